This is an optimization exercise on Yosys and OpenROAD, whose aim is small area, a short achievable clock period and few clock cycles per item, not a production implementation. RTL that was checked went through simulation tests only; none was proved equivalent to the original. Order is by start time. A run may have started before the one above it ended, and the first run may already hold edits. Not every run is shown, and edits may drop behaviour that the tests do not exercise. Function not checked in runs 2 to 18, 20, 21, 27, 35, 37, 55 to 57, 61 and 62: the RTL went through the layout flow alone. Power and IR drop assume default switching activity.

==> flow/design.v <==
package wtok_pkg;
  localparam int unsigned LENGTH_WIDTH_DEF = 16;
  localparam logic [31:0] FNV_BASIS = 32'h811C_9DC5;
  localparam logic [31:0] FNV_PRIME = 32'h0100_0193;
  localparam logic [7:0] CHR_NUL = 8'h00;
  localparam logic [7:0] CHR_TAB = 8'h09;
  localparam logic [7:0] CHR_LF  = 8'h0A;
  localparam logic [7:0] CHR_VT  = 8'h0B;
  localparam logic [7:0] CHR_FF  = 8'h0C;
  localparam logic [7:0] CHR_CR  = 8'h0D;
  localparam logic [7:0] CHR_SP  = 8'h20;
  localparam logic [15:0] EOS_LENGTH = 16'd4;
  localparam int unsigned QUEUE_DEPTH = 4;
  localparam int unsigned QUEUE_PTR_W = $clog2(QUEUE_DEPTH);
  localparam int unsigned QUEUE_CNT_W = $clog2(QUEUE_DEPTH + 1);
  typedef struct packed {
    logic [7:0] data_byte;
    logic       end_of_input;
  } byte_t;
  typedef struct packed {
    logic [31:0] word_hash;
    logic [15:0] word_length;
    logic        is_eos;
    logic        last;
  } token_t;
  localparam int unsigned TOKEN_W = 50;  
  localparam logic [31:0] EOS_HASH = 32'hD79C_9359;
endpackage
import wtok_pkg::*;
module word_tokenizer_fnv1a_hasher_top #(
  parameter int unsigned LENGTH_WIDTH = wtok_pkg::LENGTH_WIDTH_DEF
) (
  input  logic   clk,
  input  logic   rst,
  input  logic   byte_valid,
  output logic   byte_ready,
  input  wtok_pkg::byte_t  byte_data,
  output logic   token_valid,
  input  logic   token_ready,
  output wtok_pkg::token_t token_data
);
  localparam logic [1:0] C_NONE = 2'd0;
  localparam logic [1:0] C_WORD = 2'd1;
  localparam logic [1:0] C_LF   = 2'd2;
  localparam logic [1:0] C_END  = 2'd3;
  logic [1:0]  ib_cls;
  logic [7:0]  ib_byte;
  logic                    in_word;
  logic [31:0]             hash_r;
  logic [LENGTH_WIDTH-1:0] len_r;
  logic                    last_r;
  logic [1:0]  e_pre;
  logic        w_own;
  logic        e_post;
  logic        e_front;
  logic        take;
  logic [1:0]  e_pre1;
  logic        w_own1;
  logic        e_post1;
  logic        ok;
  logic        hash_upd;
  logic        word_end;
  logic        byte_xfer;
  logic        in_space;
  logic [1:0]  in_cls;
  logic [31:0] hash_sel;
  logic [31:0] mixed;
  assign e_front     = (e_pre != 2'd0);
  assign token_valid = e_front || w_own;
  assign take        = token_valid && token_ready;
  assign token_data.word_hash   = e_front ? EOS_HASH : hash_r;
  assign token_data.word_length = e_front ? EOS_LENGTH : 16'(len_r);
  assign token_data.is_eos      = e_front;
  assign token_data.last        = e_front || last_r;
  always_comb begin
    e_pre1  = e_pre;
    w_own1  = w_own;
    e_post1 = e_post;
    if (take) begin
      if (e_front) begin
        e_pre1 = e_pre - 2'd1;
      end else begin
        w_own1  = 1'b0;
        e_pre1  = {1'b0, e_post};
        e_post1 = 1'b0;
      end
    end
    case (ib_cls)
      C_WORD:  ok = !w_own1;
      C_LF:    ok = in_word || (w_own1 ? !e_post1 : (e_pre1 != 2'd2));
      C_END:   ok = 1'b1;
      default: ok = 1'b0;
    endcase
    hash_upd = (ib_cls == C_WORD) && !w_own1;
    word_end = ok && in_word && ib_cls[1];
    in_space = (byte_data.data_byte == CHR_SP)  || (byte_data.data_byte == CHR_LF) ||
               (byte_data.data_byte == CHR_CR)  || (byte_data.data_byte == CHR_TAB) ||
               (byte_data.data_byte == CHR_VT)  || (byte_data.data_byte == CHR_FF) ||
               (byte_data.data_byte == CHR_NUL);
    if (byte_data.end_of_input)                 in_cls = C_END;
    else if (byte_data.data_byte == CHR_LF)     in_cls = C_LF;
    else if (in_space)                          in_cls = C_END;
    else                                        in_cls = C_WORD;
    hash_sel = in_word ? hash_r : FNV_BASIS;
    mixed    = (hash_sel ^ {{24{ib_byte[7]}}, ib_byte}) * FNV_PRIME;
  end
  assign byte_ready = (ib_cls == C_NONE) || ok;
  assign byte_xfer  = byte_valid && byte_ready;
  always_ff @(posedge clk) begin
    if (rst) begin
      ib_cls <= C_NONE;
    end else if (byte_xfer) begin
      ib_cls <= in_cls;
    end else if (ok) begin
      ib_cls <= C_NONE;
    end
  end
  always_ff @(posedge clk) begin
    if (byte_xfer) begin
      ib_byte <= byte_data.data_byte;
    end
  end
  always_ff @(posedge clk) begin
    if (rst) begin
      in_word <= 1'b0;
      e_pre   <= 2'd0;
      w_own   <= 1'b0;
      e_post  <= 1'b0;
    end else begin
      e_pre  <= e_pre1;
      w_own  <= w_own1;
      e_post <= e_post1;
      if (ok) begin
        case (ib_cls)
          C_WORD: in_word <= 1'b1;
          C_LF: begin
            in_word <= 1'b0;
            if (in_word) begin
              w_own  <= 1'b1;
              e_post <= 1'b1;
            end else if (w_own1) begin
              e_post <= 1'b1;
            end else begin
              e_pre  <= e_pre1 + 2'd1;
            end
          end
          C_END: begin
            in_word <= 1'b0;
            if (in_word) w_own <= 1'b1;
          end
          default: ;
        endcase
      end
    end
  end
  always_ff @(posedge clk) begin
    if (hash_upd) begin
      hash_r <= mixed;
      if (!in_word) begin
        len_r <= LENGTH_WIDTH'(1);
      end else if (len_r != '1) begin
        len_r <= len_r + LENGTH_WIDTH'(1);
      end
    end
    if (word_end) begin
      last_r <= (ib_cls == C_END);
    end
  end
endmodule
==> flow/run.sh <==
#!/bin/bash
# synth_recipe.tcl (not shown) runs the flow's synth.tcl, then flattens the netlist and writes it again
# the make line also repeats each setting of config.mk as NAME=value (left out here)
make -C /OpenROAD-flow-scripts/flow DESIGN_CONFIG=/design/flow/config.mk WORK_HOME=/design/flow/orfs CLKGATE_MAP_FILE= SYNTH_SCRIPT=/design/flow/synth_recipe.tcl finish
==> flow/config.mk <==
export PLATFORM = sky130hd
export DESIGN_NAME = word_tokenizer_fnv1a_hasher_top
export DESIGN_NICKNAME = word_tokenizer_fnv1a_hasher_top
export VERILOG_FILES = /design/flow/design.v
export SDC_FILE = /design/flow/constraint.sdc
export NUM_CORES = 4
export LEC_CHECK = 0
export CAP_MARGIN = 20
export CORE_MARGIN = 2
export CORE_UTILIZATION = 40
export SLEW_MARGIN = 20
==> flow/constraint.sdc <==
create_clock -name core_clock -period 6.5 [get_ports {clk}]
set_input_delay 1.3000 -clock core_clock [delete_from_list [all_inputs] [get_ports {clk}]]
set_output_delay 1.3000 -clock core_clock [all_outputs]
set_load 0.01 [all_outputs]
==> results.txt, run 1 <==
- The flow ran to the end and the layout has no timing, DRC or antenna violations.
- In the detailed route, the total length drawn on met3 is 540 um.
- A synthesized cell averages 9.58 um^2.
- The required time of the worst setup path is 6.58 ns.
- The fraction of final layout cells with drive strength greater than 1 is 4.73%.
- The count of pins over their slew limit is 0.
- The global router's overall resource usage is 18.2%.
- TritonCTS built the clock tree.
- The final weighted congestion of routability-driven global placement is 0.871.
- The min-delay analysis places its worst path in the category flip-flop to flip-flop.
- The total of cells resized after clock tree synthesis is 0.
- The area of combinational cells with multiple inputs is 6570 um^2.
- The routed design could run at a clock period as short as 6.17 ns.
- The startpoint class of the critical path is a flip-flop.
- After global routing the overflow that remains totals 0.
- The max-cap violation count is 0.
- After floorplanning, the core was sized to cover 22600 um^2.
- The detailed-routing iteration count for the pre-antenna-repair pass is 5.
- The routed length per placed instance is 15.9 um.
- For this run, the number of Yosys warnings is 1.
- The data arrival time at the worst-slack endpoint is 6.24 ns.
- The register area is 1850 um^2.
- The clock passes through at most 2 buffers.
- Traced cell by cell, the critical path runs through buf_4 > xnor2_1 > ha_1 > ha_1 > inv_1 > fa_1 > inv_1 > ha_1 > fa_1 > inv_1 > fa_1 > fa_1 > inv_1 > ha_1 > inv_1 > nor2_1 > o21ai_0 > a21oi_1 > o31ai_2 > nand3b_1 > o211ai_1.
- Summed over all layers, the routed wires come to 21.1 mm.
- The final count of negative-setup-slack endpoints is 0.
- The DRC violation count after routing is 0.
- The worst setup path is captured at a flip-flop.
- The detailed-route via count is 6544.
- Tracing the worst setup path back leads to its startpoint at ib_byte[7].
- Of all nets on the critical path, the largest fanout is 16.
- Counting flops with an async set or reset pin after synthesis yields a share of 0%.
- The global-route wire length before repair is 34.1 mm.
- The most numerous cell on the critical path is inv_1.
- The diode insertion count for antenna repair is 0.
- The total count of hold-check failures in the final report is 0.
- The netlist uses 58 different library cells.
- The cell area after synthesis is 9180 um^2.
- The H-tree was split into 3 levels.
- Fill cells in the final layout number 2186.
- For this configuration, the core starts out at a cell density of 40.7%.
- OpenSTA, run right after detailed placement, puts the worst setup slack at 0.278 ns.
- The placement-stage cell area is 10200 um^2.
- The post-synthesis cell type with the largest combined area is ha_1.
- Synthesis produced a netlist with a net count of 1217.
- The die outline area is 24200 um^2.
- The first-iteration detailed-routing DRC count is 285.
- The latest clock arrival within the worst-skew pair is 0.34 ns.
- The maximum number of pins on one net before global-route repair is 34.
- The primary flip-flop cell chosen by synthesis mapping is edfxtp_1.
- Using the TritonRoute via totals, the vias-per-cell ratio works out to 4.95.
- The number of global-route vias before repair is 6689.
- The count of boundary I/O pins is 65.
- For the final routed database, the setup TNS stands at 0 ns.
- In the post-synthesis netlist, the cell with the most instances is inv_1.
- Based on the critical path, the design can be clocked at up to 0.162 GHz.
- The depth of the worst register-to-register path is 21.
- After clock tree synthesis, the flow added hold-fix buffers numbering 0.
- After synthesis, the cell types taking the most area are ha_1, edfxtp_1, fa_1.
- The slew of the pin with the lowest slew margin is 1.07 ns.
- The delay of the slowest cell on the worst path is 0.69 ns.
- The number of enable flip-flop cells after synthesis is 57.
- The slowest stage cell on the critical path is edfxtp_1.
- The master cell of the clock root buffer is clkbuf_16.
- After clock tree synthesis, the setup repair step added 0 buffers.
- Counting flops and latches in the post-synthesis netlist gives 64.
- The sequential cell area fraction in the yosys report is 20.2%.
- Setup repair after global routing left no endpoint under its margin.
- The area growth from synthesis to layout is 14.6%.
- In this run the tool buffered the top-level ports with 64 buffer cells.
- The cell row count is 55.
- Routed signal wires occupy layers up through met4.
- Of the post-synthesis cell area, the dominant cell type holds 23.4%.
- In the final design database the tool counted 1290 nets.
- The final period utilization is 94.9%.
- The post-synthesis cell count is 958.
- The worst clock skew is 0.00771 ns.
- The startpoint of the worst-slack reg-to-reg timing path is ib_byte[7].
- The die is 155 um tall.
- The width of the chip is 155 um.
- After legalization and detailed placement, the total HPWL measured 17.4 mm.
- Counting instances, the worst hold path has a depth of 1.
- Summing all non-filler instances in the final layout gives an area of 10500 um^2.
- The clock net in this run drives a total of 64 sinks.
- The initial antenna violation count was 0.
- The share of the core filled with cells in the final layout is 46.6%.
- Detailed routing placed a total of 10.2 mm of wire on met2.
- The minimum setup slack in the final design is 0.335 ns.
- The worst hold path begins at ib_cls[1].
- The worst setup path is of the flip-flop to flip-flop kind.
- In the final routing, the length of wire on met1 measures 9.95 mm.
- The clock transition at the registers of the reported paths is 0.06 ns.
- The remaining number of nets flagged by the antenna check after routing is 0.
- The commonest cells after synthesis are inv_1, ha_1, xnor2_1, fa_1, and2_1.
- In this run the tightest slew margin relative to its limit is 28.3%.
- The total clock buffers created by CTS is 9.
## placed cells by master (no fill, tap or decap), types with 3 or more instances in the layout
| cell | instances |
|---|---|
| and2_1 | 66 |
| nand4_1 | 5 |
| inv_1 | 176 |
| a31oi_1 | 7 |
| nor2_1 | 40 |
| a21oi_1 | 36 |
| o21bai_1 | 4 |
| nand3_1 | 12 |
| clkinv_2 | 3 |
| or3_1 | 22 |
| a21oi_2 | 4 |
| nand2_1 | 42 |
| a22oi_1 | 3 |
| nand2b_1 | 6 |
| dfxtp_1 | 6 |
| o21ai_1 | 9 |
| and3_1 | 4 |
| clkbuf_16 | 9 |
| xor2_1 | 16 |
| nor3_1 | 9 |
| buf_4 | 19 |
| o21ai_0 | 9 |
| a21o_1 | 7 |
| edfxtp_1 | 57 |
| nor2b_1 | 17 |
| o21a_1 | 8 |
| xnor2_1 | 84 |
| and4_1 | 4 |
| a211oi_1 | 3 |
| fa_1 | 74 |
| ha_1 | 172 |
| clkdlybuf4s50_1 | 64 |
## through the flow
step | cells | hold WS (ns)
2_1_floorplan | 958 | 0.458
3_3_place_gp | 1305 | 0.487
3_5_place_dp | 1305 | 0.484
4_1_cts | 1321 | 0.494
5_1_grt | 1321 | 0.515
6_report | 1321 | 0.492
## registers in the layout, summed over array words and instances (netlist names)
signal,flops
hash_r,32
in_word,1
ib_cls,2
w_own,1
len_r,16
e_pre,2
ib_byte,8
e_post,1
last_r,1
## layout make-up
type	instances	share of cell area, %
Inverter	176	6.28
Clock buffer	10	2.18
Timing Repair Buffer	83	7.45
Clock inverter	6	0.571
Sequential cell	64	17.6
Multi-Input combinational cell	697	62.5
Tap cell	285	3.39
## final timing paths
check / endpoint / slack (ns)
worst max-delay path: hash_r[31] / 0.33
worst min-delay path: in_word / 0.49
worst max register to register: hash_r[31] / 0.33
worst min register to register: in_word / 0.49
## cell families (layout without fill, tap and decap cells)
family | count (synthesis) | count (layout) | synth area share (%)
muxes | 1 | 1 | 0.109
AOI/OAI and AO/OA | 109 | 109 | 7.83
DFF | 64 | 64 | 20.2
and+or+nand+nor | 240 | 240 | 14.3
adders and majority gates | 246 | 246 | 39.6
xor gates and xnor gates | 101 | 101 | 9.79
buffers and inverters | 197 | 275 | 8.23
## worst max-delay path, delay by kind of cell, from the launching register on
| kind | cells | cell delay, ns |
|---|---|---|
| adders and majority gates | 8 | 3.25 |
| DFF | 1 | 0.69 |
| buffers and inverters | 6 | 0.62 |
| AOI/OAI and AO/OA | 4 | 0.52 |
| xor gates and xnor gates | 1 | 0.51 |
| and+or+nand+nor | 2 | 0.30 |
## per-layer routing
layer / track usage (%) / vias up
met5: 0 / -
met2: 31.5 / 103
met3: 2.42 / 27
met4: 4.98 / 0
li1: - / 3301
met1: 23.9 / 3113
Testbench counts, summed over its fixed seeds: cycles 24,023, bytes 24,000.
Power of run 1 is not shown: default switching activity piles up to over one toggle a cycle in this logic, so the estimate is an artifact.
==> run 2: too many edits to list; what changed since run 1 <==
flow/design.v: 169 -> 905 lines; modules unchanged: 0
  wtok_room: new, 35 lines
  word_tokenizer_fnv1a_hasher_top: edited, 140 -> 156 lines, not shown
  fnv_mul: new, 685 lines, shown in part
==> module wtok_room as of run 2 <==
module wtok_room (
  input  logic [1:0] cls,
  input  logic       in_word,
  input  logic [1:0] e_pre,
  input  logic       w_own,
  input  logic       e_post,
  input  logic       take,
  output logic       ok
);
  logic       e_front;
  logic [1:0] e_pre1;
  logic       w_own1;
  logic       e_post1;
  always_comb begin
    e_front = (e_pre != 2'd0);
    e_pre1  = e_pre;
    w_own1  = w_own;
    e_post1 = e_post;
    if (take) begin
      if (e_front) begin
        e_pre1 = e_pre - 2'd1;
      end else begin
        w_own1  = 1'b0;
        e_pre1  = {1'b0, e_post};
        e_post1 = 1'b0;
      end
    end
    case (cls)
      2'd1:    ok = !w_own1;
      2'd2:    ok = in_word || (w_own1 ? !e_post1 : (e_pre1 != 2'd2));
      2'd3:    ok = 1'b1;
      default: ok = 1'b0;
    endcase
  end
endmodule
==> module fnv_mul as of run 2, first 129 of 685 lines <==
module fnv_mul (
  input  logic [31:0] x,
  output logic [31:0] y
);
  logic fs0;
  logic fc0;
  logic fs1;
  logic fc1;
  logic fs2;
  logic fc2;
  logic fs3;
  logic fc3;
  logic fs4;
  logic fc4;
  logic fs5;
  logic fc5;
  logic fs6;
  logic fc6;
  logic fs7;
  logic fc7;
  logic fs8;
  logic fc8;
  logic fs9;
  logic fc9;
  logic fs10;
  logic fc10;
  logic fs11;
  logic fc11;
  logic fs12;
  logic fc12;
  logic fs13;
  logic fc13;
  logic fs14;
  logic fc14;
  logic fs15;
  logic fc15;
  logic fs16;
  logic fc16;
  logic fs17;
  logic fc17;
  logic fs18;
  logic fc18;
  logic fs19;
  logic fc19;
  logic fs20;
  logic fc20;
  logic fs21;
  logic fc21;
  logic fs22;
  logic fc22;
  logic fs23;
  logic fc23;
  logic fs24;
  logic fc24;
  logic fs25;
  logic fc25;
  logic fs26;
  logic fc26;
  logic fs27;
  logic fc27;
  logic fs28;
  logic fc28;
  logic fs29;
  logic fc29;
  logic fs30;
  logic fc30;
  logic fs31;
  logic fc31;
  logic fs32;
  logic fc32;
  logic fs33;
  logic fc33;
  logic fs34;
  logic fc34;
  logic fs35;
  logic fc35;
  logic fs36;
  logic fc36;
  logic fs37;
  logic fc37;
  logic fs38;
  logic fc38;
  logic fs39;
  logic fc39;
  logic fs40;
  logic fc40;
  logic fs41;
  logic fc41;
  logic fs42;
  logic fc42;
  logic fs43;
  logic fc43;
  logic fs44;
  logic fc44;
  logic fs45;
  logic fc45;
  logic fs46;
  logic fc46;
  logic fs47;
  logic fc47;
  logic fs48;
  logic fc48;
  logic fs49;
  logic fc49;
  logic fs50;
  logic fc50;
  logic fs51;
  logic fc51;
  logic fs52;
  logic fc52;
  logic fs53;
  logic fc53;
  logic fs54;
  logic fc54;
  logic fs55;
  logic fc55;
  logic fs56;
  logic fc56;
  logic fs57;
  logic fc57;
  logic fs58;
  logic fc58;
  logic fs59;
  logic fc59;
  logic fs60;
  logic fc60;
  logic fs61;
  logic fc61;
  logic fs62;
--- a/flow/config.mk
+++ b/flow/config.mk
@@ -7,2 +7,3 @@
 export LEC_CHECK = 0
+export ABC_CLOCK_PERIOD_IN_PS = 3500
 export CAP_MARGIN = 20
@@ -10,2 +11,3 @@
 export CORE_UTILIZATION = 40
+export SETUP_SLACK_MARGIN = 3.0
 export SLEW_MARGIN = 20
==> run 2 against run 1 <==
  * Still clean
  * Fmax grew 38%
  * Global-route usage grew 2.2 points
  * Flip-flop and latch count grew 2
  * Utilization grew 9.8 points
  * Synthesized cell count shrank 32%
  * Cell count shrank 24%
  * Critical path type unchanged
==> results.txt, run 2 <==
- The depth of the worst register-to-register path was 20 (was 21).
- The top register by number of flip-flops is hash_r (unchanged).
- The number of filler instances in the final layout is 1363 (was 2186).
- The starting density of the core is 40.4% (was 40.7%).
- Leading registers by flop count: hash_r: 32 flops, len_r: 16 flops, ib_byte: 8 flops (unchanged).
- The setup total negative slack is 0 ns (unchanged).
- The post-synthesis cell count was 655 (was 958).
- The tightest slew margin relative to the limit is 49.2% (was 28.3%).
- The H-tree depth came to 3 (unchanged).
- The count of clock tree sinks is 66 (was 64).
- The max-cap violation count is 0 (unchanged).
- The slowest stage cell on the critical path was fa_1 (was edfxtp_1).
- The count of boundary I/O pins is 65 (unchanged).
- The type of the tightest min-delay check is flip-flop to flip-flop (unchanged).
- The latest clock arrival within the worst-skew pair is 0.35 ns (was 0.34 ns).
- The highest net fanout along the worst path is 6 (was 16).
- The cell row count is 47 (was 55).
- The commonest non-fill, non-tap cell in the layout is inv_1 (unchanged).
- Synth area leaders: edfxtp_1, fa_1, inv_1 (was ha_1, edfxtp_1, fa_1).
- The met2 track demand over resource is 35.5% (was 31.5%).
- Cells traversed along the worst timing path: buf_6 > buf_16 > nand2b_4 > xor2_4 > buf_4 > fa_2 > inv_2 > fa_1 > fa_1 > inv_1 > ha_4 > a21oi_4 > o21ai_2 > a311oi_2 > nor2_2 > a211oi_4 > buf_4 > o211ai_1 > buf_4 > xor2_1 (was buf_4 > xnor2_1 > ha_1 > ha_1 > inv_1 > fa_1 > inv_1 > ha_1 > fa_1 > inv_1 > fa_1 > fa_1 > inv_1 > ha_1 > inv_1 > nor2_1 > o21ai_0 > a21oi_1 > o31ai_2 > nand3b_1 > o211ai_1).
- The detailed-route via count is 4904 (was 6544).
- The number of vias per cell after detailed routing is 4.90 (was 4.95).
- The startpoint of the worst-slack reg-to-reg timing path is in_word (was ib_byte[7]).
- Result of the run: complete, no violations (unchanged).
- The met3 routed wirelength is 709 um (was 540 um).
- The slew of the pin with the lowest slew margin is 0.761 ns (was 1.07 ns).
- The total clock buffers created by CTS came to 9 (unchanged).
- The diode insertion count for antenna repair is 0 (unchanged).
- The beginning of the worst hold path was e_post (was ib_cls[1]).
- The routed length per placed instance is 17.4 um (was 15.9 um).
- The fraction of final layout cells with drive strength greater than 1 is 26.2% (was 4.73%).
- The post-layout minimum cycle time was 4.47 ns (was 6.17 ns).
- The average cell area after synthesis is 10.1 um^2 (was 9.58 um^2).
## run 2: cells by family (layout without fill, tap and decap cells)
logic type / Yosys count / count (layout) / share of synthesized area, %
and+or+nand+nor: 199 / 200 / 16.1
DFF: 66 / 66 / 28.6
xor gates and xnor gates: 76 / 76 / 10.1
buffers and inverters: 136 / 261 / 7.77
adders and majority gates: 114 / 114 / 31.0
muxes: 1 / 1 / 0.170
AOI/OAI and AO/OA: 63 / 63 / 6.37
## run 2: path summary, 6_finish.rpt
path,endpoint,slack (ns)
setup / recovery,hash_r[29],2.03
hold / removal,e_post,0.50
setup reg to reg,hash_r[29],2.03
hold reg to reg,e_post,0.50
## run 2: what timing repair did
action,4_1_cts,5_1_grt
endpoints found under the setup margin,58,25
gates resized for setup,62,30
pin swaps,36,24
setup buffers,42,18
cloned,2,0
## run 2: per-stage QoR
step / setup WS (ns) / utilization (%) / instance area (um^2) / std cells
finish: 2.03 / 56.3 / 9240 / 1001
global route: 1.86 / 56.3 / 9240 / 1001
CTS: 2.01 / 54.6 / 8960 / 983
detailed placement: 1.26 / 48.2 / 7910 / 923
global placement: 1.33 / 48.2 / 7910 / 923
floorplan: 2.31 / - / 7130 / 655
## run 2: final cells by class
cell class              instances  area (um^2)  area share [%]
repair buffers                132         1280            13.9
well taps                     220          275            2.98
multi-input cells             454         5010            54.2
inverters                     113          432            4.67
clock inverters                 6          115            1.25
clock buffers                  10          229            2.48
flip-flops and latches         66         1900            20.5
## run 2: worst min-delay path: stages (launching register included)
cell	delay [ns]
dfxtp_1	0.33
nand2_1	0.06
a21oi_1	0.06
Power of run 2 is not shown: the default activity estimate is doubtful for this run.
==> run 3, diff against run 2 <==
--- a/flow/config.mk
+++ b/flow/config.mk
@@ -7,3 +7,2 @@
 export LEC_CHECK = 0
-export ABC_CLOCK_PERIOD_IN_PS = 3500
 export CAP_MARGIN = 20
@@ -11,3 +10,2 @@
 export CORE_UTILIZATION = 40
-export SETUP_SLACK_MARGIN = 3.0
 export SLEW_MARGIN = 20
==> run 3 against run 2 <==
  * Area after synthesis stayed put
  * Clock-buffer cell count is 1 higher
  * Via count is 6.0% lower
  * Cell count is 5.9% lower
  * First-iteration DRC count is 3.8% lower
  * Clock skew is 0.00072 ns higher
  * Utilization is 8.7 points lower
  * Global-route usage is 1.5 points lower
  * Sequential share of layout area is 3.7 points higher
  * Largest cell class unchanged
  * Worst setup slack worse by 0.89 ns
==> results.txt, run 3 <==
- Result of the run: complete, no violations (unchanged).
- The highest net fanout along the worst path is 16 (was 6).
- The share of synthesized area spent on multiplexers is 0.170% (unchanged).
- The launching instance or port of the critical path is ib_byte[7] (was in_word).
- The maximum number of buffers from clock root to sink is 2 (unchanged).
- The data arrival time at the worst-slack endpoint is 5.44 ns (was 4.56 ns).
- The count of clock tree sinks is 66 (unchanged).
- The final count of negative-setup-slack endpoints was 0 (unchanged).
- The cell area after synthesis was 6620 um^2 (unchanged).
- The commonest non-fill, non-tap cell in the layout is inv_1 (unchanged).
- The number of warnings printed during yosys synthesis was 2 (unchanged).
- The worst clock skew is 0.00798 ns (was 0.00726 ns).
- The count of boundary I/O pins is 65 (unchanged).
- The routed length per placed instance came to 16.4 um (was 17.4 um).
- The area of the core region is 16400 um^2 (unchanged).
- The sequential cell area fraction in the yosys report is 28.6% (unchanged).
- The complex-gate fraction of the synthesized area is 6.37% (unchanged).
- The global router's overall resource usage was 18.8% (was 20.3%).
- The DRC violation count after routing came to 0 (unchanged).
- The sort of element at the end of the critical path is a flip-flop (unchanged).
- The startpoint class of the critical path is a flip-flop (unchanged).
- Most frequent cells in the layout: inv_1, fa_1, clkdlybuf4s50_1 (unchanged).
- Synth area leaders: edfxtp_1, fa_1, inv_1 (unchanged).
- The number of enable flip-flop cells after synthesis is 57 (unchanged).
- The library cell with the highest instance count after synthesis is inv_1 (unchanged).
- The detailed-route via count is 4612 (was 4904).
- The total count of hold-check failures in the final report came to 0 (unchanged).
- The depth of the worst register-to-register path came to 16 (was 20).
- The number of buffer cells added on primary ports is 64 (unchanged).
- The die outline area is 17600 um^2 (unchanged).
- The starting density of the core is 40.4% (unchanged).
- The startpoint of the worst-slack reg-to-reg timing path is ib_byte[7] (was in_word).
- The initial antenna violation count came to 1 (was 0).
- The adder-cell share of the synthesized area was 31.0% (unchanged).
- The type of the tightest min-delay check is flip-flop to flip-flop (unchanged).
- The slew of the pin with the lowest slew margin is 0.791 ns (was 0.761 ns).
- The fraction of final layout cells with drive strength greater than 1 is 4.16% (was 26.2%).
- The tightest slew margin relative to the limit is 47.3% (was 49.2%).
- The number of register bits inferred by synthesis is 66 (unchanged).
- The half-perimeter wire length of the detailed placement result is 12.1 mm (was 12.3 mm).
- The final period utilization is 82.3% (was 68.7%).
- The detailed-routing iteration count for the pre-antenna-repair pass is 4 (was 6).
- The final weighted congestion of routability-driven global placement was 0.853 (was 0.899).
- The primary flip-flop cell chosen by synthesis mapping is edfxtp_1 (unchanged).
- The post-synthesis cell count is 655 (unchanged).
- The count of pins over their slew limit was 0 (unchanged).
- The met2 track demand over resource is 32.2% (was 35.5%).
- The main combinational cell family by area after synthesis is adder cells (unchanged).
- The maximum number of pins on one net before global-route repair is 33 (unchanged).
run 3: layout make-up:
class | count | area [um^2] | area share, %
Multi-Input combinational cell | 453 | 4230 | 54.0
Sequential cell | 66 | 1890 | 24.2
Timing Repair Buffer | 74 | 716 | 9.15
Inverter | 113 | 424 | 5.42
Tap cell | 220 | 275 | 3.52
Clock buffer | 11 | 233 | 2.98
Clock inverter | 5 | 55.1 | 0.704
run 3: per-stage QoR:
stage          area [um^2]  setup slack (ns)  utilization (%)  hold slack [ns]  std cells
2_1_floorplan         6620              1.61                -            0.463        655
3_3_place_gp          7530              1.34             45.9            0.488        926
3_5_place_dp          7530              1.20             45.9            0.500        926
4_1_cts               7820              1.15             47.7            0.508        942
5_1_grt               7820             0.728             47.7            0.537        942
6_report              7820              1.15             47.7            0.517        942
run 3: path summary, 6_finish.rpt:
kind	slack (ns)	endpoint
min	0.52	e_post
max reg2reg	1.15	hash_r[31]
max	1.15	hash_r[31]
min reg2reg	0.52	e_post
run 3: worst max-delay path, stage by stage, from the launching register on:
cell and delay, ns:
edfxtp_1 0.86, xor2_1 0.47, inv_1 0.25, fa_1 0.46, inv_1 0.09, fa_1 0.39, inv_1 0.08, fa_1 0.42
ha_1 0.33, o21ai_0 0.21, a22oi_1 0.13, o21a_1 0.19, a22o_1 0.35, a211oi_4 0.33, o21ai_1 0.15, o41ai_2 0.27
xnor2_1 0.11
run 3: layer usage:
layer | part of all wire [%] | vias up
met2 | 49 | 95
met3 | 4.1 | 19
met1 | 45 | 2287
li1 | - | 2211
met5 | 0 | -
met4 | 1.7 | 0
Power of run 3 is not shown: the default activity estimate is doubtful for this run.
--- run 4: outline of the changes from run 3 ---
flow/design.v: 905 -> 1038 lines; modules unchanged: 1
  word_tokenizer_fnv1a_hasher_top: edited, 156 -> 164 lines
  fnv_mul: edited, 685 -> 810 lines, shown in part
==> module word_tokenizer_fnv1a_hasher_top, changes in run 4 <==
@@ -17,5 +17,7 @@
   logic [1:0]  ib_cls;
-  logic [7:0]  ib_byte;
+  logic [6:0]  ib_low;      
+  logic        ib_b7;
   logic                    in_word;
-  logic [31:0]             hash_r;
+  logic [31:0]             hash_t;
+  logic                    hash_k;
   logic [LENGTH_WIDTH-1:0] len_r;
@@ -36,2 +38,4 @@
   logic [31:0] hash_sel;
+  logic        k_sel;
+  logic        mix_e;
   logic [31:0] mix_in;
@@ -48,3 +52,3 @@
   assign take        = token_valid && token_ready;
-  assign token_data.word_hash   = e_front ? EOS_HASH : hash_r;
+  assign token_data.word_hash   = e_front ? EOS_HASH : (hash_t ^ {32{hash_k}});
   assign token_data.word_length = e_front ? EOS_LENGTH : 16'(len_r);
@@ -106,6 +110,8 @@
     end
-    hash_sel = in_word ? hash_r : FNV_BASIS;
-    mix_in   = hash_sel ^ {{24{ib_byte[7]}}, ib_byte};
+    hash_sel = in_word ? hash_t : FNV_BASIS;
+    k_sel    = in_word && hash_k;
+    mix_e    = k_sel ^ ib_b7;
+    mix_in   = hash_sel ^ {25'd0, ib_low};
   end
-  fnv_mul u_mul (.x(mix_in), .y(mixed));
+  fnv_mul u_mul (.x(mix_in), .e(mix_e), .y(mixed));
   wtok_room u_room_nt (
@@ -139,3 +145,4 @@
     if (byte_xfer) begin
-      ib_byte <= byte_data.data_byte;
+      ib_low <= byte_data.data_byte[6:0] ^ {7{byte_data.data_byte[7]}};
+      ib_b7  <= byte_data.data_byte[7];
     end
@@ -144,3 +151,4 @@
     if (hash_upd) begin
-      hash_r <= mixed;
+      hash_t <= mixed;
+      hash_k <= mix_e;
       if (!in_word) begin
==> module fnv_mul, changes in run 4, first 82 of 598 lines <==
@@ -2,2 +2,3 @@
   input  logic [31:0] x,
+  input  logic        e,
   output logic [31:0] y
@@ -174,237 +175,361 @@
   logic fc84;
+  logic fs85;
+  logic fc85;
+  logic fs86;
+  logic fc86;
+  logic fs87;
+  logic fc87;
+  logic fs88;
+  logic fc88;
+  logic fs89;
+  logic fc89;
+  logic fs90;
+  logic fc90;
+  logic fs91;
+  logic fc91;
+  logic fs92;
+  logic fc92;
+  logic fs93;
+  logic fc93;
+  logic fs94;
+  logic fc94;
+  logic fs95;
+  logic fc95;
+  logic fs96;
+  logic fc96;
+  logic fs97;
+  logic fc97;
+  logic fs98;
+  logic fc98;
+  logic fs99;
+  logic fc99;
+  logic fs100;
+  logic fc100;
+  logic fs101;
+  logic fc101;
+  logic fs102;
+  logic fc102;
+  logic fs103;
+  logic fc103;
+  logic fs104;
+  logic fc104;
+  logic fs105;
+  logic fc105;
+  logic fs106;
+  logic fc106;
+  logic fs107;
+  logic fc107;
+  logic fs108;
+  logic fc108;
+  logic fs109;
+  logic fc109;
+  logic fs110;
+  logic fc110;
+  logic fs111;
+  logic fc111;
+  logic fs112;
+  logic fc112;
+  logic fs113;
+  logic fc113;
+  logic fs114;
+  logic fc114;
+  logic fs115;
+  logic fc115;
   logic [31:0] ra, rb;
-  assign fs0 = x[4] ^ x[3] ^ x[0];
-  assign fc0 = (x[4] & x[3]) | (x[4] & x[0]) | (x[3] & x[0]);
-  assign fs1 = x[5] ^ x[4] ^ x[1];
-  assign fc1 = (x[5] & x[4]) | (x[5] & x[1]) | (x[4] & x[1]);
-  assign fs2 = x[6] ^ x[5] ^ x[2];
-  assign fc2 = (x[6] & x[5]) | (x[6] & x[2]) | (x[5] & x[2]);
-  assign fs3 = x[7] ^ x[6] ^ x[3];
-  assign fc3 = (x[7] & x[6]) | (x[7] & x[3]) | (x[6] & x[3]);
-  assign fs4 = x[0] ^ fc2 ^ fs3;
-  assign fc4 = (x[0] & fc2) | (x[0] & fs3) | (fc2 & fs3);
-  assign fs5 = x[8] ^ x[7] ^ x[4];
-  assign fc5 = (x[8] & x[7]) | (x[8] & x[4]) | (x[7] & x[4]);
-  assign fs6 = x[1] ^ x[0] ^ fc3;
==> run 4 against run 3 <==
  * Still clean on timing, DRC and antenna
  * Cell area increased by 11%
  * Synthesized cell count increased by 15%
  * Utilization increased by 0.15 points
  * First-iteration DRC count increased by 28%
  * Cell count increased by 11%
  * Global-route usage decreased by 1.1 points
==> results.txt, run 4 <==
- Result of the run: complete, no violations (unchanged).
- The primary flip-flop cell chosen by synthesis mapping is edfxtp_1 (unchanged).
- The required time of the worst setup path was 6.60 ns (was 6.59 ns).
- The library cell with the highest instance count after synthesis is inv_1 (unchanged).
- The maximum number of buffers from clock root to sink is 2 (unchanged).
- The final weighted congestion of routability-driven global placement came to 0.832 (was 0.853).
- The average cell area after synthesis came to 9.94 um^2 (was 10.1 um^2).
- The met1 demand-to-capacity share in global routing is 25.2% (was 24.6%).
- The delay of the slowest cell on the worst path is 0.90 ns (was 0.86 ns).
- The number of nets in the synthesized netlist is 912 (was 782).
- The highest net fanout along the worst path came to 24 (was 16).
- The async set-reset flop share out of synthesis came to 0% (unchanged).
- The number of buffer cells added on primary ports is 64 (unchanged).
- The post-synthesis cell type with the largest combined area is edfxtp_1 (unchanged).
- The commonest non-fill, non-tap cell in the layout is inv_1 (unchanged).
- The global router's overall resource usage is 17.7% (was 18.8%).
- The post-layout minimum cycle time is 5.50 ns (was 5.35 ns).
- The number of warnings printed during yosys synthesis came to 2 (unchanged).
- RSZ-0062 raised after global routing: false (unchanged).
- The final period utilization was 84.6% (was 82.3%).
- The area of the core region came to 18100 um^2 (was 16400 um^2).
- The cell area after synthesis is 7460 um^2 (was 6620 um^2).
- The flip-flop count of the largest register, all copies and words added is 32 (unchanged).
- The register area is 1920 um^2 (was 1890 um^2).
- The final routed wirelength across all metal layers was 16.2 mm (was 15.5 mm).
- The maximum number of pins on one net before global-route repair is 36 (was 33).
- The remaining number of nets flagged by the antenna check after routing came to 0 (unchanged).
- The met2 track demand over resource came to 27.7% (was 32.2%).
- The sequential cell area fraction in the yosys report is 25.8% (was 28.6%).
- The achievable frequency is 0.182 GHz (was 0.187 GHz).
- The number of filler instances in the final layout came to 1725 (was 1524).
- The global route total overflow is 0 (unchanged).
- The post-CTS setup buffer count is 0 (unchanged).
- The number of nets in the final layout is 977 (was 844).
- The area fraction of the dominant cell type after synthesis is 23.3% (was 25.9%).
- The die outline area is 19800 um^2 (was 17600 um^2).
- Cell types with the highest counts after synthesis: inv_1, fa_1, xnor2_1, ha_1, edfxtp_1 (was inv_1, fa_1, edfxtp_1, and2_1, xnor2_1).
- The area of combinational cells with multiple inputs was 4880 um^2 (was 4230 um^2).
- The met3 demand-to-capacity share in global routing is 3.40% (was 2.99%).
- The detailed-routing iteration count for the pre-antenna-repair pass is 4 (unchanged).
- The number of global-route vias before repair is 5167 (was 5027).
- The starting density of the core is 41.1% (was 40.4%).
- The half-perimeter wire length of the detailed placement result is 13.0 mm (was 12.1 mm).
- By instance count, the cell type seen most on the critical path is fa_1.
- The layer carrying the most global-route usage is met2 (unchanged).
- The setup total negative slack is 0 ns (unchanged).
- The first-iteration detailed-routing DRC count is 294 (was 230).
- Leading registers by flop count: hash_t: 32 flops, len_r: 16 flops, ib_low: 7 flops (was hash_r: 32 flops, len_r: 16 flops, ib_byte: 8 flops).
- The post-synthesis cell count is 751 (was 655).
## run 4: worst paths after layout
path                            startpoint          to  slack (ns)  cells past startpoint
worst max-delay path               in_word  hash_t[27]        1.00                     15
worst min register to register   ib_cls[1]     in_word        0.54                      1
worst min-delay path             ib_cls[1]     in_word        0.54                      1
worst max register to register     in_word  hash_t[27]        1.00                     15
## run 4: per-layer routing
metal,part of all wire (%),up-vias
li1,-,2509
met5,0,-
met3,4.1,13
met2,45,72
met4,1.3,0
met1,49,2396
## run 4: per-stage QoR
step	util (%)	cell area (um^2)	hold WS, ns	power, W	instances
2_1_floorplan	-	7460	0.471	0.00323	751
3_3_place_gp	46.2	8380	0.521	0.00399	1034
3_5_place_dp	46.2	8380	0.519	0.00402	1034
4_1_cts	47.8	8680	0.526	0.00455	1050
5_1_grt	47.8	8680	0.565	0.00501	1050
6_report	47.8	8680	0.542	0.00451	1050
## run 4: report_power, final
part	total (W)	internal [W]	switching [W]
logic	0.00314	0.00148	0.00166
clock network	0.000501	0.000288	0.000214
registers	0.000870	0.000781	0.0000887
total	0.00451	0.00255	0.00196
## run 4: kinds of logic after synthesis
| kind of cell | synth area share [%] |
|---|---|
| AND/OR/NAND/NOR | 13.5 |
| XOR/XNOR | 11.3 |
| adder cells (fa/ha/maj) | 33.4 |
| flip-flops | 25.8 |
| buffers and inverters | 8.90 |
| AO/OA/AOI/OAI | 6.84 |
| multiplexers | 0.335 |
## run 4: layout make-up
type | count | area share [%]
inverters | 159 | 6.88
multi-input cells | 508 | 56.2
clock inverters | 6 | 0.591
flip-flops and latches | 67 | 22.1
repair buffers | 71 | 7.99
well taps | 229 | 3.30
clock buffers | 10 | 2.88
==> run 5, diff against run 4 <==
==> flow/design.v: back to that of run 2 <==
--- a/flow/config.mk
+++ b/flow/config.mk
@@ -10,2 +10,3 @@
 export CORE_UTILIZATION = 40
+export SETUP_SLACK_MARGIN = 1.5
 export SLEW_MARGIN = 20
==> run 5 against run 4 <==
  * Sequential share of layout area up 1.1 points
  * Non-clock buffer count up 13
  * First-iteration DRC count down 14%
  * Clock-buffer cell count up 1
  * Fmax up 15%
  * Area after synthesis down 11%
  * Clock skew down 0.0052 ns
  * Worst setup slack better by 0.71 ns
  * Global-route usage up 1.2 points
  * Critical path type unchanged
  * Critical endpoint is now hash_r[31]
==> results.txt, run 5 <==
- The final routed wirelength across all metal layers is 15.8 mm (was 16.2 mm).
- The worst clock skew was 0.00861 ns (was 0.0138 ns).
- Result of the run: complete, no violations (unchanged).
- The number of warnings printed during yosys synthesis is 2 (unchanged).
- The delay of the slowest cell on the worst path is 0.49 ns (was 0.90 ns).
- The library cell with the highest instance count after synthesis is inv_1 (unchanged).
- The depth of the worst register-to-register path is 17 (was 15).
- The flip-flop count of the largest register, all copies and words added is 32 (unchanged).
- The critical path capture point was hash_r[31] (was hash_t[27]).
- The slew of the pin with the lowest slew margin is 0.740 ns (was 0.900 ns).
- Synth area leaders: edfxtp_1, fa_1, inv_1 (was edfxtp_1, fa_1, ha_1).
- The sort of element at the end of the critical path is a flip-flop (unchanged).
- The post-layout minimum cycle time is 4.79 ns (was 5.50 ns).
- The count of different cell masters after synthesis is 45 (was 56).
- The final standard cell count with taps included and fillers excluded is 952 (was 1050).
- The beginning of the worst hold path is e_post (was ib_cls[1]).
- The number of register bits inferred by synthesis is 66 (was 67).
- The detailed-routing iteration count for the pre-antenna-repair pass came to 4 (unchanged).
- The startpoint of the worst-slack reg-to-reg timing path was ib_byte[7] (was in_word).
- The number of vias per cell after detailed routing is 4.91 (was 4.75).
- The category of the most critical setup path was flip-flop to flip-flop (unchanged).
- The final weighted congestion of routability-driven global placement is 0.853 (was 0.832).
- The primary flip-flop cell chosen by synthesis mapping was edfxtp_1 (unchanged).
- The diode insertion count for antenna repair is 0 (unchanged).
- The combined buffer and inverter count along the critical path is 4 (was 2).
- The layer carrying the most global-route usage is met2 (unchanged).
- The initial antenna violation count is 1 (was 0).
- The setup total negative slack is 0 ns (unchanged).
- The global route total overflow is 0 (unchanged).
- The H-tree depth is 3 (unchanged).
- The starting density of the core was 40.4% (was 41.1%).
- The max-cap violation count is 0 (unchanged).
- The top register by number of flip-flops is hash_r (was hash_t).
- The cell area after synthesis came to 6620 um^2 (was 7460 um^2).
==> run 5: cell count changes after synthesis, moves of 7 or more <==
| cell | before | now |
|---|---|---|
| nand2_1 | 49 | 42 |
| clkbuf_1 | 10 | 21 |
| xnor2_1 | 75 | 44 |
| nor2_1 | 35 | 27 |
| and2_1 | 39 | 48 |
| inv_1 | 159 | 113 |
| ha_1 | 63 | 31 |
| xor2_1 | 21 | 32 |
| or3_1 | 4 | 23 |
==> run 5: kinds of logic (layout without fill, tap and decap cells) <==
kind of cell	after synthesis	count (layout)	share of synthesized area, %
AND/OR/NAND/NOR	199	199	16.1
adder cells (fa/ha/maj)	114	114	31.0
multiplexers	1	1	0.170
AO/OA/AOI/OAI	63	63	6.37
buffers and inverters	136	213	7.77
XOR/XNOR	76	76	10.1
flip-flops	66	66	28.6
==> run 5: through the flow <==
| stage | cell area [um^2] | setup WS, ns | hold WS, ns | util (%) |
|---|---|---|---|---|
| finish | 8150 | 1.71 | 0.508 | 49.7 |
| global placement | 7530 | 1.34 | 0.488 | 45.9 |
| detailed placement | 7530 | 1.20 | 0.500 | 45.9 |
| floorplan | 6620 | 1.61 | 0.463 | - |
| global route | 8150 | 1.47 | 0.537 | 49.7 |
| CTS | 7900 | 1.50 | 0.508 | 48.1 |
==> run 5: repair_timing <==
| action | CTS | global route |
|---|---|---|
| gates resized for setup | 9 | 32 |
| setup endpoints to repair | 13 | 10 |
| pin swaps | 0 | 2 |
| setup buffers | 2 | 8 |
==> run 5: final cells by class <==
cell class	instances	area (um^2)
fillers	1490	8250
multi-input cells	453	4470
flip-flops and latches	66	1900
repair buffers	84	795
inverters	113	428
well taps	220	275
clock buffers	11	233
clock inverters	5	55.1
Power of run 5 is not shown: the default activity estimate is doubtful for this run.
==> run 6: too many edits to list; what changed since run 5 <==
flow/design.v: 905 -> 1052 lines; modules unchanged: 2
  fnv_mul: edited, 685 -> 832 lines, shown in part
==> module fnv_mul, changes in run 6, first 58 of 478 lines <==
@@ -415,2 +415,5 @@
   assign pL0_1 = p0[1] & p0[0];
+  logic gL0_2, pL0_2;
+  assign gL0_2 = g0[2] | (p0[2] & g0[1]);
+  assign pL0_2 = p0[2] & p0[1];
   logic gL0_3, pL0_3;
@@ -418,2 +421,5 @@
   assign pL0_3 = p0[3] & p0[2];
+  logic gL0_4, pL0_4;
+  assign gL0_4 = g0[4] | (p0[4] & g0[3]);
+  assign pL0_4 = p0[4] & p0[3];
   logic gL0_5, pL0_5;
@@ -421,2 +427,5 @@
   assign pL0_5 = p0[5] & p0[4];
+  logic gL0_6, pL0_6;
+  assign gL0_6 = g0[6] | (p0[6] & g0[5]);
+  assign pL0_6 = p0[6] & p0[5];
   logic gL0_7, pL0_7;
@@ -424,2 +433,5 @@
   assign pL0_7 = p0[7] & p0[6];
+  logic gL0_8, pL0_8;
+  assign gL0_8 = g0[8] | (p0[8] & g0[7]);
+  assign pL0_8 = p0[8] & p0[7];
   logic gL0_9, pL0_9;
@@ -427,2 +439,5 @@
   assign pL0_9 = p0[9] & p0[8];
+  logic gL0_10, pL0_10;
+  assign gL0_10 = g0[10] | (p0[10] & g0[9]);
+  assign pL0_10 = p0[10] & p0[9];
   logic gL0_11, pL0_11;
@@ -430,2 +445,5 @@
   assign pL0_11 = p0[11] & p0[10];
+  logic gL0_12, pL0_12;
+  assign gL0_12 = g0[12] | (p0[12] & g0[11]);
+  assign pL0_12 = p0[12] & p0[11];
   logic gL0_13, pL0_13;
@@ -433,2 +451,5 @@
   assign pL0_13 = p0[13] & p0[12];
+  logic gL0_14, pL0_14;
+  assign gL0_14 = g0[14] | (p0[14] & g0[13]);
+  assign pL0_14 = p0[14] & p0[13];
   logic gL0_15, pL0_15;
@@ -436,2 +457,5 @@
   assign pL0_15 = p0[15] & p0[14];
+  logic gL0_16, pL0_16;
+  assign gL0_16 = g0[16] | (p0[16] & g0[15]);
+  assign pL0_16 = p0[16] & p0[15];
   logic gL0_17, pL0_17;
@@ -439,2 +463,5 @@
   assign pL0_17 = p0[17] & p0[16];
+  logic gL0_18, pL0_18;
+  assign gL0_18 = g0[18] | (p0[18] & g0[17]);
+  assign pL0_18 = p0[18] & p0[17];
   logic gL0_19, pL0_19;
@@ -442,2 +469,5 @@
   assign pL0_19 = p0[19] & p0[18];
+  logic gL0_20, pL0_20;
+  assign gL0_20 = g0[20] | (p0[20] & g0[19]);
==> run 6 against run 5 <==
  * Still clean on timing, DRC and antenna
  * Critical path depth fell by 1
  * Utilization shrank 1.2 points
  * Cell count rose by 6.3%
  * Critical path type unchanged
==> results.txt, run 6 <==
- The post-synthesis cell count came to 715 (was 655).
- The library cell with the highest instance count after synthesis is inv_1 (unchanged).
- The max-cap violation count is 0 (unchanged).
- Result of the run: complete, no violations (unchanged).
- The number of global-route vias before repair is 5474 (was 5060).
- The average cell area after synthesis came to 9.65 um^2 (was 10.1 um^2).
- The half-perimeter wire length of the detailed placement result was 13.2 mm (was 12.1 mm).
- The highest net fanout along the worst path came to 11 (was 5).
- The fraction of final layout cells with drive strength greater than 1 is 7.12% (was 9.56%).
- The width of the chip is 135 um (was 133 um).
- The number of enable flip-flop cells after synthesis is 57 (unchanged).
- The detailed-routing iteration count for the pre-antenna-repair pass is 5 (was 4).
- The first-iteration detailed-routing DRC count is 379 (was 253).
- The async set-reset flop share out of synthesis is 0% (unchanged).
- The delay of the slowest cell on the worst path is 0.53 ns (was 0.49 ns).
- The cell row count was 48 (was 47).
- The tightest slew margin relative to the limit came to 29.0% (was 50.5%).
- The die outline area came to 18300 um^2 (was 17600 um^2).
- The sort of element at the end of the critical path is a flip-flop (unchanged).
- The maximum number of buffers from clock root to sink came to 2 (unchanged).
- The area fraction of the dominant cell type after synthesis is 24.8% (was 25.9%).
- The top register by number of flip-flops is hash_r (unchanged).
- The maximum number of pins on one net before global-route repair came to 37 (was 33).
- Leading registers by flop count: hash_r: 32 flops, len_r: 16 flops, ib_byte: 8 flops (unchanged).
- The minimum setup slack after placement is 1.15 ns (was 1.20 ns).
- The slew of the pin with the lowest slew margin is 1.06 ns (was 0.740 ns).
- The number of buffer cells added on primary ports is 64 (unchanged).
- The required time of the worst setup path is 6.59 ns (about the same).
- The DRC violation count after routing is 0 (unchanged).
- The number of register bits inferred by synthesis is 66 (unchanged).
- The kind of cell adding the most delay to the critical path is compound AO/OA/AOI/OAI gates (unchanged).
- The area of the core region came to 17100 um^2 (was 16400 um^2).
- The startpoint class of the critical path was a flip-flop (unchanged).
- The data arrival time at the worst-slack endpoint is 4.86 ns (was 4.87 ns).
## run 6: cell type report
class | instances | area, um^2
Inverter | 106 | 398
Clock inverter | 6 | 113
Sequential cell | 66 | 1900
Tap cell | 225 | 282
Timing Repair Buffer | 73 | 724
Multi-Input combinational cell | 526 | 4630
Clock buffer | 10 | 229
Fill cell | 1590 | 8780
## run 6: repair_timing
item / 4_1_cts / 5_1_grt
gates resized for setup: 1 / 12
setup buffers: 3 / 0
setup endpoints to repair: 12 / 15
## run 6: cells by family (layout without fill, tap and decap cells)
group	count (synthesis)	after routing	synth area share [%]
AND/OR/NAND/NOR	225	225	17.4
AO/OA/AOI/OAI	104	104	10.4
multiplexers	3	3	0.435
XOR/XNOR	95	95	12.1
adder cells (fa/ha/maj)	99	99	25.6
buffers and inverters	123	195	6.76
flip-flops	66	66	27.4
## run 6: final timing paths
kind	start	slack [ns]	cells past startpoint	end
worst max-delay path	ib_byte[7]	1.73	16	hash_r[31]
worst min-delay path	ib_cls[0]	0.65	2	in_word
worst max register to register	ib_byte[7]	1.73	16	hash_r[31]
worst min register to register	ib_cls[0]	0.65	2	in_word
## run 6: per-stage QoR
stage | cells | hold slack (ns)
3_5_place_dp | 993 | 0.600
4_1_cts | 1012 | 0.649
3_3_place_gp | 993 | 0.607
2_1_floorplan | 715 | 0.496
5_1_grt | 1012 | 0.682
6_report | 1012 | 0.652
## run 6: routing by layer
metal	share of wire (%)	GRT usage (%)	wire, um
met3	4.1	3.37	696
met5	0	0	0
met4	1.9	6.94	330
met2	49	33.0	8250
met1	45	25.8	7670
Power of run 6 is not shown: the default activity estimate is doubtful for this run.
==> run 7, diff against run 6 <==
==> flow/design.v: back to that of run 2 <==
--- a/flow/config.mk
+++ b/flow/config.mk
@@ -10,3 +10,3 @@
 export CORE_UTILIZATION = 40
-export SETUP_SLACK_MARGIN = 1.5
+export SETUP_SLACK_MARGIN = 1.0
 export SLEW_MARGIN = 20
==> run 7 against run 6 <==
  * Flip-flop and latch count unchanged
  * Wire length is 8.5% lower
  * Critical path type unchanged
  * Worst setup slack got worse by 0.33 ns
  * Critical endpoint unchanged
  * Largest cell class unchanged
  * Still clean on timing, DRC and antenna
  * Clock-buffer cell count is 1 higher
  * Register-to-register slack got worse by 0.33 ns
  * Area after synthesis shrank 4.1%
  * Sequential share of layout area grew 1.1 points
  * Global-route usage fell by 0.85 points
==> results.txt, run 7 <==
- The total clock buffers created by CTS is 9 (unchanged).
- The DRC violation count after routing is 0 (unchanged).
- The layout overhead on the synthesized area was 19.0% (was 19.8%).
- The final instance area is 7880 um^2 (was 8270 um^2).
- The global-route wire length before repair is 25.7 mm (was 28.1 mm).
- The number of register bits inferred by synthesis is 66 (unchanged).
- The maximum number of pins on one net before global-route repair is 33 (was 37).
- Synth area leaders: edfxtp_1, fa_1, inv_1 (was edfxtp_1, fa_1, xnor2_1).
- Leading registers by flop count: hash_r: 32 flops, len_r: 16 flops, ib_byte: 8 flops (unchanged).
- The H-tree depth is 3 (unchanged).
- The number of buffer cells added on primary ports was 64 (unchanged).
- The count of boundary I/O pins is 65 (unchanged).
- RSZ-0062 raised after global routing: false (unchanged).
- The tightest slew margin relative to the limit is 50.4% (was 29.0%).
- The detailed-route via count is 4633 (was 5184).
- The sort of element at the end of the critical path is a flip-flop (unchanged).
- The data arrival time at the worst-slack endpoint is 5.19 ns (was 4.86 ns).
- The number of instances in the placed design is 926 (was 993).
- The post-synthesis cell count is 655 (was 715).
- The final count of negative-setup-slack endpoints is 0 (unchanged).
- The cell row count is 47 (was 48).
- The latest clock arrival within the worst-skew pair is 0.34 ns (was 0.35 ns).
- The post-synthesis cell type with the largest combined area is edfxtp_1 (unchanged).
- The minimum setup slack after placement is 1.20 ns (was 1.15 ns).
- The highest net fanout along the worst path is 17 (was 11).
- The setup total negative slack came to 0 ns (unchanged).
- The required time of the worst setup path is 6.59 ns (about the same).
- The startpoint class of the critical path is a flip-flop (unchanged).
- The primary flip-flop cell chosen by synthesis mapping is edfxtp_1 (unchanged).
- The placement-stage cell area came to 7530 um^2 (was 7810 um^2).
- The count of clock tree sinks is 66 (unchanged).
- The routed length per placed instance is 16.4 um (was 16.8 um).
- The type of the tightest min-delay check was flip-flop to flip-flop (unchanged).
- The total count of hold-check failures in the final report is 0 (unchanged).
- The die span in y was 133 um (was 135 um).
- The delay of the slowest cell on the worst path is 0.55 ns (was 0.53 ns).
- The top register by number of flip-flops was hash_r (unchanged).
- The number of buffers added to fix hold violations after cts is 0 (unchanged).
- The initial antenna violation count was 1 (was 0).
- The area of the core region is 16400 um^2 (was 17100 um^2).
- The final weighted congestion of routability-driven global placement is 0.853 (was 0.914).
- The launching instance or port of the critical path is in_word (was ib_byte[7]).
- The cell area after synthesis is 6620 um^2 (was 6900 um^2).
- The max-cap violation count is 0 (unchanged).
- The remaining number of nets flagged by the antenna check after routing was 0 (unchanged).
- The diode insertion count for antenna repair is 0 (unchanged).
- Result of the run: complete, no violations (unchanged).
- The number of nets in the synthesized netlist is 782 (was 827).
- The number of filler instances in the final layout is 1517 (was 1590).
-- run 7: changes by cell type after synthesis, sizes merged, moves of 9 or more --
cell,before,now
a21oi,35,16
xnor2,59,44
fa,70,83
nand2,55,42
nor2,37,27
o21ai,24,15
-- run 7: how the worst min path moves through the flow --
| stage | end | slack, ns | cells past startpoint |
|---|---|---|---|
| CTS | e_post | 0.51 | 2 |
| floorplan | e_post | 0.46 | 2 |
| global placement | e_post | 0.49 | 2 |
| detailed placement | e_post | 0.50 | 2 |
| global route | e_post | 0.54 | 2 |
| finish | e_post | 0.51 | 2 |
-- run 7: what timing repair did --
| action | 4_1_cts | 5_1_grt |
|---|---|---|
| resized for setup | 0 | 3 |
| endpoints found under the setup margin | 0 | 6 |
| setup buffers | 0 | 6 |
-- run 7: worst max-delay path: cells and delay by family (launching register included) --
kind / cells / cell delay [ns]
buf+inv: 3 / 0.46
compound gates: 5 / 1.23
xor+xnor: 2 / 0.56
simple gates: 3 / 0.35
flops: 1 / 0.55
fa+ha+maj: 4 / 1.68
-- run 7: routing by layer --
layer	GRT usage [%]	wire length (um)	share of wire [%]
met2	32.2	7680	50
met4	5.73	261	1.7
met5	0	0	0
met1	24.6	6890	44
met3	2.99	683	4.4
-- run 7: area by class of cell --
type	count	area [um^2]	share of cell area, %
inverters	113	424	5.38
flip-flops and latches	66	1890	24.0
clock buffers	11	233	2.95
clock inverters	5	55.1	0.698
multi-input cells	453	4240	53.8
well taps	220	275	3.49
repair buffers	80	761	9.65
-- run 7: cells by family after synthesis --
family	synth area share, %
DFF	28.6
buffers and inverters	7.77
AOI/OAI and AO/OA	6.37
and+or+nand+nor	16.1
muxes	0.170
adders and majority gates	31.0
xor gates and xnor gates	10.1
Power of run 7 is not shown: the default activity estimate is doubtful for this run.
==> run 8, diff against run 7 <==
--- a/flow/config.mk
+++ b/flow/config.mk
@@ -10,3 +10,3 @@
 export CORE_UTILIZATION = 40
-export SETUP_SLACK_MARGIN = 1.0
+export SETUP_SLACK_MARGIN = 2.0
 export SLEW_MARGIN = 20
==> run 8 against run 7 <==
  * Still clean
  * Register-to-register slack improved by 0.63 ns
  * Sequential share of layout area down 2.5 points
  * Fmax is 14% higher
  * Flip-flop and latch count did not move
  * Utilization grew 5.6 points
  * Die area stayed put
  * Global-route usage up 0.92 points
  * Cell count up 2.6%
  * Critical path type unchanged
  * Critical endpoint is now hash_r[30]
  * Largest cell class unchanged
==> results.txt, run 8 <==
- The type of the tightest min-delay check is flip-flop to flip-flop (unchanged).
- The cell row count is 47 (unchanged).
- The library cell with the highest instance count after synthesis is inv_1 (unchanged).
- The tightest hold margin came to 0.511 ns (was 0.508 ns).
- The area of the core region came to 16400 um^2 (unchanged).
- The diode insertion count for antenna repair is 0 (unchanged).
- The final instance area was 8810 um^2 (was 7880 um^2).
- The number of nets in the final layout is 875 (was 850).
- The global route total overflow is 0 (unchanged).
- The max-cap violation count is 0 (unchanged).
- The DRC violation count after routing was 0 (unchanged).
- The setup total negative slack came to 0 ns (unchanged).
- The sort of element at the end of the critical path is a flip-flop (unchanged).
- The post-synthesis cell type with the largest combined area is edfxtp_1 (unchanged).
- The number of register bits inferred by synthesis came to 66 (unchanged).
- The detailed-routing iteration count for the pre-antenna-repair pass is 6 (was 4).
- The delay of the slowest cell on the worst path is 0.50 ns (was 0.55 ns).
- The worst clock skew is 0.0100 ns (was 0.00690 ns).
- The final weighted congestion of routability-driven global placement is 0.829 (was 0.853).
- The top register by number of flip-flops is hash_r (unchanged).
- The sum of routed wire segments on met1 is 7.34 mm (was 6.89 mm).
- The commonest non-fill, non-tap cell in the layout is inv_1 (unchanged).
- The width of the chip was 133 um (unchanged).
- The layout overhead on the synthesized area came to 33.0% (was 19.0%).
- The total clock buffers created by CTS is 9 (unchanged).
- The initial antenna violation count is 0 (was 1).
- The number of buffer cells added on primary ports was 64 (unchanged).
- The die span in y is 133 um (unchanged).
- The count of clock tree sinks is 66 (unchanged).
- The final standard cell count with taps included and fillers excluded was 973 (was 948).
- The tightest slew margin relative to the limit is 33.2% (was 50.4%).
- The maximum number of pins on one net before global-route repair is 33 (unchanged).
- The most numerous cell on the critical path is fa_1 (unchanged).
- The half-perimeter wire length of the detailed placement result is 11.8 mm (was 12.1 mm).
- The combined buffer and inverter count along the critical path is 5 (was 3).
- The required time of the worst setup path was 6.59 ns (about the same).
- The startpoint class of the critical path is a flip-flop (unchanged).
- The number of instances in the placed design is 923 (was 926).
- The met3 routed wirelength was 625 um (was 683 um).
- The minimum setup slack after placement is 1.16 ns (was 1.20 ns).
- The maximum number of buffers from clock root to sink came to 2 (unchanged).
- The number of enable flip-flop cells after synthesis is 57 (unchanged).
- The minimum setup slack in the final design is 2.03 ns (was 1.40 ns).
- The count of different cell masters after synthesis is 45 (unchanged).
- Most frequent cells in the layout: inv_1, fa_1, clkdlybuf4s50_1 (unchanged).
- The H-tree depth is 3 (unchanged).
- Result of the run: complete, no violations (unchanged).
- The number of warnings printed during yosys synthesis is 2 (unchanged).
- The global-route wire length before repair is 27.0 mm (was 25.7 mm).
## run 8: cell families after synthesis
family | after synthesis | share of synthesized area, %
mux | 1 | 0.170
fa+ha+maj | 114 | 31.0
simple gates | 199 | 16.1
compound gates | 63 | 6.37
buf+inv | 136 | 7.77
xor+xnor | 76 | 10.1
flops | 66 | 28.6
## run 8: path summary, 6_finish.rpt
check	end	start	slack [ns]	depth (start not counted)
worst max-delay path	hash_r[30]	ib_byte[7]	2.03	18
worst min-delay path	e_post	e_post	0.51	2
worst max register to register	hash_r[30]	ib_byte[7]	2.03	18
worst min register to register	e_post	e_post	0.51	2
## run 8: layout make-up
cell class,instances,area (um^2),share of cell area (%)
tap,220,275,3.12
clock inverter,6,115,1.31
sequential,66,1900,21.5
timing repair buffer,105,1060,12.0
multi-input combinational,453,4800,54.5
clock buffer,10,229,2.60
inverter,113,433,4.91
## run 8: per-layer routing
metal | GRT usage [%] | vias to the layer above
met5 | 0 | -
met4 | 3.70 | 0
met3 | 3.95 | 12
met2 | 34.1 | 104
met1 | 26.0 | 2431
li1 | - | 2272
## run 8: repair_timing
action / in CTS / in global routing
setup endpoints to repair: 18 / 12
setup buffers: 26 / 5
cloned: 3 / 0
pin swaps: 24 / 21
resized for setup: 75 / 24
## run 8: worst register-to-register path, delay by kind of cell (launching register included)
family,cells,cell delay [ns]
adders and majority gates,4,1.56
buffers and inverters,5,0.60
AOI/OAI and AO/OA,5,1.11
xor gates and xnor gates,2,0.31
and+or+nand+nor,2,0.26
DFF,1,0.37
Power of run 8 is not shown: the default activity estimate is doubtful for this run.
==> run 9, diff against run 8 <==
--- a/flow/config.mk
+++ b/flow/config.mk
@@ -10,3 +10,3 @@
 export CORE_UTILIZATION = 40
-export SETUP_SLACK_MARGIN = 2.0
+export SETUP_SLACK_MARGIN = 2.5
 export SLEW_MARGIN = 20
==> run 9 against run 8 <==
  * Worst hold slack worse by 0.0017 ns
  * Worst setup slack better by 0.099 ns
  * Via count is 0.46% lower
  * Critical path type unchanged
==> results.txt, run 9 <==
- The initial antenna violation count is 0 (unchanged).
- The number of buffers added to fix hold violations after cts is 0 (unchanged).
- The count of boundary I/O pins was 65 (unchanged).
- Result of the run: complete, no violations (unchanged).
- The first-iteration detailed-routing DRC count is 237 (was 185).
- The number of buffer cells added on primary ports is 64 (unchanged).
- The routed length per placed instance was 17.1 um (about the same).
- The post-synthesis cell type with the largest combined area is edfxtp_1 (unchanged).
- The total of cells resized after clock tree synthesis came to 48 (was 75).
- The sort of element at the end of the critical path is a flip-flop (unchanged).
- The final standard cell count with taps included and fillers excluded was 983 (was 973).
- The total clock buffers created by CTS is 9 (unchanged).
- The cell area after synthesis is 6620 um^2 (unchanged).
- The die span in y came to 133 um (unchanged).
- The final period utilization was 67.2% (was 68.8%).
- The number of instances in the placed design was 924 (was 923).
- The diode insertion count for antenna repair was 0 (unchanged).
- The H-tree depth is 3 (unchanged).
- The global-route wire length before repair is 27.5 mm (was 27.0 mm).
- The post-CTS setup buffer count is 38 (was 26).
- Synth area leaders: edfxtp_1, fa_1, inv_1 (unchanged).
- The final count of negative-setup-slack endpoints came to 0 (unchanged).
- The clock transition at the registers of the reported paths is 0.06 ns (about the same).
- The half-perimeter wire length of the detailed placement result was 12.5 mm (was 11.8 mm).
- The final weighted congestion of routability-driven global placement is 0.945 (was 0.829).
- The global router's overall resource usage is 20.2% (was 19.7%).
- The flip-flop count of the largest register, all copies and words added is 32 (unchanged).
- The CTS tree was built (unchanged).
- The sequential cell area fraction in the yosys report was 28.6% (unchanged).
- The total count of hold-check failures in the final report is 0 (unchanged).
- The area fraction of the dominant cell type after synthesis is 25.9% (unchanged).
- The starting density of the core is 40.4% (unchanged).
- The met1 demand-to-capacity share in global routing is 27.1% (was 26.0%).
- The library cell with the highest instance count after synthesis is inv_1 (unchanged).
==> run 9: cell count changes in the layout (fill, tap and decap cells not counted), sizes merged <==
cell | previous run | this run
buf | 40 | 50
clkinvlp | 2 | 1
inv | 112 | 113
==> run 9: final timing paths <==
kind                               from          to  slack, ns  cells after the start
worst min register to register   e_post      e_post       0.51                      2
worst min-delay path             e_post      e_post       0.51                      2
worst max register to register  in_word  hash_r[31]       2.13                     17
worst max-delay path            in_word  hash_r[31]       2.13                     17
==> run 9: tightest hold or removal path: stages (launching register included) <==
cell and delay (ns):
dfxtp_1 0.34, nand2_1 0.07, a21oi_1 0.06
==> run 9: area by class of cell <==
cell class                      count  area, um^2
Sequential cell                    66        1900
Multi-Input combinational cell    453        4900
Timing Repair Buffer              115        1150
Fill cell                        1363        7420
Clock buffer                       10         229
Tap cell                          220         275
Inverter                          113         427
Clock inverter                      6         115
==> run 9: cell families after synthesis <==
kind of cell / Yosys count / share of synthesized area (%)
mux: 1 / 0.170
flops: 66 / 28.6
xor+xnor: 76 / 10.1
compound gates: 63 / 6.37
buf+inv: 136 / 7.77
simple gates: 199 / 16.1
fa+ha+maj: 114 / 31.0
==> run 9: per-layer routing <==
metal / vias up / share of wire, %
met4: 0 / 3.2
met3: 28 / 4.9
met5: - / 0
met2: 131 / 48
met1: 2342 / 44
li1: 2296 / -
==> run 9: per-stage QoR <==
step           setup slack [ns]  util, %  hold WS [ns]  cell area (um^2)
2_1_floorplan              2.31        -         0.463              7120
3_3_place_gp               1.50     48.2         0.480              7910
3_5_place_dp               1.31     48.2         0.497              7910
4_1_cts                    2.13     54.1         0.506              8880
5_1_grt                    1.95     54.8         0.532              8990
6_report                   2.13     54.8         0.509              8990
Power of run 9 is not shown: the default activity estimate is doubtful for this run.
==> run 10, diff against run 9 <==
--- a/flow/config.mk
+++ b/flow/config.mk
@@ -7,2 +7,3 @@
 export LEC_CHECK = 0
+export ABC_CLOCK_PERIOD_IN_PS = 4000
 export CAP_MARGIN = 20
@@ -10,3 +11,3 @@
 export CORE_UTILIZATION = 40
-export SETUP_SLACK_MARGIN = 2.5
+export SETUP_SLACK_MARGIN = 1.5
 export SLEW_MARGIN = 20
==> run 10 against run 9 <==
  * Via count down 2.6%
  * Largest cell class unchanged
  * Non-clock buffer count down 31
  * Worst hold slack worse by 0.00060 ns
  * Utilization down 5.1 points
  * Flip-flop and latch count unchanged
  * Still clean on timing, DRC and antenna
  * Critical path type unchanged
==> results.txt, run 10 <==
- The latest clock arrival within the worst-skew pair is 0.35 ns (was 0.34 ns).
- The final routed wirelength across all metal layers is 15.8 mm (was 16.8 mm).
- The global route total overflow is 0 (unchanged).
- The maximum number of pins on one net before global-route repair is 33 (unchanged).
- The slew of the pin with the lowest slew margin is 0.740 ns (was 0.687 ns).
- Result of the run: complete, no violations (unchanged).
- The count of clock tree sinks is 66 (unchanged).
- The number of buffer cells added on primary ports came to 64 (unchanged).
- The number of warnings printed during yosys synthesis is 2 (unchanged).
- The register area is 1900 um^2 (unchanged).
- The first-iteration detailed-routing DRC count came to 253 (was 237).
- RSZ-0062 raised after global routing: false (was true).
- The sequential cell area fraction in the yosys report is 28.6% (unchanged).
- The type of the tightest min-delay check is flip-flop to flip-flop (unchanged).
- The layout overhead on the synthesized area is 23.1% (was 35.8%).
- The sort of element at the end of the critical path was a flip-flop (unchanged).
- The count of different cell masters after synthesis came to 45 (unchanged).
- The final period utilization is 73.6% (was 67.2%).
- The master cell of the clock root buffer is clkbuf_16 (unchanged).
- The fraction of final layout cells with drive strength greater than 1 is 9.56% (was 21.5%).
- The flip-flop count of the largest register, all copies and words added was 32 (unchanged).
- The total count of hold-check failures in the final report is 0 (unchanged).
- The die outline area is 17600 um^2 (unchanged).
- The setup total negative slack is 0 ns (unchanged).
- The die span in y is 133 um (unchanged).
- The capture instance of the worst register-to-register path is hash_r[31] (unchanged).
- The cell row count came to 47 (unchanged).
- The library cell with the highest instance count after synthesis is inv_1 (unchanged).
- The register-to-register setup slack is 1.71 ns (was 2.13 ns).
- The count of pins over their slew limit was 0 (unchanged).
- The maximum number of buffers from clock root to sink came to 2 (unchanged).
- The detailed-routing iteration count for the pre-antenna-repair pass is 4 (was 5).
- The number of global-route vias before repair is 5060 (was 5176).
- The total of cells resized after clock tree synthesis is 9 (was 48).
- The routed length per placed instance is 16.6 um (was 17.1 um).
- The depth of the worst register-to-register path came to 17 (unchanged).
- The CTS tree was built (unchanged).
- The number of filler instances in the final layout is 1490 (was 1363).
- The total clock buffers created by CTS came to 9 (unchanged).
- The DRC violation count after routing is 0 (unchanged).
- Most frequent cells in the layout: inv_1, fa_1, clkdlybuf4s50_1 (unchanged).
- The max-cap violation count is 0 (unchanged).
- The number of vias per cell after detailed routing is 4.91 (was 4.88).
- The launching instance or port of the critical path is ib_byte[7] (was in_word).
- The critical path capture point is hash_r[31] (unchanged).
- The tightest slew margin relative to the limit is 50.5% (was 54.2%).
- The global router's overall resource usage was 18.9% (was 20.2%).
- The number of nets in the synthesized netlist is 782 (unchanged).
- The post-synthesis cell type with the largest combined area is edfxtp_1 (unchanged).
-- run 10: kinds of logic (layout without fill, tap and decap cells) --
group	Yosys count	in the layout	share of synthesized area, %
compound gates	63	63	6.37
xor+xnor	76	76	10.1
fa+ha+maj	114	114	31.0
buf+inv	136	213	7.77
flops	66	66	28.6
mux	1	1	0.170
simple gates	199	199	16.1
-- run 10: metal layers --
metal | track usage (%) | up-vias | wire (um)
met5 | 0 | - | 0
met4 | 5.73 | 0 | 263
met3 | 2.99 | 19 | 685
met2 | 32.5 | 110 | 7980
met1 | 24.7 | 2317 | 6860
li1 | - | 2225 | -
-- run 10: worst max-delay path: stages (launching register included) --
cell,delay (ns)
edfxtp_1,0.49
buf_4,0.21
xor2_4,0.24
inv_2,0.12
fa_1,0.43
inv_1,0.10
fa_1,0.40
inv_1,0.08
fa_1,0.42
ha_1,0.32
o21ai_0,0.22
a22oi_1,0.13
o21a_1,0.19
a22o_2,0.33
a211oi_4,0.33
o21ai_1,0.15
o41ai_2,0.27
xnor2_1,0.11
-- run 10: metrics by stage --
step | utilization, % | instance area, um^2 | cells | hold WS, ns | worst slack [ns]
after global routing | 49.7 | 8150 | 952 | 0.537 | 1.47
after floorplan | - | 6620 | 655 | 0.463 | 1.61
after CTS | 48.1 | 7900 | 944 | 0.508 | 1.50
final | 49.7 | 8150 | 952 | 0.508 | 1.71
after detailed placement | 45.9 | 7530 | 926 | 0.500 | 1.20
after global placement | 45.9 | 7530 | 926 | 0.488 | 1.34
-- run 10: cell type report --
type                    count  area share [%]
inverters                 113            5.25
flip-flops and latches     66            23.3
clock inverters             5           0.675
multi-input cells         453            54.8
repair buffers             84            9.75
well taps                 220            3.38
clock buffers              11            2.85
Power of run 10 is not shown: the default activity estimate is doubtful for this run.
==> run 11, diff against run 10 <==
--- a/flow/design.v
+++ b/flow/design.v
@@ -680,5 +680,2 @@
   assign pL0_31 = p0[31] & p0[30];
-  logic gL1_2, pL1_2;
-  assign gL1_2 = g0[2] | (p0[2] & gL0_1);
-  assign pL1_2 = p0[2] & pL0_1;
   logic gL1_3, pL1_3;
@@ -686,5 +683,2 @@
   assign pL1_3 = pL0_3 & pL0_1;
-  logic gL1_6, pL1_6;
-  assign gL1_6 = g0[6] | (p0[6] & gL0_5);
-  assign pL1_6 = p0[6] & pL0_5;
   logic gL1_7, pL1_7;
@@ -692,5 +686,2 @@
   assign pL1_7 = pL0_7 & pL0_5;
-  logic gL1_10, pL1_10;
-  assign gL1_10 = g0[10] | (p0[10] & gL0_9);
-  assign pL1_10 = p0[10] & pL0_9;
   logic gL1_11, pL1_11;
@@ -698,5 +689,2 @@
   assign pL1_11 = pL0_11 & pL0_9;
-  logic gL1_14, pL1_14;
-  assign gL1_14 = g0[14] | (p0[14] & gL0_13);
-  assign pL1_14 = p0[14] & pL0_13;
   logic gL1_15, pL1_15;
@@ -704,5 +692,2 @@
   assign pL1_15 = pL0_15 & pL0_13;
-  logic gL1_18, pL1_18;
-  assign gL1_18 = g0[18] | (p0[18] & gL0_17);
-  assign pL1_18 = p0[18] & pL0_17;
   logic gL1_19, pL1_19;
@@ -710,5 +695,2 @@
   assign pL1_19 = pL0_19 & pL0_17;
-  logic gL1_22, pL1_22;
-  assign gL1_22 = g0[22] | (p0[22] & gL0_21);
-  assign pL1_22 = p0[22] & pL0_21;
   logic gL1_23, pL1_23;
@@ -716,5 +698,2 @@
   assign pL1_23 = pL0_23 & pL0_21;
-  logic gL1_26, pL1_26;
-  assign gL1_26 = g0[26] | (p0[26] & gL0_25);
-  assign pL1_26 = p0[26] & pL0_25;
   logic gL1_27, pL1_27;
@@ -722,5 +701,2 @@
   assign pL1_27 = pL0_27 & pL0_25;
-  logic gL1_30, pL1_30;
-  assign gL1_30 = g0[30] | (p0[30] & gL0_29);
-  assign pL1_30 = p0[30] & pL0_29;
   logic gL1_31, pL1_31;
@@ -728,11 +704,2 @@
   assign pL1_31 = pL0_31 & pL0_29;
-  logic gL2_4, pL2_4;
-  assign gL2_4 = g0[4] | (p0[4] & gL1_3);
-  assign pL2_4 = p0[4] & pL1_3;
-  logic gL2_5, pL2_5;
-  assign gL2_5 = gL0_5 | (pL0_5 & gL1_3);
-  assign pL2_5 = pL0_5 & pL1_3;
-  logic gL2_6, pL2_6;
-  assign gL2_6 = gL1_6 | (pL1_6 & gL1_3);
-  assign pL2_6 = pL1_6 & pL1_3;
   logic gL2_7, pL2_7;
@@ -740,11 +707,2 @@
   assign pL2_7 = pL1_7 & pL1_3;
-  logic gL2_12, pL2_12;
-  assign gL2_12 = g0[12] | (p0[12] & gL1_11);
-  assign pL2_12 = p0[12] & pL1_11;
-  logic gL2_13, pL2_13;
-  assign gL2_13 = gL0_13 | (pL0_13 & gL1_11);
-  assign pL2_13 = pL0_13 & pL1_11;
-  logic gL2_14, pL2_14;
-  assign gL2_14 = gL1_14 | (pL1_14 & gL1_11);
-  assign pL2_14 = pL1_14 & pL1_11;
   logic gL2_15, pL2_15;
@@ -752,11 +710,2 @@
   assign pL2_15 = pL1_15 & pL1_11;
-  logic gL2_20, pL2_20;
-  assign gL2_20 = g0[20] | (p0[20] & gL1_19);
-  assign pL2_20 = p0[20] & pL1_19;
-  logic gL2_21, pL2_21;
-  assign gL2_21 = gL0_21 | (pL0_21 & gL1_19);
-  assign pL2_21 = pL0_21 & pL1_19;
-  logic gL2_22, pL2_22;
-  assign gL2_22 = gL1_22 | (pL1_22 & gL1_19);
-  assign pL2_22 = pL1_22 & pL1_19;
   logic gL2_23, pL2_23;
@@ -764,11 +713,2 @@
   assign pL2_23 = pL1_23 & pL1_19;
-  logic gL2_28, pL2_28;
-  assign gL2_28 = g0[28] | (p0[28] & gL1_27);
-  assign pL2_28 = p0[28] & pL1_27;
-  logic gL2_29, pL2_29;
-  assign gL2_29 = gL0_29 | (pL0_29 & gL1_27);
-  assign pL2_29 = pL0_29 & pL1_27;
-  logic gL2_30, pL2_30;
-  assign gL2_30 = gL1_30 | (pL1_30 & gL1_27);
-  assign pL2_30 = pL1_30 & pL1_27;
   logic gL2_31, pL2_31;
@@ -776,23 +716,2 @@
   assign pL2_31 = pL1_31 & pL1_27;
-  logic gL3_8, pL3_8;
-  assign gL3_8 = g0[8] | (p0[8] & gL2_7);
-  assign pL3_8 = p0[8] & pL2_7;
-  logic gL3_9, pL3_9;
-  assign gL3_9 = gL0_9 | (pL0_9 & gL2_7);
-  assign pL3_9 = pL0_9 & pL2_7;
-  logic gL3_10, pL3_10;
-  assign gL3_10 = gL1_10 | (pL1_10 & gL2_7);
-  assign pL3_10 = pL1_10 & pL2_7;
-  logic gL3_11, pL3_11;
-  assign gL3_11 = gL1_11 | (pL1_11 & gL2_7);
-  assign pL3_11 = pL1_11 & pL2_7;
-  logic gL3_12, pL3_12;
-  assign gL3_12 = gL2_12 | (pL2_12 & gL2_7);
-  assign pL3_12 = pL2_12 & pL2_7;
-  logic gL3_13, pL3_13;
-  assign gL3_13 = gL2_13 | (pL2_13 & gL2_7);
-  assign pL3_13 = pL2_13 & pL2_7;
-  logic gL3_14, pL3_14;
-  assign gL3_14 = gL2_14 | (pL2_14 & gL2_7);
-  assign pL3_14 = pL2_14 & pL2_7;
   logic gL3_15, pL3_15;
@@ -800,23 +719,2 @@
   assign pL3_15 = pL2_15 & pL2_7;
-  logic gL3_24, pL3_24;
-  assign gL3_24 = g0[24] | (p0[24] & gL2_23);
-  assign pL3_24 = p0[24] & pL2_23;
-  logic gL3_25, pL3_25;
-  assign gL3_25 = gL0_25 | (pL0_25 & gL2_23);
-  assign pL3_25 = pL0_25 & pL2_23;
-  logic gL3_26, pL3_26;
-  assign gL3_26 = gL1_26 | (pL1_26 & gL2_23);
-  assign pL3_26 = pL1_26 & pL2_23;
-  logic gL3_27, pL3_27;
-  assign gL3_27 = gL1_27 | (pL1_27 & gL2_23);
-  assign pL3_27 = pL1_27 & pL2_23;
-  logic gL3_28, pL3_28;
-  assign gL3_28 = gL2_28 | (pL2_28 & gL2_23);
-  assign pL3_28 = pL2_28 & pL2_23;
-  logic gL3_29, pL3_29;
-  assign gL3_29 = gL2_29 | (pL2_29 & gL2_23);
-  assign pL3_29 = pL2_29 & pL2_23;
-  logic gL3_30, pL3_30;
-  assign gL3_30 = gL2_30 | (pL2_30 & gL2_23);
-  assign pL3_30 = pL2_30 & pL2_23;
   logic gL3_31, pL3_31;
@@ -824,47 +722,2 @@
   assign pL3_31 = pL2_31 & pL2_23;
-  logic gL4_16, pL4_16;
-  assign gL4_16 = g0[16] | (p0[16] & gL3_15);
-  assign pL4_16 = p0[16] & pL3_15;
-  logic gL4_17, pL4_17;
-  assign gL4_17 = gL0_17 | (pL0_17 & gL3_15);
-  assign pL4_17 = pL0_17 & pL3_15;
-  logic gL4_18, pL4_18;
-  assign gL4_18 = gL1_18 | (pL1_18 & gL3_15);
-  assign pL4_18 = pL1_18 & pL3_15;
-  logic gL4_19, pL4_19;
-  assign gL4_19 = gL1_19 | (pL1_19 & gL3_15);
-  assign pL4_19 = pL1_19 & pL3_15;
-  logic gL4_20, pL4_20;
-  assign gL4_20 = gL2_20 | (pL2_20 & gL3_15);
-  assign pL4_20 = pL2_20 & pL3_15;
-  logic gL4_21, pL4_21;
-  assign gL4_21 = gL2_21 | (pL2_21 & gL3_15);
-  assign pL4_21 = pL2_21 & pL3_15;
-  logic gL4_22, pL4_22;
-  assign gL4_22 = gL2_22 | (pL2_22 & gL3_15);
-  assign pL4_22 = pL2_22 & pL3_15;
-  logic gL4_23, pL4_23;
-  assign gL4_23 = gL2_23 | (pL2_23 & gL3_15);
-  assign pL4_23 = pL2_23 & pL3_15;
-  logic gL4_24, pL4_24;
-  assign gL4_24 = gL3_24 | (pL3_24 & gL3_15);
-  assign pL4_24 = pL3_24 & pL3_15;
-  logic gL4_25, pL4_25;
-  assign gL4_25 = gL3_25 | (pL3_25 & gL3_15);
-  assign pL4_25 = pL3_25 & pL3_15;
-  logic gL4_26, pL4_26;
-  assign gL4_26 = gL3_26 | (pL3_26 & gL3_15);
-  assign pL4_26 = pL3_26 & pL3_15;
-  logic gL4_27, pL4_27;
-  assign gL4_27 = gL3_27 | (pL3_27 & gL3_15);
-  assign pL4_27 = pL3_27 & pL3_15;
-  logic gL4_28, pL4_28;
-  assign gL4_28 = gL3_28 | (pL3_28 & gL3_15);
-  assign pL4_28 = pL3_28 & pL3_15;
-  logic gL4_29, pL4_29;
-  assign gL4_29 = gL3_29 | (pL3_29 & gL3_15);
-  assign pL4_29 = pL3_29 & pL3_15;
-  logic gL4_30, pL4_30;
-  assign gL4_30 = gL3_30 | (pL3_30 & gL3_15);
-  assign pL4_30 = pL3_30 & pL3_15;
   logic gL4_31, pL4_31;
@@ -872,2 +725,80 @@
   assign pL4_31 = pL3_31 & pL3_15;
+  logic gL5_23, pL5_23;
+  assign gL5_23 = gL2_23 | (pL2_23 & gL3_15);
+  assign pL5_23 = pL2_23 & pL3_15;
+  logic gL6_11, pL6_11;
+  assign gL6_11 = gL1_11 | (pL1_11 & gL2_7);
+  assign pL6_11 = pL1_11 & pL2_7;
+  logic gL6_19, pL6_19;
+  assign gL6_19 = gL1_19 | (pL1_19 & gL3_15);
+  assign pL6_19 = pL1_19 & pL3_15;
+  logic gL6_27, pL6_27;
+  assign gL6_27 = gL1_27 | (pL1_27 & gL5_23);
+  assign pL6_27 = pL1_27 & pL5_23;
+  logic gL7_5, pL7_5;
+  assign gL7_5 = gL0_5 | (pL0_5 & gL1_3);
+  assign pL7_5 = pL0_5 & pL1_3;
+  logic gL7_9, pL7_9;
+  assign gL7_9 = gL0_9 | (pL0_9 & gL2_7);
+  assign pL7_9 = pL0_9 & pL2_7;
+  logic gL7_13, pL7_13;
+  assign gL7_13 = gL0_13 | (pL0_13 & gL6_11);
+  assign pL7_13 = pL0_13 & pL6_11;
+  logic gL7_17, pL7_17;
+  assign gL7_17 = gL0_17 | (pL0_17 & gL3_15);
+  assign pL7_17 = pL0_17 & pL3_15;
+  logic gL7_21, pL7_21;
+  assign gL7_21 = gL0_21 | (pL0_21 & gL6_19);
+  assign pL7_21 = pL0_21 & pL6_19;
+  logic gL7_25, pL7_25;
+  assign gL7_25 = gL0_25 | (pL0_25 & gL5_23);
+  assign pL7_25 = pL0_25 & pL5_23;
+  logic gL7_29, pL7_29;
+  assign gL7_29 = gL0_29 | (pL0_29 & gL6_27);
+  assign pL7_29 = pL0_29 & pL6_27;
+  logic gL8_2, pL8_2;
+  assign gL8_2 = g0[2] | (p0[2] & gL0_1);
+  assign pL8_2 = p0[2] & pL0_1;
+  logic gL8_4, pL8_4;
+  assign gL8_4 = g0[4] | (p0[4] & gL1_3);
+  assign pL8_4 = p0[4] & pL1_3;
+  logic gL8_6, pL8_6;
+  assign gL8_6 = g0[6] | (p0[6] & gL7_5);
+  assign pL8_6 = p0[6] & pL7_5;
+  logic gL8_8, pL8_8;
+  assign gL8_8 = g0[8] | (p0[8] & gL2_7);
+  assign pL8_8 = p0[8] & pL2_7;
+  logic gL8_10, pL8_10;
+  assign gL8_10 = g0[10] | (p0[10] & gL7_9);
+  assign pL8_10 = p0[10] & pL7_9;
+  logic gL8_12, pL8_12;
+  assign gL8_12 = g0[12] | (p0[12] & gL6_11);
+  assign pL8_12 = p0[12] & pL6_11;
+  logic gL8_14, pL8_14;
+  assign gL8_14 = g0[14] | (p0[14] & gL7_13);
+  assign pL8_14 = p0[14] & pL7_13;
+  logic gL8_16, pL8_16;
+  assign gL8_16 = g0[16] | (p0[16] & gL3_15);
+  assign pL8_16 = p0[16] & pL3_15;
+  logic gL8_18, pL8_18;
+  assign gL8_18 = g0[18] | (p0[18] & gL7_17);
+  assign pL8_18 = p0[18] & pL7_17;
+  logic gL8_20, pL8_20;
+  assign gL8_20 = g0[20] | (p0[20] & gL6_19);
+  assign pL8_20 = p0[20] & pL6_19;
+  logic gL8_22, pL8_22;
+  assign gL8_22 = g0[22] | (p0[22] & gL7_21);
+  assign pL8_22 = p0[22] & pL7_21;
+  logic gL8_24, pL8_24;
+  assign gL8_24 = g0[24] | (p0[24] & gL5_23);
+  assign pL8_24 = p0[24] & pL5_23;
+  logic gL8_26, pL8_26;
+  assign gL8_26 = g0[26] | (p0[26] & gL7_25);
+  assign pL8_26 = p0[26] & pL7_25;
+  logic gL8_28, pL8_28;
+  assign gL8_28 = g0[28] | (p0[28] & gL6_27);
+  assign pL8_28 = p0[28] & pL6_27;
+  logic gL8_30, pL8_30;
+  assign gL8_30 = g0[30] | (p0[30] & gL7_29);
+  assign pL8_30 = p0[30] & pL7_29;
   assign y[0] = p0[0];
@@ -875,31 +806,31 @@
   assign y[2] = p0[2] ^ gL0_1;
-  assign y[3] = p0[3] ^ gL1_2;
+  assign y[3] = p0[3] ^ gL8_2;
   assign y[4] = p0[4] ^ gL1_3;
-  assign y[5] = p0[5] ^ gL2_4;
-  assign y[6] = p0[6] ^ gL2_5;
-  assign y[7] = p0[7] ^ gL2_6;
+  assign y[5] = p0[5] ^ gL8_4;
+  assign y[6] = p0[6] ^ gL7_5;
+  assign y[7] = p0[7] ^ gL8_6;
   assign y[8] = p0[8] ^ gL2_7;
-  assign y[9] = p0[9] ^ gL3_8;
-  assign y[10] = p0[10] ^ gL3_9;
-  assign y[11] = p0[11] ^ gL3_10;
-  assign y[12] = p0[12] ^ gL3_11;
-  assign y[13] = p0[13] ^ gL3_12;
-  assign y[14] = p0[14] ^ gL3_13;
-  assign y[15] = p0[15] ^ gL3_14;
+  assign y[9] = p0[9] ^ gL8_8;
+  assign y[10] = p0[10] ^ gL7_9;
+  assign y[11] = p0[11] ^ gL8_10;
+  assign y[12] = p0[12] ^ gL6_11;
+  assign y[13] = p0[13] ^ gL8_12;
+  assign y[14] = p0[14] ^ gL7_13;
+  assign y[15] = p0[15] ^ gL8_14;
   assign y[16] = p0[16] ^ gL3_15;
-  assign y[17] = p0[17] ^ gL4_16;
-  assign y[18] = p0[18] ^ gL4_17;
-  assign y[19] = p0[19] ^ gL4_18;
-  assign y[20] = p0[20] ^ gL4_19;
-  assign y[21] = p0[21] ^ gL4_20;
-  assign y[22] = p0[22] ^ gL4_21;
-  assign y[23] = p0[23] ^ gL4_22;
-  assign y[24] = p0[24] ^ gL4_23;
-  assign y[25] = p0[25] ^ gL4_24;
-  assign y[26] = p0[26] ^ gL4_25;
-  assign y[27] = p0[27] ^ gL4_26;
-  assign y[28] = p0[28] ^ gL4_27;
-  assign y[29] = p0[29] ^ gL4_28;
-  assign y[30] = p0[30] ^ gL4_29;
-  assign y[31] = p0[31] ^ gL4_30;
+  assign y[17] = p0[17] ^ gL8_16;
+  assign y[18] = p0[18] ^ gL7_17;
+  assign y[19] = p0[19] ^ gL8_18;
+  assign y[20] = p0[20] ^ gL6_19;
+  assign y[21] = p0[21] ^ gL8_20;
+  assign y[22] = p0[22] ^ gL7_21;
+  assign y[23] = p0[23] ^ gL8_22;
+  assign y[24] = p0[24] ^ gL5_23;
+  assign y[25] = p0[25] ^ gL8_24;
+  assign y[26] = p0[26] ^ gL7_25;
+  assign y[27] = p0[27] ^ gL8_26;
+  assign y[28] = p0[28] ^ gL6_27;
+  assign y[29] = p0[29] ^ gL8_28;
+  assign y[30] = p0[30] ^ gL7_29;
+  assign y[31] = p0[31] ^ gL8_30;
 endmodule
--- a/flow/config.mk
+++ b/flow/config.mk
@@ -7,3 +7,2 @@
 export LEC_CHECK = 0
-export ABC_CLOCK_PERIOD_IN_PS = 4000
 export CAP_MARGIN = 20
==> run 11 against run 10 <==
  * Register-to-register slack worse by 0.30 ns
  * Cell area up 4.8%
  * Worst hold slack better by 0.058 ns
  * Cell count up 2.3%
==> results.txt, run 11 <==
- Result of the run: complete, no violations (unchanged).
- The width of the chip is 134 um (was 133 um).
- The primary flip-flop cell chosen by synthesis mapping is edfxtp_1 (unchanged).
- The count of boundary I/O pins is 65 (unchanged).
- The DRC violation count after routing was 0 (unchanged).
- The post-synthesis cell count was 665 (was 655).
- The tightest hold margin is 0.567 ns (was 0.508 ns).
- The maximum number of buffers from clock root to sink is 2 (unchanged).
- The number of vias per cell after detailed routing is 5.02 (was 4.91).
- The flip-flop count of the largest register, all copies and words added came to 32 (unchanged).
- The share of synthesized area spent on multiplexers is 0.315% (was 0.170%).
- The met1 demand-to-capacity share in global routing is 25.4% (was 24.7%).
- The total count of hold-check failures in the final report is 0 (unchanged).
- The adder-cell share of the synthesized area came to 30.5% (was 31.0%).
- The final weighted congestion of routability-driven global placement is 0.879 (was 0.853).
- The number of warnings printed during yosys synthesis was 2 (unchanged).
- The layout overhead on the synthesized area came to 26.7% (was 23.1%).
- The remaining number of nets flagged by the antenna check after routing is 0 (unchanged).
- The clock transition at the registers of the reported paths was 0.06 ns (about the same).
- The complex-gate fraction of the synthesized area is 6.77% (was 6.37%).
- The number of buffers added to fix hold violations after cts is 0 (unchanged).
- The top register by number of flip-flops is hash_r (unchanged).
- The global router's overall resource usage came to 19.7% (was 18.9%).
- The starting density of the core came to 40.8% (was 40.4%).
- The number of nets in the synthesized netlist is 790 (was 782).
- The final period utilization is 78.3% (was 73.6%).
- RSZ-0062 raised after global routing: true (was false).
- Cell types with the highest counts after synthesis: inv_1, fa_1, edfxtp_1, nor2_1, nand2_1 (was inv_1, fa_1, edfxtp_1, and2_1, xnor2_1).
- The latest clock arrival within the worst-skew pair is 0.35 ns (about the same).
- The global route total overflow is 0 (unchanged).
- The library cell with the highest instance count after synthesis is inv_1 (unchanged).
- The detailed-route via count is 4893 (was 4671).
- The final routed wirelength across all metal layers was 16.7 mm (was 15.8 mm).
- The global-route wire length before repair was 27.3 mm (was 25.9 mm).
[run 11: cell count changes in the layout (fill, tap and decap cells not counted), moves of 5 or more]
cell / delta
maj3_1: +5
buf_4: +6
xnor2_4: +10
xnor2_1: -7
and2_1: -14
xor2_1: +12
nor2_1: +18
nand2b_1: -6
inv_1: -17
[run 11: final cells by class]
type / count / area [um^2]
Clock buffer: 9 / 225
Clock inverter: 7 / 53.8
Fill cell: 1447 / 7980
Inverter: 96 / 363
Multi-Input combinational cell: 482 / 4810
Sequential cell: 66 / 1900
Tap cell: 220 / 275
Timing Repair Buffer: 94 / 920
[run 11: final timing paths]
path | end | slack (ns) | depth (start not counted)
hold reg to reg | in_word | 0.57 | 1
setup / recovery | hash_r[31] | 1.41 | 18
hold / removal | in_word | 0.57 | 1
setup reg to reg | hash_r[31] | 1.41 | 18
[run 11: through the flow]
stage	utilization, %	cells	instance area [um^2]	setup slack, ns	power (W)
global route	51.7	974	8550	1.23	0.00477
CTS	51.0	971	8420	1.51	0.00424
finish	51.7	974	8550	1.41	0.00434
floorplan	-	665	6860	1.51	0.00282
global placement	46.8	937	7730	0.584	0.00354
detailed placement	46.8	937	7730	0.490	0.00359
[run 11: cell families after synthesis]
| family | after synthesis |
|---|---|
| compound gates | 65 |
| flops | 66 |
| xor+xnor | 86 |
| mux | 2 |
| simple gates | 212 |
| fa+ha+maj | 117 |
| buf+inv | 117 |
[run 11: power by group]
part | switching, W | internal, W
sequential | 0.0000868 | 0.000762
clock | 0.000207 | 0.000260
combinational | 0.00158 | 0.00144
[run 11: timing repair]
action,CTS,global route
setup buffers,18,3
pin swaps,9,2
gates resized for setup,42,16
endpoints found under the setup margin,20,8
==> run 12, diff against run 11 <==
==> flow/design.v: back to that of run 2 <==
--- a/flow/config.mk
+++ b/flow/config.mk
@@ -7,2 +7,3 @@
 export LEC_CHECK = 0
+export ABC_CLOCK_PERIOD_IN_PS = 3000
 export CAP_MARGIN = 20
==> run 12 against run 11 <==
  * Still clean
  * Worst hold slack lost 0.058 ns
  * Clock skew increased by 0.00094 ns
  * Register-to-register slack gained 0.30 ns
  * Fmax increased by 6.4%
  * Flip-flop and latch count stayed put
  * Clock-buffer cell count rose by 2
  * Non-clock buffer count down 10
  * Highest routed layer unchanged
==> results.txt, run 12 <==
- The sum of routed wire segments on met1 is 6.86 mm (was 7.25 mm).
- The met3 demand-to-capacity share in global routing is 2.99% (was 2.42%).
- The tightest slew margin relative to the limit is 50.5% (was 39.1%).
- The number of nets in the synthesized netlist is 782 (was 790).
- The count of different cell masters after synthesis is 45 (was 56).
- The delay of the slowest cell on the worst path came to 0.49 ns (was 0.52 ns).
- The number of instances in the placed design is 926 (was 937).
- The first-iteration detailed-routing DRC count was 253 (was 265).
- The count of boundary I/O pins came to 65 (unchanged).
- The required time of the worst setup path is 6.59 ns (about the same).
- The number of nets in the final layout is 854 (was 874).
- The category of the most critical setup path is flip-flop to flip-flop (unchanged).
- The total number of sequential cells is 66 (unchanged).
- The area fraction of the dominant cell type after synthesis is 25.9% (was 25.4%).
- The final period utilization is 73.6% (was 78.3%).
- The tightest hold margin is 0.508 ns (was 0.567 ns).
- The global-route wire length before repair came to 25.9 mm (was 27.3 mm).
- The depth of the worst register-to-register path is 17 (was 18).
- The top metal layer carrying routed signals is met4 (unchanged).
- The final weighted congestion of routability-driven global placement is 0.853 (was 0.879).
- The async set-reset flop share out of synthesis is 0% (unchanged).
- The area-dominant cell class after layout is multi-input gates (unchanged).
- The number of clock buffer instances in the layout is 11 (was 9).
- The die span in y is 133 um (was 134 um).
- The routed length per placed instance came to 16.6 um (was 17.1 um).
- Result of the run: complete, no violations (unchanged).
- The commonest non-fill, non-tap cell in the layout was inv_1 (unchanged).
- The master cell of the clock root buffer is clkbuf_16 (unchanged).
- The met3 routed wirelength came to 685 um (was 588 um).
- The maximum number of pins on one net before global-route repair came to 33 (unchanged).
- The number of enable flip-flop cells after synthesis came to 57 (unchanged).
- The number of signal-net buffers in the layout is 84 (was 94).
- The latest clock arrival within the worst-skew pair came to 0.35 ns (about the same).
- The detailed-routing iteration count for the pre-antenna-repair pass is 4 (unchanged).
- The fraction of final layout cells with drive strength greater than 1 is 9.56% (was 13.5%).
- The startpoint of the worst-slack reg-to-reg timing path is ib_byte[7] (unchanged).
- The library cell with the highest instance count after synthesis is inv_1 (unchanged).
- The slew of the pin with the lowest slew margin is 0.740 ns (was 0.912 ns).
- The flip-flop count of the largest register, all copies and words added was 32 (unchanged).
- The proportion of cell area occupied by registers is 23.3% (was 22.2%).
- The met2 track demand over resource came to 32.5% (was 34.1%).
- The post-synthesis cell count is 655 (was 665).
- The sort of element at the end of the critical path is a flip-flop (unchanged).
- The count of multi-input gates is 453 (was 482).
- The maximum number of buffers from clock root to sink came to 2 (unchanged).
- The register area was 1900 um^2 (unchanged).
- The beginning of the worst hold path is e_post (was ib_cls[1]).
- The CTS tree is built (unchanged).
- The kind of cell adding the most delay to the critical path is compound AO/OA/AOI/OAI gates (was adder cells).
## run 12: cell types whose count changed after synthesis, sizes merged, moves of 4 or more
cell / before / now
clkbuf: 12 / 21
nor2: 46 / 27
a21oi: 22 / 16
and3: 10 / 6
inv: 96 / 113
maj3: 5 / 0
nand4: 7 / 3
and2: 34 / 48
xor2: 42 / 32
and4: 0 / 4
buf: 9 / 2
nand2b: 13 / 19
o21a: 1 / 5
## run 12: worst max path at each step
stage | startpoint | end | slack (ns) | cells after the start
after floorplan | in_word | hash_r[31] | 1.61 | 18
after global placement | ib_byte[7] | hash_r[31] | 1.34 | 16
after detailed placement | ib_byte[7] | hash_r[31] | 1.20 | 16
after CTS | ib_byte[7] | hash_r[31] | 1.50 | 16
after global routing | in_word | hash_r[31] | 1.47 | 17
final | ib_byte[7] | hash_r[31] | 1.71 | 17
## run 12: logic make-up (layout without fill, tap and decap cells)
| family | after synthesis | in the layout | synth area share, % |
|---|---|---|---|
| flops | 66 | 66 | 28.6 |
| buf+inv | 136 | 213 | 7.77 |
| xor+xnor | 76 | 76 | 10.1 |
| mux | 1 | 1 | 0.170 |
| fa+ha+maj | 114 | 114 | 31.0 |
| compound gates | 63 | 63 | 6.37 |
| simple gates | 199 | 199 | 16.1 |
## run 12: through the flow
stage	setup slack, ns	area [um^2]
floorplan	1.61	6620
global placement	1.34	7530
detailed placement	1.20	7530
CTS	1.50	7900
global route	1.47	8150
finish	1.71	8150
## run 12: what timing repair did
action	CTS	global route
setup buffers	2	8
resized for setup	9	32
setup endpoints to repair	13	10
pin swaps	0	2
hold buffers	0	0
Power of run 12 is not shown: the default activity estimate is doubtful for this run.
==> run 13: too many edits to list; what changed since run 12 <==
flow/design.v: 905 -> 912 lines; modules unchanged: 1
  word_tokenizer_fnv1a_hasher_top: edited, 156 -> 160 lines
  fnv_mul: edited, 685 -> 688 lines, shown in part
==> module word_tokenizer_fnv1a_hasher_top, changes in run 13 <==
@@ -17,3 +17,4 @@
   logic [1:0]  ib_cls;
-  logic [7:0]  ib_byte;
+  logic [6:0]  ib_low;      
+  logic        ib_b7;
   logic                    in_word;
@@ -37,2 +38,3 @@
   logic [31:0] mix_in;
+  logic [31:0] mix_out;
   logic [31:0] mixed;
@@ -107,5 +109,6 @@
     hash_sel = in_word ? hash_r : FNV_BASIS;
-    mix_in   = hash_sel ^ {{24{ib_byte[7]}}, ib_byte};
+    mix_in   = hash_sel ^ {25'd0, ib_low};
+    mixed    = mix_out ^ {32{ib_b7}};
   end
-  fnv_mul u_mul (.x(mix_in), .y(mixed));
+  fnv_mul u_mul (.x(mix_in), .e(ib_b7), .y(mix_out));
   wtok_room u_room_nt (
@@ -139,3 +142,4 @@
     if (byte_xfer) begin
-      ib_byte <= byte_data.data_byte;
+      ib_low <= byte_data.data_byte[6:0] ^ {7{byte_data.data_byte[7]}};
+      ib_b7  <= byte_data.data_byte[7];
     end
==> module fnv_mul, changes in run 13, first 44 of 624 lines <==
@@ -2,2 +2,3 @@
   input  logic [31:0] x,
+  input  logic        e,
   output logic [31:0] y
@@ -183,10 +184,10 @@
   assign fc3 = (x[7] & x[6]) | (x[7] & x[3]) | (x[6] & x[3]);
-  assign fs4 = x[0] ^ fc2 ^ fs3;
-  assign fc4 = (x[0] & fc2) | (x[0] & fs3) | (fc2 & fs3);
+  assign fs4 = x[0] ^ e ^ fc2;
+  assign fc4 = (x[0] & e) | (x[0] & fc2) | (e & fc2);
   assign fs5 = x[8] ^ x[7] ^ x[4];
   assign fc5 = (x[8] & x[7]) | (x[8] & x[4]) | (x[7] & x[4]);
-  assign fs6 = x[1] ^ x[0] ^ fc3;
-  assign fc6 = (x[1] & x[0]) | (x[1] & fc3) | (x[0] & fc3);
-  assign fs7 = fs5 ^ fc4 ^ fs6;
-  assign fc7 = (fs5 & fc4) | (fs5 & fs6) | (fc4 & fs6);
+  assign fs6 = x[1] ^ x[0] ^ e;
+  assign fc6 = (x[1] & x[0]) | (x[1] & e) | (x[0] & e);
+  assign fs7 = fc3 ^ fs5 ^ fs6;
+  assign fc7 = (fc3 & fs5) | (fc3 & fs6) | (fs5 & fs6);
   assign fs8 = x[9] ^ x[8] ^ x[5];
@@ -195,4 +196,4 @@
   assign fc9 = (x[2] & x[1]) | (x[2] & fc5) | (x[1] & fc5);
-  assign fs10 = fs8 ^ fc6 ^ fs9;
-  assign fc10 = (fs8 & fc6) | (fs8 & fs9) | (fc6 & fs9);
+  assign fs10 = fc6 ^ fs8 ^ fc7;
+  assign fc10 = (fc6 & fs8) | (fc6 & fc7) | (fs8 & fc7);
   assign fs11 = x[10] ^ x[9] ^ x[6];
@@ -285,6 +286,6 @@
   assign fc54 = (x[17] & x[16]) | (x[17] & x[0]) | (x[16] & x[0]);
-  assign fs55 = fc50 ^ fs53 ^ fs54;
-  assign fc55 = (fc50 & fs53) | (fc50 & fs54) | (fs53 & fs54);
-  assign fs56 = fc51 ^ fs55 ^ fc52;
-  assign fc56 = (fc51 & fs55) | (fc51 & fc52) | (fs55 & fc52);
+  assign fs55 = e ^ fc50 ^ fs53;
+  assign fc55 = (e & fc50) | (e & fs53) | (fc50 & fs53);
+  assign fs56 = fs54 ^ fc51 ^ fs55;
+  assign fc56 = (fs54 & fc51) | (fs54 & fs55) | (fc51 & fs55);
   assign fs57 = x[25] ^ x[24] ^ x[21];
@@ -346,3 +347,3 @@
   assign ra[0] = x[0];
-  assign rb[0] = 1'b0;
+  assign rb[0] = e;
   assign ra[1] = x[1];
--- a/flow/config.mk
+++ b/flow/config.mk
@@ -7,3 +7,2 @@
 export LEC_CHECK = 0
-export ABC_CLOCK_PERIOD_IN_PS = 3000
 export CAP_MARGIN = 20
==> run 13 against run 12 <==
  * Critical path depth down 1
  * Worst hold slack better by 0.048 ns
  * Sequential share of layout area up 0.29 points
  * Flip-flop and latch count unchanged
  * Cell count up 0.84%
  * Highest routed layer unchanged
  * Global-route usage up 0.16 points
  * Clock skew down 0.0022 ns
  * Fmax up 1.8%
  * Cell area down 1.2%
  * Area after synthesis up 3.2%
  * Critical path type unchanged
==> results.txt, run 13 <==
- The fraction of final layout cells with drive strength greater than 1 is 6.62% (was 9.56%).
- The master cell of the clock root buffer is clkbuf_16 (unchanged).
- The power attributed to combinational cells is 0.00302 W.
- The final period utilization is 72.3% (was 73.6%).
- The count of clock tree sinks is 66 (unchanged).
- The max-cap violation count was 0 (unchanged).
- The maximum number of buffers from clock root to sink is 2 (unchanged).
- The CTS tree is built (unchanged).
- The delay of the slowest cell on the worst path is 0.50 ns (was 0.49 ns).
- Cell internal power was estimated by the tool at 0.00251 W.
- The worst clock skew is 0.00638 ns (was 0.00861 ns).
- The number of register bits inferred by synthesis is 66 (unchanged).
- The required time of the worst setup path is 6.60 ns (was 6.59 ns).
- The width of the chip was 135 um (was 133 um).
- The register-to-register setup slack is 1.80 ns (was 1.71 ns).
- The power dissipated in sequential cells is 0.000873 W.
- Sequential cells account for 20.0% of the total power.
- The count of pins over their slew limit came to 0 (unchanged).
- For the clock group, total power comes out at 0.000465 W.
- The initial antenna violation count is 0 (was 1).
- The setup total negative slack is 0 ns (unchanged).
- The final count of negative-setup-slack endpoints came to 0 (unchanged).
- The H-tree depth is 3 (unchanged).
- The top register by number of flip-flops is hash_r (unchanged).
- The primary flip-flop cell chosen by synthesis mapping is edfxtp_1 (unchanged).
- Result of the run: complete, no violations (unchanged).
- The diode insertion count for antenna repair is 0 (unchanged).
- The most numerous cell on the critical path is fa_1 (unchanged).
- The maximum number of pins on one net before global-route repair is 37 (was 33).
- The remaining number of nets flagged by the antenna check after routing is 0 (unchanged).
- The slew of the pin with the lowest slew margin is 1.00 ns (was 0.740 ns).
- The overall power is 0.00435 W.
- The clock transition at the registers of the reported paths is 0.06 ns (about the same).
- The number of global-route vias before repair is 5208 (was 5060).
- The layout overhead on the synthesized area is 17.9% (was 23.1%).
- The slowest stage cell on the critical path is dfxtp_4 (was edfxtp_1).
- The adder-cell share of the synthesized area was 29.6% (was 31.0%).
- The achievable frequency was 0.213 GHz (was 0.209 GHz).
- The total clock buffers created by CTS is 9 (unchanged).
- The number of warnings printed during yosys synthesis came to 2 (unchanged).
- The sort of element at the end of the critical path is a flip-flop (unchanged).
- The category of the most critical setup path was flip-flop to flip-flop (unchanged).
- The combinational power share is 69.3%.
- The latest clock arrival within the worst-skew pair was 0.34 ns (was 0.35 ns).
- The share of synthesized area spent on multiplexers came to 0.311% (was 0.170%).
- The combined buffer and inverter count along the critical path is 2 (was 4).
- The flip-flop count of the largest register, all copies and words added is 32 (unchanged).
- The type of the tightest min-delay check is flip-flop to flip-flop (unchanged).
- The commonest non-fill, non-tap cell in the layout is inv_1 (unchanged).
[run 13: metrics by stage]
| stage | setup slack, ns | area (um^2) | hold slack (ns) | instances |
|---|---|---|---|---|
| after floorplan | 1.62 | 6830 | 0.467 | 676 |
| after global placement | 1.29 | 7720 | 0.544 | 944 |
| after detailed placement | 1.18 | 7720 | 0.553 | 944 |
| after CTS | 1.60 | 8030 | 0.553 | 960 |
| after global routing | 1.53 | 8050 | 0.598 | 960 |
| final | 1.80 | 8050 | 0.556 | 960 |
[run 13: kinds of logic (layout without fill, tap and decap cells)]
family          count (synthesis)  in the layout
compound gates                 89             89
fa+ha+maj                     115            115
simple gates                  185            185
buf+inv                       120            184
mux                             2              2
xor+xnor                       99             99
flops                          66             66
[run 13: metal layers]
layer | share of wire [%] | track usage (%)
met3 | 4.4 | 4.05
met4 | 1.9 | 6.20
met1 | 46 | 25.6
met2 | 48 | 31.0
met5 | 0 | 0
[run 13: path summary, 6_finish.rpt]
path                start         end  cells past startpoint
hold reg to reg    e_post      e_post                      2
setup reg to reg  in_word  hash_r[31]                     16
hold / removal     e_post      e_post                      2
setup / recovery  in_word  hash_r[31]                     16
[run 13: what timing repair did]
action,CTS,global route
hold endpoints to repair,0,0
setup endpoints to repair,13,7
setup buffers,0,0
gates resized for setup,4,4
hold buffers,0,0
[run 13: area by class of cell]
cell class | instances | area, um^2
fillers | 1553 | 8590
multi-input cells | 490 | 4540
flip-flops and latches | 66 | 1900
repair buffers | 71 | 697
inverters | 97 | 364
well taps | 220 | 275
clock buffers | 10 | 239
clock inverters | 6 | 41.3
[run 13: tightest hold or removal path: cells and delay by family, from the launching register on]
kind,cells,cell delay [ns]
compound gates,2,0.15
flops,1,0.36
==> run 14, diff against run 13 <==
--- a/flow/design.v
+++ b/flow/design.v
@@ -81,4 +81,3 @@
   logic [1:0]  ib_cls;
-  logic [6:0]  ib_low;      
-  logic        ib_b7;
+  logic [7:0]  ib_byte;
   logic                    in_word;
@@ -102,3 +101,2 @@
   logic [31:0] mix_in;
-  logic [31:0] mix_out;
   logic [31:0] mixed;
@@ -173,6 +171,5 @@
     hash_sel = in_word ? hash_r : FNV_BASIS;
-    mix_in   = hash_sel ^ {25'd0, ib_low};
-    mixed    = mix_out ^ {32{ib_b7}};
+    mix_in   = hash_sel ^ {{24{ib_byte[7]}}, ib_byte};
   end
-  fnv_mul u_mul (.x(mix_in), .e(ib_b7), .y(mix_out));
+  fnv_mul u_mul (.x(mix_in), .y(mixed));
   wtok_room u_room_nt (
@@ -206,4 +203,3 @@
     if (byte_xfer) begin
-      ib_low <= byte_data.data_byte[6:0] ^ {7{byte_data.data_byte[7]}};
-      ib_b7  <= byte_data.data_byte[7];
+      ib_byte <= byte_data.data_byte;
     end
@@ -226,3 +222,2 @@
   input  logic [31:0] x,
-  input  logic        e,
   output logic [31:0] y
@@ -400,4 +395,4 @@
   logic [31:0] ra, rb;
-  assign fs0 = x[4] ^ x[3] ^ x[0];
-  assign fc0 = (x[4] & x[3]) | (x[4] & x[0]) | (x[3] & x[0]);
+  assign fs0 = x[4] ^ x[3];
+  assign fc0 = x[4] & x[3];
   assign fs1 = x[5] ^ x[4] ^ x[1];
@@ -406,10 +401,10 @@
   assign fc2 = (x[6] & x[5]) | (x[6] & x[2]) | (x[5] & x[2]);
-  assign fs3 = x[7] ^ x[6] ^ x[3];
-  assign fc3 = (x[7] & x[6]) | (x[7] & x[3]) | (x[6] & x[3]);
-  assign fs4 = x[0] ^ e ^ fc2;
-  assign fc4 = (x[0] & e) | (x[0] & fc2) | (e & fc2);
-  assign fs5 = x[8] ^ x[7] ^ x[4];
-  assign fc5 = (x[8] & x[7]) | (x[8] & x[4]) | (x[7] & x[4]);
-  assign fs6 = x[1] ^ x[0] ^ e;
-  assign fc6 = (x[1] & x[0]) | (x[1] & e) | (x[0] & e);
+  assign fs3 = x[7] ^ x[6];
+  assign fc3 = x[7] & x[6];
+  assign fs4 = x[3] ^ x[0] ^ fs3;
+  assign fc4 = (x[3] & x[0]) | (x[3] & fs3) | (x[0] & fs3);
+  assign fs5 = x[8] ^ x[7];
+  assign fc5 = x[8] & x[7];
+  assign fs6 = x[4] ^ x[1] ^ x[0];
+  assign fc6 = (x[4] & x[1]) | (x[4] & x[0]) | (x[1] & x[0]);
   assign fs7 = fc3 ^ fs5 ^ fs6;
@@ -420,4 +415,4 @@
   assign fc9 = (x[2] & x[1]) | (x[2] & fc5) | (x[1] & fc5);
-  assign fs10 = fc6 ^ fs8 ^ fc7;
-  assign fc10 = (fc6 & fs8) | (fc6 & fc7) | (fs8 & fc7);
+  assign fs10 = fc6 ^ fs8 ^ fs9;
+  assign fc10 = (fc6 & fs8) | (fc6 & fs9) | (fs8 & fs9);
   assign fs11 = x[10] ^ x[9] ^ x[6];
@@ -506,8 +501,8 @@
   assign fc52 = (fs50 & fc48) | (fs50 & fs51) | (fc48 & fs51);
-  assign fs53 = x[24] ^ x[23] ^ x[20];
-  assign fc53 = (x[24] & x[23]) | (x[24] & x[20]) | (x[23] & x[20]);
-  assign fs54 = x[17] ^ x[16] ^ x[0];
-  assign fc54 = (x[17] & x[16]) | (x[17] & x[0]) | (x[16] & x[0]);
-  assign fs55 = e ^ fc50 ^ fs53;
-  assign fc55 = (e & fc50) | (e & fs53) | (fc50 & fs53);
+  assign fs53 = x[24] ^ x[23];
+  assign fc53 = x[24] & x[23];
+  assign fs54 = x[20] ^ x[17] ^ x[16];
+  assign fc54 = (x[20] & x[17]) | (x[20] & x[16]) | (x[17] & x[16]);
+  assign fs55 = x[0] ^ fs53 ^ fc50;
+  assign fc55 = (x[0] & fs53) | (x[0] & fc50) | (fs53 & fc50);
   assign fs56 = fs54 ^ fc51 ^ fs55;
@@ -571,3 +566,3 @@
   assign ra[0] = x[0];
-  assign rb[0] = e;
+  assign rb[0] = 1'b0;
   assign ra[1] = x[1];
@@ -578,3 +573,3 @@
   assign rb[3] = x[2];
-  assign ra[4] = e;
+  assign ra[4] = x[0];
   assign rb[4] = fs0;
@@ -584,3 +579,3 @@
   assign rb[6] = fs2;
-  assign ra[7] = fs3;
+  assign ra[7] = fc2;
   assign rb[7] = fs4;
@@ -588,3 +583,3 @@
   assign rb[8] = fs7;
-  assign ra[9] = fs9;
+  assign ra[9] = fc7;
   assign rb[9] = fs10;
@@ -637,6 +632,4 @@
   assign p0 = ra ^ rb;
-  logic gc0;
-  assign gc0 = g0[0] | (p0[0] & e);
   logic gn1, pn1;
-  assign gn1 = g0[1] | (p0[1] & gc0);
+  assign gn1 = g0[1] | (p0[1] & g0[0]);
   assign pn1 = p0[1] & p0[0];
@@ -879,4 +872,4 @@
   assign pn80 = pn64 & pn56;
-  assign y[0] = p0[0] ^ e;
-  assign y[1] = p0[1] ^ gc0;
+  assign y[0] = p0[0];
+  assign y[1] = p0[1] ^ g0[0];
   assign y[2] = p0[2] ^ gn1;
==> run 14 against run 13 <==
  * Still clean
  * Flip-flop and latch count did not move
  * Worst setup slack lost 0.035 ns
  * Global-route usage hardly changed
  * Clock skew is 0.0038 ns higher
  * Cell area grew 0.65%
  * Area after synthesis shrank 0.70%
  * Clock-buffer cell count shrank 1
  * Critical path depth is the same
  * Wire length fell by 0.60%
  * Via count is 1.1% lower
  * Fmax down 0.74%
  * Register-to-register slack got worse by 0.03 ns
  * Critical endpoint is now hash_r[24]
  * Largest cell class unchanged
  * Highest routed layer unchanged
==> results.txt, run 14 <==
- The post-layout minimum cycle time came to 4.74 ns (was 4.70 ns).
- The category of the most critical setup path is flip-flop to flip-flop (unchanged).
- The sequential cell area fraction in the yosys report is 27.9% (was 27.7%).
- The die outline area is 18000 um^2 (was 18100 um^2).
- The final period utilization came to 72.9% (was 72.3%).
- The CTS tree is built (unchanged).
- The sort of element at the end of the critical path is a flip-flop (unchanged).
- The launching instance or port of the critical path is ib_byte[7] (was in_word).
- The combined buffer and inverter count along the critical path is 5 (was 2).
- The data arrival time at the worst-slack endpoint came to 4.83 ns (was 4.80 ns).
- The number of buffers added to fix hold violations after cts came to 0 (unchanged).
- The H-tree depth was 3 (unchanged).
- The number of enable flip-flop cells after synthesis was 57 (unchanged).
- The final count of negative-setup-slack endpoints is 0 (unchanged).
- The layer carrying the most global-route usage is met2 (unchanged).
- The DRC violation count after routing is 0 (unchanged).
- The flip-flop count of the largest register, all copies and words added is 32 (unchanged).
- Synth area leaders: edfxtp_1, fa_1, inv_1 (was edfxtp_1, fa_1, xnor2_1).
- The layout overhead on the synthesized area is 19.5% (was 17.9%).
- The met1 demand-to-capacity share in global routing is 25.0% (was 25.6%).
- Result of the run: complete, no violations (unchanged).
- The commonest non-fill, non-tap cell in the layout is inv_1 (unchanged).
- The setup total negative slack is 0 ns (unchanged).
- The count of different cell masters after synthesis is 49 (was 60).
- The count of boundary I/O pins was 65 (unchanged).
- The top register by number of flip-flops was hash_r (unchanged).
- The half-perimeter wire length of the detailed placement result is 12.6 mm (about the same).
- The required time of the worst setup path was 6.59 ns (was 6.60 ns).
- The count of clock tree sinks was 66 (unchanged).
- Cell types with the highest counts after synthesis: inv_1, fa_1, edfxtp_1, and2_1, nand2_1 (was inv_1, fa_1, xnor2_1, edfxtp_1, nand2_1).
- The number of vias per cell after detailed routing is 4.94 (was 5.08).
- The primary flip-flop cell chosen by synthesis mapping is edfxtp_1 (unchanged).
- The slowest stage cell on the critical path was fa_1 (was dfxtp_4).
- The number of nets in the final layout was 881 (was 861).
- The final weighted congestion of routability-driven global placement came to 0.882 (was 0.946).
- The library cell with the highest instance count after synthesis is inv_1 (unchanged).
- The number of buffer cells added on primary ports is 64 (unchanged).
- The achievable frequency was 0.211 GHz (was 0.213 GHz).
- The post-synthesis cell count is 679 (was 676).
- The width of the chip came to 134 um (was 135 um).
- The cell row count is 47 (unchanged).
- The global route total overflow is 0 (unchanged).
- The worst clock skew is 0.0102 ns (was 0.00638 ns).
- The met2 track demand over resource is 31.3% (was 31.0%).
- The area fraction of the dominant cell type after synthesis is 25.2% (was 25.1%).
- Most frequent cells in the layout: inv_1, fa_1, clkdlybuf4s50_1 (unchanged).
- The number of nets in the synthesized netlist came to 809 (was 802).
- The post-synthesis cell type with the largest combined area is edfxtp_1 (unchanged).
- The kind of cell adding the most delay to the critical path was adder cells (unchanged).
-- run 14: logic make-up after synthesis --
logic type | share of synthesized area, %
xor gates and xnor gates | 10.0
DFF | 27.9
and+or+nand+nor | 15.3
buffers and inverters | 7.98
muxes | 0.166
adders and majority gates | 30.5
AOI/OAI and AO/OA | 8.10
-- run 14: final cells by class --
cell class              instances  area, um^2
well taps                     220         275
multi-input cells             470        4420
fillers                      1579        8480
repair buffers                 80         768
clock buffers                   9         225
clock inverters                 7        53.8
inverters                     124         465
flip-flops and latches         66        1900
-- run 14: timing repair --
| action | 4_1_cts | 5_1_grt |
|---|---|---|
| endpoints found under the setup margin | 14 | 14 |
| setup buffers | 4 | 5 |
| pin swaps | 0 | 1 |
| gates resized for setup | 4 | 11 |
| hold endpoints to repair | 0 | 0 |
-- run 14: path summary, 6_finish.rpt --
kind	end	slack [ns]	depth (start not counted)
setup / recovery	hash_r[24]	1.76	16
hold / removal	e_post	0.57	2
setup reg to reg	hash_r[24]	1.76	16
hold reg to reg	e_post	0.57	2
-- run 14: layer usage --
metal / vias to the layer above / part of all wire, %
li1: 2332 / -
met1: 2346 / 45
met2: 119 / 48
met3: 28 / 4.1
met4: 0 / 3.2
met5: - / 0
-- run 14: through the flow --
step	utilization, %	hold WS [ns]	std cells	cell area, um^2
2_1_floorplan	-	0.486	679	6790
3_3_place_gp	46.3	0.540	951	7690
3_5_place_dp	46.3	0.552	951	7690
4_1_cts	48.4	0.570	971	8020
5_1_grt	48.9	0.603	976	8110
6_report	48.9	0.569	976	8110
Power of run 14 is not shown: the default activity estimate is doubtful for this run.
==> run 15, diff against run 14 <==
==> flow/design.v: back to that of run 13 <==
--- a/flow/config.mk
+++ b/flow/config.mk
@@ -10,3 +10,3 @@
 export CORE_UTILIZATION = 40
-export SETUP_SLACK_MARGIN = 1.5
+export SETUP_SLACK_MARGIN = 2.5
 export SLEW_MARGIN = 20
==> run 15 against run 14 <==
  * Sequential share of layout area decreased by 2.0 points
  * Synthesized cell count fell by 0.44%
  * Still clean
  * Via count grew 4.0%
  * Utilization increased by 4.4 points
  * Cell area is 9.4% higher
  * Die area grew 0.69%
  * Flip-flop and latch count is the same
  * Fmax grew 11%
  * Clock-buffer cell count rose by 3
  * Highest routed layer unchanged
  * Wire length is 6.9% higher
  * Non-clock buffer count is 27 higher
==> results.txt, run 15 <==
- The layout overhead on the synthesized area is 29.8% (was 19.5%).
- The final routed wirelength across all metal layers is 17.1 mm (was 16.0 mm).
- The adder-cell share of the synthesized area is 29.6% (was 30.5%).
- The flip-flop count of the largest register, all copies and words added is 32 (unchanged).
- The number of nets in the synthesized netlist is 802 (was 809).
- The library cell with the highest instance count after synthesis is inv_1 (unchanged).
- RSZ-0062 raised after global routing: true (was false).
- The first-iteration detailed-routing DRC count was 228 (was 197).
- The number of nets in the final layout is 898 (was 881).
- The share of the core filled with cells in the final layout is 53.3% (was 48.9%).
- The number of warnings printed during yosys synthesis was 2 (unchanged).
- The highest net fanout along the worst path was 6 (unchanged).
- The commonest non-fill, non-tap cell in the layout was inv_1 (unchanged).
- The area of the core region came to 16600 um^2 (about the same).
- The total count of hold-check failures in the final report is 0 (unchanged).
- The maximum number of buffers from clock root to sink is 2 (unchanged).
- The area fraction of the dominant cell type after synthesis came to 25.1% (was 25.2%).
- The die outline area is 18100 um^2 (was 18000 um^2).
- The half-perimeter wire length of the detailed placement result came to 12.6 mm (about the same).
- The top register by number of flip-flops is hash_r (unchanged).
- The final period utilization is 65.8% (was 72.9%).
- The area of combinational cells with multiple inputs is 5020 um^2 (was 4420 um^2).
- The main combinational cell family by area after synthesis was adder cells (unchanged).
- The combined buffer and inverter count along the critical path is 4 (was 5).
- The max-cap violation count is 0 (unchanged).
- The clock transition at the registers of the reported paths is 0.06 ns (about the same).
- The diode insertion count for antenna repair is 0 (unchanged).
- The share of synthesized area spent on multiplexers is 0.311% (was 0.166%).
- The kind of cell adding the most delay to the critical path is adder cells (unchanged).
- The post-layout minimum cycle time is 4.28 ns (was 4.74 ns).
- The initial antenna violation count is 0 (unchanged).
- The width of the chip is 135 um (was 134 um).
- The delay of the slowest cell on the worst path was 0.51 ns (about the same).
- The final standard cell count with taps included and fillers excluded is 997 (was 976).
- The DRC violation count after routing is 0 (unchanged).
- The simple-gate area share of the yosys netlist is 14.3% (was 15.3%).
- The minimum setup slack in the final design is 2.22 ns (was 1.76 ns).
- The detailed-routing iteration count for the pre-antenna-repair pass is 4 (was 5).
- Result of the run: complete, no violations (unchanged).
- The placement-stage cell area is 7870 um^2 (was 7690 um^2).
- The number of instances in the placed design is 943 (was 951).
- The type of the tightest min-delay check is flip-flop to flip-flop (unchanged).
- The fraction of final layout cells with drive strength greater than 1 is 19.8% (was 6.61%).
- The final instance area is 8870 um^2 (was 8110 um^2).
- The global-route wire length before repair is 27.7 mm (was 26.7 mm).
- The startpoint class of the critical path is a flip-flop (unchanged).
- The register area is 1900 um^2 (unchanged).
- The sort of element at the end of the critical path was a flip-flop (unchanged).
- The H-tree depth is 3 (unchanged).
-- run 15: kinds of logic (layout without fill, tap and decap cells) --
family / count (synthesis) / after routing
adder cells (fa/ha/maj): 115 / 115
flip-flops: 66 / 66
AO/OA/AOI/OAI: 89 / 89
XOR/XNOR: 99 / 99
AND/OR/NAND/NOR: 185 / 186
multiplexers: 2 / 2
buffers and inverters: 120 / 220
-- run 15: repair_timing --
action                                  4_1_cts  5_1_grt
pin swaps                                    28       24
endpoints found under the setup margin       37       34
setup buffers                                19       16
gates cloned                                  3        0
endpoints found under the hold margin         0        0
resized for setup                            54       30
-- run 15: routing by layer --
| metal | share of wire, % | wire, um | global-route usage, % | vias to the layer above |
|---|---|---|---|---|
| met1 | 44 | 7570 | 26.5 | 2476 |
| li1 | - | - | - | 2406 |
| met4 | 1.7 | 289 | 5.56 | 0 |
| met5 | 0 | 0 | 0 | - |
| met3 | 4.4 | 743 | 3.83 | 22 |
| met2 | 50 | 8480 | 33.1 | 112 |
-- run 15: final cells by class --
type	instances	share of cell area, %
clock buffers	12	2.78
inverters	97	4.15
well taps	220	3.10
repair buffers	107	11.8
multi-input cells	491	56.6
clock inverters	4	0.282
flip-flops and latches	66	21.4
-- run 15: worst paths after layout --
kind	from	endpoint	cells after the start
hold reg to reg	e_post	e_post	2
hold / removal	e_post	e_post	2
setup / recovery	in_word	hash_r[17]	17
setup reg to reg	in_word	hash_r[17]	17
-- run 15: tightest hold or removal path, stage by stage, from the launching register on --
cell and delay (ns):
dfxtp_1 0.36, o31ai_1 0.10, a21oi_1 0.06
Power of run 15 is not shown: the default activity estimate is doubtful for this run.
==> run 16, diff against run 15 <==
--- a/flow/config.mk
+++ b/flow/config.mk
@@ -10,3 +10,2 @@
 export CORE_UTILIZATION = 40
-export SETUP_SLACK_MARGIN = 2.5
 export SLEW_MARGIN = 20
==> run 16 against run 15 <==
  * Still clean
  * Clock skew shrank 0.0038 ns
  * Utilization shrank 5.2 points
  * Clock-buffer cell count shrank 2
  * Fmax shrank 20%
  * Worst setup slack lost 1.0 ns
  * Non-clock buffer count shrank 36
  * Critical path depth shrank 1
  * Global-route usage shrank 0.78 points
  * Critical path type unchanged
  * Highest routed layer unchanged
==> results.txt, run 16 <==
- Result of the run: complete, no violations (unchanged).
- The average cell area after synthesis was 10.1 um^2 (unchanged).
- The minimum setup slack after placement came to 1.18 ns (was 1.67 ns).
- The final weighted congestion of routability-driven global placement was 0.946 (was 0.883).
- The number of vias per cell after detailed routing came to 5.09 (was 5.03).
- The worst clock skew was 0.00706 ns (was 0.0109 ns).
- The commonest non-fill, non-tap cell in the layout was inv_1 (unchanged).
- The share of the core filled with cells in the final layout is 48.1% (was 53.3%).
- The post-synthesis cell count is 676 (unchanged).
- The async set-reset flop share out of synthesis is 0% (unchanged).
- Cells traversed along the worst timing path: nand2_1 > xor2_1 > inv_1 > fa_1 > fa_1 > fa_1 > ha_1 > a21oi_1 > o22ai_1 > a221oi_1 > nand2_1 > inv_2 > o21ai_2 > a211o_1 > a31o_1 > xnor2_1 (was buf_12 > buf_16 > nand2b_4 > xor2_4 > fa_1 > fa_2 > fa_1 > ha_4 > o211ai_1 > nor2_2 > o311ai_4 > nand2_2 > inv_2 > buf_6 > fa_2 > xor2_1 > xnor2_1).
- The type of the tightest min-delay check is flip-flop to flip-flop (unchanged).
- The max-cap violation count is 0 (unchanged).
- Cell types with the highest counts after synthesis: inv_1, fa_1, xnor2_1, edfxtp_1, nand2_1 (unchanged).
- The clock transition at the registers of the reported paths is 0.06 ns (about the same).
- The sort of element at the end of the critical path is a flip-flop (unchanged).
- The final routed wirelength across all metal layers came to 16.1 mm (was 17.1 mm).
- The number of filler instances in the final layout is 1556 (was 1462).
- The total of cells resized after clock tree synthesis came to 0 (was 54).
- The latest clock arrival within the worst-skew pair was 0.35 ns (about the same).
- The required time of the worst setup path is 6.60 ns (was 6.59 ns).
- The most numerous cell type found on the critical path is fa_1.
- The first-iteration detailed-routing DRC count was 244 (was 228).
- The tightest slew margin relative to the limit is 33.3% (was 33.4%).
- The slowest stage cell on the critical path is dfxtp_1 (was fa_1).
- The area of the core region came to 16600 um^2 (unchanged).
- Overall power consumption after layout is estimated at 0.00435 W.
- The number of buffer cells added on primary ports is 64 (unchanged).
- The data arrival time at the worst-slack endpoint is 5.42 ns (was 4.37 ns).
- The detailed-routing iteration count for the pre-antenna-repair pass is 5 (was 4).
- The DRC violation count after routing was 0 (unchanged).
- The slew of the pin with the lowest slew margin is 0.999 ns (was 0.997 ns).
- The total count of hold-check failures in the final report is 0 (unchanged).
- The number of register bits inferred by synthesis is 66 (unchanged).
-- run 16: cell count changes in the layout (fill, tap and decap cells not counted), sizes merged --
cell,before,now
buf,43,7
clkbuf,12,10
clkinv,2,3
clkinvlp,1,2
nor2,34,33
-- run 16: cell families (layout without fill, tap and decap cells) --
group	Yosys count	in the layout	synth area share (%)
fa+ha+maj	115	115	29.6
xor+xnor	99	99	12.7
mux	2	2	0.311
compound gates	89	89	8.79
simple gates	185	185	14.3
flops	66	66	27.7
buf+inv	120	184	6.65
-- run 16: cell type report --
| cell class | instances | area (um^2) | area share, % |
|---|---|---|---|
| multi-input cells | 490 | 4500 | 56.2 |
| flip-flops and latches | 66 | 1890 | 23.6 |
| repair buffers | 71 | 693 | 8.66 |
| inverters | 97 | 364 | 4.55 |
| well taps | 220 | 275 | 3.44 |
| clock buffers | 10 | 239 | 2.99 |
| clock inverters | 6 | 41.3 | 0.516 |
-- run 16: path summary, 6_finish.rpt --
| path | from | endpoint | slack, ns | cells after the start |
|---|---|---|---|---|
| worst max-delay path | in_word | hash_r[31] | 1.18 | 16 |
| worst min-delay path | e_post | e_post | 0.56 | 2 |
| worst max register to register | in_word | hash_r[31] | 1.18 | 16 |
| worst min register to register | e_post | e_post | 0.56 | 2 |
-- run 16: power breakdown --
group	total [W]	switching, W	leakage, nW	internal, W
registers	0.000870	0.000113	0.614	0.000757
clock network	0.000466	0.000198	0.133	0.000268
logic	0.00301	0.00154	2.54	0.00148
total	0.00435	0.00185	3.29	0.00250
-- run 16: layer usage --
metal	vias up	part of all wire [%]	GRT usage (%)
met5	-	0	0
met4	0	1.2	6.20
met3	12	5.0	4.05
met2	113	48	31.0
met1	2424	45	25.5
li1	2336	-	-
==> run 17, diff against run 16 <==
--- a/flow/design.v
+++ b/flow/design.v
@@ -82,2 +82,3 @@
   logic [6:0]  ib_low;      
+  logic [6:0]  xlo_r;       
   logic        ib_b7;
@@ -111,2 +112,6 @@
   logic        ok_t_n;
+  logic [6:0]  in_low;
+  logic [6:0]  ib_low_n;
+  logic [6:0]  hlo_n;
+  logic [6:0]  xlo_n;
   assign e_front     = (e_pre != 2'd0);
@@ -173,4 +178,8 @@
     hash_sel = in_word ? hash_r : FNV_BASIS;
-    mix_in   = hash_sel ^ {25'd0, ib_low};
+    mix_in   = {hash_sel[31:7], xlo_r};
     mixed    = mix_out ^ {32{ib_b7}};
+    in_low   = byte_data.data_byte[6:0] ^ {7{byte_data.data_byte[7]}};
+    ib_low_n = byte_xfer ? in_low : ib_low;
+    hlo_n    = hash_upd ? mixed[6:0] : hash_r[6:0];
+    xlo_n    = (in_word_n ? hlo_n : FNV_BASIS[6:0]) ^ ib_low_n;
   end
@@ -206,3 +215,3 @@
     if (byte_xfer) begin
-      ib_low <= byte_data.data_byte[6:0] ^ {7{byte_data.data_byte[7]}};
+      ib_low <= in_low;
       ib_b7  <= byte_data.data_byte[7];
@@ -210,2 +219,5 @@
   end
+  always_ff @(posedge clk) begin
+    xlo_r <= xlo_n;
+  end
   always_ff @(posedge clk) begin
--- a/flow/config.mk
+++ b/flow/config.mk
@@ -10,2 +10,3 @@
 export CORE_UTILIZATION = 40
+export SETUP_SLACK_MARGIN = 1.5
 export SLEW_MARGIN = 20
==> run 17 against run 16 <==
  * Worst hold slack worse by 0.073 ns
  * First-iteration DRC count up 63%
  * Utilization down 0.98 points
  * Cell area up 5.4%
  * Critical path depth down 2
  * Highest routed layer unchanged
  * Fmax up 17%
  * Synthesized cell count up 10%
  * Wire length up 3.4%
  * Via count up 5.6%
  * Cell count up 7.6%
==> results.txt, run 17 <==
- The category of the most critical setup path was flip-flop to flip-flop (unchanged).
- The max-cap violation count is 0 (unchanged).
- The number of register bits inferred by synthesis came to 73 (was 66).
- The flip-flop count of the largest register, all copies and words added was 32 (unchanged).
- The clock transition at the registers of the reported paths was 0.06 ns (about the same).
- Result of the run: complete, no violations (unchanged).
- The total clock buffers created by CTS is 9 (unchanged).
- The post-layout minimum cycle time came to 4.55 ns (was 5.32 ns).
- The required time of the worst setup path came to 6.60 ns (about the same).
- The setup total negative slack is 0 ns (unchanged).
- The DRC violation count after routing is 0 (unchanged).
- The number of nets in the final layout came to 927 (was 861).
- The final weighted congestion of routability-driven global placement is 0.895 (was 0.946).
- Leading registers by flop count: hash_r: 32 flops, len_r: 16 flops (was hash_r: 32 flops, len_r: 16 flops, ib_low: 7 flops).
- The number of warnings printed during yosys synthesis was 2 (unchanged).
- The cell row count came to 49 (was 47).
- The remaining number of nets flagged by the antenna check after routing is 0 (unchanged).
- The type of the tightest min-delay check is flip-flop to flip-flop (unchanged).
- The async set-reset flop share out of synthesis is 0% (unchanged).
- The global router's overall resource usage came to 18.2% (was 19.1%).
- RSZ-0062 raised after global routing: false (unchanged).
- The slowest stage cell on the critical path is dfxtp_2 (was dfxtp_1).
- The fraction of final layout cells with drive strength greater than 1 is 4.60% (was 6.08%).
- The sort of element at the end of the critical path is a flip-flop (unchanged).
- The number of enable flip-flop cells after synthesis is 50 (was 57).
- The most numerous cell on the critical path was fa_1 (unchanged).
- The cell area after synthesis is 7270 um^2 (was 6830 um^2).
- The final period utilization is 70.0% (was 81.8%).
- The kind of cell adding the most delay to the critical path is adder cells (unchanged).
- The library cell with the highest instance count after synthesis is inv_1 (unchanged).
- The master cell of the clock root buffer is clkbuf_16 (unchanged).
- The primary flip-flop cell chosen by synthesis mapping was edfxtp_1 (unchanged).
- The latest clock arrival within the worst-skew pair is 0.35 ns (about the same).
- The maximum number of pins on one net before global-route repair is 37 (unchanged).
==> run 17: changes by cell type after synthesis, sizes merged, moves of 7 or more <==
cell	delta
dfxtp	+14
nand2	+12
xor2	-10
and2	+8
xnor2	+8
edfxtp	-7
nor3	+7
==> run 17: logic make-up after synthesis <==
logic type	synth area share (%)
simple gates	16.7
mux	0.413
xor+xnor	11.7
flops	27.0
fa+ha+maj	28.1
buf+inv	6.35
compound gates	9.74
==> run 17: cell type report <==
class	count	area, um^2
Clock inverter	3	20.0
Sequential cell	73	1960
Multi-Input combinational cell	553	4850
Inverter	93	354
Fill cell	1745	9470
Timing Repair Buffer	69	678
Clock buffer	13	283
Tap cell	229	287
==> run 17: per-stage QoR <==
step	instances	worst slack, ns	util, %	instance area, um^2	hold WS [ns]
2_1_floorplan	744	1.83	-	7270	0.436
3_3_place_gp	1017	1.66	45.4	8130	0.465
3_5_place_dp	1017	1.63	45.4	8130	0.471
4_1_cts	1033	1.63	47.1	8430	0.485
5_1_grt	1033	1.64	47.1	8430	0.532
6_report	1033	1.95	47.1	8430	0.483
==> run 17: layer usage <==
metal	vias to the layer above	routed length, um	global-route usage [%]
met2	96	8120	30.9
met4	0	250	6.01
met1	2484	7520	24.4
li1	2564	-	-
met5	-	0	0
met3	14	731	2.31
==> run 17: worst paths after layout <==
check                               start  slack (ns)  cells past startpoint    endpoint
worst max-delay path              in_word        1.95                     14  hash_r[16]
worst min-delay path            ib_low[6]        0.48                      2   ib_low[6]
worst max register to register    in_word        1.95                     14  hash_r[16]
worst min register to register  ib_low[6]        0.48                      2   ib_low[6]
Power of run 17 is not shown: the default activity estimate is doubtful for this run.
==> run 18, diff against run 17 <==
--- a/flow/config.mk
+++ b/flow/config.mk
@@ -10,3 +10,3 @@
 export CORE_UTILIZATION = 40
-export SETUP_SLACK_MARGIN = 1.5
+export SETUP_SLACK_MARGIN = 2.5
 export SLEW_MARGIN = 20
==> run 18 against run 17 <==
  * Cell area grew 10%
  * Utilization grew 4.7 points
  * Clock skew grew 0.0033 ns
  * Clock-buffer cell count shrank 2
  * Die area is the same
  * Synthesized cell count is the same
  * First-iteration DRC count shrank 14%
  * Fmax grew 12%
  * Non-clock buffer count grew 35
  * Still clean on timing, DRC and antenna
  * Area after synthesis is the same
  * Via count grew 7.5%
==> results.txt, run 18 <==
- Result of the run: complete, no violations (unchanged).
- The area of the core region is 17900 um^2 (unchanged).
- The commonest non-fill, non-tap cell in the layout is inv_1 (unchanged).
- The sort of element at the end of the critical path is a flip-flop (unchanged).
- The global route total overflow was 0 (unchanged).
- The number of nets in the final layout is 963 (was 927).
- The initial antenna violation count is 0 (unchanged).
- The cell area after synthesis is 7270 um^2 (unchanged).
- The number of nets in the synthesized netlist came to 872 (unchanged).
- The total count of hold-check failures in the final report is 0 (unchanged).
- The number of buffers added to fix hold violations after cts is 0 (unchanged).
- Cell types with the highest counts after synthesis: inv_1, fa_1, xnor2_1, nand2_1, edfxtp_1 (unchanged).
- The delay of the slowest cell on the worst path is 0.54 ns (was 0.60 ns).
- The diode insertion count for antenna repair is 0 (unchanged).
- The latest clock arrival within the worst-skew pair was 0.35 ns (about the same).
- The number of buffer cells added on primary ports is 64 (unchanged).
- The first-iteration detailed-routing DRC count is 340 (was 397).
- The count of pins over their slew limit came to 0 (unchanged).
- The post-synthesis cell count came to 744 (unchanged).
- The fraction of final layout cells with drive strength greater than 1 is 18.2% (was 4.60%).
- The number of enable flip-flop cells after synthesis came to 50 (unchanged).
- The average cell area after synthesis is 9.77 um^2 (unchanged).
- The maximum number of pins on one net before global-route repair is 37 (unchanged).
- The DRC violation count after routing is 0 (unchanged).
- The number of global-route vias before repair is 5873 (was 5382).
- The final instance area is 9270 um^2 (was 8430 um^2).
- The met3 routed wirelength is 622 um (was 731 um).
- The number of vias per cell after detailed routing is 5.19 (was 4.99).
- The post-layout minimum cycle time is 4.06 ns (was 4.55 ns).
- The final period utilization is 62.4% (was 70.0%).
- Leading registers by flop count: hash_r: 32 flops, len_r: 16 flops (unchanged).
- The post-synthesis cell type with the largest combined area is fa_1 (unchanged).
- RSZ-0062 raised after global routing: true (was false).
- Most frequent cells in the layout: inv_1, fa_1, xnor2_1 (unchanged).
- The final routed wirelength across all metal layers was 19.1 mm (was 16.6 mm).
- The setup total negative slack is 0 ns (unchanged).
- The length of routed met2 wiring is 9.26 mm (was 8.12 mm).
- The count of different cell masters after synthesis is 61 (unchanged).
- The async set-reset flop share out of synthesis is 0% (unchanged).
- The cell row count is 49 (unchanged).
- The combined buffer and inverter count along the critical path came to 4 (was 3).
- The sum of routed wire segments on met1 was 8.53 mm (was 7.52 mm).
- The layout overhead on the synthesized area came to 27.6% (was 16.0%).
- The H-tree depth is 3 (unchanged).
- The max-cap violation count came to 0 (unchanged).
- The width of the chip was 139 um (unchanged).
- The category of the most critical setup path is flip-flop to flip-flop (unchanged).
- The remaining number of nets flagged by the antenna check after routing is 0 (unchanged).
- The data arrival time at the worst-slack endpoint was 4.15 ns (was 4.65 ns).
==> run 18: changes by cell type in the layout (fill, tap and decap cells not counted), sizes merged <==
cell      change
clkbuf        -2
clkinvlp      +2
buf          +35
clkinv        +1
==> run 18: metal layers <==
metal	track usage, %	vias to the layer above
li1	-	2640
met1	27.0	2737
met2	33.9	132
met3	2.83	38
met4	8.77	0
met5	0	-
==> run 18: area by class of cell <==
class,count,area [um^2],area share [%]
Multi-Input combinational cell,553,5330,57.5
Sequential cell,73,1970,21.2
Timing Repair Buffer,104,1030,11.1
Inverter,93,368,3.97
Tap cell,229,287,3.09
Clock buffer,11,254,2.74
Clock inverter,5,33.8,0.364
Timing Repair inverter,1,5.00,0.0540
==> run 18: through the flow <==
step | instances | setup WS (ns)
after floorplan | 744 | 2.48
after global placement | 1019 | 1.87
after detailed placement | 1019 | 1.78
after CTS | 1057 | 2.50
after global routing | 1069 | 2.33
final | 1069 | 2.44
==> run 18: final timing paths <==
kind	depth (start not counted)	slack [ns]	startpoint	endpoint
setup / recovery	16	2.44	in_word	hash_r[31]
setup reg to reg	16	2.44	in_word	hash_r[31]
hold reg to reg	2	0.47	ib_low[6]	ib_low[6]
hold / removal	2	0.47	ib_low[6]	ib_low[6]
==> run 18: repair_timing <==
item	CTS	global route
setup endpoints to repair	19	16
gates resized for setup	33	48
pin swaps	14	37
gates cloned	2	0
setup buffers	20	12
==> run 18: cells by family after synthesis <==
| logic type | synth area share [%] |
|---|---|
| AOI/OAI and AO/OA | 9.74 |
| xor gates and xnor gates | 11.7 |
| adders and majority gates | 28.1 |
| buffers and inverters | 6.35 |
| DFF | 27.0 |
| muxes | 0.413 |
| and+or+nand+nor | 16.7 |
Power of run 18 is not shown: the default activity estimate is doubtful for this run.
==> run 19, diff against run 18 <==
--- a/flow/design.v
+++ b/flow/design.v
@@ -81,3 +81,2 @@
   logic [1:0]  ib_cls;
-  logic [6:0]  ib_low;      
   logic [6:0]  xlo_r;       
@@ -85,2 +84,4 @@
   logic                    in_word;
+  logic                    cont_a;    
+  logic                    cont_b;    
   logic [31:0]             hash_r;
@@ -113,3 +114,2 @@
   logic [6:0]  in_low;
-  logic [6:0]  ib_low_n;
   logic [6:0]  hlo_n;
@@ -177,3 +177,4 @@
     end
-    hash_sel = in_word ? hash_r : FNV_BASIS;
+    hash_sel[31:19] = cont_a ? hash_r[31:19] : FNV_BASIS[31:19];
+    hash_sel[18:0]  = cont_b ? hash_r[18:0]  : FNV_BASIS[18:0];
     mix_in   = {hash_sel[31:7], xlo_r};
@@ -181,5 +182,4 @@
     in_low   = byte_data.data_byte[6:0] ^ {7{byte_data.data_byte[7]}};
-    ib_low_n = byte_xfer ? in_low : ib_low;
     hlo_n    = hash_upd ? mixed[6:0] : hash_r[6:0];
-    xlo_n    = (in_word_n ? hlo_n : FNV_BASIS[6:0]) ^ ib_low_n;
+    xlo_n    = (in_word_n ? hlo_n : FNV_BASIS[6:0]) ^ in_low;
   end
@@ -214,5 +214,4 @@
   always_ff @(posedge clk) begin
-    if (byte_xfer) begin
-      ib_low <= in_low;
-      ib_b7  <= byte_data.data_byte[7];
+    if (byte_xfer || ok) begin
+      cont_b <= in_word_n;
     end
@@ -220,3 +219,7 @@
   always_ff @(posedge clk) begin
-    xlo_r <= xlo_n;
+    if (byte_xfer) begin
+      xlo_r  <= xlo_n;
+      cont_a <= in_word_n;
+      ib_b7  <= byte_data.data_byte[7];
+    end
   end
--- a/flow/config.mk
+++ b/flow/config.mk
@@ -10,3 +10,3 @@
 export CORE_UTILIZATION = 40
-export SETUP_SLACK_MARGIN = 2.5
+export SETUP_SLACK_MARGIN = 1.5
 export SLEW_MARGIN = 20
==> run 19 against run 18 <==
  * Global-route usage down 1.3 points
  * Cell area shrank 11%
  * Worst hold slack improved by 0.16 ns
  * Critical path type unchanged
  * Highest routed layer unchanged
  * Non-clock buffer count down 36
  * Cell count down 7.6%
  * Still clean
  * Synthesized cell count is 6.0% lower
  * Critical endpoint is now hash_r[17]
  * Utilization down 4.2 points
  * Worst setup slack worse by 0.59 ns
  * Largest cell class unchanged
==> results.txt, run 19 <==
- The delay of the slowest cell on the worst path is 0.57 ns (was 0.54 ns).
- The total count of hold-check failures in the final report is 0 (unchanged).
- The final instance area is 8210 um^2 (was 9270 um^2).
- The global route total overflow is 0 (unchanged).
- The number of global-route vias before repair is 5231 (was 5873).
- The slew of the pin with the lowest slew margin is 0.995 ns (was 0.554 ns).
- The number of register bits inferred by synthesis is 68 (was 73).
- The width of the chip is 137 um (was 139 um).
- The fraction of final layout cells with drive strength greater than 1 is 4.72% (was 18.2%).
- The global router's overall resource usage is 19.2% (was 20.5%).
- The kind of cell adding the most delay to the critical path is adder cells (unchanged).
- The post-synthesis cell type with the largest combined area is edfxtp_1 (was fa_1).
- The startpoint class of the critical path is a flip-flop (unchanged).
- The setup total negative slack was 0 ns (unchanged).
- The total of cells resized after clock tree synthesis was 0 (was 33).
- The library cell with the highest instance count after synthesis was inv_1 (unchanged).
- The detailed-routing iteration count for the pre-antenna-repair pass is 5 (was 4).
- The count of pins over their slew limit is 0 (unchanged).
- The final standard cell count with taps included and fillers excluded came to 988 (was 1069).
- The H-tree depth is 3 (unchanged).
- The global-route wire length before repair is 27.3 mm (was 30.9 mm).
- Result of the run: complete, no violations (unchanged).
- The area fraction of the dominant cell type after synthesis was 25.2% (was 21.8%).
- The commonest non-fill, non-tap cell in the layout is inv_1 (unchanged).
- By instance count, the cell type seen most on the critical path is fa_1.
- The type of the tightest min-delay check is flip-flop to flip-flop (unchanged).
- The count of boundary I/O pins is 65 (unchanged).
- The required time of the worst setup path is 6.59 ns (about the same).
- The async set-reset flop share out of synthesis is 0% (unchanged).
- The layout overhead on the synthesized area is 16.8% (was 27.6%).
- The number of nets in the final layout is 886 (was 963).
- The data arrival time at the worst-slack endpoint was 4.74 ns (was 4.15 ns).
- The die span in y was 137 um (was 139 um).
- The cell area after synthesis came to 7030 um^2 (was 7270 um^2).
- The total clock buffers created by CTS is 9 (unchanged).
- The launching instance or port of the critical path was cont_b (was in_word).
- The diode insertion count for antenna repair is 0 (unchanged).
- The final period utilization is 71.5% (was 62.4%).
- The number of warnings printed during yosys synthesis is 2 (unchanged).
- The minimum setup slack after placement is 1.71 ns (was 1.78 ns).
- The tightest slew margin relative to the limit is 32.8% (was 63.0%).
- The number of vias per cell after detailed routing came to 5.10 (was 5.19).
- The post-CTS setup buffer count came to 0 (was 20).
- The clock transition at the registers of the reported paths is 0.06 ns (about the same).
- The top register by number of flip-flops is hash_r (unchanged).
- The flip-flop count of the largest register, all copies and words added is 32 (unchanged).
- The post-synthesis cell count is 699 (was 744).
- The beginning of the worst hold path is e_post (was ib_low[6]).
- The placement-stage cell area came to 7890 um^2 (was 8340 um^2).
[run 19: cell count changes in the layout (fill, tap and decap cells not counted), sizes merged, moves of 6 or more]
cell / delta
and2: +9
buf: -37
dfxtp: -14
edfxtp: +9
nor2: -9
nor3: -6
o21ai: -13
xnor2: +11
xor2: -6
[run 19: cell type report]
cell class / instances / area, um^2 / area share, %
Clock buffer: 14 / 297 / 3.61
Clock inverter: 2 / 13.8 / 0.168
Inverter: 99 / 372 / 4.53
Multi-Input combinational cell: 512 / 4620 / 56.3
Sequential cell: 68 / 1950 / 23.8
Tap cell: 225 / 282 / 3.43
Timing Repair Buffer: 68 / 671 / 8.17
[run 19: path summary, 6_finish.rpt]
path / to / slack (ns) / depth (start not counted)
min: e_post / 0.63 / 3
max: hash_r[17] / 1.86 / 15
max reg2reg: hash_r[17] / 1.86 / 15
min reg2reg: e_post / 0.63 / 3
[run 19: worst reg2reg max path: cells and delay by family (launching register included)]
family          cells  cell delay, ns
fa+ha+maj           5            2.09
simple gates        4            0.77
flops               1            0.57
compound gates      2            0.50
xor+xnor            2            0.27
buf+inv             2            0.17
[run 19: kinds of logic after synthesis]
| family | Yosys count | synth area share, % |
|---|---|---|
| and+or+nand+nor | 209 | 16.0 |
| buffers and inverters | 119 | 6.43 |
| adders and majority gates | 116 | 29.1 |
| xor gates and xnor gates | 102 | 12.7 |
| AOI/OAI and AO/OA | 84 | 7.85 |
| DFF | 68 | 27.8 |
| muxes | 1 | 0.160 |
[run 19: per-layer routing]
layer	global-route usage (%)	routed length [um]	vias to the layer above
li1	-	-	2378
met1	27.1	7710	2523
met2	30.4	7900	115
met3	3.19	670	20
met4	5.73	221	0
met5	0	0	-
Testbench counts for the RTL of run 19, summed over its fixed seeds: cycles 24,023, bytes 24,000.
Power of run 19 is not shown: default switching activity piles up to over one toggle a cycle in this logic, so the estimate is an artifact.
==> run 20, diff against run 19 <==
--- a/flow/design.v
+++ b/flow/design.v
@@ -84,4 +84,2 @@
   logic                    in_word;
-  logic                    cont_a;    
-  logic                    cont_b;    
   logic [31:0]             hash_r;
@@ -177,4 +175,3 @@
     end
-    hash_sel[31:19] = cont_a ? hash_r[31:19] : FNV_BASIS[31:19];
-    hash_sel[18:0]  = cont_b ? hash_r[18:0]  : FNV_BASIS[18:0];
+    hash_sel = in_word ? hash_r : FNV_BASIS;
     mix_in   = {hash_sel[31:7], xlo_r};
@@ -214,10 +211,4 @@
   always_ff @(posedge clk) begin
-    if (byte_xfer || ok) begin
-      cont_b <= in_word_n;
-    end
-  end
-  always_ff @(posedge clk) begin
     if (byte_xfer) begin
       xlo_r  <= xlo_n;
-      cont_a <= in_word_n;
       ib_b7  <= byte_data.data_byte[7];
==> run 20 against run 19 <==
  * Die area rose by 0.29%
  * First-iteration DRC count rose by 61%
  * Clock-buffer cell count fell by 3
  * Utilization fell by 0.18 points
==> results.txt, run 20 <==
- Most frequent cells in the layout: inv_1, fa_1, xnor2_1 (was inv_1, xnor2_1, fa_1).
- The H-tree depth is 3 (unchanged).
- The library cell with the highest instance count after synthesis is inv_1 (unchanged).
- The layout overhead on the synthesized area is 16.0% (was 16.8%).
- The number of register bits inferred by synthesis came to 66 (was 68).
- The highest net fanout along the worst path is 36 (was 11).
- The most numerous cell on the critical path is fa_1 (unchanged).
- The total clock buffers created by CTS came to 9 (unchanged).
- The area of the core region is 17200 um^2 (unchanged).
- Cells traversed along the worst timing path: buf_12 > nand2b_1 > fa_1 > fa_1 > fa_1 > ha_1 > nand4_1 > o22ai_1 > nor2_1 > nand2_1 > a221o_1 > a21oi_1 > o21a_1 > fa_1 > xnor2_1 (was and2_1 > inv_1 > fa_1 > fa_1 > inv_1 > fa_1 > ha_1 > and3_1 > o2111ai_1 > a31oi_1 > or2_1 > nor2_1 > fa_1 > xnor2_1 > xnor2_1).
- The clock transition at the registers of the reported paths is 0.06 ns (about the same).
- The tightest slew margin relative to the limit is 35.8% (was 32.8%).
- The number of cells traversed by the worst hold path was 2 (was 3).
- The max-cap violation count was 0 (unchanged).
- The primary flip-flop cell chosen by synthesis mapping is edfxtp_1 (unchanged).
- The master cell of the clock root buffer is clkbuf_16 (unchanged).
- The capture instance of the worst register-to-register path is hash_r[16] (was hash_r[17]).
- The slowest stage cell on the critical path is fa_1 (was edfxtp_1).
- The half-perimeter wire length of the detailed placement result is 13.2 mm (was 13.0 mm).
- The async set-reset flop share out of synthesis is 0% (unchanged).
- The initial antenna violation count is 0 (unchanged).
- The required time of the worst setup path is 6.56 ns (was 6.59 ns).
- The maximum number of buffers from clock root to sink was 2 (unchanged).
- The category of the most critical setup path was flip-flop to flip-flop (unchanged).
- The count of clock tree sinks is 66 (was 68).
- Result of the run: complete, no violations (unchanged).
- The number of filler instances in the final layout is 1590 (was 1574).
- The slew of the pin with the lowest slew margin is 0.962 ns (was 0.995 ns).
- The sum of routed wire segments on met1 is 7.65 mm (was 7.71 mm).
- The post-synthesis cell type with the largest combined area is edfxtp_1 (unchanged).
- The total count of hold-check failures in the final report came to 0 (unchanged).
- The number of warnings printed during yosys synthesis is 2 (unchanged).
- The number of nets in the final layout is 897 (was 886).
- The area of combinational cells with multiple inputs is 4710 um^2 (was 4620 um^2).
## run 20: critical path: cells and delay by family, from the launching register on
kind / cells / cell delay (ns)
fa+ha+maj: 5 / 2.19
compound gates: 4 / 0.94
simple gates: 4 / 0.55
flops: 1 / 0.44
buf+inv: 1 / 0.22
xor+xnor: 1 / 0.14
## run 20: what timing repair did
item / in CTS / in global routing
gates resized for setup: 0 / 4
hold buffers: 0 / 0
endpoints found under the setup margin: 0 / 6
## run 20: area by class of cell
cell class              instances  share of cell area [%]
clock inverters                 5                   0.367
multi-input cells             531                    57.6
inverters                      93                    4.27
repair buffers                 68                    8.35
well taps                     225                    3.44
clock buffers                  11                    2.85
flip-flops and latches         66                    23.1
## run 20: worst max-delay path by stage
stage | from | to | slack [ns]
4_1_cts | in_word | hash_r[16] | 1.54
3_5_place_dp | in_word | hash_r[16] | 1.57
5_1_grt | in_word | hash_r[17] | 1.51
6_report | in_word | hash_r[16] | 1.73
2_1_floorplan | in_word | hash_r[31] | 1.70
3_3_place_gp | in_word | hash_r[16] | 1.69
## run 20: cells by family (layout without fill, tap and decap cells)
group	count (synthesis)	in the layout	synth area share, %
AOI/OAI and AO/OA	96	96	9.09
xor gates and xnor gates	98	98	12.2
adders and majority gates	116	116	29.0
buffers and inverters	118	177	6.37
DFF	66	66	26.8
muxes	4	4	0.586
and+or+nand+nor	217	217	16.0
## run 20: per-stage QoR
step	hold WS, ns	setup slack [ns]	area (um^2)	utilization [%]
final	0.599	1.73	8180	47.4
after global routing	0.635	1.51	8180	47.4
after CTS	0.592	1.54	8160	47.4
after detailed placement	0.579	1.57	7900	45.8
after global placement	0.576	1.69	7900	45.8
after floorplan	0.523	1.70	7050	-
Power of run 20 is not shown: the default activity estimate is doubtful for this run.
==> run 21, diff against run 20 <==
--- a/flow/config.mk
+++ b/flow/config.mk
@@ -10,3 +10,3 @@
 export CORE_UTILIZATION = 40
-export SETUP_SLACK_MARGIN = 1.5
+export SETUP_SLACK_MARGIN = 2.5
 export SLEW_MARGIN = 20
==> run 21 against run 20 <==
  * Still clean on timing, DRC and antenna
  * Synthesized cell count is the same
  * Area after synthesis is the same
  * Register-to-register slack gained 0.57 ns
  * First-iteration DRC count shrank 9.4%
  * Worst hold slack lost 0.0039 ns
  * Sequential share of layout area shrank 2.1 points
  * Fmax grew 14%
  * Via count grew 6.5%
  * Flip-flop and latch count is the same
  * Global-route usage grew 1.3 points
  * Clock skew grew 0.0011 ns
  * Worst setup slack gained 0.57 ns
==> results.txt, run 21 <==
- The initial antenna violation count was 0 (unchanged).
- The count of clock tree sinks is 66 (unchanged).
- The half-perimeter wire length of the detailed placement result was 13.5 mm (was 13.2 mm).
- The highest net fanout along the worst path is 6 (was 36).
- Result of the run: complete, no violations (unchanged).
- The area of the core region came to 17200 um^2 (unchanged).
- Most frequent cells in the layout: inv_1, fa_1, xnor2_1 (unchanged).
- The die span in y came to 137 um (unchanged).
- The number of register bits inferred by synthesis is 66 (unchanged).
- The startpoint class of the critical path is a flip-flop (unchanged).
- The final period utilization is 64.7% (was 73.4%).
- The top register by number of flip-flops is hash_r (unchanged).
- The global route total overflow was 0 (unchanged).
- The diode insertion count for antenna repair is 0 (unchanged).
- The post-synthesis cell count is 715 (unchanged).
- The met3 demand-to-capacity share in global routing was 3.59% (was 2.11%).
- The number of enable flip-flop cells after synthesis came to 57 (unchanged).
- The depth of the worst register-to-register path was 16 (was 15).
- The detailed-routing iteration count for the pre-antenna-repair pass was 4 (unchanged).
- The most numerous cell on the critical path was fa_2 (was fa_1).
- The routed length per placed instance was 17.3 um (was 16.5 um).
- The number of buffers added to fix hold violations after cts came to 0 (unchanged).
- The max-cap violation count is 0 (unchanged).
- The flip-flop count of the largest register, all copies and words added was 32 (unchanged).
- The top metal layer carrying routed signals is met4 (unchanged).
- The latest clock arrival within the worst-skew pair came to 0.34 ns (about the same).
- The layout overhead on the synthesized area is 28.0% (was 16.0%).
- Leading registers by flop count: hash_r: 32 flops, len_r: 16 flops, xlo_r: 7 flops (unchanged).
- The average cell area after synthesis came to 9.86 um^2 (unchanged).
- The count of boundary I/O pins is 65 (unchanged).
- The post-layout minimum cycle time is 4.20 ns (was 4.77 ns).
- The layer carrying the most global-route usage is met2 (unchanged).
- The setup total negative slack was 0 ns (unchanged).
- The met2 track demand over resource is 34.3% (was 32.1%).
[run 21: through the flow]
| step | cell area (um^2) | hold slack [ns] |
|---|---|---|
| after detailed placement | 7990 | 0.580 |
| final | 9020 | 0.595 |
| after CTS | 8740 | 0.586 |
| after global placement | 7990 | 0.581 |
| after global routing | 9020 | 0.639 |
| after floorplan | 7170 | 0.523 |
[run 21: cell type report]
cell class	count	area (um^2)
clock buffers	10	250
repair buffers	125	1170
inverters	93	360
flip-flops and latches	66	1900
clock inverters	6	46.3
multi-input cells	531	5010
fillers	1498	8220
well taps	225	282
repair inverters	1	5.00
[run 21: kinds of logic after synthesis]
logic type	Yosys count	share of synthesized area, %
AOI/OAI and AO/OA	96	9.09
xor gates and xnor gates	98	12.2
adders and majority gates	116	29.0
buffers and inverters	118	6.37
DFF	66	26.8
muxes	4	0.586
and+or+nand+nor	217	16.0
[run 21: worst max-delay path: cells and delay by family (launching register included)]
family / cells / cell delay, ns
compound gates: 4 / 0.79
xor+xnor: 2 / 0.26
fa+ha+maj: 5 / 1.94
buf+inv: 1 / 0.15
flops: 1 / 0.40
simple gates: 4 / 0.39
[run 21: timing repair]
item                       in CTS  in global routing
gates resized for setup        37                 33
pin swaps                      24                 26
setup buffers                  38                 19
setup endpoints to repair      20                 17
gates cloned                    1                  0
[run 21: worst max path at each step]
stage / slack [ns] / depth (start not counted) / to / start
after floorplan: 2.39 / 17 / hash_r[31] / in_word
after global placement: 1.71 / 13 / hash_r[31] / in_word
after detailed placement: 1.59 / 12 / hash_r[31] / in_word
after CTS: 2.31 / 15 / hash_r[16] / in_word
after global routing: 2.14 / 16 / hash_r[17] / in_word
final: 2.30 / 16 / hash_r[17] / in_word
Power of run 21 is not shown: the default activity estimate is doubtful for this run.
==> run 22, diff against run 21 <==
--- a/flow/design.v
+++ b/flow/design.v
@@ -84,2 +84,4 @@
   logic                    in_word;
+  logic                    cont_a;    
+  logic                    cont_b;    
   logic [31:0]             hash_r;
@@ -175,3 +177,4 @@
     end
-    hash_sel = in_word ? hash_r : FNV_BASIS;
+    hash_sel[31:19] = cont_a ? hash_r[31:19] : FNV_BASIS[31:19];
+    hash_sel[18:0]  = cont_b ? hash_r[18:0]  : FNV_BASIS[18:0];
     mix_in   = {hash_sel[31:7], xlo_r};
@@ -211,4 +214,10 @@
   always_ff @(posedge clk) begin
+    if (byte_xfer || ok) begin
+      cont_b <= in_word_n;
+    end
+  end
+  always_ff @(posedge clk) begin
     if (byte_xfer) begin
       xlo_r  <= xlo_n;
+      cont_a <= in_word_n;
       ib_b7  <= byte_data.data_byte[7];
==> run 22 against run 21 <==
  * Fmax is 0.56% lower
  * First-iteration DRC count is 18% lower
  * Worst setup slack worse by 0.024 ns
  * Clock-buffer cell count is 1 lower
  * Utilization is 0.78 points lower
  * Worst hold slack better by 0.017 ns
  * Cell area is 1.5% lower
  * Synthesized cell count is 2.2% lower
  * Die area is 0.29% lower
  * Critical path type unchanged
==> results.txt, run 22 <==
- The required time of the worst setup path is 6.60 ns (was 6.59 ns).
- The area of the core region is 17200 um^2 (unchanged).
- The routed length per placed instance is 17.7 um (was 17.3 um).
- The number of warnings printed during yosys synthesis is 2 (unchanged).
- The die outline area is 18600 um^2 (was 18700 um^2).
- The fraction of final layout cells with drive strength greater than 1 was 16.9% (was 17.1%).
- The count of boundary I/O pins is 65 (unchanged).
- The post-synthesis cell count is 699 (was 715).
- The top metal layer carrying routed signals was met4 (unchanged).
- The number of vias per cell after detailed routing is 5.09 (was 5.13).
- The number of global-route vias before repair came to 5391 (was 5473).
- The top register by number of flip-flops is hash_r (unchanged).
- The maximum number of pins on one net before global-route repair is 40 (was 33).
- The tightest slew margin relative to the limit is 35.2% (was 37.0%).
- The number of nets in the synthesized netlist came to 827 (was 843).
- Cell types with the highest counts after synthesis: inv_1, xnor2_1, fa_1, edfxtp_1, and2_1 (was inv_1, fa_1, xnor2_1, edfxtp_1, nand2_1).
- The number of filler instances in the final layout is 1505 (was 1498).
- The cell row count is 48 (unchanged).
- The minimum setup slack in the final design is 2.27 ns (was 2.30 ns).
- Synth area leaders: edfxtp_1, fa_1, xnor2_1 (unchanged).
- The count of clock tree sinks came to 68 (was 66).
- The die span in y was 137 um (about the same).
- The layout overhead on the synthesized area is 26.4% (was 28.0%).
- The final routed wirelength across all metal layers came to 18.2 mm (about the same).
- The met3 routed wirelength is 586 um (was 930 um).
- The diode insertion count for antenna repair came to 0 (unchanged).
- The met1 demand-to-capacity share in global routing is 25.7% (was 27.2%).
- The count of pins over their slew limit was 0 (unchanged).
- The commonest non-fill, non-tap cell in the layout is inv_1 (unchanged).
- The final count of negative-setup-slack endpoints came to 0 (unchanged).
- The width of the chip is 137 um (about the same).
- The number of nets in the final layout was 923 (was 955).
- The depth of the worst register-to-register path was 19 (was 16).
- The total count of hold-check failures in the final report was 0 (unchanged).
- The length of routed met2 wiring is 9.24 mm (was 9.11 mm).
- The number of inverters outside the clock class in the layout is 99 (was 94).
- The library cell with the highest instance count after synthesis is inv_1 (unchanged).
- The placement-stage cell area is 7980 um^2 (was 7990 um^2).
- The latest clock arrival within the worst-skew pair came to 0.36 ns (was 0.34 ns).
- The global router's overall resource usage is 20.2% (was 20.4%).
- The detailed-routing iteration count for the pre-antenna-repair pass is 5 (was 4).
- The global-route wire length before repair is 28.3 mm (was 28.8 mm).
- The detailed-route via count is 5222 (was 5425).
- The final instance area is 8880 um^2 (was 9020 um^2).
- The number of tap cells inserted is 225 (unchanged).
- The flip-flop count of the largest register, all copies and words added is 32 (unchanged).
- The final weighted congestion of routability-driven global placement was 0.891 (was 0.929).
- Result of the run: complete, no violations (unchanged).
- The H-tree depth is 3 (unchanged).
==> run 22: repair_timing <==
item / CTS / global route
gates resized for setup: 39 / 32
setup buffers: 25 / 13
setup endpoints to repair: 40 / 28
pin swaps: 24 / 29
==> run 22: worst max-delay path, cell delays in order, from the launching register on <==
cell      delay, ns
edfxtp_1       0.50
buf_6          0.19
nand2b_4       0.08
buf_6          0.10
fa_2           0.19
inv_2          0.04
fa_1           0.54
inv_2          0.04
fa_1           0.54
ha_4           0.22
and3_4         0.19
nor2b_1        0.13
o21a_1         0.21
or2_4          0.26
buf_4          0.14
nand2_1        0.07
nand2_2        0.08
a21o_1         0.22
a21oi_2        0.16
xnor2_1        0.08
==> run 22: through the flow <==
step | utilization [%] | std cells
5_1_grt | 51.5 | 1025
6_report | 51.5 | 1025
3_3_place_gp | 46.3 | 971
2_1_floorplan | - | 699
3_5_place_dp | 46.3 | 971
4_1_cts | 50.2 | 1012
==> run 22: logic make-up (layout without fill, tap and decap cells) <==
logic type / Yosys count / count (layout) / synth area share (%)
multiplexers: 1 / 1 / 0.160
buffers and inverters: 119 / 220 / 6.43
AO/OA/AOI/OAI: 84 / 84 / 7.85
XOR/XNOR: 102 / 102 / 12.7
AND/OR/NAND/NOR: 209 / 209 / 16.0
flip-flops: 68 / 68 / 27.8
adder cells (fa/ha/maj): 116 / 116 / 29.1
==> run 22: path summary, 6_finish.rpt <==
path	startpoint	endpoint
min	e_post	e_post
max reg2reg	cont_b	hash_r[22]
max	cont_b	hash_r[22]
min reg2reg	e_post	e_post
Testbench counts for the RTL of run 22, summed over its fixed seeds: cycles 24,023, bytes 24,000.
Power of run 22 is left out: the tool's default activity adds up to more than one toggle a clock period on the data nets, which glitch-free logic cannot reach.
==> run 23, diff against run 22 <==
==> flow/flow/run.sh (new file) <==
#!/bin/bash
# Layout flow: the standard flow, with two changes between its steps.
#  1. After the standard synthesis, flow/fapol.py re-chooses the polarity of
#     each full adder cell (a full adder is self-dual) to drop the inverters
#     that Yosys's adder extraction leaves between them. Registers and all
#     other cells are untouched.
#  2. Ports are buffered with sky130_fd_sc_hd__buf_2 instead of the
#     flow's default buffer cell (every port still gets its own buffer).
# Each tool's output goes to a log file of its own in this folder.
set -euo pipefail
R=orfs/results/sky130hd/word_tokenizer_fnv1a_hasher_top/base
bash standard.sh synth > 1_standard_synth.log 2>&1
cp $R/1_2_yosys.v 1_2_yosys.standard.v
python3 flow/fapol.py 1_2_yosys.standard.v $R/1_2_yosys.v > 2_fapol.log 2>&1
touch $R/1_2_yosys.v
bash standard.sh BUFFER_PORTS_ARGS="-buffer_cell sky130_fd_sc_hd__buf_2" finish > 3_standard_finish.log 2>&1
==> flow/flow/fapol.py (new file) <==
#!/usr/bin/env python3
"""Choose the polarity of each full adder cell in a Yosys netlist so that as
few inverters as possible remain.

A full adder is self-dual: complementing its three inputs complements its sum
and carry. Yosys's adder extraction leaves many inverters between full
adders; this picks, for every fa cell, whether to build it on complemented
inputs (giving complemented outputs), then rebuilds the inverters: at most
one per signal, from the signal's net. Only inverters are removed or added
and only fa inputs are rewired; registers and all other cells are unchanged.

usage: fapol.py IN.v OUT.v
"""
import re, sys, random

src = open(sys.argv[1]).read()
m = re.search(r'^module\s+(\S+)\((.*?)\);\n', src, re.M | re.S)
head_end = m.end()
end_mod = src.rindex('endmodule')
body = src[head_end:end_mod]

decl_re = re.compile(r'^\s*(input|output|inout|wire)\s+(\[\d+:\d+\]\s+)?(\S+)\s*;\s*$', re.M)
inst_re = re.compile(r'^\s*(sky130_fd_sc_hd__\w+)\s+(\S+)\s*\((.*?)\);\s*$', re.M | re.S)
pin_re = re.compile(r'\.(\w+)\(\s*(.*?)\s*\)\s*(?:,|$)', re.S)

decls = []
ports = set()
for d in decl_re.finditer(body):
    decls.append(d.group(0))
    if d.group(1) in ('output',):
        rng = d.group(2)
        name = d.group(3)
        if rng:
            hi, lo = map(int, re.findall(r'\d+', rng))
            for i in range(min(hi, lo), max(hi, lo) + 1):
                ports.add(f'{name}[{i}]')
        else:
            ports.add(name)

OUTPINS = {'X', 'Y', 'Q', 'Q_N', 'SUM', 'COUT', 'HI', 'LO'}
cells = []
for c in inst_re.finditer(body):
    typ, name, pins = c.group(1), c.group(2), c.group(3)
    conn = {}
    for p in pin_re.finditer(pins):
        conn[p.group(1)] = p.group(2).strip()
    cells.append({'type': typ, 'name': name, 'conn': conn})

def is_inv(c):
    return re.match(r'sky130_fd_sc_hd__(clk)?inv_\d+$', c['type']) is not None

def norm(n):
    return n.strip()

driver = {}
for c in cells:
    for p, n in c['conn'].items():
        if p in OUTPINS:
            driver[norm(n)] = (c, p)

# inverters that drive a port stay as they are (treated as ordinary cells)
invs = [c for c in cells if is_inv(c) and norm(c['conn']['Y']) not in ports]
inv_set = set(id(c) for c in invs)

def resolve(n):
    n = norm(n); p = 0
    while n in driver and id(driver[n][0]) in inv_set:
        n = norm(driver[n][0]['conn']['A']); p ^= 1
    return n, p

fas = [c for c in cells if c['type'].startswith('sky130_fd_sc_hd__fa_')]
fa_idx = {id(c): i for i, c in enumerate(fas)}
sig_fa = {}                      # signal net -> fa index that drives it
for i, c in enumerate(fas):
    sig_fa[norm(c['conn']['SUM'])] = i
    sig_fa[norm(c['conn']['COUT'])] = i

# consumers: (cell, pin, signal, polarity)
cons = []
for c in cells:
    if id(c) in inv_set:
        continue
    for p, n in c['conn'].items():
        if p in OUTPINS:
            continue
        s, pol = resolve(n)
        cons.append((c, p, s, pol))
# signals that reach a port other than through kept cells: freeze their fa
frozen = set()
for n in ports:
    s, pol = resolve(n)
    if s in sig_fa and (s != norm(n)):
        frozen.add(sig_fa[s])

by_sig = {}
for k, (c, p, s, pol) in enumerate(cons):
    by_sig.setdefault(s, []).append(k)
fa_sigs = [set() for _ in fas]
for k, (c, p, s, pol) in enumerate(cons):
    if id(c) in fa_idx:
        fa_sigs[fa_idx[id(c)]].add(s)
    if s in sig_fa:
        fa_sigs[sig_fa[s]].add(s)

flip = [0] * len(fas)

def sig_cost(s):
    phi = flip[sig_fa[s]] if s in sig_fa else 0
    for k in by_sig.get(s, []):
        c, p, _, pol = cons[k]
        eff = pol ^ (flip[fa_idx[id(c)]] if id(c) in fa_idx else 0)
        if eff != phi:
            return 1
    return 0

def total():
    return sum(sig_cost(s) for s in by_sig)

before = total()
best = before
random.seed(1)
order = list(range(len(fas)))
for rnd in range(50):
    improved = False
    random.shuffle(order)
    for i in order:
        if i in frozen:
            continue
        old = sum(sig_cost(s) for s in fa_sigs[i])
        flip[i] ^= 1
        new = sum(sig_cost(s) for s in fa_sigs[i])
        if new < old or (new == old and random.random() < 0.1):
            improved = improved or new < old
        else:
            flip[i] ^= 1
    cur = total()
    if cur < best:
        best = cur
    if not improved and rnd > 10:
        break
after = total()

def esc(n):
    n = norm(n)
    return n + ' ' if n.startswith('\\') else n

# rebuild: drop resolved inverters, one new inverter per signal that needs it
inv_of = {}
new_wires, new_cells = [], []
kept_inv_type = {}
for c in invs:
    s, _ = resolve(c['conn']['Y'])
    kept_inv_type.setdefault(s, c['type'])
cnt = 0
def inv_net(s):
    global cnt
    if s not in inv_of:
        cnt += 1
        w = f'_fapol_{cnt}_'
        inv_of[s] = w
        new_wires.append(f'  wire {w};')
        t = kept_inv_type.get(s, 'sky130_fd_sc_hd__inv_1')
        new_cells.append(f'  {t} _fapol_inv_{cnt}_ (\n    .A({esc(s)}),\n    .Y({w})\n  );')
    return inv_of[s]

for k, (c, p, s, pol) in enumerate(cons):
    phi = flip[sig_fa[s]] if s in sig_fa else 0
    eff = pol ^ (flip[fa_idx[id(c)]] if id(c) in fa_idx else 0)
    c['conn'][p] = s if eff == phi else inv_net(s)

dead = set(norm(c['conn']['Y']) for c in invs)
out = [src[:head_end]]
for d in decls:
    mm = decl_re.match(d)
    if mm.group(1) == 'wire' and not mm.group(2) and norm(mm.group(3)) in dead:
        continue
    out.append(d + '\n')
out += [w + '\n' for w in new_wires]
for c in cells:
    if id(c) in inv_set:
        continue
    pins = ',\n'.join(f'    .{p}({esc(n)})' for p, n in c['conn'].items())
    out.append(f"  {c['type']} {c['name']} (\n{pins}\n  );\n")
out += [x + '\n' for x in new_cells]
out.append(src[end_mod:])
open(sys.argv[2], 'w').write(''.join(out))
print(f'fapol: {len(fas)} full adders, {sum(flip)} flipped, {len(frozen)} frozen; '
      f'inverters {len(invs)} -> {len(inv_of)} (signal cost {before} -> {after})')
==> flow/standard.sh (new file) <==
#!/bin/bash
# synth_recipe.tcl (not shown) runs the flow's synth.tcl, then flattens the netlist and writes it again
# the make line also repeats each setting of config.mk as NAME=value (left out here)
make -C /OpenROAD-flow-scripts/flow DESIGN_CONFIG=/design/flow/config.mk WORK_HOME=/design/flow/orfs CLKGATE_MAP_FILE= SYNTH_SCRIPT=/design/flow/synth_recipe.tcl "${@:-finish}"
removed: flow/run.sh
==> run 23 against run 22 <==
  * Still clean on timing, DRC and antenna
  * Worst hold slack improved by 0.016 ns
  * Worst setup slack lost 0.045 ns
  * Flip-flop and latch count is the same
  * Area after synthesis is 3.0% lower
  * Clock skew up 0.0018 ns
  * Cell area shrank 6.8%
  * Critical path type unchanged
  * Critical endpoint is now hash_r[26]
==> results.txt, run 23 <==
- The starting density of the core is 40.9% (was 40.8%).
- The diode insertion count for antenna repair is 0 (unchanged).
- The met2 track demand over resource was 32.0% (was 34.8%).
- The final standard cell count with taps included and fillers excluded came to 958 (was 1025).
- The startpoint class of the critical path is a flip-flop (unchanged).
- The final period utilization is 65.7% (was 65.0%).
- RSZ-0062 raised after global routing: true (unchanged).
- The routed length per placed instance came to 17.5 um (was 17.7 um).
- The fraction of final layout cells with drive strength greater than 1 is 24.7% (was 16.9%).
- The highest net fanout along the worst path is 5 (unchanged).
- The setup total negative slack came to 0 ns (unchanged).
- The cell area after synthesis is 6810 um^2 (was 7030 um^2).
- Result of the run: complete, no violations (unchanged).
- The layer carrying the most global-route usage is met2 (unchanged).
- The worst clock skew is 0.00910 ns (was 0.00731 ns).
- The half-perimeter wire length of the detailed placement result is 12.5 mm (was 13.4 mm).
- The achievable frequency came to 0.234 GHz (was 0.237 GHz).
- Cells traversed along the worst timing path: buf_4 > buf_6 > buf_12 > nand2_4 > inv_4 > fa_2 > fa_1 > fa_1 > ha_4 > and4_4 > a221oi_4 > nand2b_4 > nand3_4 > a21o_1 > a21o_1 > a21oi_2 > xnor2_1 (was buf_6 > nand2b_4 > buf_6 > fa_2 > inv_2 > fa_1 > inv_2 > fa_1 > ha_4 > and3_4 > nor2b_1 > o21a_1 > or2_4 > buf_4 > nand2_1 > nand2_2 > a21o_1 > a21oi_2 > xnor2_1).
- The final routed wirelength across all metal layers is 16.7 mm (was 18.2 mm).
- The met3 demand-to-capacity share in global routing came to 2.70% (was 2.52%).
- The H-tree depth was 3 (unchanged).
- The minimum setup slack in the final design came to 2.23 ns (was 2.27 ns).
- The max-cap violation count came to 0 (unchanged).
- The count of clock tree sinks was 68 (unchanged).
- The width of the chip is 135 um (was 137 um).
- The total clock buffers created by CTS is 9 (unchanged).
- The final instance area is 8280 um^2 (was 8880 um^2).
- The global router's overall resource usage is 19.5% (was 20.2%).
- The detailed-route via count is 4858 (was 5222).
- The count of boundary I/O pins is 65 (unchanged).
- The master cell of the clock root buffer is clkbuf_16 (unchanged).
- The number of vias per cell after detailed routing is 5.07 (was 5.09).
- The area of the core region came to 16600 um^2 (was 17200 um^2).
- The maximum number of buffers from clock root to sink is 2 (unchanged).
- The clock transition at the registers of the reported paths is 0.06 ns (about the same).
- The number of filler instances in the final layout is 1500 (was 1505).
- The required time of the worst setup path came to 6.59 ns (was 6.60 ns).
- The die outline area came to 18100 um^2 (was 18600 um^2).
- The top register by number of flip-flops is hash_r (unchanged).
- The met1 demand-to-capacity share in global routing was 26.9% (was 25.7%).
- The slew of the pin with the lowest slew margin is 0.976 ns (was 0.971 ns).
- The number of global-route vias before repair is 5128 (was 5391).
- Most frequent cells in the layout: xnor2_1, fa_1, buf_2 (was inv_1, xnor2_1, fa_1).
- The detailed-routing iteration count for the pre-antenna-repair pass is 4 (was 5).
- The number of nets in the synthesized netlist is 770 (was 827).
- The number of instances in the placed design is 909 (was 971).
- The sort of element at the end of the critical path is a flip-flop (unchanged).
- The count of pins over their slew limit was 0 (unchanged).
- The maximum number of pins on one net before global-route repair was 40 (unchanged).
## run 23: through the flow
stage / util [%] / hold slack, ns
floorplan: - / 0.580
global placement: 44.7 / 0.610
detailed placement: 44.7 / 0.622
CTS: 48.7 / 0.630
global route: 49.8 / 0.672
finish: 49.8 / 0.628
## run 23: layout make-up
class	instances	area [um^2]	share of cell area (%)
Clock buffer	13	283	3.41
Inverter	42	164	1.98
Timing Repair Buffer	100	626	7.55
Multi-Input combinational cell	512	4970	60.0
Clock inverter	3	16.3	0.196
Sequential cell	68	1950	23.6
Tap cell	220	275	3.32
## run 23: repair_timing
item                       4_1_cts  5_1_grt
gates resized for setup         40       16
setup endpoints to repair       21       16
gates cloned                     0        0
pin swaps                       25       21
setup buffers                   25        8
## run 23: metal layers
layer | part of all wire (%) | up-vias | wire (um)
met1 | 45 | 2406 | 7600
li1 | - | 2337 | -
met4 | 1.9 | 0 | 316
met5 | 0 | - | 0
met2 | 49 | 97 | 8200
met3 | 3.7 | 18 | 616
## run 23: final timing paths
path	end	depth (start not counted)	from	slack [ns]
worst min-delay path	e_post	3	e_post	0.63
worst max register to register	hash_r[26]	17	cont_b	2.23
worst max-delay path	hash_r[26]	17	cont_b	2.23
worst min register to register	e_post	3	e_post	0.63
## run 23: worst max-delay path: cells and delay by family (launching register included)
family          cells  cell delay, ns
xor+xnor            1            0.09
fa+ha+maj           4            1.65
flops               1            0.45
buf+inv             4            0.48
simple gates        4            0.52
compound gates      4            0.83
Power of run 23 is left out for the same reason.
==> run 24, diff against run 23 <==
--- a/flow/config.mk
+++ b/flow/config.mk
@@ -10,3 +10,3 @@
 export CORE_UTILIZATION = 40
-export SETUP_SLACK_MARGIN = 2.5
+export SETUP_SLACK_MARGIN = 1.5
 export SLEW_MARGIN = 20
==> run 24 against run 23 <==
  * Still clean on timing, DRC and antenna
  * Register-to-register slack worse by 0.42 ns
  * Area after synthesis unchanged
  * Fmax down 9.0%
  * Synthesized cell count unchanged
  * Critical endpoint is now hash_r[17]
  * Largest cell class unchanged
==> results.txt, run 24 <==
- Result of the run: complete, no violations (unchanged).
- The half-perimeter wire length of the detailed placement result is 12.6 mm (was 12.5 mm).
- The startpoint class of the critical path was a flip-flop (unchanged).
- The category of the most critical setup path is flip-flop to flip-flop (unchanged).
- The critical path capture point is hash_r[17] (was hash_r[26]).
- The maximum number of buffers from clock root to sink is 2 (unchanged).
- The number of warnings printed during yosys synthesis is 2 (unchanged).
- The routed length per placed instance is 17.3 um (was 17.5 um).
- The required time of the worst setup path came to 6.59 ns (about the same).
- The post-layout minimum cycle time is 4.69 ns (was 4.27 ns).
- The H-tree depth is 3 (unchanged).
- The final instance area is 7660 um^2 (was 8280 um^2).
- The remaining number of nets flagged by the antenna check after routing is 0 (unchanged).
- The placement-stage cell area came to 7350 um^2 (was 7430 um^2).
- The achievable frequency is 0.213 GHz (was 0.234 GHz).
- The number of buffers added to fix hold violations after cts is 0 (unchanged).
- The number of buffer cells added on primary ports is 64 (unchanged).
- The count of pins over their slew limit is 0 (unchanged).
- The commonest non-fill, non-tap cell in the layout is xnor2_1 (unchanged).
- The type of the tightest min-delay check is flip-flop to flip-flop (unchanged).
- The number of global-route vias before repair is 4930 (was 5128).
- The detailed-routing iteration count for the pre-antenna-repair pass is 6 (was 4).
- The final count of negative-setup-slack endpoints was 0 (unchanged).
- The depth of the worst register-to-register path came to 13 (was 17).
- The final period utilization is 72.2% (was 65.7%).
- The flip-flop count of the largest register, all copies and words added is 32 (unchanged).
- The master cell of the clock root buffer is clkbuf_16 (unchanged).
- The detailed-route via count is 4736 (was 4858).
- The number of nets in the synthesized netlist is 770 (unchanged).
- The diode insertion count for antenna repair was 0 (unchanged).
- The total clock buffers created by CTS is 9 (unchanged).
- The fraction of final layout cells with drive strength greater than 1 is 14.4% (was 24.7%).
- The layer carrying the most global-route usage is met2 (unchanged).
- The clock transition at the registers of the reported paths is 0.07 ns (was 0.06 ns).
- The global router's overall resource usage was 18.7% (was 19.5%).
- The minimum setup slack after placement was 1.60 ns (was 1.63 ns).
- Leading registers by flop count: hash_r: 32 flops, len_r: 16 flops, xlo_r: 7 flops (unchanged).
- RSZ-0062 raised after global routing: false (was true).
- The cell row count was 47 (unchanged).
- The met1 demand-to-capacity share in global routing is 25.2% (was 26.9%).
- The sort of element at the end of the critical path is a flip-flop (unchanged).
- The met3 demand-to-capacity share in global routing is 3.23% (was 2.70%).
- The final weighted congestion of routability-driven global placement is 0.886 (was 0.888).
- The DRC violation count after routing came to 0 (unchanged).
- The met2 track demand over resource is 31.5% (was 32.0%).
- The tightest slew margin relative to the limit is 35.3% (was 34.1%).
- The post-synthesis cell count came to 642 (unchanged).
- The area of the core region is 16600 um^2 (unchanged).
- The global route total overflow was 0 (unchanged).
## run 24: area by class of cell
class | count | area share (%)
inverter | 42 | 2.06
tap | 220 | 3.59
clock buffer | 10 | 3.27
sequential | 68 | 25.5
timing repair buffer | 68 | 4.57
clock inverter | 6 | 0.686
multi-input combinational | 512 | 60.3
## run 24: worst min-delay path by stage
stage | end | startpoint | slack, ns | cells after the start
detailed placement | e_post | e_post | 0.64 | 3
global placement | e_post | e_post | 0.62 | 3
CTS | e_post | e_post | 0.65 | 3
finish | e_post | e_post | 0.65 | 3
floorplan | e_post | e_post | 0.58 | 3
global route | last_r | ib_cls[0] | 0.68 | 1
## run 24: stage by stage
step | std cells | utilization (%) | hold WS [ns]
floorplan | 642 | - | 0.580
global placement | 909 | 44.2 | 0.622
detailed placement | 909 | 44.2 | 0.638
CTS | 925 | 46.0 | 0.647
global route | 926 | 46.0 | 0.678
finish | 926 | 46.0 | 0.646
## run 24: routing by layer
metal	vias up	wire length (um)
li1	2276	-
met5	-	0
met3	15	622
met4	0	241
met2	89	7940
met1	2356	7240
## run 24: critical path, stage by stage, from the launching register on
cell       delay (ns)
edfxtp_1         0.59
nand2b_1         0.33
fa_1             0.47
fa_1             0.52
fa_1             0.43
ha_1             0.33
and3_1           0.21
o2111ai_1        0.16
a31oi_1          0.38
or2_1            0.21
nor2_1           0.08
fa_1             0.40
xnor2_1          0.23
xnor2_1          0.09
Power of run 24 is left out for the same reason.
==> run 25, diff against run 24 <==
--- a/flow/config.mk
+++ b/flow/config.mk
@@ -10,3 +10,3 @@
 export CORE_UTILIZATION = 40
-export SETUP_SLACK_MARGIN = 1.5
+export SETUP_SLACK_MARGIN = 3.0
 export SLEW_MARGIN = 20
==> run 25 against run 24 <==
  * Global-route usage is 0.93 points higher
  * Non-clock buffer count is 43 higher
  * Clock-buffer cell count is 3 higher
  * Largest cell class unchanged
  * Sequential share of layout area is 2.2 points lower
  * Cell count is 4.6% higher
  * Clock skew hardly changed
  * Still clean
  * Via count is 3.7% higher
  * Die area stayed put
  * Critical endpoint is now hash_r[29]
==> results.txt, run 25 <==
- Result of the run: complete, no violations (unchanged).
- The placement-stage cell area was 7440 um^2 (was 7350 um^2).
- The cell row count is 47 (unchanged).
- The area of the core region came to 16600 um^2 (unchanged).
- The global router's overall resource usage is 19.6% (was 18.7%).
- The area of combinational cells with multiple inputs is 5000 um^2 (was 4620 um^2).
- The average cell area after synthesis was 10.6 um^2 (unchanged).
- The maximum number of pins on one net before global-route repair is 40 (unchanged).
- The CTS tree is built (unchanged).
- The achievable frequency is 0.241 GHz (was 0.213 GHz).
- The DRC violation count after routing is 0 (unchanged).
- The beginning of the worst hold path is e_post (unchanged).
- The layout overhead on the synthesized area was 23.3% (was 12.5%).
- The number of instances in the placed design came to 909 (unchanged).
- The data arrival time at the worst-slack endpoint is 4.24 ns (was 4.78 ns).
- The total clock buffers created by CTS is 9 (unchanged).
- The final standard cell count with taps included and fillers excluded is 969 (was 926).
- The depth of the worst register-to-register path was 17 (was 13).
- The diode insertion count for antenna repair came to 0 (unchanged).
- The post-synthesis cell count is 642 (unchanged).
- The maximum number of buffers from clock root to sink is 2 (unchanged).
- The slew of the pin with the lowest slew margin came to 0.944 ns (was 0.969 ns).
- The die outline area is 18100 um^2 (unchanged).
- The number of nets in the final layout is 872 (was 829).
- The final period utilization came to 63.9% (was 72.2%).
- The final routed wirelength across all metal layers is 16.9 mm (was 16.0 mm).
- The H-tree depth was 3 (unchanged).
- The category of the most critical setup path was flip-flop to flip-flop (unchanged).
- The detailed-routing iteration count for the pre-antenna-repair pass is 4 (was 6).
- The width of the chip came to 135 um (unchanged).
- The register area is 1950 um^2 (unchanged).
- The number of nets in the synthesized netlist is 770 (unchanged).
- The global-route wire length before repair is 27.3 mm (was 26.2 mm).
- The flip-flop count of the largest register, all copies and words added came to 32 (unchanged).
- The required time of the worst setup path was 6.59 ns (about the same).
- The sort of element at the end of the critical path was a flip-flop (unchanged).
- The top register by number of flip-flops was hash_r (unchanged).
- The global route total overflow is 0 (unchanged).
- The final count of negative-setup-slack endpoints is 0 (unchanged).
- The remaining number of nets flagged by the antenna check after routing is 0 (unchanged).
- The worst clock skew came to 0.00826 ns (was 0.00782 ns).
- The total count of hold-check failures in the final report is 0 (unchanged).
- The number of cells traversed by the worst hold path is 3 (unchanged).
- The die span in y came to 135 um (unchanged).
- The routed length per placed instance is 17.4 um (was 17.3 um).
- The register-to-register setup slack is 2.35 ns (was 1.81 ns).
- Most frequent cells in the layout: xnor2_1, fa_1, buf_2 (unchanged).
- The final instance area is 8400 um^2 (was 7660 um^2).
- The max-cap violation count was 0 (unchanged).
## run 25: repair_timing
action | CTS | global route
setup buffers | 29 | 15
hold buffers | 0 | 0
endpoints found under the setup margin | 25 | 23
hold endpoints to repair | 0 | 0
gates resized for setup | 53 | 19
pin swaps | 29 | 12
## run 25: final cells by class
type	count	share of cell area (%)
well taps	220	3.28
repair buffers	111	8.43
inverters	42	2.00
multi-input cells	512	59.5
clock inverters	3	0.194
clock buffers	13	3.37
flip-flops and latches	68	23.2
## run 25: how the worst max path moves through the flow
stage | startpoint | endpoint | slack (ns) | cells after the start
3_3_place_gp | cont_b | hash_r[17] | 1.74 | 13
6_report | cont_b | hash_r[29] | 2.35 | 17
4_1_cts | cont_b | hash_r[29] | 2.36 | 17
2_1_floorplan | cont_b | hash_r[29] | 2.46 | 15
3_5_place_dp | cont_b | hash_r[17] | 1.65 | 13
5_1_grt | cont_b | hash_r[29] | 2.18 | 18
## run 25: routing by layer
| layer | up-vias | track usage, % | part of all wire [%] |
|---|---|---|---|
| met5 | - | 0 | 0 |
| met4 | 0 | 6.67 | 2.1 |
| met3 | 23 | 2.21 | 3.0 |
| met2 | 100 | 33.1 | 49 |
| met1 | 2430 | 26.5 | 45 |
| li1 | 2356 | - | - |
## run 25: worst max-delay path, cell delays in order, from the launching register on
cell and delay [ns]:
edfxtp_1 0.43, buf_6 0.17, buf_6 0.13, nand2_4 0.06, inv_4 0.04, fa_2 0.38, fa_1 0.46, fa_1 0.54
ha_4 0.23, a21oi_4 0.16, nand2_2 0.08, a221oi_4 0.28, nand2b_4 0.18, nand3_4 0.10, a31oi_4 0.22, o21bai_1 0.11
a21o_1 0.20, xnor2_1 0.12
Power of run 25 is left out for the same reason.
==> run 26, diff against run 25 <==
--- a/flow/config.mk
+++ b/flow/config.mk
@@ -10,3 +10,3 @@
 export CORE_UTILIZATION = 40
-export SETUP_SLACK_MARGIN = 3.0
+export SETUP_SLACK_MARGIN = 3.5
 export SLEW_MARGIN = 20
==> run 26 against run 25 <==
  * Utilization rose by 2.7 points
  * Area after synthesis did not move
  * Clock-buffer cell count fell by 3
  * Die area did not move
  * Worst hold slack improved by 0.0016 ns
  * Critical path depth fell by 4
  * Sequential share of layout area fell by 1.1 points
  * Clock skew rose by 0.0015 ns
  * First-iteration DRC count rose by 12%
  * Flip-flop and latch count did not move
  * Fmax fell by 0.66%
  * Worst setup slack got worse by 0.028 ns
  * Critical path type unchanged
==> results.txt, run 26 <==
- Result of the run: complete, no violations (unchanged).
- The top register by number of flip-flops is hash_r (unchanged).
- Most frequent cells in the layout: xnor2_1, fa_1, buf_2 (unchanged).
- The half-perimeter wire length of the detailed placement result is 12.7 mm (about the same).
- The diode insertion count for antenna repair is 0 (unchanged).
- The register area is 1960 um^2 (was 1950 um^2).
- The combined buffer and inverter count along the critical path was 1 (was 3).
- The total count of hold-check failures in the final report is 0 (unchanged).
- The die outline area came to 18100 um^2 (unchanged).
- The startpoint of the worst-slack reg-to-reg timing path is cont_b (unchanged).
- The achievable frequency was 0.239 GHz (was 0.241 GHz).
- The worst clock skew came to 0.00972 ns (was 0.00826 ns).
- The delay of the slowest cell on the worst path is 0.61 ns (was 0.54 ns).
- The depth of the worst register-to-register path is 13 (was 17).
- The placement-stage cell area came to 7440 um^2 (about the same).
- The sort of element at the end of the critical path is a flip-flop (unchanged).
- The DRC violation count after routing came to 0 (unchanged).
- The launching instance or port of the critical path is cont_b (unchanged).
- The die span in y is 135 um (unchanged).
- The slowest stage cell on the critical path was fa_1 (unchanged).
- The commonest non-fill, non-tap cell in the layout is xnor2_1 (unchanged).
- The type of the tightest min-delay check is flip-flop to flip-flop (unchanged).
- The number of global-route vias before repair is 5275 (was 5291).
- The global-route wire length before repair is 28.1 mm (was 27.3 mm).
- The post-layout minimum cycle time came to 4.18 ns (was 4.15 ns).
- The number of buffer cells added on primary ports is 64 (unchanged).
- The startpoint class of the critical path is a flip-flop (unchanged).
- The count of boundary I/O pins was 65 (unchanged).
- The number of vias per cell after detailed routing came to 5.15 (was 5.07).
- The final instance area is 8860 um^2 (was 8400 um^2).
- The global router's overall resource usage is 20.2% (was 19.6%).
- The minimum setup slack after placement came to 1.58 ns (was 1.65 ns).
- The data arrival time at the worst-slack endpoint is 4.26 ns (was 4.24 ns).
- The number of nets in the synthesized netlist is 770 (unchanged).
- The highest net fanout along the worst path is 5 (was 6).
- The area of combinational cells with multiple inputs is 5120 um^2 (was 5000 um^2).
- The count of clock tree sinks came to 68 (unchanged).
- The cell count along the critical path is 13 (was 17).
- The total clock buffers created by CTS is 9 (unchanged).
- The latest clock arrival within the worst-skew pair was 0.35 ns (was 0.34 ns).
- The number of filler instances in the final layout was 1452 (was 1483).
- The fraction of final layout cells with drive strength greater than 1 came to 32.1% (was 27.1%).
- The share of the core filled with cells in the final layout is 53.2% (was 50.5%).
- The slew of the pin with the lowest slew margin is 0.973 ns (was 0.944 ns).
- The kind of cell adding the most delay to the critical path is adder cells (unchanged).
- Leading registers by flop count: hash_r: 32 flops, len_r: 16 flops, xlo_r: 7 flops (unchanged).
- The setup total negative slack is 0 ns (unchanged).
- The clock transition at the registers of the reported paths is 0.06 ns (about the same).
- The category of the most critical setup path is flip-flop to flip-flop (unchanged).
[run 26: how the worst min path moves through the flow]
stage	startpoint	endpoint	slack (ns)	cells past startpoint
after floorplan	e_post	e_post	0.58	3
after detailed placement	e_post	e_post	0.62	3
after CTS	e_post	e_post	0.62	3
final	e_post	e_post	0.63	3
after global routing	e_post	e_post	0.68	3
after global placement	e_post	e_post	0.62	3
[run 26: what timing repair did]
item	CTS	global route
cloned	0	1
pin swaps	32	33
endpoints found under the setup margin	78	37
gates resized for setup	82	37
setup buffers	47	23
[run 26: final cells by class]
| type | count | share of cell area, % |
|---|---|---|
| Timing Repair Buffer | 136 | 11.0 |
| Multi-Input combinational cell | 512 | 57.8 |
| Tap cell | 220 | 3.11 |
| Clock buffer | 10 | 2.70 |
| Sequential cell | 68 | 22.1 |
| Timing Repair inverter | 1 | 0.0989 |
| Inverter | 42 | 2.20 |
| Clock inverter | 6 | 0.989 |
[run 26: layer usage]
| layer | vias to the layer above | routed length (um) | global-route usage, % |
|---|---|---|---|
| met5 | - | 0 | 0 |
| met4 | 0 | 415 | 7.89 |
| met3 | 20 | 721 | 3.00 |
| met2 | 124 | 8760 | 33.1 |
| met1 | 2560 | 8050 | 27.1 |
| li1 | 2417 | - | - |
[run 26: worst register-to-register path, stage by stage, from the launching register on]
cell	delay, ns
edfxtp_1	0.41
buf_6	0.16
and2_4	0.15
fa_2	0.36
fa_1	0.50
fa_1	0.61
ha_4	0.22
and3_4	0.19
nor2b_4	0.12
o21a_1	0.20
or2_1	0.25
nor2_2	0.13
fa_2	0.47
xnor2_1	0.13
Power of run 26 is left out for the same reason.
==> run 27, diff against run 26 <==
--- a/flow/design.v
+++ b/flow/design.v
@@ -50,3 +50,3 @@
         e_pre1 = e_pre - 2'd1;
-      end else begin
+      end else if (w_own) begin
         w_own1  = 1'b0;
@@ -57,3 +57,3 @@
     case (cls)
-      2'd1:    ok = !w_own1;
+      2'd1:    ok = in_word || !w_own;
       2'd2:    ok = in_word || (w_own1 ? !e_post1 : (e_pre1 != 2'd2));
@@ -81,7 +81,5 @@
   logic [1:0]  ib_cls;
-  logic [6:0]  xlo_r;       
   logic        ib_b7;
+  logic [6:0]  xlo_r;       
   logic                    in_word;
-  logic                    cont_a;    
-  logic                    cont_b;    
   logic [31:0]             hash_r;
@@ -95,6 +93,10 @@
   logic        e_front;
+  logic        word_end;
+  logic        imm_w;
   logic        take;
+  logic        w_now;       
+  logic        w_give;      
   logic        ok;
   logic        hash_upd;
-  logic        word_end;
+  logic        hash_clr;
   logic        byte_xfer;
@@ -102,6 +104,7 @@
   logic [1:0]  in_cls;
-  logic [31:0] hash_sel;
-  logic [31:0] mix_in;
+  logic [6:0]  in_low;
   logic [31:0] mix_out;
   logic [31:0] mixed;
+  logic [6:0]  hlo_n;
+  logic [6:0]  xlo_n;
   logic [1:0]  ib_cls_n;
@@ -113,7 +116,6 @@
   logic        ok_t_n;
-  logic [6:0]  in_low;
-  logic [6:0]  hlo_n;
-  logic [6:0]  xlo_n;
   assign e_front     = (e_pre != 2'd0);
-  assign token_valid = e_front || w_own;
+  assign word_end    = in_word && ib_cls[1];
+  assign imm_w       = word_end && !e_front;
+  assign token_valid = e_front || w_own || imm_w;
   assign take        = token_valid && token_ready;
@@ -122,3 +124,3 @@
   assign token_data.is_eos      = e_front;
-  assign token_data.last        = e_front || last_r;
+  assign token_data.last        = e_front || (w_own ? last_r : ib_cls[0]);
   assign byte_ready = rdy_nt || (token_ready && rdy_t);
@@ -130,4 +132,6 @@
   always_comb begin
+    w_now    = imm_w && token_ready;
+    w_give   = take && !e_front && w_own;
     hash_upd = (ib_cls == C_WORD) && ok;
-    word_end = ok && in_word && ib_cls[1];
+    hash_clr = w_now || w_give;
     in_space = (byte_data.data_byte == CHR_SP)  || (byte_data.data_byte == CHR_LF) ||
@@ -140,2 +144,3 @@
     else                                        in_cls = C_WORD;
+    in_low = byte_data.data_byte[6:0] ^ {7{byte_data.data_byte[7]}};
     if (byte_xfer)   ib_cls_n = in_cls;
@@ -147,3 +152,3 @@
     in_word_n = in_word;
-    if (take) begin
+    if (take && !imm_w) begin
       if (e_front) begin
@@ -162,4 +167,8 @@
           if (in_word) begin
-            w_own_n  = 1'b1;
-            e_post_n = 1'b1;
+            if (w_now) begin
+              e_pre_n  = e_pre_n + 2'd1;
+            end else begin
+              w_own_n  = 1'b1;
+              e_post_n = 1'b1;
+            end
           end else if (w_own_n) begin
@@ -172,3 +181,3 @@
           in_word_n = 1'b0;
-          if (in_word) w_own_n = 1'b1;
+          if (in_word && !w_now) w_own_n = 1'b1;
         end
@@ -177,11 +186,9 @@
     end
-    hash_sel[31:19] = cont_a ? hash_r[31:19] : FNV_BASIS[31:19];
-    hash_sel[18:0]  = cont_b ? hash_r[18:0]  : FNV_BASIS[18:0];
-    mix_in   = {hash_sel[31:7], xlo_r};
-    mixed    = mix_out ^ {32{ib_b7}};
-    in_low   = byte_data.data_byte[6:0] ^ {7{byte_data.data_byte[7]}};
-    hlo_n    = hash_upd ? mixed[6:0] : hash_r[6:0];
-    xlo_n    = (in_word_n ? hlo_n : FNV_BASIS[6:0]) ^ in_low;
+    mixed = mix_out ^ {32{ib_b7}};
+    if (!in_word_n)      hlo_n = FNV_BASIS[6:0];
+    else if (hash_upd)   hlo_n = mixed[6:0];
+    else                 hlo_n = hash_r[6:0];
+    xlo_n = hlo_n ^ in_low;
   end
-  fnv_mul u_mul (.x(mix_in), .e(ib_b7), .y(mix_out));
+  fnv_mul u_mul (.x({hash_r[31:7], xlo_r}), .e(ib_b7), .y(mix_out));
   wtok_room u_room_nt (
@@ -210,3 +217,3 @@
       rdy_nt  <= (ib_cls_n == C_NONE) || ok_nt_n;
-      rdy_t   <= (ib_cls_n == C_NONE) || ((e_pre_n != 2'd0 || w_own_n) && ok_t_n);
+      rdy_t   <= (ib_cls_n == C_NONE) || ok_t_n;
     end
@@ -214,4 +221,5 @@
   always_ff @(posedge clk) begin
-    if (byte_xfer || ok) begin
-      cont_b <= in_word_n;
+    if (byte_xfer) begin
+      xlo_r <= xlo_n;
+      ib_b7 <= byte_data.data_byte[7];
     end
@@ -219,6 +227,4 @@
   always_ff @(posedge clk) begin
-    if (byte_xfer) begin
-      xlo_r  <= xlo_n;
-      cont_a <= in_word_n;
-      ib_b7  <= byte_data.data_byte[7];
+    if (rst || hash_clr || hash_upd) begin
+      hash_r <= (rst || hash_clr) ? FNV_BASIS : mixed;
     end
@@ -226,11 +232,10 @@
   always_ff @(posedge clk) begin
-    if (hash_upd) begin
-      hash_r <= mixed;
-      if (!in_word) begin
-        len_r <= LENGTH_WIDTH'(1);
-      end else if (len_r != '1) begin
-        len_r <= len_r + LENGTH_WIDTH'(1);
-      end
+    if (rst || hash_clr) begin
+      len_r <= '0;
+    end else if (hash_upd && len_r != '1) begin
+      len_r <= len_r + LENGTH_WIDTH'(1);
     end
-    if (word_end) begin
+  end
+  always_ff @(posedge clk) begin
+    if (ok && word_end && !w_now) begin
       last_r <= (ib_cls == C_END);
--- a/flow/config.mk
+++ b/flow/config.mk
@@ -10,3 +10,3 @@
 export CORE_UTILIZATION = 40
-export SETUP_SLACK_MARGIN = 3.5
+export SETUP_SLACK_MARGIN = 2.5
 export SLEW_MARGIN = 20
==> run 27 against run 26 <==
  * Die area hardly changed
  * Non-clock buffer count is 28 lower
  * Worst hold slack worse by 0.12 ns
  * Worst setup slack better by 0.16 ns
  * Cell area is 6.5% lower
  * Sequential share of layout area is 1.2 points lower
  * Clock skew is 0.0011 ns lower
  * Critical endpoint is now hash_r[23]
  * Largest cell class unchanged
==> results.txt, run 27 <==
- Result of the run: complete, no violations (unchanged).
- The type of the tightest min-delay check is flip-flop to flip-flop (unchanged).
- The max-cap violation count is 0 (unchanged).
- The maximum number of buffers from clock root to sink is 2 (unchanged).
- The average cell area after synthesis was 10.2 um^2 (was 10.6 um^2).
- The diode insertion count for antenna repair came to 0 (unchanged).
- The cell row count is 47 (unchanged).
- The final weighted congestion of routability-driven global placement is 0.862 (was 0.848).
- The worst clock skew came to 0.00858 ns (was 0.00972 ns).
- The CTS tree is built (unchanged).
- The number of instances in the placed design is 934 (was 908).
- Cells traversed along the worst timing path: buf_4 > fa_2 > fa_1 > fa_1 > ha_4 > and2_4 > a221o_1 > buf_6 > or3_4 > o211a_1 > o211ai_1 > o31ai_1 (was buf_6 > and2_4 > fa_2 > fa_1 > fa_1 > ha_4 > and3_4 > nor2b_4 > o21a_1 > or2_1 > nor2_2 > fa_2 > xnor2_1).
- The final count of negative-setup-slack endpoints is 0 (unchanged).
- The slew of the pin with the lowest slew margin is 0.923 ns (was 0.973 ns).
- The starting density of the core is 41.1% (was 40.9%).
- The most numerous cell on the critical path is fa_1.
- The global route total overflow is 0 (unchanged).
- The number of warnings printed during yosys synthesis is 2 (unchanged).
- The minimum setup slack after placement was 2.18 ns (was 1.58 ns).
- The global-route wire length before repair came to 28.2 mm (was 28.1 mm).
- The number of global-route vias before repair is 5368 (was 5275).
- The fraction of final layout cells with drive strength greater than 1 was 23.9% (was 32.1%).
- The first-iteration detailed-routing DRC count is 232 (was 307).
- The beginning of the worst hold path is len_r[14] (was e_post).
- The total clock buffers created by CTS is 9 (unchanged).
- The endpoint of the worst hold path is len_r[14] (was e_post).
- The post-synthesis cell count is 669 (was 642).
- The slowest stage cell on the critical path is fa_1 (unchanged).
- The number of filler instances in the final layout is 1538 (was 1452).
- The share of the core filled with cells in the final layout is 50.0% (was 53.2%).
- The capture instance of the worst register-to-register path is hash_r[23] (was hash_r[16]).
- The routed length per placed instance was 17.5 um (was 18.0 um).
- The register area is 1730 um^2 (was 1960 um^2).
- The number of nets in the synthesized netlist is 806 (was 770).
- The minimum setup slack in the final design is 2.48 ns (was 2.32 ns).
- The delay of the slowest cell on the worst path is 0.54 ns (was 0.61 ns).
- The data arrival time at the worst-slack endpoint is 4.11 ns (was 4.26 ns).
- The maximum number of pins on one net before global-route repair came to 36 (was 40).
- The detailed-route via count was 5243 (was 5121).
- The kind of cell adding the most delay to the critical path is adder cells (unchanged).
- Leading registers by flop count: hash_r: 32 flops, len_r: 16 flops, xlo_r: 7 flops (unchanged).
- The clock transition at the registers of the reported paths is 0.06 ns (about the same).
- The latest clock arrival within the worst-skew pair is 0.35 ns (about the same).
- The final standard cell count with taps included and fillers excluded is 991 (was 995).
- The required time of the worst setup path is 6.59 ns (about the same).
- The flip-flop count of the largest register, all copies and words added is 32 (unchanged).
- The final routed wirelength across all metal layers is 17.3 mm (was 17.9 mm).
- Most frequent cells in the layout: fa_1, buf_2, xnor2_1 (was xnor2_1, fa_1, buf_2).
- The setup total negative slack is 0 ns (unchanged).
[run 27: metal layers]
layer	wire, um	global-route usage, %	vias to the layer above	share of wire (%)
li1	-	-	2475	-
met1	7840	27.2	2601	45
met2	8420	32.9	148	49
met3	843	4.47	19	4.9
met4	224	4.85	0	1.3
met5	0	0	-	0
[run 27: area by class of cell]
class / count / share of cell area, %
repair buffers: 108 / 8.17
multi-input cells: 533 / 61.7
inverters: 48 / 2.17
well taps: 220 / 3.32
clock buffers: 14 / 3.56
flip-flops and latches: 66 / 20.9
clock inverters: 2 / 0.181
[run 27: repair_timing]
action                                  in CTS  in global routing
gates resized for setup                     13                 47
endpoints found under the setup margin      14                 15
setup buffers                               23                 18
pin swaps                                    5                 25
[run 27: worst reg2reg max path: cells and delay by family (launching register included)]
family / cells / cell delay, ns
flip-flops: 1 / 0.45
buffers and inverters: 2 / 0.33
AO/OA/AOI/OAI: 4 / 0.91
adder cells (fa/ha/maj): 4 / 1.57
AND/OR/NAND/NOR: 2 / 0.51
[run 27: how the worst max path moves through the flow]
stage,start,to,slack [ns],cells past startpoint
2_1_floorplan,hash_r[13],hash_r[26],2.66,11
3_3_place_gp,hash_r[13],hash_r[30],2.26,11
3_5_place_dp,hash_r[13],hash_r[30],2.18,11
4_1_cts,hash_r[12],hash_r[21],2.49,12
5_1_grt,hash_r[13],hash_r[21],2.35,13
6_report,hash_r[16],hash_r[23],2.48,12
[run 27: through the flow]
stage	area [um^2]	hold slack, ns
final	8290	0.501
after global placement	7320	0.487
after global routing	8290	0.546
after floorplan	6810	0.462
after detailed placement	7320	0.497
after CTS	7870	0.504
Power of run 27 is left out for the same reason.
==> run 28, diff against run 27 <==
--- a/flow/design.v
+++ b/flow/design.v
@@ -227,11 +227,10 @@
   always_ff @(posedge clk) begin
-    if (rst || hash_clr || hash_upd) begin
-      hash_r <= (rst || hash_clr) ? FNV_BASIS : mixed;
-    end
-  end
-  always_ff @(posedge clk) begin
     if (rst || hash_clr) begin
-      len_r <= '0;
-    end else if (hash_upd && len_r != '1) begin
-      len_r <= len_r + LENGTH_WIDTH'(1);
+      hash_r <= FNV_BASIS;
+      len_r  <= '0;
+    end else if (hash_upd) begin
+      hash_r <= mixed;
+      if (len_r != '1) begin
+        len_r <= len_r + LENGTH_WIDTH'(1);
+      end
     end
--- a/flow/flow/run.sh
+++ b/flow/flow/run.sh
@@ -15,2 +15,2 @@
 touch $R/1_2_yosys.v
-bash standard.sh BUFFER_PORTS_ARGS="-buffer_cell sky130_fd_sc_hd__buf_2" finish > 3_standard_finish.log 2>&1
+bash standard.sh BUFFER_PORTS_ARGS="-buffer_cell sky130_fd_sc_hd__buf_1" finish > 3_standard_finish.log 2>&1
==> run 28 against run 27 <==
  * Still clean on timing, DRC and antenna
  * First-iteration DRC count rose by 10%
  * Cell count fell by 1.3%
  * Cell area decreased by 8.5%
  * Global-route usage decreased by 0.39 points
  * Utilization is 2.4 points lower
  * Critical path type unchanged
==> results.txt, run 28 <==
- The first-iteration detailed-routing DRC count is 256 (was 232).
- Result of the run: complete, no violations (unchanged).
- The area of the core region is 15900 um^2 (was 16600 um^2).
- Leading registers by flop count: hash_r: 32 flops, len_r: 16 flops, xlo_r: 7 flops (unchanged).
- The max-cap violation count is 0 (unchanged).
- The achievable frequency is 0.256 GHz (was 0.249 GHz).
- The maximum number of buffers from clock root to sink is 2 (unchanged).
- The global route total overflow was 0 (unchanged).
- The final routed wirelength across all metal layers is 16.6 mm (was 17.3 mm).
- The starting density of the core is 41.1% (about the same).
- The half-perimeter wire length of the detailed placement result came to 12.1 mm (was 12.4 mm).
- The cell area after synthesis is 6550 um^2 (was 6810 um^2).
- The total count of hold-check failures in the final report is 0 (unchanged).
- The power spent charging and discharging nets is 0.000930 W.
- The highest net fanout along the worst path is 7 (was 4).
- The proportion of power drawn by flip-flops and latches is 20.3%.
- The final count of negative-setup-slack endpoints is 0 (unchanged).
- The remaining number of nets flagged by the antenna check after routing is 0 (unchanged).
- Net switching is 41.2% of the power.
- The top register by number of flip-flops is hash_r (unchanged).
- RSZ-0062 raised after global routing: false (was true).
- The maximum number of pins on one net before global-route repair is 51 (was 36).
- The width of the chip is 132 um (was 134 um).
- The category of the most critical setup path is flip-flop to flip-flop (unchanged).
- The detailed-routing iteration count for the pre-antenna-repair pass is 4 (was 5).
- The initial antenna violation count came to 0 (unchanged).
- The slew of the pin with the lowest slew margin is 0.849 ns (was 0.923 ns).
- The cell row count is 46 (was 47).
- The number of global-route vias before repair is 5348 (was 5368).
- The DRC violation count after routing came to 0 (unchanged).
- The count of boundary I/O pins is 65 (unchanged).
- The number of vias per cell after detailed routing is 5.26 (was 5.29).
- The worst clock skew is 0.00966 ns (was 0.00858 ns).
- The data arrival time at the worst-slack endpoint is 4.09 ns (was 4.11 ns).
- The latest clock arrival within the worst-skew pair is 0.35 ns (about the same).
- The share of power burned in the clock network is 20.2%.
- The average cell area after synthesis was 9.52 um^2 (was 10.2 um^2).
- The leading power group is combinational logic.
- The power dissipated in sequential cells is 0.000458 W.
- The combinational power share is 59.5%.
- The startpoint class of the critical path is a flip-flop (unchanged).
- The sort of element at the end of the critical path is a flip-flop (unchanged).
- The count of pins over their slew limit was 0 (unchanged).
- The count of clock tree sinks is 66 (unchanged).
- Power attributed to combinational cells is 0.00134 W.
- The CTS tree is built (unchanged).
- Most frequent cells in the layout: fa_1, nor2_1, buf_1 (was fa_1, buf_2, xnor2_1).
- The flip-flop count of the largest register, all copies and words added was 32 (unchanged).
- The fraction of final layout cells with drive strength greater than 1 came to 11.2% (was 23.9%).
-- run 28: timing repair --
action,4_1_cts,5_1_grt
endpoints found under the setup margin,12,12
hold endpoints to repair,0,0
pin swaps,1,20
setup buffers,9,7
resized for setup,16,34
-- run 28: critical path, cell delays in order, from the launching register on --
cell and delay, ns:
dfxtp_2 0.39, fa_1 0.45, fa_1 0.51, fa_1 0.45
ha_4 0.26, a21oi_1 0.17, o21ai_1 0.14, a41oi_2 0.28
a211oi_1 0.12, or2_1 0.29, a21o_1 0.22, a21oi_2 0.19
mux2i_1 0.21, nor3_1 0.07
-- run 28: per-stage QoR --
stage	utilization (%)	std cells	cell area, um^2
2_1_floorplan	-	688	6550
3_3_place_gp	43.8	946	6990
3_5_place_dp	43.8	946	6990
4_1_cts	46.2	971	7370
5_1_grt	47.6	978	7580
6_report	47.6	978	7580
-- run 28: area by class of cell --
class | instances | area, um^2
Tap cell | 216 | 270
Clock buffer | 11 | 233
Clock inverter | 5 | 31.3
Timing Repair Buffer | 84 | 398
Fill cell | 1527 | 8360
Sequential cell | 66 | 1440
Inverter | 48 | 180
Multi-Input combinational cell | 548 | 5030
-- run 28: worst paths after layout --
kind | depth (start not counted) | from | slack (ns) | end
worst min-delay path | 2 | hash_r[6] | 0.49 | hash_r[6]
worst max-delay path | 13 | hash_r[10] | 2.60 | hash_r[23]
worst max register to register | 13 | hash_r[10] | 2.60 | hash_r[23]
worst min register to register | 2 | hash_r[6] | 0.49 | hash_r[6]
-- run 28: routing by layer --
metal	share of wire, %	routed length, um	GRT usage (%)
met3	4.5	744	4.08
met4	2.0	333	6.04
met1	43	7170	25.3
met5	0	0	0
met2	50	8350	33.2
Testbench counts for the RTL of run 28, summed over its fixed seeds: cycles 24,016, bytes 24,000.
==> run 29, diff against run 28 <==
--- a/flow/flow/run.sh
+++ b/flow/flow/run.sh
@@ -15,2 +15,2 @@
 touch $R/1_2_yosys.v
-bash standard.sh BUFFER_PORTS_ARGS="-buffer_cell sky130_fd_sc_hd__buf_1" finish > 3_standard_finish.log 2>&1
+bash standard.sh BUFFER_PORTS_ARGS="-buffer_cell sky130_fd_sc_hd__buf_2" finish > 3_standard_finish.log 2>&1
--- a/flow/config.mk
+++ b/flow/config.mk
@@ -10,3 +10,3 @@
 export CORE_UTILIZATION = 40
-export SETUP_SLACK_MARGIN = 2.5
+export SETUP_SLACK_MARGIN = 3.0
 export SLEW_MARGIN = 20
==> run 29 against run 28 <==
  * Still clean on timing, DRC and antenna
  * Combinational power grew 16%
  * Cell area grew 6.4%
  * Clock-buffer cell count is the same
  * Critical path depth grew 1
  * Cell count grew 2.1%
  * Register-to-register slack gained 0.06 ns
  * Fmax grew 1.6%
  * Clock skew grew 0.0045 ns
  * Sequential power is essentially flat
  * Largest power group unchanged
==> results.txt, run 29 <==
- The width of the chip is 132 um (unchanged).
- The detailed-route via count came to 5226 (was 5145).
- The data arrival time at the worst-slack endpoint is 4.05 ns (was 4.09 ns).
- The final routed wirelength across all metal layers is 17.6 mm (was 16.6 mm).
- The final count of negative-setup-slack endpoints is 0 (unchanged).
- The global route total overflow is 0 (unchanged).
- The die span in y is 132 um (unchanged).
- The slowest stage cell on the critical path is fa_2 (was fa_1).
- The final period utilization came to 59.1% (was 60.0%).
- The number of nets in the final layout came to 915 (was 894).
- The routed length per placed instance was 17.6 um (was 17.0 um).
- The CTS tree is built (unchanged).
- The commonest non-fill, non-tap cell in the layout is nor2_1 (was fa_1).
- The die outline area came to 17400 um^2 (unchanged).
- The total count of hold-check failures in the final report is 0 (unchanged).
- The power spent charging and discharging nets is 0.00101 W (was 0.000930 W).
- The maximum number of pins on one net before global-route repair was 51 (unchanged).
- The kind of cell adding the most delay to the critical path is adder cells (unchanged).
- The achievable frequency is 0.261 GHz (was 0.256 GHz).
- RSZ-0062 raised after global routing: true (was false).
- The tightest hold margin is 0.501 ns (was 0.492 ns).
- The share of the core filled with cells in the final layout is 50.6% (was 47.6%).
- The DRC violation count after routing came to 0 (unchanged).
- Leading registers by flop count: hash_r: 32 flops, len_r: 16 flops, xlo_r: 7 flops (unchanged).
- The cell count along the critical path is 14 (was 13).
- The remaining number of nets flagged by the antenna check after routing is 0 (unchanged).
- The area of the core region came to 15900 um^2 (unchanged).
- The proportion of power drawn by flip-flops and latches is 18.2% (was 20.3%).
- Most frequent cells in the layout: nor2_1, fa_1, buf_2 (was fa_1, nor2_1, buf_1).
- The starting density of the core is 41.1% (unchanged).
- The maximum number of buffers from clock root to sink is 2 (unchanged).
- The switching share of power came to 40.2% (was 41.2%).
- The number of warnings printed during yosys synthesis is 2 (unchanged).
- The internal power summed over all cells is 0.00150 W (was 0.00132 W).
- The cell row count came to 46 (unchanged).
- The number of instances in the placed design came to 946 (unchanged).
- The minimum setup slack in the final design is 2.66 ns (was 2.60 ns).
- The initial antenna violation count is 0 (unchanged).
- The most numerous cell on the critical path was fa_1 (unchanged).
- The number of vias per cell after detailed routing came to 5.23 (was 5.26).
- The count of boundary I/O pins is 65 (unchanged).
- The number of global-route vias before repair is 5470 (was 5348).
- The global router's overall resource usage is 20.2% (was 19.7%).
- The startpoint class of the critical path is a flip-flop (unchanged).
- Result of the run: complete, no violations (unchanged).
- The overall power is 0.00251 W (was 0.00225 W).
- The combined buffer and inverter count along the critical path is 1 (was 0).
- The tightest slew margin relative to the limit is 42.0% (was 43.4%).
- The highest net fanout along the worst path is 6 (was 7).
==> run 29: worst reg2reg max path, cell delays in order, from the launching register on <==
cell	delay (ns)
dfxtp_4	0.40
fa_1	0.47
fa_2	0.55
fa_1	0.45
ha_4	0.32
nand2_1	0.06
o21ai_2	0.18
a41oi_2	0.08
a21oi_2	0.21
fa_1	0.44
inv_1	0.09
xor2_1	0.18
nor2_1	0.06
a21oi_1	0.14
nor2_1	0.06
==> run 29: cell type report <==
cell class / count / area [um^2] / area share [%]
Inverter: 48 / 180 / 2.23
Sequential cell: 66 / 1460 / 18.0
Clock buffer: 11 / 233 / 2.88
Clock inverter: 5 / 53.8 / 0.667
Timing Repair Buffer: 104 / 666 / 8.25
Tap cell: 216 / 270 / 3.35
Multi-Input combinational cell: 549 / 5210 / 64.6
==> run 29: path summary, 6_finish.rpt <==
| path | from | end |
|---|---|---|
| setup reg to reg | hash_r[9] | hash_r[16] |
| hold reg to reg | hash_r[6] | hash_r[6] |
| hold / removal | hash_r[6] | hash_r[6] |
| setup / recovery | hash_r[9] | hash_r[16] |
==> run 29: power by group through the flow <==
stage          clock network [W]  registers [W]  logic [W]
2_1_floorplan                  0       0.000464   0.000980
3_3_place_gp                   0       0.000476    0.00117
3_5_place_dp                   0       0.000477    0.00119
4_1_cts                 0.000502       0.000457    0.00140
5_1_grt                 0.000519       0.000460    0.00170
6_report                0.000495       0.000457    0.00156
==> run 29: metal layers <==
metal | vias up | share of wire, % | GRT usage, %
met5 | - | 0 | 0
met4 | 0 | 2.0 | 6.82
met3 | 25 | 5.6 | 2.85
met2 | 137 | 49 | 34.4
met1 | 2583 | 44 | 26.5
li1 | 2481 | - | -
==> run 30, diff against run 29 <==
--- a/flow/config.mk
+++ b/flow/config.mk
@@ -10,3 +10,3 @@
 export CORE_UTILIZATION = 40
-export SETUP_SLACK_MARGIN = 3.0
+export SETUP_SLACK_MARGIN = 2.5
 export SLEW_MARGIN = 20
==> run 30 against run 29 <==
  * Total power is 9.7% lower
  * Fmax is 1.1% lower
  * Non-clock buffer count decreased by 19
  * First-iteration DRC count is 9.1% lower
  * Clock skew decreased by 0.0038 ns
  * Area after synthesis stayed put
  * Via count fell by 3.1%
  * Sequential power about the same
  * Global-route usage decreased by 0.65 points
  * Largest power group unchanged
==> results.txt, run 30 <==
- The final period utilization is 59.7% (was 59.1%).
- The number of warnings printed during yosys synthesis is 2 (unchanged).
- The count of pins over their slew limit is 0 (unchanged).
- The register-to-register setup slack is 2.62 ns (was 2.66 ns).
- The post-synthesis cell count is 688 (unchanged).
- The final weighted congestion of routability-driven global placement is 0.910 (was 0.887).
- The first-iteration detailed-routing DRC count is 291 (was 320).
- The total clock buffers created by CTS was 9 (unchanged).
- The highest net fanout along the worst path is 4 (was 6).
- The tightest hold margin came to 0.488 ns (was 0.501 ns).
- The die outline area was 17400 um^2 (unchanged).
- The number of buffer cells added on primary ports was 64 (unchanged).
- The data arrival time at the worst-slack endpoint came to 4.09 ns (was 4.05 ns).
- The met1 demand-to-capacity share in global routing is 25.6% (was 26.5%).
- The maximum number of pins on one net before global-route repair is 51 (unchanged).
- The overall power is 0.00227 W (was 0.00251 W).
- The global route total overflow is 0 (unchanged).
- The starting density of the core is 41.1% (unchanged).
- The initial antenna violation count came to 0 (unchanged).
- The total count of hold-check failures in the final report is 0 (unchanged).
- The share of the core filled with cells in the final layout came to 48.4% (was 50.6%).
- The CTS tree is built (unchanged).
- The category of the most critical setup path is flip-flop to flip-flop (unchanged).
- The switching share of power is 40.2% (about the same).
- Result of the run: complete, no violations (unchanged).
- The cell row count is 46 (unchanged).
- The required time of the worst setup path came to 6.71 ns (about the same).
- Most frequent cells in the layout: fa_1, nor2_1, buf_2 (was nor2_1, fa_1, buf_2).
- The tightest slew margin relative to the limit is 46.1% (was 42.0%).
- The share of power burned in the clock network came to 22.0% (was 19.7%).
- The clock transition at the registers of the reported paths came to 0.06 ns (was 0.07 ns).
- The routed length per placed instance is 16.8 um (was 17.6 um).
- The number of nets in the final layout was 895 (was 915).
- The met3 demand-to-capacity share in global routing is 3.00% (was 2.85%).
- The worst clock skew is 0.0103 ns (was 0.0142 ns).
- The internal power summed over all cells was 0.00136 W (was 0.00150 W).
- The startpoint class of the critical path is a flip-flop (unchanged).
- RSZ-0062 raised after global routing: true (unchanged).
- Leading registers by flop count: hash_r: 32 flops, len_r: 16 flops, xlo_r: 7 flops (unchanged).
- The power spent charging and discharging nets was 0.000912 W (was 0.00101 W).
- The combinational power share is 57.8% (was 62.1%).
- The die span in y is 132 um (unchanged).
- The number of instances in the placed design is 946 (unchanged).
- The setup total negative slack is 0 ns (unchanged).
- The max-cap violation count is 0 (unchanged).
- The master cell of the clock root buffer is clkbuf_16 (unchanged).
- The type of the tightest min-delay check is flip-flop to flip-flop (unchanged).
- The cell area after synthesis was 6550 um^2 (unchanged).
- The fraction of final layout cells with drive strength greater than 1 is 20.6% (was 26.1%).
## run 30: path summary, 6_finish.rpt
path / end / cells past startpoint / start
min reg2reg: hash_r[6] / 2 / hash_r[6]
max: hash_r[16] / 14 / xlo_r[6]
min: hash_r[6] / 2 / hash_r[6]
max reg2reg: hash_r[16] / 14 / xlo_r[6]
## run 30: power groups by stage
stage	Sequential [W]	Clock, W	Combinational, W
5_1_grt	0.000461	0.000525	0.00146
3_5_place_dp	0.000476	0	0.00113
3_3_place_gp	0.000475	0	0.00112
4_1_cts	0.000460	0.000508	0.00119
2_1_floorplan	0.000464	0	0.000916
6_report	0.000457	0.000499	0.00131
## run 30: timing repair
action                                  CTS  global route
endpoints found under the setup margin   12            12
hold buffers                              0             0
endpoints found under the hold margin     0             0
setup buffers                             8             9
pin swaps                                 1             9
gates resized for setup                  16            39
## run 30: final cells by class
cell class	count	area, um^2
fillers	1486	8230
multi-input cells	548	5040
flip-flops and latches	66	1450
repair buffers	85	478
well taps	216	270
clock buffers	9	225
inverters	48	180
clock inverters	7	68.8
## run 30: layer usage
| layer | routed length, um | share of wire, % |
|---|---|---|
| met5 | 0 | 0 |
| met4 | 411 | 2.5 |
| met3 | 500 | 3.0 |
| met2 | 8040 | 49 |
| met1 | 7520 | 46 |
## run 30: worst max-delay path, stage by stage (launching register included)
cell and delay, ns:
edfxtp_1 0.48, fa_2 0.39, fa_1 0.55, fa_1 0.48, ha_4 0.33, nand4_1 0.10, a21oi_2 0.15, o21ai_2 0.11
a21oi_4 0.23, fa_1 0.46, inv_1 0.08, xor2_1 0.15, nor2_1 0.05, a21oi_1 0.13, nor2_1 0.05
==> run 31, diff against run 30 <==
--- a/flow/design.v
+++ b/flow/design.v
@@ -186,3 +186,3 @@
     end
-    mixed = mix_out ^ {32{ib_b7}};
+    mixed = mix_out;
     if (!in_word_n)      hlo_n = FNV_BASIS[6:0];
@@ -898,34 +898,36 @@
   assign pn80 = pn64 & pn56;
-  assign y[0] = p0[0] ^ e;
-  assign y[1] = p0[1] ^ gc0;
-  assign y[2] = p0[2] ^ gn1;
-  assign y[3] = p0[3] ^ gn17;
-  assign y[4] = p0[4] ^ gn18;
-  assign y[5] = p0[5] ^ gn33;
-  assign y[6] = p0[6] ^ gn34;
-  assign y[7] = p0[7] ^ gn35;
-  assign y[8] = p0[8] ^ gn36;
-  assign y[9] = p0[9] ^ gn49;
-  assign y[10] = p0[10] ^ gn50;
-  assign y[11] = p0[11] ^ gn51;
-  assign y[12] = p0[12] ^ gn52;
-  assign y[13] = p0[13] ^ gn53;
-  assign y[14] = p0[14] ^ gn54;
-  assign y[15] = p0[15] ^ gn55;
-  assign y[16] = p0[16] ^ gn56;
-  assign y[17] = p0[17] ^ gn65;
-  assign y[18] = p0[18] ^ gn66;
-  assign y[19] = p0[19] ^ gn67;
-  assign y[20] = p0[20] ^ gn68;
-  assign y[21] = p0[21] ^ gn69;
-  assign y[22] = p0[22] ^ gn70;
-  assign y[23] = p0[23] ^ gn71;
-  assign y[24] = p0[24] ^ gn72;
-  assign y[25] = p0[25] ^ gn73;
-  assign y[26] = p0[26] ^ gn74;
-  assign y[27] = p0[27] ^ gn75;
-  assign y[28] = p0[28] ^ gn76;
-  assign y[29] = p0[29] ^ gn77;
-  assign y[30] = p0[30] ^ gn78;
-  assign y[31] = p0[31] ^ gn79;
+  logic [31:0] pe;
+  assign pe = p0 ^ {32{e}};
+  assign y[0] = pe[0] ^ e;
+  assign y[1] = pe[1] ^ gc0;
+  assign y[2] = pe[2] ^ gn1;
+  assign y[3] = pe[3] ^ gn17;
+  assign y[4] = pe[4] ^ gn18;
+  assign y[5] = pe[5] ^ gn33;
+  assign y[6] = pe[6] ^ gn34;
+  assign y[7] = pe[7] ^ gn35;
+  assign y[8] = pe[8] ^ gn36;
+  assign y[9] = pe[9] ^ gn49;
+  assign y[10] = pe[10] ^ gn50;
+  assign y[11] = pe[11] ^ gn51;
+  assign y[12] = pe[12] ^ gn52;
+  assign y[13] = pe[13] ^ gn53;
+  assign y[14] = pe[14] ^ gn54;
+  assign y[15] = pe[15] ^ gn55;
+  assign y[16] = pe[16] ^ gn56;
+  assign y[17] = pe[17] ^ gn65;
+  assign y[18] = pe[18] ^ gn66;
+  assign y[19] = pe[19] ^ gn67;
+  assign y[20] = pe[20] ^ gn68;
+  assign y[21] = pe[21] ^ gn69;
+  assign y[22] = pe[22] ^ gn70;
+  assign y[23] = pe[23] ^ gn71;
+  assign y[24] = pe[24] ^ gn72;
+  assign y[25] = pe[25] ^ gn73;
+  assign y[26] = pe[26] ^ gn74;
+  assign y[27] = pe[27] ^ gn75;
+  assign y[28] = pe[28] ^ gn76;
+  assign y[29] = pe[29] ^ gn77;
+  assign y[30] = pe[30] ^ gn78;
+  assign y[31] = pe[31] ^ gn79;
 endmodule
--- a/flow/flow/run.sh
+++ b/flow/flow/run.sh
@@ -15,2 +15,2 @@
 touch $R/1_2_yosys.v
-bash standard.sh BUFFER_PORTS_ARGS="-buffer_cell sky130_fd_sc_hd__buf_2" finish > 3_standard_finish.log 2>&1
+bash standard.sh BUFFER_PORTS_ARGS="-buffer_cell sky130_fd_sc_hd__buf_1" finish > 3_standard_finish.log 2>&1
==> run 31 against run 30 <==
  * Still clean on timing, DRC and antenna
  * Clock skew shrank 0.0036 ns
  * Area after synthesis shrank 2.1%
  * Critical path depth shrank 1
  * Total power shrank 0.82%
  * Fmax grew 0.16%
  * Synthesized cell count shrank 2.5%
  * Critical endpoint is now hash_r[28]
  * Largest power group unchanged
  * Highest routed layer unchanged
==> results.txt, run 31 <==
- Result of the run: complete, no violations (unchanged).
- The number of vias per cell after detailed routing is 5.20 (was 5.17).
- The commonest non-fill, non-tap cell in the layout is fa_1 (unchanged).
- RSZ-0062 raised after global routing: true (unchanged).
- The kind of cell adding the most delay to the critical path is adder cells (unchanged).
- The remaining number of nets flagged by the antenna check after routing is 0 (unchanged).
- The cell area after synthesis is 6410 um^2 (was 6550 um^2).
- The most numerous cell on the critical path is fa_1 (unchanged).
- The power dissipated in sequential cells is 0.000455 W (was 0.000457 W).
- The starting density of the core is 40.6% (was 41.1%).
- The flip-flop count of the largest register, all copies and words added is 32 (unchanged).
- The global route total overflow came to 0 (unchanged).
- The global-route wire length before repair is 25.9 mm (was 27.1 mm).
- The max-cap violation count is 0 (unchanged).
- The clock transition at the registers of the reported paths is 0.06 ns (about the same).
- The count of boundary I/O pins is 65 (unchanged).
- The power attributed to combinational cells is 0.00130 W (was 0.00131 W).
- The beginning of the worst hold path is hash_r[2] (was hash_r[6]).
- The count of pins over their slew limit is 0 (unchanged).
- The area of the core region is 15800 um^2 (was 15900 um^2).
- The global router's overall resource usage is 19.9% (was 19.6%).
- The highest net fanout along the worst path is 7 (was 4).
- The minimum setup slack after placement is 2.22 ns (was 2.19 ns).
- The maximum number of pins on one net before global-route repair is 41 (was 51).
- The initial antenna violation count is 0 (unchanged).
- The setup total negative slack is 0 ns (unchanged).
- The clock network power consumption came to 0.000494 W (was 0.000499 W).
- The internal power summed over all cells came to 0.00135 W (was 0.00136 W).
- Most frequent cells in the layout: fa_1, xnor2_1, nor2_1 (was fa_1, nor2_1, buf_2).
- The detailed-route via count is 5006 (was 5065).
- The total clock buffers created by CTS is 9 (unchanged).
- The startpoint of the worst-slack reg-to-reg timing path is hash_r[12] (was xlo_r[6]).
- The routed length per placed instance is 16.7 um (was 16.8 um).
- The DRC violation count after routing is 0 (unchanged).
- The number of nets in the synthesized netlist came to 803 (was 825).
- The required time of the worst setup path came to 6.70 ns (was 6.71 ns).
- The maximum number of buffers from clock root to sink is 2 (unchanged).
- The register area is 1450 um^2 (about the same).
- The final count of negative-setup-slack endpoints was 0 (unchanged).
- The combinational power share was 57.8% (about the same).
- The half-perimeter wire length of the detailed placement result was 12.1 mm (was 12.2 mm).
- The share of power burned in the clock network is 21.9% (was 22.0%).
- The fraction of final layout cells with drive strength greater than 1 was 12.4% (was 20.6%).
- The switching share of power came to 39.9% (was 40.2%).
- The final weighted congestion of routability-driven global placement is 0.898 (was 0.910).
- The number of buffer cells added on primary ports is 64 (unchanged).
- The achievable frequency was 0.258 GHz (about the same).
- The worst clock skew was 0.00675 ns (was 0.0103 ns).
- The category of the most critical setup path is flip-flop to flip-flop (unchanged).
==> run 31: cell count changes in the layout (fill, tap and decap cells not counted), moves of 9 or more <==
cell	change
buf_2	-64
or3_1	+11
inv_1	-19
buf_1	+64
a21oi_1	+10
xnor2_1	+9
nand2_1	-9
nor2_1	-10
==> run 31: final cells by class <==
cell class	instances	share of cell area (%)
clock buffers	10	3.05
clock inverters	6	0.900
well taps	216	3.60
inverters	30	1.50
flip-flops and latches	66	19.3
multi-input cells	549	66.3
repair buffers	86	5.40
==> run 31: path summary, 6_finish.rpt <==
kind / to / slack, ns / depth (start not counted)
min: hash_r[2] / 0.46 / 2
max reg2reg: hash_r[28] / 2.62 / 13
max: hash_r[28] / 2.62 / 13
min reg2reg: hash_r[2] / 0.46 / 2
==> run 31: metrics by stage <==
| step | hold slack, ns | instance area [um^2] | std cells |
|---|---|---|---|
| 2_1_floorplan | 0.428 | 6410 | 671 |
| 3_3_place_gp | 0.446 | 6860 | 931 |
| 3_5_place_dp | 0.450 | 6860 | 931 |
| 4_1_cts | 0.463 | 7280 | 956 |
| 5_1_grt | 0.493 | 7500 | 963 |
| 6_report | 0.457 | 7500 | 963 |
==> run 31: repair_timing <==
item / 4_1_cts / 5_1_grt
endpoints found under the setup margin: 9 / 9
resized for setup: 17 / 39
pin swaps: 3 / 18
setup buffers: 9 / 7
cloned: 0 / 0
==> run 31: layer usage <==
metal	track usage, %	vias up	share of wire, %
met5	0	-	0
met4	4.32	0	1.1
met3	3.71	14	4.5
met2	35.1	100	50
met1	25.4	2485	44
li1	-	2407	-
Testbench counts for the RTL of run 31, summed over its fixed seeds: cycles 24,016, bytes 24,000.
==> run 32, diff against run 31 <==
--- a/flow/config.mk
+++ b/flow/config.mk
@@ -10,3 +10,3 @@
 export CORE_UTILIZATION = 40
-export SETUP_SLACK_MARGIN = 2.5
+export SETUP_SLACK_MARGIN = 2.0
 export SLEW_MARGIN = 20
==> run 32 against run 31 <==
  * Via count down 1.5%
  * Die area unchanged
  * Still clean
  * Critical path depth unchanged
  * Non-clock buffer count down 15
  * Worst hold slack better by 0.0030 ns
  * Clock-buffer cell count unchanged
  * Largest power group unchanged
  * Wire length down 3.3%
  * Cell count down 1.6%
==> results.txt, run 32 <==
- The depth of the worst register-to-register path is 13 (unchanged).
- The latest clock arrival within the worst-skew pair is 0.34 ns (about the same).
- The global route total overflow is 0 (unchanged).
- The DRC violation count after routing is 0 (unchanged).
- The clock network power consumption came to 0.000494 W (about the same).
- The tightest slew margin relative to the limit came to 44.8% (was 46.9%).
- The final period utilization is 65.8% (was 59.6%).
- The die span in y is 131 um (unchanged).
- Leading registers by flop count: hash_r: 32 flops, len_r: 16 flops, xlo_r: 7 flops (unchanged).
- The beginning of the worst hold path was hash_r[2] (unchanged).
- The highest net fanout along the worst path came to 6 (was 7).
- The sort of element at the end of the critical path is a flip-flop (unchanged).
- The post-layout minimum cycle time is 4.28 ns (was 3.88 ns).
- RSZ-0062 raised after global routing: false (was true).
- The final standard cell count with taps included and fillers excluded is 948 (was 963).
- The achievable frequency came to 0.234 GHz (was 0.258 GHz).
- The final instance area is 7170 um^2 (was 7500 um^2).
- The average cell area after synthesis was 9.55 um^2 (unchanged).
- Result of the run: complete, no violations (unchanged).
- The total clock buffers created by CTS is 9 (unchanged).
- The placement-stage cell area came to 6860 um^2 (unchanged).
- The category of the most critical setup path is flip-flop to flip-flop (unchanged).
- The flip-flop count of the largest register, all copies and words added is 32 (unchanged).
- The power attributed to combinational cells is 0.00113 W (was 0.00130 W).
- The startpoint of the worst-slack reg-to-reg timing path was xlo_r[0] (was hash_r[12]).
- The remaining number of nets flagged by the antenna check after routing is 0 (unchanged).
- The routed length per placed instance is 16.4 um (was 16.7 um).
- The data arrival time at the worst-slack endpoint is 4.53 ns (was 4.07 ns).
- The internal power summed over all cells was 0.00125 W (was 0.00135 W).
- The top register by number of flip-flops is hash_r (unchanged).
- The required time of the worst setup path is 6.76 ns (was 6.70 ns).
- The number of nets in the final layout was 859 (was 874).
- The global-route wire length before repair is 25.6 mm (was 25.9 mm).
- The maximum number of buffers from clock root to sink was 2 (unchanged).
- The power dissipated in sequential cells came to 0.000463 W (was 0.000455 W).
- The number of nets in the synthesized netlist is 803 (unchanged).
- The number of buffers added to fix hold violations after cts is 0 (unchanged).
- The count of boundary I/O pins was 65 (unchanged).
- The area of the core region was 15800 um^2 (unchanged).
- The worst clock skew is 0.00817 ns (was 0.00675 ns).
- The detailed-routing iteration count for the pre-antenna-repair pass is 5 (was 4).
- The post-synthesis cell count is 671 (unchanged).
- The number of instances in the placed design is 931 (unchanged).
- The overall power is 0.00209 W (was 0.00225 W).
- The starting density of the core came to 40.6% (unchanged).
- The share of the core filled with cells in the final layout is 45.5% (was 47.6%).
- The combinational power share is 54.2% (was 57.8%).
- The slew of the pin with the lowest slew margin was 0.827 ns (was 0.796 ns).
- The leading power group is combinational logic (unchanged).
run 32: worst max-delay path by stage:
| stage | start | end | slack, ns |
|---|---|---|---|
| after global placement | hash_r[9] | hash_r[29] | 2.32 |
| after detailed placement | hash_r[8] | hash_r[30] | 2.22 |
| after global routing | xlo_r[5] | hash_r[29] | 2.01 |
| after CTS | hash_r[8] | hash_r[31] | 2.20 |
| after floorplan | xlo_r[5] | hash_r[29] | 2.65 |
| final | xlo_r[0] | hash_r[28] | 2.22 |
run 32: final cells by class:
| cell class | count | area [um^2] |
|---|---|---|
| multi-input combinational | 549 | 4790 |
| timing repair buffer | 71 | 293 |
| clock inverter | 6 | 67.6 |
| clock buffer | 10 | 229 |
| sequential | 66 | 1420 |
| inverter | 30 | 113 |
| tap | 216 | 270 |
| fill | 1541 | 8600 |
run 32: what timing repair did:
| item | in CTS | in global routing |
|---|---|---|
| resized for setup | 0 | 4 |
| setup endpoints to repair | 0 | 3 |
| setup buffers | 0 | 1 |
run 32: critical path: stages (launching register included):
cell and delay (ns):
edfxtp_1 0.57, fa_1 0.59, fa_1 0.43, fa_1 0.39, ha_1 0.36, a21o_1 0.17, a21o_1 0.19, nand3_1 0.09
nand3_1 0.19, a31o_2 0.37, a221oi_4 0.38, buf_4 0.17, xnor2_1 0.06, a211oi_1 0.21
run 32: routing by layer:
layer	wire length [um]	share of wire (%)	global-route usage, %	vias up
li1	-	-	-	2375
met1	7080	46	25.0	2459
met2	7750	50	34.7	86
met3	541	3.5	3.66	12
met4	163	1.0	4.32	0
met5	0	0	0	-
==> run 33, diff against run 32 <==
--- a/flow/config.mk
+++ b/flow/config.mk
@@ -9,4 +9,4 @@
 export CORE_MARGIN = 2
-export CORE_UTILIZATION = 40
-export SETUP_SLACK_MARGIN = 2.0
+export CORE_UTILIZATION = 60
+export SETUP_SLACK_MARGIN = 2.5
 export SLEW_MARGIN = 20
==> run 33 against run 32 <==
  * Still clean
  * Cell count decreased by 7.0%
  * Clock-buffer cell count grew 2
  * First-iteration DRC count is 40% higher
  * Worst setup slack improved by 0.33 ns
  * Die area is 32% lower
  * Critical path type unchanged
  * Highest routed layer unchanged
==> results.txt, run 33 <==
- The number of buffer cells added on primary ports came to 64 (unchanged).
- Leading registers by flop count: hash_r: 32 flops, len_r: 16 flops, xlo_r: 7 flops (unchanged).
- The final period utilization was 60.8% (was 65.8%).
- The number of buffers added to fix hold violations after cts came to 0 (unchanged).
- The count of boundary I/O pins is 65 (unchanged).
- The final instance area came to 7310 um^2 (was 7170 um^2).
- The global route total overflow is 0 (unchanged).
- The combinational power share is 60.3% (was 54.2%).
- The master cell of the clock root buffer is clkbuf_8 (was clkbuf_16).
- The kind of cell adding the most delay to the critical path is adder cells (unchanged).
- The number of warnings printed during yosys synthesis is 2 (unchanged).
- The final weighted congestion of routability-driven global placement is 0.896 (was 0.898).
- The share of power burned in the clock network came to 18.9% (was 23.7%).
- The die span in y was 107 um (was 131 um).
- The starting density of the core is 61.8% (was 40.6%).
- The proportion of power drawn by flip-flops and latches is 20.8% (was 22.2%).
- The share of the core filled with cells in the final layout is 70.5% (was 45.5%).
- The layout overhead on the synthesized area is 14.1% (was 11.9%).
- Result of the run: complete, no violations (unchanged).
- The post-synthesis cell count is 671 (unchanged).
- The slowest stage cell on the critical path is fa_1 (unchanged).
- The total count of hold-check failures in the final report is 0 (unchanged).
- The number of filler instances in the final layout is 822 (was 1541).
- The number of instances in the placed design is 849 (was 931).
- The final count of negative-setup-slack endpoints is 0 (unchanged).
- Most frequent cells in the layout: fa_1, xnor2_1, nor2_1 (unchanged).
- The number of cells traversed by the worst hold path is 2 (unchanged).
- The minimum setup slack in the final design is 2.55 ns (was 2.22 ns).
- The first-iteration detailed-routing DRC count came to 254 (was 181).
- The maximum number of buffers from clock root to sink is 2 (unchanged).
- The cell row count is 37 (was 46).
- The internal power summed over all cells came to 0.00130 W (was 0.00125 W).
- The count of pins over their slew limit is 0 (unchanged).
- The DRC violation count after routing was 0 (unchanged).
- The top register by number of flip-flops is hash_r (unchanged).
- The achievable frequency was 0.253 GHz (was 0.234 GHz).
- The capture instance of the worst register-to-register path is hash_r[30] (was hash_r[28]).
- The max-cap violation count is 0 (unchanged).
- The endpoint of the worst hold path was hash_r[0] (was hash_r[2]).
- The number of nets in the final layout is 873 (was 859).
- The final standard cell count with taps included and fillers excluded is 882 (was 948).
- The number of vias per cell after detailed routing is 5.75 (was 5.20).
- The cell area after synthesis came to 6410 um^2 (unchanged).
- The beginning of the worst hold path is hash_r[0] (was hash_r[2]).
- The minimum setup slack after placement was 2.28 ns (was 2.22 ns).
- Cells traversed along the worst timing path: fa_1 > fa_1 > fa_1 > ha_1 > nand3_1 > nor4_2 > o21ai_1 > nand3_2 > a31o_4 > a221oi_4 > buf_4 > o21ai_1 > o2111ai_1 > a31oi_1 (was fa_1 > fa_1 > fa_1 > ha_1 > a21o_1 > a21o_1 > nand3_1 > nand3_1 > a31o_2 > a221oi_4 > buf_4 > xnor2_1 > a211oi_1).
- The post-layout minimum cycle time was 3.95 ns (was 4.28 ns).
- The global router's overall resource usage came to 29.5% (was 19.6%).
- The maximum number of pins on one net before global-route repair is 41 (unchanged).
==> run 33: how the worst max path moves through the flow <==
stage,cells past startpoint,slack [ns],start,end
5_1_grt,13,2.36,hash_r[7],hash_r[29]
3_3_place_gp,13,2.37,xlo_r[5],hash_r[29]
3_5_place_dp,13,2.28,hash_r[8],hash_r[29]
6_report,14,2.55,hash_r[7],hash_r[30]
2_1_floorplan,13,2.65,xlo_r[5],hash_r[29]
4_1_cts,13,2.50,hash_r[8],hash_r[31]
==> run 33: power groups by stage <==
stage	clock [W]	combinational [W]	sequential [W]
after floorplan	0	0.000907	0.000462
after global placement	0	0.00109	0.000473
after detailed placement	0	0.00111	0.000473
after CTS	0.000418	0.00116	0.000457
after global routing	0.000435	0.00145	0.000459
final	0.000413	0.00132	0.000455
==> run 33: final cells by class <==
cell class	count	area, um^2	share of cell area [%]
multi-input combinational	549	4950	67.6
sequential	66	1450	19.8
timing repair buffer	85	410	5.61
tap	136	170	2.33
clock buffer	12	155	2.12
inverter	30	113	1.54
clock inverter	4	73.8	1.01
==> run 33: layer usage <==
| layer | up-vias | part of all wire (%) | routed length [um] | global-route usage (%) |
|---|---|---|---|---|
| met1 | 2487 | 44 | 7040 | 40.2 |
| li1 | 2408 | - | - | - |
| met2 | 147 | 49 | 7720 | 47.4 |
| met3 | 29 | 5.1 | 815 | 5.81 |
| met5 | - | 0 | 0 | 0 |
| met4 | 0 | 1.9 | 294 | 9.71 |
==> run 33: what timing repair did <==
action	in CTS	in global routing
gates resized for setup	19	30
setup endpoints to repair	10	9
setup buffers	7	10
pin swaps	3	20
==> run 34, diff against run 33 <==
--- a/flow/flow/fapol.py
+++ b/flow/flow/fapol.py
@@ -106,2 +106,5 @@
 
+def is_xor(c):
+    return re.match(r'sky130_fd_sc_hd__x(n)?or2_\d+$', c['type']) is not None
+
 def sig_cost(s):
@@ -110,2 +113,4 @@
         c, p, _, pol = cons[k]
+        if is_xor(c):
+            continue
         eff = pol ^ (flip[fa_idx[id(c)]] if id(c) in fa_idx else 0)
@@ -165,2 +170,3 @@
 
+swap = {}
 for k, (c, p, s, pol) in enumerate(cons):
@@ -168,3 +174,20 @@
     eff = pol ^ (flip[fa_idx[id(c)]] if id(c) in fa_idx else 0)
+    if is_xor(c):
+        c['conn'][p] = s
+        if eff != phi:
+            swap[id(c)] = swap.get(id(c), 0) ^ 1
+        continue
     c['conn'][p] = s if eff == phi else inv_net(s)
+n_swap = 0
+for c in cells:
+    if swap.get(id(c)):
+        n_swap += 1
+        m2 = re.match(r'sky130_fd_sc_hd__(x(?:n)?or2)_(\d+)$', c['type'])
+        kind, drive = m2.group(1), m2.group(2)
+        if kind == 'xor2':
+            c['type'] = f'sky130_fd_sc_hd__xnor2_{drive}'
+            c['conn'] = {('Y' if q == 'X' else q): n for q, n in c['conn'].items()}
+        else:
+            c['type'] = f'sky130_fd_sc_hd__xor2_{drive}'
+            c['conn'] = {('X' if q == 'Y' else q): n for q, n in c['conn'].items()}
 
@@ -186,3 +209,3 @@
 open(sys.argv[2], 'w').write(''.join(out))
-print(f'fapol: {len(fas)} full adders, {sum(flip)} flipped, {len(frozen)} frozen; '
+print(f'fapol: {len(fas)} full adders, {sum(flip)} flipped, {len(frozen)} frozen, {n_swap} xor/xnor swapped; '
       f'inverters {len(invs)} -> {len(inv_of)} (signal cost {before} -> {after})')
--- a/flow/config.mk
+++ b/flow/config.mk
@@ -9,4 +9,4 @@
 export CORE_MARGIN = 2
-export CORE_UTILIZATION = 60
-export SETUP_SLACK_MARGIN = 2.5
+export CORE_UTILIZATION = 40
+export SETUP_SLACK_MARGIN = 3.0
 export SLEW_MARGIN = 20
==> run 34 against run 33 <==
  * Still clean on timing, DRC and antenna
  * Sequential share of layout area is 1.5 points lower
  * Sequential power hardly changed
  * Combinational power is 22% higher
  * Synthesized cell count is 0.45% lower
  * Area after synthesis is 0.18% lower
  * Utilization is 20 points lower
  * Clock power is 21% higher
  * Non-clock buffer count is 26 higher
  * Critical path type unchanged
==> results.txt, run 34 <==
- The achievable frequency is 0.257 GHz (was 0.253 GHz).
- The internal power summed over all cells is 0.00153 W (was 0.00130 W).
- The layout overhead on the synthesized area was 24.8% (was 14.1%).
- The top register by number of flip-flops is hash_r (unchanged).
- The highest net fanout along the worst path is 5 (was 8).
- The max-cap violation count is 0 (unchanged).
- The tightest slew margin relative to the limit is 50.6% (was 51.1%).
- The required time of the worst setup path is 6.75 ns (was 6.74 ns).
- The startpoint class of the critical path is a flip-flop (unchanged).
- The met1 demand-to-capacity share in global routing is 28.4% (was 40.2%).
- The number of nets in the synthesized netlist is 800 (was 803).
- The maximum number of pins on one net before global-route repair was 41 (unchanged).
- The data arrival time at the worst-slack endpoint is 4.14 ns (was 4.19 ns).
- The detailed-route via count is 5233 (was 5071).
- The startpoint of the worst-slack reg-to-reg timing path is hash_r[14] (was hash_r[7]).
- The setup total negative slack is 0 ns (unchanged).
- The clock transition at the registers of the reported paths is 0.06 ns (was 0.09 ns).
- The proportion of power drawn by flip-flops and latches is 17.7% (was 20.8%).
- The beginning of the worst hold path was hash_r[0] (unchanged).
- The cell row count is 46 (was 37).
- The routed length per placed instance came to 18.0 um (about the same).
- The number of buffer cells added on primary ports is 64 (unchanged).
- The combined buffer and inverter count along the critical path is 3 (was 1).
- The flip-flop count of the largest register, all copies and words added was 32 (unchanged).
- The total count of hold-check failures in the final report was 0 (unchanged).
- The maximum number of buffers from clock root to sink was 2 (unchanged).
- The overall power is 0.00257 W (was 0.00219 W).
- The final weighted congestion of routability-driven global placement is 0.912 (was 0.896).
- The worst clock skew came to 0.00652 ns (was 0.0130 ns).
- The cell area after synthesis came to 6400 um^2 (was 6410 um^2).
- The total clock buffers created by CTS is 9 (unchanged).
- The met2 track demand over resource is 37.5% (was 47.4%).
- The first-iteration detailed-routing DRC count came to 264 (was 254).
- The number of nets in the final layout is 897 (was 873).
- The die outline area is 17000 um^2 (was 11500 um^2).
- Result of the run: complete, no violations (unchanged).
- The latest clock arrival within the worst-skew pair was 0.34 ns (was 0.38 ns).
- The number of warnings printed during yosys synthesis is 2 (unchanged).
- The CTS tree is built (unchanged).
- The power spent charging and discharging nets came to 0.00103 W (was 0.000887 W).
- The final count of negative-setup-slack endpoints is 0 (unchanged).
- The capture instance of the worst register-to-register path is hash_r[28] (was hash_r[30]).
- The post-layout minimum cycle time is 3.89 ns (was 3.95 ns).
- The cell count along the critical path was 14 (unchanged).
- The depth of the worst register-to-register path is 14 (unchanged).
- The DRC violation count after routing came to 0 (unchanged).
- The detailed-routing iteration count for the pre-antenna-repair pass is 5 (unchanged).
- The global route total overflow is 0 (unchanged).
- Leading registers by flop count: hash_r: 32 flops, len_r: 16 flops, xlo_r: 7 flops (unchanged).
[run 34: power groups by stage]
stage	clock, W	combinational (W)	sequential (W)
floorplan	0	0.000949	0.000462
global placement	0	0.00113	0.000475
detailed placement	0	0.00116	0.000476
CTS	0.000512	0.00141	0.000456
global route	0.000526	0.00176	0.000457
finish	0.000499	0.00161	0.000454
[run 34: worst min path at each step]
stage,endpoint,slack [ns]
global placement,hash_r[2],0.46
CTS,hash_r[0],0.48
finish,hash_r[0],0.48
floorplan,hash_r[2],0.43
global route,hash_r[0],0.50
detailed placement,hash_r[0],0.46
[run 34: layout make-up]
class | count | area (um^2)
clock buffer | 10 | 229
clock inverter | 6 | 67.6
fill | 1444 | 7790
inverter | 27 | 101
multi-input combinational | 550 | 5210
sequential | 66 | 1460
tap | 216 | 270
timing repair buffer | 111 | 649
[run 34: through the flow]
stage                     setup slack (ns)  cells  hold WS, ns  area, um^2  utilization, %
after global placement                2.34    926        0.457        6900            43.7
after detailed placement              2.29    926        0.464        6900            43.7
after CTS                             2.67    975        0.479        7700            48.8
final                                 2.61    986        0.475        7980            50.6
after floorplan                       2.77    668        0.428        6460               -
after global routing                  2.49    986        0.500        7980            50.6
[run 34: per-layer routing]
layer,part of all wire (%),routed length [um]
met5,0,0
met1,43,7680
met3,5.5,969
met4,2.2,389
met2,49,8710
[run 34: repair_timing]
item / 4_1_cts / 5_1_grt
gates resized for setup: 53 / 41
pin swaps: 37 / 30
setup buffers: 31 / 11
setup endpoints to repair: 23 / 21
gates cloned: 2 / 0
==> run 35: too many edits to list; what changed since run 34 <==
flow/design.v: 933 -> 1080 lines; modules unchanged: 2
  fnv_mul: edited, 690 -> 837 lines, shown in part
==> module fnv_mul, changes in run 35, first 53 of 605 lines <==
@@ -419,238 +419,385 @@
   logic gn2, pn2;
-  assign gn2 = g0[3] | (p0[3] & g0[2]);
-  assign pn2 = p0[3] & p0[2];
+  assign gn2 = g0[2] | (p0[2] & g0[1]);
+  assign pn2 = p0[2] & p0[1];
   logic gn3, pn3;
-  assign gn3 = g0[5] | (p0[5] & g0[4]);
-  assign pn3 = p0[5] & p0[4];
+  assign gn3 = g0[3] | (p0[3] & g0[2]);
+  assign pn3 = p0[3] & p0[2];
   logic gn4, pn4;
-  assign gn4 = g0[7] | (p0[7] & g0[6]);
-  assign pn4 = p0[7] & p0[6];
+  assign gn4 = g0[4] | (p0[4] & g0[3]);
+  assign pn4 = p0[4] & p0[3];
   logic gn5, pn5;
-  assign gn5 = g0[9] | (p0[9] & g0[8]);
-  assign pn5 = p0[9] & p0[8];
+  assign gn5 = g0[5] | (p0[5] & g0[4]);
+  assign pn5 = p0[5] & p0[4];
   logic gn6, pn6;
-  assign gn6 = g0[11] | (p0[11] & g0[10]);
-  assign pn6 = p0[11] & p0[10];
+  assign gn6 = g0[6] | (p0[6] & g0[5]);
+  assign pn6 = p0[6] & p0[5];
   logic gn7, pn7;
-  assign gn7 = g0[13] | (p0[13] & g0[12]);
-  assign pn7 = p0[13] & p0[12];
+  assign gn7 = g0[7] | (p0[7] & g0[6]);
+  assign pn7 = p0[7] & p0[6];
   logic gn8, pn8;
-  assign gn8 = g0[15] | (p0[15] & g0[14]);
-  assign pn8 = p0[15] & p0[14];
+  assign gn8 = g0[8] | (p0[8] & g0[7]);
+  assign pn8 = p0[8] & p0[7];
   logic gn9, pn9;
-  assign gn9 = g0[17] | (p0[17] & g0[16]);
-  assign pn9 = p0[17] & p0[16];
+  assign gn9 = g0[9] | (p0[9] & g0[8]);
+  assign pn9 = p0[9] & p0[8];
   logic gn10, pn10;
-  assign gn10 = g0[19] | (p0[19] & g0[18]);
-  assign pn10 = p0[19] & p0[18];
+  assign gn10 = g0[10] | (p0[10] & g0[9]);
+  assign pn10 = p0[10] & p0[9];
   logic gn11, pn11;
-  assign gn11 = g0[21] | (p0[21] & g0[20]);
-  assign pn11 = p0[21] & p0[20];
+  assign gn11 = g0[11] | (p0[11] & g0[10]);
+  assign pn11 = p0[11] & p0[10];
   logic gn12, pn12;
-  assign gn12 = g0[23] | (p0[23] & g0[22]);
--- a/flow/config.mk
+++ b/flow/config.mk
@@ -10,3 +10,3 @@
 export CORE_UTILIZATION = 40
-export SETUP_SLACK_MARGIN = 3.0
+export SETUP_SLACK_MARGIN = 2.5
 export SLEW_MARGIN = 20
==> run 35 against run 34 <==
  * Highest routed layer unchanged
  * Worst setup slack better by 0.018 ns
  * Worst hold slack better by 0.010 ns
  * Clock power up 7.4%
  * Clock-buffer cell count down 1
  * Largest cell class unchanged
  * Cell count up 4.3%
  * Area after synthesis up 6.4%
  * Fmax up 0.47%
==> results.txt, run 35 <==
- Result of the run: complete, no violations (unchanged).
- The area fraction of clock buffers and clock inverters was 4.09% (was 3.71%).
- The final period utilization is 59.5% (was 59.8%).
- The met2 track demand over resource is 36.0% (was 37.5%).
- The depth of the worst register-to-register path was 12 (was 14).
- The remaining number of nets flagged by the antenna check after routing is 0 (unchanged).
- The final count of negative-setup-slack endpoints is 0 (unchanged).
- The beginning of the worst hold path is hash_r[2] (was hash_r[0]).
- The initial antenna violation count is 0 (unchanged).
- The number of vias per cell after detailed routing is 5.37 (was 5.31).
- The met1 demand-to-capacity share in global routing is 28.2% (was 28.4%).
- RSZ-0062 raised after global routing: false (was true).
- The commonest non-fill, non-tap cell in the layout is fa_1 (was nor2_1).
- The number of clock buffer instances in the layout was 9 (was 10).
- The top metal layer carrying routed signals is met4 (unchanged).
- The cell row count is 47 (was 46).
- The number of nets in the final layout is 936 (was 897).
- The number of filler instances in the final layout is 1675 (was 1444).
- The cell area after synthesis is 6800 um^2 (was 6400 um^2).
- The type of the tightest min-delay check is flip-flop to flip-flop (unchanged).
- The number of nets in the synthesized netlist is 877 (was 800).
- The achievable frequency came to 0.259 GHz (was 0.257 GHz).
- The setup total negative slack came to 0 ns (unchanged).
- The area of the core region is 16600 um^2 (was 15800 um^2).
- The count of multi-input gates is 616 (was 550).
- The non-clock buffer contribution to total cell area was 4.64% (was 8.13%).
- The global router's overall resource usage is 21.2% (was 22.1%).
- The total number of sequential cells is 66 (unchanged).
- The number of tap cells inserted was 220 (was 216).
- The DRC violation count after routing is 0 (unchanged).
- The detailed-route via count is 5517 (was 5233).
- The diode insertion count for antenna repair is 0 (unchanged).
- The sum of routed wire segments on met1 is 7.95 mm (was 7.68 mm).
- The highest net fanout along the worst path is 7 (was 5).
- The flip-flop count of the largest register, all copies and words added is 32 (unchanged).
- The proportion of cell area occupied by registers is 18.5% (was 18.2%).
- The routed length per placed instance came to 17.6 um (was 18.0 um).
- The endpoint of the worst hold path is hash_r[2] (was hash_r[0]).
- The first-iteration detailed-routing DRC count came to 315 (was 264).
- The area of combinational cells with multiple inputs is 5260 um^2 (was 5210 um^2).
- The fraction of final layout cells with drive strength greater than 1 is 10.3% (was 19.1%).
- The starting density of the core came to 41.0% (was 40.6%).
- Leading registers by flop count: hash_r: 32 flops, len_r: 16 flops, xlo_r: 7 flops (unchanged).
- The count of boundary I/O pins is 65 (unchanged).
- The capture instance of the worst register-to-register path is hash_r[27] (was hash_r[28]).
- The tightest slew margin relative to the limit is 35.4% (was 50.6%).
- The critical path capture point was hash_r[27] (was hash_r[28]).
- The met3 demand-to-capacity share in global routing is 3.85% (was 4.72%).
- The layout overhead on the synthesized area is 14.1% (was 24.8%).
==> run 35: changes by cell type in the layout (fill, tap and decap cells not counted), sizes merged, moves of 5 or more <==
cell,delta
a21oi,+10
nor3,+5
nor2,+9
nand2,+13
xor2,+6
nand4,+6
o21ai,+9
buf,-30
nand2b,-5
==> run 35: repair_timing <==
item | in CTS | in global routing
gates resized for setup | 10 | 36
pin swaps | 3 | 5
setup buffers | 9 | 4
setup endpoints to repair | 8 | 13
==> run 35: worst max-delay path, stage by stage (launching register included) <==
cell	delay [ns]
dfxtp_2	0.40
fa_1	0.47
fa_1	0.46
fa_1	0.54
ha_2	0.33
and3_1	0.21
and2_1	0.20
o2111ai_1	0.12
o211ai_1	0.17
or4_1	0.42
o211ai_1	0.13
xnor2_1	0.10
a211oi_1	0.22
==> run 35: report_power, final <==
group	switching, W	internal (W)	total [W]
clock	0.000201	0.000335	0.000536
sequential	0.0000361	0.000431	0.000467
combinational	0.000932	0.000746	0.00168
==> run 35: through the flow <==
| stage | total power [W] | worst slack (ns) | hold slack (ns) | util (%) | instances |
|---|---|---|---|---|---|
| finish | 0.00268 | 2.63 | 0.485 | 46.8 | 1028 |
| global route | 0.00289 | 2.50 | 0.539 | 46.8 | 1028 |
| CTS | 0.00260 | 2.51 | 0.486 | 46.0 | 1024 |
| detailed placement | 0.00204 | 2.26 | 0.465 | 43.6 | 999 |
| global placement | 0.00203 | 2.34 | 0.458 | 43.6 | 999 |
| floorplan | 0.00172 | 2.50 | 0.434 | - | 744 |
==> run 36, diff against run 35 <==
==> flow/design.v: back to that of run 31 <==
--- a/flow/config.mk
+++ b/flow/config.mk
@@ -10,2 +10,4 @@
 export CORE_UTILIZATION = 40
+export CTS_BUF_LIST = sky130_fd_sc_hd__clkbuf_8
+export CTS_CLUSTER_SIZE = 20
 export SETUP_SLACK_MARGIN = 2.5
==> run 36 against run 35 <==
  * Non-clock buffer count grew 5
  * Die area fell by 5.8%
  * Flip-flop and latch count is the same
  * Register-to-register slack hardly changed
  * Area after synthesis is 6.0% lower
  * Critical path depth increased by 2
  * Global-route usage shrank 1.2 points
==> results.txt, run 36 <==
- Result of the run: complete, no violations (unchanged).
- The width of the chip is 130 um (was 134 um).
- The achievable frequency was 0.258 GHz (was 0.259 GHz).
- The type of the tightest min-delay check is flip-flop to flip-flop (unchanged).
- The detailed-routing iteration count for the pre-antenna-repair pass is 5 (unchanged).
- The top metal layer carrying routed signals is met4 (unchanged).
- The latest clock arrival within the worst-skew pair is 0.36 ns (was 0.34 ns).
- The total clock buffers created by CTS came to 9 (unchanged).
- The global-route wire length before repair was 26.1 mm (was 29.8 mm).
- The master cell of the clock root buffer was clkbuf_8 (was clkbuf_16).
- The worst clock skew is 0.0110 ns (was 0.00895 ns).
- The detailed-route via count is 5003 (was 5517).
- The count of pins over their slew limit is 0 (unchanged).
- The tightest slew margin relative to the limit is 32.5% (was 35.4%).
- The final routed wirelength across all metal layers is 16.2 mm (was 18.1 mm).
- The flip-flop count of the largest register, all copies and words added is 32 (unchanged).
- The category of the most critical setup path is flip-flop to flip-flop (unchanged).
- The required time of the worst setup path is 6.71 ns (was 6.75 ns).
- The number of vias per cell after detailed routing is 5.22 (was 5.37).
- The combinational power share is 61.0% (was 62.6%).
- The count of boundary I/O pins is 65 (unchanged).
- The final weighted congestion of routability-driven global placement is 0.856 (was 0.896).
- The overall power is 0.00207 W (was 0.00268 W).
- The startpoint class of the critical path is a flip-flop (unchanged).
- The final period utilization is 59.6% (was 59.5%).
- The fraction of final layout cells with drive strength greater than 1 is 10.6% (was 10.3%).
- The global router's overall resource usage is 20.0% (was 21.2%).
- The half-perimeter wire length of the detailed placement result is 12.1 mm (was 13.6 mm).
- The final standard cell count with taps included and fillers excluded is 959 (was 1028).
- The number of nets in the synthesized netlist is 800 (was 877).
- The share of power burned in the clock network was 17.1% (was 20.0%).
- The number of nets in the final layout is 870 (was 936).
- The layout overhead on the synthesized area is 14.9% (was 14.1%).
- RSZ-0062 raised after global routing: true (was false).
- The switching share of power is 41.5% (was 43.6%).
- The maximum number of buffers from clock root to sink is 2 (unchanged).
- The CTS tree is built (unchanged).
- The register area is 1450 um^2 (was 1440 um^2).
- The maximum number of pins on one net before global-route repair was 41 (was 42).
- The beginning of the worst hold path is hash_r[2] (unchanged).
- The launching instance or port of the critical path was xlo_r[5] (was hash_r[12]).
- The sum of routed wire segments on met1 was 7.31 mm (was 7.95 mm).
- The count of clock tree sinks was 66 (unchanged).
- The met3 routed wirelength is 839 um (was 1.13 mm).
- The post-layout minimum cycle time is 3.88 ns (was 3.87 ns).
- The commonest non-fill, non-tap cell in the layout is fa_1 (unchanged).
- The H-tree depth is 3 (unchanged).
- The initial antenna violation count is 0 (unchanged).
- The first-iteration detailed-routing DRC count is 218 (was 315).
-- run 36: critical path, cell delays in order (launching register included) --
cell       delay [ns]
edfxtp_1         0.45
buf_4            0.16
buf_4            0.16
fa_1             0.42
fa_1             0.42
ha_1             0.36
a21oi_1          0.18
o211ai_1         0.20
o21ai_2          0.23
o2111ai_1        0.22
a31oi_2          0.26
nor2b_1          0.09
or3_1            0.35
a21oi_1          0.15
o21ai_1          0.07
-- run 36: final timing paths --
kind | end | slack, ns | cells past startpoint
max | hash_r[18] | 2.62 | 14
min | hash_r[2] | 0.48 | 2
max reg2reg | hash_r[18] | 2.62 | 14
min reg2reg | hash_r[2] | 0.48 | 2
-- run 36: power groups by stage --
| stage | clock network, W | registers (W) | logic (W) |
|---|---|---|---|
| 2_1_floorplan | 0 | 0.000462 | 0.000906 |
| 3_3_place_gp | 0 | 0.000474 | 0.00111 |
| 3_5_place_dp | 0 | 0.000474 | 0.00112 |
| 4_1_cts | 0.000368 | 0.000457 | 0.00116 |
| 5_1_grt | 0.000383 | 0.000457 | 0.00140 |
| 6_report | 0.000355 | 0.000453 | 0.00126 |
-- run 36: timing repair --
item	4_1_cts	5_1_grt
setup buffers	9	9
endpoints found under the setup margin	9	9
pin swaps	2	12
gates resized for setup	17	28
-- run 36: layout make-up --
type	count	area share [%]
multi-input cells	549	67.2
flip-flops and latches	66	19.7
clock buffers	9	1.69
well taps	216	3.68
clock inverters	7	0.953
inverters	27	1.38
repair buffers	85	5.41
-- run 36: routing by layer --
layer  vias to the layer above  GRT usage (%)
li1                       2400              -
met1                      2455           26.8
met2                       126           33.4
met3                        22           4.15
met4                         0           5.26
met5                         -              0
Testbench counts for the RTL of run 36, summed over its fixed seeds: cycles 24,016, bytes 24,000.
==> run 37, diff against run 36 <==
--- a/flow/design.v
+++ b/flow/design.v
@@ -707,193 +707,124 @@
   logic gn17, pn17;
-  assign gn17 = g0[2] | (p0[2] & gn1);
-  assign pn17 = p0[2] & pn1;
+  assign gn17 = gn2 | (pn2 & gn1);
+  assign pn17 = pn2 & pn1;
   logic gn18, pn18;
-  assign gn18 = gn2 | (pn2 & gn1);
-  assign pn18 = pn2 & pn1;
+  assign gn18 = gn4 | (pn4 & gn3);
+  assign pn18 = pn4 & pn3;
   logic gn19, pn19;
-  assign gn19 = g0[6] | (p0[6] & gn3);
-  assign pn19 = p0[6] & pn3;
+  assign gn19 = gn6 | (pn6 & gn5);
+  assign pn19 = pn6 & pn5;
   logic gn20, pn20;
-  assign gn20 = gn4 | (pn4 & gn3);
-  assign pn20 = pn4 & pn3;
+  assign gn20 = gn8 | (pn8 & gn7);
+  assign pn20 = pn8 & pn7;
   logic gn21, pn21;
-  assign gn21 = g0[10] | (p0[10] & gn5);
-  assign pn21 = p0[10] & pn5;
+  assign gn21 = gn10 | (pn10 & gn9);
+  assign pn21 = pn10 & pn9;
   logic gn22, pn22;
-  assign gn22 = gn6 | (pn6 & gn5);
-  assign pn22 = pn6 & pn5;
+  assign gn22 = gn12 | (pn12 & gn11);
+  assign pn22 = pn12 & pn11;
   logic gn23, pn23;
-  assign gn23 = g0[14] | (p0[14] & gn7);
-  assign pn23 = p0[14] & pn7;
+  assign gn23 = gn14 | (pn14 & gn13);
+  assign pn23 = pn14 & pn13;
   logic gn24, pn24;
-  assign gn24 = gn8 | (pn8 & gn7);
-  assign pn24 = pn8 & pn7;
+  assign gn24 = gn16 | (pn16 & gn15);
+  assign pn24 = pn16 & pn15;
   logic gn25, pn25;
-  assign gn25 = g0[18] | (p0[18] & gn9);
-  assign pn25 = p0[18] & pn9;
+  assign gn25 = gn18 | (pn18 & gn17);
+  assign pn25 = pn18 & pn17;
   logic gn26, pn26;
-  assign gn26 = gn10 | (pn10 & gn9);
-  assign pn26 = pn10 & pn9;
+  assign gn26 = gn20 | (pn20 & gn19);
+  assign pn26 = pn20 & pn19;
   logic gn27, pn27;
-  assign gn27 = g0[22] | (p0[22] & gn11);
-  assign pn27 = p0[22] & pn11;
+  assign gn27 = gn22 | (pn22 & gn21);
+  assign pn27 = pn22 & pn21;
   logic gn28, pn28;
-  assign gn28 = gn12 | (pn12 & gn11);
-  assign pn28 = pn12 & pn11;
+  assign gn28 = gn24 | (pn24 & gn23);
+  assign pn28 = pn24 & pn23;
   logic gn29, pn29;
-  assign gn29 = g0[26] | (p0[26] & gn13);
-  assign pn29 = p0[26] & pn13;
+  assign gn29 = gn26 | (pn26 & gn25);
+  assign pn29 = pn26 & pn25;
   logic gn30, pn30;
-  assign gn30 = gn14 | (pn14 & gn13);
-  assign pn30 = pn14 & pn13;
+  assign gn30 = gn28 | (pn28 & gn27);
+  assign pn30 = pn28 & pn27;
   logic gn31, pn31;
-  assign gn31 = g0[30] | (p0[30] & gn15);
-  assign pn31 = p0[30] & pn15;
+  assign gn31 = gn30 | (pn30 & gn29);
+  assign pn31 = pn30 & pn29;
   logic gn32, pn32;
-  assign gn32 = gn16 | (pn16 & gn15);
-  assign pn32 = pn16 & pn15;
+  assign gn32 = gn27 | (pn27 & gn29);
+  assign pn32 = pn27 & pn29;
   logic gn33, pn33;
-  assign gn33 = g0[4] | (p0[4] & gn18);
-  assign pn33 = p0[4] & pn18;
+  assign gn33 = gn19 | (pn19 & gn25);
+  assign pn33 = pn19 & pn25;
   logic gn34, pn34;
-  assign gn34 = gn3 | (pn3 & gn18);
-  assign pn34 = pn3 & pn18;
+  assign gn34 = gn21 | (pn21 & gn29);
+  assign pn34 = pn21 & pn29;
   logic gn35, pn35;
-  assign gn35 = gn19 | (pn19 & gn18);
-  assign pn35 = pn19 & pn18;
+  assign gn35 = gn23 | (pn23 & gn32);
+  assign pn35 = pn23 & pn32;
   logic gn36, pn36;
-  assign gn36 = gn20 | (pn20 & gn18);
-  assign pn36 = pn20 & pn18;
+  assign gn36 = gn3 | (pn3 & gn17);
+  assign pn36 = pn3 & pn17;
   logic gn37, pn37;
-  assign gn37 = g0[12] | (p0[12] & gn22);
-  assign pn37 = p0[12] & pn22;
+  assign gn37 = gn5 | (pn5 & gn25);
+  assign pn37 = pn5 & pn25;
   logic gn38, pn38;
-  assign gn38 = gn7 | (pn7 & gn22);
-  assign pn38 = pn7 & pn22;
+  assign gn38 = gn7 | (pn7 & gn33);
+  assign pn38 = pn7 & pn33;
   logic gn39, pn39;
-  assign gn39 = gn23 | (pn23 & gn22);
-  assign pn39 = pn23 & pn22;
+  assign gn39 = gn9 | (pn9 & gn29);
+  assign pn39 = pn9 & pn29;
   logic gn40, pn40;
-  assign gn40 = gn24 | (pn24 & gn22);
-  assign pn40 = pn24 & pn22;
+  assign gn40 = gn11 | (pn11 & gn34);
+  assign pn40 = pn11 & pn34;
   logic gn41, pn41;
-  assign gn41 = g0[20] | (p0[20] & gn26);
-  assign pn41 = p0[20] & pn26;
+  assign gn41 = gn13 | (pn13 & gn32);
+  assign pn41 = pn13 & pn32;
   logic gn42, pn42;
-  assign gn42 = gn11 | (pn11 & gn26);
-  assign pn42 = pn11 & pn26;
+  assign gn42 = gn15 | (pn15 & gn35);
+  assign pn42 = pn15 & pn35;
   logic gn43, pn43;
-  assign gn43 = gn27 | (pn27 & gn26);
-  assign pn43 = pn27 & pn26;
+  assign gn43 = g0[2] | (p0[2] & gn1);
+  assign pn43 = p0[2] & pn1;
   logic gn44, pn44;
-  assign gn44 = gn28 | (pn28 & gn26);
-  assign pn44 = pn28 & pn26;
+  assign gn44 = g0[4] | (p0[4] & gn17);
+  assign pn44 = p0[4] & pn17;
   logic gn45, pn45;
-  assign gn45 = g0[28] | (p0[28] & gn30);
-  assign pn45 = p0[28] & pn30;
+  assign gn45 = g0[6] | (p0[6] & gn36);
+  assign pn45 = p0[6] & pn36;
   logic gn46, pn46;
-  assign gn46 = gn15 | (pn15 & gn30);
-  assign pn46 = pn15 & pn30;
+  assign gn46 = g0[8] | (p0[8] & gn25);
+  assign pn46 = p0[8] & pn25;
   logic gn47, pn47;
-  assign gn47 = gn31 | (pn31 & gn30);
-  assign pn47 = pn31 & pn30;
+  assign gn47 = g0[10] | (p0[10] & gn37);
+  assign pn47 = p0[10] & pn37;
   logic gn48, pn48;
-  assign gn48 = gn32 | (pn32 & gn30);
-  assign pn48 = pn32 & pn30;
+  assign gn48 = g0[12] | (p0[12] & gn33);
+  assign pn48 = p0[12] & pn33;
   logic gn49, pn49;
-  assign gn49 = g0[8] | (p0[8] & gn36);
-  assign pn49 = p0[8] & pn36;
+  assign gn49 = g0[14] | (p0[14] & gn38);
+  assign pn49 = p0[14] & pn38;
   logic gn50, pn50;
-  assign gn50 = gn5 | (pn5 & gn36);
-  assign pn50 = pn5 & pn36;
+  assign gn50 = g0[16] | (p0[16] & gn29);
+  assign pn50 = p0[16] & pn29;
   logic gn51, pn51;
-  assign gn51 = gn21 | (pn21 & gn36);
-  assign pn51 = pn21 & pn36;
+  assign gn51 = g0[18] | (p0[18] & gn39);
+  assign pn51 = p0[18] & pn39;
   logic gn52, pn52;
-  assign gn52 = gn22 | (pn22 & gn36);
-  assign pn52 = pn22 & pn36;
+  assign gn52 = g0[20] | (p0[20] & gn34);
+  assign pn52 = p0[20] & pn34;
   logic gn53, pn53;
-  assign gn53 = gn37 | (pn37 & gn36);
-  assign pn53 = pn37 & pn36;
+  assign gn53 = g0[22] | (p0[22] & gn40);
+  assign pn53 = p0[22] & pn40;
   logic gn54, pn54;
-  assign gn54 = gn38 | (pn38 & gn36);
-  assign pn54 = pn38 & pn36;
+  assign gn54 = g0[24] | (p0[24] & gn32);
+  assign pn54 = p0[24] & pn32;
   logic gn55, pn55;
-  assign gn55 = gn39 | (pn39 & gn36);
-  assign pn55 = pn39 & pn36;
+  assign gn55 = g0[26] | (p0[26] & gn41);
+  assign pn55 = p0[26] & pn41;
   logic gn56, pn56;
-  assign gn56 = gn40 | (pn40 & gn36);
-  assign pn56 = pn40 & pn36;
+  assign gn56 = g0[28] | (p0[28] & gn35);
+  assign pn56 = p0[28] & pn35;
   logic gn57, pn57;
-  assign gn57 = g0[24] | (p0[24] & gn44);
-  assign pn57 = p0[24] & pn44;
-  logic gn58, pn58;
-  assign gn58 = gn13 | (pn13 & gn44);
-  assign pn58 = pn13 & pn44;
-  logic gn59, pn59;
-  assign gn59 = gn29 | (pn29 & gn44);
-  assign pn59 = pn29 & pn44;
-  logic gn60, pn60;
-  assign gn60 = gn30 | (pn30 & gn44);
-  assign pn60 = pn30 & pn44;
-  logic gn61, pn61;
-  assign gn61 = gn45 | (pn45 & gn44);
-  assign pn61 = pn45 & pn44;
-  logic gn62, pn62;
-  assign gn62 = gn46 | (pn46 & gn44);
-  assign pn62 = pn46 & pn44;
-  logic gn63, pn63;
-  assign gn63 = gn47 | (pn47 & gn44);
-  assign pn63 = pn47 & pn44;
-  logic gn64, pn64;
-  assign gn64 = gn48 | (pn48 & gn44);
-  assign pn64 = pn48 & pn44;
-  logic gn65, pn65;
-  assign gn65 = g0[16] | (p0[16] & gn56);
-  assign pn65 = p0[16] & pn56;
-  logic gn66, pn66;
-  assign gn66 = gn9 | (pn9 & gn56);
-  assign pn66 = pn9 & pn56;
-  logic gn67, pn67;
-  assign gn67 = gn25 | (pn25 & gn56);
-  assign pn67 = pn25 & pn56;
-  logic gn68, pn68;
-  assign gn68 = gn26 | (pn26 & gn56);
-  assign pn68 = pn26 & pn56;
-  logic gn69, pn69;
-  assign gn69 = gn41 | (pn41 & gn56);
-  assign pn69 = pn41 & pn56;
-  logic gn70, pn70;
-  assign gn70 = gn42 | (pn42 & gn56);
-  assign pn70 = pn42 & pn56;
-  logic gn71, pn71;
-  assign gn71 = gn43 | (pn43 & gn56);
-  assign pn71 = pn43 & pn56;
-  logic gn72, pn72;
-  assign gn72 = gn44 | (pn44 & gn56);
-  assign pn72 = pn44 & pn56;
-  logic gn73, pn73;
-  assign gn73 = gn57 | (pn57 & gn56);
-  assign pn73 = pn57 & pn56;
-  logic gn74, pn74;
-  assign gn74 = gn58 | (pn58 & gn56);
-  assign pn74 = pn58 & pn56;
-  logic gn75, pn75;
-  assign gn75 = gn59 | (pn59 & gn56);
-  assign pn75 = pn59 & pn56;
-  logic gn76, pn76;
-  assign gn76 = gn60 | (pn60 & gn56);
-  assign pn76 = pn60 & pn56;
-  logic gn77, pn77;
-  assign gn77 = gn61 | (pn61 & gn56);
-  assign pn77 = pn61 & pn56;
-  logic gn78, pn78;
-  assign gn78 = gn62 | (pn62 & gn56);
-  assign pn78 = pn62 & pn56;
-  logic gn79, pn79;
-  assign gn79 = gn63 | (pn63 & gn56);
-  assign pn79 = pn63 & pn56;
-  logic gn80, pn80;
-  assign gn80 = gn64 | (pn64 & gn56);
-  assign pn80 = pn64 & pn56;
+  assign gn57 = g0[30] | (p0[30] & gn42);
+  assign pn57 = p0[30] & pn42;
   logic [31:0] pe;
@@ -903,31 +834,31 @@
   assign y[2] = pe[2] ^ gn1;
-  assign y[3] = pe[3] ^ gn17;
-  assign y[4] = pe[4] ^ gn18;
-  assign y[5] = pe[5] ^ gn33;
-  assign y[6] = pe[6] ^ gn34;
-  assign y[7] = pe[7] ^ gn35;
-  assign y[8] = pe[8] ^ gn36;
-  assign y[9] = pe[9] ^ gn49;
-  assign y[10] = pe[10] ^ gn50;
-  assign y[11] = pe[11] ^ gn51;
-  assign y[12] = pe[12] ^ gn52;
-  assign y[13] = pe[13] ^ gn53;
-  assign y[14] = pe[14] ^ gn54;
-  assign y[15] = pe[15] ^ gn55;
-  assign y[16] = pe[16] ^ gn56;
-  assign y[17] = pe[17] ^ gn65;
-  assign y[18] = pe[18] ^ gn66;
-  assign y[19] = pe[19] ^ gn67;
-  assign y[20] = pe[20] ^ gn68;
-  assign y[21] = pe[21] ^ gn69;
-  assign y[22] = pe[22] ^ gn70;
-  assign y[23] = pe[23] ^ gn71;
-  assign y[24] = pe[24] ^ gn72;
-  assign y[25] = pe[25] ^ gn73;
-  assign y[26] = pe[26] ^ gn74;
-  assign y[27] = pe[27] ^ gn75;
-  assign y[28] = pe[28] ^ gn76;
-  assign y[29] = pe[29] ^ gn77;
-  assign y[30] = pe[30] ^ gn78;
-  assign y[31] = pe[31] ^ gn79;
+  assign y[3] = pe[3] ^ gn43;
+  assign y[4] = pe[4] ^ gn17;
+  assign y[5] = pe[5] ^ gn44;
+  assign y[6] = pe[6] ^ gn36;
+  assign y[7] = pe[7] ^ gn45;
+  assign y[8] = pe[8] ^ gn25;
+  assign y[9] = pe[9] ^ gn46;
+  assign y[10] = pe[10] ^ gn37;
+  assign y[11] = pe[11] ^ gn47;
+  assign y[12] = pe[12] ^ gn33;
+  assign y[13] = pe[13] ^ gn48;
+  assign y[14] = pe[14] ^ gn38;
+  assign y[15] = pe[15] ^ gn49;
+  assign y[16] = pe[16] ^ gn29;
+  assign y[17] = pe[17] ^ gn50;
+  assign y[18] = pe[18] ^ gn39;
+  assign y[19] = pe[19] ^ gn51;
+  assign y[20] = pe[20] ^ gn34;
+  assign y[21] = pe[21] ^ gn52;
+  assign y[22] = pe[22] ^ gn40;
+  assign y[23] = pe[23] ^ gn53;
+  assign y[24] = pe[24] ^ gn32;
+  assign y[25] = pe[25] ^ gn54;
+  assign y[26] = pe[26] ^ gn41;
+  assign y[27] = pe[27] ^ gn55;
+  assign y[28] = pe[28] ^ gn35;
+  assign y[29] = pe[29] ^ gn56;
+  assign y[30] = pe[30] ^ gn42;
+  assign y[31] = pe[31] ^ gn57;
 endmodule
--- a/flow/flow/fapol.py
+++ b/flow/flow/fapol.py
@@ -124,23 +124,28 @@
 before = total()
-best = before
 random.seed(1)
-order = list(range(len(fas)))
-for rnd in range(50):
-    improved = False
-    random.shuffle(order)
-    for i in order:
-        if i in frozen:
-            continue
-        old = sum(sig_cost(s) for s in fa_sigs[i])
-        flip[i] ^= 1
-        new = sum(sig_cost(s) for s in fa_sigs[i])
-        if new < old or (new == old and random.random() < 0.1):
-            improved = improved or new < old
-        else:
+best_flip, best = list(flip), before
+for restart in range(30):
+    flip[:] = [0] * len(fas) if restart == 0 else [random.randint(0, 1) if i not in frozen else 0 for i in range(len(fas))]
+    order = list(range(len(fas)))
+    for rnd in range(60):
+        improved = False
+        random.shuffle(order)
+        for i in order:
+            if i in frozen:
+                continue
+            old = sum(sig_cost(s) for s in fa_sigs[i])
             flip[i] ^= 1
+            new = sum(sig_cost(s) for s in fa_sigs[i])
+            if new < old:
+                improved = True
+            elif new == old and random.random() < 0.3:
+                pass
+            else:
+                flip[i] ^= 1
+        if not improved and rnd > 15:
+            break
     cur = total()
     if cur < best:
-        best = cur
-    if not improved and rnd > 10:
-        break
+        best, best_flip = cur, list(flip)
+flip[:] = best_flip
 after = total()
--- a/flow/config.mk
+++ b/flow/config.mk
@@ -10,4 +10,2 @@
 export CORE_UTILIZATION = 40
-export CTS_BUF_LIST = sky130_fd_sc_hd__clkbuf_8
-export CTS_CLUSTER_SIZE = 20
 export SETUP_SLACK_MARGIN = 2.5
==> run 37 against run 36 <==
  * Cell count is 2.2% higher
  * Via count is 2.6% higher
  * Highest routed layer unchanged
  * Total power is 19% higher
  * Cell area is 4.0% higher
  * Die area is 2.3% higher
  * Register-to-register slack better by 0.05 ns
  * Worst setup slack better by 0.047 ns
==> results.txt, run 37 <==
- Result of the run: complete, no violations (unchanged).
- The master cell of the clock root buffer was clkbuf_16 (was clkbuf_8).
- The highest net fanout along the worst path is 3 (was 5).
- The overall power is 0.00246 W (was 0.00207 W).
- The global-route wire length before repair is 26.7 mm (was 26.1 mm).
- The half-perimeter wire length of the detailed placement result is 12.1 mm (about the same).
- The startpoint of the worst-slack reg-to-reg timing path is xlo_r[6] (was xlo_r[5]).
- The total clock buffers created by CTS came to 9 (unchanged).
- The beginning of the worst hold path was len_r[11] (was hash_r[2]).
- The detailed-routing iteration count for the pre-antenna-repair pass is 5 (unchanged).
- The data arrival time at the worst-slack endpoint came to 4.05 ns (was 4.08 ns).
- The post-synthesis cell count came to 684 (was 668).
- The total count of hold-check failures in the final report is 0 (unchanged).
- The number of vias per cell after detailed routing is 5.24 (was 5.22).
- The final count of negative-setup-slack endpoints is 0 (unchanged).
- The final routed wirelength across all metal layers is 16.2 mm (about the same).
- The number of global-route vias before repair came to 5196 (was 5038).
- The required time of the worst setup path is 6.72 ns (was 6.71 ns).
- The number of nets in the final layout is 891 (was 870).
- The flip-flop count of the largest register, all copies and words added is 32 (unchanged).
- The maximum number of buffers from clock root to sink is 2 (unchanged).
- The average cell area after synthesis is 9.58 um^2 (about the same).
- The number of buffer cells added on primary ports is 64 (unchanged).
- The achievable frequency came to 0.261 GHz (was 0.258 GHz).
- The diode insertion count for antenna repair is 0 (unchanged).
- The latest clock arrival within the worst-skew pair is 0.34 ns (was 0.36 ns).
- The die span in y came to 132 um (was 130 um).
- The number of nets in the synthesized netlist is 816 (was 800).
- The cell row count was 46 (unchanged).
- The most numerous cell on the critical path is fa_1.
- The starting density of the core came to 41.1% (was 40.6%).
- The routed length per placed instance is 16.5 um (was 16.9 um).
- The count of boundary I/O pins came to 65 (unchanged).
- The CTS tree is built (unchanged).
- The area of the core region is 15900 um^2 (was 15800 um^2).
- The global router's overall resource usage is 19.3% (was 20.0%).
- The final instance area came to 7640 um^2 (was 7350 um^2).
- The met2 track demand over resource is 31.5% (was 33.4%).
- The clock transition at the registers of the reported paths came to 0.06 ns (was 0.08 ns).
- The layout overhead on the synthesized area is 16.7% (was 14.9%).
- The register-to-register setup slack is 2.67 ns (was 2.62 ns).
- The layer carrying the most global-route usage is met2 (unchanged).
- The remaining number of nets flagged by the antenna check after routing came to 0 (unchanged).
- The type of the tightest min-delay check is flip-flop to flip-flop (unchanged).
- The category of the most critical setup path is flip-flop to flip-flop (unchanged).
- The depth of the worst register-to-register path is 12 (was 14).
- The post-layout minimum cycle time is 3.83 ns (was 3.88 ns).
- The kind of cell adding the most delay to the critical path is adder cells (was compound AO/OA/AOI/OAI gates).
- The slew of the pin with the lowest slew margin is 0.764 ns (was 1.01 ns).
[run 37: area by class of cell]
type	instances	area (um^2)
fillers	1502	8300
clock inverters	5	76.3
well taps	216	270
flip-flops and latches	66	1430
inverters	31	116
multi-input cells	557	5010
clock buffers	11	243
repair buffers	94	503
[run 37: how the worst max path moves through the flow]
stage | to | cells past startpoint | slack, ns
after floorplan | hash_r[30] | 13 | 2.51
after global placement | hash_r[30] | 13 | 2.17
after detailed placement | hash_r[30] | 13 | 2.09
after CTS | hash_r[30] | 12 | 2.50
after global routing | hash_r[28] | 12 | 2.49
final | hash_r[18] | 12 | 2.67
[run 37: what timing repair did]
item                                    4_1_cts  5_1_grt
endpoints found under the setup margin       14       17
pin swaps                                     0        8
gates resized for setup                       8       28
hold buffers                                  0        0
setup buffers                                 7       18
hold endpoints to repair                      0        0
gates cloned                                  1        0
[run 37: report_power, final]
group	total, W	switching, W	internal [W]
Clock	0.000525	0.000180	0.000345
Sequential	0.000468	0.0000369	0.000431
Combinational	0.00147	0.000770	0.000699
[run 37: through the flow]
| stage | cells | worst slack [ns] | utilization (%) |
|---|---|---|---|
| 2_1_floorplan | 684 | 2.51 | - |
| 3_3_place_gp | 938 | 2.17 | 43.7 |
| 3_5_place_dp | 938 | 2.09 | 43.7 |
| 4_1_cts | 962 | 2.50 | 46.5 |
| 5_1_grt | 980 | 2.49 | 47.9 |
| 6_report | 980 | 2.67 | 47.9 |
[run 37: layer usage]
metal | wire [um] | up-vias
met1 | 7520 | 2527
met4 | 177 | 0
li1 | - | 2465
met5 | 0 | -
met3 | 797 | 14
met2 | 7670 | 125
==> run 38, diff against run 37 <==
==> flow/design.v: back to that of run 31 <==
--- a/flow/flow/run.sh
+++ b/flow/flow/run.sh
@@ -4,5 +4,6 @@
 #     each full adder cell (a full adder is self-dual) to drop the inverters
-#     that Yosys's adder extraction leaves between them. Registers and all
+#     that Yosys's adder extraction leaves between them, and turns an xor2
+#     with one inverted input into an xnor2 (or back). Registers and all
 #     other cells are untouched.
-#  2. Ports are buffered with sky130_fd_sc_hd__buf_2 instead of the
+#  2. Ports are buffered with sky130_fd_sc_hd__buf_1 instead of the
 #     flow's default buffer cell (every port still gets its own buffer).
--- a/flow/config.mk
+++ b/flow/config.mk
@@ -10,2 +10,4 @@
 export CORE_UTILIZATION = 40
+export CTS_BUF_LIST = sky130_fd_sc_hd__clkbuf_8
+export CTS_CLUSTER_SIZE = 20
 export SETUP_SLACK_MARGIN = 2.5
==> run 38 against run 37 <==
  * Sequential power is 3% lower
  * Cell count down 2.1%
  * Largest cell class unchanged
  * Sequential share of layout area grew 1.1 points
  * Synthesized cell count fell by 2.3%
  * Area after synthesis fell by 2.3%
  * Clock power fell by 32%
  * Die area decreased by 2.3%
  * Still clean
  * Total power fell by 16%
  * Largest power group unchanged
  * Utilization is 1.3 points lower
  * Critical path type unchanged
==> results.txt, run 38 <==
- The number of instances in the placed design is 925 (was 938).
- The required time of the worst setup path came to 6.71 ns (was 6.72 ns).
- The die outline area is 17000 um^2 (was 17400 um^2).
- The power dissipated in sequential cells was 0.000453 W (was 0.000468 W).
- The power attributed to combinational cells is 0.00126 W (was 0.00147 W).
- Leading registers by flop count: hash_r: 32 flops, len_r: 16 flops, xlo_r: 7 flops (unchanged).
- The master cell of the clock root buffer is clkbuf_8 (was clkbuf_16).
- The category of the most critical setup path is flip-flop to flip-flop (unchanged).
- The tightest hold margin is 0.482 ns (was 0.523 ns).
- The worst clock skew is 0.0110 ns (was 0.00692 ns).
- The final instance area is 7350 um^2 (was 7640 um^2).
- The final period utilization is 59.6% (was 58.9%).
- The share of the core filled with cells in the final layout was 46.6% (was 47.9%).
- The minimum setup slack after placement is 2.24 ns (was 2.09 ns).
- The post-layout minimum cycle time was 3.88 ns (was 3.83 ns).
- The highest net fanout along the worst path was 5 (was 3).
- The final weighted congestion of routability-driven global placement is 0.856 (was 0.889).
- The count of pins over their slew limit is 0 (unchanged).
- The commonest non-fill, non-tap cell in the layout is fa_1 (unchanged).
- The placement-stage cell area is 6830 um^2 (was 6970 um^2).
- The setup total negative slack is 0 ns (unchanged).
- The global route total overflow is 0 (unchanged).
- The type of the tightest min-delay check is flip-flop to flip-flop (unchanged).
- The latest clock arrival within the worst-skew pair is 0.36 ns (was 0.34 ns).
- The flip-flop count of the largest register, all copies and words added is 32 (unchanged).
- The number of nets in the final layout is 870 (was 891).
- The detailed-route via count came to 5003 (was 5131).
- The startpoint class of the critical path is a flip-flop (unchanged).
- Most frequent cells in the layout: fa_1, xnor2_1, nor2_1 (was fa_1, xnor2_1, nor2_1, buf_1, nand2_1).
- The combinational power share was 61.0% (was 59.7%).
- The top register by number of flip-flops is hash_r (unchanged).
- The count of clock tree sinks is 66 (unchanged).
- The starting density of the core came to 40.6% (was 41.1%).
- The routed length per placed instance is 16.9 um (was 16.5 um).
- The DRC violation count after routing came to 0 (unchanged).
- The clock network power consumption is 0.000355 W (was 0.000525 W).
- The number of global-route vias before repair is 5038 (was 5196).
- Result of the run: complete, no violations (unchanged).
- The final standard cell count with taps included and fillers excluded is 959 (was 980).
- The initial antenna violation count came to 0 (unchanged).
- The cell row count is 46 (unchanged).
- The maximum number of pins on one net before global-route repair is 41 (was 33).
- The overall power came to 0.00207 W (was 0.00246 W).
- The H-tree depth came to 3 (unchanged).
- The CTS tree is built (unchanged).
- The final routed wirelength across all metal layers is 16.2 mm (about the same).
- The cell area after synthesis came to 6400 um^2 (was 6550 um^2).
- The remaining number of nets flagged by the antenna check after routing is 0 (unchanged).
- The count of boundary I/O pins is 65 (unchanged).
## run 38: cell count changes in the layout (fill, tap and decap cells not counted), sizes merged, moves of 5 or more
cell    delta
nand2     -11
nand4      -6
xnor2      -5
buf        -8
nand2b     +5
a21oi     +14
nand3      +5
nor2b      +6
## run 38: area by class of cell
cell class,instances,area (um^2)
fill,1521,8420
multi-input combinational,549,4940
sequential,66,1450
timing repair buffer,85,398
tap,216,270
clock buffer,9,124
inverter,27,101
clock inverter,7,70.1
## run 38: repair_timing
action,4_1_cts,5_1_grt
setup buffers,9,9
hold endpoints to repair,0,0
resized for setup,17,28
pin swaps,2,12
setup endpoints to repair,9,9
## run 38: final timing paths
kind	start	endpoint	cells after the start
setup reg to reg	xlo_r[5]	hash_r[18]	14
hold reg to reg	hash_r[2]	hash_r[2]	2
setup / recovery	xlo_r[5]	hash_r[18]	14
hold / removal	hash_r[2]	hash_r[2]	2
## run 38: routing by layer
layer	up-vias	GRT usage (%)	wire length (um)	part of all wire [%]
li1	2400	-	-	-
met1	2455	26.8	7310	45
met2	126	33.4	7750	48
met3	22	4.15	839	5.2
met4	0	5.26	278	1.7
met5	-	0	0	0
## run 38: worst max-delay path: stages (launching register included)
cell and delay, ns:
edfxtp_1 0.45, buf_4 0.16, buf_4 0.16, fa_1 0.42, fa_1 0.42, ha_1 0.36
a21oi_1 0.18, o211ai_1 0.20, o21ai_2 0.23, o2111ai_1 0.22, a31oi_2 0.26, nor2b_1 0.09
or3_1 0.35, a21oi_1 0.15, o21ai_1 0.07
Testbench counts for the RTL of run 38, summed over its fixed seeds: cycles 24,016, bytes 24,000.
==> run 39, diff against run 38 <==
--- a/flow/config.mk
+++ b/flow/config.mk
@@ -12,3 +12,3 @@
 export CTS_CLUSTER_SIZE = 20
-export SETUP_SLACK_MARGIN = 2.5
+export SETUP_SLACK_MARGIN = 2.3
 export SLEW_MARGIN = 20
==> run 39 against run 38 <==
  * Still clean on timing, DRC and antenna
  * Total power fell by 3.8%
  * Area after synthesis did not move
  * Sequential share of layout area rose by 0.13 points
  * Utilization fell by 0.98 points
  * Sequential power rose by 1%
  * Cell area fell by 2.1%
==> results.txt, run 39 <==
- Result of the run: complete, no violations (unchanged).
- The CTS tree is built (unchanged).
- The register area came to 1430 um^2 (was 1450 um^2).
- The detailed-route via count came to 4925 (was 5003).
- The number of tap cells inserted is 216 (unchanged).
- The count of boundary I/O pins was 65 (unchanged).
- The combined buffer and inverter count along the critical path came to 0 (was 2).
- The master cell of the clock root buffer is clkbuf_8 (unchanged).
- The tightest slew margin relative to the limit is 29.9% (was 32.5%).
- The number of global-route vias before repair is 5010 (was 5038).
- The number of signal-net buffers in the layout was 82 (was 85).
- The final count of negative-setup-slack endpoints is 0 (unchanged).
- The clock transition at the registers of the reported paths is 0.08 ns (about the same).
- The placement-stage cell area is 6830 um^2 (unchanged).
- The commonest non-fill, non-tap cell in the layout is fa_1 (unchanged).
- The met3 routed wirelength is 748 um (was 839 um).
- The die outline area is 17000 um^2 (unchanged).
- The maximum number of buffers from clock root to sink came to 2 (unchanged).
- The global router's overall resource usage is 19.8% (was 20.0%).
- The kind of cell adding the most delay to the critical path is adder cells (was compound AO/OA/AOI/OAI gates).
- The H-tree depth is 3 (unchanged).
- The number of filler instances in the final layout came to 1549 (was 1521).
- The latest clock arrival within the worst-skew pair is 0.37 ns (was 0.36 ns).
- The data arrival time at the worst-slack endpoint is 4.26 ns (was 4.08 ns).
- The cell row count is 46 (unchanged).
- The width of the chip came to 130 um (unchanged).
- The number of nets in the synthesized netlist is 800 (unchanged).
- The starting density of the core came to 40.6% (unchanged).
- The count of clock tree sinks is 66 (unchanged).
- The top metal layer carrying routed signals is met4 (unchanged).
- The total clock buffers created by CTS was 9 (unchanged).
- The initial antenna violation count came to 0 (unchanged).
- The DRC violation count after routing is 0 (unchanged).
- The non-clock buffer contribution to total cell area is 5.22% (was 5.41%).
- The fraction of area in multi-input gates is 67.1% (was 67.2%).
- The global-route wire length before repair is 25.9 mm (was 26.1 mm).
- The achievable frequency is 0.248 GHz (was 0.258 GHz).
- The count of pins over their slew limit is 0 (unchanged).
- The final instance area is 7190 um^2 (was 7350 um^2).
- The fraction of final layout cells with drive strength greater than 1 is 8.38% (was 10.6%).
- The final period utilization is 62.0% (was 59.6%).
- The highest net fanout along the worst path is 5 (unchanged).
- The length of routed met2 wiring is 7.62 mm (was 7.75 mm).
- The number of vias per cell after detailed routing came to 5.15 (was 5.22).
- The final weighted congestion of routability-driven global placement was 0.856 (unchanged).
- The global route total overflow was 0 (unchanged).
- The setup total negative slack is 0 ns (unchanged).
- The area-dominant cell class after layout is multi-input gates (unchanged).
- The required time of the worst setup path is 6.73 ns (was 6.71 ns).
==> run 39: final timing paths <==
check | startpoint | end | slack, ns | cells past startpoint
min | hash_r[2] | hash_r[2] | 0.48 | 2
max | xlo_r[5] | hash_r[29] | 2.47 | 13
max reg2reg | xlo_r[5] | hash_r[29] | 2.47 | 13
min reg2reg | hash_r[2] | hash_r[2] | 0.48 | 2
==> run 39: metrics by stage <==
| step | util [%] | hold slack (ns) |
|---|---|---|
| 2_1_floorplan | - | 0.428 |
| 3_3_place_gp | 43.3 | 0.459 |
| 3_5_place_dp | 43.3 | 0.466 |
| 4_1_cts | 44.7 | 0.485 |
| 5_1_grt | 45.6 | 0.531 |
| 6_report | 45.6 | 0.482 |
==> run 39: power breakdown <==
part           leakage, nW  switching, W  internal (W)  total, W
Sequential           0.550     0.0000306      0.000428  0.000458
Combinational         2.12      0.000628      0.000548   0.00118
Clock               0.0947      0.000180      0.000176  0.000357
Total                 2.77      0.000839       0.00115   0.00199
==> run 39: per-layer routing <==
layer  global-route usage, %  up-vias
met2                    33.2      115
met4                    5.13        0
met5                       0        -
met3                    3.99       18
li1                        -     2390
met1                    26.4     2402
==> run 39: timing repair <==
| item | 4_1_cts | 5_1_grt |
|---|---|---|
| setup endpoints to repair | 3 | 8 |
| setup buffers | 1 | 14 |
| pin swaps | 0 | 4 |
| hold endpoints to repair | 0 | 0 |
| resized for setup | 3 | 16 |
==> run 39: tightest hold or removal path, delay by kind of cell, from the launching register on <==
family / cells / cell delay [ns]
AOI/OAI and AO/OA: 1 / 0.07
DFF: 1 / 0.33
and+or+nand+nor: 1 / 0.05
==> run 40, diff against run 39 <==
--- a/flow/config.mk
+++ b/flow/config.mk
@@ -12,3 +12,3 @@
 export CTS_CLUSTER_SIZE = 20
-export SETUP_SLACK_MARGIN = 2.3
+export SETUP_SLACK_MARGIN = 2.7
 export SLEW_MARGIN = 20
==> run 40 against run 39 <==
  * Worst setup slack gained 0.095 ns
  * Synthesized cell count unchanged
  * Cell count increased by 1.9%
  * Worst hold slack got worse by 0.011 ns
  * Cell area is 5.8% higher
  * Flip-flop and latch count unchanged
  * Global-route usage rose by 0.70 points
  * Sequential power fell by 2%
  * Via count grew 2.4%
  * Combinational power increased by 19%
  * Area after synthesis unchanged
  * Utilization grew 2.6 points
==> results.txt, run 40 <==
- The global route total overflow is 0 (unchanged).
- The register-to-register setup slack came to 2.56 ns (was 2.47 ns).
- The area-dominant cell class after layout was multi-input gates (unchanged).
- The total number of sequential cells is 66 (unchanged).
- The combinational power share is 61.1% (was 59.1%).
- The H-tree depth is 3 (unchanged).
- The starting density of the core is 40.6% (unchanged).
- The count of pins over their slew limit is 0 (unchanged).
- The number of tap cells inserted is 216 (unchanged).
- The final count of negative-setup-slack endpoints was 0 (unchanged).
- The max-cap violation count was 0 (unchanged).
- The internal power summed over all cells is 0.00136 W (was 0.00115 W).
- Result of the run: complete, no violations (unchanged).
- The tightest slew margin relative to the limit is 43.6% (was 29.9%).
- The routed length per placed instance is 16.8 um (was 16.6 um).
- The die span in y came to 130 um (unchanged).
- The number of cells traversed by the worst hold path is 2 (unchanged).
- The count of multi-input gates is 549 (unchanged).
- The overall power is 0.00229 W (was 0.00199 W).
- The post-synthesis cell count is 668 (unchanged).
- The required time of the worst setup path is 6.78 ns (was 6.73 ns).
- Most frequent cells in the layout: fa_1, xnor2_1, nor2_1 (unchanged).
- The capture instance of the worst register-to-register path is hash_r[28] (was hash_r[29]).
- The cell row count came to 46 (unchanged).
- The initial antenna violation count came to 0 (unchanged).
- The latest clock arrival within the worst-skew pair was 0.37 ns (about the same).
- The highest net fanout along the worst path is 6 (was 5).
- The half-perimeter wire length of the detailed placement result was 12.0 mm (was 12.1 mm).
- The proportion of cell area occupied by registers is 19.1% (was 19.9%).
- The diode insertion count for antenna repair is 0 (unchanged).
- The tightest hold margin is 0.471 ns (was 0.482 ns).
- The post-layout minimum cycle time is 3.94 ns (was 4.03 ns).
- The global router's overall resource usage is 20.5% (was 19.8%).
- The DRC violation count after routing is 0 (unchanged).
- The final period utilization was 60.5% (was 62.0%).
- The total count of hold-check failures in the final report is 0 (unchanged).
- The number of nets in the final layout is 885 (was 867).
- The area of the core region is 15800 um^2 (unchanged).
- The master cell of the clock root buffer is clkbuf_8 (unchanged).
- The switching share of power is 40.5% (was 42.1%).
- The data arrival time at the worst-slack endpoint is 4.21 ns (was 4.26 ns).
- The maximum number of pins on one net before global-route repair is 36 (was 41).
- The number of filler instances in the final layout is 1505 (was 1549).
- The beginning of the worst hold path is hash_r[2] (unchanged).
- The non-clock buffer contribution to total cell area is 6.87% (was 5.22%).
- The cell area after synthesis is 6400 um^2 (unchanged).
- The first-iteration detailed-routing DRC count is 261 (was 248).
- The number of inverters outside the clock class in the layout is 27 (unchanged).
- The top register by number of flip-flops was hash_r (unchanged).
==> run 40: how the worst max path moves through the flow <==
stage                          start         end  slack (ns)  depth (start not counted)
after floorplan            hash_r[8]  hash_r[29]        2.72                         13
after global placement      xlo_r[0]  hash_r[18]        2.42                         12
after detailed placement  hash_r[13]  hash_r[31]        2.32                         13
after CTS                 hash_r[17]  hash_r[29]        2.66                         13
after global routing      hash_r[13]  hash_r[28]        2.45                         14
final                     hash_r[13]  hash_r[28]        2.56                         14
==> run 40: critical path, stage by stage, from the launching register on <==
cell      delay [ns]
dfxtp_4         0.37
buf_12          0.14
fa_1            0.39
fa_1            0.47
fa_1            0.54
ha_4            0.23
a21oi_2         0.18
a211oi_2        0.10
nor3_1          0.19
nand3_1         0.14
a31o_4          0.28
a221oi_4        0.38
buf_4           0.17
xnor2_1         0.05
a211oi_1        0.20
==> run 40: stage by stage <==
step           instances  cell area, um^2  worst slack (ns)
6_report             974             7610              2.56
5_1_grt              974             7610              2.45
4_1_cts              965             7430              2.66
3_5_place_dp         926             6860              2.32
3_3_place_gp         926             6860              2.42
2_1_floorplan        668             6420              2.72
==> run 40: routing by layer <==
metal	vias to the layer above	GRT usage [%]	part of all wire, %
li1	2433	-	-
met1	2452	27.9	44
met2	140	33.4	48
met3	20	4.52	6.4
met4	0	5.57	1.5
met5	-	0	0
==> run 40: repair_timing <==
| item | in CTS | in global routing |
|---|---|---|
| setup buffers | 23 | 9 |
| gates resized for setup | 39 | 18 |
| pin swaps | 21 | 19 |
| setup endpoints to repair | 12 | 14 |
==> run 41, diff against run 40 <==
--- a/flow/design.v
+++ b/flow/design.v
@@ -82,3 +82,2 @@
   logic        ib_b7;
-  logic [6:0]  xlo_r;       
   logic                    in_word;
@@ -108,3 +107,4 @@
   logic [6:0]  hlo_n;
-  logic [6:0]  xlo_n;
+  logic        w_next_nt;   
+  logic        w_next_t;    
   logic [1:0]  ib_cls_n;
@@ -187,8 +187,10 @@
     mixed = mix_out;
-    if (!in_word_n)      hlo_n = FNV_BASIS[6:0];
+    if (rst || hash_clr) hlo_n = FNV_BASIS[6:0];
     else if (hash_upd)   hlo_n = mixed[6:0];
     else                 hlo_n = hash_r[6:0];
-    xlo_n = hlo_n ^ in_low;
+    if (byte_xfer && in_cls == C_WORD) hlo_n = hlo_n ^ in_low;
+    w_next_nt = w_own_n || (in_word_n && ib_cls_n[1]);
+    w_next_t  = (e_pre_n != 2'd0) && w_next_nt;
   end
-  fnv_mul u_mul (.x({hash_r[31:7], xlo_r}), .e(ib_b7), .y(mix_out));
+  fnv_mul u_mul (.x(hash_r), .e(ib_b7), .y(mix_out));
   wtok_room u_room_nt (
@@ -216,4 +218,4 @@
       e_post  <= e_post_n;
-      rdy_nt  <= (ib_cls_n == C_NONE) || ok_nt_n;
-      rdy_t   <= (ib_cls_n == C_NONE) || ok_t_n;
+      rdy_nt  <= ((ib_cls_n == C_NONE) || ok_nt_n) && !w_next_nt;
+      rdy_t   <= ((ib_cls_n == C_NONE) || ok_t_n) && !w_next_t;
     end
@@ -222,3 +224,2 @@
     if (byte_xfer) begin
-      xlo_r <= xlo_n;
       ib_b7 <= byte_data.data_byte[7];
@@ -228,6 +229,6 @@
     if (rst || hash_clr) begin
-      hash_r <= FNV_BASIS;
-      len_r  <= '0;
+      hash_r[31:7] <= FNV_BASIS[31:7];
+      len_r        <= '0;
     end else if (hash_upd) begin
-      hash_r <= mixed;
+      hash_r[31:7] <= mixed[31:7];
       if (len_r != '1) begin
@@ -237,2 +238,5 @@
   end
+  always_ff @(posedge clk) begin
+    hash_r[6:0] <= hlo_n;
+  end
   always_ff @(posedge clk) begin
--- a/flow/config.mk
+++ b/flow/config.mk
@@ -12,3 +12,3 @@
 export CTS_CLUSTER_SIZE = 20
-export SETUP_SLACK_MARGIN = 2.7
+export SETUP_SLACK_MARGIN = 2.5
 export SLEW_MARGIN = 20
==> run 41 against run 40 <==
  * Clock skew is 0.0033 ns lower
  * Largest power group unchanged
  * Largest cell class unchanged
  * Sequential power decreased by 1%
  * Global-route usage increased by 0.48 points
  * Clock power shrank 23%
  * Register-to-register slack improved by 0.04 ns
  * Combinational power grew about 50%
  * Via count grew 1.4%
  * Synthesized cell count is 1.2% higher
==> results.txt, run 41 <==
- The diode insertion count for antenna repair was 0 (unchanged).
- The switching share of power is 45.8% (was 40.5%).
- The maximum number of buffers from clock root to sink is 2 (unchanged).
- The area of the core region is 15300 um^2 (was 15800 um^2).
- Cells traversed along the worst timing path: fa_2 > fa_1 > fa_1 > ha_4 > a21oi_2 > o21ai_2 > a2111o_1 > and2_4 > a2111o_1 > a31oi_1 > xnor2_1 > o31ai_1 (was buf_12 > fa_1 > fa_1 > fa_1 > ha_4 > a21oi_2 > a211oi_2 > nor3_1 > nand3_1 > a31o_4 > a221oi_4 > buf_4 > xnor2_1 > a211oi_1).
- The remaining number of nets flagged by the antenna check after routing was 0 (unchanged).
- The highest net fanout along the worst path is 7 (was 6).
- The starting density of the core was 41.3% (was 40.6%).
- The minimum setup slack in the final design is 2.61 ns (was 2.56 ns).
- The master cell of the clock root buffer is clkbuf_8 (unchanged).
- The clock transition at the registers of the reported paths was 0.08 ns (about the same).
- The cell row count was 45 (was 46).
- The number of global-route vias before repair is 5209 (was 5157).
- The achievable frequency is 0.257 GHz (was 0.254 GHz).
- The met3 demand-to-capacity share in global routing is 3.16% (was 4.52%).
- The sort of element at the end of the critical path is a flip-flop (unchanged).
- The global-route wire length before repair is 27.4 mm (was 26.8 mm).
- The detailed-route via count was 5114 (was 5045).
- The routed length per placed instance was 17.5 um (was 16.8 um).
- The H-tree depth is 3 (unchanged).
- The type of the tightest min-delay check is flip-flop to flip-flop (unchanged).
- The met2 track demand over resource came to 35.3% (was 33.4%).
- The overall power is 0.00288 W (was 0.00229 W).
- Most frequent cells in the layout: fa_1, xnor2_1, nor2_1 (unchanged).
- The CTS tree is built (unchanged).
- The number of buffer cells added on primary ports came to 64 (unchanged).
- The post-layout minimum cycle time came to 3.89 ns (was 3.94 ns).
- The fraction of final layout cells with drive strength greater than 1 was 13.7% (was 14.2%).
- The delay of the slowest cell on the worst path came to 0.61 ns (was 0.54 ns).
- The slew of the pin with the lowest slew margin is 0.810 ns (was 0.844 ns).
- The power spent charging and discharging nets is 0.00132 W (was 0.000926 W).
- The half-perimeter wire length of the detailed placement result is 12.5 mm (was 12.0 mm).
- The first-iteration detailed-routing DRC count is 253 (was 261).
- The die outline area is 16900 um^2 (was 17000 um^2).
- Result of the run: complete, no violations (unchanged).
- The final count of negative-setup-slack endpoints is 0 (unchanged).
- The final routed wirelength across all metal layers is 16.8 mm (was 16.4 mm).
- The slowest stage cell on the critical path is fa_1 (unchanged).
- The share of power burned in the clock network is 11.8% (was 19.2%).
- The share of the core filled with cells in the final layout is 47.7% (was 48.2%).
- The width of the chip was 130 um (about the same).
- The layer carrying the most global-route usage was met2 (unchanged).
- The category of the most critical setup path was flip-flop to flip-flop (unchanged).
- The required time of the worst setup path is 6.75 ns (was 6.78 ns).
- The number of warnings printed during yosys synthesis is 2 (unchanged).
- The startpoint class of the critical path is a flip-flop (unchanged).
- The minimum setup slack after placement is 2.06 ns (was 2.32 ns).
- The final period utilization is 59.9% (was 60.5%).
- The detailed-routing iteration count for the pre-antenna-repair pass came to 6 (was 4).
## run 41: power groups by stage
| stage | Combinational [W] | Sequential, W | Clock [W] |
|---|---|---|---|
| final | 0.00210 | 0.000446 | 0.000341 |
| after floorplan | 0.00147 | 0.000435 | 0 |
| after CTS | 0.00189 | 0.000453 | 0.000351 |
| after global placement | 0.00179 | 0.000458 | 0 |
| after detailed placement | 0.00181 | 0.000459 | 0 |
| after global routing | 0.00234 | 0.000453 | 0.000367 |
## run 41: path summary, 6_finish.rpt
kind              start          to  depth (start not counted)
max          hash_r[16]  hash_r[29]                         12
min            len_r[5]    len_r[5]                          2
max reg2reg  hash_r[16]  hash_r[29]                         12
min reg2reg    len_r[5]    len_r[5]                          2
## run 41: critical path: cells and delay by family (launching register included)
kind	cells	cell delay, ns
adder cells (fa/ha/maj)	4	1.72
AO/OA/AOI/OAI	6	1.42
flip-flops	1	0.40
AND/OR/NAND/NOR	1	0.15
XOR/XNOR	1	0.09
## run 41: cell type report
cell class / count / area [um^2]
clock buffers: 9 / 124
clock inverters: 7 / 68.8
fillers: 1505 / 8020
inverters: 33 / 124
multi-input cells: 556 / 5060
flip-flops and latches: 59 / 1250
well taps: 211 / 264
repair buffers: 86 / 405
## run 41: layer usage
metal	part of all wire [%]	vias to the layer above
met3	4.3	11
met5	0	-
met4	0.73	0
met2	50	124
met1	45	2533
li1	-	2446
## run 41: timing repair
action,4_1_cts,5_1_grt
endpoints found under the hold margin,0,0
pin swaps,1,17
setup endpoints to repair,13,11
resized for setup,27,36
cloned,0,0
setup buffers,0,17
hold buffers,0,0
Testbench counts for the RTL of run 41, summed over its fixed seeds: cycles 24,016, bytes 24,000.
==> run 42, diff against run 41 <==
--- a/flow/design.v
+++ b/flow/design.v
@@ -82,2 +82,3 @@
   logic        ib_b7;
+  logic [6:0]  xlo_r;       
   logic                    in_word;
@@ -107,4 +108,3 @@
   logic [6:0]  hlo_n;
-  logic        w_next_nt;   
-  logic        w_next_t;    
+  logic [6:0]  xlo_n;
   logic [1:0]  ib_cls_n;
@@ -187,10 +187,8 @@
     mixed = mix_out;
-    if (rst || hash_clr) hlo_n = FNV_BASIS[6:0];
+    if (!in_word_n)      hlo_n = FNV_BASIS[6:0];
     else if (hash_upd)   hlo_n = mixed[6:0];
     else                 hlo_n = hash_r[6:0];
-    if (byte_xfer && in_cls == C_WORD) hlo_n = hlo_n ^ in_low;
-    w_next_nt = w_own_n || (in_word_n && ib_cls_n[1]);
-    w_next_t  = (e_pre_n != 2'd0) && w_next_nt;
+    xlo_n = hlo_n ^ in_low;
   end
-  fnv_mul u_mul (.x(hash_r), .e(ib_b7), .y(mix_out));
+  fnv_mul u_mul (.x({hash_r[31:7], xlo_r}), .e(ib_b7), .y(mix_out));
   wtok_room u_room_nt (
@@ -218,4 +216,4 @@
       e_post  <= e_post_n;
-      rdy_nt  <= ((ib_cls_n == C_NONE) || ok_nt_n) && !w_next_nt;
-      rdy_t   <= ((ib_cls_n == C_NONE) || ok_t_n) && !w_next_t;
+      rdy_nt  <= (ib_cls_n == C_NONE) || ok_nt_n;
+      rdy_t   <= (ib_cls_n == C_NONE) || ok_t_n;
     end
@@ -224,2 +222,3 @@
     if (byte_xfer) begin
+      xlo_r <= xlo_n;
       ib_b7 <= byte_data.data_byte[7];
@@ -229,6 +228,6 @@
     if (rst || hash_clr) begin
-      hash_r[31:7] <= FNV_BASIS[31:7];
-      len_r        <= '0;
+      hash_r <= FNV_BASIS;
+      len_r  <= '0;
     end else if (hash_upd) begin
-      hash_r[31:7] <= mixed[31:7];
+      hash_r <= mixed;
       if (len_r != '1) begin
@@ -238,5 +237,2 @@
   end
-  always_ff @(posedge clk) begin
-    hash_r[6:0] <= hlo_n;
-  end
   always_ff @(posedge clk) begin
--- a/flow/config.mk
+++ b/flow/config.mk
@@ -9,3 +9,3 @@
 export CORE_MARGIN = 2
-export CORE_UTILIZATION = 40
+export CORE_UTILIZATION = 50
 export CTS_BUF_LIST = sky130_fd_sc_hd__clkbuf_8
==> run 42 against run 41 <==
  * Cell area up 2.7%
  * Flip-flop and latch count grew 7
  * Clock power grew 9.1%
  * Area after synthesis grew 1.0%
  * Utilization grew 12 points
  * First-iteration DRC count down 4.3%
  * Register-to-register slack improved by 0.02 ns
  * Clock skew fell by 0.0014 ns
  * Clock-buffer cell count unchanged
  * Cell count shrank 2.9%
  * Worst hold slack got worse by 0.041 ns
  * Critical path type unchanged
  * Largest power group unchanged
  * Highest routed layer unchanged
==> results.txt, run 42 <==
- The worst clock skew is 0.0104 ns (was 0.0118 ns).
- The placement-stage cell area is 6780 um^2 (was 6750 um^2).
- The number of instances in the placed design is 882 (was 928).
- The number of buffer cells added on primary ports is 64 (unchanged).
- The slew of the pin with the lowest slew margin came to 0.728 ns (was 0.810 ns).
- The number of buffers added to fix hold violations after cts is 0 (unchanged).
- Result of the run: complete, no violations (unchanged).
- The count of pins over their slew limit is 0 (unchanged).
- The number of nets in the final layout came to 888 (was 877).
- The tightest slew margin relative to the limit is 51.4% (was 45.1%).
- RSZ-0062 raised after global routing: false (unchanged).
- The count of boundary I/O pins is 65 (unchanged).
- The overall power came to 0.00215 W (was 0.00288 W).
- The starting density of the core is 50.9% (was 41.3%).
- The remaining number of nets flagged by the antenna check after routing came to 0 (unchanged).
- The initial antenna violation count came to 0 (unchanged).
- The CTS tree is built (unchanged).
- The delay of the slowest cell on the worst path is 0.55 ns (was 0.61 ns).
- The clock transition at the registers of the reported paths is 0.09 ns (was 0.08 ns).
- The achievable frequency was 0.258 GHz (was 0.257 GHz).
- The depth of the worst register-to-register path is 15 (was 12).
- The die outline area is 13700 um^2 (was 16900 um^2).
- The required time of the worst setup path is 6.78 ns (was 6.75 ns).
- The die span in y is 117 um (was 130 um).
- The total count of hold-check failures in the final report came to 0 (unchanged).
- The half-perimeter wire length of the detailed placement result was 11.7 mm (was 12.5 mm).
- The H-tree depth is 3 (unchanged).
- The DRC violation count after routing was 0 (unchanged).
- The register-to-register setup slack came to 2.63 ns (was 2.61 ns).
- The first-iteration detailed-routing DRC count is 242 (was 253).
- The final weighted congestion of routability-driven global placement is 0.906 (was 0.886).
- The data arrival time at the worst-slack endpoint is 4.15 ns (about the same).
- The detailed-route via count is 5057 (was 5114).
- The category of the most critical setup path is flip-flop to flip-flop (unchanged).
- The setup total negative slack was 0 ns (unchanged).
- The layout overhead on the synthesized area is 17.2% (was 15.3%).
- The flip-flop count of the largest register, all copies and words added is 32 (unchanged).
- The commonest non-fill, non-tap cell in the layout is fa_1 (unchanged).
- The maximum number of pins on one net before global-route repair is 33 (was 36).
- Most frequent cells in the layout: fa_1, xnor2_1, nor2_1 (unchanged).
- The cell row count was 41 (was 45).
- The top register by number of flip-flops was hash_r (unchanged).
- The minimum setup slack after placement came to 2.13 ns (was 2.06 ns).
- The final instance area is 7490 um^2 (was 7300 um^2).
- The number of warnings printed during yosys synthesis came to 2 (unchanged).
- The tightest hold margin is 0.483 ns (was 0.524 ns).
- The max-cap violation count was 0 (unchanged).
- The number of global-route vias before repair is 4960 (was 5209).
- The post-layout minimum cycle time came to 3.87 ns (was 3.89 ns).
run 42: tightest hold or removal path: cells and delay by family, from the launching register on:
kind | cells | cell delay (ns)
flip-flops | 1 | 0.33
AO/OA/AOI/OAI | 1 | 0.08
AND/OR/NAND/NOR | 1 | 0.05
run 42: area by class of cell:
| type | instances | area (um^2) | share of cell area, % |
|---|---|---|---|
| sequential | 66 | 1450 | 19.4 |
| clock inverter | 7 | 77.6 | 1.04 |
| inverter | 27 | 101 | 1.35 |
| clock buffer | 9 | 124 | 1.65 |
| timing repair buffer | 103 | 571 | 7.61 |
| multi-input combinational | 549 | 4950 | 66.1 |
| tap | 172 | 215 | 2.87 |
run 42: per-layer routing:
| layer | routed length [um] | track usage [%] | share of wire (%) |
|---|---|---|---|
| met4 | 271 | 6.35 | 1.7 |
| met2 | 8120 | 42.3 | 50 |
| met1 | 7090 | 34.3 | 44 |
| met5 | 0 | 0 | 0 |
| met3 | 747 | 3.60 | 4.6 |
run 42: repair_timing:
| item | CTS | global route |
|---|---|---|
| pin swaps | 7 | 15 |
| resized for setup | 25 | 29 |
| setup endpoints to repair | 12 | 10 |
| endpoints found under the hold margin | 0 | 0 |
| gates cloned | 1 | 0 |
| setup buffers | 11 | 23 |
run 42: path summary, 6_finish.rpt:
kind / startpoint / to
hold / removal: hash_r[6] / hash_r[6]
setup / recovery: hash_r[13] / hash_r[23]
hold reg to reg: hash_r[6] / hash_r[6]
setup reg to reg: hash_r[13] / hash_r[23]
run 42: power by group:
group	internal, W	leakage (nW)	switching, W
combinational	0.000643	2.25	0.000677
sequential	0.000426	0.552	0.0000301
clock	0.000181	0.106	0.000190
total	0.00125	2.90	0.000897
Testbench counts for the RTL of run 42, summed over its fixed seeds: cycles 24,016, bytes 24,000.
==> run 43, diff against run 42 <==
--- a/flow/design.v
+++ b/flow/design.v
@@ -82,3 +82,2 @@
   logic        ib_b7;
-  logic [6:0]  xlo_r;       
   logic                    in_word;
@@ -108,3 +107,4 @@
   logic [6:0]  hlo_n;
-  logic [6:0]  xlo_n;
+  logic        w_next_nt;   
+  logic        w_next_t;    
   logic [1:0]  ib_cls_n;
@@ -187,8 +187,10 @@
     mixed = mix_out;
-    if (!in_word_n)      hlo_n = FNV_BASIS[6:0];
+    if (rst || hash_clr) hlo_n = FNV_BASIS[6:0];
     else if (hash_upd)   hlo_n = mixed[6:0];
     else                 hlo_n = hash_r[6:0];
-    xlo_n = hlo_n ^ in_low;
+    if (byte_xfer && in_cls == C_WORD) hlo_n = hlo_n ^ in_low;
+    w_next_nt = w_own_n || (in_word_n && ib_cls_n[1]);
+    w_next_t  = (e_pre_n != 2'd0) && w_next_nt;
   end
-  fnv_mul u_mul (.x({hash_r[31:7], xlo_r}), .e(ib_b7), .y(mix_out));
+  fnv_mul u_mul (.x(hash_r), .e(ib_b7), .y(mix_out));
   wtok_room u_room_nt (
@@ -216,4 +218,4 @@
       e_post  <= e_post_n;
-      rdy_nt  <= (ib_cls_n == C_NONE) || ok_nt_n;
-      rdy_t   <= (ib_cls_n == C_NONE) || ok_t_n;
+      rdy_nt  <= ((ib_cls_n == C_NONE) || ok_nt_n) && !w_next_nt;
+      rdy_t   <= ((ib_cls_n == C_NONE) || ok_t_n) && !w_next_t;
     end
@@ -222,3 +224,2 @@
     if (byte_xfer) begin
-      xlo_r <= xlo_n;
       ib_b7 <= byte_data.data_byte[7];
@@ -228,6 +229,6 @@
     if (rst || hash_clr) begin
-      hash_r <= FNV_BASIS;
-      len_r  <= '0;
+      hash_r[31:7] <= FNV_BASIS[31:7];
+      len_r        <= '0;
     end else if (hash_upd) begin
-      hash_r <= mixed;
+      hash_r[31:7] <= mixed[31:7];
       if (len_r != '1) begin
@@ -237,2 +238,5 @@
   end
+  always_ff @(posedge clk) begin
+    hash_r[6:0] <= hlo_n;
+  end
   always_ff @(posedge clk) begin
--- a/flow/config.mk
+++ b/flow/config.mk
@@ -9,6 +9,6 @@
 export CORE_MARGIN = 2
-export CORE_UTILIZATION = 50
+export CORE_UTILIZATION = 40
 export CTS_BUF_LIST = sky130_fd_sc_hd__clkbuf_8
 export CTS_CLUSTER_SIZE = 20
-export SETUP_SLACK_MARGIN = 2.5
+export SETUP_SLACK_MARGIN = 2.2
 export SLEW_MARGIN = 20
==> run 43 against run 42 <==
  * Still clean
  * Clock skew decreased by 0.0048 ns
  * Critical path depth decreased by 3
  * Utilization decreased by 14 points
  * Clock-buffer cell count increased by 2
  * Wire length increased by 1.5%
  * First-iteration DRC count increased by 1.2%
  * Worst setup slack got worse by 0.25 ns
  * Largest cell class unchanged
==> results.txt, run 43 <==
- The final weighted congestion of routability-driven global placement is 0.881 (was 0.906).
- The tightest slew margin relative to the limit is 40.7% (was 51.4%).
- The highest net fanout along the worst path is 7 (was 6).
- The number of warnings printed during yosys synthesis is 2 (unchanged).
- The sort of element at the end of the critical path is a flip-flop (unchanged).
- The first-iteration detailed-routing DRC count is 245 (was 242).
- The average cell area after synthesis was 9.37 um^2 (was 9.58 um^2).
- RSZ-0062 raised after global routing: false (unchanged).
- The global-route wire length before repair was 27.6 mm (was 25.9 mm).
- The maximum number of pins on one net before global-route repair was 36 (was 33).
- The startpoint class of the critical path is a flip-flop (unchanged).
- The die outline area is 16900 um^2 (was 13700 um^2).
- The placement-stage cell area is 6750 um^2 (was 6780 um^2).
- The worst clock skew is 0.00561 ns (was 0.0104 ns).
- The global router's overall resource usage is 21.2% (was 25.1%).
- The setup total negative slack is 0 ns (unchanged).
- The share of the core filled with cells in the final layout is 45.7% (was 59.6%).
- The die span in y is 130 um (was 117 um).
- Result of the run: complete, no violations (unchanged).
- The slew of the pin with the lowest slew margin is 0.875 ns (was 0.728 ns).
- The required time of the worst setup path is 6.77 ns (was 6.78 ns).
- The slowest stage cell on the critical path is fa_1 (unchanged).
- The initial antenna violation count is 0 (unchanged).
- The number of instances in the placed design is 928 (was 882).
- The final period utilization came to 63.3% (was 59.6%).
- The clock transition at the registers of the reported paths came to 0.08 ns (was 0.09 ns).
- The flip-flop count of the largest register, all copies and words added is 32 (unchanged).
- The area of combinational cells with multiple inputs is 4910 um^2 (was 4950 um^2).
- The final routed wirelength across all metal layers was 16.5 mm (was 16.2 mm).
- The minimum setup slack after placement came to 2.05 ns (was 2.13 ns).
- The detailed-route via count is 5027 (was 5057).
- The data arrival time at the worst-slack endpoint is 4.39 ns (was 4.15 ns).
- The detailed-routing iteration count for the pre-antenna-repair pass is 5 (was 4).
- The starting density of the core is 41.3% (was 50.9%).
- The remaining number of nets flagged by the antenna check after routing is 0 (unchanged).
- The count of pins over their slew limit is 0 (unchanged).
- The count of boundary I/O pins is 65 (unchanged).
- The number of buffer cells added on primary ports is 64 (unchanged).
- Counting stages on the worst path, the most repeated cell is fa_1.
- The number of vias per cell after detailed routing is 5.33 (was 5.42).
- The kind of cell adding the most delay to the critical path was adder cells (unchanged).
- Cells traversed along the worst timing path: fa_1 > fa_1 > fa_1 > ha_1 > a21oi_1 > o21ai_0 > a2111o_1 > and2_1 > a2111o_1 > a31oi_1 > xnor2_1 > o31ai_1 (was fa_2 > fa_1 > fa_1 > ha_4 > nand4_1 > buf_4 > nor4_1 > o21ai_1 > nand3_2 > buf_4 > a21o_1 > a21o_1 > a21oi_1 > xnor2_1 > a211oi_1).
- The cell row count is 45 (was 41).
- The final count of negative-setup-slack endpoints came to 0 (unchanged).
- The global route total overflow is 0 (unchanged).
- The achievable frequency is 0.243 GHz (was 0.258 GHz).
- The H-tree depth is 3 (unchanged).
- The CTS tree is built (unchanged).
- The cell area after synthesis came to 6330 um^2 (was 6400 um^2).
-- run 43: repair_timing --
item	4_1_cts	5_1_grt
resized for setup	1	20
endpoints found under the setup margin	3	9
setup buffers	0	0
hold buffers	0	0
-- run 43: path summary, 6_finish.rpt --
path | startpoint | depth (start not counted) | end | slack (ns)
min reg2reg | len_r[8] | 2 | len_r[8] | 0.54
max | hash_r[22] | 12 | hash_r[29] | 2.38
max reg2reg | hash_r[22] | 12 | hash_r[29] | 2.38
min | len_r[8] | 2 | len_r[8] | 0.54
-- run 43: final cells by class --
cell class | instances | area share (%)
tap | 211 | 3.77
sequential | 59 | 17.4
timing repair buffer | 69 | 3.96
clock buffer | 11 | 2.16
inverter | 33 | 1.77
multi-input combinational | 556 | 70.2
clock inverter | 5 | 0.768
-- run 43: power breakdown --
| part | switching [W] | internal, W | leakage, nW |
|---|---|---|---|
| clock network | 0.000166 | 0.000196 | 0.108 |
| logic | 0.00102 | 0.000861 | 2.06 |
| registers | 0.0000680 | 0.000385 | 0.481 |
| total | 0.00126 | 0.00144 | 2.65 |
-- run 43: per-layer routing --
metal  global-route usage (%)  vias to the layer above  share of wire, %  routed length, um
met1                     28.1                     2477                45               7450
met4                     4.68                        0               1.0                165
met3                     4.47                       12               5.0                825
met2                     35.7                      129                49               8050
li1                         -                     2409                 -                  -
met5                        0                        -                 0                  0
-- run 43: through the flow --
step / power, W / hold slack [ns]
floorplan: 0.00190 / 0.466
global placement: 0.00225 / 0.495
detailed placement: 0.00227 / 0.522
CTS: 0.00266 / 0.534
global route: 0.00297 / 0.583
finish: 0.00270 / 0.535
Testbench counts for the RTL of run 43, summed over its fixed seeds: cycles 24,016, bytes 24,000.
==> run 44, diff against run 43 <==
--- a/flow/config.mk
+++ b/flow/config.mk
@@ -12,3 +12,3 @@
 export CTS_CLUSTER_SIZE = 20
-export SETUP_SLACK_MARGIN = 2.2
+export SETUP_SLACK_MARGIN = 2.8
 export SLEW_MARGIN = 20
==> run 44 against run 43 <==
  * Still clean
  * Register-to-register slack improved by 0.41 ns
  * Fmax rose by 11%
  * Clock skew rose by 0.0045 ns
  * Clock-buffer cell count did not move
  * First-iteration DRC count rose by 23%
  * Area after synthesis did not move
  * Sequential power fell by 2%
  * Wire length rose by 3.5%
  * Sequential share of layout area fell by 0.92 points
  * Total power rose by 22%
  * Largest power group unchanged
==> results.txt, run 44 <==
- Result of the run: complete, no violations (unchanged).
- The count of multi-input gates is 556 (unchanged).
- The diode insertion count for antenna repair is 0 (unchanged).
- The number of tap cells inserted is 211 (unchanged).
- The final count of negative-setup-slack endpoints is 0 (unchanged).
- The number of vias per cell after detailed routing is 5.27 (was 5.33).
- The number of filler instances in the final layout is 1424 (was 1507).
- The CTS tree is built (unchanged).
- The highest net fanout along the worst path is 8 (was 7).
- The number of nets in the synthesized netlist is 808 (unchanged).
- The number of warnings printed during yosys synthesis is 2 (unchanged).
- The final instance area is 7750 um^2 (was 7010 um^2).
- The number of buffers added to fix hold violations after cts came to 0 (unchanged).
- The width of the chip is 130 um (unchanged).
- The die span in y was 130 um (unchanged).
- The initial antenna violation count is 0 (unchanged).
- Leading registers by flop count: hash_r: 32 flops, len_r: 16 flops (unchanged).
- The met3 demand-to-capacity share in global routing came to 3.36% (was 4.47%).
- The internal power summed over all cells is 0.00184 W (was 0.00144 W).
- The non-clock buffer contribution to total cell area is 7.22% (was 3.96%).
- The final weighted congestion of routability-driven global placement was 0.814 (was 0.881).
- The switching share of power is 44.1% (was 46.6%).
- The setup total negative slack is 0 ns (unchanged).
- The total count of hold-check failures in the final report is 0 (unchanged).
- The first-iteration detailed-routing DRC count came to 302 (was 245).
- The fraction of final layout cells with drive strength greater than 1 was 20.4% (was 7.78%).
- The slew of the pin with the lowest slew margin came to 0.850 ns (was 0.875 ns).
- The DRC violation count after routing is 0 (unchanged).
- The number of global-route vias before repair is 5316 (was 5306).
- The count of boundary I/O pins is 65 (unchanged).
- The share of power burned in the clock network is 11.8% (was 13.4%).
- The detailed-routing iteration count for the pre-antenna-repair pass is 5 (unchanged).
- The area of the core region was 15300 um^2 (unchanged).
- The top register by number of flip-flops is hash_r (unchanged).
- The maximum number of buffers from clock root to sink was 2 (unchanged).
- Most frequent cells in the layout: xnor2_1, fa_1, nor2_1 (was fa_1, xnor2_1, nor2_1).
- The tightest slew margin relative to the limit is 42.4% (was 40.7%).
- The average cell area after synthesis came to 9.37 um^2 (unchanged).
- The total clock buffers created by CTS was 9 (unchanged).
- The post-layout minimum cycle time is 3.70 ns (was 4.12 ns).
- The cell area after synthesis was 6330 um^2 (unchanged).
- The met3 routed wirelength came to 801 um (was 825 um).
- The cell row count is 45 (unchanged).
- The met1 demand-to-capacity share in global routing is 28.3% (was 28.1%).
- The total number of sequential cells came to 59 (unchanged).
- The category of the most critical setup path is flip-flop to flip-flop (unchanged).
- The area-dominant cell class after layout is multi-input gates (unchanged).
- The required time of the worst setup path was 6.70 ns (was 6.77 ns).
- The starting density of the core is 41.3% (unchanged).
==> run 44: path summary, 6_finish.rpt <==
check	depth (start not counted)	from	slack [ns]	end
worst max-delay path	13	hash_r[4]	2.80	hash_r[28]
worst min register to register	2	len_r[5]	0.52	len_r[5]
worst max register to register	13	hash_r[4]	2.80	hash_r[28]
worst min-delay path	2	len_r[5]	0.52	len_r[5]
==> run 44: critical path, cell delays in order, from the launching register on <==
cell and delay [ns]:
dfxtp_4 0.41, fa_1 0.48, fa_1 0.43, fa_1 0.51, ha_1 0.24, a21oi_2 0.17
o21ai_2 0.08, a22oi_2 0.22, o31ai_4 0.15, a2111o_1 0.46, buf_4 0.15, nand2_4 0.05
xnor2_2 0.11, a211oi_1 0.09
==> run 44: power by group through the flow <==
stage	combinational (W)	sequential, W	clock (W)
detailed placement	0.00181	0.000463	0
finish	0.00247	0.000442	0.000388
global route	0.00269	0.000449	0.000407
CTS	0.00212	0.000448	0.000394
floorplan	0.00149	0.000436	0
global placement	0.00179	0.000462	0
==> run 44: metrics by stage <==
| step | utilization, % | hold WS, ns | instances | power [W] |
|---|---|---|---|---|
| 2_1_floorplan | - | 0.466 | 676 | 0.00193 |
| 3_3_place_gp | 44.3 | 0.497 | 927 | 0.00225 |
| 5_1_grt | 50.6 | 0.553 | 980 | 0.00355 |
| 3_5_place_dp | 44.3 | 0.505 | 927 | 0.00228 |
| 4_1_cts | 48.4 | 0.518 | 961 | 0.00296 |
| 6_report | 50.6 | 0.519 | 980 | 0.00330 |
==> run 45, diff against run 44 <==
--- a/flow/config.mk
+++ b/flow/config.mk
@@ -7,2 +7,3 @@
 export LEC_CHECK = 0
+export ABC_AREA = 1
 export CAP_MARGIN = 20
@@ -12,3 +13,3 @@
 export CTS_CLUSTER_SIZE = 20
-export SETUP_SLACK_MARGIN = 2.8
+export SETUP_SLACK_MARGIN = 2.5
 export SLEW_MARGIN = 20
==> run 45 against run 44 <==
  * Still clean
  * Synthesized cell count up 21%
  * Wire length shrank 7.4%
  * Clock power fell by 17%
  * Flip-flop and latch count stayed put
  * Critical path type unchanged
  * Critical endpoint is now hash_r[30]
==> results.txt, run 45 <==
- Result of the run: complete, no violations (unchanged).
- The minimum setup slack after placement is 2.35 ns (was 1.99 ns).
- The final count of negative-setup-slack endpoints was 0 (unchanged).
- The max-cap violation count was 0 (unchanged).
- The routed length per placed instance is 14.3 um (was 17.4 um).
- The H-tree depth came to 3 (unchanged).
- The minimum setup slack in the final design is 2.70 ns (was 2.80 ns).
- The maximum number of buffers from clock root to sink came to 2 (unchanged).
- The tightest slew margin relative to the limit is 42.1% (was 42.4%).
- The global route total overflow is 0 (unchanged).
- The final weighted congestion of routability-driven global placement is 0.901 (was 0.814).
- The number of global-route vias before repair is 5344 (was 5316).
- The detailed-routing iteration count for the pre-antenna-repair pass is 4 (was 5).
- The clock transition at the registers of the reported paths was 0.08 ns (was 0.07 ns).
- Cells traversed along the worst timing path: fa_1 > fa_1 > fa_1 > ha_1 > a21oi_1 > nor2_1 > nor2_1 > inv_1 > a211oi_2 > nand2_2 > buf_4 > nand3_1 > nand2_1 > xnor2_1 > a21oi_1 (was fa_1 > fa_1 > fa_1 > ha_1 > a21oi_2 > o21ai_2 > a22oi_2 > o31ai_4 > a2111o_1 > buf_4 > nand2_4 > xnor2_2 > a211oi_1).
- The latest clock arrival within the worst-skew pair is 0.37 ns (was 0.35 ns).
- The number of warnings printed during yosys synthesis is 2 (unchanged).
- The met2 track demand over resource came to 30.9% (was 35.7%).
- The post-layout minimum cycle time came to 3.80 ns (was 3.70 ns).
- The number of nets in the synthesized netlist is 949 (was 808).
- The total clock buffers created by CTS is 9 (unchanged).
- The layout overhead on the synthesized area is 11.8% (was 22.4%).
- The met1 demand-to-capacity share in global routing was 25.4% (was 28.3%).
- The final routed wirelength across all metal layers is 15.8 mm (was 17.1 mm).
- The combined buffer and inverter count along the critical path was 2 (was 1).
- The global-route wire length before repair was 26.5 mm (was 27.5 mm).
- The count of boundary I/O pins is 65 (unchanged).
- The category of the most critical setup path is flip-flop to flip-flop (unchanged).
- The global router's overall resource usage is 18.9% (was 21.0%).
- The diode insertion count for antenna repair is 0 (unchanged).
- The count of pins over their slew limit was 0 (unchanged).
- The master cell of the clock root buffer is clkbuf_8 (unchanged).
- The total count of hold-check failures in the final report is 0 (unchanged).
- The setup total negative slack is 0 ns (unchanged).
- The slowest stage cell on the critical path is fa_1 (unchanged).
- The top register by number of flip-flops is hash_r (unchanged).
- The overall power is 0.00248 W (was 0.00330 W).
- The die span in y came to 132 um (was 130 um).
- The met3 demand-to-capacity share in global routing was 3.97% (was 3.36%).
- The placement-stage cell area was 6960 um^2 (was 6780 um^2).
- The half-perimeter wire length of the detailed placement result is 11.8 mm (was 12.2 mm).
- The detailed-route via count is 5376 (was 5160).
- The slew of the pin with the lowest slew margin is 0.867 ns (was 0.850 ns).
- The layer carrying the most global-route usage is met2 (unchanged).
- The average cell area after synthesis was 7.97 um^2 (was 9.37 um^2).
- The startpoint class of the critical path is a flip-flop (unchanged).
- The highest net fanout along the worst path is 6 (was 8).
- The CTS tree is built (unchanged).
- The cell row count was 46 (was 45).
[run 45: worst paths after layout]
path | start | to | slack, ns | cells past startpoint
min | len_r[1] | len_r[1] | 0.50 | 2
max reg2reg | hash_r[8] | hash_r[30] | 2.70 | 15
min reg2reg | len_r[1] | len_r[1] | 0.50 | 2
max | hash_r[8] | hash_r[30] | 2.70 | 15
[run 45: power by group]
group	switching, W	internal, W	leakage [nW]	total, W
registers	0.0000573	0.000383	0.482	0.000440
clock network	0.000183	0.000140	0.0818	0.000323
logic	0.000956	0.000765	2.58	0.00172
total	0.00120	0.00129	3.15	0.00248
[run 45: area by class of cell]
| cell class | instances | area, um^2 |
|---|---|---|
| inverters | 110 | 413 |
| flip-flops and latches | 59 | 1210 |
| well taps | 216 | 270 |
| fillers | 1649 | 8610 |
| clock buffers | 9 | 124 |
| clock inverters | 7 | 53.8 |
| repair buffers | 77 | 368 |
| multi-input cells | 627 | 4840 |
[run 45: repair_timing]
item	in CTS	in global routing
gates resized for setup	2	17
pin swaps	0	3
setup buffers	0	8
hold endpoints to repair	0	0
cloned	0	2
endpoints found under the setup margin	16	16
[run 45: through the flow]
stage | hold WS, ns | utilization [%] | cells
final | 0.501 | 45.8 | 1105
after global routing | 0.532 | 45.8 | 1105
after CTS | 0.504 | 45.0 | 1095
after detailed placement | 0.492 | 43.8 | 1079
after global placement | 0.485 | 43.8 | 1079
after floorplan | 0.461 | - | 817
[run 45: metal layers]
layer	part of all wire (%)	vias to the layer above
met3	4.7	25
li1	-	2744
met5	0	-
met1	47	2486
met2	46	121
met4	1.9	0
[run 45: worst min-delay path: stages (launching register included)]
cell	delay, ns
dfxtp_1	0.33
inv_1	0.07
a21oi_1	0.06
==> run 46, diff against run 45 <==
--- a/flow/config.mk
+++ b/flow/config.mk
@@ -7,3 +7,2 @@
 export LEC_CHECK = 0
-export ABC_AREA = 1
 export CAP_MARGIN = 20
@@ -13,2 +12,3 @@
 export CTS_CLUSTER_SIZE = 20
+export PLACE_DENSITY = 0.7
 export SETUP_SLACK_MARGIN = 2.5
==> run 46 against run 45 <==
  * Critical path depth down 3
  * Clock skew down 0.0012 ns
  * Total power rose by 13%
  * Critical path type unchanged
  * Critical endpoint is now hash_r[29]
==> results.txt, run 46 <==
- Result of the run: complete, no violations (unchanged).
- The max-cap violation count was 0 (unchanged).
- The detailed-route via count is 5009 (was 5376).
- The count of boundary I/O pins came to 65 (unchanged).
- The startpoint class of the critical path is a flip-flop (unchanged).
- Most frequent cells in the layout: fa_1, xnor2_1, nor2_1 (was nand2_1, inv_1, a21oi_1, fa_1, nor2_1).
- The width of the chip is 130 um (was 132 um).
- The average cell area after synthesis is 9.37 um^2 (was 7.97 um^2).
- The first-iteration detailed-routing DRC count was 250 (was 217).
- The number of buffers added to fix hold violations after cts is 0 (unchanged).
- The diode insertion count for antenna repair came to 0 (unchanged).
- The commonest non-fill, non-tap cell in the layout is fa_1 (was nand2_1).
- The remaining number of nets flagged by the antenna check after routing is 0 (unchanged).
- The worst clock skew is 0.0111 ns (was 0.0122 ns).
- The placement-stage cell area is 6740 um^2 (was 6960 um^2).
- The combinational power share came to 70.1% (was 69.3%).
- The top register by number of flip-flops is hash_r (unchanged).
- The count of pins over their slew limit is 0 (unchanged).
- The DRC violation count after routing is 0 (unchanged).
- The type of the tightest min-delay check was flip-flop to flip-flop (unchanged).
- The global router's overall resource usage was 19.4% (was 18.9%).
- The master cell of the clock root buffer is clkbuf_8 (unchanged).
- The number of buffer cells added on primary ports is 64 (unchanged).
- The starting density of the core was 41.3% (was 41.0%).
- The minimum setup slack after placement is 1.97 ns (was 2.35 ns).
- The setup total negative slack is 0 ns (unchanged).
- The final instance area is 7210 um^2 (was 7280 um^2).
- The data arrival time at the worst-slack endpoint came to 4.10 ns (was 4.04 ns).
- The H-tree depth is 3 (unchanged).
- The slew of the pin with the lowest slew margin came to 0.822 ns (was 0.867 ns).
- The number of nets in the final layout is 863 (was 1016).
- The final routed wirelength across all metal layers is 15.4 mm (was 15.8 mm).
- The most numerous cell on the critical path is fa_1 (unchanged).
- The total count of hold-check failures in the final report is 0 (unchanged).
- The highest net fanout along the worst path is 6 (unchanged).
- The global route total overflow is 0 (unchanged).
- The maximum number of buffers from clock root to sink is 2 (unchanged).
- The global-route wire length before repair is 25.4 mm (was 26.5 mm).
- The final period utilization is 58.9% (was 58.4%).
- The flip-flop count of the largest register, all copies and words added is 32 (unchanged).
- The CTS tree is built (unchanged).
- The die span in y is 130 um (was 132 um).
- The cell area after synthesis was 6330 um^2 (was 6510 um^2).
- The total clock buffers created by CTS is 9 (unchanged).
- The latest clock arrival within the worst-skew pair is 0.37 ns (about the same).
- The share of power burned in the clock network is 14.0% (was 13.0%).
- The layout overhead on the synthesized area was 13.9% (was 11.8%).
- The tightest hold margin is 0.515 ns (was 0.501 ns).
- The clock transition at the registers of the reported paths is 0.07 ns (was 0.08 ns).
-- run 46: path summary, 6_finish.rpt --
check / slack, ns / cells past startpoint / startpoint / to
max: 2.67 / 12 / hash_r[12] / hash_r[29]
min: 0.51 / 2 / len_r[5] / len_r[5]
max reg2reg: 2.67 / 12 / hash_r[12] / hash_r[29]
min reg2reg: 0.51 / 2 / len_r[5] / len_r[5]
-- run 46: cell type report --
class                      count  share of cell area [%]
timing repair buffer          72                    4.34
inverter                      33                    1.72
clock buffer                  10                    1.91
clock inverter                 6                    1.21
tap                          211                    3.66
multi-input combinational    556                    69.8
sequential                    59                    17.3
-- run 46: routing by layer --
layer  wire [um]  up-vias  track usage (%)  share of wire (%)
li1            -     2410                -                  -
met1        6910     2471             25.4                 45
met2        7530      102             31.7                 49
met3         572       26             3.77                3.7
met4         343        0             7.65                2.2
met5           0        -                0                  0
-- run 46: through the flow --
stage,util [%],std cells
after global placement,44.0,927
after floorplan,-,676
after CTS,45.9,943
after detailed placement,44.0,927
final,47.1,947
after global routing,47.1,947
-- run 46: power groups by stage --
stage	combinational (W)	clock, W	sequential, W
floorplan	0.00147	0	0.000435
global placement	0.00176	0	0.000458
detailed placement	0.00178	0	0.000458
CTS	0.00183	0.000400	0.000451
global route	0.00219	0.000418	0.000455
finish	0.00196	0.000391	0.000448
-- run 46: worst min-delay path, stage by stage, from the launching register on --
cell and delay (ns):
dfxtp_1 0.34, o21ai_0 0.08, a21oi_1 0.06
-- run 46: repair_timing --
action	4_1_cts	5_1_grt
pin swaps	0	9
resized for setup	22	35
setup buffers	0	4
endpoints found under the setup margin	9	16
cloned	0	0
==> run 47, diff against run 46 <==
--- a/flow/config.mk
+++ b/flow/config.mk
@@ -11,4 +11,4 @@
 export CTS_BUF_LIST = sky130_fd_sc_hd__clkbuf_8
-export CTS_CLUSTER_SIZE = 20
-export PLACE_DENSITY = 0.7
+export CTS_CLUSTER_DIAMETER = 150
+export CTS_CLUSTER_SIZE = 40
 export SETUP_SLACK_MARGIN = 2.5
==> run 47 against run 46 <==
  * Non-clock buffer count rose by 14
  * Sequential power hardly changed
  * Fmax shrank 1.7%
==> results.txt, run 47 <==
- The overall power came to 0.00288 W (was 0.00280 W).
- The met3 demand-to-capacity share in global routing is 3.16% (was 3.77%).
- The highest net fanout along the worst path was 7 (was 6).
- The diode insertion count for antenna repair was 0 (unchanged).
- The type of the tightest min-delay check was flip-flop to flip-flop (unchanged).
- The number of vias per cell after detailed routing is 5.32 (was 5.29).
- The layer carrying the most global-route usage is met2 (unchanged).
- The delay of the slowest cell on the worst path is 0.61 ns (was 0.57 ns).
- The global router's overall resource usage is 21.0% (was 19.4%).
- The final routed wirelength across all metal layers is 16.8 mm (was 15.4 mm).
- The number of buffers added to fix hold violations after cts is 0 (unchanged).
- The tightest hold margin is 0.524 ns (was 0.515 ns).
- The achievable frequency came to 0.257 GHz (was 0.261 GHz).
- The global-route wire length before repair is 27.4 mm (was 25.4 mm).
- The detailed-route via count is 5114 (was 5009).
- The max-cap violation count came to 0 (unchanged).
- The CTS tree was built (unchanged).
- The count of clock tree sinks is 59 (unchanged).
- The width of the chip was 130 um (unchanged).
- The routed length per placed instance is 17.5 um (was 16.2 um).
- The half-perimeter wire length of the detailed placement result is 12.5 mm (was 11.7 mm).
- The cell row count came to 45 (unchanged).
- The die span in y is 130 um (unchanged).
- The maximum number of pins on one net before global-route repair is 36 (unchanged).
- The die outline area is 16900 um^2 (unchanged).
- The final period utilization came to 59.9% (was 58.9%).
- The commonest non-fill, non-tap cell in the layout is fa_1 (unchanged).
- The H-tree depth came to 3 (unchanged).
- The total clock buffers created by CTS is 9 (unchanged).
- The post-layout minimum cycle time was 3.89 ns (was 3.83 ns).
- The number of nets in the synthesized netlist is 808 (unchanged).
- The total count of hold-check failures in the final report came to 0 (unchanged).
- The flip-flop count of the largest register, all copies and words added is 32 (unchanged).
- RSZ-0062 raised after global routing: false (was true).
- The number of nets in the final layout is 877 (was 863).
- The startpoint class of the critical path is a flip-flop (unchanged).
- The final standard cell count with taps included and fillers excluded is 961 (was 947).
- The DRC violation count after routing is 0 (unchanged).
- The sort of element at the end of the critical path was a flip-flop (unchanged).
- The detailed-routing iteration count for the pre-antenna-repair pass is 6 (was 5).
- The combined buffer and inverter count along the critical path is 0 (unchanged).
- The category of the most critical setup path is flip-flop to flip-flop (unchanged).
- The count of boundary I/O pins is 65 (unchanged).
- The layout overhead on the synthesized area is 15.3% (was 13.9%).
- The count of pins over their slew limit is 0 (unchanged).
- Result of the run: complete, no violations (unchanged).
- The initial antenna violation count is 0 (unchanged).
- The final count of negative-setup-slack endpoints is 0 (unchanged).
- The maximum number of buffers from clock root to sink is 2 (unchanged).
-- run 47: final timing paths --
kind	startpoint	endpoint	slack [ns]	depth (start not counted)
setup / recovery	hash_r[16]	hash_r[29]	2.61	12
hold / removal	len_r[5]	len_r[5]	0.52	2
setup reg to reg	hash_r[16]	hash_r[29]	2.61	12
hold reg to reg	len_r[5]	len_r[5]	0.52	2
-- run 47: where the power goes --
group / switching [W] / leakage [nW] / internal, W
registers: 0.0000616 / 0.486 / 0.000384
clock network: 0.000165 / 0.101 / 0.000176
logic: 0.00109 / 2.14 / 0.00100
total: 0.00132 / 2.73 / 0.00156
-- run 47: through the flow --
step | instance area (um^2) | util (%) | setup slack (ns)
after floorplan | 6330 | - | 2.52
after global placement | 6750 | 44.1 | 2.19
after detailed placement | 6750 | 44.1 | 2.06
after CTS | 7020 | 45.8 | 2.49
after global routing | 7300 | 47.7 | 2.47
final | 7300 | 47.7 | 2.61
-- run 47: timing repair --
action                                 in CTS  in global routing
setup endpoints to repair                  13                 11
endpoints found under the hold margin       0                  0
setup buffers                               0                 17
pin swaps                                   1                 17
resized for setup                          27                 36
-- run 47: metal layers --
layer / share of wire [%] / routed length [um]
met5: 0 / 0
met4: 0.73 / 123
met3: 4.3 / 722
met2: 50 / 8390
met1: 45 / 7570
-- run 47: final cells by class --
| class | instances | area, um^2 | share of cell area, % |
|---|---|---|---|
| multi-input combinational | 556 | 5060 | 69.3 |
| sequential | 59 | 1250 | 17.2 |
| timing repair buffer | 86 | 405 | 5.55 |
| tap | 211 | 264 | 3.62 |
| clock buffer | 9 | 124 | 1.70 |
| inverter | 33 | 124 | 1.70 |
| clock inverter | 7 | 68.8 | 0.943 |
==> run 48, diff against run 47 <==
--- a/flow/config.mk
+++ b/flow/config.mk
@@ -7,2 +7,3 @@
 export LEC_CHECK = 0
+export ABC_AREA = 1
 export CAP_MARGIN = 20
@@ -11,5 +12,4 @@
 export CTS_BUF_LIST = sky130_fd_sc_hd__clkbuf_8
-export CTS_CLUSTER_DIAMETER = 150
-export CTS_CLUSTER_SIZE = 40
-export SETUP_SLACK_MARGIN = 2.5
+export CTS_CLUSTER_SIZE = 20
+export SETUP_SLACK_MARGIN = 2.8
 export SLEW_MARGIN = 20
==> run 48 against run 47 <==
  * First-iteration DRC count down 7.9%
  * Utilization down 1.0 points
  * Sequential power down 1%
  * Largest cell class unchanged
  * Global-route usage down 1.4 points
  * Non-clock buffer count down 8
  * Register-to-register slack better by 0.27 ns
  * Flip-flop and latch count unchanged
  * Critical endpoint is now hash_r[21]
  * Highest routed layer unchanged
  * Combinational power down about 10%
  * Worst hold slack worse by 0.023 ns
  * Die area up 2.7%
  * Cell area up 1.6%
  * Fmax up 7.5%
==> results.txt, run 48 <==
- Result of the run: complete, no violations (unchanged).
- Most frequent cells in the layout: nand2_1, inv_1, fa_1 (was fa_1, xnor2_1, nor2_1).
- The placement-stage cell area was 6960 um^2 (was 6750 um^2).
- The total count of hold-check failures in the final report is 0 (unchanged).
- The clock transition at the registers of the reported paths is 0.08 ns (about the same).
- The register area is 1240 um^2 (was 1250 um^2).
- The number of global-route vias before repair was 5417 (was 5209).
- The share of the core filled with cells in the final layout is 46.7% (was 47.7%).
- The depth of the worst register-to-register path was 20 (was 12).
- The detailed-routing iteration count for the pre-antenna-repair pass is 4 (was 6).
- The max-cap violation count was 0 (unchanged).
- The initial antenna violation count is 0 (unchanged).
- The final routed wirelength across all metal layers is 16.2 mm (was 16.8 mm).
- The fraction of final layout cells with drive strength greater than 1 is 10.7% (was 13.7%).
- The number of warnings printed during yosys synthesis came to 2 (unchanged).
- The layout overhead on the synthesized area is 13.9% (was 15.3%).
- The tightest slew margin relative to the limit is 41.8% (was 45.1%).
- The first-iteration detailed-routing DRC count is 233 (was 253).
- The die outline area is 17300 um^2 (was 16900 um^2).
- The maximum number of pins on one net before global-route repair is 37 (was 36).
- The tightest hold margin is 0.501 ns (was 0.524 ns).
- The width of the chip was 132 um (was 130 um).
- The cell row count was 46 (was 45).
- The flip-flop count of the largest register, all copies and words added is 32 (unchanged).
- The maximum number of buffers from clock root to sink is 2 (unchanged).
- The commonest non-fill, non-tap cell in the layout is nand2_1 (was fa_1).
- The count of clock tree sinks is 59 (unchanged).
- The startpoint of the worst-slack reg-to-reg timing path is ib_b7 (was hash_r[16]).
- The met2 track demand over resource is 32.2% (was 35.3%).
- Leading registers by flop count: hash_r: 32 flops, len_r: 16 flops (unchanged).
- The starting density of the core is 41.0% (was 41.3%).
- The setup total negative slack is 0 ns (unchanged).
- The count of pins over their slew limit is 0 (unchanged).
- RSZ-0062 raised after global routing: true (was false).
- The minimum setup slack after placement is 2.35 ns (was 2.06 ns).
- The die span in y was 132 um (was 130 um).
- The post-layout minimum cycle time is 3.62 ns (was 3.89 ns).
- The sort of element at the end of the critical path was a flip-flop (unchanged).
- The number of buffer cells added on primary ports is 64 (unchanged).
- The H-tree depth is 3 (unchanged).
- The number of buffers added to fix hold violations after cts is 0 (unchanged).
- The number of cells traversed by the worst hold path was 2 (unchanged).
- The number of vias per cell after detailed routing came to 4.93 (was 5.32).
- The beginning of the worst hold path was len_r[1] (was len_r[5]).
- The global router's overall resource usage came to 19.5% (was 21.0%).
- The remaining number of nets flagged by the antenna check after routing is 0 (unchanged).
- The startpoint class of the critical path is a flip-flop (unchanged).
- The total clock buffers created by CTS was 9 (unchanged).
- The cell area after synthesis is 6510 um^2 (was 6330 um^2).
[run 48: worst paths after layout]
path	end	slack (ns)
max	hash_r[21]	2.88
min	len_r[1]	0.50
max reg2reg	hash_r[21]	2.88
min reg2reg	len_r[1]	0.50
[run 48: power breakdown]
part	total, W	switching, W	internal (W)
clock	0.000322	0.000182	0.000140
sequential	0.000440	0.0000573	0.000383
combinational	0.00189	0.00103	0.000857
total	0.00265	0.00127	0.00138
[run 48: repair_timing]
action                     4_1_cts  5_1_grt
setup endpoints to repair       16       16
cloned                           2        0
resized for setup               22       32
pin swaps                        3        5
setup buffers                    3        6
[run 48: layout make-up]
cell class	instances	area share [%]
clock inverters	7	0.726
flip-flops and latches	59	16.7
repair buffers	78	5.22
multi-input cells	627	66.5
well taps	216	3.65
clock buffers	9	1.67
inverters	110	5.57
[run 48: worst max-delay path: stages (launching register included)]
cell and delay [ns]:
edfxtp_1 0.44, buf_12 0.15, fa_1 0.48, fa_2 0.36, fa_1 0.56, ha_4 0.23
a21oi_4 0.13, o21ai_1 0.07, inv_1 0.09, nor2_2 0.04, a211oi_2 0.18, buf_4 0.16
nand2_4 0.08, nand2_1 0.07, nand2_1 0.07, nand2_1 0.06, nand2_1 0.06, nand2_1 0.06
nand2_1 0.04, nor2_1 0.10, nor2_1 0.05
[run 48: metrics by stage]
stage | power (W) | std cells
finish | 0.00265 | 1106
global route | 0.00291 | 1106
CTS | 0.00248 | 1100
detailed placement | 0.00208 | 1079
global placement | 0.00208 | 1079
floorplan | 0.00179 | 817
[run 48: layer usage]
layer,vias to the layer above,wire length [um]
met2,135,7650
met1,2545,7510
met3,24,756
li1,2748,-
met4,0,303
met5,-,0
==> run 49, diff against run 48 <==
--- a/flow/config.mk
+++ b/flow/config.mk
@@ -13,3 +13,3 @@
 export CTS_CLUSTER_SIZE = 20
-export SETUP_SLACK_MARGIN = 2.8
+export SETUP_SLACK_MARGIN = 3.0
 export SLEW_MARGIN = 20
==> run 49 against run 48 <==
  * Register-to-register slack improved by 0.04 ns
  * Clock-buffer cell count unchanged
  * Sequential power about the same
  * Area after synthesis stayed put
  * Worst hold slack better by 0.0019 ns
  * Combinational power is 6% higher
  * Critical path depth fell by 2
  * Highest routed layer unchanged
  * Fmax rose by 1.2%
  * Synthesized cell count unchanged
  * Utilization increased by 1.0 points
==> results.txt, run 49 <==
- The final period utilization is 55.0% (was 55.7%).
- The die span in y was 132 um (unchanged).
- The clock transition at the registers of the reported paths is 0.08 ns (about the same).
- The remaining number of nets flagged by the antenna check after routing is 0 (unchanged).
- The number of warnings printed during yosys synthesis is 2 (unchanged).
- The number of cells traversed by the worst hold path is 2 (unchanged).
- The total of cells resized after clock tree synthesis was 58 (was 22).
- The fraction of final layout cells with drive strength greater than 1 is 14.0% (was 10.7%).
- Most frequent cells in the layout: nand2_1, inv_1, fa_1 (unchanged).
- The combinational power share was 72.5% (was 71.3%).
- Leading registers by flop count: hash_r: 32 flops, len_r: 16 flops (unchanged).
- The maximum number of pins on one net before global-route repair is 37 (unchanged).
- The post-CTS setup buffer count is 12 (was 3).
- The average cell area after synthesis was 7.97 um^2 (unchanged).
- The achievable frequency is 0.280 GHz (was 0.276 GHz).
- The number of global-route vias before repair was 5518 (was 5417).
- The proportion of power drawn by flip-flops and latches is 15.9% (was 16.6%).
- The worst clock skew was 0.0101 ns (was 0.00817 ns).
- The CTS tree is built (unchanged).
- The die outline area is 17300 um^2 (unchanged).
- The layout overhead on the synthesized area is 16.4% (was 13.9%).
- The kind of cell adding the most delay to the critical path is adder cells (unchanged).
- The first-iteration detailed-routing DRC count came to 240 (was 233).
- The final weighted congestion of routability-driven global placement is 0.901 (unchanged).
- Result of the run: complete, no violations (unchanged).
- Cells traversed along the worst timing path: buf_12 > fa_1 > fa_2 > fa_1 > ha_4 > buf_4 > nand2_1 > nor3_2 > nand2_2 > nand2_2 > buf_6 > nand2_2 > nand2_2 > nand2_2 > nand2_1 > nand2_1 > nand2_1 > a21oi_2 (was buf_12 > fa_1 > fa_2 > fa_1 > ha_4 > a21oi_4 > o21ai_1 > inv_1 > nor2_2 > a211oi_2 > buf_4 > nand2_4 > nand2_1 > nand2_1 > nand2_1 > nand2_1 > nand2_1 > nand2_1 > nor2_1 > nor2_1).
- The latest clock arrival within the worst-skew pair is 0.37 ns (about the same).
- The cell row count is 46 (unchanged).
- The slew of the pin with the lowest slew margin is 0.869 ns (was 0.872 ns).
- The master cell of the clock root buffer is clkbuf_8 (unchanged).
- The highest net fanout along the worst path is 4 (was 7).
- The sort of element at the end of the critical path was a flip-flop (unchanged).
- The number of nets in the synthesized netlist is 949 (unchanged).
- The global router's overall resource usage was 20.0% (was 19.5%).
==> run 49: changes by cell type in the layout (fill, tap and decap cells not counted), moves of 5 or more <==
cell	previous run	this run
nand2_2	3	12
dfxtp_2	18	13
dfxtp_4	4	11
buf_4	11	19
nand2_1	135	127
a21oi_2	6	11
a21oi_1	76	71
==> run 49: power by group through the flow <==
stage | logic (W) | registers, W | clock network [W]
finish | 0.00200 | 0.000439 | 0.000321
global route | 0.00223 | 0.000446 | 0.000344
CTS | 0.00180 | 0.000441 | 0.000334
detailed placement | 0.00163 | 0.000449 | 0
global placement | 0.00163 | 0.000449 | 0
floorplan | 0.00136 | 0.000431 | 0
==> run 49: area by class of cell <==
type,count,area [um^2],area share (%)
multi-input cells,627,5010,66.1
flip-flops and latches,59,1260,16.6
well taps,216,270,3.57
clock buffers,9,124,1.63
clock inverters,7,53.8,0.710
inverters,110,413,5.45
repair buffers,86,447,5.89
==> run 49: how the worst max path moves through the flow <==
stage / startpoint / endpoint / depth (start not counted)
after floorplan: ib_b7 / hash_r[17] / 14
after global placement: ib_b7 / hash_r[21] / 19
after detailed placement: ib_b7 / hash_r[21] / 19
after CTS: hash_r[8] / hash_r[25] / 18
after global routing: ib_b7 / hash_r[25] / 19
final: ib_b7 / hash_r[25] / 18
==> run 49: layer usage <==
metal | wire, um | track usage, %
met1 | 7730 | 26.8
met2 | 7870 | 32.4
met3 | 751 | 4.40
met4 | 325 | 6.16
met5 | 0 | 0
==> run 49: metrics by stage <==
step                std cells  instance area [um^2]  hold WS [ns]
finish                   1114                  7580         0.503
global route             1114                  7580         0.532
CTS                      1109                  7410         0.504
detailed placement       1079                  6960         0.492
global placement         1079                  6960         0.485
floorplan                 817                  6510         0.461
==> run 50, diff against run 49 <==
--- a/flow/config.mk
+++ b/flow/config.mk
@@ -13,3 +13,3 @@
 export CTS_CLUSTER_SIZE = 20
-export SETUP_SLACK_MARGIN = 3.0
+export SETUP_SLACK_MARGIN = 3.2
 export SLEW_MARGIN = 20
==> run 50 against run 49 <==
  * Largest cell class unchanged
  * Area after synthesis unchanged
  * First-iteration DRC count up 17%
  * Worst hold slack worse by 0.0088 ns
==> results.txt, run 50 <==
- Result of the run: complete, no violations (unchanged).
- The detailed-routing iteration count for the pre-antenna-repair pass is 5 (was 4).
- The power spent charging and discharging nets is 0.00136 W (was 0.00133 W).
- The width of the chip is 132 um (unchanged).
- The maximum number of pins on one net before global-route repair is 37 (unchanged).
- The first-iteration detailed-routing DRC count was 280 (was 240).
- The total of cells resized after clock tree synthesis is 46 (was 58).
- The H-tree depth came to 3 (unchanged).
- The die span in y is 132 um (unchanged).
- The internal power summed over all cells is 0.00162 W (was 0.00144 W).
- The sum of routed wire segments on met1 was 8.13 mm (was 7.73 mm).
- The total count of hold-check failures in the final report was 0 (unchanged).
- The met1 demand-to-capacity share in global routing is 27.6% (was 26.8%).
- The final period utilization was 55.5% (was 55.0%).
- The highest net fanout along the worst path is 5 (was 4).
- The slew of the pin with the lowest slew margin is 0.924 ns (was 0.869 ns).
- The post-layout minimum cycle time is 3.61 ns (was 3.58 ns).
- The number of vias per cell after detailed routing came to 5.01 (was 4.93).
- The global route total overflow came to 0 (unchanged).
- The data arrival time at the worst-slack endpoint is 3.86 ns (was 3.82 ns).
- The final instance area is 7790 um^2 (was 7580 um^2).
- The initial antenna violation count is 0 (unchanged).
- The required time of the worst setup path is 6.75 ns (was 6.74 ns).
- The CTS tree is built (unchanged).
- The worst clock skew came to 0.00785 ns (was 0.0101 ns).
- The post-CTS setup buffer count is 16 (was 12).
- The count of boundary I/O pins is 65 (unchanged).
- The starting density of the core came to 41.0% (unchanged).
- The layout overhead on the synthesized area is 19.7% (was 16.4%).
- The final weighted congestion of routability-driven global placement was 0.915 (was 0.901).
- The half-perimeter wire length of the detailed placement result is 12.0 mm (was 11.8 mm).
- The number of instances in the placed design is 1079 (unchanged).
- The latest clock arrival within the worst-skew pair is 0.38 ns (was 0.37 ns).
- The cell area after synthesis was 6510 um^2 (unchanged).
- The number of warnings printed during yosys synthesis is 2 (unchanged).
- The area of the core region is 15900 um^2 (unchanged).
- The achievable frequency was 0.277 GHz (was 0.280 GHz).
- The sort of element at the end of the critical path was a flip-flop (unchanged).
- The final count of negative-setup-slack endpoints was 0 (unchanged).
- The type of the tightest min-delay check was flip-flop to flip-flop (unchanged).
- The final standard cell count with taps included and fillers excluded is 1127 (was 1114).
- The remaining number of nets flagged by the antenna check after routing is 0 (unchanged).
- The number of buffers added to fix hold violations after cts is 0 (unchanged).
- The top metal layer carrying routed signals is met4 (unchanged).
- The post-synthesis cell count is 817 (unchanged).
- The setup total negative slack is 0 ns (unchanged).
- RSZ-0062 raised after global routing: true (unchanged).
- Most frequent cells in the layout: nand2_1, inv_1, fa_1 (unchanged).
- The combinational power share is 71.8% (was 72.5%).
## run 50: power groups by stage
stage	sequential [W]	clock (W)	combinational, W
2_1_floorplan	0.000432	0	0.00141
3_3_place_gp	0.000453	0	0.00169
3_5_place_dp	0.000453	0	0.00170
4_1_cts	0.000443	0.000411	0.00191
5_1_grt	0.000444	0.000424	0.00238
6_report	0.000438	0.000402	0.00214
## run 50: critical path, cell delays in order, from the launching register on
cell and delay, ns:
edfxtp_1 0.43, buf_12 0.15, fa_1 0.49, fa_2 0.37, fa_1 0.55, ha_4 0.22
a21oi_4 0.14, o21ai_2 0.07, inv_2 0.07, nor2_2 0.04, a211oi_2 0.27, nand2_4 0.13
buf_4 0.18, a21oi_2 0.12, xor2_1 0.16, a21oi_1 0.08
## run 50: metrics by stage
stage / hold WS, ns / setup slack [ns]
finish: 0.494 / 2.89
global route: 0.537 / 2.77
CTS: 0.497 / 2.97
detailed placement: 0.487 / 2.27
global placement: 0.485 / 2.37
floorplan: 0.461 / 3.16
## run 50: layout make-up
| cell class | instances | share of cell area (%) |
|---|---|---|
| Timing Repair Buffer | 99 | 7.10 |
| Inverter | 110 | 5.30 |
| Sequential cell | 59 | 16.2 |
| Multi-Input combinational cell | 627 | 65.0 |
| Clock buffer | 11 | 1.94 |
| Tap cell | 216 | 3.47 |
| Clock inverter | 5 | 0.980 |
## run 50: path summary, 6_finish.rpt
path	cells after the start	to	startpoint	slack, ns
max reg2reg	15	hash_r[17]	ib_b7	2.89
min	2	len_r[8]	len_r[8]	0.49
max	15	hash_r[17]	ib_b7	2.89
min reg2reg	2	len_r[8]	len_r[8]	0.49
==> run 51, diff against run 50 <==
--- a/flow/config.mk
+++ b/flow/config.mk
@@ -13,3 +13,4 @@
 export CTS_CLUSTER_SIZE = 20
-export SETUP_SLACK_MARGIN = 3.2
+export PLACE_DENSITY = 0.7
+export SETUP_SLACK_MARGIN = 3.0
 export SLEW_MARGIN = 20
==> run 51 against run 50 <==
  * Still clean
  * Worst setup slack better by 0.069 ns
  * Combinational power is 6% lower
  * Wire length is 5.0% lower
  * Flip-flop and latch count stayed put
  * Utilization is 0.54 points lower
  * Cell count is 0.44% lower
  * Global-route usage is 1.1 points lower
==> results.txt, run 51 <==
- The die span in y is 132 um (unchanged).
- Most frequent cells in the layout: nand2_1, inv_1, fa_1 (unchanged).
- The setup total negative slack came to 0 ns (unchanged).
- The count of clock tree sinks is 59 (unchanged).
- The minimum setup slack after placement is 2.35 ns (was 2.27 ns).
- The share of the core filled with cells in the final layout was 48.5% (was 49.0%).
- The detailed-routing iteration count for the pre-antenna-repair pass came to 4 (was 5).
- The count of boundary I/O pins is 65 (unchanged).
- The clock transition at the registers of the reported paths came to 0.07 ns (about the same).
- The power spent charging and discharging nets is 0.00132 W (was 0.00136 W).
- The critical path capture point is hash_r[25] (was hash_r[17]).
- The data arrival time at the worst-slack endpoint is 3.84 ns (was 3.86 ns).
- The register-to-register setup slack came to 2.96 ns (was 2.89 ns).
- The detailed-route via count is 5583 (was 5648).
- The master cell of the clock root buffer is clkbuf_8 (unchanged).
- The starting density of the core is 41.0% (unchanged).
- The combinational power share is 71.2% (was 71.8%).
- The global route total overflow is 0 (unchanged).
- The startpoint of the worst-slack reg-to-reg timing path is ib_b7 (unchanged).
- The top register by number of flip-flops is hash_r (unchanged).
- The cell row count came to 46 (unchanged).
- The highest net fanout along the worst path is 5 (unchanged).
- The first-iteration detailed-routing DRC count came to 324 (was 280).
- The overall power is 0.00284 W (was 0.00298 W).
- Result of the run: complete, no violations (unchanged).
- The number of buffer cells added on primary ports is 64 (unchanged).
- The leading power group is combinational logic (unchanged).
- The final routed wirelength across all metal layers is 16.5 mm (was 17.4 mm).
- The number of vias per cell after detailed routing is 4.98 (was 5.01).
- The clock network power consumption is 0.000381 W (was 0.000402 W).
- The share of power burned in the clock network came to 13.4% (was 13.5%).
- The placement-stage cell area is 6950 um^2 (was 7010 um^2).
- The power dissipated in sequential cells was 0.000439 W (was 0.000438 W).
- The final period utilization is 54.5% (was 55.5%).
- The number of global-route vias before repair is 5523 (was 5505).
- The total count of hold-check failures in the final report is 0 (unchanged).
- The diode insertion count for antenna repair came to 0 (unchanged).
- Leading registers by flop count: hash_r: 32 flops, len_r: 16 flops (unchanged).
- The category of the most critical setup path is flip-flop to flip-flop (unchanged).
- The final count of negative-setup-slack endpoints is 0 (unchanged).
- The post-layout minimum cycle time is 3.54 ns (was 3.61 ns).
- The latest clock arrival within the worst-skew pair was 0.37 ns (was 0.38 ns).
- The number of buffers added to fix hold violations after cts came to 0 (unchanged).
- The routed length per placed instance came to 14.7 um (was 15.4 um).
- RSZ-0062 raised after global routing: true (unchanged).
- The post-CTS setup buffer count is 9 (was 16).
- The type of the tightest min-delay check is flip-flop to flip-flop (unchanged).
- The max-cap violation count was 0 (unchanged).
- The H-tree depth came to 3 (unchanged).
==> run 51: cell count changes in the layout (fill, tap and decap cells not counted), sizes merged <==
cell      change
clkbuf        -3
clkinvlp      +1
clkinv        +2
inv           -1
buf           -4
==> run 51: metal layers <==
| metal | global-route usage (%) | part of all wire (%) | wire length [um] |
|---|---|---|---|
| met1 | 24.3 | 44 | 7300 |
| met2 | 33.0 | 48 | 7960 |
| met3 | 3.82 | 5.5 | 907 |
| met4 | 6.04 | 2.0 | 322 |
| met5 | 0 | 0 | 0 |
==> run 51: layout make-up <==
| class | instances | area [um^2] |
|---|---|---|
| fillers | 1545 | 8180 |
| inverters | 110 | 413 |
| repair buffers | 94 | 520 |
| multi-input cells | 627 | 5020 |
| clock buffers | 9 | 124 |
| well taps | 216 | 270 |
| clock inverters | 7 | 92.6 |
| flip-flops and latches | 59 | 1260 |
==> run 51: worst max-delay path: stages, from the launching register on <==
cell and delay, ns:
edfxtp_1 0.43, buf_12 0.15, fa_1 0.50, fa_2 0.39, fa_1 0.54, ha_4 0.23, a21oi_4 0.14, o21ai_2 0.07
inv_2 0.06, nor2_2 0.04, a211oi_2 0.17, nand2_2 0.15, buf_6 0.17, nand2_2 0.05, nand2_2 0.06, nand2_2 0.06
nand2_1 0.05, nand2_1 0.05, nand2_1 0.04, a21oi_1 0.10
==> run 51: worst min path at each step <==
stage | from | to | depth (start not counted)
after floorplan | len_r[1] | len_r[1] | 2
after global placement | len_r[15] | len_r[15] | 2
after detailed placement | len_r[1] | len_r[1] | 2
after CTS | len_r[1] | len_r[1] | 2
after global routing | len_r[8] | len_r[8] | 2
final | len_r[1] | len_r[1] | 2
==> run 52, diff against run 51 <==
--- a/flow/config.mk
+++ b/flow/config.mk
@@ -14,3 +14,3 @@
 export PLACE_DENSITY = 0.7
-export SETUP_SLACK_MARGIN = 3.0
+export SETUP_SLACK_MARGIN = 2.8
 export SLEW_MARGIN = 20
==> run 52 against run 51 <==
  * Fmax fell by 1.7%
  * Synthesized cell count did not move
  * Area after synthesis did not move
  * Worst hold slack improved by 0.00087 ns
  * Die area did not move
  * Total power fell by 4.6%
  * Register-to-register slack got worse by 0.06 ns
  * Cell count fell by 1.4%
  * Via count fell by 2.2%
  * Cell area fell by 3.1%
  * Clock-buffer cell count did not move
  * Critical path type unchanged
  * Critical endpoint is now hash_r[19]
==> results.txt, run 52 <==
- The remaining number of nets flagged by the antenna check after routing is 0 (unchanged).
- The routed length per placed instance is 14.3 um (was 14.7 um).
- The number of global-route vias before repair is 5445 (was 5523).
- The required time of the worst setup path was 6.81 ns (was 6.79 ns).
- The top register by number of flip-flops is hash_r (unchanged).
- The final instance area came to 7460 um^2 (was 7700 um^2).
- The internal power summed over all cells is 0.00145 W (was 0.00153 W).
- The maximum number of buffers from clock root to sink is 2 (unchanged).
- The maximum number of pins on one net before global-route repair was 37 (unchanged).
- The achievable frequency is 0.278 GHz (was 0.282 GHz).
- The die outline area is 17300 um^2 (unchanged).
- The final weighted congestion of routability-driven global placement was 0.936 (unchanged).
- The layer carrying the most global-route usage is met2 (unchanged).
- The first-iteration detailed-routing DRC count was 240 (was 324).
- The clock transition at the registers of the reported paths was 0.08 ns (was 0.07 ns).
- The category of the most critical setup path is flip-flop to flip-flop (unchanged).
- The global router's overall resource usage is 18.9% (was 19.2%).
- The startpoint class of the critical path is a flip-flop (unchanged).
- The total of cells resized after clock tree synthesis was 24 (was 47).
- The clock network power consumption is 0.000381 W (about the same).
- Result of the run: complete, no violations (unchanged).
- The leading power group is combinational logic (unchanged).
- The power spent charging and discharging nets came to 0.00126 W (was 0.00132 W).
- The commonest non-fill, non-tap cell in the layout is nand2_1 (unchanged).
- The latest clock arrival within the worst-skew pair was 0.37 ns (about the same).
- The post-synthesis cell count is 817 (unchanged).
- The overall power was 0.00271 W (was 0.00284 W).
- The final standard cell count with taps included and fillers excluded is 1106 (was 1122).
- The tightest slew margin relative to the limit was 41.3% (was 42.6%).
- The layout overhead on the synthesized area is 14.7% (was 18.3%).
- The die span in y is 132 um (unchanged).
- The cell row count was 46 (unchanged).
- The sort of element at the end of the critical path is a flip-flop (unchanged).
- The number of warnings printed during yosys synthesis is 2 (unchanged).
- The number of buffers added to fix hold violations after cts is 0 (unchanged).
- The number of buffer cells added on primary ports is 64 (unchanged).
- The type of the tightest min-delay check is flip-flop to flip-flop (unchanged).
- The post-CTS setup buffer count is 3 (was 9).
- The minimum setup slack in the final design is 2.90 ns (was 2.96 ns).
- The diode insertion count for antenna repair is 0 (unchanged).
- The detailed-route via count is 5458 (was 5583).
- The slew of the pin with the lowest slew margin is 0.880 ns (was 0.860 ns).
- The final count of negative-setup-slack endpoints is 0 (unchanged).
- The count of boundary I/O pins is 65 (unchanged).
- Leading registers by flop count: hash_r: 32 flops, len_r: 16 flops (unchanged).
- The count of clock tree sinks is 59 (unchanged).
- The tightest hold margin was 0.500 ns (about the same).
- The met3 demand-to-capacity share in global routing came to 3.43% (was 3.82%).
- The post-layout minimum cycle time was 3.60 ns (was 3.54 ns).
run 52: cell types whose count changed in the layout (fill, tap and decap cells not counted), moves of 2 or more:
cell / previous run / this run
buf_4: 24 / 11
dfxtp_4: 12 / 5
dfxtp_2: 13 / 18
ha_1: 31 / 35
fa_1: 77 / 80
fa_2: 4 / 1
ha_4: 6 / 3
a21oi_4: 2 / 0
dfxtp_1: 32 / 34
run 52: cell type report:
cell class | instances | area (um^2)
tap | 216 | 270
clock buffer | 9 | 124
fill | 1576 | 8420
timing repair buffer | 79 | 392
inverter | 110 | 413
clock inverter | 7 | 92.6
multi-input combinational | 626 | 4930
sequential | 59 | 1240
run 52: critical path, stage by stage, from the launching register on:
cell      delay, ns
edfxtp_1       0.43
buf_12         0.15
fa_1           0.50
fa_2           0.39
fa_1           0.56
ha_4           0.22
a21oi_2        0.15
o21ai_1        0.07
inv_1          0.08
nor2_2         0.05
a211oi_2       0.16
nand2_2        0.15
buf_4          0.19
nand3_1        0.07
nand2_1        0.08
a21oi_2        0.13
o21ai_1        0.09
nand2_1        0.06
run 52: layer usage:
layer | wire (um) | vias up
met5 | 0 | -
li1 | - | 2742
met3 | 777 | 23
met4 | 274 | 0
met1 | 7060 | 2581
met2 | 7700 | 112
run 52: worst paths after layout:
path | start | cells past startpoint | slack (ns) | to
worst max register to register | ib_b7 | 17 | 2.90 | hash_r[19]
worst min-delay path | len_r[1] | 2 | 0.50 | len_r[1]
worst max-delay path | ib_b7 | 17 | 2.90 | hash_r[19]
worst min register to register | len_r[1] | 2 | 0.50 | len_r[1]
==> run 53, diff against run 52 <==
--- a/flow/config.mk
+++ b/flow/config.mk
@@ -16 +16,2 @@
 export SLEW_MARGIN = 20
+export TNS_END_PERCENT = 20
==> run 53 against run 52 <==
  * Fmax down 0.12%
  * Clock-buffer cell count unchanged
  * Clock skew about the same
  * Worst hold slack about the same
  * Critical endpoint is now hash_r[17]
  * Die area unchanged
  * Flip-flop and latch count unchanged
  * Register-to-register slack about the same
  * Via count up 0.15%
  * Sequential power about the same
  * First-iteration DRC count up 30%
  * Utilization down 0.13 points
  * Synthesized cell count unchanged
==> results.txt, run 53 <==
- The detailed-route via count is 5466 (was 5458).
- The cell area after synthesis is 6510 um^2 (unchanged).
- Leading registers by flop count: hash_r: 32 flops, len_r: 16 flops (unchanged).
- The width of the chip is 132 um (unchanged).
- The proportion of cell area occupied by registers was 16.7% (was 16.6%).
- The starting density of the core is 41.0% (unchanged).
- The H-tree depth came to 3 (unchanged).
- The diode insertion count for antenna repair came to 0 (unchanged).
- The count of pins over their slew limit is 0 (unchanged).
- The latest clock arrival within the worst-skew pair came to 0.37 ns (about the same).
- RSZ-0062 raised after global routing: true (unchanged).
- The setup total negative slack was 0 ns (unchanged).
- The routed length per placed instance is 14.3 um (about the same).
- The tightest slew margin relative to the limit is 41.9% (was 41.3%).
- The combined buffer and inverter count along the critical path is 3 (unchanged).
- The count of clock tree sinks is 59 (unchanged).
- The sort of element at the end of the critical path is a flip-flop (unchanged).
- Most frequent cells in the layout: nand2_1, inv_1, fa_1 (unchanged).
- The final routed wirelength across all metal layers was 15.8 mm (about the same).
- The first-iteration detailed-routing DRC count came to 313 (was 240).
- The total count of hold-check failures in the final report is 0 (unchanged).
- The post-layout minimum cycle time was 3.61 ns (was 3.60 ns).
- Result of the run: complete, no violations (unchanged).
- The tightest hold margin is 0.500 ns (about the same).
- The slowest stage cell on the critical path is fa_1 (unchanged).
- The number of filler instances in the final layout was 1578 (was 1576).
- The final weighted congestion of routability-driven global placement was 0.936 (unchanged).
- The fraction of area in multi-input gates came to 66.0% (was 66.1%).
- The half-perimeter wire length of the detailed placement result was 11.6 mm (unchanged).
- The count of multi-input gates is 626 (unchanged).
- The number of buffer cells added on primary ports was 64 (unchanged).
- The total number of sequential cells is 59 (unchanged).
- The maximum number of buffers from clock root to sink came to 2 (unchanged).
- The non-clock buffer contribution to total cell area came to 5.26% (was 5.25%).
- The count of boundary I/O pins is 65 (unchanged).
- The share of the core filled with cells in the final layout is 46.9% (was 47.0%).
- The DRC violation count after routing was 0 (unchanged).
- The delay of the slowest cell on the worst path is 0.56 ns (about the same).
- The global-route wire length before repair came to 26.6 mm (unchanged).
- The global router's overall resource usage was 18.9% (unchanged).
- The area of combinational cells with multiple inputs is 4910 um^2 (was 4930 um^2).
- The final count of negative-setup-slack endpoints is 0 (unchanged).
- The highest net fanout along the worst path was 4 (unchanged).
- Cells traversed along the worst timing path: buf_12 > fa_1 > fa_2 > fa_1 > ha_4 > a21oi_2 > o21ai_1 > inv_1 > nor2_2 > a211oi_2 > nand2_2 > buf_4 > a21oi_1 > xor2_1 > a21oi_1 (was buf_12 > fa_1 > fa_2 > fa_1 > ha_4 > a21oi_2 > o21ai_1 > inv_1 > nor2_2 > a211oi_2 > nand2_2 > buf_4 > nand3_1 > nand2_1 > a21oi_2 > o21ai_1 > nand2_1).
- The area of the core region is 15900 um^2 (unchanged).
- The final instance area was 7440 um^2 (was 7460 um^2).
- The number of nets in the synthesized netlist is 949 (unchanged).
- The startpoint class of the critical path is a flip-flop (unchanged).
- The register area is 1240 um^2 (unchanged).
==> run 53: changes by cell type in the layout (fill, tap and decap cells not counted) <==
cell      delta
a21oi_1      +4
a21oi_2      -4
a211oi_1     +1
a211oi_2     -1
o21ai_0      +1
o21ai_1      -1
==> run 53: report_power, final <==
group / switching (W) / internal (W) / total (W)
clock: 0.000167 / 0.000214 / 0.000382
sequential: 0.0000568 / 0.000383 / 0.000440
combinational: 0.00102 / 0.000847 / 0.00187
total: 0.00125 / 0.00144 / 0.00269
==> run 53: final timing paths <==
check        cells after the start     start  slack, ns    endpoint
max                             15     ib_b7       2.89  hash_r[17]
max reg2reg                     15     ib_b7       2.89  hash_r[17]
min                              2  len_r[1]       0.50    len_r[1]
min reg2reg                      2  len_r[1]       0.50    len_r[1]
==> run 53: metal layers <==
| layer | GRT usage (%) | routed length [um] | vias to the layer above |
|---|---|---|---|
| li1 | - | - | 2745 |
| met1 | 24.1 | 7070 | 2587 |
| met2 | 32.6 | 7730 | 115 |
| met3 | 3.43 | 781 | 19 |
| met4 | 5.98 | 206 | 0 |
| met5 | 0 | 0 | - |
==> run 53: tightest hold or removal path, delay by kind of cell (launching register included) <==
family | cells | cell delay [ns]
compound gates | 1 | 0.06
buf+inv | 1 | 0.07
flops | 1 | 0.33
==> run 53: timing repair <==
| item | 4_1_cts | 5_1_grt |
|---|---|---|
| gates cloned | 1 | 1 |
| endpoints found under the setup margin | 16 | 15 |
| setup buffers | 3 | 7 |
| hold buffers | 0 | 0 |
| pin swaps | 1 | 9 |
| resized for setup | 23 | 33 |
==> run 54, diff against run 53 <==
--- a/flow/config.mk
+++ b/flow/config.mk
@@ -13,5 +13,4 @@
 export CTS_CLUSTER_SIZE = 20
-export PLACE_DENSITY = 0.7
+export PLACE_DENSITY = 0.8
 export SETUP_SLACK_MARGIN = 2.8
 export SLEW_MARGIN = 20
-export TNS_END_PERCENT = 20
==> run 54 against run 53 <==
  * Still clean on timing, DRC and antenna
  * Die area is the same
  * Area after synthesis unchanged
  * Worst setup slack hardly changed
  * Critical path type unchanged
  * Largest cell class unchanged
  * Largest power group unchanged
==> results.txt, run 54 <==
- The DRC violation count after routing is 0 (unchanged).
- The die span in y was 132 um (unchanged).
- The final routed wirelength across all metal layers is 16.1 mm (was 15.8 mm).
- The count of boundary I/O pins is 65 (unchanged).
- The die outline area came to 17300 um^2 (unchanged).
- The layout overhead on the synthesized area is 13.6% (was 14.4%).
- The routed length per placed instance is 14.6 um (was 14.3 um).
- The commonest non-fill, non-tap cell in the layout is nand2_1 (unchanged).
- The combinational power share came to 71.1% (was 69.5%).
- The final weighted congestion of routability-driven global placement is 0.929 (was 0.936).
- The switching share of power is 48.0% (was 46.4%).
- The clock network power consumption is 0.000305 W (was 0.000382 W).
- Result of the run: complete, no violations (unchanged).
- The cell row count came to 46 (unchanged).
- The number of warnings printed during yosys synthesis is 2 (unchanged).
- The total clock buffers created by CTS is 9 (unchanged).
- The flip-flop count of the largest register, all copies and words added was 32 (unchanged).
- The final count of negative-setup-slack endpoints came to 0 (unchanged).
- The power attributed to combinational cells is 0.00183 W (was 0.00187 W).
- The H-tree depth is 3 (unchanged).
- The count of pins over their slew limit is 0 (unchanged).
- The latest clock arrival within the worst-skew pair came to 0.37 ns (about the same).
- The detailed-route via count is 5592 (was 5466).
- The met2 track demand over resource was 31.9% (was 32.6%).
- The number of nets in the synthesized netlist was 949 (unchanged).
- The slowest stage cell on the critical path is fa_1 (unchanged).
- The fraction of final layout cells with drive strength greater than 1 is 11.1% (was 11.0%).
- The width of the chip was 132 um (unchanged).
- The max-cap violation count is 0 (unchanged).
- The final standard cell count with taps included and fillers excluded is 1106 (unchanged).
- The remaining number of nets flagged by the antenna check after routing is 0 (unchanged).
- The internal power summed over all cells came to 0.00134 W (was 0.00144 W).
- The tightest slew margin relative to the limit is 38.3% (was 41.9%).
- The master cell of the clock root buffer is clkbuf_8 (unchanged).
- The global router's overall resource usage is 19.1% (was 18.9%).
- The required time of the worst setup path was 6.73 ns (was 6.74 ns).
- The total count of hold-check failures in the final report is 0 (unchanged).
- RSZ-0062 raised after global routing: true (unchanged).
- The number of instances in the placed design is 1078 (unchanged).
- Cells traversed along the worst timing path: buf_12 > fa_1 > fa_2 > fa_1 > ha_1 > nand2_1 > o21ai_1 > inv_1 > nor2_1 > a211oi_2 > nand2_2 > buf_6 > nand3_1 > nand2_1 > xor2_1 > o21ai_1 (was buf_12 > fa_1 > fa_2 > fa_1 > ha_4 > a21oi_2 > o21ai_1 > inv_1 > nor2_2 > a211oi_2 > nand2_2 > buf_4 > a21oi_1 > xor2_1 > a21oi_1).
- The data arrival time at the worst-slack endpoint is 3.84 ns (was 3.85 ns).
- The delay of the slowest cell on the worst path came to 0.51 ns (was 0.56 ns).
- The overall power is 0.00258 W (was 0.00269 W).
- The maximum number of pins on one net before global-route repair was 43 (was 37).
- The diode insertion count for antenna repair came to 0 (unchanged).
- The combined buffer and inverter count along the critical path is 3 (unchanged).
- The starting density of the core came to 41.0% (unchanged).
- The post-layout minimum cycle time is 3.61 ns (about the same).
- Most frequent cells in the layout: nand2_1, inv_1, fa_1 (unchanged).
[run 54: area by class of cell]
cell class,count,area [um^2]
Multi-Input combinational cell,626,4900
Clock inverter,7,46.3
Fill cell,1567,8490
Inverter,110,413
Tap cell,216,270
Clock buffer,9,124
Sequential cell,59,1240
Timing Repair Buffer,79,398
[run 54: final timing paths]
kind	to	slack, ns	cells after the start
worst max-delay path	hash_r[31]	2.89	16
worst max register to register	hash_r[31]	2.89	16
worst min register to register	len_r[8]	0.51	2
worst min-delay path	len_r[8]	0.51	2
[run 54: timing repair]
| item | 4_1_cts | 5_1_grt |
|---|---|---|
| endpoints found under the setup margin | 16 | 16 |
| setup buffers | 3 | 8 |
| pin swaps | 2 | 3 |
| resized for setup | 19 | 39 |
| gates cloned | 1 | 0 |
[run 54: layer usage]
layer  vias up  share of wire, %  routed length [um]
li1       2755                 -                   -
met1      2644                44                7060
met2       158                48                7720
met3        35               5.7                 915
met4         0               2.6                 412
met5         -                 0                   0
[run 54: stage by stage]
step	hold WS (ns)	instance area [um^2]
4_1_cts	0.502	7230
6_report	0.506	7400
2_1_floorplan	0.461	6510
3_5_place_dp	0.491	6950
3_3_place_gp	0.482	6950
5_1_grt	0.519	7400
[run 54: worst register-to-register path, stage by stage, from the launching register on]
cell	delay, ns
edfxtp_1	0.43
buf_12	0.16
fa_1	0.51
fa_2	0.36
fa_1	0.41
ha_1	0.35
nand2_1	0.11
o21ai_1	0.17
inv_1	0.07
nor2_1	0.14
a211oi_2	0.06
nand2_2	0.17
buf_6	0.16
nand3_1	0.06
nand2_1	0.08
xor2_1	0.15
o21ai_1	0.07
==> run 55, diff against run 54 <==
--- a/flow/design.v
+++ b/flow/design.v
@@ -657,281 +657,3 @@
   assign rb[31] = fs84;
-  logic [31:0] g0, p0;
-  assign g0 = ra & rb;
-  assign p0 = ra ^ rb;
-  logic gc0;
-  assign gc0 = g0[0] | (p0[0] & e);
-  logic gn1, pn1;
-  assign gn1 = g0[1] | (p0[1] & gc0);
-  assign pn1 = p0[1] & p0[0];
-  logic gn2, pn2;
-  assign gn2 = g0[3] | (p0[3] & g0[2]);
-  assign pn2 = p0[3] & p0[2];
-  logic gn3, pn3;
-  assign gn3 = g0[5] | (p0[5] & g0[4]);
-  assign pn3 = p0[5] & p0[4];
-  logic gn4, pn4;
-  assign gn4 = g0[7] | (p0[7] & g0[6]);
-  assign pn4 = p0[7] & p0[6];
-  logic gn5, pn5;
-  assign gn5 = g0[9] | (p0[9] & g0[8]);
-  assign pn5 = p0[9] & p0[8];
-  logic gn6, pn6;
-  assign gn6 = g0[11] | (p0[11] & g0[10]);
-  assign pn6 = p0[11] & p0[10];
-  logic gn7, pn7;
-  assign gn7 = g0[13] | (p0[13] & g0[12]);
-  assign pn7 = p0[13] & p0[12];
-  logic gn8, pn8;
-  assign gn8 = g0[15] | (p0[15] & g0[14]);
-  assign pn8 = p0[15] & p0[14];
-  logic gn9, pn9;
-  assign gn9 = g0[17] | (p0[17] & g0[16]);
-  assign pn9 = p0[17] & p0[16];
-  logic gn10, pn10;
-  assign gn10 = g0[19] | (p0[19] & g0[18]);
-  assign pn10 = p0[19] & p0[18];
-  logic gn11, pn11;
-  assign gn11 = g0[21] | (p0[21] & g0[20]);
-  assign pn11 = p0[21] & p0[20];
-  logic gn12, pn12;
-  assign gn12 = g0[23] | (p0[23] & g0[22]);
-  assign pn12 = p0[23] & p0[22];
-  logic gn13, pn13;
-  assign gn13 = g0[25] | (p0[25] & g0[24]);
-  assign pn13 = p0[25] & p0[24];
-  logic gn14, pn14;
-  assign gn14 = g0[27] | (p0[27] & g0[26]);
-  assign pn14 = p0[27] & p0[26];
-  logic gn15, pn15;
-  assign gn15 = g0[29] | (p0[29] & g0[28]);
-  assign pn15 = p0[29] & p0[28];
-  logic gn16, pn16;
-  assign gn16 = g0[31] | (p0[31] & g0[30]);
-  assign pn16 = p0[31] & p0[30];
-  logic gn17, pn17;
-  assign gn17 = g0[2] | (p0[2] & gn1);
-  assign pn17 = p0[2] & pn1;
-  logic gn18, pn18;
-  assign gn18 = gn2 | (pn2 & gn1);
-  assign pn18 = pn2 & pn1;
-  logic gn19, pn19;
-  assign gn19 = g0[6] | (p0[6] & gn3);
-  assign pn19 = p0[6] & pn3;
-  logic gn20, pn20;
-  assign gn20 = gn4 | (pn4 & gn3);
-  assign pn20 = pn4 & pn3;
-  logic gn21, pn21;
-  assign gn21 = g0[10] | (p0[10] & gn5);
-  assign pn21 = p0[10] & pn5;
-  logic gn22, pn22;
-  assign gn22 = gn6 | (pn6 & gn5);
-  assign pn22 = pn6 & pn5;
-  logic gn23, pn23;
-  assign gn23 = g0[14] | (p0[14] & gn7);
-  assign pn23 = p0[14] & pn7;
-  logic gn24, pn24;
-  assign gn24 = gn8 | (pn8 & gn7);
-  assign pn24 = pn8 & pn7;
-  logic gn25, pn25;
-  assign gn25 = g0[18] | (p0[18] & gn9);
-  assign pn25 = p0[18] & pn9;
-  logic gn26, pn26;
-  assign gn26 = gn10 | (pn10 & gn9);
-  assign pn26 = pn10 & pn9;
-  logic gn27, pn27;
-  assign gn27 = g0[22] | (p0[22] & gn11);
-  assign pn27 = p0[22] & pn11;
-  logic gn28, pn28;
-  assign gn28 = gn12 | (pn12 & gn11);
-  assign pn28 = pn12 & pn11;
-  logic gn29, pn29;
-  assign gn29 = g0[26] | (p0[26] & gn13);
-  assign pn29 = p0[26] & pn13;
-  logic gn30, pn30;
-  assign gn30 = gn14 | (pn14 & gn13);
-  assign pn30 = pn14 & pn13;
-  logic gn31, pn31;
-  assign gn31 = g0[30] | (p0[30] & gn15);
-  assign pn31 = p0[30] & pn15;
-  logic gn32, pn32;
-  assign gn32 = gn16 | (pn16 & gn15);
-  assign pn32 = pn16 & pn15;
-  logic gn33, pn33;
-  assign gn33 = g0[4] | (p0[4] & gn18);
-  assign pn33 = p0[4] & pn18;
-  logic gn34, pn34;
-  assign gn34 = gn3 | (pn3 & gn18);
-  assign pn34 = pn3 & pn18;
-  logic gn35, pn35;
-  assign gn35 = gn19 | (pn19 & gn18);
-  assign pn35 = pn19 & pn18;
-  logic gn36, pn36;
-  assign gn36 = gn20 | (pn20 & gn18);
-  assign pn36 = pn20 & pn18;
-  logic gn37, pn37;
-  assign gn37 = g0[12] | (p0[12] & gn22);
-  assign pn37 = p0[12] & pn22;
-  logic gn38, pn38;
-  assign gn38 = gn7 | (pn7 & gn22);
-  assign pn38 = pn7 & pn22;
-  logic gn39, pn39;
-  assign gn39 = gn23 | (pn23 & gn22);
-  assign pn39 = pn23 & pn22;
-  logic gn40, pn40;
-  assign gn40 = gn24 | (pn24 & gn22);
-  assign pn40 = pn24 & pn22;
-  logic gn41, pn41;
-  assign gn41 = g0[20] | (p0[20] & gn26);
-  assign pn41 = p0[20] & pn26;
-  logic gn42, pn42;
-  assign gn42 = gn11 | (pn11 & gn26);
-  assign pn42 = pn11 & pn26;
-  logic gn43, pn43;
-  assign gn43 = gn27 | (pn27 & gn26);
-  assign pn43 = pn27 & pn26;
-  logic gn44, pn44;
-  assign gn44 = gn28 | (pn28 & gn26);
-  assign pn44 = pn28 & pn26;
-  logic gn45, pn45;
-  assign gn45 = g0[28] | (p0[28] & gn30);
-  assign pn45 = p0[28] & pn30;
-  logic gn46, pn46;
-  assign gn46 = gn15 | (pn15 & gn30);
-  assign pn46 = pn15 & pn30;
-  logic gn47, pn47;
-  assign gn47 = gn31 | (pn31 & gn30);
-  assign pn47 = pn31 & pn30;
-  logic gn48, pn48;
-  assign gn48 = gn32 | (pn32 & gn30);
-  assign pn48 = pn32 & pn30;
-  logic gn49, pn49;
-  assign gn49 = g0[8] | (p0[8] & gn36);
-  assign pn49 = p0[8] & pn36;
-  logic gn50, pn50;
-  assign gn50 = gn5 | (pn5 & gn36);
-  assign pn50 = pn5 & pn36;
-  logic gn51, pn51;
-  assign gn51 = gn21 | (pn21 & gn36);
-  assign pn51 = pn21 & pn36;
-  logic gn52, pn52;
-  assign gn52 = gn22 | (pn22 & gn36);
-  assign pn52 = pn22 & pn36;
-  logic gn53, pn53;
-  assign gn53 = gn37 | (pn37 & gn36);
-  assign pn53 = pn37 & pn36;
-  logic gn54, pn54;
-  assign gn54 = gn38 | (pn38 & gn36);
-  assign pn54 = pn38 & pn36;
-  logic gn55, pn55;
-  assign gn55 = gn39 | (pn39 & gn36);
-  assign pn55 = pn39 & pn36;
-  logic gn56, pn56;
-  assign gn56 = gn40 | (pn40 & gn36);
-  assign pn56 = pn40 & pn36;
-  logic gn57, pn57;
-  assign gn57 = g0[24] | (p0[24] & gn44);
-  assign pn57 = p0[24] & pn44;
-  logic gn58, pn58;
-  assign gn58 = gn13 | (pn13 & gn44);
-  assign pn58 = pn13 & pn44;
-  logic gn59, pn59;
-  assign gn59 = gn29 | (pn29 & gn44);
-  assign pn59 = pn29 & pn44;
-  logic gn60, pn60;
-  assign gn60 = gn30 | (pn30 & gn44);
-  assign pn60 = pn30 & pn44;
-  logic gn61, pn61;
-  assign gn61 = gn45 | (pn45 & gn44);
-  assign pn61 = pn45 & pn44;
-  logic gn62, pn62;
-  assign gn62 = gn46 | (pn46 & gn44);
-  assign pn62 = pn46 & pn44;
-  logic gn63, pn63;
-  assign gn63 = gn47 | (pn47 & gn44);
-  assign pn63 = pn47 & pn44;
-  logic gn64, pn64;
-  assign gn64 = gn48 | (pn48 & gn44);
-  assign pn64 = pn48 & pn44;
-  logic gn65, pn65;
-  assign gn65 = g0[16] | (p0[16] & gn56);
-  assign pn65 = p0[16] & pn56;
-  logic gn66, pn66;
-  assign gn66 = gn9 | (pn9 & gn56);
-  assign pn66 = pn9 & pn56;
-  logic gn67, pn67;
-  assign gn67 = gn25 | (pn25 & gn56);
-  assign pn67 = pn25 & pn56;
-  logic gn68, pn68;
-  assign gn68 = gn26 | (pn26 & gn56);
-  assign pn68 = pn26 & pn56;
-  logic gn69, pn69;
-  assign gn69 = gn41 | (pn41 & gn56);
-  assign pn69 = pn41 & pn56;
-  logic gn70, pn70;
-  assign gn70 = gn42 | (pn42 & gn56);
-  assign pn70 = pn42 & pn56;
-  logic gn71, pn71;
-  assign gn71 = gn43 | (pn43 & gn56);
-  assign pn71 = pn43 & pn56;
-  logic gn72, pn72;
-  assign gn72 = gn44 | (pn44 & gn56);
-  assign pn72 = pn44 & pn56;
-  logic gn73, pn73;
-  assign gn73 = gn57 | (pn57 & gn56);
-  assign pn73 = pn57 & pn56;
-  logic gn74, pn74;
-  assign gn74 = gn58 | (pn58 & gn56);
-  assign pn74 = pn58 & pn56;
-  logic gn75, pn75;
-  assign gn75 = gn59 | (pn59 & gn56);
-  assign pn75 = pn59 & pn56;
-  logic gn76, pn76;
-  assign gn76 = gn60 | (pn60 & gn56);
-  assign pn76 = pn60 & pn56;
-  logic gn77, pn77;
-  assign gn77 = gn61 | (pn61 & gn56);
-  assign pn77 = pn61 & pn56;
-  logic gn78, pn78;
-  assign gn78 = gn62 | (pn62 & gn56);
-  assign pn78 = pn62 & pn56;
-  logic gn79, pn79;
-  assign gn79 = gn63 | (pn63 & gn56);
-  assign pn79 = pn63 & pn56;
-  logic gn80, pn80;
-  assign gn80 = gn64 | (pn64 & gn56);
-  assign pn80 = pn64 & pn56;
-  logic [31:0] pe;
-  assign pe = p0 ^ {32{e}};
-  assign y[0] = pe[0] ^ e;
-  assign y[1] = pe[1] ^ gc0;
-  assign y[2] = pe[2] ^ gn1;
-  assign y[3] = pe[3] ^ gn17;
-  assign y[4] = pe[4] ^ gn18;
-  assign y[5] = pe[5] ^ gn33;
-  assign y[6] = pe[6] ^ gn34;
-  assign y[7] = pe[7] ^ gn35;
-  assign y[8] = pe[8] ^ gn36;
-  assign y[9] = pe[9] ^ gn49;
-  assign y[10] = pe[10] ^ gn50;
-  assign y[11] = pe[11] ^ gn51;
-  assign y[12] = pe[12] ^ gn52;
-  assign y[13] = pe[13] ^ gn53;
-  assign y[14] = pe[14] ^ gn54;
-  assign y[15] = pe[15] ^ gn55;
-  assign y[16] = pe[16] ^ gn56;
-  assign y[17] = pe[17] ^ gn65;
-  assign y[18] = pe[18] ^ gn66;
-  assign y[19] = pe[19] ^ gn67;
-  assign y[20] = pe[20] ^ gn68;
-  assign y[21] = pe[21] ^ gn69;
-  assign y[22] = pe[22] ^ gn70;
-  assign y[23] = pe[23] ^ gn71;
-  assign y[24] = pe[24] ^ gn72;
-  assign y[25] = pe[25] ^ gn73;
-  assign y[26] = pe[26] ^ gn74;
-  assign y[27] = pe[27] ^ gn75;
-  assign y[28] = pe[28] ^ gn76;
-  assign y[29] = pe[29] ^ gn77;
-  assign y[30] = pe[30] ^ gn78;
-  assign y[31] = pe[31] ^ gn79;
+  assign y = (ra + rb + {31'd0, e}) ^ {32{e}};
 endmodule
--- a/flow/config.mk
+++ b/flow/config.mk
@@ -13,3 +13,3 @@
 export CTS_CLUSTER_SIZE = 20
-export PLACE_DENSITY = 0.8
+export PLACE_DENSITY = 0.7
 export SETUP_SLACK_MARGIN = 2.8
==> run 55 against run 54 <==
  * Non-clock buffer count fell by 3
  * Fmax rose by 0.13%
  * Via count rose by 5.3%
  * Worst setup slack improved by 0.0048 ns
  * Highest routed layer unchanged
==> results.txt, run 55 <==
- The top register by number of flip-flops is hash_r (unchanged).
- The startpoint class of the critical path is a flip-flop (unchanged).
- The die span in y is 134 um (was 132 um).
- The top metal layer carrying routed signals is met4 (unchanged).
- The global route total overflow was 0 (unchanged).
- The routed length per placed instance was 15.7 um (was 14.6 um).
- The final routed wirelength across all metal layers is 17.9 mm (was 16.1 mm).
- The flip-flop count of the largest register, all copies and words added came to 32 (unchanged).
- The first-iteration detailed-routing DRC count was 302 (was 365).
- The length of routed met2 wiring is 8.32 mm (was 7.72 mm).
- Result of the run: complete, no violations (unchanged).
- The commonest non-fill, non-tap cell in the layout is nand2_1 (unchanged).
- The met1 demand-to-capacity share in global routing was 28.3% (was 24.3%).
- The latest clock arrival within the worst-skew pair came to 0.37 ns (about the same).
- The fraction of final layout cells with drive strength greater than 1 was 11.0% (was 11.1%).
- The minimum setup slack after placement is 2.22 ns (was 2.30 ns).
- The count of boundary I/O pins came to 65 (unchanged).
- The maximum number of buffers from clock root to sink is 2 (unchanged).
- The required time of the worst setup path was 6.75 ns (was 6.73 ns).
- The worst clock skew is 0.0101 ns (was 0.0137 ns).
- The starting density of the core is 40.8% (was 41.0%).
- The final instance area is 7790 um^2 (was 7400 um^2).
- The met3 routed wirelength is 1.06 mm (was 915 um).
- The max-cap violation count is 0 (unchanged).
- The diode insertion count for antenna repair is 0 (unchanged).
- The number of buffer cells added on primary ports came to 64 (unchanged).
- The number of nets in the final layout came to 1053 (was 1017).
- The remaining number of nets flagged by the antenna check after routing was 0 (unchanged).
- The sum of routed wire segments on met1 is 8.09 mm (was 7.06 mm).
- The depth of the worst register-to-register path was 15 (was 16).
- The width of the chip is 134 um (was 132 um).
- The global-route wire length before repair was 29.4 mm (was 26.8 mm).
- The area of the core region is 16500 um^2 (was 15900 um^2).
- The sort of element at the end of the critical path is a flip-flop (unchanged).
- The maximum number of pins on one net before global-route repair came to 36 (was 43).
- The layer carrying the most global-route usage is met2 (unchanged).
- The placement-stage cell area came to 7150 um^2 (was 6950 um^2).
- The final period utilization is 55.4% (was 55.5%).
- The met3 demand-to-capacity share in global routing is 3.92% (was 3.74%).
- The slew of the pin with the lowest slew margin is 0.899 ns (was 0.925 ns).
- The detailed-routing iteration count for the pre-antenna-repair pass is 5 (was 7).
- The number of cells traversed by the worst hold path is 2 (unchanged).
- The type of the tightest min-delay check is flip-flop to flip-flop (unchanged).
- The highest net fanout along the worst path is 4 (was 7).
- The global router's overall resource usage is 21.0% (was 19.1%).
- The H-tree depth was 3 (unchanged).
- RSZ-0062 raised after global routing: true (unchanged).
- The met2 track demand over resource was 33.7% (was 31.9%).
- The number of warnings printed during yosys synthesis was 2 (unchanged).
## run 55: cell types whose count changed in the layout (fill, tap and decap cells not counted), moves of 6 or more
cell and change:
a21oi_1 +10, dfxtp_2 -7, or2_2 -6, inv_1 -7
dfxtp_1 +6, ha_1 -7, o21ai_0 +25, xnor2_1 -6
nor3_1 +13, ha_4 +8, nand3_1 -10
## run 55: cell type report
cell class	instances	area, um^2
fill	1666	8680
multi-input combinational	669	5280
sequential	59	1240
inverter	105	399
timing repair buffer	76	368
tap	220	275
clock buffer	9	124
clock inverter	7	108
## run 55: path summary, 6_finish.rpt
check / end / start / slack, ns
hold / removal: len_r[13] / len_r[12] / 0.47
hold reg to reg: len_r[13] / len_r[12] / 0.47
setup reg to reg: hash_r[30] / ib_b7 / 2.90
setup / recovery: hash_r[30] / ib_b7 / 2.90
## run 55: timing repair
item | CTS | global route
setup buffers | 1 | 7
resized for setup | 31 | 51
pin swaps | 3 | 15
hold buffers | 0 | 0
cloned | 1 | 0
setup endpoints to repair | 17 | 15
## run 55: stage by stage
step                      hold slack (ns)  std cells  util (%)
final                               0.473       1145      47.3
after global routing                0.518       1145      47.3
after CTS                           0.473       1138      45.7
after detailed placement            0.455       1120      43.4
after global placement              0.464       1120      43.4
after floorplan                     0.437        855         -
## run 55: worst max-delay path: stages, from the launching register on
cell and delay, ns:
edfxtp_1 0.43, buf_12 0.16, fa_2 0.48, fa_2 0.37, fa_1 0.51, ha_4 0.34, nand2_1 0.10, inv_1 0.09
nand4_1 0.11, o21ai_2 0.25, a21oi_4 0.10, o21bai_4 0.18, nand3_1 0.10, nand2_1 0.08, xnor2_1 0.11, a21oi_1 0.07
Power of run 55 is not shown: the default activity estimate is doubtful for this run.
==> run 56, diff against run 55 <==
--- a/flow/design.v
+++ b/flow/design.v
@@ -86,2 +86,4 @@
   logic                    last_r;
+  logic [LENGTH_WIDTH:0]   len_t;     
+  logic                    len_en;
   logic [1:0]  e_pre;
@@ -230,10 +232,17 @@
       hash_r[31:7] <= FNV_BASIS[31:7];
-      len_r        <= '0;
     end else if (hash_upd) begin
       hash_r[31:7] <= mixed[31:7];
-      if (len_r != '1) begin
-        len_r <= len_r + LENGTH_WIDTH'(1);
-      end
     end
   end
+  always_comb begin
+    len_t[0] = 1'b1;
+    for (int i = 0; i < LENGTH_WIDTH; i++) begin
+      len_t[i+1] = len_t[i] & len_r[i];
+    end
+    len_en = hash_upd && !len_t[LENGTH_WIDTH];
+  end
+  always_ff @(posedge clk) begin
+    len_r <= {LENGTH_WIDTH{!(rst || hash_clr)}} &
+             (len_r ^ ({LENGTH_WIDTH{len_en}} & len_t[LENGTH_WIDTH-1:0]));
+  end
   always_ff @(posedge clk) begin
@@ -657,3 +666,281 @@
   assign rb[31] = fs84;
-  assign y = (ra + rb + {31'd0, e}) ^ {32{e}};
+  logic [31:0] g0, p0;
+  assign g0 = ra & rb;
+  assign p0 = ra ^ rb;
+  logic gc0;
+  assign gc0 = g0[0] | (p0[0] & e);
+  logic gn1, pn1;
+  assign gn1 = g0[1] | (p0[1] & gc0);
+  assign pn1 = p0[1] & p0[0];
+  logic gn2, pn2;
+  assign gn2 = g0[3] | (p0[3] & g0[2]);
+  assign pn2 = p0[3] & p0[2];
+  logic gn3, pn3;
+  assign gn3 = g0[5] | (p0[5] & g0[4]);
+  assign pn3 = p0[5] & p0[4];
+  logic gn4, pn4;
+  assign gn4 = g0[7] | (p0[7] & g0[6]);
+  assign pn4 = p0[7] & p0[6];
+  logic gn5, pn5;
+  assign gn5 = g0[9] | (p0[9] & g0[8]);
+  assign pn5 = p0[9] & p0[8];
+  logic gn6, pn6;
+  assign gn6 = g0[11] | (p0[11] & g0[10]);
+  assign pn6 = p0[11] & p0[10];
+  logic gn7, pn7;
+  assign gn7 = g0[13] | (p0[13] & g0[12]);
+  assign pn7 = p0[13] & p0[12];
+  logic gn8, pn8;
+  assign gn8 = g0[15] | (p0[15] & g0[14]);
+  assign pn8 = p0[15] & p0[14];
+  logic gn9, pn9;
+  assign gn9 = g0[17] | (p0[17] & g0[16]);
+  assign pn9 = p0[17] & p0[16];
+  logic gn10, pn10;
+  assign gn10 = g0[19] | (p0[19] & g0[18]);
+  assign pn10 = p0[19] & p0[18];
+  logic gn11, pn11;
+  assign gn11 = g0[21] | (p0[21] & g0[20]);
+  assign pn11 = p0[21] & p0[20];
+  logic gn12, pn12;
+  assign gn12 = g0[23] | (p0[23] & g0[22]);
+  assign pn12 = p0[23] & p0[22];
+  logic gn13, pn13;
+  assign gn13 = g0[25] | (p0[25] & g0[24]);
+  assign pn13 = p0[25] & p0[24];
+  logic gn14, pn14;
+  assign gn14 = g0[27] | (p0[27] & g0[26]);
+  assign pn14 = p0[27] & p0[26];
+  logic gn15, pn15;
+  assign gn15 = g0[29] | (p0[29] & g0[28]);
+  assign pn15 = p0[29] & p0[28];
+  logic gn16, pn16;
+  assign gn16 = g0[31] | (p0[31] & g0[30]);
+  assign pn16 = p0[31] & p0[30];
+  logic gn17, pn17;
+  assign gn17 = g0[2] | (p0[2] & gn1);
+  assign pn17 = p0[2] & pn1;
+  logic gn18, pn18;
+  assign gn18 = gn2 | (pn2 & gn1);
+  assign pn18 = pn2 & pn1;
+  logic gn19, pn19;
+  assign gn19 = g0[6] | (p0[6] & gn3);
+  assign pn19 = p0[6] & pn3;
+  logic gn20, pn20;
+  assign gn20 = gn4 | (pn4 & gn3);
+  assign pn20 = pn4 & pn3;
+  logic gn21, pn21;
+  assign gn21 = g0[10] | (p0[10] & gn5);
+  assign pn21 = p0[10] & pn5;
+  logic gn22, pn22;
+  assign gn22 = gn6 | (pn6 & gn5);
+  assign pn22 = pn6 & pn5;
+  logic gn23, pn23;
+  assign gn23 = g0[14] | (p0[14] & gn7);
+  assign pn23 = p0[14] & pn7;
+  logic gn24, pn24;
+  assign gn24 = gn8 | (pn8 & gn7);
+  assign pn24 = pn8 & pn7;
+  logic gn25, pn25;
+  assign gn25 = g0[18] | (p0[18] & gn9);
+  assign pn25 = p0[18] & pn9;
+  logic gn26, pn26;
+  assign gn26 = gn10 | (pn10 & gn9);
+  assign pn26 = pn10 & pn9;
+  logic gn27, pn27;
+  assign gn27 = g0[22] | (p0[22] & gn11);
+  assign pn27 = p0[22] & pn11;
+  logic gn28, pn28;
+  assign gn28 = gn12 | (pn12 & gn11);
+  assign pn28 = pn12 & pn11;
+  logic gn29, pn29;
+  assign gn29 = g0[26] | (p0[26] & gn13);
+  assign pn29 = p0[26] & pn13;
+  logic gn30, pn30;
+  assign gn30 = gn14 | (pn14 & gn13);
+  assign pn30 = pn14 & pn13;
+  logic gn31, pn31;
+  assign gn31 = g0[30] | (p0[30] & gn15);
+  assign pn31 = p0[30] & pn15;
+  logic gn32, pn32;
+  assign gn32 = gn16 | (pn16 & gn15);
+  assign pn32 = pn16 & pn15;
+  logic gn33, pn33;
+  assign gn33 = g0[4] | (p0[4] & gn18);
+  assign pn33 = p0[4] & pn18;
+  logic gn34, pn34;
+  assign gn34 = gn3 | (pn3 & gn18);
+  assign pn34 = pn3 & pn18;
+  logic gn35, pn35;
+  assign gn35 = gn19 | (pn19 & gn18);
+  assign pn35 = pn19 & pn18;
+  logic gn36, pn36;
+  assign gn36 = gn20 | (pn20 & gn18);
+  assign pn36 = pn20 & pn18;
+  logic gn37, pn37;
+  assign gn37 = g0[12] | (p0[12] & gn22);
+  assign pn37 = p0[12] & pn22;
+  logic gn38, pn38;
+  assign gn38 = gn7 | (pn7 & gn22);
+  assign pn38 = pn7 & pn22;
+  logic gn39, pn39;
+  assign gn39 = gn23 | (pn23 & gn22);
+  assign pn39 = pn23 & pn22;
+  logic gn40, pn40;
+  assign gn40 = gn24 | (pn24 & gn22);
+  assign pn40 = pn24 & pn22;
+  logic gn41, pn41;
+  assign gn41 = g0[20] | (p0[20] & gn26);
+  assign pn41 = p0[20] & pn26;
+  logic gn42, pn42;
+  assign gn42 = gn11 | (pn11 & gn26);
+  assign pn42 = pn11 & pn26;
+  logic gn43, pn43;
+  assign gn43 = gn27 | (pn27 & gn26);
+  assign pn43 = pn27 & pn26;
+  logic gn44, pn44;
+  assign gn44 = gn28 | (pn28 & gn26);
+  assign pn44 = pn28 & pn26;
+  logic gn45, pn45;
+  assign gn45 = g0[28] | (p0[28] & gn30);
+  assign pn45 = p0[28] & pn30;
+  logic gn46, pn46;
+  assign gn46 = gn15 | (pn15 & gn30);
+  assign pn46 = pn15 & pn30;
+  logic gn47, pn47;
+  assign gn47 = gn31 | (pn31 & gn30);
+  assign pn47 = pn31 & pn30;
+  logic gn48, pn48;
+  assign gn48 = gn32 | (pn32 & gn30);
+  assign pn48 = pn32 & pn30;
+  logic gn49, pn49;
+  assign gn49 = g0[8] | (p0[8] & gn36);
+  assign pn49 = p0[8] & pn36;
+  logic gn50, pn50;
+  assign gn50 = gn5 | (pn5 & gn36);
+  assign pn50 = pn5 & pn36;
+  logic gn51, pn51;
+  assign gn51 = gn21 | (pn21 & gn36);
+  assign pn51 = pn21 & pn36;
+  logic gn52, pn52;
+  assign gn52 = gn22 | (pn22 & gn36);
+  assign pn52 = pn22 & pn36;
+  logic gn53, pn53;
+  assign gn53 = gn37 | (pn37 & gn36);
+  assign pn53 = pn37 & pn36;
+  logic gn54, pn54;
+  assign gn54 = gn38 | (pn38 & gn36);
+  assign pn54 = pn38 & pn36;
+  logic gn55, pn55;
+  assign gn55 = gn39 | (pn39 & gn36);
+  assign pn55 = pn39 & pn36;
+  logic gn56, pn56;
+  assign gn56 = gn40 | (pn40 & gn36);
+  assign pn56 = pn40 & pn36;
+  logic gn57, pn57;
+  assign gn57 = g0[24] | (p0[24] & gn44);
+  assign pn57 = p0[24] & pn44;
+  logic gn58, pn58;
+  assign gn58 = gn13 | (pn13 & gn44);
+  assign pn58 = pn13 & pn44;
+  logic gn59, pn59;
+  assign gn59 = gn29 | (pn29 & gn44);
+  assign pn59 = pn29 & pn44;
+  logic gn60, pn60;
+  assign gn60 = gn30 | (pn30 & gn44);
+  assign pn60 = pn30 & pn44;
+  logic gn61, pn61;
+  assign gn61 = gn45 | (pn45 & gn44);
+  assign pn61 = pn45 & pn44;
+  logic gn62, pn62;
+  assign gn62 = gn46 | (pn46 & gn44);
+  assign pn62 = pn46 & pn44;
+  logic gn63, pn63;
+  assign gn63 = gn47 | (pn47 & gn44);
+  assign pn63 = pn47 & pn44;
+  logic gn64, pn64;
+  assign gn64 = gn48 | (pn48 & gn44);
+  assign pn64 = pn48 & pn44;
+  logic gn65, pn65;
+  assign gn65 = g0[16] | (p0[16] & gn56);
+  assign pn65 = p0[16] & pn56;
+  logic gn66, pn66;
+  assign gn66 = gn9 | (pn9 & gn56);
+  assign pn66 = pn9 & pn56;
+  logic gn67, pn67;
+  assign gn67 = gn25 | (pn25 & gn56);
+  assign pn67 = pn25 & pn56;
+  logic gn68, pn68;
+  assign gn68 = gn26 | (pn26 & gn56);
+  assign pn68 = pn26 & pn56;
+  logic gn69, pn69;
+  assign gn69 = gn41 | (pn41 & gn56);
+  assign pn69 = pn41 & pn56;
+  logic gn70, pn70;
+  assign gn70 = gn42 | (pn42 & gn56);
+  assign pn70 = pn42 & pn56;
+  logic gn71, pn71;
+  assign gn71 = gn43 | (pn43 & gn56);
+  assign pn71 = pn43 & pn56;
+  logic gn72, pn72;
+  assign gn72 = gn44 | (pn44 & gn56);
+  assign pn72 = pn44 & pn56;
+  logic gn73, pn73;
+  assign gn73 = gn57 | (pn57 & gn56);
+  assign pn73 = pn57 & pn56;
+  logic gn74, pn74;
+  assign gn74 = gn58 | (pn58 & gn56);
+  assign pn74 = pn58 & pn56;
+  logic gn75, pn75;
+  assign gn75 = gn59 | (pn59 & gn56);
+  assign pn75 = pn59 & pn56;
+  logic gn76, pn76;
+  assign gn76 = gn60 | (pn60 & gn56);
+  assign pn76 = pn60 & pn56;
+  logic gn77, pn77;
+  assign gn77 = gn61 | (pn61 & gn56);
+  assign pn77 = pn61 & pn56;
+  logic gn78, pn78;
+  assign gn78 = gn62 | (pn62 & gn56);
+  assign pn78 = pn62 & pn56;
+  logic gn79, pn79;
+  assign gn79 = gn63 | (pn63 & gn56);
+  assign pn79 = pn63 & pn56;
+  logic gn80, pn80;
+  assign gn80 = gn64 | (pn64 & gn56);
+  assign pn80 = pn64 & pn56;
+  logic [31:0] pe;
+  assign pe = p0 ^ {32{e}};
+  assign y[0] = pe[0] ^ e;
+  assign y[1] = pe[1] ^ gc0;
+  assign y[2] = pe[2] ^ gn1;
+  assign y[3] = pe[3] ^ gn17;
+  assign y[4] = pe[4] ^ gn18;
+  assign y[5] = pe[5] ^ gn33;
+  assign y[6] = pe[6] ^ gn34;
+  assign y[7] = pe[7] ^ gn35;
+  assign y[8] = pe[8] ^ gn36;
+  assign y[9] = pe[9] ^ gn49;
+  assign y[10] = pe[10] ^ gn50;
+  assign y[11] = pe[11] ^ gn51;
+  assign y[12] = pe[12] ^ gn52;
+  assign y[13] = pe[13] ^ gn53;
+  assign y[14] = pe[14] ^ gn54;
+  assign y[15] = pe[15] ^ gn55;
+  assign y[16] = pe[16] ^ gn56;
+  assign y[17] = pe[17] ^ gn65;
+  assign y[18] = pe[18] ^ gn66;
+  assign y[19] = pe[19] ^ gn67;
+  assign y[20] = pe[20] ^ gn68;
+  assign y[21] = pe[21] ^ gn69;
+  assign y[22] = pe[22] ^ gn70;
+  assign y[23] = pe[23] ^ gn71;
+  assign y[24] = pe[24] ^ gn72;
+  assign y[25] = pe[25] ^ gn73;
+  assign y[26] = pe[26] ^ gn74;
+  assign y[27] = pe[27] ^ gn75;
+  assign y[28] = pe[28] ^ gn76;
+  assign y[29] = pe[29] ^ gn77;
+  assign y[30] = pe[30] ^ gn78;
+  assign y[31] = pe[31] ^ gn79;
 endmodule
==> run 56 against run 55 <==
  * Still clean
  * Flip-flop and latch count unchanged
  * Via count decreased by 6.9%
  * Clock-buffer cell count unchanged
  * Worst hold slack got worse by 0.0056 ns
  * Clock skew increased by 0.010 ns
  * Critical path depth unchanged
  * Synthesized cell count decreased by 5.1%
  * Critical path type unchanged
  * Highest routed layer unchanged
==> results.txt, run 56 <==
- The slowest stage cell on the critical path is fa_1 (unchanged).
- The top register by number of flip-flops is hash_r (unchanged).
- Cells traversed along the worst timing path: fa_1 > fa_1 > fa_1 > ha_4 > a21o_1 > a21oi_2 > nor2_2 > a211oi_2 > nand2_2 > nand2_2 > nand2_4 > nand2_1 > nand2_1 > or2_2 > a21oi_2 (was buf_12 > fa_2 > fa_2 > fa_1 > ha_4 > nand2_1 > inv_1 > nand4_1 > o21ai_2 > a21oi_4 > o21bai_4 > nand3_1 > nand2_1 > xnor2_1 > a21oi_1).
- The CTS tree is built (unchanged).
- The beginning of the worst hold path is len_r[13] (was len_r[12]).
- The most numerous cell on the critical path is fa_1.
- The count of clock tree sinks was 59 (unchanged).
- The combined buffer and inverter count along the critical path is 0 (was 2).
- The first-iteration detailed-routing DRC count is 347 (was 302).
- The remaining number of nets flagged by the antenna check after routing is 0 (unchanged).
- The placement-stage cell area is 6870 um^2 (was 7150 um^2).
- The share of the core filled with cells in the final layout is 47.4% (was 47.3%).
- The tightest hold margin is 0.468 ns (was 0.473 ns).
- The die span in y is 131 um (was 134 um).
- The number of warnings printed during yosys synthesis is 2 (unchanged).
- The kind of cell adding the most delay to the critical path is adder cells (unchanged).
- The category of the most critical setup path is flip-flop to flip-flop (unchanged).
- The width of the chip is 131 um (was 134 um).
- Overall power consumption after layout is estimated at 0.00277 W.
- The number of buffer cells added on primary ports came to 64 (unchanged).
- The flip-flop count of the largest register, all copies and words added is 32 (unchanged).
- The launching instance or port of the critical path was hash_r[7] (was ib_b7).
- The final standard cell count with taps included and fillers excluded was 1105 (was 1145).
- The data arrival time at the worst-slack endpoint came to 3.93 ns (was 3.85 ns).
- The count of boundary I/O pins is 65 (unchanged).
- The sum of routed wire segments on met1 was 7.37 mm (was 8.09 mm).
- The cell row count is 46 (was 47).
- The half-perimeter wire length of the detailed placement result is 11.5 mm (was 13.5 mm).
- The average cell area after synthesis is 7.93 um^2 (was 7.85 um^2).
- The layout overhead on the synthesized area is 16.6% (was 16.0%).
- The final routed wirelength across all metal layers is 16.2 mm (was 17.9 mm).
- The number of global-route vias before repair is 5287 (was 5783).
- The type of the tightest min-delay check is flip-flop to flip-flop (unchanged).
- The number of nets in the synthesized netlist was 943 (was 988).
- The minimum setup slack after placement is 2.15 ns (was 2.22 ns).
- The H-tree depth is 3 (unchanged).
- The met3 routed wirelength is 810 um (was 1.06 mm).
- The commonest non-fill, non-tap cell in the layout is nand2_1 (unchanged).
- The maximum number of pins on one net before global-route repair was 45 (was 36).
- The latest clock arrival within the worst-skew pair was 0.38 ns (was 0.37 ns).
- The post-synthesis cell count came to 811 (was 855).
- The post-layout minimum cycle time is 3.62 ns (was 3.60 ns).
- The fraction of final layout cells with drive strength greater than 1 came to 15.2% (was 11.0%).
- Result of the run: complete, no violations (unchanged).
- The max-cap violation count is 0 (unchanged).
- The number of instances in the placed design is 1072 (was 1120).
- The setup total negative slack is 0 ns (unchanged).
- The number of nets in the final layout is 1016 (was 1053).
- The tightest slew margin relative to the limit was 28.1% (was 40.0%).
run 56: cell types whose count changed in the layout (fill, tap and decap cells not counted), moves of 9 or more:
cell	change
a21oi_1	-35
nand2_1	-10
nor3_1	-19
o21ai_0	-25
a21oi_2	+9
nor2_1	+20
run 56: repair_timing:
action                     CTS  global route
cloned                       1             1
setup endpoints to repair   20            23
setup buffers                3            12
pin swaps                    3            27
resized for setup           32            63
run 56: layer usage:
layer	vias to the layer above	GRT usage, %
met5	-	0
met4	0	5.38
met3	23	5.09
met2	121	32.7
met1	2627	26.0
li1	2712	-
run 56: final cells by class:
type	instances	area, um^2
Clock buffer	9	124
Sequential cell	59	1260
Fill cell	1525	8330
Timing Repair Buffer	82	417
Tap cell	216	270
Timing Repair inverter	1	7.51
Clock inverter	7	62.6
Multi-Input combinational cell	619	4930
Inverter	112	427
run 56: worst register-to-register path: cells and delay by family (launching register included):
family | cells | cell delay, ns
AO/OA/AOI/OAI | 4 | 0.66
flip-flops | 1 | 0.41
AND/OR/NAND/NOR | 7 | 0.82
adder cells (fa/ha/maj) | 4 | 1.67
run 56: report_power, final:
group / switching [W] / internal, W
Sequential: 0.0000583 / 0.000384
Combinational: 0.00111 / 0.000870
Clock: 0.000174 / 0.000173
run 56: final timing paths:
path                              endpoint  slack (ns)  depth (start not counted)
worst max register to register  hash_r[28]        2.88                         15
worst min register to register   len_r[13]        0.47                          1
worst min-delay path             len_r[13]        0.47                          1
worst max-delay path            hash_r[28]        2.88                         15
==> run 57, diff against run 56 <==
--- a/flow/config.mk
+++ b/flow/config.mk
@@ -13,3 +13,3 @@
 export CTS_CLUSTER_SIZE = 20
-export PLACE_DENSITY = 0.7
+export PLACE_DENSITY = 0.8
 export SETUP_SLACK_MARGIN = 2.8
==> run 57 against run 56 <==
  * Still clean
  * Total power rose by 1.3%
  * Global-route usage rose by 0.059 points
  * Wire length barely moved
  * First-iteration DRC count rose by 35%
  * Register-to-register slack got worse by 0.02 ns
  * Non-clock buffer count fell by 5
  * Critical path depth did not move
  * Critical endpoint is now hash_r[27]
  * Largest cell class unchanged
  * Highest routed layer unchanged
==> results.txt, run 57 <==
- The global router's overall resource usage was 19.9% (was 19.8%).
- The die outline area is 17100 um^2 (unchanged).
- The number of nets in the synthesized netlist is 943 (unchanged).
- The count of clock tree sinks was 59 (unchanged).
- The category of the most critical setup path is flip-flop to flip-flop (unchanged).
- The cell count along the critical path is 15 (unchanged).
- The first-iteration detailed-routing DRC count is 468 (was 347).
- The depth of the worst register-to-register path was 15 (unchanged).
- The type of the tightest min-delay check was flip-flop to flip-flop (unchanged).
- The initial antenna violation count came to 0 (unchanged).
- The final count of negative-setup-slack endpoints is 0 (unchanged).
- The share of power burned in the clock network is 13.4% (was 12.5%).
- The area of the core region is 15800 um^2 (unchanged).
- The final weighted congestion of routability-driven global placement was 0.888 (was 0.883).
- The detailed-route via count is 5579 (was 5483).
- Most frequent cells in the layout: nand2_1, inv_1, nor2_1 (unchanged).
- The count of pins over their slew limit is 0 (unchanged).
- The number of filler instances in the final layout is 1479 (was 1525).
- The number of global-route vias before repair is 5380 (was 5287).
- The latest clock arrival within the worst-skew pair is 0.40 ns (was 0.38 ns).
- The total count of hold-check failures in the final report is 0 (unchanged).
- The number of buffers added to fix hold violations after cts came to 0 (unchanged).
- The detailed-routing iteration count for the pre-antenna-repair pass was 5 (was 4).
- The number of vias per cell after detailed routing is 5.07 (was 4.96).
- The final standard cell count with taps included and fillers excluded came to 1100 (was 1105).
- The share of the core filled with cells in the final layout is 47.0% (was 47.4%).
- The master cell of the clock root buffer is clkbuf_8 (unchanged).
- The global route total overflow is 0 (unchanged).
- The number of warnings printed during yosys synthesis is 2 (unchanged).
- The final routed wirelength across all metal layers is 16.3 mm (was 16.2 mm).
- The setup total negative slack is 0 ns (unchanged).
- The worst clock skew is 0.0126 ns (was 0.0201 ns).
- The DRC violation count after routing came to 0 (unchanged).
- The met3 routed wirelength is 1.10 mm (was 810 um).
- The tightest slew margin relative to the limit is 30.6% (was 28.1%).
- Result of the run: complete, no violations (unchanged).
- The cell row count is 46 (unchanged).
- The post-layout minimum cycle time came to 3.64 ns (was 3.62 ns).
- The capture instance of the worst register-to-register path is hash_r[27] (was hash_r[28]).
- The required time of the worst setup path was 6.78 ns (was 6.81 ns).
- The power spent charging and discharging nets came to 0.00139 W (was 0.00135 W).
- The data arrival time at the worst-slack endpoint is 3.92 ns (was 3.93 ns).
- The slowest stage cell on the critical path is fa_1 (unchanged).
- The startpoint class of the critical path is a flip-flop (unchanged).
- The final period utilization is 56.0% (was 55.7%).
- The clock transition at the registers of the reported paths came to 0.08 ns (about the same).
- The average cell area after synthesis is 7.93 um^2 (unchanged).
- RSZ-0062 raised after global routing: true (unchanged).
- The max-cap violation count is 0 (unchanged).
run 57: cell type report:
cell class	count	area (um^2)	area share, %
Inverter	112	427	5.73
Sequential cell	59	1250	16.8
Clock buffer	9	124	1.66
Tap cell	216	270	3.63
Timing Repair Buffer	77	375	5.04
Multi-Input combinational cell	619	4910	65.9
Timing Repair inverter	1	5.00	0.0672
Clock inverter	7	82.6	1.11
run 57: worst min-delay path by stage:
stage                   start        end  slack (ns)  cells past startpoint
detailed placement  len_r[13]  len_r[13]        0.45                      1
finish              len_r[13]  len_r[13]        0.46                      1
floorplan           len_r[13]  len_r[13]        0.43                      1
global route        len_r[13]  len_r[13]        0.49                      1
CTS                 len_r[13]  len_r[13]        0.46                      1
global placement    len_r[13]  len_r[13]        0.45                      1
run 57: routing by layer:
layer	vias to the layer above	global-route usage, %
li1	2707	-
met1	2654	26.5
met2	190	32.8
met3	28	3.95
met4	0	6.13
met5	-	0
run 57: power groups by stage:
| stage | Sequential (W) | Clock, W | Combinational, W |
|---|---|---|---|
| 2_1_floorplan | 0.000432 | 0 | 0.00132 |
| 5_1_grt | 0.000450 | 0.000398 | 0.00222 |
| 6_report | 0.000441 | 0.000376 | 0.00199 |
| 3_3_place_gp | 0.000449 | 0 | 0.00158 |
| 4_1_cts | 0.000442 | 0.000382 | 0.00170 |
| 3_5_place_dp | 0.000450 | 0 | 0.00163 |
run 57: repair_timing:
| action | CTS | global route |
|---|---|---|
| endpoints found under the setup margin | 20 | 16 |
| gates cloned | 1 | 1 |
| pin swaps | 5 | 24 |
| setup buffers | 4 | 6 |
| resized for setup | 31 | 54 |
==> run 58, diff against run 57 <==
--- a/flow/design.v
+++ b/flow/design.v
@@ -86,4 +86,2 @@
   logic                    last_r;
-  logic [LENGTH_WIDTH:0]   len_t;     
-  logic                    len_en;
   logic [1:0]  e_pre;
@@ -232,17 +230,10 @@
       hash_r[31:7] <= FNV_BASIS[31:7];
+      len_r        <= '0;
     end else if (hash_upd) begin
       hash_r[31:7] <= mixed[31:7];
+      if (len_r != '1) begin
+        len_r <= len_r + LENGTH_WIDTH'(1);
+      end
     end
   end
-  always_comb begin
-    len_t[0] = 1'b1;
-    for (int i = 0; i < LENGTH_WIDTH; i++) begin
-      len_t[i+1] = len_t[i] & len_r[i];
-    end
-    len_en = hash_upd && !len_t[LENGTH_WIDTH];
-  end
-  always_ff @(posedge clk) begin
-    len_r <= {LENGTH_WIDTH{!(rst || hash_clr)}} &
-             (len_r ^ ({LENGTH_WIDTH{len_en}} & len_t[LENGTH_WIDTH-1:0]));
-  end
   always_ff @(posedge clk) begin
--- a/flow/config.mk
+++ b/flow/config.mk
@@ -13,3 +13,3 @@
 export CTS_CLUSTER_SIZE = 20
-export PLACE_DENSITY = 0.8
+export PLACE_DENSITY = 0.9
 export SETUP_SLACK_MARGIN = 2.8
==> run 58 against run 57 <==
  * Die area increased by 1.2%
  * Global-route usage is essentially flat
  * Synthesized cell count grew 0.74%
  * Register-to-register slack gained 0.02 ns
  * Flip-flop and latch count did not move
  * Worst hold slack improved by 0.047 ns
  * Via count grew 4.3%
  * Cell count up 0.55%
  * Critical path depth rose by 1
  * Area after synthesis increased by 1.2%
  * Non-clock buffer count is 2 higher
  * Critical path type unchanged
  * Critical endpoint is now hash_r[18]
==> results.txt, run 58 <==
- The slew of the pin with the lowest slew margin was 0.869 ns (was 1.04 ns).
- The launching instance or port of the critical path was ib_b7 (was hash_r[13]).
- The average cell area after synthesis is 7.97 um^2 (was 7.93 um^2).
- The half-perimeter wire length of the detailed placement result is 12.4 mm (was 11.6 mm).
- The category of the most critical setup path is flip-flop to flip-flop (unchanged).
- The master cell of the clock root buffer is clkbuf_8 (unchanged).
- The remaining number of nets flagged by the antenna check after routing was 0 (unchanged).
- The data arrival time at the worst-slack endpoint is 3.93 ns (was 3.92 ns).
- The global route total overflow was 0 (unchanged).
- The number of filler instances in the final layout is 1468 (was 1479).
- The worst clock skew was 0.0117 ns (was 0.0126 ns).
- The placement-stage cell area came to 6950 um^2 (was 6870 um^2).
- The area of the core region is 15900 um^2 (was 15800 um^2).
- The delay of the slowest cell on the worst path is 0.53 ns (was 0.51 ns).
- The tightest slew margin relative to the limit was 42.0% (was 30.6%).
- The commonest non-fill, non-tap cell in the layout is nand2_1 (unchanged).
- Leading registers by flop count: hash_r: 32 flops, len_r: 16 flops (unchanged).
- The capture instance of the worst register-to-register path is hash_r[18] (was hash_r[27]).
- The slowest stage cell on the critical path was fa_1 (unchanged).
- The top register by number of flip-flops was hash_r (unchanged).
- The overall power was 0.00284 W (was 0.00281 W).
- The diode insertion count for antenna repair is 0 (unchanged).
- The H-tree depth is 3 (unchanged).
- The highest net fanout along the worst path is 5 (was 7).
- Result of the run: complete, no violations (unchanged).
- The tightest hold margin is 0.511 ns (was 0.464 ns).
- The final weighted congestion of routability-driven global placement was 0.939 (was 0.888).
- The number of instances in the placed design is 1078 (was 1072).
- The layout overhead on the synthesized area is 15.4% (was 15.8%).
- The minimum setup slack after placement was 2.26 ns (was 2.16 ns).
- The detailed-routing iteration count for the pre-antenna-repair pass came to 5 (unchanged).
- The count of pins over their slew limit is 0 (unchanged).
- The final standard cell count with taps included and fillers excluded is 1106 (was 1100).
- The detailed-route via count is 5820 (was 5579).
run 58: repair_timing:
item,CTS,global route
gates resized for setup,25,39
setup endpoints to repair,16,16
gates cloned,1,0
pin swaps,1,5
setup buffers,3,8
run 58: worst min path at each step:
stage              start   endpoint  slack [ns]
2_1_floorplan   len_r[1]   len_r[1]        0.46
3_3_place_gp   len_r[15]  len_r[15]        0.48
3_5_place_dp    len_r[1]   len_r[1]        0.50
4_1_cts         len_r[1]   len_r[1]        0.51
5_1_grt         len_r[1]   len_r[1]        0.54
6_report        len_r[8]   len_r[8]        0.51
run 58: layout make-up:
| class | instances | share of cell area [%] |
|---|---|---|
| sequential | 59 | 16.6 |
| clock buffer | 9 | 1.65 |
| multi-input combinational | 626 | 66.0 |
| inverter | 110 | 5.50 |
| clock inverter | 7 | 1.23 |
| timing repair buffer | 79 | 5.36 |
| tap | 216 | 3.60 |
run 58: layer usage:
layer | part of all wire [%] | up-vias | track usage, %
li1 | - | 2752 | -
met1 | 40 | 2754 | 23.5
met2 | 50 | 263 | 35.1
met3 | 6.9 | 51 | 4.78
met4 | 2.8 | 0 | 7.31
met5 | 0 | - | 0
run 58: critical path, delay by kind of cell, from the launching register on:
kind / cells / cell delay, ns
and+or+nand+nor: 4 / 0.34
DFF: 1 / 0.44
adders and majority gates: 4 / 1.61
xor gates and xnor gates: 1 / 0.16
AOI/OAI and AO/OA: 4 / 0.57
buffers and inverters: 3 / 0.44
run 58: where the power goes:
part / internal (W) / total [W] / switching [W]
Clock: 0.000214 / 0.000385 / 0.000171
Combinational: 0.000903 / 0.00201 / 0.00111
Sequential: 0.000383 / 0.000442 / 0.0000590
Total: 0.00150 / 0.00284 / 0.00134
Testbench counts for the RTL of run 58, summed over its fixed seeds: cycles 24,016, bytes 24,000.
==> run 59, diff against run 58 <==
--- a/flow/config.mk
+++ b/flow/config.mk
@@ -13,3 +13,4 @@
 export CTS_CLUSTER_SIZE = 20
-export PLACE_DENSITY = 0.9
+export GPL_ROUTABILITY_DRIVEN = 0
+export PLACE_DENSITY = 0.7
 export SETUP_SLACK_MARGIN = 2.8
==> run 59 against run 58 <==
  * Register-to-register slack improved by 0.02 ns
  * Critical path type unchanged
  * First-iteration DRC count decreased by 41%
  * Global-route usage is 0.98 points lower
  * Sequential power about the same
  * Utilization shrank 0.28 points
  * Still clean
==> results.txt, run 59 <==
- The share of the core filled with cells in the final layout came to 47.0% (was 47.3%).
- The count of pins over their slew limit was 0 (unchanged).
- The total clock buffers created by CTS was 9 (unchanged).
- The minimum setup slack in the final design came to 2.90 ns (was 2.88 ns).
- The placement-stage cell area was 6950 um^2 (unchanged).
- The total count of hold-check failures in the final report is 0 (unchanged).
- The detailed-routing iteration count for the pre-antenna-repair pass was 4 (was 5).
- The area of the core region is 15900 um^2 (unchanged).
- The CTS tree is built (unchanged).
- The startpoint of the worst-slack reg-to-reg timing path is ib_b7 (unchanged).
- The slowest stage cell on the critical path is fa_1 (unchanged).
- The tightest hold margin is 0.500 ns (was 0.511 ns).
- The depth of the worst register-to-register path is 17 (was 16).
- The count of clock tree sinks is 59 (unchanged).
- The maximum number of buffers from clock root to sink is 2 (unchanged).
- The initial antenna violation count is 0 (unchanged).
- The maximum number of pins on one net before global-route repair is 37 (was 43).
- The kind of cell adding the most delay to the critical path is adder cells (unchanged).
- The power dissipated in sequential cells is 0.000440 W (was 0.000442 W).
- The max-cap violation count is 0 (unchanged).
- The type of the tightest min-delay check was flip-flop to flip-flop (unchanged).
- The share of power burned in the clock network is 14.0% (was 13.6%).
- The minimum setup slack after placement is 2.35 ns (was 2.26 ns).
- The starting density of the core came to 41.0% (unchanged).
- The remaining number of nets flagged by the antenna check after routing is 0 (unchanged).
- The number of warnings printed during yosys synthesis is 2 (unchanged).
- The number of nets in the synthesized netlist came to 949 (unchanged).
- The switching share of power is 46.5% (was 47.2%).
- The number of filler instances in the final layout is 1576 (was 1468).
- The number of global-route vias before repair is 5445 (was 5866).
- The average cell area after synthesis is 7.97 um^2 (unchanged).
- The register-to-register setup slack is 2.90 ns (was 2.88 ns).
- The post-synthesis cell count is 817 (unchanged).
- The category of the most critical setup path is flip-flop to flip-flop (unchanged).
- The endpoint of the worst hold path is len_r[1] (was len_r[8]).
- Result of the run: complete, no violations (unchanged).
- The power spent charging and discharging nets is 0.00126 W (was 0.00134 W).
- The die outline area is 17300 um^2 (unchanged).
- The global route total overflow came to 0 (unchanged).
- The routed length per placed instance is 14.3 um (was 15.6 um).
- The clock transition at the registers of the reported paths is 0.08 ns (about the same).
- The diode insertion count for antenna repair was 0 (unchanged).
- The latest clock arrival within the worst-skew pair is 0.37 ns (was 0.38 ns).
- The cell area after synthesis was 6510 um^2 (unchanged).
- The final standard cell count with taps included and fillers excluded is 1106 (unchanged).
- The H-tree depth is 3 (unchanged).
- The proportion of power drawn by flip-flops and latches is 16.2% (was 15.5%).
- The fraction of final layout cells with drive strength greater than 1 is 11.6% (was 11.7%).
- The power attributed to combinational cells is 0.00189 W (was 0.00201 W).
run 59: repair_timing:
item | 4_1_cts | 5_1_grt
pin swaps | 1 | 9
setup buffers | 3 | 7
cloned | 1 | 1
setup endpoints to repair | 16 | 15
gates resized for setup | 24 | 38
hold buffers | 0 | 0
hold endpoints to repair | 0 | 0
run 59: area by class of cell:
cell class	instances	area, um^2	area share (%)
well taps	216	270	3.62
clock inverters	7	92.6	1.24
repair buffers	79	392	5.25
inverters	110	413	5.53
clock buffers	9	124	1.66
multi-input cells	626	4930	66.1
flip-flops and latches	59	1240	16.6
run 59: worst max path at each step:
stage	from	to	slack (ns)	cells after the start
after floorplan	ib_b7	hash_r[17]	3.01	14
after global placement	ib_b7	hash_r[21]	2.41	19
after detailed placement	ib_b7	hash_r[21]	2.35	19
after CTS	hash_r[20]	hash_r[29]	2.82	13
after global routing	ib_b7	hash_r[25]	2.68	19
final	ib_b7	hash_r[19]	2.90	17
run 59: worst reg2reg max path, cell delays in order, from the launching register on:
cell and delay, ns:
edfxtp_1 0.43, buf_12 0.15, fa_1 0.50, fa_2 0.39, fa_1 0.56, ha_4 0.22, a21oi_2 0.15, o21ai_1 0.07
inv_1 0.08, nor2_2 0.05, a211oi_2 0.16, nand2_2 0.15, buf_4 0.19, nand3_1 0.07, nand2_1 0.08, a21oi_2 0.13
o21ai_1 0.09, nand2_1 0.06
run 59: per-layer routing:
layer | up-vias | part of all wire [%]
met2 | 112 | 49
li1 | 2742 | -
met4 | 0 | 1.7
met3 | 23 | 4.9
met5 | - | 0
met1 | 2581 | 45
==> run 60, diff against run 59 <==
--- a/flow/config.mk
+++ b/flow/config.mk
@@ -13,5 +13,4 @@
 export CTS_CLUSTER_SIZE = 20
-export GPL_ROUTABILITY_DRIVEN = 0
-export PLACE_DENSITY = 0.7
-export SETUP_SLACK_MARGIN = 2.8
+export PLACE_DENSITY = 0.8
+export SETUP_SLACK_MARGIN = 2.9
 export SLEW_MARGIN = 20
==> run 60 against run 59 <==
  * Clock-buffer cell count is the same
  * Area after synthesis is the same
  * Non-clock buffer count grew 8
  * Critical path depth shrank 2
  * Via count grew 3.8%
  * Wire length grew 2.6%
  * Cell count grew 0.72%
  * Combinational power is essentially flat
  * Synthesized cell count is the same
  * Fmax shrank 0.46%
==> results.txt, run 60 <==
- Result of the run: complete, no violations (unchanged).
- The flip-flop count of the largest register, all copies and words added was 32 (unchanged).
- The final period utilization is 55.7% (was 55.4%).
- The power dissipated in sequential cells is 0.000438 W (was 0.000440 W).
- The die outline area is 17300 um^2 (unchanged).
- The routed length per placed instance was 14.6 um (was 14.3 um).
- The achievable frequency is 0.276 GHz (was 0.278 GHz).
- The clock transition at the registers of the reported paths was 0.08 ns (about the same).
- The delay of the slowest cell on the worst path is 0.53 ns (was 0.56 ns).
- The minimum setup slack after placement is 2.30 ns (was 2.35 ns).
- The global router's overall resource usage is 19.2% (was 18.9%).
- The average cell area after synthesis is 7.97 um^2 (unchanged).
- The DRC violation count after routing is 0 (unchanged).
- The highest net fanout along the worst path is 8 (was 4).
- The post-synthesis cell count is 817 (unchanged).
- The starting density of the core came to 41.0% (unchanged).
- The switching share of power is 47.5% (was 46.5%).
- The latest clock arrival within the worst-skew pair is 0.37 ns (about the same).
- The width of the chip is 132 um (unchanged).
- The number of filler instances in the final layout is 1559 (was 1576).
- The kind of cell adding the most delay to the critical path is adder cells (unchanged).
- The fraction of final layout cells with drive strength greater than 1 is 11.9% (was 11.6%).
- The detailed-route via count is 5665 (was 5458).
- The setup total negative slack is 0 ns (unchanged).
- The share of power burned in the clock network is 11.6% (was 14.0%).
- The global route total overflow is 0 (unchanged).
- The slew of the pin with the lowest slew margin is 0.900 ns (was 0.880 ns).
- The final weighted congestion of routability-driven global placement is 0.929.
- Most frequent cells in the layout: nand2_1, inv_1, a21oi_1, fa_1, nor2_1 (was nand2_1, inv_1, fa_1).
- The minimum setup slack in the final design was 2.88 ns (was 2.90 ns).
- The overall power is 0.00265 W (was 0.00271 W).
- The tightest slew margin relative to the limit came to 39.9% (was 41.3%).
- The diode insertion count for antenna repair is 0 (unchanged).
- The count of clock tree sinks is 59 (unchanged).
- The count of boundary I/O pins is 65 (unchanged).
- The clock network power consumption came to 0.000306 W (was 0.000381 W).
- The tightest hold margin is 0.503 ns (was 0.500 ns).
- The total clock buffers created by CTS is 9 (unchanged).
- The cell area after synthesis is 6510 um^2 (unchanged).
- The worst clock skew is 0.0130 ns (was 0.00928 ns).
- The power spent charging and discharging nets was 0.00126 W (about the same).
- The slowest stage cell on the critical path is fa_1 (unchanged).
- The combined buffer and inverter count along the critical path is 1 (was 3).
- The final count of negative-setup-slack endpoints was 0 (unchanged).
- The number of vias per cell after detailed routing came to 5.09 (was 4.93).
- The type of the tightest min-delay check is flip-flop to flip-flop (unchanged).
- The final routed wirelength across all metal layers is 16.2 mm (was 15.8 mm).
- The layout overhead on the synthesized area is 15.4% (was 14.7%).
- The required time of the worst setup path is 6.74 ns (was 6.81 ns).
[run 60: cell types whose count changed in the layout (fill, tap and decap cells not counted), sizes merged]
| cell | delta |
|---|---|
| buf | +8 |
| inv | +1 |
| bufinv | -2 |
| clkinv | -1 |
| clkinvlp | +2 |
[run 60: metrics by stage]
step                util [%]  cell area (um^2)  instances
floorplan                  -              6510        817
CTS                     45.8              7280       1101
global route            47.3              7510       1114
detailed placement      43.8              6950       1078
global placement        43.8              6950       1078
finish                  47.3              7510       1114
[run 60: metal layers]
metal / global-route usage (%) / routed length (um) / up-vias
met2: 32.3 / 7790 / 187
met4: 7.43 / 418 / 0
li1: - / - / 2770
met1: 24.5 / 7080 / 2676
met5: 0 / 0 / -
met3: 3.55 / 921 / 32
[run 60: final timing paths]
| check | start | to | depth (start not counted) |
|---|---|---|---|
| max | hash_r[7] | hash_r[31] | 15 |
| min | len_r[15] | len_r[15] | 2 |
| max reg2reg | hash_r[7] | hash_r[31] | 15 |
| min reg2reg | len_r[15] | len_r[15] | 2 |
[run 60: layout make-up]
cell class / count / area, um^2 / area share (%)
tap: 216 / 270 / 3.60
clock inverter: 7 / 46.3 / 0.617
timing repair buffer: 87 / 467 / 6.22
clock buffer: 9 / 124 / 1.65
multi-input combinational: 626 / 4930 / 65.7
inverter: 110 / 413 / 5.50
sequential: 59 / 1260 / 16.8
[run 60: timing repair]
| action | CTS | global route |
|---|---|---|
| setup buffers | 6 | 13 |
| endpoints found under the setup margin | 17 | 16 |
| gates cloned | 1 | 0 |
| hold endpoints to repair | 0 | 0 |
| resized for setup | 34 | 31 |
| hold buffers | 0 | 0 |
| pin swaps | 3 | 6 |
==> run 61, diff against run 60 <==
--- a/flow/design.v
+++ b/flow/design.v
@@ -82,2 +82,3 @@
   logic        ib_b7;
+  logic        ib_b7m;      
   logic                    in_word;
@@ -194,3 +195,3 @@
   end
-  fnv_mul u_mul (.x(hash_r), .e(ib_b7), .y(mix_out));
+  fnv_mul u_mul (.x(hash_r), .e(ib_b7m), .ex(ib_b7), .y(mix_out));
   wtok_room u_room_nt (
@@ -228,2 +229,7 @@
   always_ff @(posedge clk) begin
+    if (byte_xfer || ok) begin
+      ib_b7m <= byte_data.data_byte[7];
+    end
+  end
+  always_ff @(posedge clk) begin
     if (rst || hash_clr) begin
@@ -250,2 +256,3 @@
   input  logic        e,
+  input  logic        ex,
   output logic [31:0] y
@@ -903,3 +910,3 @@
   logic [31:0] pe;
-  assign pe = p0 ^ {32{e}};
+  assign pe = p0 ^ {32{ex}};
   assign y[0] = pe[0] ^ e;
--- a/flow/config.mk
+++ b/flow/config.mk
@@ -13,4 +13,4 @@
 export CTS_CLUSTER_SIZE = 20
-export PLACE_DENSITY = 0.8
-export SETUP_SLACK_MARGIN = 2.9
+export PLACE_DENSITY = 0.7
+export SETUP_SLACK_MARGIN = 2.8
 export SLEW_MARGIN = 20
==> run 61 against run 60 <==
  * Worst setup slack improved by 0.046 ns
  * Register-to-register slack improved by 0.05 ns
  * Clock-buffer cell count unchanged
  * Non-clock buffer count decreased by 5
  * Worst hold slack got worse by 0.0075 ns
  * First-iteration DRC count increased by 26%
  * Global-route usage increased by 0.36 points
  * Largest cell class unchanged
  * Clock power increased by about 30%
==> results.txt, run 61 <==
- The final count of negative-setup-slack endpoints is 0 (unchanged).
- The die span in y was 132 um (about the same).
- Result of the run: complete, no violations (unchanged).
- The count of clock tree sinks is 60 (was 59).
- The average cell area after synthesis is 8.11 um^2 (was 7.97 um^2).
- The number of filler instances in the final layout came to 1529 (was 1559).
- The area fraction of clock buffers and clock inverters is 2.95% (was 2.27%).
- The setup total negative slack is 0 ns (unchanged).
- The cell area after synthesis is 6550 um^2 (was 6510 um^2).
- The count of boundary I/O pins is 65 (unchanged).
- The top register by number of flip-flops was hash_r (unchanged).
- The clock transition at the registers of the reported paths is 0.09 ns (was 0.08 ns).
- The number of nets in the synthesized netlist came to 941 (was 949).
- The diode insertion count for antenna repair came to 0 (unchanged).
- The fraction of area in multi-input gates came to 66.4% (was 65.7%).
- The minimum setup slack after placement came to 2.32 ns (was 2.30 ns).
- RSZ-0062 raised after global routing: true (unchanged).
- The number of vias per cell after detailed routing is 5.23 (was 5.09).
- The share of power burned in the clock network is 15.0% (was 11.6%).
- The master cell of the clock root buffer is clkbuf_8 (unchanged).
- The latest clock arrival within the worst-skew pair was 0.36 ns (was 0.37 ns).
- The global router's overall resource usage is 19.6% (was 19.2%).
- The critical path capture point is hash_r[27] (was hash_r[31]).
- The flip-flop count of the largest register, all copies and words added is 32 (unchanged).
- The startpoint of the worst-slack reg-to-reg timing path is hash_r[16] (was hash_r[7]).
- The CTS tree is built (unchanged).
- The data arrival time at the worst-slack endpoint is 3.80 ns (was 3.85 ns).
- The category of the most critical setup path was flip-flop to flip-flop (unchanged).
- The global-route wire length before repair came to 27.3 mm (was 26.9 mm).
- The count of pins over their slew limit was 0 (unchanged).
- The starting density of the core is 41.1% (was 41.0%).
- The non-clock buffer contribution to total cell area is 5.02% (was 6.22%).
- Leading registers by flop count: hash_r: 32 flops, len_r: 16 flops (unchanged).
- The internal power summed over all cells is 0.00141 W (was 0.00139 W).
- The die outline area is 17400 um^2 (was 17300 um^2).
- The minimum setup slack in the final design is 2.93 ns (was 2.88 ns).
- The detailed-route via count is 5749 (was 5665).
- The total clock buffers created by CTS is 9 (unchanged).
- The routed length per placed instance is 15.9 um (was 14.6 um).
- The number of cells traversed by the worst hold path is 2 (unchanged).
- The initial antenna violation count is 0 (unchanged).
- The highest net fanout along the worst path is 6 (was 8).
- The number of buffer cells added on primary ports is 64 (unchanged).
- The post-synthesis cell count is 808 (was 817).
- The count of multi-input gates is 626 (unchanged).
- The register-to-register setup slack is 2.93 ns (was 2.88 ns).
- The area-dominant cell class after layout is multi-input gates (unchanged).
- The number of tap cells inserted is 216 (unchanged).
- The proportion of power drawn by flip-flops and latches is 16.7% (was 16.5%).
==> run 61: timing repair <==
action / in CTS / in global routing
cloned: 0 / 3
pin swaps: 2 / 8
resized for setup: 32 / 38
setup endpoints to repair: 17 / 25
endpoints found under the hold margin: 0 / 0
hold buffers: 0 / 0
setup buffers: 3 / 12
==> run 61: through the flow <==
stage	instance area [um^2]	utilization [%]
2_1_floorplan	6550	-
3_3_place_gp	6970	43.7
3_5_place_dp	6970	43.7
4_1_cts	7280	45.7
5_1_grt	7550	47.4
6_report	7550	47.4
==> run 61: power by group through the flow <==
| stage | logic (W) | clock network, W | registers [W] |
|---|---|---|---|
| 2_1_floorplan | 0.00126 | 0 | 0.000435 |
| 5_1_grt | 0.00201 | 0.000418 | 0.000451 |
| 3_3_place_gp | 0.00149 | 0 | 0.000453 |
| 3_5_place_dp | 0.00152 | 0 | 0.000455 |
| 4_1_cts | 0.00157 | 0.000403 | 0.000447 |
| 6_report | 0.00182 | 0.000398 | 0.000445 |
==> run 61: critical path, stage by stage, from the launching register on <==
cell      delay (ns)
dfxtp_2         0.41
fa_1            0.46
fa_1            0.51
fa_1            0.42
ha_1            0.34
a21oi_1         0.17
inv_1           0.10
a21oi_1         0.16
a21boi_4        0.28
o21bai_4        0.13
a21oi_1         0.15
nand2_1         0.08
xor2_1          0.13
a21oi_1         0.08
==> run 61: metal layers <==
layer | GRT usage (%) | wire length, um
met1 | 25.3 | 7550
met2 | 34.2 | 8550
met5 | 0 | 0
met4 | 4.41 | 205
met3 | 3.50 | 1170
==> run 62, diff against run 61 <==
--- a/flow/config.mk
+++ b/flow/config.mk
@@ -13,3 +13,3 @@
 export CTS_CLUSTER_SIZE = 20
-export PLACE_DENSITY = 0.7
+export PLACE_DENSITY = 0.8
 export SETUP_SLACK_MARGIN = 2.8
==> run 62 against run 61 <==
  * Largest cell class unchanged
  * Area after synthesis is the same
  * Critical path depth rose by 2
  * Synthesized cell count stayed put
  * Cell area rose by 0.83%
  * Highest routed layer unchanged
  * Sequential power shrank 1%
  * First-iteration DRC count increased by 11%
  * Cell count about the same
  * Non-clock buffer count unchanged
  * Worst hold slack gained 0.00069 ns
  * Global-route usage rose by 0.28 points
  * Largest power group unchanged
==> results.txt, run 62 <==
- The master cell of the clock root buffer is clkbuf_8 (unchanged).
- The DRC violation count after routing was 0 (unchanged).
- The commonest non-fill, non-tap cell in the layout is nand2_1 (unchanged).
- The combinational power share is 71.0% (was 68.3%).
- The count of boundary I/O pins is 65 (unchanged).
- The count of clock tree sinks came to 60 (unchanged).
- The post-synthesis cell count is 808 (unchanged).
- The global route total overflow is 0 (unchanged).
- The flip-flop count of the largest register, all copies and words added is 32 (unchanged).
- The number of buffers added to fix hold violations after cts is 0 (unchanged).
- The leading power group is combinational logic (unchanged).
- The total count of hold-check failures in the final report was 0 (unchanged).
- The number of nets in the final layout is 1011 (was 1012).
- The power spent charging and discharging nets is 0.00132 W (was 0.00126 W).
- The number of nets in the synthesized netlist was 941 (unchanged).
- The number of global-route vias before repair is 5728 (was 5530).
- The share of power burned in the clock network is 13.0% (was 15.0%).
- The power dissipated in sequential cells is 0.000440 W (was 0.000445 W).
- Leading registers by flop count: hash_r: 32 flops, len_r: 16 flops (unchanged).
- The first-iteration detailed-routing DRC count is 449 (was 403).
- The data arrival time at the worst-slack endpoint is 3.96 ns (was 3.80 ns).
- The tightest slew margin relative to the limit is 28.1% (was 53.5%).
- The die outline area is 17400 um^2 (unchanged).
- The number of instances in the placed design was 1066 (unchanged).
- The max-cap violation count was 0 (unchanged).
- The half-perimeter wire length of the detailed placement result is 12.3 mm (about the same).
- The diode insertion count for antenna repair is 0 (unchanged).
- The H-tree depth is 3 (unchanged).
- The achievable frequency came to 0.272 GHz (was 0.280 GHz).
- The required time of the worst setup path is 6.78 ns (was 6.72 ns).
- Result of the run: complete, no violations (unchanged).
- The number of buffer cells added on primary ports was 64 (unchanged).
- The final standard cell count with taps included and fillers excluded is 1099 (was 1100).
- The CTS tree is built (unchanged).
- The category of the most critical setup path is flip-flop to flip-flop (unchanged).
- The proportion of power drawn by flip-flops and latches is 16.0% (was 16.7%).
- The switching share of power is 48.0% (was 47.2%).
- The final period utilization is 56.6% (was 55.0%).
- The layout overhead on the synthesized area came to 16.3% (was 15.3%).
- The starting density of the core came to 41.1% (unchanged).
- The total clock buffers created by CTS is 9 (unchanged).
- The slew of the pin with the lowest slew margin is 1.08 ns (was 0.694 ns).
- The cell area after synthesis is 6550 um^2 (unchanged).
- The power attributed to combinational cells is 0.00195 W (was 0.00182 W).
- The detailed-route via count is 5733 (was 5749).
- The global router's overall resource usage came to 19.9% (was 19.6%).
- The routed length per placed instance came to 16.0 um (was 15.9 um).
- The die span in y was 132 um (unchanged).
- The combined buffer and inverter count along the critical path came to 2 (was 1).
-- run 62: changes by cell type in the layout (fill, tap and decap cells not counted), moves of 2 or more --
cell / before / now
a21oi_1: 78 / 76
dfxtp_2: 15 / 11
dfxtp_4: 9 / 13
ha_1: 35 / 33
nand2_1: 126 / 124
nand3_1: 27 / 24
nand3_2: 1 / 4
-- run 62: repair_timing --
action,CTS,global route
gates cloned,0,3
gates resized for setup,33,48
setup buffers,2,12
setup endpoints to repair,25,23
pin swaps,2,15
-- run 62: routing by layer --
metal	vias to the layer above	wire length [um]	track usage [%]
met5	-	0	0
li1	2752	-	-
met2	207	8340	32.3
met1	2742	7460	25.8
met4	0	405	7.13
met3	32	1350	4.88
-- run 62: per-stage QoR --
step	area [um^2]	utilization [%]	setup slack [ns]	hold WS [ns]	total power [W]
after floorplan	6550	-	2.83	0.455	0.00169
after global placement	6970	43.7	2.47	0.473	0.00194
after detailed placement	6970	43.7	2.39	0.483	0.00199
after CTS	7260	45.5	2.81	0.493	0.00240
after global routing	7610	47.8	2.66	0.533	0.00299
final	7610	47.8	2.82	0.496	0.00275
-- run 62: worst paths after layout --
kind                                 start          to  slack [ns]  cells after the start
worst max register to register  hash_r[12]  hash_r[25]        2.82                     15
worst min register to register    len_r[6]    len_r[6]        0.50                      2
worst max-delay path            hash_r[12]  hash_r[25]        2.82                     15
worst min-delay path              len_r[6]    len_r[6]        0.50                      2
-- run 62: layout make-up --
cell class / instances / area [um^2]
Sequential cell: 60 / 1290
Clock inverter: 7 / 76.3
Fill cell: 1487 / 8330
Clock buffer: 9 / 124
Tap cell: 216 / 270
Multi-Input combinational cell: 626 / 5070
Inverter: 99 / 375
Timing Repair Buffer: 82 / 405
==> run 63, diff against run 62 <==
--- a/flow/design.v
+++ b/flow/design.v
@@ -82,3 +82,2 @@
   logic        ib_b7;
-  logic        ib_b7m;      
   logic                    in_word;
@@ -195,3 +194,3 @@
   end
-  fnv_mul u_mul (.x(hash_r), .e(ib_b7m), .ex(ib_b7), .y(mix_out));
+  fnv_mul u_mul (.x(hash_r), .e(ib_b7), .y(mix_out));
   wtok_room u_room_nt (
@@ -229,7 +228,2 @@
   always_ff @(posedge clk) begin
-    if (byte_xfer || ok) begin
-      ib_b7m <= byte_data.data_byte[7];
-    end
-  end
-  always_ff @(posedge clk) begin
     if (rst || hash_clr) begin
@@ -256,3 +250,2 @@
   input  logic        e,
-  input  logic        ex,
   output logic [31:0] y
@@ -910,3 +903,3 @@
   logic [31:0] pe;
-  assign pe = p0 ^ {32{ex}};
+  assign pe = p0 ^ {32{e}};
   assign y[0] = pe[0] ^ e;
--- a/flow/config.mk
+++ b/flow/config.mk
@@ -13,4 +13,4 @@
 export CTS_CLUSTER_SIZE = 20
-export PLACE_DENSITY = 0.8
-export SETUP_SLACK_MARGIN = 2.8
+export PLACE_DENSITY = 0.75
+export SETUP_SLACK_MARGIN = 2.7
 export SLEW_MARGIN = 20
==> run 63 against run 62 <==
  * Still clean
  * Worst hold slack better by 0.0014 ns
  * Sequential share of layout area shrank 0.33 points
  * Register-to-register slack gained 0.03 ns
  * Fmax increased by 0.76%
  * Flip-flop and latch count down 1
  * Cell area is 2.6% lower
  * Wire length decreased by 9.5%
  * Worst setup slack better by 0.028 ns
  * Cell count up 0.64%
  * Synthesized cell count is 1.1% higher
  * Highest routed layer unchanged
==> results.txt, run 63 <==
- Result of the run: complete, no violations (unchanged).
- The highest net fanout along the worst path is 7 (was 6).
- The count of pins over their slew limit was 0 (unchanged).
- The required time of the worst setup path is 6.73 ns (was 6.78 ns).
- The CTS tree is built (unchanged).
- The number of warnings printed during yosys synthesis is 2 (unchanged).
- The first-iteration detailed-routing DRC count is 362 (was 449).
- The length of routed met2 wiring was 7.61 mm (was 8.34 mm).
- The final period utilization came to 56.2% (was 56.6%).
- The number of vias per cell after detailed routing is 5.08 (was 5.22).
- The worst clock skew is 0.0141 ns (was 0.0118 ns).
- The top register by number of flip-flops is hash_r (unchanged).
- RSZ-0062 raised after global routing: false (was true).
- The total clock buffers created by CTS is 9 (unchanged).
- The width of the chip is 132 um (about the same).
- The area of combinational cells with multiple inputs is 4870 um^2 (was 5070 um^2).
- The total count of hold-check failures in the final report came to 0 (unchanged).
- The number of instances in the placed design was 1078 (was 1066).
- The sort of element at the end of the critical path is a flip-flop (unchanged).
- The layout overhead on the synthesized area is 13.9% (was 16.3%).
- The count of clock tree sinks is 59 (was 60).
- Most frequent cells in the layout: nand2_1, inv_1, fa_1 (unchanged).
- The max-cap violation count is 0 (unchanged).
- The count of boundary I/O pins is 65 (unchanged).
- The initial antenna violation count came to 0 (unchanged).
- The number of filler instances in the final layout is 1576 (was 1487).
- The flip-flop count of the largest register, all copies and words added is 32 (unchanged).
- The slew of the pin with the lowest slew margin is 0.852 ns (was 1.08 ns).
- The setup total negative slack is 0 ns (unchanged).
- The final weighted congestion of routability-driven global placement came to 0.938 (was 0.900).
- The fraction of final layout cells with drive strength greater than 1 was 10.2% (was 13.6%).
- The maximum number of pins on one net before global-route repair is 37 (was 38).
- The number of nets in the synthesized netlist was 949 (was 941).
- The post-synthesis cell count came to 817 (was 808).
run 63: timing repair:
item	4_1_cts	5_1_grt
pin swaps	1	2
setup buffers	3	8
gates resized for setup	13	27
cloned	1	0
endpoints found under the setup margin	16	20
run 63: path summary, 6_finish.rpt:
| kind | from | endpoint | slack [ns] | depth (start not counted) |
|---|---|---|---|---|
| max | hash_r[12] | hash_r[29] | 2.85 | 13 |
| max reg2reg | hash_r[12] | hash_r[29] | 2.85 | 13 |
| min | len_r[8] | len_r[8] | 0.50 | 2 |
| min reg2reg | len_r[8] | len_r[8] | 0.50 | 2 |
run 63: per-layer routing:
layer | vias to the layer above | track usage (%)
met4 | 0 | 8.76
met1 | 2664 | 24.9
met5 | - | 0
met3 | 29 | 3.05
li1 | 2744 | -
met2 | 178 | 31.2
run 63: report_power, final:
group | total [W] | leakage, nW | switching [W] | internal [W]
clock network | 0.000385 | 0.101 | 0.000171 | 0.000214
registers | 0.000441 | 0.484 | 0.0000575 | 0.000384
logic | 0.00183 | 2.60 | 0.00101 | 0.000820
run 63: cell type report:
cell class,instances,share of cell area (%)
multi-input combinational,626,65.7
sequential,59,16.7
inverter,110,5.62
timing repair buffer,79,5.43
tap,216,3.64
clock buffer,9,1.67
clock inverter,7,1.25
run 63: metrics by stage:
stage | area [um^2] | hold WS (ns) | setup WS [ns] | util, %
final | 7410 | 0.497 | 2.85 | 46.7
after global routing | 7410 | 0.521 | 2.68 | 46.7
after CTS | 7270 | 0.499 | 2.70 | 45.8
after detailed placement | 6950 | 0.487 | 2.31 | 43.8
after global placement | 6950 | 0.480 | 2.42 | 43.8
after floorplan | 6510 | 0.461 | 3.01 | -
Testbench counts for the RTL of run 63, summed over its fixed seeds: cycles 24,016, bytes 24,000.
==> run 64, diff against run 63 <==
--- a/flow/config.mk
+++ b/flow/config.mk
@@ -13,4 +13,4 @@
 export CTS_CLUSTER_SIZE = 20
-export PLACE_DENSITY = 0.75
-export SETUP_SLACK_MARGIN = 2.7
+export PLACE_DENSITY = 0.8
+export SETUP_SLACK_MARGIN = 2.6
 export SLEW_MARGIN = 20
==> run 64 against run 63 <==
  * Fmax decreased by 1.1%
  * Still clean on timing, DRC and antenna
  * First-iteration DRC count decreased by 7.5%
  * Critical endpoint is now hash_r[18]
  * Worst hold slack better by 0.0047 ns
  * Non-clock buffer count decreased by 6
  * Register-to-register slack got worse by 0.04 ns
  * Via count fell by 1.3%
  * Flip-flop and latch count unchanged
  * Clock power fell by 21%
  * Clock-buffer cell count unchanged
  * Cell area shrank 1.9%
  * Worst setup slack worse by 0.040 ns
  * Clock skew down 0.00060 ns
==> results.txt, run 64 <==
- The final count of negative-setup-slack endpoints is 0 (unchanged).
- The register area is 1220 um^2 (was 1230 um^2).
- Result of the run: complete, no violations (unchanged).
- The total count of hold-check failures in the final report came to 0 (unchanged).
- The layout overhead on the synthesized area is 11.7% (was 13.9%).
- The number of vias per cell after detailed routing is 5.04 (was 5.08).
- The data arrival time at the worst-slack endpoint is 4.00 ns (was 3.89 ns).
- The total clock buffers created by CTS is 9 (unchanged).
- The share of the core filled with cells in the final layout is 45.8% (was 46.7%).
- The tightest slew margin relative to the limit is 41.6% (was 43.2%).
- The number of nets in the final layout is 1011 (was 1017).
- The type of the tightest min-delay check is flip-flop to flip-flop (unchanged).
- The commonest non-fill, non-tap cell in the layout is nand2_1 (unchanged).
- The width of the chip was 132 um (unchanged).
- The initial antenna violation count is 0 (unchanged).
- The met2 track demand over resource is 31.4% (was 31.2%).
- The number of nets in the synthesized netlist came to 949 (unchanged).
- The tightest hold margin came to 0.502 ns (was 0.497 ns).
- The detailed-route via count is 5544 (was 5615).
- The count of clock tree sinks is 59 (unchanged).
- The max-cap violation count is 0 (unchanged).
- The final weighted congestion of routability-driven global placement is 0.929 (was 0.938).
- The CTS tree is built (unchanged).
- The final period utilization was 56.8% (was 56.2%).
- The global route total overflow is 0 (unchanged).
- The worst clock skew came to 0.0135 ns (was 0.0141 ns).
- The share of power burned in the clock network is 12.4% (was 14.5%).
- The met1 demand-to-capacity share in global routing was 24.6% (was 24.9%).
- The number of buffer cells added on primary ports is 64 (unchanged).
- The number of global-route vias before repair is 5475 (was 5400).
- The power spent charging and discharging nets is 0.00119 W (was 0.00124 W).
- The area of combinational cells with multiple inputs is 4840 um^2 (was 4870 um^2).
- The DRC violation count after routing was 0 (unchanged).
- The count of boundary I/O pins came to 65 (unchanged).
- The detailed-routing iteration count for the pre-antenna-repair pass is 5 (unchanged).
- The remaining number of nets flagged by the antenna check after routing is 0 (unchanged).
- The leading power group is combinational logic (unchanged).
- The switching share of power was 48.1% (was 46.7%).
- The layer carrying the most global-route usage is met2 (unchanged).
- The final instance area is 7270 um^2 (was 7410 um^2).
- The required time of the worst setup path is 6.81 ns (was 6.73 ns).
- The diode insertion count for antenna repair came to 0 (unchanged).
- The area of the core region is 15900 um^2 (unchanged).
- The H-tree depth is 3 (unchanged).
- The half-perimeter wire length of the detailed placement result is 11.8 mm (was 11.6 mm).
- The first-iteration detailed-routing DRC count came to 335 (was 362).
- The global router's overall resource usage is 18.8% (was 19.1%).
- The minimum setup slack in the final design is 2.81 ns (was 2.85 ns).
- The routed length per placed instance came to 14.3 um (was 14.4 um).
==> run 64: area by class of cell <==
| class | instances | area share (%) |
|---|---|---|
| Tap cell | 216 | 3.72 |
| Multi-Input combinational cell | 626 | 66.5 |
| Clock buffer | 9 | 1.70 |
| Sequential cell | 59 | 16.8 |
| Inverter | 110 | 5.68 |
| Clock inverter | 7 | 0.637 |
| Timing Repair Buffer | 73 | 4.92 |
==> run 64: critical path: stages, from the launching register on <==
cell and delay, ns:
edfxtp_1 0.43, buf_12 0.19, fa_1 0.50, fa_1 0.40
fa_1 0.54, ha_4 0.22, a21oi_1 0.16, o21ai_0 0.12
inv_1 0.09, nor2_1 0.06, a211oi_2 0.17, nand2_2 0.15
buf_4 0.17, a21oi_1 0.14, xnor2_1 0.13, nand2_1 0.07
nand2_1 0.08
==> run 64: worst paths after layout <==
kind | startpoint | endpoint | slack, ns | cells past startpoint
min reg2reg | len_r[15] | len_r[15] | 0.50 | 2
max | ib_b7 | hash_r[18] | 2.81 | 16
max reg2reg | ib_b7 | hash_r[18] | 2.81 | 16
min | len_r[15] | len_r[15] | 0.50 | 2
==> run 64: metal layers <==
layer	up-vias	part of all wire (%)
li1	2737	-
met4	0	2.1
met2	153	47
met3	25	5.9
met5	-	0
met1	2629	45
==> run 64: timing repair <==
action | in CTS | in global routing
gates resized for setup | 5 | 21
cloned | 0 | 1
pin swaps | 1 | 2
setup endpoints to repair | 16 | 16
hold buffers | 0 | 0
setup buffers | 2 | 2
==> run 65, diff against run 64 <==
--- a/flow/config.mk
+++ b/flow/config.mk
@@ -14,3 +14,3 @@
 export PLACE_DENSITY = 0.8
-export SETUP_SLACK_MARGIN = 2.6
+export SETUP_SLACK_MARGIN = 2.7
 export SLEW_MARGIN = 20
==> run 65 against run 64 <==
  * Still clean on timing, DRC and antenna
  * Cell count increased by 0.27%
  * Sequential power is essentially flat
  * Via count grew 0.38%
  * Sequential share of layout area barely moved
  * Die area unchanged
  * First-iteration DRC count down 6.9%
  * Fmax up 1.9%
  * Clock-buffer cell count unchanged
  * Clock skew decreased by 0.00077 ns
  * Worst setup slack gained 0.070 ns
  * Flip-flop and latch count did not move
  * Utilization up 0.31 points
  * Highest routed layer unchanged
==> results.txt, run 65 <==
- Result of the run: complete, no violations (unchanged).
- The maximum number of pins on one net before global-route repair is 43 (unchanged).
- The global-route wire length before repair is 26.8 mm (was 26.5 mm).
- Most frequent cells in the layout: nand2_1, inv_1, fa_1 (unchanged).
- The die outline area is 17300 um^2 (unchanged).
- The beginning of the worst hold path is len_r[15] (unchanged).
- The startpoint class of the critical path is a flip-flop (unchanged).
- The detailed-route via count was 5565 (was 5544).
- The post-CTS setup buffer count is 3 (was 2).
- The number of nets in the synthesized netlist was 949 (unchanged).
- The slew of the pin with the lowest slew margin is 0.905 ns (was 0.875 ns).
- The commonest non-fill, non-tap cell in the layout is nand2_1 (unchanged).
- The delay of the slowest cell on the worst path is 0.49 ns (was 0.54 ns).
- The number of global-route vias before repair is 5557 (was 5475).
- Leading registers by flop count: hash_r: 32 flops, len_r: 16 flops (unchanged).
- The number of nets in the final layout is 1014 (was 1011).
- The layout overhead on the synthesized area is 12.5% (was 11.7%).
- The final weighted congestion of routability-driven global placement is 0.929 (unchanged).
- The diode insertion count for antenna repair was 0 (unchanged).
- The tightest slew margin relative to the limit was 39.6% (was 41.6%).
- The maximum number of buffers from clock root to sink is 2 (unchanged).
- The register-to-register setup slack is 2.88 ns (was 2.81 ns).
- The first-iteration detailed-routing DRC count is 312 (was 335).
- The critical path capture point is hash_r[31] (was hash_r[18]).
- The global router's overall resource usage is 19.1% (was 18.8%).
- The CTS tree is built (unchanged).
- The flip-flop count of the largest register, all copies and words added is 32 (unchanged).
- The worst clock skew is 0.0127 ns (was 0.0135 ns).
- The total of cells resized after clock tree synthesis is 9 (was 5).
- RSZ-0062 raised after global routing: false (was true).
- The final routed wirelength across all metal layers is 15.9 mm (was 15.8 mm).
- The capture instance of the worst register-to-register path is hash_r[31] (was hash_r[18]).
- The final count of negative-setup-slack endpoints is 0 (unchanged).
- The master cell of the clock root buffer is clkbuf_8 (unchanged).
- The count of pins over their slew limit is 0 (unchanged).
- The detailed-routing iteration count for the pre-antenna-repair pass is 5 (unchanged).
- The cell area after synthesis is 6510 um^2 (unchanged).
- The number of buffers added to fix hold violations after cts was 0 (unchanged).
- The number of warnings printed during yosys synthesis is 2 (unchanged).
- The routed length per placed instance is 14.4 um (was 14.3 um).
- The global route total overflow is 0 (unchanged).
- The average cell area after synthesis came to 7.97 um^2 (unchanged).
- The post-layout minimum cycle time is 3.62 ns (was 3.69 ns).
- The slowest stage cell on the critical path is fa_1 (unchanged).
- The final instance area came to 7320 um^2 (was 7270 um^2).
- The launching instance or port of the critical path is ib_b7 (unchanged).
- The remaining number of nets flagged by the antenna check after routing is 0 (unchanged).
- The startpoint of the worst-slack reg-to-reg timing path is ib_b7 (unchanged).
- The setup total negative slack was 0 ns (unchanged).
==> run 65: routing by layer <==
layer  part of all wire (%)  wire length, um  GRT usage, %
met5                      0                0             0
met4                    2.5              403          7.55
met3                    6.3             1000          3.63
met2                     47             7490          32.0
met1                     44             7010          24.4
==> run 65: worst min-delay path: cells and delay by family (launching register included) <==
kind	cells	cell delay, ns
AOI/OAI and AO/OA	1	0.05
DFF	1	0.34
and+or+nand+nor	1	0.07
==> run 65: metrics by stage <==
stage | hold WS, ns | std cells | power [W] | worst slack [ns] | utilization [%]
after floorplan | 0.461 | 817 | 0.00179 | 3.01 | -
after global placement | 0.482 | 1078 | 0.00204 | 2.43 | 43.8
after detailed placement | 0.491 | 1078 | 0.00208 | 2.30 | 43.8
after CTS | 0.502 | 1098 | 0.00243 | 2.70 | 45.3
after global routing | 0.519 | 1103 | 0.00278 | 2.71 | 46.1
final | 0.502 | 1103 | 0.00252 | 2.88 | 46.1
==> run 65: area by class of cell <==
class                           count  area (um^2)  area share, %
Inverter                          110          413           5.64
Clock inverter                      7         46.3          0.632
Timing Repair Buffer               76          368           5.03
Clock buffer                        9          124           1.69
Sequential cell                    59         1230           16.9
Tap cell                          216          270           3.69
Multi-Input combinational cell    626         4860           66.4
==> run 65: worst min-delay path by stage <==
stage	endpoint	slack [ns]	cells past startpoint
2_1_floorplan	len_r[1]	0.46	2
3_3_place_gp	len_r[1]	0.48	2
3_5_place_dp	len_r[15]	0.49	2
4_1_cts	len_r[15]	0.50	2
5_1_grt	len_r[15]	0.52	2
6_report	len_r[15]	0.50	2
==> run 65: where the power goes <==
group	switching, W	internal, W
Clock	0.000170	0.000136
Combinational	0.000982	0.000790
Sequential	0.0000575	0.000383
==> run 66, diff against run 65 <==
--- a/flow/config.mk
+++ b/flow/config.mk
@@ -11,3 +11,3 @@
 export CORE_UTILIZATION = 40
-export CTS_BUF_LIST = sky130_fd_sc_hd__clkbuf_8
+export CTS_BUF_LIST = sky130_fd_sc_hd__clkbuf_4 sky130_fd_sc_hd__clkbuf_8
 export CTS_CLUSTER_SIZE = 20
==> run 66 against run 65 <==
  * Sequential power about the same
  * Clock power grew 2%
  * Total power is 0.21% higher
  * Non-clock buffer count unchanged
  * Cell count stayed put
  * Utilization is essentially flat
  * Flip-flop and latch count unchanged
  * Sequential share of layout area hardly changed
==> results.txt, run 66 <==
- The category of the most critical setup path is flip-flop to flip-flop (unchanged).
- The maximum number of pins on one net before global-route repair is 43 (unchanged).
- The commonest non-fill, non-tap cell in the layout is nand2_1 (unchanged).
- The post-layout minimum cycle time is 3.62 ns (about the same).
- The number of warnings printed during yosys synthesis is 2 (unchanged).
- The latest clock arrival within the worst-skew pair came to 0.37 ns (about the same).
- The type of the tightest min-delay check is flip-flop to flip-flop (unchanged).
- The length of routed met2 wiring came to 7.51 mm (was 7.49 mm).
- The half-perimeter wire length of the detailed placement result is 11.8 mm (unchanged).
- The total clock buffers created by CTS came to 9 (unchanged).
- The final period utilization is 55.7% (about the same).
- The tightest slew margin relative to the limit came to 39.1% (was 39.6%).
- The met3 routed wirelength is 970 um (was 1.00 mm).
- The startpoint class of the critical path was a flip-flop (unchanged).
- Result of the run: complete, no violations (unchanged).
- The top metal layer carrying routed signals was met4 (unchanged).
- The die outline area is 17300 um^2 (unchanged).
- The area of the core region came to 15900 um^2 (unchanged).
- The global router's overall resource usage is 19.1% (unchanged).
- The setup total negative slack is 0 ns (unchanged).
- The global-route wire length before repair was 26.8 mm (unchanged).
- The global route total overflow is 0 (unchanged).
- The number of vias per cell after detailed routing is 5.04 (was 5.05).
- The highest net fanout along the worst path came to 7 (unchanged).
- The sort of element at the end of the critical path is a flip-flop (unchanged).
- The remaining number of nets flagged by the antenna check after routing is 0 (unchanged).
- The layout overhead on the synthesized area is 12.5% (about the same).
- The final count of negative-setup-slack endpoints is 0 (unchanged).
- The kind of cell adding the most delay to the critical path is adder cells (unchanged).
- The slew of the pin with the lowest slew margin is 0.913 ns (was 0.905 ns).
- The number of filler instances in the final layout is 1579 (unchanged).
- The count of clock tree sinks is 59 (unchanged).
- The total count of hold-check failures in the final report is 0 (unchanged).
- The starting density of the core is 41.0% (unchanged).
- The number of nets in the synthesized netlist is 949 (unchanged).
- The final standard cell count with taps included and fillers excluded was 1103 (unchanged).
- The top register by number of flip-flops was hash_r (unchanged).
- The flip-flop count of the largest register, all copies and words added is 32 (unchanged).
- The count of pins over their slew limit was 0 (unchanged).
- The max-cap violation count is 0 (unchanged).
- The sum of routed wire segments on met1 is 7.03 mm (was 7.01 mm).
- The number of buffer cells added on primary ports is 64 (unchanged).
- The initial antenna violation count is 0 (unchanged).
- The tightest hold margin is 0.502 ns (about the same).
- The met1 demand-to-capacity share in global routing is 24.4% (unchanged).
- Most frequent cells in the layout: nand2_1, inv_1, fa_1 (unchanged).
- The die span in y is 132 um (unchanged).
- The CTS tree was built (unchanged).
- The layer carrying the most global-route usage was met2 (unchanged).
run 66: final timing paths:
path	start	end	slack [ns]	depth (start not counted)
setup / recovery	ib_b7	hash_r[31]	2.88	16
hold / removal	len_r[15]	len_r[15]	0.50	2
setup reg to reg	ib_b7	hash_r[31]	2.88	16
hold reg to reg	len_r[15]	len_r[15]	0.50	2
run 66: what timing repair did:
| item | 4_1_cts | 5_1_grt |
|---|---|---|
| endpoints found under the hold margin | 0 | 0 |
| setup buffers | 3 | 5 |
| setup endpoints to repair | 16 | 16 |
| pin swaps | 1 | 3 |
| gates cloned | 1 | 0 |
| resized for setup | 9 | 31 |
| hold buffers | 0 | 0 |
run 66: area by class of cell:
| cell class | count | area [um^2] | share of cell area, % |
|---|---|---|---|
| Inverter | 110 | 413 | 5.64 |
| Timing Repair Buffer | 76 | 368 | 5.02 |
| Clock inverter | 6 | 42.5 | 0.581 |
| Multi-Input combinational cell | 626 | 4860 | 66.4 |
| Clock buffer | 10 | 131 | 1.79 |
| Sequential cell | 59 | 1230 | 16.9 |
| Tap cell | 216 | 270 | 3.69 |
run 66: worst register-to-register path, stage by stage (launching register included):
cell and delay [ns]:
edfxtp_1 0.43, buf_12 0.16, fa_1 0.49, fa_2 0.36, fa_1 0.41, ha_1 0.35, nand2_1 0.11, o21ai_0 0.20
inv_1 0.08, nor2_1 0.15, a211oi_2 0.06, nand2_2 0.15, buf_4 0.17, nand3_1 0.07, nand2_1 0.08, xor2_1 0.15
o21ai_1 0.07
run 66: report_power, final:
part | total, W | internal (W) | switching [W]
combinational | 0.00177 | 0.000790 | 0.000982
sequential | 0.000441 | 0.000383 | 0.0000576
clock | 0.000311 | 0.000141 | 0.000169
==> run 67, diff against run 66 <==
--- a/flow/config.mk
+++ b/flow/config.mk
@@ -10,4 +10,4 @@
 export CORE_MARGIN = 2
-export CORE_UTILIZATION = 40
-export CTS_BUF_LIST = sky130_fd_sc_hd__clkbuf_4 sky130_fd_sc_hd__clkbuf_8
+export CORE_UTILIZATION = 30
+export CTS_BUF_LIST = sky130_fd_sc_hd__clkbuf_8
 export CTS_CLUSTER_SIZE = 20
==> run 67 against run 66 <==
  * Sequential share of layout area is 0.24 points lower
  * Non-clock buffer count fell by 2
  * Cell count is 5.3% higher
  * Clock-buffer cell count shrank 1
  * Critical path depth grew 3
==> results.txt, run 67 <==
- The CTS tree was built (unchanged).
- The category of the most critical setup path was flip-flop to flip-flop (unchanged).
- The final count of negative-setup-slack endpoints is 0 (unchanged).
- The maximum number of buffers from clock root to sink is 2 (unchanged).
- The final period utilization is 58.2% (was 55.7%).
- The fraction of final layout cells with drive strength greater than 1 is 10.8% (was 9.47%).
- The cell area after synthesis is 6510 um^2 (unchanged).
- The worst clock skew is 0.0159 ns (was 0.0121 ns).
- The maximum number of pins on one net before global-route repair came to 43 (unchanged).
- The global-route wire length before repair came to 28.0 mm (was 26.8 mm).
- Most frequent cells in the layout: nand2_1, inv_1, a21oi_1 (was nand2_1, inv_1, fa_1).
- The detailed-route via count is 5699 (was 5560).
- The first-iteration detailed-routing DRC count is 404 (was 307).
- The total count of hold-check failures in the final report is 0 (unchanged).
- The minimum setup slack after placement is 2.30 ns (about the same).
- The tightest hold margin came to 0.500 ns (was 0.502 ns).
- The slowest stage cell on the critical path is fa_1 (unchanged).
- The max-cap violation count came to 0 (unchanged).
- The detailed-routing iteration count for the pre-antenna-repair pass is 5 (unchanged).
- The slew of the pin with the lowest slew margin is 0.903 ns (was 0.913 ns).
- The starting density of the core is 30.8% (was 41.0%).
- Result of the run: complete, no violations (unchanged).
- By instance count, the cell type seen most on the critical path is nand2_1.
- The final routed wirelength across all metal layers came to 16.9 mm (was 15.9 mm).
- The number of nets in the final layout is 1013 (was 1014).
- The remaining number of nets flagged by the antenna check after routing is 0 (unchanged).
- The share of the core filled with cells in the final layout is 35.4% (was 46.1%).
- The number of instances in the placed design is 1137 (was 1078).
- The startpoint class of the critical path is a flip-flop (unchanged).
- The die outline area was 22900 um^2 (was 17300 um^2).
- The number of buffers added to fix hold violations after cts was 0 (unchanged).
- The sort of element at the end of the critical path is a flip-flop (unchanged).
- The layout overhead on the synthesized area is 15.0% (was 12.5%).
- The achievable frequency is 0.265 GHz (was 0.276 GHz).
- The top register by number of flip-flops is hash_r (unchanged).
- The initial antenna violation count is 0 (unchanged).
- The post-synthesis cell count was 817 (unchanged).
- The share of power burned in the clock network is 14.1% (was 12.3%).
- The diode insertion count for antenna repair is 0 (unchanged).
- RSZ-0062 raised after global routing: true (was false).
- The global router's overall resource usage is 15.6% (was 19.1%).
- The final weighted congestion of routability-driven global placement is 0.901 (was 0.929).
- The half-perimeter wire length of the detailed placement result is 12.3 mm (was 11.8 mm).
- Leading registers by flop count: hash_r: 32 flops, len_r: 16 flops (unchanged).
- The die span in y is 151 um (was 132 um).
- The overall power was 0.00269 W (was 0.00252 W).
- The final instance area is 7480 um^2 (was 7320 um^2).
- The global route total overflow was 0 (unchanged).
- The switching share of power is 47.7% (was 47.9%).
[run 67: final timing paths]
| check | end | from | slack [ns] | cells past startpoint |
|---|---|---|---|---|
| worst max-delay path | hash_r[21] | ib_b7 | 2.72 | 19 |
| worst min-delay path | len_r[15] | len_r[15] | 0.50 | 2 |
| worst max register to register | hash_r[21] | ib_b7 | 2.72 | 19 |
| worst min register to register | len_r[15] | len_r[15] | 0.50 | 2 |
[run 67: metal layers]
layer  routed length, um  global-route usage (%)  part of all wire, %
met1                7190                    19.4                   42
met2                8290                    26.9                   49
met3                1090                    3.92                  6.4
met4                 358                    4.39                  2.1
met5                   0                       0                    0
[run 67: worst max-delay path, delay by kind of cell, from the launching register on]
family | cells | cell delay (ns)
AO/OA/AOI/OAI | 3 | 0.59
adder cells (fa/ha/maj) | 4 | 1.65
buffers and inverters | 2 | 0.27
flip-flops | 1 | 0.44
AND/OR/NAND/NOR | 10 | 0.74
[run 67: area by class of cell]
type / count / area (um^2)
fillers: 2149 / 13700
multi-input cells: 627 / 4920
flip-flops and latches: 59 / 1240
inverters: 110 / 413
repair buffers: 74 / 357
well taps: 275 / 344
clock buffers: 9 / 124
clock inverters: 7 / 85.1
[run 67: power groups by stage]
stage / sequential (W) / combinational (W) / clock, W
final: 0.000441 / 0.00187 / 0.000378
after CTS: 0.000441 / 0.00171 / 0.000383
after detailed placement: 0.000448 / 0.00165 / 0
after floorplan: 0.000431 / 0.00136 / 0
after global routing: 0.000448 / 0.00209 / 0.000398
after global placement: 0.000447 / 0.00159 / 0
[run 67: repair_timing]
item / CTS / global route
resized for setup: 17 / 45
setup buffers: 2 / 4
pin swaps: 4 / 12
cloned: 2 / 0
setup endpoints to repair: 16 / 16
==> run 68, diff against run 67 <==
--- a/flow/config.mk
+++ b/flow/config.mk
@@ -10,3 +10,3 @@
 export CORE_MARGIN = 2
-export CORE_UTILIZATION = 30
+export CORE_UTILIZATION = 50
 export CTS_BUF_LIST = sky130_fd_sc_hd__clkbuf_8
==> run 68 against run 67 <==
  * Non-clock buffer count stayed put
  * Global-route usage up 8.1 points
  * Total power is 0.62% higher
  * Largest cell class unchanged
  * Wire length is 6.7% lower
  * Worst hold slack got worse by 0.0030 ns
  * Area after synthesis stayed put
  * Synthesized cell count did not move
  * Sequential share of layout area is 0.17 points higher
  * Die area down 39%
  * Highest routed layer unchanged
  * Critical path depth shrank 3
  * Clock skew decreased by 0.0041 ns
==> results.txt, run 68 <==
- The count of boundary I/O pins was 65 (unchanged).
- The flip-flop count of the largest register, all copies and words added is 32 (unchanged).
- The post-synthesis cell count came to 817 (unchanged).
- The width of the chip came to 118 um (was 151 um).
- The category of the most critical setup path is flip-flop to flip-flop (unchanged).
- The highest net fanout along the worst path is 7 (unchanged).
- The area of the core region is 12700 um^2 (was 21200 um^2).
- The half-perimeter wire length of the detailed placement result came to 11.5 mm (was 12.3 mm).
- The cell row count came to 41 (was 53).
- The data arrival time at the worst-slack endpoint is 3.87 ns (was 4.05 ns).
- The post-layout minimum cycle time is 3.62 ns (was 3.78 ns).
- The kind of cell adding the most delay to the critical path is adder cells (unchanged).
- The startpoint of the worst-slack reg-to-reg timing path was ib_b7 (unchanged).
- The slowest stage cell on the critical path is fa_1 (unchanged).
- The global-route wire length before repair came to 26.5 mm (was 28.0 mm).
- The number of global-route vias before repair is 5479 (was 5650).
- The cell area after synthesis is 6510 um^2 (unchanged).
- The achievable frequency is 0.276 GHz (was 0.265 GHz).
- The slew of the pin with the lowest slew margin is 0.902 ns (was 0.903 ns).
- The H-tree depth was 3 (unchanged).
- The total clock buffers created by CTS is 9 (unchanged).
- The number of buffer cells added on primary ports was 64 (unchanged).
- The setup total negative slack is 0 ns (unchanged).
- The final weighted congestion of routability-driven global placement is 0.856 (was 0.901).
- The final routed wirelength across all metal layers is 15.8 mm (was 16.9 mm).
- The beginning of the worst hold path is len_r[1] (was len_r[15]).
- The type of the tightest min-delay check is flip-flop to flip-flop (unchanged).
- The detailed-route via count is 5601 (was 5699).
- The startpoint class of the critical path is a flip-flop (unchanged).
- The number of instances in the placed design is 1034 (was 1137).
- The global router's overall resource usage is 23.7% (was 15.6%).
- The routed length per placed instance was 14.9 um (was 14.6 um).
- The required time of the worst setup path is 6.75 ns (was 6.77 ns).
- The number of cells traversed by the worst hold path was 2 (unchanged).
- The proportion of power drawn by flip-flops and latches was 16.3% (was 16.4%).
- The DRC violation count after routing is 0 (unchanged).
- The combined buffer and inverter count along the critical path was 3 (was 2).
- The max-cap violation count came to 0 (unchanged).
- The remaining number of nets flagged by the antenna check after routing was 0 (unchanged).
- The switching share of power is 45.7% (was 47.7%).
- The average cell area after synthesis is 7.97 um^2 (unchanged).
- Most frequent cells in the layout: nand2_1, inv_1, fa_1 (was nand2_1, inv_1, a21oi_1).
- Result of the run: complete, no violations (unchanged).
- The depth of the worst register-to-register path is 16 (was 19).
- The number of buffers added to fix hold violations after cts is 0 (unchanged).
- The count of pins over their slew limit is 0 (unchanged).
- The internal power summed over all cells is 0.00147 W (was 0.00141 W).
- The global route total overflow is 0 (unchanged).
- The diode insertion count for antenna repair was 0 (unchanged).
run 68: power by group through the flow:
stage,sequential (W),combinational [W],clock [W]
2_1_floorplan,0.000431,0.00136,0
5_1_grt,0.000448,0.00204,0.000471
4_1_cts,0.000442,0.00172,0.000457
3_3_place_gp,0.000447,0.00159,0
3_5_place_dp,0.000449,0.00164,0
6_report,0.000442,0.00181,0.000455
run 68: routing by layer:
| layer | up-vias | track usage [%] | routed length (um) |
|---|---|---|---|
| met3 | 29 | 3.92 | 880 |
| met2 | 160 | 39.9 | 7840 |
| li1 | 2740 | - | - |
| met5 | - | 0 | 0 |
| met1 | 2672 | 30.4 | 6730 |
| met4 | 0 | 9.11 | 330 |
run 68: final cells by class:
class,instances,area (um^2)
multi-input cells,627,4890
flip-flops and latches,59,1240
repair buffers,74,353
clock buffers,9,124
well taps,172,215
clock inverters,7,133
fillers,1132,5310
inverters,110,413
run 68: stage by stage:
step                area (um^2)  hold WS [ns]  util, %
floorplan                  6510         0.461        -
global placement           6900         0.483     54.4
detailed placement         6900         0.489     54.4
CTS                        7270         0.501     57.4
global route               7360         0.527     58.1
finish                     7360         0.497     58.1
run 68: worst register-to-register path, stage by stage, from the launching register on:
cell	delay, ns
edfxtp_1	0.44
buf_12	0.16
fa_2	0.46
fa_2	0.36
fa_1	0.54
ha_4	0.23
a21oi_2	0.14
o21ai_0	0.09
inv_1	0.08
nor2_1	0.06
a211oi_4	0.27
buf_4	0.18
nand2_4	0.09
nand3_1	0.11
nand2_1	0.07
xnor2_1	0.14
a21oi_1	0.07
run 68: what timing repair did:
item	4_1_cts	5_1_grt
gates cloned	2	0
setup buffers	4	2
pin swaps	4	4
resized for setup	18	28
setup endpoints to repair	16	16
==> run 69, diff against run 68 <==
--- a/flow/config.mk
+++ b/flow/config.mk
@@ -10,5 +10,6 @@
 export CORE_MARGIN = 2
-export CORE_UTILIZATION = 50
+export CORE_UTILIZATION = 40
 export CTS_BUF_LIST = sky130_fd_sc_hd__clkbuf_8
 export CTS_CLUSTER_SIZE = 20
+export GPL_TIMING_DRIVEN = 0
 export PLACE_DENSITY = 0.8
==> run 69 against run 68 <==
  * Worst setup slack got worse by 0.044 ns
  * Clock-buffer cell count is 2 higher
  * Flip-flop and latch count is the same
  * Non-clock buffer count is 18 higher
  * Still clean on timing, DRC and antenna
  * Via count increased by 2.1%
  * Global-route usage shrank 3.4 points
  * Fmax fell by 1.2%
  * Cell count is 5.8% higher
  * Area after synthesis stayed put
==> results.txt, run 69 <==
- The routed length per placed instance was 15.4 um (was 14.9 um).
- The number of nets in the final layout is 1030 (was 1013).
- Leading registers by flop count: hash_r: 32 flops, len_r: 16 flops (unchanged).
- The maximum number of buffers from clock root to sink is 2 (unchanged).
- The flip-flop count of the largest register, all copies and words added was 32 (unchanged).
- The number of global-route vias before repair is 5611 (was 5479).
- The detailed-routing iteration count for the pre-antenna-repair pass was 5 (unchanged).
- The worst clock skew is 0.00875 ns (was 0.0118 ns).
- The placement-stage cell area is 7020 um^2 (was 6900 um^2).
- The global router's overall resource usage is 20.3% (was 23.7%).
- The slowest stage cell on the critical path is fa_1 (unchanged).
- The number of nets in the synthesized netlist was 949 (unchanged).
- The startpoint class of the critical path is a flip-flop (unchanged).
- Result of the run: complete, no violations (unchanged).
- Most frequent cells in the layout: nand2_1, inv_1, fa_1 (unchanged).
- The commonest non-fill, non-tap cell in the layout is nand2_1 (unchanged).
- The initial antenna violation count was 0 (unchanged).
- The total count of hold-check failures in the final report is 0 (unchanged).
- The final period utilization came to 56.3% (was 55.6%).
- The launching instance or port of the critical path was hash_r[12] (was ib_b7).
- The starting density of the core was 41.0% (was 51.4%).
- The first-iteration detailed-routing DRC count came to 374 (was 410).
- The post-layout minimum cycle time is 3.66 ns (was 3.62 ns).
- The required time of the worst setup path is 6.72 ns (was 6.75 ns).
- The kind of cell adding the most delay to the critical path is adder cells (unchanged).
- The cell row count is 46 (was 41).
- Cells traversed along the worst timing path: fa_1 > fa_1 > fa_1 > ha_1 > a21o_1 > a21oi_1 > o21bai_1 > a21oi_1 > o21ai_2 > a21boi_0 > nand2_1 > xnor2_1 > a21oi_1 (was buf_12 > fa_2 > fa_2 > fa_1 > ha_4 > a21oi_2 > o21ai_0 > inv_1 > nor2_1 > a211oi_4 > buf_4 > nand2_4 > nand3_1 > nand2_1 > xnor2_1 > a21oi_1).
- The area of the core region is 15900 um^2 (was 12700 um^2).
- The setup total negative slack is 0 ns (unchanged).
- The total clock buffers created by CTS was 9 (unchanged).
- The max-cap violation count is 0 (unchanged).
- The number of warnings printed during yosys synthesis is 2 (unchanged).
- The number of vias per cell after detailed routing came to 5.11 (was 5.29).
- The final count of negative-setup-slack endpoints is 0 (unchanged).
- The number of buffer cells added on primary ports is 63 (was 64).
- The final weighted congestion of routability-driven global placement is 0.883 (was 0.856).
- The category of the most critical setup path is flip-flop to flip-flop (unchanged).
- The die outline area is 17300 um^2 (was 13900 um^2).
- The detailed-route via count is 5719 (was 5601).
- The beginning of the worst hold path is len_r[1] (unchanged).
- The sort of element at the end of the critical path is a flip-flop (unchanged).
- The CTS tree is built (unchanged).
- The tightest hold margin is 0.516 ns (was 0.497 ns).
- The combined buffer and inverter count along the critical path is 0 (was 3).
- The post-CTS setup buffer count is 3 (was 4).
- The highest net fanout along the worst path is 7 (unchanged).
- The post-synthesis cell count is 817 (unchanged).
- The clock transition at the registers of the reported paths is 0.08 ns (was 0.07 ns).
- The final routed wirelength across all metal layers is 17.2 mm (was 15.8 mm).
-- run 69: worst reg2reg max path, cell delays in order (launching register included) --
cell	delay (ns)
dfxtp_2	0.40
fa_1	0.46
fa_1	0.51
fa_1	0.43
ha_1	0.33
a21o_1	0.20
a21oi_1	0.20
o21bai_1	0.15
a21oi_1	0.18
o21ai_2	0.14
a21boi_0	0.19
nand2_1	0.09
xnor2_1	0.17
a21oi_1	0.08
-- run 69: area by class of cell --
class	instances	area, um^2
plain buffers	22	108
clock buffers	11	151
clock inverters	5	60.1
fillers	1554	8480
inverters	110	413
multi-input cells	626	4860
flip-flops and latches	59	1250
well taps	216	270
repair buffers	70	289
-- run 69: worst paths after layout --
| kind | endpoint | slack [ns] |
|---|---|---|
| worst max register to register | hash_r[29] | 2.84 |
| worst max-delay path | hash_r[29] | 2.84 |
| worst min register to register | len_r[1] | 0.52 |
| worst min-delay path | len_r[1] | 0.52 |
-- run 69: power breakdown --
part           total (W)  internal, W  switching [W]
Combinational    0.00183     0.000797        0.00103
Sequential      0.000445     0.000385      0.0000597
Clock           0.000366     0.000199       0.000168
Total            0.00264      0.00138        0.00126
-- run 69: metal layers --
| layer | wire, um | track usage (%) |
|---|---|---|
| met5 | 0 | 0 |
| met4 | 376 | 5.86 |
| met2 | 8310 | 34.9 |
| met3 | 1230 | 3.63 |
| met1 | 7310 | 26.1 |
-- run 69: stage by stage --
| stage | utilization, % | setup WS, ns |
|---|---|---|
| after floorplan | - | 3.01 |
| after global placement | 44.2 | 2.47 |
| after detailed placement | 44.2 | 2.36 |
| after CTS | 45.8 | 2.71 |
| after global routing | 46.6 | 2.67 |
| final | 46.6 | 2.84 |
==> run 70, diff against run 69 <==
--- a/flow/config.mk
+++ b/flow/config.mk
@@ -9,2 +9,4 @@
 export CAP_MARGIN = 20
+export CELL_PAD_IN_SITES_DETAIL_PLACEMENT = 0
+export CELL_PAD_IN_SITES_GLOBAL_PLACEMENT = 0
 export CORE_MARGIN = 2
@@ -13,3 +15,2 @@
 export CTS_CLUSTER_SIZE = 20
-export GPL_TIMING_DRIVEN = 0
 export PLACE_DENSITY = 0.8
==> run 70 against run 69 <==
  * Still clean on timing, DRC and antenna
  * Register-to-register slack improved by 0.04 ns
  * Synthesized cell count unchanged
  * Cell count is 1.4% lower
  * Wire length shrank 7.7%
  * Combinational power fell by 3%
  * First-iteration DRC count is 17% lower
  * Critical path depth rose by 3
  * Critical path type unchanged
==> results.txt, run 70 <==
- The final weighted congestion of routability-driven global placement came to 0.929 (was 0.883).
- The required time of the worst setup path was 6.73 ns (was 6.72 ns).
- The post-synthesis cell count was 817 (unchanged).
- The global router's overall resource usage is 19.1% (was 20.3%).
- The number of vias per cell after detailed routing is 5.05 (was 5.11).
- Most frequent cells in the layout: nand2_1, inv_1, fa_1 (unchanged).
- Cells traversed along the worst timing path: buf_12 > fa_1 > fa_2 > fa_1 > ha_1 > nand2_1 > o21ai_0 > inv_1 > nor2_1 > a211oi_2 > nand2_2 > buf_4 > nand3_1 > nand2_1 > xor2_1 > o21ai_1 (was fa_1 > fa_1 > fa_1 > ha_1 > a21o_1 > a21oi_1 > o21bai_1 > a21oi_1 > o21ai_2 > a21boi_0 > nand2_1 > xnor2_1 > a21oi_1).
- The overall power is 0.00252 W (was 0.00264 W).
- The beginning of the worst hold path is len_r[15] (was len_r[1]).
- The top metal layer carrying routed signals is met4 (unchanged).
- The met1 demand-to-capacity share in global routing came to 24.4% (was 26.1%).
- The category of the most critical setup path is flip-flop to flip-flop (unchanged).
- The delay of the slowest cell on the worst path was 0.49 ns (was 0.51 ns).
- The number of instances in the placed design was 1078 (was 1096).
- Result of the run: complete, no violations (unchanged).
- The setup total negative slack came to 0 ns (unchanged).
- The initial antenna violation count was 0 (unchanged).
- The half-perimeter wire length of the detailed placement result is 11.8 mm (was 13.3 mm).
- The data arrival time at the worst-slack endpoint was 3.86 ns (was 3.88 ns).
- The share of the core filled with cells in the final layout came to 46.1% (was 46.6%).
- The maximum number of buffers from clock root to sink is 2 (unchanged).
- The global route total overflow came to 0 (unchanged).
- The detailed-route via count is 5565 (was 5719).
- The first-iteration detailed-routing DRC count is 312 (was 374).
- The die span in y is 132 um (unchanged).
- The H-tree depth was 3 (unchanged).
- The DRC violation count after routing is 0 (unchanged).
- The slew of the pin with the lowest slew margin is 0.905 ns (was 0.855 ns).
- The startpoint of the worst-slack reg-to-reg timing path is ib_b7 (was hash_r[12]).
- The minimum setup slack in the final design is 2.88 ns (was 2.84 ns).
- The depth of the worst register-to-register path is 16 (was 13).
- Leading registers by flop count: hash_r: 32 flops, len_r: 16 flops (unchanged).
- The width of the chip is 132 um (unchanged).
- The commonest non-fill, non-tap cell in the layout was nand2_1 (unchanged).
- The global-route wire length before repair is 26.8 mm (was 28.2 mm).
- The number of warnings printed during yosys synthesis is 2 (unchanged).
- The final instance area was 7320 um^2 (was 7400 um^2).
- The total clock buffers created by CTS was 9 (unchanged).
- The diode insertion count for antenna repair is 0 (unchanged).
- The startpoint class of the critical path is a flip-flop (unchanged).
- The tightest hold margin is 0.502 ns (was 0.516 ns).
- The layout overhead on the synthesized area was 12.5% (was 13.7%).
- The average cell area after synthesis is 7.97 um^2 (unchanged).
- The slowest stage cell on the critical path is fa_1 (unchanged).
- The endpoint of the worst hold path is len_r[15] (was len_r[1]).
- The tightest slew margin relative to the limit is 39.6% (was 43.0%).
- The latest clock arrival within the worst-skew pair is 0.37 ns (was 0.36 ns).
- The met3 demand-to-capacity share in global routing is 3.63% (unchanged).
- The type of the tightest min-delay check is flip-flop to flip-flop (unchanged).
-- run 70: worst reg2reg max path, cell delays in order, from the launching register on --
cell	delay, ns
edfxtp_1	0.43
buf_12	0.16
fa_1	0.49
fa_2	0.36
fa_1	0.41
ha_1	0.35
nand2_1	0.11
o21ai_0	0.20
inv_1	0.08
nor2_1	0.15
a211oi_2	0.06
nand2_2	0.15
buf_4	0.17
nand3_1	0.07
nand2_1	0.08
xor2_1	0.15
o21ai_1	0.07
-- run 70: worst max-delay path by stage --
stage	startpoint	to	slack (ns)	cells after the start
finish	ib_b7	hash_r[31]	2.88	16
global route	ib_b7	hash_r[21]	2.71	19
global placement	ib_b7	hash_r[21]	2.43	19
floorplan	ib_b7	hash_r[17]	3.01	14
CTS	hash_r[20]	hash_r[29]	2.70	13
detailed placement	ib_b7	hash_r[21]	2.30	19
-- run 70: cell type report --
| class | count | area, um^2 |
|---|---|---|
| clock inverter | 7 | 46.3 |
| sequential | 59 | 1230 |
| fill | 1579 | 8570 |
| tap | 216 | 270 |
| multi-input combinational | 626 | 4860 |
| clock buffer | 9 | 124 |
| inverter | 110 | 413 |
| timing repair buffer | 76 | 368 |
-- run 70: where the power goes --
part / leakage (nW) / internal (W) / switching (W)
logic: 2.58 / 0.000790 / 0.000982
registers: 0.485 / 0.000383 / 0.0000575
clock network: 0.0763 / 0.000136 / 0.000170
-- run 70: repair_timing --
action / CTS / global route
pin swaps: 1 / 3
gates resized for setup: 9 / 31
setup buffers: 3 / 5
setup endpoints to repair: 16 / 16
gates cloned: 1 / 0

separate check: timing with driven ports:
The flow's constraints put no driver on any port. The routed layouts listed below were extracted and timed again, unchanged, in two steps. Step 1: set_driving_cell puts a clkbuf_16 on clk and a buf_2 on each other input, an assumption about the parent block. Step 2 times the ports against the registers' clock, not the clock port: input delays grow and output delays shrink by t, the midpoint of the rising clock arrivals with the driver on. Slacks: ideal / step 1 / step 2; pairs: ideal / step 1.
run | shift t [ns] | slack for setup (ns) | clock arrival spread, ns | worst slew at a driven data input, ns
run 1 | 0.385 | 0.335 / 0.335 / 0.335 | 0.007 / 0.008 | 0.04
run 2 | 0.387 | 2.034 / 2.034 / 2.034 | 0.007 / 0.008 | 0.03
run 3 | 0.381 | 1.148 / 1.148 / 1.148 | 0.008 / 0.008 | 0.04
run 4 | 0.389 | 1.003 / 1.003 / 1.003 | 0.014 / 0.014 | 0.03
run 5 | 0.383 | 1.715 / 1.715 / 1.715 | 0.009 / 0.009 | 0.04
run 6 | 0.389 | 1.734 / 1.734 / 1.734 | 0.008 / 0.008 | 0.04
run 7 | 0.381 | 1.401 / 1.401 / 1.401 | 0.007 / 0.007 | 0.04
run 8 | 0.382 | 2.030 / 2.030 / 2.030 | 0.010 / 0.010 | 0.04
run 9 | 0.379 | 2.130 / 2.130 / 2.130 | 0.011 / 0.011 | 0.03
run 10 | 0.383 | 1.715 / 1.715 / 1.715 | 0.009 / 0.009 | 0.04
run 11 | 0.386 | 1.410 / 1.410 / 1.410 | 0.008 / 0.007 | 0.03
run 12 | 0.383 | 1.715 / 1.715 / 1.715 | 0.009 / 0.009 | 0.04
run 13 | 0.381 | 1.798 / 1.798 / 1.798 | 0.006 / 0.007 | 0.03
run 14 | 0.380 | 1.763 / 1.763 / 1.763 | 0.010 / 0.010 | 0.04
run 15 | 0.381 | 2.222 / 2.222 / 2.222 | 0.011 / 0.011 | 0.03
run 16 | 0.383 | 1.182 / 1.182 / 1.182 | 0.007 / 0.007 | 0.03
run 17 | 0.389 | 1.952 / 1.952 / 1.952 | 0.008 / 0.009 | 0.03
run 18 | 0.392 | 2.441 / 2.441 / 2.441 | 0.012 / 0.012 | 0.03
run 19 | 0.386 | 1.855 / 1.855 / 1.855 | 0.009 / 0.009 | 0.03
run 20 | 0.372 | 1.728 / 1.728 / 1.728 | 0.009 / 0.009 | 0.03
run 21 | 0.377 | 2.297 / 2.297 / 2.297 | 0.010 / 0.010 | 0.04
run 22 | 0.396 | 2.273 / 2.273 / 2.273 | 0.007 / 0.008 | 0.03
run 23 | 0.378 | 2.228 / 2.228 / 2.228 | 0.009 / 0.009 | 0.03
run 24 | 0.377 | 1.807 / 1.807 / 1.807 | 0.007 / 0.008 | 0.03
run 25 | 0.380 | 2.349 / 2.349 / 2.349 | 0.008 / 0.008 | 0.03
run 26 | 0.381 | 2.321 / 2.321 / 2.321 | 0.010 / 0.010 | 0.05
run 27 | 0.389 | 2.480 / 2.480 / 2.480 | 0.009 / 0.009 | 0.03
run 28 | 0.385 | 2.599 / 2.599 / 2.599 | 0.010 / 0.010 | 0.03
run 29 | 0.395 | 2.661 / 2.661 / 2.661 | 0.014 / 0.015 | 0.03
run 30 | 0.386 | 2.618 / 2.618 / 2.618 | 0.011 / 0.010 | 0.03
run 31 | 0.379 | 2.624 / 2.624 / 2.624 | 0.007 / 0.007 | 0.04
run 32 | 0.378 | 2.224 / 2.224 / 2.224 | 0.009 / 0.008 | 0.04
run 33 | 0.413 | 2.551 / 2.551 / 2.551 | 0.013 / 0.013 | 0.03
run 34 | 0.384 | 2.613 / 2.613 / 2.613 | 0.007 / 0.007 | 0.04
run 35 | 0.384 | 2.632 / 2.632 / 2.596 | 0.009 / 0.009 | 0.03
run 36 | 0.397 | 2.624 / 2.624 / 2.577 | 0.011 / 0.011 | 0.04
run 37 | 0.376 | 2.671 / 2.671 / 2.385 | 0.006 / 0.007 | 0.03
run 38 | 0.397 | 2.624 / 2.624 / 2.577 | 0.011 / 0.011 | 0.04
run 39 | 0.401 | 2.469 / 2.469 / 2.469 | 0.012 / 0.012 | 0.04
run 40 | 0.400 | 2.565 / 2.565 / 2.565 | 0.015 / 0.015 | 0.04
run 41 | 0.381 | 2.607 / 2.607 / 2.556 | 0.017 / 0.017 | 0.03
run 42 | 0.402 | 2.628 / 2.628 / 2.573 | 0.010 / 0.010 | 0.03
run 43 | 0.393 | 2.382 / 2.382 / 2.332 | 0.006 / 0.005 | 0.03
run 44 | 0.380 | 2.797 / 2.797 / 2.631 | 0.010 / 0.011 | 0.03
run 45 | 0.404 | 2.702 / 2.702 / 2.702 | 0.013 / 0.012 | 0.03
run 46 | 0.400 | 2.675 / 2.675 / 2.403 | 0.011 / 0.011 | 0.03
run 47 | 0.381 | 2.607 / 2.607 / 2.556 | 0.017 / 0.017 | 0.03
run 48 | 0.403 | 2.879 / 2.879 / 2.771 | 0.008 / 0.008 | 0.03
run 49 | 0.402 | 2.923 / 2.923 / 2.852 | 0.010 / 0.010 | 0.03
run 50 | 0.409 | 2.890 / 2.890 / 2.890 | 0.008 / 0.008 | 0.03
run 51 | 0.401 | 2.959 / 2.959 / 2.959 | 0.008 / 0.008 | 0.03
run 52 | 0.397 | 2.897 / 2.897 / 2.871 | 0.009 / 0.010 | 0.03
run 53 | 0.398 | 2.893 / 2.893 / 2.893 | 0.009 / 0.009 | 0.03
run 54 | 0.392 | 2.892 / 2.892 / 2.839 | 0.013 / 0.014 | 0.03
run 55 | 0.405 | 2.897 / 2.897 / 2.813 | 0.010 / 0.010 | 0.03
run 56 | 0.410 | 2.882 / 2.882 / 2.642 | 0.020 / 0.020 | 0.03
run 57 | 0.417 | 2.859 / 2.859 / 2.475 | 0.014 / 0.015 | 0.04
run 58 | 0.405 | 2.882 / 2.882 / 2.867 | 0.011 / 0.012 | 0.03
run 59 | 0.397 | 2.897 / 2.897 / 2.871 | 0.009 / 0.010 | 0.03
run 60 | 0.394 | 2.880 / 2.880 / 2.831 | 0.013 / 0.013 | 0.03
run 61 | 0.391 | 2.927 / 2.927 / 2.927 | 0.015 / 0.015 | 0.03
run 62 | 0.403 | 2.821 / 2.821 / 2.557 | 0.012 / 0.012 | 0.03
run 63 | 0.400 | 2.849 / 2.849 / 2.849 | 0.014 / 0.014 | 0.03
run 64 | 0.393 | 2.808 / 2.808 / 2.808 | 0.014 / 0.014 | 0.03
run 65 | 0.394 | 2.878 / 2.878 / 2.839 | 0.013 / 0.012 | 0.03
run 66 | 0.394 | 2.877 / 2.877 / 2.841 | 0.012 / 0.012 | 0.03
run 67 | 0.407 | 2.720 / 2.720 / 2.720 | 0.016 / 0.016 | 0.04
run 68 | 0.405 | 2.883 / 2.883 / 2.811 | 0.012 / 0.011 | 0.03
run 69 | 0.388 | 2.839 / 2.839 / 2.839 | 0.009 / 0.009 | 0.03
run 70 | 0.394 | 2.878 / 2.878 / 2.839 | 0.013 / 0.012 | 0.03
After both steps every run listed still meets setup and hold. For run 57, which loses most, drivers alone change the setup slack by 0.000 ns; drivers and shift together by -0.384 ns.
